Source: an optimization exercise on an open RTL-to-GDS flow (aim: small area and a short achievable clock period). Production flows keep margins and buffers that such runs may drop. At most, simulation tests tie the RTL to the original design; equivalence was not proved. Order is by start time. A run may have started before the one above it ended, and the first run may already hold edits. The series may have gaps, and a smaller design here may also do less where the tests do not look. For runs 3 to 10, 13, 14, 16, 17, 22, 32 and 38, only the layout was checked, not whether the RTL still works. Power figures rest on the tool's default switching activity, not on a simulated workload.

File: flow/run.sh
#!/bin/bash
# synth_recipe.tcl (not shown) runs the flow's synth.tcl, then flattens the netlist and writes it again
# the make line also repeats each setting of config.mk as NAME=value (left out here)
make -C /OpenROAD-flow-scripts/flow DESIGN_CONFIG=/design/flow/config.mk WORK_HOME=/design/flow/orfs CLKGATE_MAP_FILE= SYNTH_SCRIPT=/design/flow/synth_recipe.tcl finish
File: flow/config.mk
export PLATFORM = sky130hd
export DESIGN_NAME = bumpy_core
export DESIGN_NICKNAME = bumpy_core
export VERILOG_FILES = /design/flow/design.v
export SDC_FILE = /design/flow/constraint.sdc
export NUM_CORES = 4
export LEC_CHECK = 0
export CAP_MARGIN = 20
export CORE_MARGIN = 2
export CORE_UTILIZATION = 40
export SLEW_MARGIN = 20
File: flow/constraint.sdc
create_clock -name core_clock -period 6.0 [get_ports {clk}]
set_input_delay 1.2000 -clock core_clock [delete_from_list [all_inputs] [get_ports {clk}]]
set_output_delay 1.2000 -clock core_clock [all_outputs]
set_load 0.01 [all_outputs]
File: flow/design.v
`default_nettype none
package geom_pkg;
	localparam int FIXED_SHIFT = 6;
	localparam int TILE_PX = 64;
	localparam int BUMPY_PX = 16;
	localparam int GRID_COLS = 10;
	localparam int GRID_ROWS = 8;
	typedef logic signed [31:0] fixed_t;
	typedef logic signed [10:0] pixel_t;
	typedef logic [3:0] tile_idx_t;
	typedef struct packed {
		tile_idx_t col;
		tile_idx_t row;
	} tile_coord_t;
	typedef logic [1:0] tile_kind_t;
	localparam tile_kind_t TILE_FREE = 2'd0;
	localparam tile_kind_t TILE_STEP = 2'd1;
	localparam tile_kind_t TILE_TELEPORT = 2'd2;
	localparam tile_kind_t TILE_BORDER = 2'd3;
	typedef tile_kind_t [GRID_COLS*GRID_ROWS-1:0] tile_map_t;
	typedef logic [3:0] edge_code_t;
	localparam edge_code_t EDGE_NONE = 4'b0000;
	localparam edge_code_t EDGE_BOTTOM = 4'b0001;
	localparam edge_code_t EDGE_RIGHT = 4'b0010;
	localparam edge_code_t EDGE_TOP = 4'b0100;
	localparam edge_code_t EDGE_LEFT = 4'b1000;
endpackage
`default_nettype wire
`default_nettype none
package motion_pkg;
	typedef enum logic [2:0] {
		S_RESET,
		S_IDLE,
		S_LEFT,
		S_RIGHT,
		S_DOWN,
		S_UP,
		S_DIE
	} move_state_e;
	typedef struct packed {
		logic left;
		logic right;
		logic up;
		logic down;
	} keys_t;
	typedef struct packed {
		logic step;
		logic free;
		logic border;
		logic teleport;
		logic [3:0] hit_edge;
	} collision_t;
endpackage
`default_nettype wire
`timescale 1ns/100ps
`default_nettype none
module bumpy_controller (
	input wire logic clk,
	input wire logic resetN,
	input wire logic start_of_frame,
	input wire motion_pkg::keys_t keys,
	input wire logic die,
	input wire logic restart,
	input wire motion_pkg::collision_t coll,
	output motion_pkg::move_state_e state
);
	motion_pkg::move_state_e next_state;
	logic can_climb;
	assign can_climb = coll.free && (coll.hit_edge == geom_pkg::EDGE_BOTTOM);
	always_comb begin
		next_state = state;
		if (die) begin
			next_state = motion_pkg::S_DIE;
		end
		else begin
			case (state)
				motion_pkg::S_RESET: begin
					next_state = motion_pkg::S_IDLE;
				end
				motion_pkg::S_DIE: begin
					if (restart)
						next_state = motion_pkg::S_RESET;
				end
				default: begin
					if (keys.up) begin
						if (can_climb)
							next_state = motion_pkg::S_UP;
						else
							next_state = motion_pkg::S_IDLE;
					end
					else if (keys.down) begin
						next_state = motion_pkg::S_DOWN;
					end
					else if (keys.left) begin
						next_state = motion_pkg::S_LEFT;
					end
					else if (keys.right) begin
						next_state = motion_pkg::S_RIGHT;
					end
					else begin
						next_state = motion_pkg::S_IDLE;
					end
				end
			endcase
		end
	end
	always_ff @(posedge clk or negedge resetN) begin
		if (!resetN) begin
			state <= motion_pkg::S_RESET;
		end
		else if (start_of_frame) begin
			state <= next_state;
		end
	end
endmodule
`default_nettype wire
`timescale 1ns/100ps
`default_nettype none
module tile_collision (
	input wire logic clk,
	input wire logic resetN,
	input wire geom_pkg::fixed_t pos_x,
	input wire geom_pkg::fixed_t pos_y,
	input wire geom_pkg::tile_map_t tile_map,
	output motion_pkg::collision_t coll
);
	localparam int TILE_SHIFT = $clog2(geom_pkg::TILE_PX);
	localparam int HALF_PX = geom_pkg::BUMPY_PX / 2;
	geom_pkg::fixed_t px;
	geom_pkg::fixed_t py;
	geom_pkg::tile_kind_t foot_kind;
	geom_pkg::tile_kind_t left_kind;
	geom_pkg::tile_kind_t right_kind;
	motion_pkg::collision_t next_coll;
	function automatic geom_pkg::tile_kind_t kind_at(input geom_pkg::fixed_t x,
			input geom_pkg::fixed_t y, input geom_pkg::tile_map_t tiles);
		geom_pkg::fixed_t col;
		geom_pkg::fixed_t row;
		logic [2*geom_pkg::GRID_COLS*geom_pkg::GRID_ROWS-1:0] flat;
		col = x >>> TILE_SHIFT;
		row = y >>> TILE_SHIFT;
		if (col < 0 || row < 0 || col >= geom_pkg::GRID_COLS || row >= geom_pkg::GRID_ROWS)
			kind_at = geom_pkg::TILE_BORDER;
		else begin
			flat = tiles;
			kind_at = flat[(row * geom_pkg::GRID_COLS + col) * 2 +: 2];
		end
	endfunction
	assign px = pos_x >>> geom_pkg::FIXED_SHIFT;
	assign py = pos_y >>> geom_pkg::FIXED_SHIFT;
	assign foot_kind = kind_at(px + HALF_PX, py + geom_pkg::BUMPY_PX, tile_map);
	assign left_kind = kind_at(px - 1, py + HALF_PX, tile_map);
	assign right_kind = kind_at(px + geom_pkg::BUMPY_PX, py + HALF_PX, tile_map);
	always_comb begin
		next_coll = '0;
		next_coll.hit_edge = geom_pkg::EDGE_NONE;
		case (foot_kind)
			geom_pkg::TILE_STEP: begin
				next_coll.step = 1'b1;
				next_coll.hit_edge = geom_pkg::EDGE_BOTTOM;
			end
			geom_pkg::TILE_TELEPORT: begin
				next_coll.teleport = 1'b1;
				next_coll.hit_edge = geom_pkg::EDGE_BOTTOM;
			end
			geom_pkg::TILE_FREE: begin
				next_coll.free = 1'b1;
				next_coll.hit_edge = geom_pkg::EDGE_BOTTOM;
			end
			default: begin
				if (left_kind == geom_pkg::TILE_BORDER) begin
					next_coll.border = 1'b1;
					next_coll.hit_edge = geom_pkg::EDGE_LEFT;
				end
				else if (right_kind == geom_pkg::TILE_BORDER) begin
					next_coll.border = 1'b1;
					next_coll.hit_edge = geom_pkg::EDGE_RIGHT;
				end
			end
		endcase
	end
	always_ff @(posedge clk or negedge resetN) begin
		if (!resetN)
			coll <= '0;
		else
			coll <= next_coll;
	end
endmodule
`default_nettype wire
`timescale 1ns/100ps
`default_nettype none
module bumpy_move #(
	parameter int SPEED_X = 120,
	parameter int SPEED_Y = 150,
	parameter geom_pkg::tile_coord_t START_TILE = {4'd0, 4'd4}
) (
	input wire logic clk,
	input wire logic resetN,
	input wire logic start_of_frame,
	input wire motion_pkg::move_state_e state,
	input wire motion_pkg::collision_t coll,
	input wire geom_pkg::tile_coord_t teleport_target,
	output geom_pkg::fixed_t pos_x,
	output geom_pkg::fixed_t pos_y,
	output geom_pkg::pixel_t offset_x,
	output geom_pkg::pixel_t offset_y
);
	localparam geom_pkg::fixed_t TILE_FX = geom_pkg::TILE_PX << geom_pkg::FIXED_SHIFT;
	localparam geom_pkg::fixed_t BUMPY_FX = geom_pkg::BUMPY_PX << geom_pkg::FIXED_SHIFT;
	localparam geom_pkg::fixed_t STEP_FX = 7 << geom_pkg::FIXED_SHIFT;
	localparam geom_pkg::fixed_t CENTER_FX = TILE_FX / 2 - BUMPY_FX / 2;
	localparam geom_pkg::fixed_t JUMP_LIMIT_Y = TILE_FX - 3 * STEP_FX;
	localparam geom_pkg::fixed_t JUMP_LIMIT_X = TILE_FX;
	geom_pkg::fixed_t speed_x;
	geom_pkg::fixed_t speed_y;
	geom_pkg::fixed_t jump_start_x;
	geom_pkg::fixed_t jump_start_y;
	logic on_bottom;
	function automatic geom_pkg::fixed_t tile_origin(input geom_pkg::tile_idx_t idx);
		tile_origin = geom_pkg::fixed_t'(idx) * TILE_FX + CENTER_FX;
	endfunction
	assign on_bottom = (coll.hit_edge == geom_pkg::EDGE_BOTTOM);
	always_ff @(posedge clk or negedge resetN) begin
		if (!resetN) begin
			jump_start_x <= '0;
			jump_start_y <= '0;
		end
		else if ((coll.step && on_bottom) ||
				(state == motion_pkg::S_UP && coll.free && on_bottom)) begin
			jump_start_x <= pos_x;
			jump_start_y <= pos_y;
		end
		else if (coll.border) begin
			if (coll.hit_edge == geom_pkg::EDGE_LEFT)
				jump_start_x <= pos_x - JUMP_LIMIT_X / 2 - BUMPY_FX / 2;
			else if (coll.hit_edge == geom_pkg::EDGE_RIGHT)
				jump_start_x <= pos_x + JUMP_LIMIT_X / 2 + BUMPY_FX / 2;
		end
	end
	always_ff @(posedge clk or negedge resetN) begin
		if (!resetN) begin
			speed_y <= '0;
		end
		else begin
			case (state)
				motion_pkg::S_RESET: speed_y <= '0;
				motion_pkg::S_IDLE, motion_pkg::S_LEFT, motion_pkg::S_RIGHT: begin
					if (coll.step && on_bottom && speed_y >= 0)
						speed_y <= -SPEED_Y;
					else if (pos_y < jump_start_y - JUMP_LIMIT_Y && speed_y <= 0)
						speed_y <= SPEED_Y;
				end
				motion_pkg::S_DOWN: speed_y <= SPEED_Y;
				motion_pkg::S_UP: speed_y <= -SPEED_Y;
				default: speed_y <= '0;
			endcase
		end
	end
	always_ff @(posedge clk or negedge resetN) begin
		if (!resetN) begin
			speed_x <= '0;
		end
		else begin
			case (state)
				motion_pkg::S_LEFT: begin
					if (pos_x < jump_start_x - JUMP_LIMIT_X - speed_x && speed_x <= 0)
						speed_x <= '0;
					else
						speed_x <= -SPEED_X;
				end
				motion_pkg::S_RIGHT: begin
					if (pos_x > jump_start_x + JUMP_LIMIT_X - speed_x && speed_x >= 0)
						speed_x <= '0;
					else
						speed_x <= SPEED_X;
				end
				default: speed_x <= '0;
			endcase
		end
	end
	always_ff @(posedge clk or negedge resetN) begin
		if (!resetN) begin
			pos_x <= tile_origin(START_TILE.col);
			pos_y <= tile_origin(START_TILE.row);
		end
		else if (coll.teleport && on_bottom) begin
			pos_x <= tile_origin(teleport_target.col);
			pos_y <= tile_origin(teleport_target.row);
		end
		else if (start_of_frame) begin
			pos_x <= pos_x + speed_x;
			pos_y <= pos_y + speed_y;
		end
	end
	assign offset_x = geom_pkg::pixel_t'(pos_x >>> geom_pkg::FIXED_SHIFT);
	assign offset_y = geom_pkg::pixel_t'(pos_y >>> geom_pkg::FIXED_SHIFT);
endmodule
`default_nettype wire
`timescale 1ns/100ps
`default_nettype none
module bumpy_core #(
	parameter int SPEED_X = 120,
	parameter int SPEED_Y = 150,
	parameter geom_pkg::tile_coord_t START_TILE = {4'd0, 4'd4}
) (
	input wire logic clk,
	input wire logic resetN,
	input wire logic start_of_frame,
	input wire motion_pkg::keys_t keys,
	input wire logic die,
	input wire logic restart,
	input wire geom_pkg::tile_map_t tile_map,
	input wire geom_pkg::tile_coord_t teleport_target,
	output geom_pkg::pixel_t offset_x,
	output geom_pkg::pixel_t offset_y,
	output motion_pkg::move_state_e state
);
	geom_pkg::fixed_t pos_x;
	geom_pkg::fixed_t pos_y;
	motion_pkg::collision_t coll;
	bumpy_controller u_controller (
		.clk            (clk),
		.resetN         (resetN),
		.start_of_frame (start_of_frame),
		.keys           (keys),
		.die            (die),
		.restart        (restart),
		.coll           (coll),
		.state          (state)
	);
	tile_collision u_collision (
		.clk      (clk),
		.resetN   (resetN),
		.pos_x    (pos_x),
		.pos_y    (pos_y),
		.tile_map (tile_map),
		.coll     (coll)
	);
	bumpy_move #(
		.SPEED_X    (SPEED_X),
		.SPEED_Y    (SPEED_Y),
		.START_TILE (START_TILE)
	) u_move (
		.clk             (clk),
		.resetN          (resetN),
		.start_of_frame  (start_of_frame),
		.state           (state),
		.coll            (coll),
		.teleport_target (teleport_target),
		.pos_x           (pos_x),
		.pos_y           (pos_y),
		.offset_x        (offset_x),
		.offset_y        (offset_y)
	);
endmodule
`default_nettype wire
==> metrics.cfg, run 1 <==
[cts]
ctsHtreeMaxLevel = 4
cts_sinks = 136
cts_resized = 0
clock_latency_ns = 0.46
cts_buffers = 17
cts_root_buf = clkbuf_16
path_clk_slew_ns = 0.07
postCtsSetupBuffers = 0
hold_buffers = 0
cts_tree = done
clock_path_buffers = 2

[worst_setup_path]
startpoint = u_move.pos_y[12]$_DFFE_PN0N_
end_kind = flop
r2r_slack_ns = 0.48
required_ns = 6.39
critical_path_class = reg2reg
crit_path_start_kind = flop
crit_arrival_ns = 5.90
r2r-start = u_move.pos_y[12]$_DFFE_PN0N_
cp_max_fo = 11

[floorplan]
pin_count = 202
initial_utilization = 0.407
die_h_um = 241
dieArea_mm2 = 0.0581
placeableCoreArea_mm2 = 0.0553
fp.dieW_um = 241
rows = 86

[yosys]
yosys.area.top_type = ha_1
synth_nets = 3392
avgSynthCellArea_um2 = 7.65
ys_types = 98
yosysMostFrequentCell = nand2_1
synth-main-ff-cell = dfrtp_1
synthCells = 2939
yosys_warnings = 3
synth_edf_count = 0
yosys-top-cells-count = 371 x nand2_1, 268 x ha_1, 207 x a21oi_1
synth-seq-cells = 136
synth.top_cell.area_share = 0.149
synthTopCellsByArea = ha_1 15%, dfrtp_1 15%, nand2_1 6.2%
synthArstFlopShare = 1.00
seq_area_frac_synth = 0.152
synth_area_mm2 = 0.0225

[grt]
grt-ovfl-total = 0
grt_pass1_vias = 23400
antenna_found_initial = 0
grt_max_degree = 86
grt_pass1_wl_um = 141000
groute.usage.overall = 0.316

[timing]
rsz0062_at_grt = false
max_freq_mhz = 181
finClkSkew_ns = 0.0145
maxSlewHeadroom = 0.283
fin_crit_sh = 0.920
fin_setup_tns_ns = 0
slew_viol_final = 0
tightestPinTransition_ns = 1.07
final.min_clock_period_ns = 5.52
finalSetupViolCount = 0
finalHoldViolCount = 0

[min_path]
hold_path.class = reg2reg
min_from = u_move.jump_start_y[1]$_DFFE_PN0N_

[final_layout]
syn_to_final_growth_pct = 14.4
final_nets = 3505
fillers = 5531
drive_gt1_frac = 0.0721
n_antenna_cell = 0

[run_status]
outcome = finished clean

[run]
maxCapViolations = 0

[placement]
finalWeightedCongestion = 1.01
hpwl_um = 71600
io_buffers = 201

[detailed_routing]
viasPerCell = 6.33
ant_nets = 0
num_vias = 24200
remaining_drc_errors = 0
initialDrtViolationCount = 2681
dr.pass1.iters = 6
wl_um = 92600
wl_per_cell_um = 24.3

metrics by stage:
step / area [µm²] / hold WS [ns] / instances / worst slack (ns) / util
5_1_grt: 25700 / 0.521 / 3813 / 0.156 / 0.465
3_3_place_gp: 25100 / 0.474 / 3781 / 0.660 / 0.454
2_1_floorplan: 22500 / 0.445 / 2939 / 0.499 / -
6_report: 25700 / 0.494 / 3813 / 0.483 / 0.465
4_1_cts: 25700 / 0.489 / 3813 / 0.595 / 0.465
3_5_place_dp: 25100 / 0.475 / 3781 / 0.590 / 0.454
placed cells by master, fill, tap and decap left out, drive strengths merged, types with 10 or more instances in the layout:
cell and instances:
and3 44, xor2 75, mux4 46, o221ai 11, ha 268, nand2b 31, o21bai 20, clkbuf 19
nor3b 17, nor3 93, a211oi 48, o21ai 182, nand4 43, nand3b 10, buf 70, or4 10
a21oi 207, nor2 199, mux2i 68, clkdlybuf4s50 199, a21o 57, and2 19, mux2 19, o2111ai 10
a31oi 43, a211o 13, o22ai 17, or3 31, o211ai 35, and4 13, o21a 36, a2111oi 10
xnor2 131, o31ai 10, nand3 99, nor2b 28, inv 137, nand2 373, nor4 47, dfrtp 131
state kept, by name, summed over array words and instances (netlist names):
signal / flops
u_controller.state: 3
u_collision.coll: 7
u_move.pos_x: 29
u_move.speed_x: 3
u_move.speed_y: 3
u_move.jump_start_y: 31
u_move.pos_y: 31
u_move.jump_start_x: 29
logic make-up after synthesis:
logic type                 synth area share
adders and majority gates             0.156
xor gates and xnor gates             0.0802
DFF                                   0.152
and+or+nand+nor                       0.236
muxes                                0.0859
buffers and inverters                0.0603
AOI/OAI and AO/OA                     0.229
critical path: stages, from the launching register on:
cell	delay, ns
dfrtp_1	0.66
and4_1	0.47
a21oi_1	0.12
nor2_1	0.33
ha_1	0.32
ha_1	0.22
fa_1	0.43
ha_1	0.38
inv_1	0.08
xnor2_1	0.67
nand2_1	0.26
a2111oi_0	0.43
a311oi_1	0.20
a311oi_2	0.44
a21oi_1	0.22
nor3b_2	0.22
worst paths after layout:
check	to	cells after the start
setup / recovery	u_collision.coll[1]$_DFF_PN0_	15
hold / removal	u_move.jump_start_y[1]$_DFFE_PN0N_	2
setup reg to reg	u_collision.coll[1]$_DFF_PN0_	15
hold reg to reg	u_move.jump_start_y[1]$_DFFE_PN0N_	2
max in group asynchronous	u_move.speed_x[30]$_DFF_PN0_	2
min in group asynchronous	u_move.pos_x[11]$_DFFE_PN0N_	1
layer usage:
layer / global-route usage / vias up / part of all wire / wire length (µm)
li1: - / 11100 / - / -
met1: 0.440 / 11700 / 0.44 / 40800
met2: 0.502 / 1244 / 0.44 / 40900
met3: 0.0518 / 180 / 0.089 / 8280
met4: 0.0933 / 0 / 0.028 / 2620
met5: 0 / - / 0 / 0
area by class of cell:
type | instances | area, µm² | area share
multi-input combinational | 2493 | 17800 | 0.690
sequential | 136 | 3410 | 0.133
timing repair buffer | 269 | 2520 | 0.0979
tap | 748 | 936 | 0.0364
inverter | 135 | 507 | 0.0197
clock buffer | 19 | 433 | 0.0168
clock inverter | 13 | 169 | 0.00657
Power of run 1 is left out: the tool's default activity adds up to more than one toggle a clock period on the data nets, which glitch-free logic cannot reach.
==> run 2: changes to the inputs <==
==> flow/design.v (replaced) <==
`default_nettype none
package geom_pkg;
	localparam int FIXED_SHIFT = 6;
	localparam int TILE_PX = 64;
	localparam int BUMPY_PX = 16;
	localparam int GRID_COLS = 10;
	localparam int GRID_ROWS = 8;
	typedef logic signed [31:0] fixed_t;
	typedef logic signed [10:0] pixel_t;
	typedef logic [3:0] tile_idx_t;
	typedef struct packed {
		tile_idx_t col;
		tile_idx_t row;
	} tile_coord_t;
	typedef logic [1:0] tile_kind_t;
	localparam tile_kind_t TILE_FREE = 2'd0;
	localparam tile_kind_t TILE_STEP = 2'd1;
	localparam tile_kind_t TILE_TELEPORT = 2'd2;
	localparam tile_kind_t TILE_BORDER = 2'd3;
	typedef tile_kind_t [GRID_COLS*GRID_ROWS-1:0] tile_map_t;
	typedef logic [3:0] edge_code_t;
	localparam edge_code_t EDGE_NONE = 4'b0000;
	localparam edge_code_t EDGE_BOTTOM = 4'b0001;
	localparam edge_code_t EDGE_RIGHT = 4'b0010;
	localparam edge_code_t EDGE_TOP = 4'b0100;
	localparam edge_code_t EDGE_LEFT = 4'b1000;
endpackage
`default_nettype wire
`default_nettype none
package motion_pkg;
	typedef enum logic [2:0] {
		S_RESET,
		S_IDLE,
		S_LEFT,
		S_RIGHT,
		S_DOWN,
		S_UP,
		S_DIE
	} move_state_e;
	typedef struct packed {
		logic left;
		logic right;
		logic up;
		logic down;
	} keys_t;
	typedef struct packed {
		logic step;
		logic free;
		logic border;
		logic teleport;
		logic [3:0] hit_edge;
	} collision_t;
endpackage
`default_nettype wire
`timescale 1ns/100ps
`default_nettype none
module bumpy_core (
	input wire logic clk,
	input wire logic resetN,
	input wire logic start_of_frame,
	input wire motion_pkg::keys_t keys,
	input wire logic die,
	input wire logic restart,
	input wire geom_pkg::tile_map_t tile_map,
	input wire geom_pkg::tile_coord_t teleport_target,
	output geom_pkg::pixel_t offset_x,
	output geom_pkg::pixel_t offset_y,
	output motion_pkg::move_state_e state
);
	localparam logic [2:0] S_RESET = 3'd0;
	localparam logic [2:0] S_IDLE = 3'd1;
	localparam logic [2:0] S_LEFT = 3'd2;
	localparam logic [2:0] S_RIGHT = 3'd3;
	localparam logic [2:0] S_DOWN = 3'd4;
	localparam logic [2:0] S_UP = 3'd5;
	localparam logic [2:0] S_DIE = 3'd6;
	localparam logic [28:0] RST_PX = 29'd192;    
	localparam logic [30:0] RST_PY = 31'd8960;   
	localparam logic [30:0] LIM_Y = 31'd1376;
	logic [2:0] st;
	logic [2:0] cc;
	logic sxn, sxp, syn, syp;
	logic [28:0] px;    
	logic [30:0] py;    
	logic [28:0] jx;    
	logic [30:0] jyl;   
	assign state = motion_pkg::move_state_e'(st);
	assign offset_x = px[13:3];
	assign offset_y = py[15:5];
	logic c_step, c_tele, c_free, c_bl, c_br;
	assign c_step = cc[0] & cc[1];
	assign c_tele = cc[0] & cc[2];
	assign c_free = cc[0] & ~cc[1] & ~cc[2];
	assign c_bl = ~cc[0] & cc[2];
	assign c_br = ~cc[0] & cc[1];
	logic [2:0] st_n;
	always_comb begin
		st_n = st;
		if (die)
			st_n = S_DIE;
		else if (st == S_RESET)
			st_n = S_IDLE;
		else if (st == S_DIE) begin
			if (restart)
				st_n = S_RESET;
		end
		else if (keys.up)
			st_n = c_free ? S_UP : S_IDLE;
		else if (keys.down)
			st_n = S_DOWN;
		else if (keys.left)
			st_n = S_LEFT;
		else if (keys.right)
			st_n = S_RIGHT;
		else
			st_n = S_IDLE;
	end
	always_ff @(posedge clk or negedge resetN) begin
		if (!resetN)
			st <= S_RESET;
		else if (start_of_frame)
			st <= st_n;
	end
	logic [159:0] tm;
	assign tm = tile_map;
	logic signed [19:0] cx, cy;
	logic [5:0] mx, my;
	assign cx = px[28:9];
	assign mx = px[8:3];
	assign cy = py[30:11];
	assign my = py[10:5];
	logic [11:0] dcx;   
	logic [8:0] dcy;    
	always_comb begin
		for (int k = -1; k <= 10; k++)
			dcx[k + 1] = (cx == 20'(k));
		for (int k = -1; k <= 7; k++)
			dcy[k + 1] = (cy == 20'(k));
	end
	logic inc_f, dec_l, inc_r, inc_rf, inc_rs;
	assign inc_f = (mx >= 6'd56);
	assign dec_l = (mx == 6'd0);
	assign inc_r = (mx >= 6'd48);
	assign inc_rf = (my >= 6'd48);
	assign inc_rs = (my >= 6'd56);
	logic [9:0] col_f, col_l, col_r;
	logic [7:0] row_f, row_s;
	always_comb begin
		for (int k = 0; k < 10; k++) begin
			col_f[k] = inc_f ? dcx[k] : dcx[k + 1];
			col_l[k] = dec_l ? dcx[k + 2] : dcx[k + 1];
			col_r[k] = inc_r ? dcx[k] : dcx[k + 1];
		end
		for (int k = 0; k < 8; k++) begin
			row_f[k] = inc_rf ? dcy[k] : dcy[k + 1];
			row_s[k] = inc_rs ? dcy[k] : dcy[k + 1];
		end
	end
	logic [1:0] rsel_f [10];
	logic rsel_s [10];
	logic [1:0] kf;
	logic lb, rb;
	always_comb begin
		for (int c = 0; c < 10; c++) begin
			rsel_f[c] = 2'b00;
			rsel_s[c] = 1'b0;
			for (int r = 0; r < 8; r++) begin
				rsel_f[c] = rsel_f[c] | ({2{row_f[r]}} & tm[2 * (r * 10 + c) +: 2]);
				rsel_s[c] = rsel_s[c] | (row_s[r] & tm[2 * (r * 10 + c)] & tm[2 * (r * 10 + c) + 1]);
			end
		end
		kf = {2{~(|col_f) | ~(|row_f)}};
		lb = ~(|col_l) | ~(|row_s);
		rb = ~(|col_r) | ~(|row_s);
		for (int c = 0; c < 10; c++) begin
			kf = kf | ({2{col_f[c]}} & rsel_f[c]);
			lb = lb | (col_l[c] & rsel_s[c]);
			rb = rb | (col_r[c] & rsel_s[c]);
		end
	end
	logic [2:0] cc_n;
	assign cc_n = (kf != 2'd3) ? {kf, 1'b1} : {lb, ~lb & rb, 1'b0};
	always_ff @(posedge clk or negedge resetN) begin
		if (!resetN)
			cc <= 3'b000;
		else
			cc <= cc_n;
	end
	logic lt_y;
	assign lt_y = signed'(py) < signed'(jyl);
	logic signed [29:0] dx;
	assign dx = signed'({px[28], px}) - signed'({jx[28], jx});
	logic signed [31:0] dx32, jx32, cl, cr;
	assign dx32 = 32'(dx);
	assign jx32 = 32'(signed'(jx));
	assign cl = sxn ? -32'sd497 : -32'sd512;
	assign cr = sxp ? 32'sd497 : 32'sd512;
	logic wrap_l, wrap_r, lt_l, gt_r;
	assign wrap_l = jx32 + cl < -32'sd268435456;
	assign wrap_r = jx32 + cr >= 32'sd268435456;
	assign lt_l = wrap_l ? (dx32 < cl + 32'sd536870912) : (dx32 < cl);
	assign gt_r = wrap_r ? (dx32 > cr - 32'sd536870912) : (dx32 > cr);
	always_ff @(posedge clk or negedge resetN) begin
		if (!resetN) begin
			syn <= 1'b0;
			syp <= 1'b0;
		end
		else begin
			case (st)
				S_IDLE, S_LEFT, S_RIGHT: begin
					if (c_step && !syn) begin
						syn <= 1'b1;
						syp <= 1'b0;
					end
					else if (lt_y && !syp) begin
						syn <= 1'b0;
						syp <= 1'b1;
					end
				end
				S_DOWN: begin
					syn <= 1'b0;
					syp <= 1'b1;
				end
				S_UP: begin
					syn <= 1'b1;
					syp <= 1'b0;
				end
				default: begin
					syn <= 1'b0;
					syp <= 1'b0;
				end
			endcase
		end
	end
	always_ff @(posedge clk or negedge resetN) begin
		if (!resetN) begin
			sxn <= 1'b0;
			sxp <= 1'b0;
		end
		else begin
			sxn <= (st == S_LEFT) && !(lt_l && !sxp);
			sxp <= (st == S_RIGHT) && !(gt_r && !sxn);
		end
	end
	logic jump;
	assign jump = c_step || (st == S_UP && c_free);
	always_ff @(posedge clk or negedge resetN) begin
		if (!resetN) begin
			jx <= '0;
			jyl <= -LIM_Y;
		end
		else if (jump) begin
			jx <= px;
			jyl <= py - LIM_Y;
		end
		else if (c_bl)
			jx <= px - 29'd320;
		else if (c_br)
			jx <= px + 29'd320;
	end
	logic [28:0] vx;
	logic [30:0] vy;
	assign vx = sxn ? -29'sd15 : (sxp ? 29'sd15 : 29'sd0);
	assign vy = syn ? -31'sd75 : (syp ? 31'sd75 : 31'sd0);
	always_ff @(posedge clk or negedge resetN) begin
		if (!resetN) begin
			px <= RST_PX;
			py <= RST_PY;
		end
		else if (c_tele) begin
			px <= {21'd0, teleport_target.col, 9'd0} + 29'd192;
			py <= {23'd0, teleport_target.row, 11'd0} + 31'd768;
		end
		else if (start_of_frame) begin
			px <= px + vx;
			py <= py + vy;
		end
	end
endmodule
`default_nettype wire
==> run 2 against run 1 <==
  * First-iteration DRC count is 40% lower
  * Die area is 27% lower
  * Non-clock buffer count is 37 lower
==> metrics.cfg, run 2 <==
[timing]
finalSetupViolCount = 0  ; unchanged
finClkSkew_ns = 0.0144  ; was 0.0145 ns
fin_crit_sh = 0.758  ; was 0.920
fin_setup_tns_ns = 0  ; unchanged
tightestPinTransition_ns = 1.08  ; was 1.07 ns
max_freq_mhz = 220  ; was 181 MHz
final.min_clock_period_ns = 4.55  ; was 5.52 ns
slew_viol_final = 0  ; unchanged
finalHoldViolCount = 0  ; unchanged
maxSlewHeadroom = 0.270  ; was 0.283
rsz0062_at_grt = false  ; unchanged

[yosys]
ys_types = 94  ; was 98
yosys.area.top_type = dfrtp_1  ; was ha_1
synthArstFlopShare = 1.00  ; unchanged
synth-seq-cells = 130  ; was 136
synth_area_mm2 = 0.0164  ; was 0.0225 mm²
seq_area_frac_synth = 0.200  ; was 0.152
synthTopCellsByArea = dfrtp_1 16%, ha_1 12%, nand2_1 4.7%  ; was ha_1 15%, dfrtp_1 15%, nand2_1 6.2%
synth-main-ff-cell = dfrtp_1  ; unchanged
yosys-top-cells-count = 205 x nand2_1, 167 x nor2_1, 160 x ha_1  ; was 371 x nand2_1, 268 x ha_1, 207 x a21oi_1
synthCells = 2141  ; was 2,939
synth_nets = 2482  ; was 3,392
yosysMostFrequentCell = nand2_1  ; unchanged
synth.top_cell.area_share = 0.155  ; was 0.149
yosys_warnings = 3  ; unchanged
synth_edf_count = 0  ; unchanged
avgSynthCellArea_um2 = 7.67  ; was 7.65 µm²

[worst_setup_path]
cp_max_fo = 6  ; was 11
slowest_stage = dfrtp_1  ; was xnor2_1
crit_arrival_ns = 4.92  ; was 5.90 ns
max_stage_delay_ns = 0.48  ; was 0.67 ns
r2r-start = px[1]$_DFFE_PN0P_  ; was u_move.pos_y[12]$_DFFE_PN0N_
critical_path_class = reg2reg  ; unchanged
end_kind = flop  ; unchanged
crit_chain = ha_1, nor2b_1, o31ai_1, a21oi_1, nor4b_1, nand4bb_1, ha_1, a21oi_1, a41oi_1, o31ai_1, nand3_1, or4_1, nor4b_1, and3_1, nand3b_1, o21ai_1  ; was and4_1, a21oi_1, nor2_1, ha_1, ha_1, fa_1, ha_1, inv_1, xnor2_1, nand2_1, a2111oi_0, a311oi_1, a311oi_2, a21oi_1, nor3b_2
required_ns = 6.37  ; was 6.39 ns
crit_path_start_kind = flop  ; unchanged
startpoint = px[1]$_DFFE_PN0P_  ; was u_move.pos_y[12]$_DFFE_PN0N_

[power]
swShare = 0.520
power_switching_uw = 5610
internal_power_uw = 5170
power.leakage_uw = 0.00801
power_density_mw_per_mm2 = 557
ir_worst_vdd_v = 0.000303
seqPwrFrac = 0.177
power_frac_comb = 0.728
pwr-share-clk = 0.095

[floorplan]
placeableCoreArea_mm2 = 0.0406  ; was 0.0553 mm²
fp.dieW_um = 207  ; was 241 µm
pin_count = 202  ; unchanged
initial_utilization = 0.404  ; was 0.407
die_h_um = 207  ; was 241 µm
rows = 74  ; was 86
dieArea_mm2 = 0.0427  ; was 0.0581 mm²

[placement]
finalWeightedCongestion = 1.01  ; about the same
io_buffers = 201  ; unchanged
dp_cells = 2788  ; was 3,781
hpwl_um = 50400  ; was 71,600 µm

[grt]
groute.usage.overall = 0.301  ; was 0.316
grt-ovfl-total = 0  ; unchanged
antenna_found_initial = 3  ; was 0
grt_max_degree = 87  ; was 86
grt_pass1_vias = 17200  ; was 23,400
grt_pass1_wl_um = 98900  ; was 141,000 µm

[min_path]
hold_path.class = reg2reg  ; unchanged
min_from = jyl[21]$_DFFE_PN1P_  ; was u_move.jump_start_y[1]$_DFFE_PN0N_

[final_layout]
syn_to_final_growth_pct = 17.8  ; was 14.4%
mostFrequentLayoutCell = nand2_1  ; unchanged
final_nets = 2616  ; was 3,505
final_cell_count_no_fill = 2820  ; was 3,813
drive_gt1_frac = 0.0673  ; was 0.0721
regArea_mm2 = 0.00329  ; was 0.00341 mm²
multi_input_area_mm2 = 0.0122  ; was 0.0178 mm²
reg_top3 = jyl: 31 flops, py: 31 flops  ; was u_move.jump_start_y: 31 flops, u_move.pos_y: 31 flops
layout_common_cells = 205 x nand2_1, 199 x clkdlybuf4s50_1, 167 x nor2_1, 160 x ha_1, 143 x o21ai_0  ; was 371 x nand2_1, 268 x ha_1, 207 x a21oi_1, 199 x clkdlybuf4s50_1, 196 x nor2_1
n_antenna_cell = 0  ; unchanged
fillers = 3948  ; was 5,531

[cts]
path_clk_slew_ns = 0.07  ; about the same
ctsHtreeMaxLevel = 4  ; unchanged
cts_tree = done  ; unchanged
clock_latency_ns = 0.45  ; was 0.46 ns
postCtsSetupBuffers = 0  ; unchanged
hold_buffers = 0  ; unchanged
cts_resized = 0  ; unchanged
cts_root_buf = clkbuf_16  ; unchanged
clock_path_buffers = 2  ; unchanged
cts_buffers = 17  ; unchanged
cts_sinks = 130  ; was 136

[detailed_routing]
wl_per_cell_um = 22.8  ; was 24.3 µm
initialDrtViolationCount = 1615  ; was 2,681
remaining_drc_errors = 0  ; unchanged
ant_nets = 0  ; unchanged
dr.pass1.iters = 9  ; was 6
wl_um = 64300  ; was 92,600 µm
num_vias = 17600  ; was 24,200
viasPerCell = 6.26  ; was 6.33

[run_status]
outcome = finished clean  ; unchanged

[run]
maxCapViolations = 0  ; unchanged

==> run 2: cell count changes after synthesis, moves of 28 or more <==
cell and change:
mux4_2 -46, nor3_1 -30, clkbuf_1 -28, ha_1 -108, nor2_1 -31, xnor2_1 -62, dfrtp_1 -29, xor2_1 -33
nand2_1 -166, o21ai_0 -36, a21oi_1 -69
==> run 2: critical path, delay by kind of cell, from the launching register on <==
family	cells	cell delay, ns
and+or+nand+nor	8	1.85
AOI/OAI and AO/OA	6	1.54
adders and majority gates	2	0.59
DFF	1	0.48
==> run 2: kinds of logic (layout without fill, tap and decap cells) <==
family,count (synthesis),count (layout),share of synthesized area
AO/OA/AOI/OAI,664,664,0.271
XOR/XNOR,112,112,0.0602
adder cells (fa/ha/maj),164,164,0.127
buffers and inverters,224,371,0.0605
flip-flops,130,130,0.200
multiplexers,79,79,0.0497
AND/OR/NAND/NOR,768,768,0.232
==> run 2: final cells by class <==
cell class	count	area share
clock buffer	19	0.0229
clock inverter	13	0.00582
inverter	107	0.0207
multi-input combinational	1787	0.630
sequential	130	0.170
tap	532	0.0344
timing repair buffer	232	0.116
==> run 2: path summary, 6_finish.rpt <==
| path | to | slack (ns) | cells past startpoint |
|---|---|---|---|
| setup reg to reg | sxp$_DFF_PN0_ | 1.45 | 16 |
| setup / recovery | sxp$_DFF_PN0_ | 1.45 | 16 |
| min in group asynchronous | jyl[6]$_DFFE_PN0P_ | 0.83 | 1 |
| max in group asynchronous | jx[4]$_DFFE_PN0P_ | 4.00 | 2 |
| hold / removal | jyl[21]$_DFFE_PN1P_ | 0.48 | 2 |
| hold reg to reg | jyl[21]$_DFFE_PN1P_ | 0.48 | 2 |
==> run 2: power groups by stage <==
stage          registers [µW]  clock network [µW]  logic, µW
6_report                 1910                1030       7860
5_1_grt                  1970                1080       8740
4_1_cts                  1900                1050       7760
3_5_place_dp             1920                   0       7710
3_3_place_gp             1900                   0       7560
2_1_floorplan            1680                   0       5970
==> run 2: layer usage <==
| layer | vias up | global-route usage | wire, µm |
|---|---|---|---|
| met2 | 721 | 0.505 | 30100 |
| li1 | 8296 | - | - |
| met3 | 140 | 0.0589 | 4550 |
| met1 | 8483 | 0.390 | 27700 |
| met4 | 6 | 0.0913 | 1840 |
| met5 | - | 0 | 33 |
==> run 2: through the flow <==
step	utilization	hold WS, ns	instance area (µm²)	power (µW)	setup WS, ns
after global routing	0.476	0.500	19400	11800	1.10
after CTS	0.476	0.479	19400	10700	1.54
after global placement	0.462	0.462	18800	9460	1.23
after detailed placement	0.463	0.470	18800	9630	1.56
after floorplan	-	0.447	16400	7650	2.17
final	0.476	0.476	19400	10800	1.45
==> run 3: changes to the inputs <==
--- a/flow/design.v
+++ b/flow/design.v
@@ -84,5 +84,6 @@
 	logic [30:0] py;    
 	logic [28:0] jx;    
-	logic [30:0] jyl;   
+	logic jom, jop;     
+	logic [30:0] jy;    
 	assign state = motion_pkg::move_state_e'(st);
 	assign offset_x = px[13:3];
@@ -187,18 +188,30 @@
 			cc <= cc_n;
 	end
-	logic lt_y;
-	assign lt_y = signed'(py) < signed'(jyl);
-	logic signed [29:0] dx;
-	assign dx = signed'({px[28], px}) - signed'({jx[28], jx});
-	logic signed [31:0] dx32, jx32, cl, cr;
-	assign dx32 = 32'(dx);
-	assign jx32 = 32'(signed'(jx));
-	assign cl = sxn ? -32'sd497 : -32'sd512;
-	assign cr = sxp ? 32'sd497 : 32'sd512;
+	logic [32:0] zy;
+	logic wrap_y, lt_y;
+	assign zy = {py[30], py[30], py} + ~{jy[30], jy[30], jy} + 33'd1377;
+	assign wrap_y = ({~jy[30], jy[29:0]} < 31'd1376);
+	assign lt_y = wrap_y ? ~(~zy[32] & zy[31]) : zy[32];
+	logic signed [10:0] off, kl, kr, qx;
+	assign off = jom ? -11'sd320 : (jop ? 11'sd320 : 11'sd0);
+	assign kl = off - (sxn ? 11'sd497 : 11'sd512);
+	assign kr = off + (sxp ? 11'sd497 : 11'sd512);
+	assign qx = st[0] ? -kr : 11'sd1 - kl;
+	logic [30:0] ax, bx, cx3, sx3, kx3, zx;
+	assign ax = {px[28], px[28], px};
+	assign bx = ~{jx[28], jx[28], jx};
+	assign cx3 = {{20{qx[10]}}, qx};
+	assign sx3 = ax ^ bx ^ cx3;
+	assign kx3 = {(ax[29:0] & bx[29:0]) | (ax[29:0] & cx3[29:0]) | (bx[29:0] & cx3[29:0]), 1'b0};
+	assign zx = sx3 + kx3;
+	logic [28:0] ux;
+	logic [10:0] ml;
 	logic wrap_l, wrap_r, lt_l, gt_r;
-	assign wrap_l = jx32 + cl < -32'sd268435456;
-	assign wrap_r = jx32 + cr >= 32'sd268435456;
-	assign lt_l = wrap_l ? (dx32 < cl + 32'sd536870912) : (dx32 < cl);
-	assign gt_r = wrap_r ? (dx32 > cr - 32'sd536870912) : (dx32 > cr);
+	assign ux = {~jx[28], jx[27:0]};
+	assign ml = -kl;
+	assign wrap_l = (ux[28:10] == 19'd0) && ({1'b0, ux[9:0]} < ml);
+	assign wrap_r = (ux[28:10] == 19'h7ffff) && ({1'b0, ~ux[9:0]} < kr);
+	assign lt_l = wrap_l ? ~(~zx[30] & zx[29]) : zx[30];
+	assign gt_r = wrap_r ? ~(zx[30] & ~zx[29]) : ~zx[30];
 	always_ff @(posedge clk or negedge resetN) begin
 		if (!resetN) begin
@@ -248,19 +261,50 @@
 		if (!resetN) begin
 			jx <= '0;
-			jyl <= -LIM_Y;
+			jom <= 1'b0;
+			jop <= 1'b0;
 		end
-		else if (jump) begin
+		else if (jump || c_bl || c_br) begin
 			jx <= px;
-			jyl <= py - LIM_Y;
+			jom <= c_bl && !jump;
+			jop <= c_br && !jump;
 		end
-		else if (c_bl)
-			jx <= px - 29'd320;
-		else if (c_br)
-			jx <= px + 29'd320;
-	end
-	logic [28:0] vx;
-	logic [30:0] vy;
-	assign vx = sxn ? -29'sd15 : (sxp ? 29'sd15 : 29'sd0);
-	assign vy = syn ? -31'sd75 : (syp ? 31'sd75 : 31'sd0);
+	end
+	always_ff @(posedge clk or negedge resetN) begin
+		if (!resetN)
+			jy <= '0;
+		else if (jump)
+			jy <= py;
+	end
+	logic mvx, mvy;
+	assign mvx = start_of_frame & (sxn | sxp);
+	assign mvy = start_of_frame & (syn | syp);
+	logic [28:0] xx, tx;
+	assign xx = px ^ {29{sxn}};
+	always_comb begin
+		logic run;
+		run = 1'b1;
+		for (int i = 0; i < 4; i++) begin
+			tx[i] = run;
+			run = run & ~xx[i];
+		end
+		run = ~run;
+		for (int i = 4; i < 29; i++) begin
+			tx[i] = run;
+			run = run & xx[i];
+		end
+	end
+	logic [30:0] xy, ty;
+	logic [7:0] ly;
+	assign xy = py ^ {31{syn}};
+	assign ly = {1'b0, xy[6:0]} + 8'd75;
+	always_comb begin
+		logic run;
+		ty[6:0] = ly[6:0] ^ xy[6:0];
+		run = ly[7];
+		for (int i = 7; i < 31; i++) begin
+			ty[i] = run;
+			run = run & xy[i];
+		end
+	end
 	always_ff @(posedge clk or negedge resetN) begin
 		if (!resetN) begin
@@ -269,10 +313,10 @@
 		end
 		else if (c_tele) begin
-			px <= {21'd0, teleport_target.col, 9'd0} + 29'd192;
-			py <= {23'd0, teleport_target.row, 11'd0} + 31'd768;
+			px <= {16'd0, teleport_target.col, 9'd192};
+			py <= {16'd0, teleport_target.row, 11'd768};
 		end
-		else if (start_of_frame) begin
-			px <= px + vx;
-			py <= py + vy;
+		else begin
+			px <= px ^ ({29{mvx}} & tx);
+			py <= py ^ ({31{mvy}} & ty);
 		end
 	end
==> run 3 against run 2 <==
  * Still clean
  * Synthesized area is 17% lower
  * Sequential share of layout area is 3.1 points higher
  * Critical path depth is 5 higher
  * Worst hold slack better by 0.030 ns
  * Clock power is 19% higher
  * Fmax is 18% lower
  * Design area is 15% lower
  * Largest cell class unchanged
==> metrics.cfg, run 3 <==
[min_path]
hold_path.class = reg2reg  ; unchanged

[timing]
rsz0062_at_grt = false  ; unchanged
finalHoldViolCount = 0  ; unchanged
fin_setup_tns_ns = 0  ; unchanged
finClkSkew_ns = 0.0145  ; was 0.0144 ns
final.min_clock_period_ns = 5.54  ; was 4.55 ns
tightestPinTransition_ns = 1.06  ; was 1.08 ns
max_freq_mhz = 181  ; was 220 MHz
maxSlewHeadroom = 0.272  ; was 0.270
finalSetupViolCount = 0  ; unchanged
slew_viol_final = 0  ; unchanged
fin_crit_sh = 0.923  ; was 0.758

[detailed_routing]
remaining_drc_errors = 0  ; unchanged
wl_per_cell_um = 22.2  ; was 22.8 µm
wl_um = 50200  ; was 64,300 µm
initialDrtViolationCount = 1394  ; was 1,615
ant_nets = 0  ; unchanged
num_vias = 13800  ; was 17,600
dr.pass1.iters = 6  ; was 9
viasPerCell = 6.07  ; was 6.26

[worst_setup_path]
cp_max_fo = 13  ; was 6
crit_path_start_kind = flop  ; unchanged
crit_arrival_ns = 5.86  ; was 4.92 ns
required_ns = 6.32  ; was 6.37 ns
end_kind = flop  ; unchanged
critical_path_class = reg2reg  ; unchanged

[grt]
grt_pass1_wl_um = 78200  ; was 98,900 µm
antenna_found_initial = 0  ; was 3
grt_pass1_vias = 13700  ; was 17,200
met1_usage = 0.364  ; was 0.390
top_usage_layer = met2  ; unchanged
grt_max_degree = 87  ; unchanged
grt-ovfl-total = 0  ; unchanged
grtUsageMet3 = 0.0535  ; was 0.0589
gr-usage-met2 = 0.464  ; was 0.505
groute.usage.overall = 0.284  ; was 0.301

[power]
ir_worst_vdd_v = 0.000457  ; was 0.000303 V
power_switching_uw = 4170  ; was 5610 µW
swShare = 0.491  ; was 0.520
pwr-share-clk = 0.145  ; was 0.095
power_density_mw_per_mm2 = 515  ; was 557 mW/mm²
power_frac_comb = 0.685  ; was 0.728
seqPwrFrac = 0.171  ; was 0.177
internal_power_uw = 4320  ; was 5170 µW
power.leakage_uw = 0.00680  ; was 0.00801 µW

[final_layout]
reg_top3 = jy: 31 flops, py: 31 flops  ; was jyl: 31 flops, py: 31 flops
final_util = 0.493  ; was 0.476
mostFrequentLayoutCell = clkdlybuf4s50_1  ; was nand2_1
layout_common_cells = 200 x clkdlybuf4s50_1, 177 x nand2_1, 127 x dfrtp_1, 116 x nor2_1, 114 x ha_1  ; was 205 x nand2_1, 199 x clkdlybuf4s50_1, 167 x nor2_1, 160 x ha_1, 143 x o21ai_0
final_cell_count_no_fill = 2264  ; was 2,820
syn_to_final_growth_pct = 21.5  ; was 17.8%
final_nets = 2123  ; was 2,616
n_antenna_cell = 0  ; unchanged
final_area_mm2 = 0.0165  ; was 0.0194 mm²
drive_gt1_frac = 0.0765  ; was 0.0673

[cts]
cts_sinks = 132  ; was 130
cts_tree = done  ; unchanged
ctsHtreeMaxLevel = 4  ; unchanged
cts_resized = 0  ; unchanged
cts_root_buf = clkbuf_16  ; unchanged
path_clk_slew_ns = 0.07  ; about the same
hold_buffers = 0  ; unchanged
cts_buffers = 17  ; unchanged
postCtsSetupBuffers = 0  ; unchanged
clock_path_buffers = 2  ; unchanged
clock_latency_ns = 0.45  ; about the same

[floorplan]
rows = 67  ; was 74
dieArea_mm2 = 0.0354  ; was 0.0427 mm²
fp.dieW_um = 188  ; was 207 µm
placeableCoreArea_mm2 = 0.0334  ; was 0.0406 mm²
pin_count = 202  ; unchanged
initial_utilization = 0.406  ; was 0.404
die_h_um = 188  ; was 207 µm

[yosys]
synth_area_mm2 = 0.0136  ; was 0.0164 mm²
yosys_warnings = 3  ; unchanged
synth_edf_count = 0  ; unchanged
seq_area_frac_synth = 0.244  ; was 0.200
synth-seq-cells = 132  ; was 130
synth.top_cell.area_share = 0.234  ; was 0.155
yosysMostFrequentCell = nand2_1  ; unchanged
yosys.area.top_type = dfrtp_1  ; unchanged
ys_types = 84  ; was 94
synthTopCellsByArea = dfrtp_1 23%, ha_1 11%, nand2_1 4.9%  ; was dfrtp_1 16%, ha_1 12%, nand2_1 4.7%
avgSynthCellArea_um2 = 8.14  ; was 7.67 µm²
synthCells = 1667  ; was 2,141
yosys-top-cells-count = 177 x nand2_1, 127 x dfrtp_1, 116 x nor2_1  ; was 205 x nand2_1, 167 x nor2_1, 160 x ha_1
synth_nets = 1987  ; was 2,482
synthArstFlopShare = 1.00  ; unchanged
synth-main-ff-cell = dfrtp_1  ; unchanged

[placement]
finalWeightedCongestion = 0.995  ; was 1.01
hpwl_um = 39100  ; was 50,400 µm
dpl_cell_area_mm2 = 0.0158  ; was 0.0188 mm²
io_buffers = 201  ; unchanged
dp_cells = 2232  ; was 2,788

[run]
maxCapViolations = 0  ; unchanged

[run_status]
outcome = finished clean  ; unchanged

==> run 3: cell types whose count changed after synthesis, sizes merged, moves of 20 or more <==
cell and delta:
a21o -36, nor2 -49, ha -46, dfrtp +25, mux2i -37, a21oi -53
a31oi -23, dfstp -23, nand3 -37, a211oi -20, nand2 -25, fa +25
clkbuf -23, o21ai -35
==> run 3: logic make-up (layout without fill, tap and decap cells) <==
group           count (synthesis)  in the layout  synth area share
flops                         132            132             0.244
fa+ha+maj                     144            144             0.149
simple gates                  599            599             0.226
xor+xnor                       84             84            0.0542
buf+inv                       218            367            0.0723
compound gates                434            434             0.211
mux                            56             56            0.0445
==> run 3: metal layers <==
metal | up-vias | wire, µm
met5 | - | 0
met4 | 0 | 2450
met3 | 148 | 4080
met2 | 705 | 22800
met1 | 6535 | 20900
li1 | 6365 | -
==> run 3: cell type report <==
type | instances | area (µm²)
clock buffer | 21 | 450
clock inverter | 11 | 220
fill | 3218 | 17000
inverter | 105 | 394
multi-input combinational | 1317 | 9320
sequential | 132 | 3310
tap | 448 | 561
timing repair buffer | 230 | 2230
==> run 3: power by group through the flow <==
stage               registers, µW  clock network [µW]  logic (µW)
floorplan                    1260                   0        4170
global placement             1460                   0        5580
detailed placement           1460                   0        5720
CTS                          1450                1240        5760
global route                 1490                1280        6500
finish                       1450                1230        5810
==> run 3: final timing paths <==
kind | startpoint | to | slack, ns | depth (start not counted)
min in group asynchronous | resetN | jy[4]$_DFFE_PN0P_ | 0.83 | 1
max in group asynchronous | resetN | px[13]$_DFF_PN0_ | 4.03 | 2
max reg2reg | sxp$_DFF_PN0_ | sxn$_DFF_PN0_ | 0.46 | 21
min reg2reg | jy[0]$_DFFE_PN0P_ | jy[0]$_DFFE_PN0P_ | 0.51 | 1
max | sxp$_DFF_PN0_ | sxn$_DFF_PN0_ | 0.46 | 21
min | jy[0]$_DFFE_PN0P_ | jy[0]$_DFFE_PN0P_ | 0.51 | 1
==> run 3: per-stage QoR <==
step / hold slack (ns) / total power, µW / setup WS (ns)
final: 0.506 / 8480 / 0.462
after CTS: 0.509 / 8450 / 0.193
after detailed placement: 0.496 / 7180 / 0.217
after floorplan: 0.473 / 5420 / 0.390
after global placement: 0.488 / 7040 / 0.387
after global routing: 0.525 / 9270 / 0.0347
==> run 3: critical path, cell delays in order (launching register included) <==
cell and delay (ns):
dfrtp_1 0.61, inv_1 0.27, ha_1 0.39, nor2_1 0.06, a22oi_1 0.27, inv_1 0.10, and3_1 0.16, xor2_1 0.17
a21oi_4 0.49, buf_4 0.28, fa_1 0.43, ha_1 0.30, a21o_1 0.18, a21o_1 0.17, a21oi_1 0.14, o221ai_1 0.13
a21o_1 0.20, a221o_1 0.32, a21oi_1 0.28, nand4b_1 0.16, a31oi_1 0.22, nor3b_1 0.07
==> run 4: changes to the inputs <==
--- a/flow/design.v
+++ b/flow/design.v
@@ -193,9 +193,22 @@
 	assign wrap_y = ({~jy[30], jy[29:0]} < 31'd1376);
 	assign lt_y = wrap_y ? ~(~zy[32] & zy[31]) : zy[32];
-	logic signed [10:0] off, kl, kr, qx;
-	assign off = jom ? -11'sd320 : (jop ? 11'sd320 : 11'sd0);
-	assign kl = off - (sxn ? 11'sd497 : 11'sd512);
-	assign kr = off + (sxp ? 11'sd497 : 11'sd512);
-	assign qx = st[0] ? -kr : 11'sd1 - kl;
+	logic signed [10:0] qx;
+	always_comb begin
+		case ({st[0], jom, jop, st[0] ? sxp : sxn})
+			4'b0000: qx = 11'sd513;
+			4'b0001: qx = 11'sd498;
+			4'b0100: qx = 11'sd833;
+			4'b0101: qx = 11'sd818;
+			4'b0010: qx = 11'sd193;
+			4'b0011: qx = 11'sd178;
+			4'b1000: qx = -11'sd512;
+			4'b1001: qx = -11'sd497;
+			4'b1100: qx = -11'sd192;
+			4'b1101: qx = -11'sd177;
+			4'b1010: qx = -11'sd832;
+			4'b1011: qx = -11'sd817;
+			default: qx = 11'sd0;
+		endcase
+	end
 	logic [30:0] ax, bx, cx3, sx3, kx3, zx;
 	assign ax = {px[28], px[28], px};
@@ -206,10 +219,24 @@
 	assign zx = sx3 + kx3;
 	logic [28:0] ux;
-	logic [10:0] ml;
 	logic wrap_l, wrap_r, lt_l, gt_r;
+	logic ul512, ul497, ul832, ul817, ul192, ul177;
+	logic vl512, vl497, vl832, vl817, vl192, vl177;
 	assign ux = {~jx[28], jx[27:0]};
-	assign ml = -kl;
-	assign wrap_l = (ux[28:10] == 19'd0) && ({1'b0, ux[9:0]} < ml);
-	assign wrap_r = (ux[28:10] == 19'h7ffff) && ({1'b0, ~ux[9:0]} < kr);
+	assign ul512 = ux[9:0] < 10'd512;
+	assign ul497 = ux[9:0] < 10'd497;
+	assign ul832 = ux[9:0] < 10'd832;
+	assign ul817 = ux[9:0] < 10'd817;
+	assign ul192 = ux[9:0] < 10'd192;
+	assign ul177 = ux[9:0] < 10'd177;
+	assign vl512 = ~ux[9:0] < 10'd512;
+	assign vl497 = ~ux[9:0] < 10'd497;
+	assign vl832 = ~ux[9:0] < 10'd832;
+	assign vl817 = ~ux[9:0] < 10'd817;
+	assign vl192 = ~ux[9:0] < 10'd192;
+	assign vl177 = ~ux[9:0] < 10'd177;
+	assign wrap_l = (ux[28:10] == 19'd0) &&
+		(jom ? (sxn ? ul817 : ul832) : jop ? (sxn ? ul177 : ul192) : (sxn ? ul497 : ul512));
+	assign wrap_r = (ux[28:10] == 19'h7ffff) &&
+		(jom ? (sxp ? vl177 : vl192) : jop ? (sxp ? vl817 : vl832) : (sxp ? vl497 : vl512));
 	assign lt_l = wrap_l ? ~(~zx[30] & zx[29]) : zx[30];
 	assign gt_r = wrap_r ? ~(zx[30] & ~zx[29]) : ~zx[30];
==> flow/flow/run.sh (new file) <==
#!/bin/bash
export BUFFER_PORTS_ARGS="-buffer_cell sky130_fd_sc_hd__buf_1"
bash standard.sh > standard.log 2>&1
==> flow/standard.sh (new file) <==
#!/bin/bash
# synth_recipe.tcl (not shown) runs the flow's synth.tcl, then flattens the netlist and writes it again
# the make line also repeats each setting of config.mk as NAME=value (left out here)
make -C /OpenROAD-flow-scripts/flow DESIGN_CONFIG=/design/flow/config.mk WORK_HOME=/design/flow/orfs CLKGATE_MAP_FILE= SYNTH_SCRIPT=/design/flow/synth_recipe.tcl "${@:-finish}"
--- a/flow/config.mk
+++ b/flow/config.mk
@@ -8,4 +8,4 @@
 export CAP_MARGIN = 20
 export CORE_MARGIN = 2
-export CORE_UTILIZATION = 40
+export CORE_UTILIZATION = 65
 export SLEW_MARGIN = 20
removed: flow/run.sh
==> run 4 against run 3 <==
  * Still clean on timing, DRC and antenna
  * Register-to-register slack improved by 1.3 ns
  * Synthesized cell count fell by 6.7%
  * Critical path depth fell by 6
==> metrics.cfg, run 4 <==
[detailed_routing]
num_vias = 13600  ; was 13,800
viasPerCell = 6.90  ; was 6.07
ant_nets = 0  ; unchanged
dr.pass1.iters = 14  ; was 6
routed.top_layer = met4  ; unchanged
wl_per_cell_um = 23.0  ; was 22.2 µm
wl_met2_um = 20500  ; was 22,800 µm
initialDrtViolationCount = 1860  ; was 1,394
drt-met1-wl_um = 17300  ; was 20,900 µm
wl_met3_um = 5060  ; was 4080 µm
remaining_drc_errors = 0  ; unchanged
wl_um = 45200  ; was 50,200 µm

[cts]
cts_buffers = 17  ; unchanged
path_clk_slew_ns = 0.07  ; about the same
cts_tree = done  ; unchanged
cts_sinks = 132  ; unchanged
cts_resized = 0  ; unchanged
hold_buffers = 0  ; unchanged
clock_latency_ns = 0.43  ; was 0.45 ns
postCtsSetupBuffers = 0  ; unchanged
ctsHtreeMaxLevel = 4  ; unchanged
cts_root_buf = clkbuf_16  ; unchanged
clock_path_buffers = 2  ; unchanged

[final_layout]
regArea_mm2 = 0.00331  ; unchanged
fillers = 1512  ; was 3,218
mostFrequentLayoutCell = buf_1  ; was clkdlybuf4s50_1
multi_input_area_mm2 = 0.00871  ; was 0.00932 mm²
drive_gt1_frac = 0.0907  ; was 0.0765
final_util = 0.726  ; was 0.493
final_nets = 1984  ; was 2,123
syn_to_final_growth_pct = 8.82  ; was 21.5%
reg_top3 = jy: 31 flops, py: 31 flops  ; unchanged
layout_common_cells = 200 x buf_1, 129 x nor2_1, 129 x nand2_1, 127 x dfrtp_1, 125 x inv_1  ; was 200 x clkdlybuf4s50_1, 177 x nand2_1, 127 x dfrtp_1, 116 x nor2_1, 114 x ha_1

[timing]
finClkSkew_ns = 0.0157  ; was 0.0145 ns
maxSlewHeadroom = 0.231  ; was 0.272
rsz0062_at_grt = false  ; unchanged
max_freq_mhz = 234  ; was 181 MHz
finalSetupViolCount = 0  ; unchanged
finalHoldViolCount = 0  ; unchanged
slew_viol_final = 0  ; unchanged
final.min_clock_period_ns = 4.27  ; was 5.54 ns
fin_setup_tns_ns = 0  ; unchanged
tightestPinTransition_ns = 1.15  ; was 1.06 ns
fin_crit_sh = 0.711  ; was 0.923

[worst_setup_path]
cpLargestDelayFamily = compound AO/OA/AOI/OAI gates  ; unchanged
max_stage_delay_ns = 0.73  ; was 0.61 ns
r2r_cells = 15  ; was 21
crit_arrival_ns = 4.59  ; was 5.86 ns
slowest_stage = dfrtp_1  ; unchanged
cp_max_fo = 21  ; was 13
crit_chain = nand2b_1, buf_4, fa_1, inv_1, ha_1, a21o_1, a21o_1, a21oi_1, nor2b_1, o21ai_0, o211ai_1, a31oi_1, nor2_1, xor2_1, o221a_2  ; was inv_1, ha_1, nor2_1, a22oi_1, inv_1, and3_1, xor2_1, a21oi_4, buf_4, fa_1, ha_1, a21o_1, a21o_1, a21oi_1, o221ai_1, a21o_1, a221o_1, a21oi_1, nand4b_1, a31oi_1, nor3b_1
required_ns = 6.32  ; about the same
critical_path_class = reg2reg  ; unchanged
cp_num_cells = 15  ; was 21
crit_path_start_kind = flop  ; unchanged
worst-path-buf-inv = 2  ; was 3
cp_common_cell = a21o_1  ; unchanged
end_kind = flop  ; unchanged

[run_status]
outcome = finished clean  ; unchanged

[floorplan]
fp.dieW_um = 146  ; was 188 µm
initial_utilization = 0.667  ; was 0.406
dieArea_mm2 = 0.0213  ; was 0.0354 mm²
pin_count = 202  ; unchanged
die_h_um = 146  ; was 188 µm
placeableCoreArea_mm2 = 0.0197  ; was 0.0334 mm²
rows = 51  ; was 67

[power]
ir_worst_vdd_v = 0.000272  ; was 0.000457 V
power.leakage_uw = 0.00587  ; was 0.00680 µW
power_density_mw_per_mm2 = 308  ; was 515 mW/mm²

[yosys]
synthTopCellsByArea = dfrtp_1 24%, ha_1 9.0%, mux2_2 4.3%  ; was dfrtp_1 23%, ha_1 11%, nand2_1 4.9%
synth_edf_count = 0  ; unchanged
synth-seq-cells = 132  ; unchanged
synth_nets = 1855  ; was 1,987
synth-main-ff-cell = dfrtp_1  ; unchanged
seq_area_frac_synth = 0.253  ; was 0.244
synthCells = 1556  ; was 1,667
synthArstFlopShare = 1.00  ; unchanged
yosys.area.top_type = dfrtp_1  ; unchanged
synth_area_mm2 = 0.0131  ; was 0.0136 mm²
ys_types = 103  ; was 84
avgSynthCellArea_um2 = 8.42  ; was 8.14 µm²
yosys_warnings = 3  ; unchanged
synth.top_cell.area_share = 0.242  ; was 0.234
yosys-top-cells-count = 129 x nand2_1, 129 x nor2_1, 127 x dfrtp_1  ; was 177 x nand2_1, 127 x dfrtp_1, 116 x nor2_1

[grt]
grt_max_degree = 62  ; was 87
grt_pass1_vias = 13000  ; was 13,700
grt-ovfl-total = 0  ; unchanged
groute.usage.overall = 0.420  ; was 0.284
antenna_found_initial = 0  ; unchanged
grt_pass1_wl_um = 71300  ; was 78,200 µm

[placement]
finalWeightedCongestion = 1.06  ; was 0.995
io_buffers = 201  ; unchanged
hpwl_um = 33900  ; was 39,100 µm

[min_path]
hold_path.class = reg2reg  ; unchanged
hold_depth = 2  ; was 1

[run]
maxCapViolations = 0  ; unchanged

run 4: cell count changes in the layout (fill, tap and decap cells not counted), moves of 20 or more:
cell	change
buf_1	+200
clkdlybuf4s50_1	-200
nand2_1	-48
o21ai_0	-28
inv_1	+22
a22o_1	+20
ha_1	-20
run 4: worst register-to-register path, stage by stage, from the launching register on:
cell      delay, ns
dfrtp_1        0.73
nand2b_1       0.67
buf_4          0.41
fa_1           0.49
inv_1          0.04
ha_1           0.29
a21o_1         0.18
a21o_1         0.17
a21oi_1        0.14
nor2b_1        0.06
o21ai_0        0.22
o211ai_1       0.14
a31oi_1        0.16
nor2_1         0.07
xor2_1         0.15
o221a_2        0.24
run 4: per-stage QoR:
stage	area (µm²)	std cells	hold WS (ns)	power [µW]	setup WS [ns]
2_1_floorplan	13100	1556	0.468	2790	2.27
3_3_place_gp	13700	1931	0.486	3240	1.91
3_5_place_dp	13700	1931	0.495	3310	1.80
4_1_cts	14300	1963	0.512	4340	1.80
5_1_grt	14300	1963	0.522	4680	1.44
6_report	14300	1964	0.509	4390	1.73
run 4: where the power goes:
part	total [µW]	internal [µW]	switching [µW]
clock network	1020	574	447
logic	2020	787	1230
registers	1350	1040	312
run 4: final timing paths:
check / end / from / slack, ns
worst max-delay path: sxn$_DFF_PN0_ / st[0]$_DFFE_PN0P_ / 1.73
worst min-delay path: jy[8]$_DFFE_PN0P_ / jy[8]$_DFFE_PN0P_ / 0.51
worst max register to register: sxn$_DFF_PN0_ / st[0]$_DFFE_PN0P_ / 1.73
worst min register to register: jy[8]$_DFFE_PN0P_ / jy[8]$_DFFE_PN0P_ / 0.51
max in group asynchronous: py[16]$_DFF_PN0_ / resetN / 3.93
min in group asynchronous: px[2]$_DFF_PN0_ / resetN / 0.83
run 4: final cells by class:
cell class	count	area share
multi-input combinational	1190	0.610
timing repair buffer	217	0.0616
antenna	1	0.000175
tap	265	0.0232
clock inverter	14	0.00895
sequential	132	0.232
clock buffer	18	0.0301
inverter	127	0.0334
run 4: kinds of logic after synthesis:
kind of cell | count (synthesis) | share of synthesized area
XOR/XNOR | 76 | 0.0508
AND/OR/NAND/NOR | 541 | 0.215
buffers and inverters | 234 | 0.0838
adder cells (fa/ha/maj) | 124 | 0.134
AO/OA/AOI/OAI | 391 | 0.213
multiplexers | 58 | 0.0505
flip-flops | 132 | 0.253
run 4: routing by layer:
| layer | GRT usage | vias to the layer above |
|---|---|---|
| li1 | - | 5939 |
| met1 | 0.557 | 6341 |
| met2 | 0.665 | 1064 |
| met3 | 0.0824 | 213 |
| met4 | 0.198 | 0 |
| met5 | 0 | - |
==> run 5: changes to the inputs <==
--- a/flow/design.v
+++ b/flow/design.v
@@ -306,30 +306,35 @@
 	assign mvx = start_of_frame & (sxn | sxp);
 	assign mvy = start_of_frame & (syn | syp);
-	logic [28:0] xx, tx;
-	assign xx = px ^ {29{sxn}};
+	logic [28:0] tx;
 	always_comb begin
-		logic run;
-		run = 1'b1;
+		logic one, zero;
+		one = 1'b1;
+		zero = 1'b1;
 		for (int i = 0; i < 4; i++) begin
-			tx[i] = run;
-			run = run & ~xx[i];
+			tx[i] = sxp ? zero : one;
+			one = one & px[i];
+			zero = zero & ~px[i];
 		end
-		run = ~run;
+		one = ~one;
+		zero = ~zero;
 		for (int i = 4; i < 29; i++) begin
-			tx[i] = run;
-			run = run & xx[i];
+			tx[i] = sxp ? zero : one;
+			one = one & ~px[i];
+			zero = zero & px[i];
 		end
 	end
-	logic [30:0] xy, ty;
-	logic [7:0] ly;
-	assign xy = py ^ {31{syn}};
-	assign ly = {1'b0, xy[6:0]} + 8'd75;
+	logic [30:0] ty;
+	logic [7:0] lyp, lym;
+	assign lyp = {1'b0, py[6:0]} + 8'd75;
+	assign lym = {1'b0, py[6:0]} - 8'd75;
 	always_comb begin
-		logic run;
-		ty[6:0] = ly[6:0] ^ xy[6:0];
-		run = ly[7];
+		logic one, zero;
+		ty[6:0] = (syp ? lyp[6:0] : lym[6:0]) ^ py[6:0];
+		one = lyp[7];
+		zero = lym[7];
 		for (int i = 7; i < 31; i++) begin
-			ty[i] = run;
-			run = run & xy[i];
+			ty[i] = syp ? one : zero;
+			one = one & py[i];
+			zero = zero & ~py[i];
 		end
 	end
--- a/flow/config.mk
+++ b/flow/config.mk
@@ -8,4 +8,5 @@
 export CAP_MARGIN = 20
 export CORE_MARGIN = 2
-export CORE_UTILIZATION = 65
+export CORE_UTILIZATION = 45
+export SETUP_SLACK_MARGIN = 3.0
 export SLEW_MARGIN = 20
==> run 5 against run 4 <==
  * First-iteration DRC count grew 6.0%
  * Design area grew 22%
  * Core utilization shrank 14 points
  * Non-clock buffer count grew 144
  * Global-route usage shrank 3.6 points
  * Count of clock-buffer cells in the layout grew 4
  * Critical path depth grew 3
  * Synthesized cell count grew 9.1%
  * Combinational power grew 110%
  * Power grew 57%
  * Largest power group unchanged
==> metrics.cfg, run 5 <==
[final_layout]
mostFrequentLayoutCell = buf_1  ; unchanged
layout_common_cells = 199 x buf_1, 160 x nand2_1, 130 x inv_1, 123 x buf_4, 122 x nor2_1  ; was 200 x buf_1, 129 x nor2_1, 129 x nand2_1, 127 x dfrtp_1, 125 x inv_1
syn_to_final_growth_pct = 29.3  ; was 8.82%
final_util = 0.588  ; was 0.726
final_cell_count_no_fill = 2365  ; was 1,964
reg_top3 = jy: 31 flops, py: 31 flops  ; unchanged
drive_gt1_frac = 0.228  ; was 0.0907
final_nets = 2262  ; was 1,984

[yosys]
synth-seq-cells = 132  ; unchanged
synth_edf_count = 0  ; unchanged
synthCells = 1698  ; was 1,556
yosys_warnings = 3  ; unchanged
avgSynthCellArea_um2 = 7.90  ; was 8.42 µm²
synth.top_cell.area_share = 0.237  ; was 0.242
yosys-top-cells-count = 173 x nand2_1, 134 x inv_1, 131 x nor2_1  ; was 129 x nand2_1, 129 x nor2_1, 127 x dfrtp_1
yosys.area.top_type = dfrtp_1  ; unchanged
seq_area_frac_synth = 0.247  ; was 0.253
synth-main-ff-cell = dfrtp_1  ; unchanged
ys_types = 83  ; was 103
synthTopCellsByArea = dfrtp_1 24%, ha_1 9.0%, nand2_1 4.8%  ; was dfrtp_1 24%, ha_1 9.0%, mux2_2 4.3%
synth_nets = 1999  ; was 1,855
synthArstFlopShare = 1.00  ; unchanged
yosysMostFrequentCell = nand2_1
synth_area_mm2 = 0.0134  ; was 0.0131 mm²

[timing]
max_freq_mhz = 285  ; was 234 MHz
final.min_clock_period_ns = 3.51  ; was 4.27 ns
postLayoutSetupSlackWorst_ns = 2.49  ; was 1.73 ns
maxSlewHeadroom = 0.354  ; was 0.231
slew_viol_final = 0  ; unchanged
fin_setup_tns_ns = 0  ; unchanged
finalSetupViolCount = 0  ; unchanged
rsz0062_at_grt = true  ; was false
finalHoldViolCount = 0  ; unchanged
finClkSkew_ns = 0.0126  ; was 0.0157 ns
tightestPinTransition_ns = 0.962  ; was 1.15 ns
fin_crit_sh = 0.585  ; was 0.711

[worst_setup_path]
end_kind = flop  ; unchanged
crit_arrival_ns = 3.82  ; was 4.59 ns
crit_path_start_kind = flop  ; unchanged
r2r_slack_ns = 2.49  ; was 1.73 ns
r2r-start = st[0]$_DFFE_PN0P_  ; unchanged
r2r_end = sxn$_DFF_PN0_  ; unchanged
required_ns = 6.31  ; was 6.32 ns
critical_path_class = reg2reg  ; unchanged
r2r_cells = 18  ; was 15
cp_max_fo = 3  ; was 21

[floorplan]
die_h_um = 177  ; was 146 µm
initial_utilization = 0.455  ; was 0.667
placeableCoreArea_mm2 = 0.0295  ; was 0.0197 mm²
rows = 63  ; was 51
pin_count = 202  ; unchanged
dieArea_mm2 = 0.0312  ; was 0.0213 mm²
fp.dieW_um = 177  ; was 146 µm

[placement]
dp_slack_ns = 1.61  ; was 1.80 ns
io_buffers = 201  ; unchanged
finalWeightedCongestion = 1.08  ; was 1.06
hpwl_um = 44400  ; was 33,900 µm
dp_cells = 2196  ; was 1,931

[detailed_routing]
wl_per_cell_um = 25.7  ; was 23.0 µm
dr.pass1.iters = 9  ; was 14
remaining_drc_errors = 0  ; unchanged
wl_um = 60700  ; was 45,200 µm
viasPerCell = 6.45  ; was 6.90
initialDrtViolationCount = 1972  ; was 1,860
ant_nets = 0  ; unchanged
num_vias = 15200  ; was 13,600

[grt]
grt_max_degree = 59  ; was 62
grt_pass1_vias = 14600  ; was 13,000
antenna_found_initial = 1  ; was 0
grt_pass1_wl_um = 90100  ; was 71,300 µm
grt-ovfl-total = 0  ; unchanged
groute.usage.overall = 0.384  ; was 0.420

[min_path]
hold_path.class = reg2reg  ; unchanged
min_to = jy[0]$_DFFE_PN0P_  ; was jy[8]$_DFFE_PN0P_
hold_depth = 2  ; unchanged
min_from = jy[0]$_DFFE_PN0P_  ; was jy[8]$_DFFE_PN0P_

[run_status]
outcome = finished clean  ; unchanged

[cts]
clock_latency_ns = 0.44  ; was 0.43 ns
cts_buffers = 17  ; unchanged
path_clk_slew_ns = 0.06  ; was 0.07 ns
cts_sinks = 132  ; unchanged
clock_path_buffers = 2  ; unchanged
cts_root_buf = clkbuf_16  ; unchanged
hold_buffers = 0  ; unchanged
cts_tree = done  ; unchanged
ctsHtreeMaxLevel = 4  ; unchanged

[power]
power_density_mw_per_mm2 = 397  ; was 308 mW/mm²
ir_worst_vdd_v = 0.000241  ; was 0.000272 V
power.leakage_uw = 0.00683  ; was 0.00587 µW
power_uw = 6890  ; was 4390 µW

[run]
maxCapViolations = 0  ; unchanged

-- run 5: cell types whose count changed in the layout (fill, tap and decap cells not counted), sizes merged, moves of 12 or more --
cell / change
buf: +143
nand2: +46
nor3: +31
a22o: -19
o21ai: +16
a21oi: +15
a41oi: +13
nand4: +13
o22ai: +13
a22oi: +12
-- run 5: kinds of logic after synthesis --
family,after synthesis,share of synthesized area
flops,132,0.247
compound gates,447,0.223
xor+xnor,66,0.0431
simple gates,606,0.220
fa+ha+maj,125,0.132
buf+inv,256,0.0799
mux,66,0.0549
-- run 5: through the flow --
step | cell area [µm²] | hold slack (ns)
3_5_place_dp | 14400 | 0.481
6_report | 17300 | 0.488
4_1_cts | 16900 | 0.495
5_1_grt | 17300 | 0.531
3_3_place_gp | 14400 | 0.470
2_1_floorplan | 13600 | 0.450
-- run 5: power breakdown --
group	switching [µW]	internal [µW]	total, µW
registers	401	1120	1520
clock network	431	658	1090
logic	2460	1820	4280
total	3290	3590	6890
-- run 5: layout make-up --
cell class	count	area [µm²]
fillers	2706	12100
multi-input cells	1313	10200
flip-flops and latches	132	3360
repair buffers	361	2220
inverters	136	515
well taps	390	488
clock buffers	22	484
clock inverters	10	121
diodes	1	2.50
-- run 5: how the worst max path moves through the flow --
stage	start	endpoint	slack (ns)	depth (start not counted)
after floorplan	sxp$_DFF_PN0_	sxn$_DFF_PN0_	2.48	22
after global placement	py[12]$_DFF_PN0_	cc[2]$_DFF_PN0_	1.75	12
after detailed placement	py[12]$_DFF_PN0_	cc[2]$_DFF_PN0_	1.61	10
after CTS	st[0]$_DFFE_PN0P_	sxn$_DFF_PN0_	2.51	18
after global routing	st[0]$_DFFE_PN0P_	sxn$_DFF_PN0_	2.36	18
final	st[0]$_DFFE_PN0P_	sxn$_DFF_PN0_	2.49	18
-- run 5: repair_timing --
action	4_1_cts	5_1_grt
cloned	2	2
pin swaps	87	34
setup endpoints to repair	24	16
setup buffers	107	25
endpoints found under the hold margin	0	0
gates resized for setup	206	58
-- run 5: critical path, stage by stage (launching register included) --
cell,delay [ns]
dfrtp_4,0.52
nand2_4,0.08
o21ai_4,0.06
ha_1,0.29
nand2_1,0.07
o21ai_1,0.07
o21ai_2,0.20
fa_1,0.47
ha_2,0.19
a21o_1,0.14
a21o_1,0.15
a21oi_1,0.16
o21ai_1,0.09
a22oi_2,0.17
o21ai_2,0.11
a21oi_2,0.15
xor2_1,0.21
nand3_1,0.09
o2111a_1,0.15
-- run 5: layer usage --
| layer | wire length (µm) | GRT usage | up-vias |
|---|---|---|---|
| met5 | 0 | 0 | - |
| met4 | 4240 | 0.230 | 0 |
| met3 | 5750 | 0.0704 | 228 |
| met2 | 25700 | 0.579 | 931 |
| met1 | 25100 | 0.514 | 7347 |
| li1 | - | - | 6740 |
==> run 6: changes to the inputs <==
--- a/flow/design.v
+++ b/flow/design.v
@@ -80,5 +80,5 @@
 	logic [2:0] st;
 	logic [2:0] cc;
-	logic sxn, sxp, syn, syp;
+	logic sxn, sxp, syn, syp, sx_nz;
 	logic [28:0] px;    
 	logic [30:0] py;    
@@ -117,9 +117,14 @@
 			st_n = S_IDLE;
 	end
+	logic dir_r;
 	always_ff @(posedge clk or negedge resetN) begin
-		if (!resetN)
+		if (!resetN) begin
 			st <= S_RESET;
-		else if (start_of_frame)
+			dir_r <= 1'b0;
+		end
+		else if (start_of_frame) begin
 			st <= st_n;
+			dir_r <= st_n[0];
+		end
 	end
 	logic [159:0] tm;
@@ -195,5 +200,5 @@
 	logic signed [10:0] qx;
 	always_comb begin
-		case ({st[0], jom, jop, st[0] ? sxp : sxn})
+		case ({dir_r, jom, jop, sx_nz})
 			4'b0000: qx = 11'sd513;
 			4'b0001: qx = 11'sd498;
@@ -236,7 +241,7 @@
 	assign vl177 = ~ux[9:0] < 10'd177;
 	assign wrap_l = (ux[28:10] == 19'd0) &&
-		(jom ? (sxn ? ul817 : ul832) : jop ? (sxn ? ul177 : ul192) : (sxn ? ul497 : ul512));
+		(jom ? (sx_nz ? ul817 : ul832) : jop ? (sx_nz ? ul177 : ul192) : (sx_nz ? ul497 : ul512));
 	assign wrap_r = (ux[28:10] == 19'h7ffff) &&
-		(jom ? (sxp ? vl177 : vl192) : jop ? (sxp ? vl817 : vl832) : (sxp ? vl497 : vl512));
+		(jom ? (sx_nz ? vl177 : vl192) : jop ? (sx_nz ? vl817 : vl832) : (sx_nz ? vl497 : vl512));
 	assign lt_l = wrap_l ? ~(~zx[30] & zx[29]) : zx[30];
 	assign gt_r = wrap_r ? ~(zx[30] & ~zx[29]) : ~zx[30];
@@ -273,12 +278,17 @@
 		end
 	end
+	logic sxn_n, sxp_n;
+	assign sxn_n = (st == S_LEFT) && !(lt_l && !sxp);
+	assign sxp_n = (st == S_RIGHT) && !(gt_r && !sxn);
 	always_ff @(posedge clk or negedge resetN) begin
 		if (!resetN) begin
 			sxn <= 1'b0;
 			sxp <= 1'b0;
+			sx_nz <= 1'b0;
 		end
 		else begin
-			sxn <= (st == S_LEFT) && !(lt_l && !sxp);
-			sxp <= (st == S_RIGHT) && !(gt_r && !sxn);
+			sxn <= sxn_n;
+			sxp <= sxp_n;
+			sx_nz <= sxn_n | sxp_n;
 		end
 	end
--- a/flow/config.mk
+++ b/flow/config.mk
@@ -9,4 +9,4 @@
 export CORE_MARGIN = 2
 export CORE_UTILIZATION = 45
-export SETUP_SLACK_MARGIN = 3.0
+export SETUP_SLACK_MARGIN = 2.5
 export SLEW_MARGIN = 20
==> run 6 against run 5 <==
  * Flip-flop and latch count rose by 1
  * Worst hold slack got worse by 0.0015 ns
  * Sequential power rose by 3%
  * Count of clock-buffer cells in the layout fell by 5
  * Still clean on timing, DRC and antenna
  * Power fell by 18%
  * Routed wire length fell by 14%
  * Synthesized area rose by 1.6%
==> metrics.cfg, run 6 <==
[cts]
clock_latency_ns = 0.45  ; was 0.44 ns
cts_root_buf = clkbuf_16  ; unchanged
cts_tree = done  ; unchanged
ctsHtreeMaxLevel = 4  ; unchanged
path_clk_slew_ns = 0.07  ; was 0.06 ns
cts_sinks = 133  ; was 132
clock_path_buffers = 2  ; unchanged
cts_buffers = 17  ; unchanged

[run_status]
outcome = finished clean  ; unchanged

[placement]
dpl_cell_area_mm2 = 0.0145  ; was 0.0144 mm²
hpwl_um = 39500  ; was 44,400 µm
io_buffers = 201  ; unchanged
finalWeightedCongestion = 1.03  ; was 1.08

[worst_setup_path]
required_ns = 6.33  ; was 6.31 ns
critical_path_class = reg2reg  ; unchanged
r2r_end = sx_nz$_DFF_PN0_  ; was sxn$_DFF_PN0_
crit_path_start_kind = flop  ; unchanged
r2r_cells = 17  ; was 18
cp_common_cell = a21o_1
cpLargestDelayFamily = compound AO/OA/AOI/OAI gates  ; unchanged
r2r_slack_ns = 2.46  ; was 2.49 ns
slowest_stage = dfrtp_2  ; was dfrtp_4
crit_chain = buf_4, inv_4, ha_1, nand2_1, o21ai_0, fa_2, ha_4, a21o_1, a21o_1, a21o_1, a21o_1, a21oi_2, o31ai_4, a31oi_4, xnor2_2, and2_4, o41ai_2  ; was nand2_4, o21ai_4, ha_1, nand2_1, o21ai_1, o21ai_2, fa_1, ha_2, a21o_1, a21o_1, a21oi_1, o21ai_1, a22oi_2, o21ai_2, a21oi_2, xor2_1, nand3_1, o2111a_1
max_stage_delay_ns = 0.46  ; was 0.52 ns
startpoint = jom$_DFFE_PN0P_  ; was st[0]$_DFFE_PN0P_
r2r-start = jom$_DFFE_PN0P_  ; was st[0]$_DFFE_PN0P_
crit_arrival_ns = 3.87  ; was 3.82 ns
end_kind = flop  ; unchanged
cp_max_fo = 5  ; was 3
worst-path-buf-inv = 2  ; was 0

[timing]
fin_crit_sh = 0.590  ; was 0.585
rsz0062_at_grt = true  ; unchanged
maxSlewHeadroom = 0.460  ; was 0.354
max_freq_mhz = 282  ; was 285 MHz
finalHoldViolCount = 0  ; unchanged
finClkSkew_ns = 0.0135  ; was 0.0126 ns
fin_setup_tns_ns = 0  ; unchanged
slew_viol_final = 0  ; unchanged
finalSetupViolCount = 0  ; unchanged
tightestPinTransition_ns = 0.810  ; was 0.962 ns
final.min_clock_period_ns = 3.54  ; was 3.51 ns

[detailed_routing]
ant_nets = 0  ; unchanged
dr.pass1.iters = 8  ; was 9
remaining_drc_errors = 0  ; unchanged
wl_per_cell_um = 23.1  ; was 25.7 µm
wl_um = 52200  ; was 60,700 µm
viasPerCell = 6.31  ; was 6.45
initialDrtViolationCount = 1330  ; was 1,972
num_vias = 14300  ; was 15,200

[final_layout]
final_nets = 2158  ; was 2,262
reg_top3 = jy: 31 flops, py: 31 flops  ; unchanged
drive_gt1_frac = 0.139  ; was 0.228
fillers = 2889  ; was 2,706
mostFrequentLayoutCell = buf_1  ; unchanged
final_area_mm2 = 0.0159  ; was 0.0173 mm²
n_antenna_cell = 0  ; was 1
layout_common_cells = 200 x buf_1, 165 x nand2_1, 129 x inv_1, 122 x dfrtp_1, 111 x nor2_1  ; was 199 x buf_1, 160 x nand2_1, 130 x inv_1, 123 x buf_4, 122 x nor2_1
syn_to_final_growth_pct = 16.9  ; was 29.3%

[yosys]
synth-seq-cells = 133  ; was 132
synth_edf_count = 0  ; unchanged
yosys-top-cells-count = 168 x nand2_1, 133 x inv_1, 128 x dfrtp_1  ; was 173 x nand2_1, 134 x inv_1, 131 x nor2_1
synthArstFlopShare = 1.00  ; unchanged
yosysMostFrequentCell = nand2_1  ; unchanged
seq_area_frac_synth = 0.245  ; was 0.247
synth_area_mm2 = 0.0136  ; was 0.0134 mm²
synth-main-ff-cell = dfrtp_1  ; unchanged
synthTopCellsByArea = dfrtp_1 24%, ha_1 8.8%, nand2_1 4.6%  ; was dfrtp_1 24%, ha_1 9.0%, nand2_1 4.8%
ys_types = 88  ; was 83
synth.top_cell.area_share = 0.235  ; was 0.237
yosys_warnings = 3  ; unchanged
avgSynthCellArea_um2 = 8.04  ; was 7.90 µm²
yosys.area.top_type = dfrtp_1  ; unchanged
synthCells = 1695  ; was 1,698
synth_nets = 1996  ; was 1,999

[power]
power_density_mw_per_mm2 = 354  ; was 397 mW/mm²
power.leakage_uw = 0.00632  ; was 0.00683 µW
ir_worst_vdd_v = 0.000224  ; was 0.000241 V

[run]
maxCapViolations = 0  ; unchanged

[grt]
grt_max_degree = 134  ; was 59
antenna_found_initial = 0  ; was 1
grt_pass1_vias = 13600  ; was 14,600
groute.usage.overall = 0.329  ; was 0.384
grt_pass1_wl_um = 79300  ; was 90,100 µm
grt-ovfl-total = 0  ; unchanged

[floorplan]
die_h_um = 178  ; was 177 µm
pin_count = 202  ; unchanged
dieArea_mm2 = 0.0317  ; was 0.0312 mm²
initial_utilization = 0.459  ; was 0.455
rows = 63  ; unchanged
placeableCoreArea_mm2 = 0.0297  ; was 0.0295 mm²
fp.dieW_um = 178  ; was 177 µm

[min_path]
min_to = jy[1]$_DFFE_PN0P_  ; was jy[0]$_DFFE_PN0P_
min_from = jy[1]$_DFFE_PN0P_  ; was jy[0]$_DFFE_PN0P_
hold_path.class = reg2reg  ; unchanged
hold_depth = 2  ; unchanged

run 6: cell types whose count changed in the layout (fill, tap and decap cells not counted), moves of 11 or more:
cell,delta
dfrtp_1,+18
dfrtp_2,-14
o2111ai_1,+11
o21ai_0,+13
buf_6,-22
nor2_1,-11
buf_4,-69
and2_1,+16
o22ai_1,-11
nor4_1,+16
run 6: report_power, final:
part | switching (µW) | total [µW] | leakage, µW | internal [µW]
sequential | 463 | 1560 | 0.00166 | 1100
clock | 457 | 1040 | 0.000275 | 580
combinational | 1800 | 3030 | 0.00439 | 1240
total | 2720 | 5630 | 0.00632 | 2910
run 6: cell type report:
| cell class | instances | area, µm² | area share |
|---|---|---|---|
| Multi-Input combinational cell | 1305 | 9740 | 0.611 |
| Sequential cell | 133 | 3350 | 0.210 |
| Clock buffer | 17 | 425 | 0.0267 |
| Timing Repair Buffer | 262 | 1260 | 0.0790 |
| Tap cell | 390 | 488 | 0.0306 |
| Inverter | 138 | 523 | 0.0328 |
| Clock inverter | 15 | 146 | 0.00919 |
run 6: worst min-delay path: stages, from the launching register on:
cell	delay, ns
dfrtp_1	0.34
nand2_1	0.05
o21ai_0	0.06
run 6: stage by stage:
stage	util	total power (µW)	hold slack [ns]	setup WS [ns]	instances
after floorplan	-	3460	0.450	2.51	1695
after global placement	0.487	4140	0.466	1.85	2188
after detailed placement	0.487	4190	0.481	1.74	2188
after CTS	0.522	5450	0.496	2.45	2245
after global routing	0.536	6080	0.522	2.32	2260
final	0.536	5630	0.486	2.46	2260
run 6: worst max path at each step:
| stage | endpoint | depth (start not counted) |
|---|---|---|
| after floorplan | sx_nz$_DFF_PN0_ | 15 |
| after detailed placement | cc[1]$_DFF_PN0_ | 10 |
| after CTS | cc[1]$_DFF_PN0_ | 11 |
| final | sx_nz$_DFF_PN0_ | 17 |
| after global placement | cc[1]$_DFF_PN0_ | 10 |
| after global routing | sx_nz$_DFF_PN0_ | 17 |
run 6: what timing repair did:
action,4_1_cts,5_1_grt
resized for setup,68,52
hold buffers,0,0
cloned,2,0
endpoints found under the setup margin,7,10
pin swaps,21,23
setup buffers,23,15
run 6: routing by layer:
layer | GRT usage | share of wire | vias to the layer above
li1 | - | - | 6546
met1 | 0.440 | 0.42 | 6871
met2 | 0.523 | 0.45 | 703
met3 | 0.0552 | 0.079 | 148
met4 | 0.147 | 0.047 | 0
met5 | 0 | 0 | -
run 6: cells by family after synthesis:
kind of cell               after synthesis  share of synthesized area
adders and majority gates              124                      0.129
and+or+nand+nor                        621                      0.234
AOI/OAI and AO/OA                      435                      0.219
buffers and inverters                  259                     0.0838
xor gates and xnor gates                68                     0.0442
muxes                                   55                     0.0448
DFF                                    133                      0.245
==> run 7: changes to the inputs <==
--- a/flow/design.v
+++ b/flow/design.v
@@ -136,12 +136,4 @@
 	assign cy = py[30:11];
 	assign my = py[10:5];
-	logic [11:0] dcx;   
-	logic [8:0] dcy;    
-	always_comb begin
-		for (int k = -1; k <= 10; k++)
-			dcx[k + 1] = (cx == 20'(k));
-		for (int k = -1; k <= 7; k++)
-			dcy[k + 1] = (cy == 20'(k));
-	end
 	logic inc_f, dec_l, inc_r, inc_rf, inc_rs;
 	assign inc_f = (mx >= 6'd56);
@@ -150,21 +142,40 @@
 	assign inc_rf = (my >= 6'd48);
 	assign inc_rs = (my >= 6'd56);
+	logic [3:0] cf4, cl4, cr4;
+	logic [2:0] rf3, rs3;
+	assign cf4 = cx[3:0] + {3'd0, inc_f};
+	assign cl4 = cx[3:0] - {3'd0, dec_l};
+	assign cr4 = cx[3:0] + {3'd0, inc_r};
+	assign rf3 = cy[2:0] + {2'd0, inc_rf};
+	assign rs3 = cy[2:0] + {2'd0, inc_rs};
+	logic cx_in, cx_m1, cx_10, cy_in, cy_m1;
+	logic in_cf, in_cl, in_cr, in_rf, in_rs;
+	assign cx_in = (cx[19:4] == 16'd0) && (cx[3:0] <= 4'd9);
+	assign cx_m1 = (cx == -20'sd1);
+	assign cx_10 = (cx == 20'sd10);
+	assign cy_in = (cy[19:3] == 17'd0);
+	assign cy_m1 = (cy == -20'sd1);
+	assign in_cf = (cx_in && !(cx[3:0] == 4'd9 && inc_f)) || (cx_m1 && inc_f);
+	assign in_cl = (cx_in && !(cx[3:0] == 4'd0 && dec_l)) || (cx_10 && dec_l);
+	assign in_cr = (cx_in && !(cx[3:0] == 4'd9 && inc_r)) || (cx_m1 && inc_r);
+	assign in_rf = (cy_in && !(cy[2:0] == 3'd7 && inc_rf)) || (cy_m1 && inc_rf);
+	assign in_rs = (cy_in && !(cy[2:0] == 3'd7 && inc_rs)) || (cy_m1 && inc_rs);
 	logic [9:0] col_f, col_l, col_r;
 	logic [7:0] row_f, row_s;
 	always_comb begin
 		for (int k = 0; k < 10; k++) begin
-			col_f[k] = inc_f ? dcx[k] : dcx[k + 1];
-			col_l[k] = dec_l ? dcx[k + 2] : dcx[k + 1];
-			col_r[k] = inc_r ? dcx[k] : dcx[k + 1];
+			col_f[k] = (cf4 == 4'(k));
+			col_l[k] = (cl4 == 4'(k));
+			col_r[k] = (cr4 == 4'(k));
 		end
 		for (int k = 0; k < 8; k++) begin
-			row_f[k] = inc_rf ? dcy[k] : dcy[k + 1];
-			row_s[k] = inc_rs ? dcy[k] : dcy[k + 1];
+			row_f[k] = (rf3 == 3'(k));
+			row_s[k] = (rs3 == 3'(k));
 		end
 	end
 	logic [1:0] rsel_f [10];
 	logic rsel_s [10];
-	logic [1:0] kf;
-	logic lb, rb;
+	logic [1:0] kfs;
+	logic lbs, rbs;
 	always_comb begin
 		for (int c = 0; c < 10; c++) begin
@@ -176,13 +187,18 @@
 			end
 		end
-		kf = {2{~(|col_f) | ~(|row_f)}};
-		lb = ~(|col_l) | ~(|row_s);
-		rb = ~(|col_r) | ~(|row_s);
+		kfs = 2'b00;
+		lbs = 1'b0;
+		rbs = 1'b0;
 		for (int c = 0; c < 10; c++) begin
-			kf = kf | ({2{col_f[c]}} & rsel_f[c]);
-			lb = lb | (col_l[c] & rsel_s[c]);
-			rb = rb | (col_r[c] & rsel_s[c]);
+			kfs = kfs | ({2{col_f[c]}} & rsel_f[c]);
+			lbs = lbs | (col_l[c] & rsel_s[c]);
+			rbs = rbs | (col_r[c] & rsel_s[c]);
 		end
 	end
+	logic [1:0] kf;
+	logic lb, rb;
+	assign kf = kfs | {2{~(in_cf & in_rf)}};
+	assign lb = lbs | ~(in_cl & in_rs);
+	assign rb = rbs | ~(in_cr & in_rs);
 	logic [2:0] cc_n;
 	assign cc_n = (kf != 2'd3) ? {kf, 1'b1} : {lb, ~lb & rb, 1'b0};
==> run 7 against run 6 <==
  * Design area is 4.4% lower
  * Non-clock buffer count down 15
  * Synthesized area down 3.7%
  * Sequential power fell by about 10%
  * Critical path depth stayed put
  * Critical path type unchanged
  * Core utilization is 0.56 points lower
  * Critical endpoint unchanged
==> metrics.cfg, run 7 <==
[timing]
max_freq_mhz = 281  ; was 282 MHz
finalSetupViolCount = 0  ; unchanged
finClkSkew_ns = 0.0121  ; was 0.0135 ns
final.min_clock_period_ns = 3.56  ; was 3.54 ns
fin_setup_tns_ns = 0  ; unchanged
rsz0062_at_grt = true  ; unchanged
holdWs_ns = 0.480  ; was 0.486 ns
tightestPinTransition_ns = 1.09  ; was 0.810 ns
finalHoldViolCount = 0  ; unchanged
fin_crit_sh = 0.594  ; was 0.590
slew_viol_final = 0  ; unchanged
maxSlewHeadroom = 0.269  ; was 0.460

[yosys]
synthCells = 1518  ; was 1,695
synthArstFlopShare = 1.00  ; unchanged
avgSynthCellArea_um2 = 8.65  ; was 8.04 µm²
yosys-top-cells-count = 144 x nand2_1, 143 x inv_1, 128 x dfrtp_1  ; was 168 x nand2_1, 133 x inv_1, 128 x dfrtp_1
synthTopCellsByArea = dfrtp_1 24%, ha_1 10%, mux2_2 5.1%  ; was dfrtp_1 24%, ha_1 8.8%, nand2_1 4.6%
synth-main-ff-cell = dfrtp_1  ; unchanged
synth.top_cell.area_share = 0.244  ; was 0.235
synth-seq-cells = 133  ; unchanged
ys_types = 81  ; was 88
synth_nets = 1829  ; was 1,996
yosysMostFrequentCell = nand2_1  ; unchanged
synth_edf_count = 0  ; unchanged
synth_area_mm2 = 0.0131  ; was 0.0136 mm²
yosys.area.top_type = dfrtp_1  ; unchanged
seq_area_frac_synth = 0.254  ; was 0.245
yosys_warnings = 3  ; unchanged

[worst_setup_path]
critical_path_class = reg2reg  ; unchanged
required_ns = 6.30  ; was 6.33 ns
crit_path_start_kind = flop  ; unchanged
end_kind = flop  ; unchanged
r2r_cells = 17  ; unchanged
crit_arrival_ns = 3.86  ; was 3.87 ns
cp_max_fo = 6  ; was 5

[cts]
cts_root_buf = clkbuf_16  ; unchanged
clock_path_buffers = 2  ; unchanged
cts_buffers = 17  ; unchanged
cts_sinks = 133  ; unchanged
ctsHtreeMaxLevel = 4  ; unchanged
cts_tree = done  ; unchanged
hold_buffers = 0  ; unchanged
path_clk_slew_ns = 0.06  ; was 0.07 ns
clock_latency_ns = 0.43  ; was 0.45 ns

[detailed_routing]
num_vias = 12100  ; was 14,300
wl_um = 39500  ; was 52,200 µm
viasPerCell = 5.85  ; was 6.31
ant_nets = 0  ; unchanged
initialDrtViolationCount = 883  ; was 1,330
wl_per_cell_um = 19.0  ; was 23.1 µm
remaining_drc_errors = 0  ; unchanged
dr.pass1.iters = 6  ; was 8

[floorplan]
die_h_um = 175  ; was 178 µm
dieArea_mm2 = 0.0305  ; was 0.0317 mm²
rows = 62  ; was 63
placeableCoreArea_mm2 = 0.0287  ; was 0.0297 mm²
initial_utilization = 0.457  ; was 0.459
fp.dieW_um = 175  ; was 178 µm
pin_count = 202  ; unchanged

[final_layout]
syn_to_final_growth_pct = 16.0  ; was 16.9%
final_nets = 1992  ; was 2,158
drive_gt1_frac = 0.131  ; was 0.139
mostFrequentLayoutCell = buf_1  ; unchanged
n_antenna_cell = 0  ; unchanged
layout_common_cells = 200 x buf_1, 143 x nand2_1, 138 x inv_1, 124 x dfrtp_1, 102 x nor2_1  ; was 200 x buf_1, 165 x nand2_1, 129 x inv_1, 122 x dfrtp_1, 111 x nor2_1
final_cell_count_no_fill = 2078  ; was 2,260
reg_top3 = jy: 31 flops, py: 31 flops  ; unchanged

[power]
ir_worst_vdd_v = 0.000212  ; was 0.000224 V
power_density_mw_per_mm2 = 407  ; was 354 mW/mm²
power.leakage_uw = 0.00636  ; was 0.00632 µW

[run]
maxCapViolations = 0  ; unchanged

[min_path]
hold_path.class = reg2reg  ; unchanged
hold_depth = 2  ; unchanged

[placement]
dp_cells = 2016  ; was 2,188
finalWeightedCongestion = 0.974  ; was 1.03
hpwl_um = 30100  ; was 39,500 µm
io_buffers = 201  ; unchanged

[grt]
met1_usage = 0.346  ; was 0.440
groute.usage.overall = 0.259  ; was 0.329
gr-usage-met2 = 0.422  ; was 0.523
grtUsageMet3 = 0.0470  ; was 0.0552
grt_pass1_wl_um = 63000  ; was 79,300 µm
grt_pass1_vias = 11800  ; was 13,600
grt_max_degree = 65  ; was 134
top_usage_layer = met2  ; unchanged
antenna_found_initial = 0  ; unchanged
grt-ovfl-total = 0  ; unchanged

[run_status]
outcome = finished clean  ; unchanged

-- run 7: cell count changes in the layout (fill, tap and decap cells not counted), moves of 16 or more --
cell     before  now
a22oi_1      30    5
and2_1       21    3
buf_4        54   31
mux2i_1       6   33
mux4_2        0   25
nand2_1     165  143
nor3_1       40   24
-- run 7: area by class of cell --
class                      instances  area (µm²)
fill                            2690       13500
multi-input combinational       1138        9020
sequential                       133        3340
timing repair buffer             247        1200
inverter                         144         544
tap                              384         480
clock buffer                      21         460
clock inverter                    11         173
-- run 7: metrics by stage --
stage	util	total power [µW]	instance area (µm²)	worst slack, ns
2_1_floorplan	-	3880	13100	2.53
4_1_cts	0.525	6090	15100	2.46
6_report	0.530	6190	15200	2.44
3_3_place_gp	0.489	4660	14000	2.07
5_1_grt	0.530	6660	15200	2.28
3_5_place_dp	0.489	4710	14000	1.94
-- run 7: final timing paths --
check	slack [ns]	startpoint	endpoint
max	2.44	jop$_DFFE_PN0P_	sx_nz$_DFF_PN0_
min	0.48	jy[1]$_DFFE_PN0P_	jy[1]$_DFFE_PN0P_
min reg2reg	0.48	jy[1]$_DFFE_PN0P_	jy[1]$_DFFE_PN0P_
min in group asynchronous	0.74	resetN	py[6]$_DFF_PN0_
max reg2reg	2.44	jop$_DFFE_PN0P_	sx_nz$_DFF_PN0_
max in group asynchronous	3.97	resetN	jop$_DFFE_PN0P_
-- run 7: where the power goes --
| group | leakage (µW) | total [µW] | internal [µW] | switching, µW |
|---|---|---|---|---|
| clock | 0.000308 | 1140 | 720 | 417 |
| combinational | 0.00438 | 3660 | 1630 | 2030 |
| sequential | 0.00167 | 1400 | 1050 | 342 |
| total | 0.00636 | 6190 | 3400 | 2790 |
-- run 7: timing repair --
| item | 4_1_cts | 5_1_grt |
|---|---|---|
| setup buffers | 18 | 10 |
| pin swaps | 11 | 17 |
| endpoints found under the setup margin | 6 | 6 |
| resized for setup | 38 | 19 |
| endpoints found under the hold margin | 0 | 0 |
| gates cloned | 2 | 0 |
-- run 7: worst max-delay path: stages, from the launching register on --
cell      delay, ns
dfrtp_2        0.41
buf_4          0.14
inv_2          0.09
ha_1           0.17
mux2i_1        0.10
inv_1          0.10
nand2_1        0.11
fa_1           0.49
inv_1          0.04
ha_1           0.28
a21o_1         0.21
a211oi_4       0.27
o2111a_1       0.23
a221o_1        0.15
o211ai_1       0.11
xor2_1         0.20
o21a_1         0.20
o21bai_1       0.15
-- run 7: logic make-up after synthesis --
family	after synthesis	share of synthesized area
mux	120	0.122
fa+ha+maj	134	0.144
compound gates	311	0.159
xor+xnor	76	0.0507
flops	133	0.254
simple gates	496	0.189
buf+inv	248	0.0807
-- run 7: layer usage --
metal / routed length, µm / vias up
met4: 1140 / 0
met1: 17500 / 5818
met5: 0 / -
li1: - / 5768
met3: 2460 / 70
met2: 18400 / 493
==> run 8: changes to the inputs <==
--- a/flow/design.v
+++ b/flow/design.v
@@ -84,5 +84,4 @@
 	logic [30:0] py;    
 	logic [28:0] jx;    
-	logic jom, jop;     
 	logic [30:0] jy;    
 	assign state = motion_pkg::move_state_e'(st);
@@ -216,18 +215,9 @@
 	logic signed [10:0] qx;
 	always_comb begin
-		case ({dir_r, jom, jop, sx_nz})
-			4'b0000: qx = 11'sd513;
-			4'b0001: qx = 11'sd498;
-			4'b0100: qx = 11'sd833;
-			4'b0101: qx = 11'sd818;
-			4'b0010: qx = 11'sd193;
-			4'b0011: qx = 11'sd178;
-			4'b1000: qx = -11'sd512;
-			4'b1001: qx = -11'sd497;
-			4'b1100: qx = -11'sd192;
-			4'b1101: qx = -11'sd177;
-			4'b1010: qx = -11'sd832;
-			4'b1011: qx = -11'sd817;
-			default: qx = 11'sd0;
+		case ({dir_r, sx_nz})
+			2'b00: qx = 11'sd513;
+			2'b01: qx = 11'sd498;
+			2'b10: qx = -11'sd512;
+			default: qx = -11'sd497;
 		endcase
 	end
@@ -241,23 +231,7 @@
 	logic [28:0] ux;
 	logic wrap_l, wrap_r, lt_l, gt_r;
-	logic ul512, ul497, ul832, ul817, ul192, ul177;
-	logic vl512, vl497, vl832, vl817, vl192, vl177;
 	assign ux = {~jx[28], jx[27:0]};
-	assign ul512 = ux[9:0] < 10'd512;
-	assign ul497 = ux[9:0] < 10'd497;
-	assign ul832 = ux[9:0] < 10'd832;
-	assign ul817 = ux[9:0] < 10'd817;
-	assign ul192 = ux[9:0] < 10'd192;
-	assign ul177 = ux[9:0] < 10'd177;
-	assign vl512 = ~ux[9:0] < 10'd512;
-	assign vl497 = ~ux[9:0] < 10'd497;
-	assign vl832 = ~ux[9:0] < 10'd832;
-	assign vl817 = ~ux[9:0] < 10'd817;
-	assign vl192 = ~ux[9:0] < 10'd192;
-	assign vl177 = ~ux[9:0] < 10'd177;
-	assign wrap_l = (ux[28:10] == 19'd0) &&
-		(jom ? (sx_nz ? ul817 : ul832) : jop ? (sx_nz ? ul177 : ul192) : (sx_nz ? ul497 : ul512));
-	assign wrap_r = (ux[28:10] == 19'h7ffff) &&
-		(jom ? (sx_nz ? vl177 : vl192) : jop ? (sx_nz ? vl817 : vl832) : (sx_nz ? vl497 : vl512));
+	assign wrap_l = (ux[28:10] == 19'd0) && (sx_nz ? (ux[9:0] < 10'd497) : (ux[9:0] < 10'd512));
+	assign wrap_r = (ux[28:10] == 19'h7ffff) && (sx_nz ? (~ux[9:0] < 10'd497) : (~ux[9:0] < 10'd512));
 	assign lt_l = wrap_l ? ~(~zx[30] & zx[29]) : zx[30];
 	assign gt_r = wrap_r ? ~(zx[30] & ~zx[29]) : ~zx[30];
@@ -311,15 +285,27 @@
 	logic jump;
 	assign jump = c_step || (st == S_UP && c_free);
+	logic [3:0] jlp, jlm;
+	logic [28:0] jpush;
+	assign jlp = {1'b0, px[8:6]} + 4'd5;
+	assign jlm = {1'b0, px[8:6]} - 4'd5;
+	always_comb begin
+		logic one, zero;
+		jpush[5:0] = px[5:0];
+		jpush[8:6] = c_br ? jlp[2:0] : jlm[2:0];
+		one = jlp[3];
+		zero = jlm[3];
+		for (int i = 9; i < 29; i++) begin
+			jpush[i] = px[i] ^ (c_br ? one : zero);
+			one = one & px[i];
+			zero = zero & ~px[i];
+		end
+	end
 	always_ff @(posedge clk or negedge resetN) begin
-		if (!resetN) begin
+		if (!resetN)
 			jx <= '0;
-			jom <= 1'b0;
-			jop <= 1'b0;
-		end
-		else if (jump || c_bl || c_br) begin
+		else if (jump)
 			jx <= px;
-			jom <= c_bl && !jump;
-			jop <= c_br && !jump;
-		end
+		else if (c_bl || c_br)
+			jx <= jpush;
 	end
 	always_ff @(posedge clk or negedge resetN) begin
==> run 8 against run 7 <==
  * Still clean
  * Power increased by 25%
  * Die area increased by 1.1%
  * Via count increased by 5.5%
  * Combinational power increased by about 40%
  * Core utilization decreased by 0.80 points
  * Critical path type unchanged
  * Largest power group unchanged
==> metrics.cfg, run 8 <==
[run_status]
outcome = finished clean  ; unchanged

[final_layout]
multi_input_area_mm2 = 0.00922  ; was 0.00902 mm²
regArea_mm2 = 0.00329  ; was 0.00334 mm²
final_nets = 2081  ; was 1,992
fillers = 2829  ; was 2,690
n_antenna_cell = 0  ; unchanged
final_area_mm2 = 0.0151  ; was 0.0152 mm²
final_util = 0.522  ; was 0.530
syn_to_final_growth_pct = 13.6  ; was 16.0%
layout_common_cells = 200 x buf_1, 180 x nand2_1, 134 x nor2_1, 124 x dfrtp_1  ; was 200 x buf_1, 143 x nand2_1, 138 x inv_1, 124 x dfrtp_1, 102 x nor2_1
final_cell_count_no_fill = 2167  ; was 2,078
drive_gt1_frac = 0.0959  ; was 0.131
reg_top3 = jy: 31 flops, py: 31 flops  ; unchanged
mostFrequentLayoutCell = buf_1  ; unchanged

[timing]
fin_crit_sh = 0.602  ; was 0.594
maxSlewHeadroom = 0.403  ; was 0.269
rsz0062_at_grt = true  ; unchanged
fin_setup_tns_ns = 0  ; unchanged
postLayoutSetupSlackWorst_ns = 2.39  ; was 2.44 ns
final.min_clock_period_ns = 3.61  ; was 3.56 ns
finalSetupViolCount = 0  ; unchanged
finalHoldViolCount = 0  ; unchanged
finClkSkew_ns = 0.0159  ; was 0.0121 ns
max_freq_mhz = 277  ; was 281 MHz
slew_viol_final = 0  ; unchanged
tightestPinTransition_ns = 0.896  ; was 1.09 ns

[yosys]
synthCells = 1634  ; was 1,518
synth_edf_count = 0  ; unchanged
synth_nets = 1945  ; was 1,829
synth-seq-cells = 131  ; was 133
synthTopCellsByArea = dfrtp_1 24%, ha_1 10%, nand2_1 5.1%  ; was dfrtp_1 24%, ha_1 10%, mux2_2 5.1%
avgSynthCellArea_um2 = 8.12  ; was 8.65 µm²
yosys-top-cells-count = 181 x nand2_1, 134 x nor2_1, 126 x dfrtp_1  ; was 144 x nand2_1, 143 x inv_1, 128 x dfrtp_1
synth.top_cell.area_share = 0.238  ; was 0.244
yosys.area.top_type = dfrtp_1  ; unchanged
synthArstFlopShare = 1.00  ; unchanged
ys_types = 87  ; was 81
yosysMostFrequentCell = nand2_1  ; unchanged
seq_area_frac_synth = 0.247  ; was 0.254
synth-main-ff-cell = dfrtp_1  ; unchanged
synth_area_mm2 = 0.0133  ; was 0.0131 mm²
yosys_warnings = 3  ; unchanged

[detailed_routing]
initialDrtViolationCount = 988  ; was 883
ant_nets = 0  ; unchanged
wl_um = 41100  ; was 39,500 µm
num_vias = 12800  ; was 12,100
wl_per_cell_um = 18.9  ; was 19.0 µm
viasPerCell = 5.91  ; was 5.85
dr.pass1.iters = 5  ; was 6
remaining_drc_errors = 0  ; unchanged

[min_path]
min_from = jy[1]$_DFFE_PN0N_  ; was jy[1]$_DFFE_PN0P_
hold_path.class = reg2reg  ; unchanged
min_to = jy[1]$_DFFE_PN0N_  ; was jy[1]$_DFFE_PN0P_
hold_depth = 2  ; unchanged

[floorplan]
placeableCoreArea_mm2 = 0.0289  ; was 0.0287 mm²
dieArea_mm2 = 0.0309  ; was 0.0305 mm²
die_h_um = 176  ; was 175 µm
fp.dieW_um = 176  ; was 175 µm
rows = 62  ; unchanged
pin_count = 202  ; unchanged
initial_utilization = 0.460  ; was 0.457

[grt]
grt-ovfl-total = 0  ; unchanged
groute.usage.overall = 0.263  ; was 0.259
grt_pass1_vias = 12500  ; was 11,800
grt_max_degree = 62  ; was 65
grt_pass1_wl_um = 65400  ; was 63,000 µm
antenna_found_initial = 0  ; unchanged

[placement]
dp_cells = 2114  ; was 2,016
dpl_cell_area_mm2 = 0.0141  ; was 0.0140 mm²
hpwl_um = 30600  ; was 30,100 µm
finalWeightedCongestion = 0.896  ; was 0.974
dp_slack_ns = 1.96  ; was 1.94 ns
io_buffers = 201  ; unchanged

[worst_setup_path]
max_stage_delay_ns = 0.52  ; was 0.49 ns
r2r_cells = 14  ; was 17
r2r_end = sxn$_DFF_PN0_  ; was sx_nz$_DFF_PN0_
r2r_slack_ns = 2.39  ; was 2.44 ns
critical_path_class = reg2reg  ; unchanged
r2r-start = st[0]$_DFFE_PN0P_  ; was jop$_DFFE_PN0P_
required_ns = 6.36  ; was 6.30 ns
crit_path_start_kind = flop  ; unchanged
slowest_stage = fa_1  ; unchanged
cp_common_cell = ha_4
end_kind = flop  ; unchanged
crit_arrival_ns = 3.98  ; was 3.86 ns
crit_chain = ha_4, or2_4, fa_1, ha_4, a21o_1, a21oi_2, o21ai_2, a211oi_2, a2111oi_2, o31ai_1, buf_4, xor2_4, a2111oi_4, and2_1  ; was buf_4, inv_2, ha_1, mux2i_1, inv_1, nand2_1, fa_1, inv_1, ha_1, a21o_1, a211oi_4, o2111a_1, a221o_1, o211ai_1, xor2_1, o21a_1, o21bai_1
cp_max_fo = 5  ; was 6

[cts]
cts_sinks = 131  ; was 133
cts_buffers = 17  ; unchanged
clock_path_buffers = 2  ; unchanged
ctsHtreeMaxLevel = 4  ; unchanged
clock_latency_ns = 0.43  ; about the same
path_clk_slew_ns = 0.07  ; was 0.06 ns
cts_root_buf = clkbuf_16  ; unchanged
cts_tree = done  ; unchanged

[power]
ir_worst_vdd_v = 0.000410  ; was 0.000212 V
power.leakage_uw = 0.00633  ; was 0.00636 µW
power_density_mw_per_mm2 = 513  ; was 407 mW/mm²

[run]
maxCapViolations = 0  ; unchanged

-- run 8: changes by cell type in the layout (fill, tap and decap cells not counted), moves of 11 or more --
cell / change
a21oi_1: +42
nand2_1: +37
inv_1: -34
nor2_1: +32
mux2_2: -30
o21ai_0: +23
nand3_1: +22
xor2_1: +11
-- run 8: per-stage QoR --
step	power (µW)	hold slack, ns
2_1_floorplan	5100	0.450
3_3_place_gp	6130	0.465
3_5_place_dp	6210	0.471
4_1_cts	7490	0.485
5_1_grt	8410	0.510
6_report	7740	0.483
-- run 8: where the power goes --
part           leakage, µW  internal [µW]  switching (µW)  total [µW]
combinational      0.00434           2140            3000        5140
sequential         0.00170           1130             392        1520
clock             0.000284            627             451        1080
-- run 8: critical path, delay by kind of cell, from the launching register on --
kind                       cells  cell delay, ns
DFF                            1            0.47
and+or+nand+nor                2            0.47
AOI/OAI and AO/OA              7            1.27
buffers and inverters          1            0.17
xor gates and xnor gates       1            0.16
adders and majority gates      3            1.00
-- run 8: layer usage --
metal	global-route usage	routed length, µm
met5	0	0
met4	0.0620	649
met3	0.0390	2190
met2	0.450	19800
met1	0.351	18400
-- run 8: logic make-up after synthesis --
kind of cell    share of synthesized area
mux                                0.0707
xor+xnor                           0.0666
flops                               0.247
buf+inv                            0.0780
fa+ha+maj                           0.142
simple gates                        0.212
compound gates                      0.184
-- run 8: worst max-delay path by stage --
stage / from / end / slack [ns] / cells past startpoint
after global placement: st[0]$_DFFE_PN0P_ / sxn$_DFF_PN0_ / 2.03 / 13
final: st[0]$_DFFE_PN0P_ / sxn$_DFF_PN0_ / 2.39 / 14
after detailed placement: st[0]$_DFFE_PN0P_ / sxn$_DFF_PN0_ / 1.96 / 13
after CTS: st[0]$_DFFE_PN0P_ / sxn$_DFF_PN0_ / 2.50 / 15
after floorplan: sx_nz$_DFF_PN0_ / sxn$_DFF_PN0_ / 2.51 / 13
after global routing: sx_nz$_DFF_PN0_ / sxn$_DFF_PN0_ / 2.24 / 15
-- run 8: timing repair --
| action | 4_1_cts | 5_1_grt |
|---|---|---|
| pin swaps | 7 | 15 |
| hold buffers | 0 | 0 |
| setup buffers | 13 | 5 |
| setup endpoints to repair | 6 | 8 |
| cloned | 3 | 0 |
| gates resized for setup | 14 | 30 |
-- run 8: cell type report --
| type | instances | area share |
|---|---|---|
| Clock inverter | 14 | 0.0112 |
| Timing Repair Buffer | 239 | 0.0718 |
| Tap cell | 384 | 0.0319 |
| Multi-Input combinational cell | 1273 | 0.611 |
| Inverter | 108 | 0.0273 |
| Clock buffer | 18 | 0.0285 |
| Sequential cell | 131 | 0.218 |
==> run 9: changes to the inputs <==
--- a/flow/design.v
+++ b/flow/design.v
@@ -84,5 +84,5 @@
 	logic [30:0] py;    
 	logic [28:0] jx;    
-	logic [30:0] jy;    
+	logic [30:0] jyl;   
 	assign state = motion_pkg::move_state_e'(st);
 	assign offset_x = px[13:3];
@@ -208,9 +208,6 @@
 			cc <= cc_n;
 	end
-	logic [32:0] zy;
-	logic wrap_y, lt_y;
-	assign zy = {py[30], py[30], py} + ~{jy[30], jy[30], jy} + 33'd1377;
-	assign wrap_y = ({~jy[30], jy[29:0]} < 31'd1376);
-	assign lt_y = wrap_y ? ~(~zy[32] & zy[31]) : zy[32];
+	logic lt_y;
+	assign lt_y = signed'(py) < signed'(jyl);
 	logic signed [10:0] qx;
 	always_comb begin
@@ -309,13 +306,23 @@
 			jx <= jpush;
 	end
+	logic [6:0] jyb;
+	logic [30:0] jyn;
+	assign jyb = {1'b0, py[10:5]} - 7'd43;
+	always_comb begin
+		logic zero;
+		jyn[4:0] = py[4:0];
+		jyn[10:5] = jyb[5:0];
+		zero = jyb[6];
+		for (int i = 11; i < 31; i++) begin
+			jyn[i] = py[i] ^ zero;
+			zero = zero & ~py[i];
+		end
+	end
 	always_ff @(posedge clk or negedge resetN) begin
 		if (!resetN)
-			jy <= '0;
+			jyl <= -LIM_Y;
 		else if (jump)
-			jy <= py;
+			jyl <= jyn;
 	end
-	logic mvx, mvy;
-	assign mvx = start_of_frame & (sxn | sxp);
-	assign mvy = start_of_frame & (syn | syp);
 	logic [28:0] tx;
 	always_comb begin
@@ -360,7 +367,7 @@
 			py <= {16'd0, teleport_target.row, 11'd768};
 		end
-		else begin
-			px <= px ^ ({29{mvx}} & tx);
-			py <= py ^ ({31{mvy}} & ty);
+		else if (start_of_frame) begin
+			px <= px ^ ({29{sxn | sxp}} & tx);
+			py <= py ^ ({31{syn | syp}} & ty);
 		end
 	end
==> run 9 against run 8 <==
  * First-iteration DRC count fell by 8.7%
  * Count of clock-buffer cells in the layout increased by 2
  * Combinational power is 5.1% lower
  * Non-clock buffer count increased by 4
  * Power fell by 3.3%
  * Routed wire length fell by 0.93%
  * Core utilization increased by 0.97 points
  * Fmax fell by 12%
  * Clock skew is 0.0017 ns lower
  * Critical path type unchanged
  * Critical endpoint is now jyl[30]$_DFFE_PN1N_
==> metrics.cfg, run 9 <==
[power]
pwr-share-clk = 0.140  ; was 0.139
swShare = 0.477  ; was 0.497
power.leakage_uw = 0.00607  ; was 0.00633 µW
power_density_mw_per_mm2 = 491  ; was 513 mW/mm²
seqPwrFrac = 0.207  ; was 0.197
internal_power_uw = 3910  ; was 3900 µW
ir_worst_vdd_v = 0.000264  ; was 0.000410 V
power_frac_comb = 0.652  ; was 0.664
power_switching_uw = 3570  ; was 3840 µW

[worst_setup_path]
cp_max_fo = 2  ; was 5
max_stage_delay_ns = 0.55  ; was 0.52 ns
critical_path_class = reg2reg  ; unchanged
required_ns = 6.35  ; was 6.36 ns
cp_common_cell = ha_4  ; unchanged
crit_path_start_kind = flop  ; unchanged
crit_arrival_ns = 4.46  ; was 3.98 ns
end_kind = flop  ; unchanged
slowest_stage = dfstp_2  ; was fa_1

[final_layout]
final_area_mm2 = 0.0152  ; was 0.0151 mm²
final_cell_count_no_fill = 2159  ; was 2,167
drive_gt1_frac = 0.122  ; was 0.0959
mostFrequentLayoutCell = buf_1  ; unchanged
syn_to_final_growth_pct = 16.5  ; was 13.6%
final_util = 0.532  ; was 0.522
fillers = 2711  ; was 2,829
reg_top3 = jyl: 31 flops, py: 31 flops  ; was jy: 31 flops, py: 31 flops
layout_common_cells = 200 x buf_1, 195 x nand2_1, 135 x nor2_1, 111 x inv_1, 109 x o21ai_0  ; was 200 x buf_1, 180 x nand2_1, 134 x nor2_1, 124 x dfrtp_1
final_nets = 2063  ; was 2,081

[yosys]
synth_comb_area_leader = simple AND/OR/NAND/NOR gates  ; unchanged
synth_compound_area_frac = 0.165  ; was 0.184
yosysMostFrequentCell = nand2_1  ; unchanged
yosys-top-cells-count = 196 x nand2_1, 135 x nor2_1, 116 x o21ai_0  ; was 181 x nand2_1, 134 x nor2_1, 126 x dfrtp_1
yosys_warnings = 3  ; unchanged
synth.top_cell.area_share = 0.197  ; was 0.238
synth_area_mm2 = 0.0131  ; was 0.0133 mm²
synth-seq-cells = 131  ; unchanged
synth_nets = 1918  ; was 1,945
seq_area_frac_synth = 0.254  ; was 0.247
ys_types = 73  ; was 87
synthMuxAreaShare = 0.0789  ; was 0.0707
synth_fa_ha_area_frac = 0.136  ; was 0.142
synthCells = 1616  ; was 1,634
yosys.area.top_type = dfrtp_1  ; unchanged
synth-xor-area-share = 0.0697  ; was 0.0666
synth-main-ff-cell = dfrtp_1  ; unchanged
avgSynthCellArea_um2 = 8.09  ; was 8.12 µm²
synth-simple-area-share = 0.223  ; was 0.212
synthArstFlopShare = 1.00  ; unchanged
synthTopCellsByArea = dfrtp_1 20%, ha_1 9.4%, dfstp_2 5.6%  ; was dfrtp_1 24%, ha_1 10%, nand2_1 5.1%
synth_edf_count = 0  ; unchanged

[timing]
tightestPinTransition_ns = 0.948  ; was 0.896 ns
fin_setup_tns_ns = 0  ; unchanged
rsz0062_at_grt = true  ; unchanged
final.min_clock_period_ns = 4.11  ; was 3.61 ns
maxSlewHeadroom = 0.368  ; was 0.403
slew_viol_final = 0  ; unchanged
finalSetupViolCount = 0  ; unchanged
holdWs_ns = 0.462  ; was 0.483 ns
fin_crit_sh = 0.685  ; was 0.602
finalHoldViolCount = 0  ; unchanged
max_freq_mhz = 243  ; was 277 MHz
finClkSkew_ns = 0.0142  ; was 0.0159 ns

[floorplan]
initial_utilization = 0.457  ; was 0.460
dieArea_mm2 = 0.0304  ; was 0.0309 mm²
placeableCoreArea_mm2 = 0.0286  ; was 0.0289 mm²
pin_count = 202  ; unchanged
rows = 62  ; unchanged
die_h_um = 174  ; was 176 µm
fp.dieW_um = 174  ; was 176 µm

[cts]
path_clk_slew_ns = 0.07  ; about the same
cts_root_buf = clkbuf_16  ; unchanged
cts_sinks = 131  ; unchanged
cts_tree = done  ; unchanged
hold_buffers = 0  ; unchanged
cts_buffers = 17  ; unchanged
clock_path_buffers = 2  ; unchanged
clock_latency_ns = 0.43  ; about the same
ctsHtreeMaxLevel = 4  ; unchanged

[placement]
dpl_cell_area_mm2 = 0.0142  ; was 0.0141 mm²
hpwl_um = 30800  ; was 30,600 µm
dp_cells = 2100  ; was 2,114
io_buffers = 201  ; unchanged
finalWeightedCongestion = 0.939  ; was 0.896

[grt]
grt_pass1_wl_um = 66700  ; was 65,400 µm
grt_pass1_vias = 12100  ; was 12,500
grt_max_degree = 64  ; was 62
groute.usage.overall = 0.273  ; was 0.263
antenna_found_initial = 0  ; unchanged
grt-ovfl-total = 0  ; unchanged

[min_path]
hold_path.class = reg2reg  ; unchanged

[detailed_routing]
dr.pass1.iters = 8  ; was 5
num_vias = 12500  ; was 12,800
wl_per_cell_um = 18.8  ; was 18.9 µm
initialDrtViolationCount = 902  ; was 988
remaining_drc_errors = 0  ; unchanged
viasPerCell = 5.78  ; was 5.91
wl_um = 40700  ; was 41,100 µm
ant_nets = 0  ; unchanged

[run_status]
outcome = finished clean  ; unchanged

[run]
maxCapViolations = 0  ; unchanged

## run 9: cell types whose count changed after synthesis, sizes merged, moves of 9 or more
cell	previous run	this run
a21oi	104	88
buf	62	44
clkbuf	63	73
dfrtp	126	103
dfstp	5	28
ha	107	98
mux2	30	15
mux4	16	27
nand2	181	196
nand3	86	70
nand4	28	41
nor3	29	41
## run 9: layer usage
metal	vias up	track usage	routed length (µm)
li1	6012	-	-
met2	392	0.457	19900
met4	0	0.0648	733
met5	-	0	0
met3	45	0.0361	2030
met1	6028	0.374	18000
## run 9: power groups by stage
stage / combinational (µW) / clock, µW / sequential (µW)
after detailed placement: 4410 / 0 / 1580
after global placement: 4310 / 0 / 1580
after global routing: 5450 / 1100 / 1610
final: 4880 / 1050 / 1550
after floorplan: 3570 / 0 / 1320
after CTS: 4690 / 1060 / 1550
## run 9: critical path: cells and delay by family, from the launching register on
family	cells	cell delay [ns]
AOI/OAI and AO/OA	2	0.19
xor gates and xnor gates	1	0.12
adders and majority gates	19	2.92
DFF	1	0.55
and+or+nand+nor	3	0.21
## run 9: what timing repair did
item / CTS / global route
resized for setup: 22 / 24
setup buffers: 22 / 4
cloned: 0 / 0
pin swaps: 8 / 10
setup endpoints to repair: 13 / 15
## run 9: final timing paths
check | slack, ns | endpoint | cells after the start | from
worst min-delay path | 0.46 | jyl[26]$_DFFE_PN1N_ | 2 | jyl[26]$_DFFE_PN1N_
worst max register to register | 1.89 | jyl[30]$_DFFE_PN1N_ | 25 | py[8]$_DFFE_PN1P_
min in group asynchronous | 0.94 | jyl[2]$_DFFE_PN0N_ | 1 | resetN
max in group asynchronous | 3.75 | px[9]$_DFFE_PN0P_ | 2 | resetN
worst min register to register | 0.46 | jyl[26]$_DFFE_PN1N_ | 2 | jyl[26]$_DFFE_PN1N_
worst max-delay path | 1.89 | jyl[30]$_DFFE_PN1N_ | 25 | py[8]$_DFFE_PN1P_
## run 9: area by class of cell
class	count	area, µm²	share of cell area
Antenna cell	1	2.50	0.000164
Clock buffer	20	437	0.0287
Clock inverter	12	136	0.00895
Inverter	115	434	0.0285
Multi-Input combinational cell	1253	9240	0.607
Sequential cell	131	3320	0.218
Tap cell	384	480	0.0315
Timing Repair Buffer	243	1180	0.0772
## run 9: cells by family after synthesis
family | Yosys count
XOR/XNOR | 101
buffers and inverters | 232
AO/OA/AOI/OAI | 351
AND/OR/NAND/NOR | 608
adder cells (fa/ha/maj) | 126
multiplexers | 67
flip-flops | 131
## run 9: metrics by stage
step	power [µW]	setup slack, ns
3_5_place_dp	5990	1.65
6_report	7480	1.89
5_1_grt	8160	1.75
3_3_place_gp	5880	1.69
2_1_floorplan	4890	1.86
4_1_cts	7300	1.89
==> run 10: changes to the inputs <==
--- a/flow/design.v
+++ b/flow/design.v
@@ -141,11 +141,4 @@
 	assign inc_rf = (my >= 6'd48);
 	assign inc_rs = (my >= 6'd56);
-	logic [3:0] cf4, cl4, cr4;
-	logic [2:0] rf3, rs3;
-	assign cf4 = cx[3:0] + {3'd0, inc_f};
-	assign cl4 = cx[3:0] - {3'd0, dec_l};
-	assign cr4 = cx[3:0] + {3'd0, inc_r};
-	assign rf3 = cy[2:0] + {2'd0, inc_rf};
-	assign rs3 = cy[2:0] + {2'd0, inc_rs};
 	logic cx_in, cx_m1, cx_10, cy_in, cy_m1;
 	logic in_cf, in_cl, in_cr, in_rf, in_rs;
@@ -164,11 +157,11 @@
 	always_comb begin
 		for (int k = 0; k < 10; k++) begin
-			col_f[k] = (cf4 == 4'(k));
-			col_l[k] = (cl4 == 4'(k));
-			col_r[k] = (cr4 == 4'(k));
+			col_f[k] = inc_f ? (cx[3:0] == 4'(k - 1)) : (cx[3:0] == 4'(k));
+			col_l[k] = dec_l ? (cx[3:0] == 4'(k + 1)) : (cx[3:0] == 4'(k));
+			col_r[k] = inc_r ? (cx[3:0] == 4'(k - 1)) : (cx[3:0] == 4'(k));
 		end
 		for (int k = 0; k < 8; k++) begin
-			row_f[k] = (rf3 == 3'(k));
-			row_s[k] = (rs3 == 3'(k));
+			row_f[k] = inc_rf ? (cy[2:0] == 3'(k - 1)) : (cy[2:0] == 3'(k));
+			row_s[k] = inc_rs ? (cy[2:0] == 3'(k - 1)) : (cy[2:0] == 3'(k));
 		end
 	end
==> run 10 against run 9 <==
  * Clock skew is 0.0057 ns lower
  * Critical endpoint unchanged
  * Global-route usage is 4.1 points higher
  * Sequential share of layout area is 0.73 points lower
  * Still clean on timing, DRC and antenna
  * Critical path type unchanged
==> metrics.cfg, run 10 <==
[detailed_routing]
wl_per_cell_um = 21.6  ; was 18.8 µm
initialDrtViolationCount = 1055  ; was 902
viasPerCell = 6.09  ; was 5.78
num_vias = 13800  ; was 12,500
remaining_drc_errors = 0  ; unchanged
ant_nets = 0  ; unchanged
wl_um = 48900  ; was 40,700 µm
dr.pass1.iters = 5  ; was 8

[timing]
maxSlewHeadroom = 0.312  ; was 0.368
tightestPinTransition_ns = 1.03  ; was 0.948 ns
finalSetupViolCount = 0  ; unchanged
slew_viol_final = 0  ; unchanged
fin_crit_sh = 0.676  ; was 0.685
finalHoldViolCount = 0  ; unchanged
max_freq_mhz = 246  ; was 243 MHz
rsz0062_at_grt = true  ; unchanged
final.min_clock_period_ns = 4.06  ; was 4.11 ns
finClkSkew_ns = 0.00847  ; was 0.0142 ns
fin_setup_tns_ns = 0  ; unchanged

[run_status]
outcome = finished clean  ; unchanged

[cts]
clock_latency_ns = 0.44  ; was 0.43 ns
cts_tree = done  ; unchanged
ctsHtreeMaxLevel = 4  ; unchanged
clock_path_buffers = 2  ; unchanged
hold_buffers = 0  ; unchanged
cts_root_buf = clkbuf_16  ; unchanged
cts_buffers = 17  ; unchanged
path_clk_slew_ns = 0.07  ; about the same
cts_sinks = 131  ; unchanged

[placement]
dp_cells = 2199  ; was 2,100
io_buffers = 201  ; unchanged
finalWeightedCongestion = 0.967  ; was 0.939
hpwl_um = 36000  ; was 30,800 µm

[final_layout]
final_cell_count_no_fill = 2265  ; was 2,159
fillers = 2950  ; was 2,711
regArea_mm2 = 0.00334  ; was 0.00332 mm²
drive_gt1_frac = 0.126  ; was 0.122
mostFrequentLayoutCell = nand2_1  ; was buf_1
final_nets = 2154  ; was 2,063
syn_to_final_growth_pct = 17.5  ; was 16.5%
n_antenna_cell = 0  ; was 1
reg_top3 = jyl: 31 flops, py: 31 flops  ; unchanged
layout_common_cells = 207 x nand2_1, 200 x buf_1, 133 x nor2_1, 116 x o21ai_0, 105 x inv_1  ; was 200 x buf_1, 195 x nand2_1, 135 x nor2_1, 111 x inv_1, 109 x o21ai_0
multi_input_area_mm2 = 0.00977  ; was 0.00924 mm²

[worst_setup_path]
crit_path_start_kind = flop  ; unchanged
end_kind = flop  ; unchanged
r2r_slack_ns = 1.94  ; was 1.89 ns
required_ns = 6.37  ; was 6.35 ns
cp_max_fo = 2  ; unchanged
critical_path_class = reg2reg  ; unchanged
crit_arrival_ns = 4.43  ; was 4.46 ns

[yosys]
avgSynthCellArea_um2 = 7.89  ; was 8.09 µm²
synth_area_mm2 = 0.0135  ; was 0.0131 mm²
synth.top_cell.area_share = 0.192  ; was 0.197
synthArstFlopShare = 1.00  ; unchanged
ys_types = 88  ; was 73
synth_nets = 1997  ; was 1,918
yosys-top-cells-count = 209 x nand2_1, 136 x nor2_1, 127 x o21ai_0  ; was 196 x nand2_1, 135 x nor2_1, 116 x o21ai_0
synth_edf_count = 0  ; unchanged
yosysMostFrequentCell = nand2_1  ; unchanged
yosys.area.top_type = dfrtp_1  ; unchanged
seq_area_frac_synth = 0.246  ; was 0.254
synthTopCellsByArea = dfrtp_1 19%, ha_1 8.2%, nand2_1 5.8%  ; was dfrtp_1 20%, ha_1 9.4%, dfstp_2 5.6%
synth-seq-cells = 131  ; unchanged
synthCells = 1705  ; was 1,616
synth-main-ff-cell = dfrtp_1  ; unchanged
yosys_warnings = 3  ; unchanged

[floorplan]
initial_utilization = 0.455  ; was 0.457
pin_count = 202  ; unchanged
dieArea_mm2 = 0.0313  ; was 0.0304 mm²
die_h_um = 177  ; was 174 µm
fp.dieW_um = 177  ; was 174 µm
rows = 63  ; was 62
placeableCoreArea_mm2 = 0.0296  ; was 0.0286 mm²

[grt]
grt_pass1_vias = 13500  ; was 12,100
grt-ovfl-total = 0  ; unchanged
antenna_found_initial = 0  ; unchanged
grt_max_degree = 132  ; was 64
grt_pass1_wl_um = 76200  ; was 66,700 µm
groute.usage.overall = 0.314  ; was 0.273

[power]
power.leakage_uw = 0.00610  ; was 0.00607 µW
seqPwrFrac = 0.219  ; was 0.207
ir_worst_vdd_v = 0.000229  ; was 0.000264 V
internal_power_uw = 3490  ; was 3910 µW
power_density_mw_per_mm2 = 421  ; was 491 mW/mm²
pwr-share-clk = 0.163  ; was 0.140
power_frac_comb = 0.617  ; was 0.652
swShare = 0.475  ; was 0.477
power_switching_uw = 3160  ; was 3570 µW

[min_path]
hold_path.class = reg2reg  ; unchanged

[run]
maxCapViolations = 0  ; unchanged

==> run 10: cell types whose count changed after synthesis, sizes merged, moves of 11 or more <==
cell    change
a211oi     +16
a221oi     +14
mux2i      +30
mux4       -24
nand2      +13
nand3      -18
nand4      -13
nor3       +12
nor4       +11
o21ai      +11
o22ai      +35
==> run 10: path summary, 6_finish.rpt <==
path / from / endpoint / cells after the start
worst max register to register: py[8]$_DFFE_PN1P_ / jyl[30]$_DFFE_PN1N_ / 25
worst min register to register: jyl[28]$_DFFE_PN1N_ / jyl[28]$_DFFE_PN1N_ / 2
min in group asynchronous: resetN / jyl[1]$_DFFE_PN0N_ / 2
max in group asynchronous: resetN / sx_nz$_DFF_PN0_ / 2
worst min-delay path: jyl[28]$_DFFE_PN1N_ / jyl[28]$_DFFE_PN1N_ / 2
worst max-delay path: py[8]$_DFFE_PN1P_ / jyl[30]$_DFFE_PN1N_ / 25
==> run 10: worst max-delay path: stages (launching register included) <==
cell	delay [ns]
dfstp_2	0.54
o21ai_2	0.06
inv_1	0.07
o21ai_2	0.05
ha_2	0.19
ha_4	0.16
ha_4	0.16
ha_4	0.16
ha_4	0.15
ha_4	0.15
ha_4	0.15
ha_4	0.15
ha_4	0.15
ha_4	0.15
ha_4	0.15
ha_4	0.15
ha_4	0.16
ha_4	0.15
ha_4	0.15
ha_4	0.15
ha_4	0.15
ha_4	0.15
ha_4	0.15
xor2_1	0.11
nor2_1	0.05
a21oi_1	0.13
==> run 10: routing by layer <==
layer / wire length (µm) / up-vias / GRT usage
li1: - / 6457 / -
met2: 22900 / 625 / 0.521
met5: 0 / - / 0
met1: 20800 / 6602 / 0.405
met3: 3720 / 102 / 0.0653
met4: 1490 / 0 / 0.109
==> run 10: area by class of cell <==
class | instances | area share
timing repair buffer | 251 | 0.0756
inverter | 110 | 0.0269
sequential | 131 | 0.211
tap | 390 | 0.0309
clock buffer | 24 | 0.0317
multi-input combinational | 1351 | 0.618
clock inverter | 8 | 0.00625
==> run 10: logic make-up after synthesis <==
kind of cell | synth area share
fa+ha+maj | 0.123
buf+inv | 0.0724
xor+xnor | 0.0631
flops | 0.246
simple gates | 0.223
mux | 0.0609
compound gates | 0.211
==> run 10: through the flow <==
step                hold slack (ns)  power (µW)  area [µm²]   util  setup slack, ns
global placement              0.452        4840       14600  0.492             1.77
global route                  0.493        7150       15800  0.535             1.79
floorplan                     0.442        3960       13700      -             1.86
CTS                           0.464        6260       15500  0.526             1.93
finish                        0.461        6650       15800  0.535             1.94
detailed placement            0.457        4910       14600  0.492             1.73
==> run 10: power groups by stage <==
stage / logic [µW] / clock network (µW) / registers [µW]
floorplan: 2640 / 0 / 1320
global placement: 3330 / 0 / 1510
detailed placement: 3380 / 0 / 1520
CTS: 3700 / 1100 / 1460
global route: 4510 / 1140 / 1500
finish: 4110 / 1090 / 1460
==> run 10: repair_timing <==
action | in CTS | in global routing
pin swaps | 8 | 22
endpoints found under the setup margin | 13 | 19
cloned | 1 | 0
setup buffers | 28 | 5
gates resized for setup | 37 | 44
==> run 11: changes to the inputs <==
--- a/flow/design.v
+++ b/flow/design.v
@@ -68,4 +68,13 @@
 	output motion_pkg::move_state_e state
 );
+	function automatic logic [31:0] pre_and(input logic [31:0] x);
+		logic [31:0] p;
+		p = x;
+		for (int l = 0; l < 5; l++)
+			for (int i = 0; i < 32; i++)
+				if (((i >> l) & 1) != 0)
+					p[i] = p[i] & p[((i >> l) << l) - 1];
+		pre_and = {p[30:0], 1'b1};
+	endfunction
 	localparam logic [2:0] S_RESET = 3'd0;
 	localparam logic [2:0] S_IDLE = 3'd1;
@@ -141,4 +150,11 @@
 	assign inc_rf = (my >= 6'd48);
 	assign inc_rs = (my >= 6'd56);
+	logic [3:0] cf4, cl4, cr4;
+	logic [2:0] rf3, rs3;
+	assign cf4 = cx[3:0] + {3'd0, inc_f};
+	assign cl4 = cx[3:0] - {3'd0, dec_l};
+	assign cr4 = cx[3:0] + {3'd0, inc_r};
+	assign rf3 = cy[2:0] + {2'd0, inc_rf};
+	assign rs3 = cy[2:0] + {2'd0, inc_rs};
 	logic cx_in, cx_m1, cx_10, cy_in, cy_m1;
 	logic in_cf, in_cl, in_cr, in_rf, in_rs;
@@ -157,11 +173,11 @@
 	always_comb begin
 		for (int k = 0; k < 10; k++) begin
-			col_f[k] = inc_f ? (cx[3:0] == 4'(k - 1)) : (cx[3:0] == 4'(k));
-			col_l[k] = dec_l ? (cx[3:0] == 4'(k + 1)) : (cx[3:0] == 4'(k));
-			col_r[k] = inc_r ? (cx[3:0] == 4'(k - 1)) : (cx[3:0] == 4'(k));
+			col_f[k] = (cf4 == 4'(k));
+			col_l[k] = (cl4 == 4'(k));
+			col_r[k] = (cr4 == 4'(k));
 		end
 		for (int k = 0; k < 8; k++) begin
-			row_f[k] = inc_rf ? (cy[2:0] == 3'(k - 1)) : (cy[2:0] == 3'(k));
-			row_s[k] = inc_rs ? (cy[2:0] == 3'(k - 1)) : (cy[2:0] == 3'(k));
+			row_f[k] = (rf3 == 3'(k));
+			row_s[k] = (rs3 == 3'(k));
 		end
 	end
@@ -279,15 +295,12 @@
 	assign jlp = {1'b0, px[8:6]} + 4'd5;
 	assign jlm = {1'b0, px[8:6]} - 4'd5;
+	logic [31:0] jp1, jp0;
+	assign jp1 = pre_and({12'hfff, px[28:9]});
+	assign jp0 = pre_and({12'hfff, ~px[28:9]});
 	always_comb begin
-		logic one, zero;
 		jpush[5:0] = px[5:0];
 		jpush[8:6] = c_br ? jlp[2:0] : jlm[2:0];
-		one = jlp[3];
-		zero = jlm[3];
-		for (int i = 9; i < 29; i++) begin
-			jpush[i] = px[i] ^ (c_br ? one : zero);
-			one = one & px[i];
-			zero = zero & ~px[i];
-		end
+		for (int i = 9; i < 29; i++)
+			jpush[i] = px[i] ^ (c_br ? jlp[3] & jp1[i - 9] : jlm[3] & jp0[i - 9]);
 	end
 	always_ff @(posedge clk or negedge resetN) begin
@@ -302,13 +315,11 @@
 	logic [30:0] jyn;
 	assign jyb = {1'b0, py[10:5]} - 7'd43;
+	logic [31:0] jy0;
+	assign jy0 = pre_and({12'hfff, ~py[30:11]});
 	always_comb begin
-		logic zero;
 		jyn[4:0] = py[4:0];
 		jyn[10:5] = jyb[5:0];
-		zero = jyb[6];
-		for (int i = 11; i < 31; i++) begin
-			jyn[i] = py[i] ^ zero;
-			zero = zero & ~py[i];
-		end
+		for (int i = 11; i < 31; i++)
+			jyn[i] = py[i] ^ (jyb[6] & jy0[i - 11]);
 	end
 	always_ff @(posedge clk or negedge resetN) begin
@@ -319,20 +330,14 @@
 	end
 	logic [28:0] tx;
+	logic [31:0] tl1, tl0, tu1, tu0;
+	assign tl1 = pre_and({28'hfffffff, px[3:0]});
+	assign tl0 = pre_and({28'hfffffff, ~px[3:0]});
+	assign tu1 = pre_and({7'h7f, px[28:4]});
+	assign tu0 = pre_and({7'h7f, ~px[28:4]});
 	always_comb begin
-		logic one, zero;
-		one = 1'b1;
-		zero = 1'b1;
-		for (int i = 0; i < 4; i++) begin
-			tx[i] = sxp ? zero : one;
-			one = one & px[i];
-			zero = zero & ~px[i];
-		end
-		one = ~one;
-		zero = ~zero;
-		for (int i = 4; i < 29; i++) begin
-			tx[i] = sxp ? zero : one;
-			one = one & ~px[i];
-			zero = zero & px[i];
-		end
+		for (int i = 0; i < 4; i++)
+			tx[i] = sxp ? tl0[i] : tl1[i];
+		for (int i = 4; i < 29; i++)
+			tx[i] = sxp ? ~tl0[4] & tu1[i - 4] : ~tl1[4] & tu0[i - 4];
 	end
 	logic [30:0] ty;
@@ -340,14 +345,11 @@
 	assign lyp = {1'b0, py[6:0]} + 8'd75;
 	assign lym = {1'b0, py[6:0]} - 8'd75;
+	logic [31:0] ty1, ty0;
+	assign ty1 = pre_and({8'hff, py[30:7]});
+	assign ty0 = pre_and({8'hff, ~py[30:7]});
 	always_comb begin
-		logic one, zero;
 		ty[6:0] = (syp ? lyp[6:0] : lym[6:0]) ^ py[6:0];
-		one = lyp[7];
-		zero = lym[7];
-		for (int i = 7; i < 31; i++) begin
-			ty[i] = syp ? one : zero;
-			one = one & py[i];
-			zero = zero & ~py[i];
-		end
+		for (int i = 7; i < 31; i++)
+			ty[i] = syp ? lyp[7] & ty1[i - 7] : lym[7] & ty0[i - 7];
 	end
 	always_ff @(posedge clk or negedge resetN) begin
==> run 11 against run 10 <==
  * Final cell count shrank 3.5%
  * Synthesized cell count shrank 3.4%
  * Core utilization shrank 1.1 points
  * Design area shrank 4.3%
  * Largest cell class unchanged
  * Combinational power grew 16%
  * Fmax grew 18%
  * Routed wire length shrank 13%
  * Sequential power grew 15%
  * Clock skew grew 0.0060 ns
  * Setup slack gained 0.62 ns
  * Sequential share of layout area grew 0.83 points
==> metrics.cfg, run 11 <==
[placement]
dpl_cell_area_mm2 = 0.0140  ; was 0.0146 mm²
hpwl_um = 31300  ; was 36,000 µm
dp_slack_ns = 2.03  ; was 1.73 ns
finalWeightedCongestion = 1.03  ; was 0.967
io_buffers = 201  ; unchanged

[final_layout]
fillers = 2785  ; was 2,950
final_nets = 2073  ; was 2,154
layout_common_cells = 200 x buf_1, 184 x nand2_1, 137 x nor2_1, 132 x o21ai_0, 105 x a21oi_1  ; was 207 x nand2_1, 200 x buf_1, 133 x nor2_1, 116 x o21ai_0, 105 x inv_1
syn_to_final_growth_pct = 14.2  ; was 17.5%
reg_top3 = jyl: 31 flops, py: 31 flops  ; unchanged
final_area_mm2 = 0.0151  ; was 0.0158 mm²
mostFrequentLayoutCell = buf_1  ; was nand2_1
drive_gt1_frac = 0.111  ; was 0.126

[yosys]
avgSynthCellArea_um2 = 8.04  ; was 7.89 µm²
synth_nets = 1933  ; was 1,997
synth_edf_count = 0  ; unchanged
yosys_warnings = 3  ; unchanged
yosys.area.top_type = dfrtp_1  ; unchanged
synthArstFlopShare = 1.00  ; unchanged
synthTopCellsByArea = dfrtp_1 19%, ha_1 7.7%, dfstp_2 5.6%  ; was dfrtp_1 19%, ha_1 8.2%, nand2_1 5.8%
seq_area_frac_synth = 0.250  ; was 0.246
synthCells = 1647  ; was 1,705
ys_types = 99  ; was 88
yosysMostFrequentCell = nand2_1  ; unchanged
synth_area_mm2 = 0.0132  ; was 0.0135 mm²
synth-main-ff-cell = dfrtp_1  ; unchanged
yosys-top-cells-count = 184 x nand2_1, 138 x nor2_1, 135 x o21ai_0  ; was 209 x nand2_1, 136 x nor2_1, 127 x o21ai_0
synth-seq-cells = 131  ; unchanged
synth.top_cell.area_share = 0.195  ; was 0.192

[floorplan]
placeableCoreArea_mm2 = 0.0289  ; was 0.0296 mm²
pin_count = 202  ; unchanged
die_h_um = 176  ; was 177 µm
fp.dieW_um = 176  ; was 177 µm
rows = 62  ; was 63
dieArea_mm2 = 0.0308  ; was 0.0313 mm²
initial_utilization = 0.459  ; was 0.455

[min_path]
hold_path.class = reg2reg  ; unchanged
min_from = jyl[27]$_DFFE_PN1N_  ; was jyl[28]$_DFFE_PN1N_

[timing]
postLayoutSetupSlackWorst_ns = 2.56  ; was 1.94 ns
tightestPinTransition_ns = 1.07  ; was 1.03 ns
slew_viol_final = 0  ; unchanged
rsz0062_at_grt = true  ; unchanged
maxSlewHeadroom = 0.288  ; was 0.312
finClkSkew_ns = 0.0144  ; was 0.00847 ns
final.min_clock_period_ns = 3.44  ; was 4.06 ns
fin_setup_tns_ns = 0  ; unchanged
holdWs_ns = 0.480  ; was 0.461 ns
fin_crit_sh = 0.573  ; was 0.676
finalHoldViolCount = 0  ; unchanged
max_freq_mhz = 291  ; was 246 MHz
finalSetupViolCount = 0  ; unchanged

[worst_setup_path]
crit_chain = ha_4, or2_4, buf_12, fa_1, ha_4, nand4_1, nor2_2, nand2_1, a311oi_2, a211oi_2, o211a_1, or2_2
worst-path-buf-inv = 1  ; unchanged
r2r-start = st[0]$_DFFE_PN0P_  ; was py[8]$_DFFE_PN1P_
cp_common_cell = ha_4  ; unchanged
max_stage_delay_ns = 0.49  ; was 0.54 ns
critical_path_class = reg2reg  ; unchanged
required_ns = 6.33  ; was 6.37 ns
end_kind = flop  ; unchanged
crit_path_start_kind = flop  ; unchanged
startpoint = st[0]$_DFFE_PN0P_  ; was py[8]$_DFFE_PN1P_
slowest_stage = dfrtp_2  ; was dfstp_2
cpLargestDelayFamily = adder cells  ; unchanged
crit_arrival_ns = 3.77  ; was 4.43 ns
cp_max_fo = 5  ; was 2

[detailed_routing]
wl_per_cell_um = 19.5  ; was 21.6 µm
dr.pass1.iters = 5  ; unchanged
num_vias = 13000  ; was 13,800
initialDrtViolationCount = 988  ; was 1,055
remaining_drc_errors = 0  ; unchanged
viasPerCell = 5.95  ; was 6.09
ant_nets = 0  ; unchanged
wl_um = 42500  ; was 48,900 µm

[cts]
hold_buffers = 0  ; unchanged
clock_path_buffers = 2  ; unchanged
ctsHtreeMaxLevel = 4  ; unchanged
path_clk_slew_ns = 0.07  ; about the same
clock_latency_ns = 0.45  ; was 0.44 ns
cts_sinks = 131  ; unchanged
cts_tree = done  ; unchanged
cts_root_buf = clkbuf_16  ; unchanged
cts_buffers = 17  ; unchanged

[grt]
groute.usage.overall = 0.276  ; was 0.314
antenna_found_initial = 1  ; was 0
grt_pass1_wl_um = 67300  ; was 76,200 µm
grt_pass1_vias = 12500  ; was 13,500
grt-ovfl-total = 0  ; unchanged
grt_max_degree = 58  ; was 132

[power]
power.leakage_uw = 0.00604  ; was 0.00610 µW
ir_worst_vdd_v = 0.000290  ; was 0.000229 V
power_density_mw_per_mm2 = 496  ; was 421 mW/mm²

[run_status]
outcome = finished clean  ; unchanged

[run]
maxCapViolations = 0  ; unchanged

run 11: worst paths after layout:
| path | end | slack, ns | depth (start not counted) |
|---|---|---|---|
| worst max-delay path | sx_nz$_DFF_PN0_ | 2.56 | 12 |
| worst min-delay path | jyl[27]$_DFFE_PN1N_ | 0.48 | 2 |
| worst max register to register | sx_nz$_DFF_PN0_ | 2.56 | 12 |
| worst min register to register | jyl[27]$_DFFE_PN1N_ | 0.48 | 2 |
| max in group asynchronous | px[8]$_DFFE_PN0P_ | 3.93 | 2 |
| min in group asynchronous | jyl[10]$_DFFE_PN0N_ | 0.86 | 1 |
run 11: power breakdown:
group	internal (µW)	switching (µW)	total, µW
combinational	1990	2770	4770
sequential	1220	459	1680
clock	613	450	1060
run 11: cells by family (layout without fill, tap and decap cells):
group,after synthesis,count (layout),share of synthesized area
AND/OR/NAND/NOR,597,599,0.222
AO/OA/AOI/OAI,417,417,0.195
buffers and inverters,231,380,0.0781
flip-flops,131,131,0.250
adder cells (fa/ha/maj),110,110,0.120
XOR/XNOR,100,102,0.0667
multiplexers,61,61,0.0682
other,0,2,0
run 11: tightest hold or removal path, delay by kind of cell, from the launching register on:
family	cells	cell delay, ns
flops	1	0.37
compound gates	1	0.07
simple gates	1	0.04
run 11: routing by layer:
layer  global-route usage  routed length [µm]  up-vias
met5                    0                   0        -
met1                0.360               18100     6281
li1                     -                   -     6167
met3               0.0481                2520      106
met2                0.453               20300      455
met4                0.115                1610        0
run 11: timing repair:
| action | in CTS | in global routing |
|---|---|---|
| setup endpoints to repair | 6 | 6 |
| pin swaps | 2 | 9 |
| gates resized for setup | 14 | 42 |
| setup buffers | 3 | 21 |
| gates cloned | 3 | 2 |
run 11: through the flow:
stage               instances  power (µW)  utilization
floorplan                1647        4940            -
global placement         2123        5960        0.486
detailed placement       2123        6060        0.486
CTS                      2161        7240        0.510
global route             2185        8150        0.524
finish                   2186        7510        0.524
run 11: cell type report:
class	count	area (µm²)	area share
antenna	2	5.00	0.000331
sequential	131	3320	0.219
tap	384	480	0.0318
inverter	105	405	0.0268
multi-input combinational	1289	9210	0.609
timing repair buffer	242	1120	0.0742
clock buffer	17	425	0.0281
timing repair inverter	1	7.51	0.000496
clock inverter	15	159	0.0105
==> run 12: changes to the inputs <==
--- a/flow/config.mk
+++ b/flow/config.mk
@@ -9,4 +9,4 @@
 export CORE_MARGIN = 2
 export CORE_UTILIZATION = 45
-export SETUP_SLACK_MARGIN = 2.5
+export SETUP_SLACK_MARGIN = 3.0
 export SLEW_MARGIN = 20
==> run 12 against run 11 <==
  * Global-route usage grew 0.76 points
  * Fmax grew 1.1%
  * Largest power group unchanged
  * Core utilization grew 2.1 points
  * Setup slack gained 0.038 ns
  * Power grew 7.3%
  * Routed wire length grew 3.3%
  * Worst hold slack lost 0.0018 ns
  * Sequential power shrank 3%
  * Clock skew shrank 0.0021 ns
  * Largest cell class unchanged
==> metrics.cfg, run 12 <==
[worst_setup_path]
critical_path_class = reg2reg  ; unchanged
cp_num_cells = 13  ; was 12
cp_max_fo = 5  ; unchanged
r2r-start = st[0]$_DFFE_PN0P_  ; unchanged
end_kind = flop  ; unchanged
worst-path-buf-inv = 0  ; was 1
crit_chain = ha_4, or2_4, fa_1, ha_1, o21a_1, o21ai_0, nand2b_1, a21oi_2, a311oi_4, a211oi_2, a31oi_1, o211a_1, or2_4  ; was ha_4, or2_4, buf_12, fa_1, ha_4, nand4_1, nor2_2, nand2_1, a311oi_2, a211oi_2, o211a_1, or2_2
cp_common_cell = or2_4  ; was ha_4
slowest_stage = dfrtp_2  ; unchanged
r2r_end = sx_nz$_DFF_PN0_  ; unchanged
r2r_cells = 13  ; was 12
crit_arrival_ns = 3.72  ; was 3.77 ns
crit_path_start_kind = flop  ; unchanged
max_stage_delay_ns = 0.48  ; was 0.49 ns
required_ns = 6.32  ; was 6.33 ns
cpLargestDelayFamily = compound AO/OA/AOI/OAI gates  ; was adder cells
startpoint = st[0]$_DFFE_PN0P_  ; unchanged
r2r_slack_ns = 2.60  ; was 2.56 ns

[power]
pwr-share-clk = 0.129  ; was 0.142
power_switching_uw = 3910  ; was 3680 µW
internal_power_uw = 4140  ; was 3830 µW
seqPwrFrac = 0.203  ; was 0.223
ir_worst_vdd_v = 0.000314  ; was 0.000290 V
power_density_mw_per_mm2 = 512  ; was 496 mW/mm²
swShare = 0.486  ; was 0.490
power_frac_comb = 0.669  ; was 0.635
power.leakage_uw = 0.00627  ; was 0.00604 µW

[grt]
groute.usage.overall = 0.284  ; was 0.276
grt_pass1_vias = 12700  ; was 12,500
grt-ovfl-total = 0  ; unchanged
grt_max_degree = 58  ; unchanged
antenna_found_initial = 0  ; was 1
grt_pass1_wl_um = 69200  ; was 67,300 µm

[yosys]
yosys_warnings = 3  ; unchanged
synth_edf_count = 0  ; unchanged
synthArstFlopShare = 1.00  ; unchanged
yosys.area.top_type = dfrtp_1  ; unchanged
yosysMostFrequentCell = nand2_1  ; unchanged
ys_types = 99  ; unchanged
synth-main-ff-cell = dfrtp_1  ; unchanged
synth.top_cell.area_share = 0.195  ; unchanged
yosys-top-cells-count = 184 x nand2_1, 138 x nor2_1, 135 x o21ai_0  ; unchanged
synth_nets = 1933  ; unchanged
avgSynthCellArea_um2 = 8.04  ; unchanged
synthCells = 1647  ; unchanged
synthTopCellsByArea = dfrtp_1 19%, ha_1 7.7%, dfstp_2 5.6%  ; unchanged
seq_area_frac_synth = 0.250  ; unchanged
synth_area_mm2 = 0.0132  ; unchanged
synth-seq-cells = 131  ; unchanged

[timing]
finalSetupViolCount = 0  ; unchanged
maxSlewHeadroom = 0.273  ; was 0.288
rsz0062_at_grt = true  ; unchanged
final.min_clock_period_ns = 3.40  ; was 3.44 ns
fin_crit_sh = 0.567  ; was 0.573
slew_viol_final = 0  ; unchanged
tightestPinTransition_ns = 1.09  ; was 1.07 ns
finClkSkew_ns = 0.0123  ; was 0.0144 ns
fin_setup_tns_ns = 0  ; unchanged
finalHoldViolCount = 0  ; unchanged
holdWs_ns = 0.478  ; was 0.480 ns
max_freq_mhz = 294  ; was 291 MHz

[cts]
ctsHtreeMaxLevel = 4  ; unchanged
cts_sinks = 131  ; unchanged
cts_root_buf = clkbuf_16  ; unchanged
cts_tree = done  ; unchanged
path_clk_slew_ns = 0.06  ; was 0.07 ns
hold_buffers = 0  ; unchanged
clock_latency_ns = 0.44  ; was 0.45 ns
clock_path_buffers = 2  ; unchanged
cts_buffers = 17  ; unchanged

[detailed_routing]
wl_um = 43900  ; was 42,500 µm
wl_per_cell_um = 19.8  ; was 19.5 µm
dr.pass1.iters = 6  ; was 5
initialDrtViolationCount = 969  ; was 988
ant_nets = 0  ; unchanged
num_vias = 13100  ; was 13,000
viasPerCell = 5.90  ; was 5.95
remaining_drc_errors = 0  ; unchanged

[final_layout]
syn_to_final_growth_pct = 18.8  ; was 14.2%
layout_common_cells = 199 x buf_1, 179 x nand2_1, 136 x nor2_1, 120 x o21ai_0, 102 x a21oi_1  ; was 200 x buf_1, 184 x nand2_1, 137 x nor2_1, 132 x o21ai_0, 105 x a21oi_1
multi_input_area_mm2 = 0.00943  ; was 0.00921 mm²
n_antenna_cell = 0  ; was 2
drive_gt1_frac = 0.150  ; was 0.111
regArea_mm2 = 0.00333  ; was 0.00332 mm²
final_nets = 2103  ; was 2,073
reg_top3 = jyl: 31 flops, py: 31 flops  ; unchanged
final_area_mm2 = 0.0157  ; was 0.0151 mm²
mostFrequentLayoutCell = buf_1  ; unchanged
fillers = 2805  ; was 2,785
final_util = 0.545  ; was 0.524

[min_path]
min_from = jyl[29]$_DFFE_PN1N_  ; was jyl[27]$_DFFE_PN1N_
hold_depth = 2  ; unchanged
hold_path.class = reg2reg  ; unchanged
min_to = jyl[29]$_DFFE_PN1N_  ; was jyl[27]$_DFFE_PN1N_

[floorplan]
rows = 62  ; unchanged
pin_count = 202  ; unchanged
initial_utilization = 0.459  ; unchanged
fp.dieW_um = 176  ; unchanged
placeableCoreArea_mm2 = 0.0289  ; unchanged
dieArea_mm2 = 0.0308  ; unchanged
die_h_um = 176  ; unchanged

[placement]
finalWeightedCongestion = 0.935  ; was 1.03
dpl_cell_area_mm2 = 0.0141  ; was 0.0140 mm²
io_buffers = 201  ; unchanged
hpwl_um = 31300  ; about the same

[run_status]
outcome = finished clean  ; unchanged

[run]
maxCapViolations = 0  ; unchanged

-- run 12: through the flow --
| stage | power, µW | instances | setup WS [ns] |
|---|---|---|---|
| after global routing | 8690 | 2214 | 2.49 |
| after global placement | 6010 | 2127 | 2.19 |
| after floorplan | 4980 | 1647 | 2.89 |
| after CTS | 7670 | 2188 | 2.62 |
| final | 8060 | 2214 | 2.60 |
| after detailed placement | 6090 | 2127 | 2.09 |
-- run 12: worst max path at each step --
stage	end	slack (ns)
floorplan	sx_nz$_DFF_PN0_	2.89
global placement	cc[1]$_DFF_PN0_	2.19
detailed placement	cc[1]$_DFF_PN0_	2.09
CTS	sx_nz$_DFF_PN0_	2.62
global route	sx_nz$_DFF_PN0_	2.49
finish	sx_nz$_DFF_PN0_	2.60
-- run 12: cell families after synthesis --
| group | count (synthesis) | synth area share |
|---|---|---|
| flops | 131 | 0.250 |
| xor+xnor | 100 | 0.0667 |
| buf+inv | 231 | 0.0781 |
| compound gates | 417 | 0.195 |
| mux | 61 | 0.0682 |
| fa+ha+maj | 110 | 0.120 |
| simple gates | 597 | 0.222 |
-- run 12: layer usage --
| metal | track usage | routed length [µm] | vias up | part of all wire |
|---|---|---|---|---|
| met1 | 0.370 | 18900 | 6239 | 0.43 |
| li1 | - | - | 6212 | - |
| met3 | 0.0355 | 2390 | 106 | 0.054 |
| met5 | 0 | 0 | - | 0 |
| met4 | 0.0961 | 1470 | 0 | 0.033 |
| met2 | 0.486 | 21100 | 510 | 0.48 |
-- run 12: timing repair --
item / CTS / global route
gates cloned: 5 / 0
pin swaps: 8 / 30
setup buffers: 24 / 26
endpoints found under the setup margin: 24 / 18
gates resized for setup: 66 / 70
-- run 12: cell type report --
type                            instances  share of cell area
Clock buffer                           19              0.0282
Clock inverter                         13             0.00795
Inverter                              105              0.0259
Multi-Input combinational cell       1286               0.599
Sequential cell                       131               0.212
Tap cell                              384              0.0305
Timing Repair Buffer                  275              0.0960
Timing Repair inverter                  1            0.000477
-- run 12: power groups by stage --
stage | Sequential, µW | Clock, µW | Combinational (µW)
detailed placement | 1640 | 0 | 4460
floorplan | 1450 | 0 | 3530
global route | 1680 | 1080 | 5930
global placement | 1630 | 0 | 4390
CTS | 1620 | 1060 | 4990
finish | 1630 | 1040 | 5390
-- run 12: worst min-delay path, stage by stage, from the launching register on --
cell     delay (ns)
dfstp_2        0.37
nand2_1        0.05
o21ai_1        0.05
==> run 13: changes to the inputs <==
--- a/flow/design.v
+++ b/flow/design.v
@@ -133,5 +133,5 @@
 		else if (start_of_frame) begin
 			st <= st_n;
-			dir_r <= st_n[0];
+			dir_r <= (st_n == S_RIGHT);
 		end
 	end
@@ -169,39 +169,34 @@
 	assign in_rf = (cy_in && !(cy[2:0] == 3'd7 && inc_rf)) || (cy_m1 && inc_rf);
 	assign in_rs = (cy_in && !(cy[2:0] == 3'd7 && inc_rs)) || (cy_m1 && inc_rs);
-	logic [9:0] col_f, col_l, col_r;
-	logic [7:0] row_f, row_s;
+	function automatic logic m8(input logic [7:0] d, input logic [2:0] s);
+		m8 = s[2] ? (s[1] ? (s[0] ? d[7] : d[6]) : (s[0] ? d[5] : d[4]))
+		          : (s[1] ? (s[0] ? d[3] : d[2]) : (s[0] ? d[1] : d[0]));
+	endfunction
+	function automatic logic m10(input logic [9:0] d, input logic [3:0] s);
+		m10 = s[3] ? (s[0] ? d[9] : d[8]) :
+		      s[2] ? (s[1] ? (s[0] ? d[7] : d[6]) : (s[0] ? d[5] : d[4]))
+		           : (s[1] ? (s[0] ? d[3] : d[2]) : (s[0] ? d[1] : d[0]));
+	endfunction
+	logic [19:0] rowf;
+	logic [9:0] bs, f0, f1;
 	always_comb begin
-		for (int k = 0; k < 10; k++) begin
-			col_f[k] = (cf4 == 4'(k));
-			col_l[k] = (cl4 == 4'(k));
-			col_r[k] = (cr4 == 4'(k));
+		for (int i = 0; i < 20; i++) begin
+			logic [7:0] d;
+			for (int r = 0; r < 8; r++) d[r] = tm[r * 20 + i];
+			rowf[i] = m8(d, rf3);
 		end
-		for (int k = 0; k < 8; k++) begin
-			row_f[k] = (rf3 == 3'(k));
-			row_s[k] = (rs3 == 3'(k));
+		for (int c = 0; c < 10; c++) begin
+			logic [7:0] d;
+			for (int r = 0; r < 8; r++) d[r] = tm[r * 20 + 2 * c] & tm[r * 20 + 2 * c + 1];
+			bs[c] = m8(d, rs3);
+			f0[c] = rowf[2 * c];
+			f1[c] = rowf[2 * c + 1];
 		end
 	end
-	logic [1:0] rsel_f [10];
-	logic rsel_s [10];
 	logic [1:0] kfs;
 	logic lbs, rbs;
-	always_comb begin
-		for (int c = 0; c < 10; c++) begin
-			rsel_f[c] = 2'b00;
-			rsel_s[c] = 1'b0;
-			for (int r = 0; r < 8; r++) begin
-				rsel_f[c] = rsel_f[c] | ({2{row_f[r]}} & tm[2 * (r * 10 + c) +: 2]);
-				rsel_s[c] = rsel_s[c] | (row_s[r] & tm[2 * (r * 10 + c)] & tm[2 * (r * 10 + c) + 1]);
-			end
-		end
-		kfs = 2'b00;
-		lbs = 1'b0;
-		rbs = 1'b0;
-		for (int c = 0; c < 10; c++) begin
-			kfs = kfs | ({2{col_f[c]}} & rsel_f[c]);
-			lbs = lbs | (col_l[c] & rsel_s[c]);
-			rbs = rbs | (col_r[c] & rsel_s[c]);
-		end
-	end
+	assign kfs = {m10(f1, cf4), m10(f0, cf4)};
+	assign lbs = m10(bs, cl4);
+	assign rbs = m10(bs, cr4);
 	logic [1:0] kf;
 	logic lb, rb;
--- a/flow/config.mk
+++ b/flow/config.mk
@@ -9,4 +9,4 @@
 export CORE_MARGIN = 2
 export CORE_UTILIZATION = 45
-export SETUP_SLACK_MARGIN = 3.0
+export SETUP_SLACK_MARGIN = 2.5
 export SLEW_MARGIN = 20
==> run 13 against run 12 <==
  * Non-clock buffer count down 29
  * Critical endpoint is now cc[1]$_DFF_PN0_
  * Fmax is 0.32% lower
  * Critical path type unchanged
  * Via count fell by 5.5%
  * Synthesized cell count shrank 3.2%
  * Sequential share of layout area rose by 1.1 points
  * Synthesized area is 1.1% lower
==> metrics.cfg, run 13 <==
[worst_setup_path]
required_ns = 6.32  ; about the same
r2r_slack_ns = 2.59  ; was 2.60 ns
crit_arrival_ns = 3.74  ; was 3.72 ns
crit_path_start_kind = flop  ; unchanged
cp_max_fo = 24  ; was 5
critical_path_class = reg2reg  ; unchanged
end_kind = flop  ; unchanged

[grt]
grt_max_degree = 81  ; was 58
grt-ovfl-total = 0  ; unchanged
grt_pass1_wl_um = 64100  ; was 69,200 µm
grt_pass1_vias = 12300  ; was 12,700
groute.usage.overall = 0.262  ; was 0.284
antenna_found_initial = 0  ; unchanged

[detailed_routing]
num_vias = 12400  ; was 13,100
wl_per_cell_um = 18.3  ; was 19.8 µm
remaining_drc_errors = 0  ; unchanged
viasPerCell = 5.78  ; was 5.90
ant_nets = 0  ; unchanged
wl_um = 39100  ; was 43,900 µm
dr.pass1.iters = 5  ; was 6
initialDrtViolationCount = 937  ; was 969

[timing]
fin_setup_tns_ns = 0  ; unchanged
fin_crit_sh = 0.569  ; was 0.567
tightestPinTransition_ns = 0.715  ; was 1.09 ns
rsz0062_at_grt = true  ; unchanged
max_freq_mhz = 293  ; was 294 MHz
postLayoutSetupSlackWorst_ns = 2.59  ; was 2.60 ns
maxSlewHeadroom = 0.523  ; was 0.273
slew_viol_final = 0  ; unchanged
finalSetupViolCount = 0  ; unchanged
finClkSkew_ns = 0.0135  ; was 0.0123 ns
final.min_clock_period_ns = 3.41  ; was 3.40 ns
finalHoldViolCount = 0  ; unchanged
holdWs_ns = 0.462  ; was 0.478 ns

[placement]
io_buffers = 201  ; unchanged
dp_cells = 2077  ; was 2,127
hpwl_um = 29200  ; was 31,300 µm
finalWeightedCongestion = 0.917  ; was 0.935
dp_slack_ns = 1.93  ; was 2.09 ns

[run]
maxCapViolations = 0  ; unchanged

[yosys]
synth.top_cell.area_share = 0.199  ; was 0.195
synthTopCellsByArea = dfrtp_1 20%, ha_1 11%, mux4_2 8.1%  ; was dfrtp_1 19%, ha_1 7.7%, dfstp_2 5.6%
ys_types = 68  ; was 99
yosys.area.top_type = dfrtp_1  ; unchanged
synthCells = 1595  ; was 1,647
synth-main-ff-cell = dfrtp_1  ; unchanged
synth-seq-cells = 132  ; was 131
seq_area_frac_synth = 0.255  ; was 0.250
yosys_warnings = 1  ; was 3
yosysMostFrequentCell = o21ai_0  ; was nand2_1
synth_nets = 1883  ; was 1,933
yosys-top-cells-count = 166 x o21ai_0, 147 x nand2_1, 132 x nor2_1  ; was 184 x nand2_1, 138 x nor2_1, 135 x o21ai_0
avgSynthCellArea_um2 = 8.21  ; was 8.04 µm²
synth_area_mm2 = 0.0131  ; was 0.0132 mm²
synth_edf_count = 0  ; unchanged
synthArstFlopShare = 1.00  ; unchanged

[cts]
ctsHtreeMaxLevel = 4  ; unchanged
cts_sinks = 132  ; was 131
cts_buffers = 17  ; unchanged
cts_tree = done  ; unchanged
clock_path_buffers = 2  ; unchanged
clock_latency_ns = 0.44  ; about the same
path_clk_slew_ns = 0.06  ; about the same
cts_root_buf = clkbuf_16  ; unchanged

[final_layout]
n_antenna_cell = 0  ; unchanged
final_cell_count_no_fill = 2138  ; was 2,214
drive_gt1_frac = 0.121  ; was 0.150
final_nets = 2029  ; was 2,103
fillers = 2798  ; was 2,805
mostFrequentLayoutCell = buf_1  ; unchanged
syn_to_final_growth_pct = 14.5  ; was 18.8%
reg_top3 = jyl: 31 flops, py: 31 flops  ; unchanged
layout_common_cells = 200 x buf_1, 156 x o21ai_0, 145 x nand2_1, 130 x nor2_1, 107 x a21oi_1  ; was 199 x buf_1, 179 x nand2_1, 136 x nor2_1, 120 x o21ai_0, 102 x a21oi_1

[power]
pwr-share-clk = 0.153  ; was 0.129
power_switching_uw = 3210  ; was 3910 µW
power.leakage_uw = 0.00598  ; was 0.00627 µW
power_frac_comb = 0.618  ; was 0.669
seqPwrFrac = 0.229  ; was 0.203
ir_worst_vdd_v = 0.000299  ; was 0.000314 V
internal_power_uw = 3900  ; was 4140 µW
swShare = 0.452  ; was 0.486
power_uw = 7120  ; was 8060 µW
power_density_mw_per_mm2 = 475  ; was 512 mW/mm²

[floorplan]
rows = 62  ; unchanged
pin_count = 202  ; unchanged
dieArea_mm2 = 0.0305  ; was 0.0308 mm²
placeableCoreArea_mm2 = 0.0287  ; was 0.0289 mm²
initial_utilization = 0.456  ; was 0.459
fp.dieW_um = 175  ; was 176 µm
die_h_um = 175  ; was 176 µm

[min_path]
hold_path.class = reg2reg  ; unchanged

[run_status]
outcome = finished clean  ; unchanged

## run 13: cell types whose count changed in the layout (fill, tap and decap cells not counted), sizes merged, moves of 12 or more
cell,delta
xnor2,+19
inv,-19
o21ai,+32
fa,-27
o211ai,-16
xor2,+12
buf,-26
ha,+29
mux2i,-23
mux4,+28
nand2,-37
a31oi,-13
## run 13: worst paths after layout
kind | start | to | depth (start not counted)
worst min-delay path | jyl[29]$_DFFE_PN1N_ | jyl[29]$_DFFE_PN1N_ | 2
min in group asynchronous | resetN | px[21]$_DFFE_PN0P_ | 1
worst max-delay path | py[9]$_DFFE_PN1P_ | cc[1]$_DFF_PN0_ | 13
worst max register to register | py[9]$_DFFE_PN1P_ | cc[1]$_DFF_PN0_ | 13
max in group asynchronous | resetN | py[10]$_DFFE_PN0P_ | 2
worst min register to register | jyl[29]$_DFFE_PN1N_ | jyl[29]$_DFFE_PN1N_ | 2
## run 13: final cells by class
cell class                 count  area (µm²)  share of cell area
timing repair buffer         246        1190              0.0796
clock buffer                  21         480              0.0321
multi-input combinational   1258        9050               0.604
clock inverter                11         124             0.00826
inverter                      86         323              0.0215
sequential                   132        3340               0.223
tap                          384         480              0.0321
## run 13: cell families after synthesis
group / count (synthesis) / share of synthesized area
multiplexers: 71 / 0.105
buffers and inverters: 206 / 0.0690
AND/OR/NAND/NOR: 551 / 0.204
flip-flops: 132 / 0.255
AO/OA/AOI/OAI: 392 / 0.171
adder cells (fa/ha/maj): 112 / 0.107
XOR/XNOR: 131 / 0.0891
## run 13: worst max-delay path, cell delays in order (launching register included)
cell,delay (ns)
dfstp_2,0.65
and2_1,0.20
ha_4,0.15
ha_4,0.28
buf_6,0.27
mux4_2,0.34
mux4_2,0.52
nor2_1,0.11
nor2_1,0.06
a211oi_2,0.26
nand2_1,0.10
nand4_1,0.11
a21oi_1,0.06
a21o_1,0.18
## run 13: power by group through the flow
stage | logic [µW] | registers [µW] | clock network (µW)
final | 4400 | 1630 | 1090
after floorplan | 3450 | 1340 | 0
after global placement | 3930 | 1620 | 0
after global routing | 4900 | 1690 | 1140
after CTS | 4150 | 1620 | 1100
after detailed placement | 3990 | 1630 | 0
## run 13: repair_timing
item	4_1_cts	5_1_grt
hold endpoints to repair	0	0
resized for setup	13	33
setup buffers	13	15
setup endpoints to repair	6	4
hold buffers	0	0
gates cloned	1	0
pin swaps	3	19
## run 13: per-layer routing
| layer | track usage | part of all wire | up-vias |
|---|---|---|---|
| met3 | 0.0446 | 0.049 | 75 |
| li1 | - | - | 5987 |
| met4 | 0.0948 | 0.027 | 0 |
| met2 | 0.431 | 0.48 | 363 |
| met1 | 0.349 | 0.45 | 5929 |
| met5 | 0 | 0 | - |
## run 13: per-stage QoR
stage	utilization	instance area, µm²
after floorplan	-	13100
after global placement	0.485	13900
after detailed placement	0.485	13900
after CTS	0.513	14700
after global routing	0.522	15000
final	0.522	15000
==> run 14: changes to the inputs <==
--- a/flow/config.mk
+++ b/flow/config.mk
@@ -8,5 +8,6 @@
 export CAP_MARGIN = 20
 export CORE_MARGIN = 2
-export CORE_UTILIZATION = 45
+export CORE_UTILIZATION = 50
+export CTS_BUF_LIST = sky130_fd_sc_hd__clkbuf_8
 export SETUP_SLACK_MARGIN = 2.5
 export SLEW_MARGIN = 20
==> run 14 against run 13 <==
  * Critical path type unchanged
  * Core utilization is 4.7 points higher
  * Combinational power about the same
  * Setup slack worse by 0.034 ns
  * Routed wire length shrank 1.4%
  * Global-route usage rose by 1.6 points
  * Critical path depth is 4 lower
  * Flip-flop and latch count stayed put
  * Worst hold slack improved by 0.0071 ns
==> metrics.cfg, run 14 <==
[run_status]
outcome = finished clean  ; unchanged

[power]
power.leakage_uw = 0.00590  ; was 0.00598 µW
ir_worst_vdd_v = 0.000308  ; was 0.000299 V
power_density_mw_per_mm2 = 468  ; was 475 mW/mm²

[yosys]
synth-seq-cells = 132  ; unchanged
synth_edf_count = 0  ; unchanged
yosys_warnings = 1  ; unchanged
synthArstFlopShare = 1.00  ; unchanged
synthTopCellsByArea = dfrtp_1 20%, ha_1 11%, mux4_2 8.1%  ; unchanged
synthCells = 1595  ; unchanged
synth_area_mm2 = 0.0131  ; unchanged
yosys-top-cells-count = 166 x o21ai_0, 147 x nand2_1, 132 x nor2_1  ; unchanged
yosysMostFrequentCell = o21ai_0  ; unchanged
avgSynthCellArea_um2 = 8.21  ; unchanged
synth_nets = 1883  ; unchanged
ys_types = 68  ; unchanged
synth-main-ff-cell = dfrtp_1  ; unchanged
yosys.area.top_type = dfrtp_1  ; unchanged
seq_area_frac_synth = 0.255  ; unchanged
synth.top_cell.area_share = 0.199  ; unchanged

[worst_setup_path]
r2r_end = cc[1]$_DFF_PN0_  ; unchanged
crit_arrival_ns = 3.78  ; was 3.74 ns
required_ns = 6.34  ; was 6.32 ns
end_kind = flop  ; unchanged
r2r_cells = 9  ; was 13
critical_path_class = reg2reg  ; unchanged
r2r-start = py[9]$_DFFE_PN1P_  ; unchanged
cp_max_fo = 27  ; was 24
r2r_slack_ns = 2.55  ; was 2.59 ns
crit_path_start_kind = flop  ; unchanged

[placement]
hpwl_um = 28500  ; was 29,200 µm
dpl_cell_area_mm2 = 0.0138  ; was 0.0139 mm²
dp_slack_ns = 1.88  ; was 1.93 ns
finalWeightedCongestion = 0.929  ; was 0.917
io_buffers = 201  ; unchanged

[floorplan]
dieArea_mm2 = 0.0275  ; was 0.0305 mm²
fp.dieW_um = 166  ; was 175 µm
pin_count = 202  ; unchanged
die_h_um = 166  ; was 175 µm
initial_utilization = 0.505  ; was 0.456
rows = 59  ; was 62
placeableCoreArea_mm2 = 0.0259  ; was 0.0287 mm²

[final_layout]
fillers = 2408  ; was 2,798
final_area_mm2 = 0.0147  ; was 0.0150 mm²
reg_top3 = jyl: 31 flops, py: 31 flops  ; unchanged
final_nets = 2032  ; was 2,029
n_antenna_cell = 0  ; unchanged
syn_to_final_growth_pct = 12.5  ; was 14.5%
mostFrequentLayoutCell = buf_1  ; unchanged
final_util = 0.569  ; was 0.522
drive_gt1_frac = 0.124  ; was 0.121
layout_common_cells = 200 x buf_1, 158 x o21ai_0, 145 x nand2_1, 130 x nor2_1, 105 x a21oi_1  ; was 200 x buf_1, 156 x o21ai_0, 145 x nand2_1, 130 x nor2_1, 107 x a21oi_1

[cts]
cts_buffers = 17  ; unchanged
hold_buffers = 0  ; unchanged
path_clk_slew_ns = 0.09  ; was 0.06 ns
clock_path_buffers = 2  ; unchanged
cts_sinks = 132  ; unchanged
cts_tree = done  ; unchanged
cts_root_buf = clkbuf_8  ; was clkbuf_16
ctsHtreeMaxLevel = 4  ; unchanged
clock_latency_ns = 0.46  ; was 0.44 ns

[timing]
final.min_clock_period_ns = 3.45  ; was 3.41 ns
slew_viol_final = 0  ; unchanged
finClkSkew_ns = 0.0188  ; was 0.0135 ns
rsz0062_at_grt = true  ; unchanged
max_freq_mhz = 290  ; was 293 MHz
maxSlewHeadroom = 0.395  ; was 0.523
fin_setup_tns_ns = 0  ; unchanged
tightestPinTransition_ns = 0.908  ; was 0.715 ns
postLayoutSetupSlackWorst_ns = 2.55  ; was 2.59 ns
finalSetupViolCount = 0  ; unchanged
holdWs_ns = 0.469  ; was 0.462 ns
finalHoldViolCount = 0  ; unchanged
fin_crit_sh = 0.574  ; was 0.569

[detailed_routing]
ant_nets = 0  ; unchanged
dr.pass1.iters = 5  ; unchanged
initialDrtViolationCount = 661  ; was 937
num_vias = 12300  ; was 12,400
wl_um = 38500  ; was 39,100 µm
wl_per_cell_um = 18.4  ; was 18.3 µm
remaining_drc_errors = 0  ; unchanged
viasPerCell = 5.90  ; was 5.78

[min_path]
min_from = jyl[29]$_DFFE_PN1N_  ; unchanged
hold_depth = 2  ; unchanged
min_to = jyl[29]$_DFFE_PN1N_  ; unchanged
hold_path.class = reg2reg  ; unchanged

[grt]
grt-ovfl-total = 0  ; unchanged
grt_pass1_vias = 12100  ; was 12,300
grt_max_degree = 81  ; unchanged
grt_pass1_wl_um = 62400  ; was 64,100 µm
groute.usage.overall = 0.278  ; was 0.262
antenna_found_initial = 0  ; unchanged

[run]
maxCapViolations = 0  ; unchanged

## run 14: cell types whose count changed in the layout (fill, tap and decap cells not counted), sizes merged
| cell | change |
|---|---|
| inv | +6 |
| clkbuf | -3 |
| clkinvlp | -3 |
| buf | +1 |
| bufinv | +1 |
| clkinv | -1 |
| nor2 | +1 |
| or2 | +1 |
## run 14: how the worst max path moves through the flow
stage                 startpoint              end  slack, ns  cells past startpoint
2_1_floorplan    sx_nz$_DFF_PN0_  sx_nz$_DFF_PN0_       2.50                     17
3_3_place_gp     sx_nz$_DFF_PN0_  sx_nz$_DFF_PN0_       2.04                     13
3_5_place_dp     sx_nz$_DFF_PN0_  sx_nz$_DFF_PN0_       1.88                     13
4_1_cts          sx_nz$_DFF_PN0_  sx_nz$_DFF_PN0_       2.50                     16
5_1_grt        py[8]$_DFFE_PN1P_  cc[1]$_DFF_PN0_       2.45                     11
6_report       py[9]$_DFFE_PN1P_  cc[1]$_DFF_PN0_       2.55                      9
## run 14: logic make-up (layout without fill, tap and decap cells)
logic type               after synthesis  after routing  share of synthesized area
AO/OA/AOI/OAI                        392            392                      0.171
multiplexers                          71             71                      0.105
adder cells (fa/ha/maj)              112            112                      0.107
buffers and inverters                206            365                     0.0690
flip-flops                           132            132                      0.255
XOR/XNOR                             131            131                     0.0891
AND/OR/NAND/NOR                      551            554                      0.204
## run 14: metal layers
| metal | global-route usage | up-vias | part of all wire |
|---|---|---|---|
| met5 | 0 | - | 0 |
| met4 | 0.0896 | 0 | 0.024 |
| met3 | 0.0412 | 70 | 0.053 |
| met2 | 0.472 | 371 | 0.49 |
| met1 | 0.367 | 5910 | 0.43 |
| li1 | - | 5993 | - |
## run 14: through the flow
stage / power [µW] / cells
after floorplan: 4780 / 1595
after global placement: 5550 / 2027
after detailed placement: 5630 / 2027
after CTS: 6680 / 2070
after global routing: 7490 / 2092
final: 6900 / 2092
## run 14: cell type report
cell class / count / area [µm²] / area share
Tap cell: 335 / 419 / 0.0284
Sequential cell: 132 / 3340 / 0.227
Clock buffer: 18 / 248 / 0.0168
Multi-Input combinational cell: 1260 / 9050 / 0.614
Timing Repair Buffer: 247 / 1160 / 0.0786
Inverter: 86 / 323 / 0.0219
Clock inverter: 14 / 191 / 0.0130
## run 14: timing repair
item,4_1_cts,5_1_grt
setup endpoints to repair,6,4
gates resized for setup,23,22
pin swaps,4,21
setup buffers,9,21
gates cloned,2,1
## run 14: worst max-delay path, cell delays in order (launching register included)
cell and delay, ns:
dfstp_2 0.67, and2_1 0.20, ha_4 0.14, ha_4 0.25
buf_8 0.25, mux4_2 0.34, a2111oi_1 0.74, nor4b_1 0.14
or3_4 0.41, a21o_1 0.17
## run 14: power breakdown
part	internal (µW)	switching, µW	total, µW
sequential	1110	512	1620
combinational	2130	2280	4410
clock	438	433	871
total	3680	3220	6900
==> run 15: changes to the inputs <==
--- a/flow/design.v
+++ b/flow/design.v
@@ -133,5 +133,5 @@
 		else if (start_of_frame) begin
 			st <= st_n;
-			dir_r <= (st_n == S_RIGHT);
+			dir_r <= st_n[0];
 		end
 	end
--- a/flow/config.mk
+++ b/flow/config.mk
@@ -8,6 +8,5 @@
 export CAP_MARGIN = 20
 export CORE_MARGIN = 2
-export CORE_UTILIZATION = 50
-export CTS_BUF_LIST = sky130_fd_sc_hd__clkbuf_8
+export CORE_UTILIZATION = 45
 export SETUP_SLACK_MARGIN = 2.5
 export SLEW_MARGIN = 20
==> run 15 against run 14 <==
  * Largest power group unchanged
  * Clock skew down 0.0029 ns
  * Sequential power up 9.9%
  * Sequential share of layout area down 0.64 points
  * Routed wire length up 2.2%
  * Global-route usage down 2.5 points
  * Largest cell class unchanged
==> metrics.cfg, run 15 <==
[timing]
final.min_clock_period_ns = 3.35  ; was 3.45 ns
fin_setup_tns_ns = 0  ; unchanged
slew_viol_final = 0  ; unchanged
rsz0062_at_grt = false  ; was true
finalHoldViolCount = 0  ; unchanged
finClkSkew_ns = 0.0159  ; was 0.0188 ns
fin_crit_sh = 0.559  ; was 0.574
finalSetupViolCount = 0  ; unchanged
tightestPinTransition_ns = 0.896  ; was 0.908 ns
maxSlewHeadroom = 0.399  ; was 0.395
max_freq_mhz = 298  ; was 290 MHz

[yosys]
synth-main-ff-cell = dfrtp_1  ; unchanged
synth_area_mm2 = 0.0132  ; was 0.0131 mm²
yosys_warnings = 1  ; unchanged
synthArstFlopShare = 1.00  ; unchanged
synth.top_cell.area_share = 0.195  ; was 0.199
synth_edf_count = 0  ; unchanged
yosysMostFrequentCell = nand2_1  ; was o21ai_0
avgSynthCellArea_um2 = 8.32  ; was 8.21 µm²
synth-seq-cells = 131  ; was 132
synthTopCellsByArea = dfrtp_1 20%, ha_1 10%, mux4_2 9.9%  ; was dfrtp_1 20%, ha_1 11%, mux4_2 8.1%
yosys-top-cells-count = 175 x nand2_1, 150 x o21ai_0, 144 x nor2_1  ; was 166 x o21ai_0, 147 x nand2_1, 132 x nor2_1
yosys.area.top_type = dfrtp_1  ; unchanged
synth_nets = 1876  ; was 1,883
seq_area_frac_synth = 0.251  ; was 0.255
synthCells = 1588  ; was 1,595
ys_types = 80  ; was 68

[placement]
finalWeightedCongestion = 0.986  ; was 0.929
io_buffers = 201  ; unchanged
hpwl_um = 29600  ; was 28,500 µm

[final_layout]
final_util = 0.523  ; was 0.569
layout_common_cells = 200 x buf_1, 175 x nand2_1, 146 x o21ai_0, 143 x nor2_1, 108 x a21oi_1  ; was 200 x buf_1, 158 x o21ai_0, 145 x nand2_1, 130 x nor2_1, 105 x a21oi_1
n_antenna_cell = 0  ; unchanged
reg_top3 = jyl: 31 flops, py: 31 flops  ; unchanged
drive_gt1_frac = 0.117  ; was 0.124
mostFrequentLayoutCell = buf_1  ; unchanged
syn_to_final_growth_pct = 13.8  ; was 12.5%
final_nets = 2015  ; was 2,032
fillers = 2809  ; was 2,408

[grt]
grt_pass1_vias = 11700  ; was 12,100
antenna_found_initial = 0  ; unchanged
grt_pass1_wl_um = 62200  ; was 62,400 µm
grt_max_degree = 67  ; was 81
groute.usage.overall = 0.253  ; was 0.278
grt-ovfl-total = 0  ; unchanged

[cts]
cts_tree = done  ; unchanged
clock_latency_ns = 0.43  ; was 0.46 ns
ctsHtreeMaxLevel = 4  ; unchanged
clock_path_buffers = 2  ; unchanged
hold_buffers = 0  ; unchanged
path_clk_slew_ns = 0.06  ; was 0.09 ns
cts_root_buf = clkbuf_16  ; was clkbuf_8
cts_buffers = 17  ; unchanged
cts_sinks = 131  ; was 132

[worst_setup_path]
cp_max_fo = 8  ; was 27
r2r-start = st[0]$_DFFE_PN0P_  ; was py[9]$_DFFE_PN1P_
crit_path_start_kind = flop  ; unchanged
crit_arrival_ns = 3.70  ; was 3.78 ns
end_kind = flop  ; unchanged
critical_path_class = reg2reg  ; unchanged
startpoint = st[0]$_DFFE_PN0P_  ; was py[9]$_DFFE_PN1P_
required_ns = 6.35  ; was 6.34 ns

[detailed_routing]
viasPerCell = 5.81  ; was 5.90
remaining_drc_errors = 0  ; unchanged
ant_nets = 0  ; unchanged
wl_per_cell_um = 18.5  ; was 18.4 µm
num_vias = 12300  ; unchanged
wl_um = 39400  ; was 38,500 µm
initialDrtViolationCount = 974  ; was 661
dr.pass1.iters = 6  ; was 5

[run]
maxCapViolations = 0  ; unchanged

[power]
pwr-share-clk = 0.138  ; was 0.126
power_frac_comb = 0.634  ; was 0.639
power_density_mw_per_mm2 = 517  ; was 468 mW/mm²
swShare = 0.453  ; was 0.467
power_switching_uw = 3530  ; was 3220 µW
power.leakage_uw = 0.00590  ; about the same
seqPwrFrac = 0.228  ; was 0.235
ir_worst_vdd_v = 0.000302  ; was 0.000308 V
internal_power_uw = 4260  ; was 3680 µW

[floorplan]
fp.dieW_um = 175  ; was 166 µm
placeableCoreArea_mm2 = 0.0288  ; was 0.0259 mm²
pin_count = 202  ; unchanged
dieArea_mm2 = 0.0308  ; was 0.0275 mm²
rows = 62  ; was 59
die_h_um = 175  ; was 166 µm
initial_utilization = 0.459  ; was 0.505

[min_path]
hold_path.class = reg2reg  ; unchanged
min_from = jyl[28]$_DFFE_PN1N_  ; was jyl[29]$_DFFE_PN1N_

[run_status]
outcome = finished clean  ; unchanged

==> run 15: changes by cell type in the layout (fill, tap and decap cells not counted), moves of 8 or more <==
cell | previous run | this run
o22ai_1 | 20 | 11
and3_1 | 15 | 7
xnor2_1 | 77 | 87
nor2_1 | 130 | 143
o21ai_0 | 158 | 146
clkbuf_8 | 18 | 1
o211ai_1 | 6 | 24
nand3_1 | 77 | 53
nor4_1 | 24 | 16
mux4_2 | 47 | 58
nand2_1 | 145 | 175
clkbuf_16 | 0 | 18
a21o_1 | 21 | 12
buf_4 | 40 | 30
==> run 15: final timing paths <==
path                                        to  slack [ns]  cells after the start
min                        jyl[28]$_DFFE_PN1N_        0.47                      2
max                            sx_nz$_DFF_PN0_        2.65                     15
max reg2reg                    sx_nz$_DFF_PN0_        2.65                     15
min reg2reg                jyl[28]$_DFFE_PN1N_        0.47                      2
max in group asynchronous    st[0]$_DFFE_PN0P_        4.09                      2
min in group asynchronous   jyl[0]$_DFFE_PN0N_        0.82                      1
==> run 15: layout make-up <==
cell class | instances | area (µm²) | area share
Clock buffer | 21 | 450 | 0.0299
Clock inverter | 10 | 134 | 0.00890
Inverter | 92 | 349 | 0.0232
Multi-Input combinational cell | 1248 | 9220 | 0.613
Sequential cell | 131 | 3320 | 0.220
Tap cell | 384 | 480 | 0.0319
Timing Repair Buffer | 237 | 1090 | 0.0728
==> run 15: timing repair <==
item | in CTS | in global routing
setup endpoints to repair | 6 | 6
pin swaps | 2 | 8
setup buffers | 4 | 19
cloned | 1 | 2
gates resized for setup | 11 | 33
==> run 15: cell families after synthesis <==
family                   Yosys count  synth area share
AO/OA/AOI/OAI                    381             0.171
XOR/XNOR                         139            0.0935
adder cells (fa/ha/maj)          111             0.106
buffers and inverters            211            0.0687
flip-flops                       131             0.251
multiplexers                      79             0.120
AND/OR/NAND/NOR                  536             0.190
==> run 15: critical path, cell delays in order, from the launching register on <==
cell	delay, ns
dfrtp_2	0.52
ha_4	0.23
or2_4	0.29
buf_4	0.19
a21oi_2	0.13
o21ai_1	0.07
ha_1	0.31
a21oi_2	0.06
o221a_2	0.29
o211ai_1	0.17
buf_4	0.15
nor2_1	0.04
a311o_1	0.37
o21ai_1	0.14
nand4_1	0.14
o22ai_1	0.18
==> run 15: layer usage <==
metal | track usage | vias up | part of all wire
met5 | 0 | - | 0
met4 | 0.0813 | 0 | 0.029
met3 | 0.0504 | 77 | 0.065
met2 | 0.409 | 427 | 0.47
met1 | 0.341 | 5894 | 0.44
li1 | - | 5946 | -
==> run 15: metrics by stage <==
stage          total power (µW)  area, µm²  hold slack (ns)  setup WS (ns)  std cells
5_1_grt                    8440      15000            0.496           2.48       2123
2_1_floorplan              5370      13200            0.450           2.51       1588
4_1_cts                    7580      14700            0.480           2.52       2102
6_report                   7780      15000            0.474           2.65       2123
3_5_place_dp               6370      14000            0.471           2.06       2066
3_3_place_gp               6290      14000            0.464           2.13       2066
==> run 15: power by group through the flow <==
stage / combinational (µW) / sequential (µW) / clock [µW]
floorplan: 3920 / 1450 / 0
global placement: 4510 / 1780 / 0
detailed placement: 4580 / 1790 / 0
CTS: 4710 / 1780 / 1090
global route: 5470 / 1850 / 1130
finish: 4940 / 1780 / 1070
==> run 16: changes to the inputs <==
--- a/flow/design.v
+++ b/flow/design.v
@@ -125,5 +125,7 @@
 			st_n = S_IDLE;
 	end
-	logic dir_r;
+	logic dir_r, dir_n;
+	logic q9, q84, q32, q0;
+	assign dir_n = start_of_frame ? st_n[0] : dir_r;
 	always_ff @(posedge clk or negedge resetN) begin
 		if (!resetN) begin
@@ -215,12 +217,5 @@
 	assign lt_y = signed'(py) < signed'(jyl);
 	logic signed [10:0] qx;
-	always_comb begin
-		case ({dir_r, sx_nz})
-			2'b00: qx = 11'sd513;
-			2'b01: qx = 11'sd498;
-			2'b10: qx = -11'sd512;
-			default: qx = -11'sd497;
-		endcase
-	end
+	assign qx = {dir_r, q9, {5{q84}}, {2{q32}}, sx_nz, q0};
 	logic [30:0] ax, bx, cx3, sx3, kx3, zx;
 	assign ax = {px[28], px[28], px};
@@ -277,4 +272,8 @@
 			sxp <= 1'b0;
 			sx_nz <= 1'b0;
+			q9 <= 1'b1;
+			q84 <= 1'b0;
+			q32 <= 1'b0;
+			q0 <= 1'b1;
 		end
 		else begin
@@ -282,4 +281,8 @@
 			sxp <= sxp_n;
 			sx_nz <= sxn_n | sxp_n;
+			q9 <= dir_n | ~(sxn_n | sxp_n);
+			q84 <= ~dir_n & (sxn_n | sxp_n);
+			q32 <= dir_n & (sxn_n | sxp_n);
+			q0 <= ~(dir_n ^ (sxn_n | sxp_n));
 		end
 	end
==> run 16 against run 15 <==
  * Setup slack lost 0.32 ns
  * Register-to-register slack lost 0.32 ns
  * Combinational power shrank 27%
  * Critical path depth shrank 2
  * Design area grew 1.7%
==> metrics.cfg, run 16 <==
[detailed_routing]
initialDrtViolationCount = 817  ; was 974
viasPerCell = 5.69  ; was 5.81
dr.pass1.iters = 5  ; was 6
wl_per_cell_um = 18.5  ; about the same
num_vias = 12100  ; was 12,300
remaining_drc_errors = 0  ; unchanged
wl_um = 39400  ; about the same
ant_nets = 0  ; unchanged

[worst_setup_path]
end_kind = flop  ; unchanged
worst-path-buf-inv = 2  ; unchanged
critical_path_class = reg2reg  ; unchanged
r2r_slack_ns = 2.32  ; was 2.65 ns
r2r-start = px[7]$_DFFE_PN1P_  ; was st[0]$_DFFE_PN0P_
cp-endpoint = q0$_DFF_PN1_  ; was sx_nz$_DFF_PN0_
cp_num_cells = 13  ; was 15
r2r_end = q0$_DFF_PN1_  ; was sx_nz$_DFF_PN0_
slowest_stage = dfstp_2  ; was dfrtp_2
cpLargestDelayFamily = compound AO/OA/AOI/OAI gates  ; unchanged
crit_path_start_kind = flop  ; unchanged
max_stage_delay_ns = 0.55  ; was 0.52 ns
cp_common_cell = a221o_1
crit_chain = inv_4, fa_1, inv_2, ha_4, and3_4, a221o_1, a21o_1, a221o_1, a221oi_2, xor2_1, nor4b_4, o22ai_2, ha_1  ; was ha_4, or2_4, buf_4, a21oi_2, o21ai_1, ha_1, a21oi_2, o221a_2, o211ai_1, buf_4, nor2_1, a311o_1, o21ai_1, nand4_1, o22ai_1
startpoint = px[7]$_DFFE_PN1P_  ; was st[0]$_DFFE_PN0P_
crit_arrival_ns = 4.05  ; was 3.70 ns
cp_max_fo = 4  ; was 8
required_ns = 6.37  ; was 6.35 ns
r2r_cells = 13  ; was 15

[yosys]
yosys_warnings = 1  ; unchanged
ys_types = 70  ; was 80
synth-xor-area-share = 0.0711  ; was 0.0935
yosysMostFrequentCell = nand2_1  ; unchanged
synthArstFlopShare = 1.00  ; unchanged
synthCells = 1548  ; was 1,588
synth_fa_ha_area_frac = 0.121  ; was 0.106
synth-seq-cells = 136  ; was 131
synth_edf_count = 0  ; unchanged
avgSynthCellArea_um2 = 8.43  ; was 8.32 µm²
yosys-top-cells-count = 181 x nand2_1, 139 x inv_1, 136 x nor2_1  ; was 175 x nand2_1, 150 x o21ai_0, 144 x nor2_1
synth_nets = 1834  ; was 1,876
seq_area_frac_synth = 0.264  ; was 0.251
synth_area_mm2 = 0.0131  ; was 0.0132 mm²
synth.top_cell.area_share = 0.203  ; was 0.195
synth-main-ff-cell = dfrtp_1  ; unchanged
synth_comb_area_leader = simple AND/OR/NAND/NOR gates  ; unchanged
synth-simple-area-share = 0.197  ; was 0.190
synthTopCellsByArea = dfrtp_1 20%, mux4_2 11%, ha_1 7.8%  ; was dfrtp_1 20%, ha_1 10%, mux4_2 9.9%
synthMuxAreaShare = 0.121  ; was 0.120
yosys.area.top_type = dfrtp_1  ; unchanged
synth_compound_area_frac = 0.149  ; was 0.171

[final_layout]
reg_top3 = jyl: 31 flops, py: 31 flops  ; unchanged
syn_to_final_growth_pct = 17.2  ; was 13.8%
mostFrequentLayoutCell = buf_1  ; unchanged
final_nets = 2016  ; was 2,015
drive_gt1_frac = 0.146  ; was 0.117
layout_common_cells = 200 x buf_1, 180 x nand2_1, 135 x nor2_1, 132 x inv_1, 116 x o21ai_0  ; was 200 x buf_1, 175 x nand2_1, 146 x o21ai_0, 143 x nor2_1, 108 x a21oi_1

[power]
pwr-share-clk = 0.169  ; was 0.138
swShare = 0.419  ; was 0.453
ir_worst_vdd_v = 0.000329  ; was 0.000302 V
internal_power_uw = 3530  ; was 4260 µW
power_density_mw_per_mm2 = 397  ; was 517 mW/mm²
power_switching_uw = 2550  ; was 3530 µW
power_frac_comb = 0.596  ; was 0.634
power.leakage_uw = 0.00614  ; was 0.00590 µW
seqPwrFrac = 0.235  ; was 0.228

[grt]
grt_max_degree = 69  ; was 67
grt-ovfl-total = 0  ; unchanged
grt_pass1_vias = 12000  ; was 11,700
antenna_found_initial = 1  ; was 0
grt_pass1_wl_um = 63800  ; was 62,200 µm
groute.usage.overall = 0.263  ; was 0.253

[cts]
ctsHtreeMaxLevel = 4  ; unchanged
hold_buffers = 0  ; unchanged
cts_sinks = 136  ; was 131
cts_tree = done  ; unchanged
cts_root_buf = clkbuf_16  ; unchanged
cts_buffers = 17  ; unchanged
clock_latency_ns = 0.44  ; was 0.43 ns
path_clk_slew_ns = 0.06  ; about the same
clock_path_buffers = 2  ; unchanged

[timing]
tightestPinTransition_ns = 0.927  ; was 0.896 ns
maxSlewHeadroom = 0.382  ; was 0.399
finClkSkew_ns = 0.0116  ; was 0.0159 ns
slew_viol_final = 0  ; unchanged
holdWs_ns = 0.476  ; was 0.474 ns
fin_setup_tns_ns = 0  ; unchanged
finalHoldViolCount = 0  ; unchanged
finalSetupViolCount = 0  ; unchanged
final.min_clock_period_ns = 3.68  ; was 3.35 ns
rsz0062_at_grt = true  ; was false
max_freq_mhz = 272  ; was 298 MHz
fin_crit_sh = 0.613  ; was 0.559

[floorplan]
dieArea_mm2 = 0.0304  ; was 0.0308 mm²
fp.dieW_um = 174  ; was 175 µm
die_h_um = 174  ; was 175 µm
placeableCoreArea_mm2 = 0.0286  ; was 0.0288 mm²
pin_count = 202  ; unchanged
rows = 62  ; unchanged
initial_utilization = 0.456  ; was 0.459

[min_path]
hold_path.class = reg2reg  ; unchanged

[placement]
finalWeightedCongestion = 0.999  ; was 0.986
io_buffers = 201  ; unchanged
hpwl_um = 29600  ; about the same

[run]
maxCapViolations = 0  ; unchanged

[run_status]
outcome = finished clean  ; unchanged

## run 16: cell count changes after synthesis, moves of 27 or more
cell / change
inv_1: +47
fa_1: +27
o21ai_0: -32
xor2_1: -31
a21oi_1: -34
ha_1: -29
## run 16: what timing repair did
action / in CTS / in global routing
pin swaps: 11 / 14
endpoints found under the setup margin: 10 / 15
setup buffers: 32 / 19
hold endpoints to repair: 0 / 0
gates cloned: 1 / 0
resized for setup: 19 / 29
## run 16: stage by stage
step	setup WS [ns]	power (µW)	utilization	cells	instance area, µm²
2_1_floorplan	2.35	3870	-	1548	13200
3_3_place_gp	1.79	4420	0.490	2042	14000
3_5_place_dp	1.71	4490	0.490	2042	14000
4_1_cts	2.37	5910	0.525	2107	15000
5_1_grt	2.14	6560	0.535	2128	15300
6_report	2.32	6080	0.535	2128	15300
## run 16: layer usage
metal	GRT usage	vias up	wire, µm
li1	-	5795	-
met2	0.430	406	18700
met3	0.0486	63	2410
met5	0	-	0
met4	0.0753	0	892
met1	0.358	5853	17400
## run 16: worst reg2reg max path: stages, from the launching register on
cell and delay, ns:
dfstp_2 0.55, inv_4 0.04, fa_1 0.51, inv_2 0.05, ha_4 0.21, and3_4 0.17
a221o_1 0.32, a21o_1 0.19, a221o_1 0.31, a221oi_2 0.26, xor2_1 0.23, nor4b_4 0.28
o22ai_2 0.17, ha_1 0.32
## run 16: how the worst min path moves through the flow
stage | from | endpoint | cells past startpoint
3_3_place_gp | jyl[29]$_DFFE_PN1N_ | jyl[29]$_DFFE_PN1N_ | 2
4_1_cts | jyl[15]$_DFFE_PN1N_ | jyl[15]$_DFFE_PN1N_ | 2
5_1_grt | jyl[27]$_DFFE_PN1N_ | jyl[27]$_DFFE_PN1N_ | 2
6_report | jyl[19]$_DFFE_PN1N_ | jyl[19]$_DFFE_PN1N_ | 2
3_5_place_dp | jyl[15]$_DFFE_PN1N_ | jyl[15]$_DFFE_PN1N_ | 2
2_1_floorplan | jyl[10]$_DFFE_PN0N_ | jyl[10]$_DFFE_PN0N_ | 2
## run 16: cell type report
type                    instances  area [µm²]
well taps                     384         480
inverters                     140         541
clock buffers                  18         439
diodes                          1        2.50
multi-input cells            1168        8890
flip-flops and latches        136        3450
repair buffers                267        1390
fillers                      2698       13300
clock inverters                14         115
## run 16: kinds of logic (layout without fill, tap and decap cells)
kind of cell,count (synthesis),count (layout)
AOI/OAI and AO/OA,323,323
DFF,136,136
buffers and inverters,245,439
xor gates and xnor gates,103,104
and+or+nand+nor,554,554
adders and majority gates,109,109
other,0,1
muxes,78,78
## run 16: power by group through the flow
stage / logic, µW / registers [µW] / clock network, µW
5_1_grt: 4000 / 1470 / 1080
6_report: 3630 / 1430 / 1020
3_5_place_dp: 3020 / 1470 / 0
4_1_cts: 3430 / 1440 / 1040
2_1_floorplan: 2590 / 1280 / 0
3_3_place_gp: 2960 / 1460 / 0
==> run 17: changes to the inputs <==
--- a/flow/design.v
+++ b/flow/design.v
@@ -68,4 +68,11 @@
 	output motion_pkg::move_state_e state
 );
+	function automatic logic [31:0] pre_and_r(input logic [31:0] x);
+		logic [31:0] p;
+		p = x;
+		for (int i = 1; i < 32; i++)
+			p[i] = p[i] & p[i - 1];
+		pre_and_r = {p[30:0], 1'b1};
+	endfunction
 	function automatic logic [31:0] pre_and(input logic [31:0] x);
 		logic [31:0] p;
@@ -89,5 +96,7 @@
 	logic [2:0] st;
 	logic [2:0] cc;
-	logic sxn, sxp, syn, syp, sx_nz;
+	logic sxn, syn, syp, sx_nz;    
+	logic sxp;
+	assign sxp = sx_nz & ~sxn;
 	logic [28:0] px;    
 	logic [30:0] py;    
@@ -125,7 +134,5 @@
 			st_n = S_IDLE;
 	end
-	logic dir_r, dir_n;
-	logic q9, q84, q32, q0;
-	assign dir_n = start_of_frame ? st_n[0] : dir_r;
+	logic dir_r;
 	always_ff @(posedge clk or negedge resetN) begin
 		if (!resetN) begin
@@ -217,5 +224,12 @@
 	assign lt_y = signed'(py) < signed'(jyl);
 	logic signed [10:0] qx;
-	assign qx = {dir_r, q9, {5{q84}}, {2{q32}}, sx_nz, q0};
+	always_comb begin
+		case ({dir_r, sx_nz})
+			2'b00: qx = 11'sd513;
+			2'b01: qx = 11'sd498;
+			2'b10: qx = -11'sd512;
+			default: qx = -11'sd497;
+		endcase
+	end
 	logic [30:0] ax, bx, cx3, sx3, kx3, zx;
 	assign ax = {px[28], px[28], px};
@@ -270,19 +284,9 @@
 		if (!resetN) begin
 			sxn <= 1'b0;
-			sxp <= 1'b0;
 			sx_nz <= 1'b0;
-			q9 <= 1'b1;
-			q84 <= 1'b0;
-			q32 <= 1'b0;
-			q0 <= 1'b1;
 		end
 		else begin
 			sxn <= sxn_n;
-			sxp <= sxp_n;
 			sx_nz <= sxn_n | sxp_n;
-			q9 <= dir_n | ~(sxn_n | sxp_n);
-			q84 <= ~dir_n & (sxn_n | sxp_n);
-			q32 <= dir_n & (sxn_n | sxp_n);
-			q0 <= ~(dir_n ^ (sxn_n | sxp_n));
 		end
 	end
@@ -329,13 +333,13 @@
 	logic [28:0] tx;
 	logic [31:0] tl1, tl0, tu1, tu0;
-	assign tl1 = pre_and({28'hfffffff, px[3:0]});
-	assign tl0 = pre_and({28'hfffffff, ~px[3:0]});
-	assign tu1 = pre_and({7'h7f, px[28:4]});
-	assign tu0 = pre_and({7'h7f, ~px[28:4]});
+	assign tl1 = pre_and_r({28'hfffffff, px[3:0]});
+	assign tl0 = pre_and_r({28'hfffffff, ~px[3:0]});
+	assign tu1 = pre_and_r({7'h7f, px[28:4]});
+	assign tu0 = pre_and_r({7'h7f, ~px[28:4]});
 	always_comb begin
 		for (int i = 0; i < 4; i++)
-			tx[i] = sxp ? tl0[i] : tl1[i];
+			tx[i] = ~sxn ? tl0[i] : tl1[i];
 		for (int i = 4; i < 29; i++)
-			tx[i] = sxp ? ~tl0[4] & tu1[i - 4] : ~tl1[4] & tu0[i - 4];
+			tx[i] = ~sxn ? ~tl0[4] & tu1[i - 4] : ~tl1[4] & tu0[i - 4];
 	end
 	logic [30:0] ty;
@@ -344,6 +348,6 @@
 	assign lym = {1'b0, py[6:0]} - 8'd75;
 	logic [31:0] ty1, ty0;
-	assign ty1 = pre_and({8'hff, py[30:7]});
-	assign ty0 = pre_and({8'hff, ~py[30:7]});
+	assign ty1 = pre_and_r({8'hff, py[30:7]});
+	assign ty0 = pre_and_r({8'hff, ~py[30:7]});
 	always_comb begin
 		ty[6:0] = (syp ? lyp[6:0] : lym[6:0]) ^ py[6:0];
@@ -361,5 +365,5 @@
 		end
 		else if (start_of_frame) begin
-			px <= px ^ ({29{sxn | sxp}} & tx);
+			px <= px ^ ({29{sx_nz}} & tx);
 			py <= py ^ ({31{syn | syp}} & ty);
 		end
--- a/flow/config.mk
+++ b/flow/config.mk
@@ -8,5 +8,6 @@
 export CAP_MARGIN = 20
 export CORE_MARGIN = 2
-export CORE_UTILIZATION = 45
+export CORE_UTILIZATION = 50
+export CTS_BUF_LIST = sky130_fd_sc_hd__clkbuf_8
 export SETUP_SLACK_MARGIN = 2.5
 export SLEW_MARGIN = 20
==> run 17 against run 16 <==
  * Still clean
  * Final cell count fell by 6.1%
  * Clock power down 22%
  * Routed wire length decreased by 3.8%
  * Global-route usage is 2.6 points higher
  * Critical path type unchanged
  * Largest cell class unchanged
==> metrics.cfg, run 17 <==
[grt]
grt_pass1_wl_um = 60700  ; was 63,800 µm
grt_max_degree = 60  ; was 69
groute.usage.overall = 0.289  ; was 0.263
grt_pass1_vias = 11400  ; was 12,000
grt-ovfl-total = 0  ; unchanged
antenna_found_initial = 1  ; unchanged

[worst_setup_path]
critical_path_class = reg2reg  ; unchanged
cp_max_fo = 6  ; was 4
crit_path_start_kind = flop  ; unchanged
end_kind = flop  ; unchanged
crit_arrival_ns = 3.82  ; was 4.05 ns
required_ns = 6.37  ; about the same

[final_layout]
final_area_mm2 = 0.0145  ; was 0.0153 mm²
layout_common_cells = 200 x nand2_1, 200 x buf_1, 124 x nor2_1, 122 x o21ai_0, 100 x dfrtp_1  ; was 200 x buf_1, 180 x nand2_1, 135 x nor2_1, 132 x inv_1, 116 x o21ai_0
reg_top3 = jyl: 31 flops, py: 31 flops  ; unchanged
drive_gt1_frac = 0.137  ; was 0.146
final_nets = 1940  ; was 2,016
syn_to_final_growth_pct = 14.4  ; was 17.2%
final_cell_count_no_fill = 1999  ; was 2,128

[placement]
io_buffers = 201  ; unchanged
dp_cells = 1918  ; was 2,042
dpl_cell_area_mm2 = 0.0135  ; was 0.0140 mm²
hpwl_um = 28600  ; was 29,600 µm
finalWeightedCongestion = 0.901  ; was 0.999

[yosys]
synth-xor-area-share = 0.0760  ; was 0.0711
synth_edf_count = 0  ; unchanged
synth-simple-area-share = 0.191  ; was 0.197
yosys-top-cells-count = 200 x nand2_1, 125 x nor2_1, 124 x o21ai_0  ; was 181 x nand2_1, 139 x inv_1, 136 x nor2_1
avgSynthCellArea_um2 = 8.56  ; was 8.43 µm²
synth_fa_ha_area_frac = 0.123  ; was 0.121
synth_comb_area_leader = simple AND/OR/NAND/NOR gates  ; unchanged
synth.top_cell.area_share = 0.201  ; was 0.203
yosys.area.top_type = dfrtp_1  ; unchanged
yosys_warnings = 1  ; unchanged
seq_area_frac_synth = 0.259  ; was 0.264
synth-seq-cells = 130  ; was 136
synthMuxAreaShare = 0.137  ; was 0.121
synth_area_mm2 = 0.0127  ; was 0.0131 mm²
synth_nets = 1766  ; was 1,834
ys_types = 67  ; was 70
synthTopCellsByArea = dfrtp_1 20%, mux4_2 9.9%, ha_1 8.0%  ; was dfrtp_1 20%, mux4_2 11%, ha_1 7.8%
synth-main-ff-cell = dfrtp_1  ; unchanged
synthCells = 1481  ; was 1,548
synthArstFlopShare = 1.00  ; unchanged
yosysMostFrequentCell = nand2_1  ; unchanged
synth_compound_area_frac = 0.145  ; was 0.149

[cts]
ctsHtreeMaxLevel = 4  ; unchanged
clock_path_buffers = 2  ; unchanged
hold_buffers = 0  ; unchanged
cts_tree = done  ; unchanged
cts_sinks = 130  ; was 136
cts_buffers = 17  ; unchanged
path_clk_slew_ns = 0.08  ; was 0.06 ns
clock_latency_ns = 0.46  ; was 0.44 ns
cts_root_buf = clkbuf_8  ; was clkbuf_16

[timing]
fin_crit_sh = 0.575  ; was 0.613
final.min_clock_period_ns = 3.45  ; was 3.68 ns
tightestPinTransition_ns = 1.00  ; was 0.927 ns
finClkSkew_ns = 0.0207  ; was 0.0116 ns
maxSlewHeadroom = 0.331  ; was 0.382
finalSetupViolCount = 0  ; unchanged
fin_setup_tns_ns = 0  ; unchanged
max_freq_mhz = 290  ; was 272 MHz
finalHoldViolCount = 0  ; unchanged
rsz0062_at_grt = true  ; unchanged
slew_viol_final = 0  ; unchanged

[power]
power.leakage_uw = 0.00595  ; was 0.00614 µW
power_density_mw_per_mm2 = 509  ; was 397 mW/mm²
ir_worst_vdd_v = 0.000291  ; was 0.000329 V

[floorplan]
fp.dieW_um = 163  ; was 174 µm
dieArea_mm2 = 0.0267  ; was 0.0304 mm²
die_h_um = 163  ; was 174 µm
rows = 58  ; was 62
initial_utilization = 0.507  ; was 0.456
placeableCoreArea_mm2 = 0.0250  ; was 0.0286 mm²
pin_count = 202  ; unchanged

[run]
maxCapViolations = 0  ; unchanged

[detailed_routing]
wl_per_cell_um = 19.0  ; was 18.5 µm
viasPerCell = 5.84  ; was 5.69
wl_um = 37900  ; was 39,400 µm
num_vias = 11700  ; was 12,100
initialDrtViolationCount = 885  ; was 817
remaining_drc_errors = 0  ; unchanged
dr.pass1.iters = 7  ; was 5
ant_nets = 0  ; unchanged

[min_path]
hold_path.class = reg2reg  ; unchanged

[run_status]
outcome = finished clean  ; unchanged

==> run 17: cell types whose count changed in the layout (fill, tap and decap cells not counted), moves of 11 or more <==
cell	change
xor2_1	+32
clkbuf_8	+17
nor3_1	-16
nand2_1	+20
xnor2_1	-28
clkbuf_16	-16
inv_1	-36
nor2_1	-11
==> run 17: final timing paths <==
path                       cells after the start                   to  slack, ns                start
setup / recovery                              15      sx_nz$_DFF_PN0_       2.55    st[0]$_DFFE_PN0P_
hold / removal                                 2  jyl[27]$_DFFE_PN1N_       0.48  jyl[27]$_DFFE_PN1N_
setup reg to reg                              15      sx_nz$_DFF_PN0_       2.55    st[0]$_DFFE_PN0P_
hold reg to reg                                2  jyl[27]$_DFFE_PN1N_       0.48  jyl[27]$_DFFE_PN1N_
max in group asynchronous                      2    st[0]$_DFFE_PN0P_       3.99               resetN
min in group asynchronous                      1   jx[18]$_DFFE_PN0P_       0.84               resetN
==> run 17: through the flow <==
step	hold slack (ns)	power [µW]	worst slack [ns]	util
CTS	0.484	7060	2.48	0.562
floorplan	0.450	5070	2.54	-
finish	0.480	7390	2.55	0.580
global placement	0.465	6010	1.92	0.538
detailed placement	0.472	6100	1.89	0.538
global route	0.498	8040	2.40	0.580
==> run 17: final cells by class <==
| type | count | area (µm²) |
|---|---|---|
| Inverter | 100 | 384 |
| Antenna cell | 1 | 2.50 |
| Timing Repair Buffer | 261 | 1300 |
| Sequential cell | 130 | 3290 |
| Multi-Input combinational cell | 1145 | 8710 |
| Clock inverter | 14 | 161 |
| Tap cell | 330 | 413 |
| Fill cell | 2356 | 10500 |
| Clock buffer | 18 | 248 |
==> run 17: power by group <==
part / internal [µW] / switching, µW / leakage (µW)
logic: 2310 / 2560 / 0.00412
clock network: 362 / 436 / 0.000203
registers: 1210 / 505 / 0.00162
==> run 17: logic make-up (layout without fill, tap and decap cells) <==
kind of cell    count (synthesis)  count (layout)
compound gates                311             311
xor+xnor                      107             108
fa+ha+maj                     109             109
buf+inv                       208             393
flops                         130             130
mux                            88              88
other cells                     0               1
simple gates                  528             529
==> run 17: critical path: stages (launching register included) <==
cell,delay (ns)
dfrtp_2,0.50
inv_4,0.11
ha_2,0.22
inv_4,0.08
fa_1,0.48
inv_1,0.04
ha_1,0.29
a21o_1,0.18
a21o_1,0.18
a21oi_2,0.16
o21ai_0,0.11
a21oi_1,0.20
o211ai_1,0.23
mux2i_1,0.19
nor3b_2,0.25
o21bai_1,0.14
==> run 17: timing repair <==
item	CTS	global route
resized for setup	12	35
endpoints found under the hold margin	0	0
cloned	1	2
endpoints found under the setup margin	5	4
pin swaps	3	14
setup buffers	13	32
==> run 17: layer usage <==
metal  global-route usage  part of all wire
met4               0.0809             0.020
met3               0.0363             0.042
met1                0.388              0.44
met5                    0                 0
met2                0.494              0.50
==> run 18: changes to the inputs <==
--- a/flow/design.v
+++ b/flow/design.v
@@ -68,11 +68,4 @@
 	output motion_pkg::move_state_e state
 );
-	function automatic logic [31:0] pre_and_r(input logic [31:0] x);
-		logic [31:0] p;
-		p = x;
-		for (int i = 1; i < 32; i++)
-			p[i] = p[i] & p[i - 1];
-		pre_and_r = {p[30:0], 1'b1};
-	endfunction
 	function automatic logic [31:0] pre_and(input logic [31:0] x);
 		logic [31:0] p;
@@ -96,7 +89,5 @@
 	logic [2:0] st;
 	logic [2:0] cc;
-	logic sxn, syn, syp, sx_nz;    
-	logic sxp;
-	assign sxp = sx_nz & ~sxn;
+	logic sxn, sxp, syn, syp, sx_nz;
 	logic [28:0] px;    
 	logic [30:0] py;    
@@ -284,8 +275,10 @@
 		if (!resetN) begin
 			sxn <= 1'b0;
+			sxp <= 1'b0;
 			sx_nz <= 1'b0;
 		end
 		else begin
 			sxn <= sxn_n;
+			sxp <= sxp_n;
 			sx_nz <= sxn_n | sxp_n;
 		end
@@ -333,13 +326,13 @@
 	logic [28:0] tx;
 	logic [31:0] tl1, tl0, tu1, tu0;
-	assign tl1 = pre_and_r({28'hfffffff, px[3:0]});
-	assign tl0 = pre_and_r({28'hfffffff, ~px[3:0]});
-	assign tu1 = pre_and_r({7'h7f, px[28:4]});
-	assign tu0 = pre_and_r({7'h7f, ~px[28:4]});
+	assign tl1 = pre_and({28'hfffffff, px[3:0]});
+	assign tl0 = pre_and({28'hfffffff, ~px[3:0]});
+	assign tu1 = pre_and({7'h7f, px[28:4]});
+	assign tu0 = pre_and({7'h7f, ~px[28:4]});
 	always_comb begin
 		for (int i = 0; i < 4; i++)
-			tx[i] = ~sxn ? tl0[i] : tl1[i];
+			tx[i] = sxp ? tl0[i] : tl1[i];
 		for (int i = 4; i < 29; i++)
-			tx[i] = ~sxn ? ~tl0[4] & tu1[i - 4] : ~tl1[4] & tu0[i - 4];
+			tx[i] = sxp ? ~tl0[4] & tu1[i - 4] : ~tl1[4] & tu0[i - 4];
 	end
 	logic [30:0] ty;
@@ -348,6 +341,6 @@
 	assign lym = {1'b0, py[6:0]} - 8'd75;
 	logic [31:0] ty1, ty0;
-	assign ty1 = pre_and_r({8'hff, py[30:7]});
-	assign ty0 = pre_and_r({8'hff, ~py[30:7]});
+	assign ty1 = pre_and({8'hff, py[30:7]});
+	assign ty0 = pre_and({8'hff, ~py[30:7]});
 	always_comb begin
 		ty[6:0] = (syp ? lyp[6:0] : lym[6:0]) ^ py[6:0];
@@ -365,5 +358,5 @@
 		end
 		else if (start_of_frame) begin
-			px <= px ^ ({29{sx_nz}} & tx);
+			px <= px ^ ({29{sxn | sxp}} & tx);
 			py <= py ^ ({31{syn | syp}} & ty);
 		end
==> run 18 against run 17 <==
  * Power up 0.62%
  * Fmax up 2.4%
  * Still clean on timing, DRC and antenna
  * Highest routed layer unchanged
  * Clock power up 3.9%
==> metrics.cfg, run 18 <==
[run_status]
outcome = finished clean  ; unchanged

[timing]
fin_crit_sh = 0.562  ; was 0.575
finalHoldViolCount = 0  ; unchanged
final.min_clock_period_ns = 3.37  ; was 3.45 ns
finClkSkew_ns = 0.0230  ; was 0.0207 ns
rsz0062_at_grt = true  ; unchanged
fin_setup_tns_ns = 0  ; unchanged
finalSetupViolCount = 0  ; unchanged
slew_viol_final = 0  ; unchanged
maxSlewHeadroom = 0.375  ; was 0.331
max_freq_mhz = 297  ; was 290 MHz
tightestPinTransition_ns = 0.938  ; was 1.00 ns

[floorplan]
dieArea_mm2 = 0.0277  ; was 0.0267 mm²
fp.dieW_um = 167  ; was 163 µm
pin_count = 202  ; unchanged
placeableCoreArea_mm2 = 0.0260  ; was 0.0250 mm²
die_h_um = 167  ; was 163 µm
initial_utilization = 0.509  ; was 0.507
rows = 59  ; was 58

[cts]
path_clk_slew_ns = 0.08  ; about the same
hold_buffers = 0  ; unchanged
cts_sinks = 131  ; was 130
cts_tree = done  ; unchanged
clock_path_buffers = 2  ; unchanged
ctsHtreeMaxLevel = 4  ; unchanged
cts_buffers = 17  ; unchanged
clock_latency_ns = 0.47  ; was 0.46 ns
cts_root_buf = clkbuf_8  ; unchanged

[grt]
grtUsageMet3 = 0.0518  ; was 0.0363
gr-usage-met2 = 0.475  ; was 0.494
met1_usage = 0.370  ; was 0.388
antenna_found_initial = 1  ; unchanged
grt_pass1_wl_um = 63000  ; was 60,700 µm
groute.usage.overall = 0.280  ; was 0.289
grt_pass1_vias = 11900  ; was 11,400
grt_max_degree = 68  ; was 60
grt-ovfl-total = 0  ; unchanged
top_usage_layer = met2  ; unchanged

[yosys]
synthArstFlopShare = 1.00  ; unchanged
yosys.area.top_type = dfrtp_1  ; unchanged
yosys_warnings = 1  ; unchanged
yosys-top-cells-count = 175 x nand2_1, 150 x o21ai_0, 144 x nor2_1  ; was 200 x nand2_1, 125 x nor2_1, 124 x o21ai_0
synth_nets = 1876  ; was 1,766
avgSynthCellArea_um2 = 8.32  ; was 8.56 µm²
yosysMostFrequentCell = nand2_1  ; unchanged
synth_area_mm2 = 0.0132  ; was 0.0127 mm²
ys_types = 80  ; was 67
synth-seq-cells = 131  ; was 130
seq_area_frac_synth = 0.251  ; was 0.259
synthCells = 1588  ; was 1,481
synth-main-ff-cell = dfrtp_1  ; unchanged
synth_edf_count = 0  ; unchanged
synthTopCellsByArea = dfrtp_1 20%, ha_1 10%, mux4_2 9.9%  ; was dfrtp_1 20%, mux4_2 9.9%, ha_1 8.0%
synth.top_cell.area_share = 0.195  ; was 0.201

[worst_setup_path]
cp_common_cell = mux4_2
end_kind = flop  ; unchanged
max_stage_delay_ns = 0.61  ; was 0.50 ns
slowest_stage = dfstp_2  ; was dfrtp_2
crit_arrival_ns = 3.72  ; was 3.82 ns
crit_path_start_kind = flop  ; unchanged
cp_max_fo = 16  ; was 6
r2r_cells = 10  ; was 15
required_ns = 6.35  ; was 6.37 ns
crit_chain = nand2_1, inv_1, ha_4, buf_16, mux4_2, mux4_2, mux4_2, nor2_1, o21ai_1, and2_1  ; was inv_4, ha_2, inv_4, fa_1, inv_1, ha_1, a21o_1, a21o_1, a21oi_2, o21ai_0, a21oi_1, o211ai_1, mux2i_1, nor3b_2, o21bai_1
critical_path_class = reg2reg  ; unchanged

[final_layout]
drive_gt1_frac = 0.108  ; was 0.137
final_area_mm2 = 0.0147  ; was 0.0145 mm²
final_nets = 2008  ; was 1,940
final_cell_count_no_fill = 2069  ; was 1,999
syn_to_final_growth_pct = 11.1  ; was 14.4%
mostFrequentLayoutCell = buf_1
reg_top3 = jyl: 31 flops, py: 31 flops  ; unchanged
final_util = 0.565  ; was 0.580
layout_common_cells = 200 x buf_1, 175 x nand2_1, 148 x o21ai_0, 143 x nor2_1, 110 x a21oi_1  ; was 200 x nand2_1, 200 x buf_1, 124 x nor2_1, 122 x o21ai_0, 100 x dfrtp_1

[detailed_routing]
remaining_drc_errors = 0  ; unchanged
initialDrtViolationCount = 822  ; was 885
viasPerCell = 5.96  ; was 5.84
dr.pass1.iters = 5  ; was 7
num_vias = 12300  ; was 11,700
ant_nets = 0  ; unchanged
wl_um = 39500  ; was 37,900 µm
wl_per_cell_um = 19.1  ; was 19.0 µm

[min_path]
hold_depth = 2  ; unchanged
hold_path.class = reg2reg  ; unchanged

[placement]
dpl_cell_area_mm2 = 0.0140  ; was 0.0135 mm²
io_buffers = 201  ; unchanged
finalWeightedCongestion = 0.922  ; was 0.901
hpwl_um = 29600  ; was 28,600 µm
dp_cells = 2017  ; was 1,918

[run]
maxCapViolations = 0  ; unchanged

[power]
ir_worst_vdd_v = 0.000295  ; was 0.000291 V
power.leakage_uw = 0.00580  ; was 0.00595 µW
power_density_mw_per_mm2 = 506  ; was 509 mW/mm²
power_uw = 7430  ; was 7390 µW

[run 18: cell count changes in the layout (fill, tap and decap cells not counted), moves of 8 or more]
cell	change
fa_1	-26
buf_4	-24
ha_1	+30
nand2_1	-25
nor2_1	+19
o21ai_0	+26
a21o_1	-9
and3_1	-8
a21oi_1	+33
xnor2_1	+34
[run 18: through the flow]
stage / worst slack (ns) / hold slack, ns
3_3_place_gp: 2.29 / 0.466
6_report: 2.63 / 0.478
2_1_floorplan: 2.51 / 0.450
5_1_grt: 2.43 / 0.509
3_5_place_dp: 2.17 / 0.471
4_1_cts: 2.54 / 0.482
[run 18: worst paths after layout]
kind,startpoint,endpoint,slack (ns)
worst max-delay path,py[9]$_DFFE_PN1P_,cc[2]$_DFF_PN0_,2.63
max in group asynchronous,resetN,jyl[11]$_DFFE_PN1N_,4.08
worst min-delay path,jyl[26]$_DFFE_PN1N_,jyl[26]$_DFFE_PN1N_,0.48
min in group asynchronous,resetN,px[21]$_DFFE_PN0P_,0.84
worst min register to register,jyl[26]$_DFFE_PN1N_,jyl[26]$_DFFE_PN1N_,0.48
worst max register to register,py[9]$_DFFE_PN1P_,cc[2]$_DFF_PN0_,2.63
[run 18: what timing repair did]
action | CTS | global route
cloned | 1 | 2
setup buffers | 2 | 14
pin swaps | 0 | 5
setup endpoints to repair | 6 | 5
gates resized for setup | 11 | 13
[run 18: area by class of cell]
cell class / instances / area (µm²)
diodes: 1 / 2.50
clock buffers: 17 / 234
clock inverters: 15 / 181
fillers: 2490 / 11300
inverters: 92 / 345
multi-input cells: 1248 / 9150
flip-flops and latches: 131 / 3320
well taps: 335 / 419
repair buffers: 230 / 1040
[run 18: cell families (layout without fill, tap and decap cells)]
kind of cell | Yosys count | in the layout | synth area share
flip-flops | 131 | 131 | 0.251
adder cells (fa/ha/maj) | 111 | 111 | 0.106
XOR/XNOR | 139 | 140 | 0.0935
buffers and inverters | 211 | 354 | 0.0687
multiplexers | 79 | 79 | 0.120
AO/OA/AOI/OAI | 381 | 381 | 0.171
AND/OR/NAND/NOR | 536 | 537 | 0.190
other | 0 | 1 | 0
[run 18: power by group]
part	internal (µW)	switching (µW)	leakage (µW)
registers	1200	576	0.00162
clock network	416	412	0.000218
logic	2330	2490	0.00396
total	3950	3480	0.00580
[run 18: worst max-delay path, delay by kind of cell, from the launching register on]
| family | cells | cell delay [ns] |
|---|---|---|
| AO/OA/AOI/OAI | 1 | 0.10 |
| adder cells (fa/ha/maj) | 1 | 0.35 |
| buffers and inverters | 2 | 0.33 |
| flip-flops | 1 | 0.61 |
| multiplexers | 3 | 1.46 |
| AND/OR/NAND/NOR | 3 | 0.39 |
[run 18: layer usage]
layer / wire (µm) / part of all wire
met4: 884 / 0.022
met2: 19000 / 0.48
met5: 0 / 0
met3: 2390 / 0.060
met1: 17300 / 0.44
==> run 19: changes to the inputs <==
--- a/flow/design.v
+++ b/flow/design.v
@@ -89,5 +89,7 @@
 	logic [2:0] st;
 	logic [2:0] cc;
-	logic sxn, sxp, syn, syp, sx_nz;
+	logic sxn, syn, syp, sx_nz;    
+	logic sxp;
+	assign sxp = sx_nz & ~sxn;
 	logic [28:0] px;    
 	logic [30:0] py;    
@@ -275,10 +277,8 @@
 		if (!resetN) begin
 			sxn <= 1'b0;
-			sxp <= 1'b0;
 			sx_nz <= 1'b0;
 		end
 		else begin
 			sxn <= sxn_n;
-			sxp <= sxp_n;
 			sx_nz <= sxn_n | sxp_n;
 		end
@@ -332,7 +332,7 @@
 	always_comb begin
 		for (int i = 0; i < 4; i++)
-			tx[i] = sxp ? tl0[i] : tl1[i];
+			tx[i] = ~sxn ? tl0[i] : tl1[i];
 		for (int i = 4; i < 29; i++)
-			tx[i] = sxp ? ~tl0[4] & tu1[i - 4] : ~tl1[4] & tu0[i - 4];
+			tx[i] = ~sxn ? ~tl0[4] & tu1[i - 4] : ~tl1[4] & tu0[i - 4];
 	end
 	logic [30:0] ty;
@@ -358,5 +358,5 @@
 		end
 		else if (start_of_frame) begin
-			px <= px ^ ({29{sxn | sxp}} & tx);
+			px <= px ^ ({29{sx_nz}} & tx);
 			py <= py ^ ({31{syn | syp}} & ty);
 		end
--- a/flow/config.mk
+++ b/flow/config.mk
@@ -8,6 +8,6 @@
 export CAP_MARGIN = 20
 export CORE_MARGIN = 2
-export CORE_UTILIZATION = 50
+export CORE_UTILIZATION = 55
 export CTS_BUF_LIST = sky130_fd_sc_hd__clkbuf_8
-export SETUP_SLACK_MARGIN = 2.5
+export SETUP_SLACK_MARGIN = 2.7
 export SLEW_MARGIN = 20
==> run 19 against run 18 <==
  * Sequential share of layout area is 0.55 points lower
  * Global-route usage rose by 4.3 points
  * Critical path type unchanged
  * Final cell count increased by 2.3%
  * Combinational power fell by 3%
  * Synthesized area decreased by 1.2%
  * Critical endpoint is now sx_nz$_DFF_PN0_
==> metrics.cfg, run 19 <==
[worst_setup_path]
required_ns = 6.36  ; was 6.35 ns
end_kind = flop  ; unchanged
critical_path_class = reg2reg  ; unchanged
cp_max_fo = 6  ; was 16
max_stage_delay_ns = 0.51  ; was 0.61 ns
cp_common_cell = a21o_1  ; was mux4_2
slowest_stage = dfrtp_2  ; was dfstp_2
crit_path_start_kind = flop  ; unchanged
crit_chain = clkinvlp_4, ha_4, inv_1, fa_1, ha_1, a21o_1, a21o_1, a21oi_2, o21a_1, a21oi_4, a211oi_2, o21ai_2, a2111o_1, o22ai_1  ; was nand2_1, inv_1, ha_4, buf_16, mux4_2, mux4_2, mux4_2, nor2_1, o21ai_1, and2_1
crit_arrival_ns = 3.67  ; was 3.72 ns

[detailed_routing]
remaining_drc_errors = 0  ; unchanged
num_vias = 12700  ; was 12,300
viasPerCell = 6.00  ; was 5.96
initialDrtViolationCount = 887  ; was 822
wl_per_cell_um = 19.1  ; about the same
ant_nets = 0  ; unchanged
dr.pass1.iters = 6  ; was 5
wl_um = 40400  ; was 39,500 µm

[yosys]
avgSynthCellArea_um2 = 8.08  ; was 8.32 µm²
ys_types = 64  ; was 80
seq_area_frac_synth = 0.252  ; was 0.251
synthArstFlopShare = 1.00  ; unchanged
synth-seq-cells = 130  ; was 131
synthTopCellsByArea = dfrtp_1 20%, ha_1 11%, mux4_2 9.0%  ; was dfrtp_1 20%, ha_1 10%, mux4_2 9.9%
yosys.area.top_type = dfrtp_1  ; unchanged
synth_edf_count = 0  ; unchanged
yosysMostFrequentCell = o21ai_0  ; was nand2_1
yosys_warnings = 1  ; unchanged
synth.top_cell.area_share = 0.195  ; about the same
synthCells = 1617  ; was 1,588
synth_area_mm2 = 0.0131  ; was 0.0132 mm²
synth-main-ff-cell = dfrtp_1  ; unchanged
synth_nets = 1905  ; was 1,876
yosys-top-cells-count = 166 x o21ai_0, 151 x nand2_1, 144 x nor2_1  ; was 175 x nand2_1, 150 x o21ai_0, 144 x nor2_1

[grt]
grt-ovfl-total = 0  ; unchanged
grt_max_degree = 81  ; was 68
grt_pass1_vias = 12100  ; was 11,900
antenna_found_initial = 2  ; was 1
grt_pass1_wl_um = 63100  ; was 63,000 µm
groute.usage.overall = 0.323  ; was 0.280

[final_layout]
reg_top3 = jyl: 31 flops, py: 31 flops  ; unchanged
fillers = 2080  ; was 2,490
final_nets = 2070  ; was 2,008
syn_to_final_growth_pct = 14.6  ; was 11.1%
layout_common_cells = 199 x buf_1, 157 x o21ai_0, 149 x nand2_1, 140 x nor2_1, 121 x a21oi_1  ; was 200 x buf_1, 175 x nand2_1, 148 x o21ai_0, 143 x nor2_1, 110 x a21oi_1
final_area_mm2 = 0.0150  ; was 0.0147 mm²
mostFrequentLayoutCell = buf_1  ; unchanged
drive_gt1_frac = 0.145  ; was 0.108

[floorplan]
pin_count = 202  ; unchanged
dieArea_mm2 = 0.0250  ; was 0.0277 mm²
placeableCoreArea_mm2 = 0.0234  ; was 0.0260 mm²
initial_utilization = 0.558  ; was 0.509
die_h_um = 158  ; was 167 µm
fp.dieW_um = 158  ; was 167 µm
rows = 56  ; was 59

[cts]
cts_tree = done  ; unchanged
ctsHtreeMaxLevel = 4  ; unchanged
clock_latency_ns = 0.46  ; was 0.47 ns
cts_buffers = 17  ; unchanged
cts_root_buf = clkbuf_8  ; unchanged
clock_path_buffers = 2  ; unchanged
cts_sinks = 130  ; was 131
hold_buffers = 0  ; unchanged
path_clk_slew_ns = 0.09  ; was 0.08 ns

[power]
power.leakage_uw = 0.00601  ; was 0.00580 µW
ir_worst_vdd_v = 0.000269  ; was 0.000295 V
power_density_mw_per_mm2 = 464  ; was 506 mW/mm²
power_uw = 6950  ; was 7430 µW

[run]
maxCapViolations = 0  ; unchanged

[placement]
dp_slack_ns = 2.08  ; was 2.17 ns
hpwl_um = 29600  ; about the same
io_buffers = 201  ; unchanged
dpl_cell_area_mm2 = 0.0138  ; was 0.0140 mm²
finalWeightedCongestion = 0.973  ; was 0.922

[timing]
postLayoutSetupSlackWorst_ns = 2.69  ; was 2.63 ns
finalSetupViolCount = 0  ; unchanged
slew_viol_final = 0  ; unchanged
tightestPinTransition_ns = 1.00  ; was 0.938 ns
maxSlewHeadroom = 0.325  ; was 0.375
finalHoldViolCount = 0  ; unchanged
fin_setup_tns_ns = 0  ; unchanged
final.min_clock_period_ns = 3.31  ; was 3.37 ns
max_freq_mhz = 302  ; was 297 MHz
rsz0062_at_grt = true  ; unchanged
finClkSkew_ns = 0.0247  ; was 0.0230 ns
fin_crit_sh = 0.551  ; was 0.562

[run_status]
outcome = finished clean  ; unchanged

[min_path]
hold_path.class = reg2reg  ; unchanged

-- run 19: cell count changes after synthesis, moves of 16 or more --
| cell | delta |
|---|---|
| a21oi_1 | +21 |
| nand3_1 | +22 |
| o211ai_1 | -20 |
| a21o_1 | +21 |
| o21ai_0 | +16 |
| nand2_1 | -24 |
-- run 19: worst max-delay path: cells and delay by family, from the launching register on --
family                   cells  cell delay (ns)
buffers and inverters        2             0.33
adder cells (fa/ha/maj)      3             0.85
flip-flops                   1             0.51
AO/OA/AOI/OAI                9             1.52
-- run 19: what timing repair did --
item                                    in CTS  in global routing
gates resized for setup                     30                 54
pin swaps                                   13                 30
endpoints found under the setup margin       9                 11
setup buffers                               26                 23
cloned                                       1                  0
-- run 19: final timing paths --
path / end / slack (ns) / cells past startpoint / startpoint
setup / recovery: sx_nz$_DFF_PN0_ / 2.69 / 14 / st[0]$_DFFE_PN0P_
hold / removal: jyl[30]$_DFFE_PN1N_ / 0.47 / 2 / jyl[30]$_DFFE_PN1N_
setup reg to reg: sx_nz$_DFF_PN0_ / 2.69 / 14 / st[0]$_DFFE_PN0P_
hold reg to reg: jyl[30]$_DFFE_PN1N_ / 0.47 / 2 / jyl[30]$_DFFE_PN1N_
max in group asynchronous: jyl[22]$_DFFE_PN1N_ / 4.01 / 2 / resetN
min in group asynchronous: px[3]$_DFFE_PN0P_ / 0.90 / 1 / resetN
-- run 19: final cells by class --
class / instances / area, µm² / area share
antenna: 2 / 5.00 / 0.000334
clock buffer: 18 / 248 / 0.0165
clock inverter: 14 / 119 / 0.00794
inverter: 92 / 349 / 0.0233
multi-input combinational: 1275 / 9240 / 0.617
sequential: 130 / 3300 / 0.220
tap: 319 / 399 / 0.0267
timing repair buffer: 266 / 1310 / 0.0876
-- run 19: layer usage --
metal  global-route usage  vias to the layer above  share of wire  wire, µm
met4                0.140                        0          0.042      1690
met5                    0                        -              0         0
met2                0.555                      438           0.49     19700
met1                0.403                     6047           0.42     16900
met3               0.0509                      102          0.054      2170
li1                     -                     6112              -         -
-- run 19: per-stage QoR --
| stage | hold slack (ns) | std cells | util |
|---|---|---|---|
| after floorplan | 0.442 | 1617 | - |
| after global placement | 0.450 | 2032 | 0.591 |
| after detailed placement | 0.459 | 2032 | 0.591 |
| after CTS | 0.472 | 2091 | 0.622 |
| after global routing | 0.482 | 2115 | 0.640 |
| final | 0.468 | 2116 | 0.640 |
-- run 19: power by group --
group | switching, µW | internal, µW | total, µW | leakage [µW]
Clock | 422 | 311 | 733 | 0.000183
Sequential | 441 | 1090 | 1530 | 0.00159
Combinational | 2460 | 2220 | 4680 | 0.00424
Total | 3320 | 3630 | 6950 | 0.00601
-- run 19: logic make-up (layout without fill, tap and decap cells) --
group                    after synthesis  in the layout  share of synthesized area
buffers and inverters                213            390                     0.0690
AO/OA/AOI/OAI                        419            419                      0.185
adder cells (fa/ha/maj)              111            111                      0.107
AND/OR/NAND/NOR                      553            554                      0.202
XOR/XNOR                             122            122                     0.0824
other                                  0              2                          0
multiplexers                          69             69                      0.103
flip-flops                           130            130                      0.252
==> run 20: changes to the inputs <==
--- a/flow/config.mk
+++ b/flow/config.mk
@@ -8,6 +8,6 @@
 export CAP_MARGIN = 20
 export CORE_MARGIN = 2
-export CORE_UTILIZATION = 55
+export CORE_UTILIZATION = 50
 export CTS_BUF_LIST = sky130_fd_sc_hd__clkbuf_8
-export SETUP_SLACK_MARGIN = 2.7
+export SETUP_SLACK_MARGIN = 2.5
 export SLEW_MARGIN = 20
==> run 20 against run 19 <==
  * Still clean
  * Non-clock buffer count fell by 23
  * Sequential share of layout area rose by 0.58 points
  * Flip-flop and latch count did not move
  * First-iteration DRC count fell by 11%
  * Fmax fell by 1.5%
  * Clock power rose by 2%
  * Register-to-register slack got worse by 0.05 ns
  * Count of clock-buffer cells in the layout rose by 1
  * Setup slack got worse by 0.051 ns
  * Sequential power barely moved
  * Via count fell by 1.8%
  * Design area fell by 2.7%
  * Critical path type unchanged
  * Highest routed layer unchanged
==> metrics.cfg, run 20 <==
[floorplan]
rows = 59  ; was 56
placeableCoreArea_mm2 = 0.0258  ; was 0.0234 mm²
pin_count = 202  ; unchanged
dieArea_mm2 = 0.0274  ; was 0.0250 mm²
fp.dieW_um = 166  ; was 158 µm
die_h_um = 166  ; was 158 µm
initial_utilization = 0.505  ; was 0.558

[yosys]
ys_types = 64  ; unchanged
synth_area_mm2 = 0.0131  ; unchanged
synth-main-ff-cell = dfrtp_1  ; unchanged
synthTopCellsByArea = dfrtp_1 20%, ha_1 11%, mux4_2 9.0%  ; unchanged
seq_area_frac_synth = 0.252  ; unchanged
synth-seq-cells = 130  ; unchanged
synthCells = 1617  ; unchanged
yosys-top-cells-count = 166 x o21ai_0, 151 x nand2_1, 144 x nor2_1  ; unchanged
yosys_warnings = 1  ; unchanged
avgSynthCellArea_um2 = 8.08  ; unchanged
synthArstFlopShare = 1.00  ; unchanged
synth_nets = 1905  ; unchanged
synth.top_cell.area_share = 0.195  ; unchanged
yosys.area.top_type = dfrtp_1  ; unchanged
yosysMostFrequentCell = o21ai_0  ; unchanged
synth_edf_count = 0  ; unchanged

[cts]
cts_tree = done  ; unchanged
clock_latency_ns = 0.46  ; about the same
clock_path_buffers = 2  ; unchanged
path_clk_slew_ns = 0.09  ; about the same
cts_sinks = 130  ; unchanged
hold_buffers = 0  ; unchanged
ctsHtreeMaxLevel = 4  ; unchanged
cts_buffers = 17  ; unchanged
cts_root_buf = clkbuf_8  ; unchanged

[timing]
fin_setup_tns_ns = 0  ; unchanged
slew_viol_final = 0  ; unchanged
maxSlewHeadroom = 0.280  ; was 0.325
holdWs_ns = 0.462  ; was 0.468 ns
finClkSkew_ns = 0.0204  ; was 0.0247 ns
final.min_clock_period_ns = 3.36  ; was 3.31 ns
rsz0062_at_grt = true  ; unchanged
finalHoldViolCount = 0  ; unchanged
fin_crit_sh = 0.560  ; was 0.551
tightestPinTransition_ns = 1.07  ; was 1.00 ns
finalSetupViolCount = 0  ; unchanged
max_freq_mhz = 298  ; was 302 MHz

[final_layout]
layout_common_cells = 200 x buf_1, 161 x o21ai_0, 149 x nand2_1, 143 x nor2_1, 131 x a21oi_1  ; was 199 x buf_1, 157 x o21ai_0, 149 x nand2_1, 140 x nor2_1, 121 x a21oi_1
final_nets = 2048  ; was 2,070
reg_top3 = jyl: 31 flops, py: 31 flops  ; unchanged
drive_gt1_frac = 0.112  ; was 0.145
fillers = 2569  ; was 2,080
mostFrequentLayoutCell = buf_1  ; unchanged
syn_to_final_growth_pct = 11.5  ; was 14.6%

[worst_setup_path]
end_kind = flop  ; unchanged
r2r_end = sx_nz$_DFF_PN0_  ; unchanged
cpLargestDelayFamily = compound AO/OA/AOI/OAI gates  ; unchanged
critical_path_class = reg2reg  ; unchanged
cp_max_fo = 8  ; was 6
r2r_cells = 14  ; unchanged
crit_path_start_kind = flop  ; unchanged
r2r-start = st[0]$_DFFE_PN0P_  ; unchanged
required_ns = 6.36  ; about the same
crit_arrival_ns = 3.72  ; was 3.67 ns
max_stage_delay_ns = 0.49  ; was 0.51 ns
r2r_slack_ns = 2.64  ; was 2.69 ns
crit_chain = inv_4, ha_4, inv_1, fa_1, ha_1, a21o_1, a21o_1, a21oi_1, o21a_1, a21oi_1, a211oi_2, o21ai_1, a2111o_1, o22ai_1  ; was clkinvlp_4, ha_4, inv_1, fa_1, ha_1, a21o_1, a21o_1, a21oi_2, o21a_1, a21oi_4, a211oi_2, o21ai_2, a2111o_1, o22ai_1
worst-path-buf-inv = 2  ; unchanged
slowest_stage = dfrtp_2  ; unchanged

[grt]
grt_pass1_wl_um = 63100  ; about the same
grt-ovfl-total = 0  ; unchanged
groute.usage.overall = 0.283  ; was 0.323
antenna_found_initial = 2  ; unchanged
grt_max_degree = 81  ; unchanged
grt_pass1_vias = 12100  ; about the same

[run_status]
outcome = finished clean  ; unchanged

[power]
ir_worst_vdd_v = 0.000234  ; was 0.000269 V
power_density_mw_per_mm2 = 451  ; was 464 mW/mm²
power.leakage_uw = 0.00586  ; was 0.00601 µW

[detailed_routing]
wl_per_cell_um = 18.6  ; was 19.1 µm
ant_nets = 0  ; unchanged
wl_um = 39300  ; was 40,400 µm
initialDrtViolationCount = 786  ; was 887
viasPerCell = 5.91  ; was 6.00
remaining_drc_errors = 0  ; unchanged
dr.pass1.iters = 5  ; was 6
num_vias = 12500  ; was 12,700

[min_path]
min_to = jyl[29]$_DFFE_PN1N_  ; was jyl[30]$_DFFE_PN1N_
hold_depth = 2  ; unchanged
min_from = jyl[29]$_DFFE_PN1N_  ; was jyl[30]$_DFFE_PN1N_
hold_path.class = reg2reg  ; unchanged

[placement]
io_buffers = 201  ; unchanged
hpwl_um = 29400  ; was 29,600 µm
finalWeightedCongestion = 0.909  ; was 0.973

[run]
maxCapViolations = 0  ; unchanged

==> run 20: cell count changes in the layout (fill, tap and decap cells not counted), sizes merged <==
cell,change
buf,-23
clkinvlp,-4
clkinv,+2
clkbuf,+1
inv,+1
or2,+1
==> run 20: how the worst max path moves through the flow <==
stage	from	end	slack, ns	cells after the start
finish	st[0]$_DFFE_PN0P_	sx_nz$_DFF_PN0_	2.64	14
global route	st[0]$_DFFE_PN0P_	sx_nz$_DFF_PN0_	2.48	14
CTS	st[0]$_DFFE_PN0P_	sx_nz$_DFF_PN0_	2.49	14
detailed placement	sx_nz$_DFF_PN0_	sx_nz$_DFF_PN0_	1.88	15
global placement	st[0]$_DFFE_PN0P_	sx_nz$_DFF_PN0_	2.04	14
floorplan	sx_nz$_DFF_PN0_	sx_nz$_DFF_PN0_	2.52	17
==> run 20: final cells by class <==
class	instances	area, µm²	share of cell area
Timing Repair Buffer	243	1110	0.0759
Clock buffer	19	262	0.0180
Tap cell	335	419	0.0288
Multi-Input combinational cell	1276	9020	0.619
Clock inverter	13	116	0.00799
Sequential cell	130	3290	0.226
Antenna cell	2	5.00	0.000344
Inverter	92	348	0.0239
==> run 20: kinds of logic (layout without fill, tap and decap cells) <==
family                   Yosys count  in the layout  synth area share
adder cells (fa/ha/maj)          111            111             0.107
buffers and inverters            213            367            0.0690
other                              0              2                 0
XOR/XNOR                         122            122            0.0824
multiplexers                      69             69             0.103
AO/OA/AOI/OAI                    419            419             0.185
flip-flops                       130            130             0.252
AND/OR/NAND/NOR                  553            555             0.202
==> run 20: report_power, final <==
group / internal, µW / switching, µW / leakage (µW)
Combinational: 2010 / 2250 / 0.00407
Sequential: 1090 / 464 / 0.00159
Clock: 325 / 421 / 0.000199
==> run 20: tightest hold or removal path, cell delays in order (launching register included) <==
cell     delay, ns
dfstp_2       0.38
nand2_1       0.04
o21ai_1       0.05
==> run 20: repair_timing <==
| item | 4_1_cts | 5_1_grt |
|---|---|---|
| setup buffers | 3 | 22 |
| cloned | 1 | 1 |
| resized for setup | 17 | 14 |
| pin swaps | 1 | 5 |
| setup endpoints to repair | 5 | 7 |
==> run 20: per-stage QoR <==
step           total power (µW)   util  std cells  setup WS, ns  instance area (µm²)
2_1_floorplan              4620      -       1617          2.52                13100
3_3_place_gp               5440  0.536       2049          2.04                13800
3_5_place_dp               5530  0.536       2049          1.88                13900
4_1_cts                    6370  0.555       2085          2.49                14300
5_1_grt                    7140  0.564       2108          2.48                14600
6_report                   6570  0.564       2110          2.64                14600
==> run 20: per-layer routing <==
metal	vias to the layer above	share of wire	wire length (µm)	track usage
met5	-	0	0	0
met4	0	0.037	1440	0.113
met3	82	0.054	2110	0.0538
li1	6062	-	-	-
met1	5951	0.43	16900	0.360
met2	377	0.48	18900	0.475
==> run 21: changes to the inputs <==
--- a/flow/config.mk
+++ b/flow/config.mk
@@ -10,4 +10,4 @@
 export CORE_UTILIZATION = 50
 export CTS_BUF_LIST = sky130_fd_sc_hd__clkbuf_8
-export SETUP_SLACK_MARGIN = 2.5
+export SETUP_SLACK_MARGIN = 2.6
 export SLEW_MARGIN = 20
==> run 21 against run 20 <==
  * Global-route usage grew 0.17 points
  * Critical endpoint unchanged
  * Setup slack gained 0.055 ns
  * Non-clock buffer count grew 11
==> metrics.cfg, run 21 <==
[grt]
antenna_found_initial = 2  ; unchanged
grt_max_degree = 58  ; was 81
groute.usage.overall = 0.284  ; was 0.283
grt-ovfl-total = 0  ; unchanged
grt_pass1_vias = 12200  ; was 12,100
grt_pass1_wl_um = 63700  ; was 63,100 µm

[floorplan]
dieArea_mm2 = 0.0274  ; unchanged
rows = 59  ; unchanged
pin_count = 202  ; unchanged
placeableCoreArea_mm2 = 0.0258  ; unchanged
die_h_um = 166  ; unchanged
initial_utilization = 0.505  ; unchanged
fp.dieW_um = 166  ; unchanged

[cts]
clock_path_buffers = 2  ; unchanged
cts_sinks = 130  ; unchanged
clock_latency_ns = 0.46  ; about the same
cts_tree = done  ; unchanged
hold_buffers = 0  ; unchanged
ctsHtreeMaxLevel = 4  ; unchanged
cts_root_buf = clkbuf_8  ; unchanged
cts_buffers = 17  ; unchanged
path_clk_slew_ns = 0.08  ; was 0.09 ns

[min_path]
min_to = jyl[30]$_DFFE_PN1N_  ; was jyl[29]$_DFFE_PN1N_
min_from = jyl[30]$_DFFE_PN1N_  ; was jyl[29]$_DFFE_PN1N_
hold_depth = 2  ; unchanged
hold_path.class = reg2reg  ; unchanged

[power]
power.leakage_uw = 0.00597  ; was 0.00586 µW
power_density_mw_per_mm2 = 458  ; was 451 mW/mm²
ir_worst_vdd_v = 0.000250  ; was 0.000234 V

[detailed_routing]
wl_per_cell_um = 18.7  ; was 18.6 µm
dr.pass1.iters = 5  ; unchanged
remaining_drc_errors = 0  ; unchanged
initialDrtViolationCount = 820  ; was 786
ant_nets = 0  ; unchanged
num_vias = 12600  ; was 12,500
viasPerCell = 5.94  ; was 5.91
wl_um = 39600  ; was 39,300 µm

[placement]
dpl_cell_area_mm2 = 0.0138  ; was 0.0139 mm²
io_buffers = 201  ; unchanged
finalWeightedCongestion = 0.961  ; was 0.909
dp_slack_ns = 2.10  ; was 1.88 ns
hpwl_um = 29300  ; was 29,400 µm

[final_layout]
layout_common_cells = 200 x buf_1, 161 x o21ai_0, 149 x nand2_1, 143 x nor2_1, 127 x a21oi_1  ; was 200 x buf_1, 161 x o21ai_0, 149 x nand2_1, 143 x nor2_1, 131 x a21oi_1
drive_gt1_frac = 0.122  ; was 0.112
syn_to_final_growth_pct = 13.3  ; was 11.5%
final_area_mm2 = 0.0148  ; was 0.0146 mm²
fillers = 2476  ; was 2,569
reg_top3 = jyl: 31 flops, py: 31 flops  ; unchanged
mostFrequentLayoutCell = buf_1  ; unchanged
final_nets = 2058  ; was 2,048

[worst_setup_path]
cpLargestDelayFamily = compound AO/OA/AOI/OAI gates  ; unchanged
crit_arrival_ns = 3.66  ; was 3.72 ns
end_kind = flop  ; unchanged
required_ns = 6.36  ; about the same
max_stage_delay_ns = 0.50  ; was 0.49 ns
worst-path-buf-inv = 2  ; unchanged
r2r_slack_ns = 2.70  ; was 2.64 ns
slowest_stage = dfrtp_2  ; unchanged
cp_common_cell = a21o_1
startpoint = st[0]$_DFFE_PN0P_  ; unchanged
cp_max_fo = 7  ; was 8
crit_chain = clkinvlp_4, ha_4, inv_4, fa_1, ha_1, a21o_1, a21o_1, a21oi_2, o21a_1, a21oi_1, a211oi_1, o21ai_1, a2111o_1, o22ai_2  ; was inv_4, ha_4, inv_1, fa_1, ha_1, a21o_1, a21o_1, a21oi_1, o21a_1, a21oi_1, a211oi_2, o21ai_1, a2111o_1, o22ai_1
r2r-start = st[0]$_DFFE_PN0P_  ; unchanged
crit_path_start_kind = flop  ; unchanged
r2r_end = sx_nz$_DFF_PN0_  ; unchanged
r2r_cells = 14  ; unchanged
critical_path_class = reg2reg  ; unchanged

[timing]
rsz0062_at_grt = true  ; unchanged
final.min_clock_period_ns = 3.30  ; was 3.36 ns
finalSetupViolCount = 0  ; unchanged
fin_crit_sh = 0.550  ; was 0.560
finClkSkew_ns = 0.0239  ; was 0.0204 ns
fin_setup_tns_ns = 0  ; unchanged
tightestPinTransition_ns = 0.985  ; was 1.07 ns
max_freq_mhz = 303  ; was 298 MHz
finalHoldViolCount = 0  ; unchanged
postLayoutSetupSlackWorst_ns = 2.70  ; was 2.64 ns
slew_viol_final = 0  ; unchanged
maxSlewHeadroom = 0.337  ; was 0.280

[yosys]
synthCells = 1617  ; unchanged
yosys_warnings = 1  ; unchanged
yosys-top-cells-count = 166 x o21ai_0, 151 x nand2_1, 144 x nor2_1  ; unchanged
synth-seq-cells = 130  ; unchanged
synthArstFlopShare = 1.00  ; unchanged
synthTopCellsByArea = dfrtp_1 20%, ha_1 11%, mux4_2 9.0%  ; unchanged
synth-main-ff-cell = dfrtp_1  ; unchanged
synth_nets = 1905  ; unchanged
avgSynthCellArea_um2 = 8.08  ; unchanged
yosysMostFrequentCell = o21ai_0  ; unchanged
synth.top_cell.area_share = 0.195  ; unchanged
yosys.area.top_type = dfrtp_1  ; unchanged
seq_area_frac_synth = 0.252  ; unchanged
synth_area_mm2 = 0.0131  ; unchanged
ys_types = 64  ; unchanged
synth_edf_count = 0  ; unchanged

[run_status]
outcome = finished clean  ; unchanged

[run]
maxCapViolations = 0  ; unchanged

run 21: cell counts after synthesis:
Identical to the previous run, type by type.
run 21: area by class of cell:
| cell class | count | area, µm² | share of cell area |
|---|---|---|---|
| clock inverter | 14 | 188 | 0.0127 |
| multi-input combinational | 1275 | 9070 | 0.613 |
| clock buffer | 18 | 248 | 0.0167 |
| timing repair buffer | 254 | 1220 | 0.0828 |
| tap | 335 | 419 | 0.0283 |
| inverter | 92 | 352 | 0.0238 |
| sequential | 130 | 3290 | 0.223 |
| antenna | 1 | 2.50 | 0.000169 |
run 21: cells by family after synthesis:
family / share of synthesized area
buffers and inverters: 0.0690
multiplexers: 0.103
AO/OA/AOI/OAI: 0.185
adder cells (fa/ha/maj): 0.107
flip-flops: 0.252
AND/OR/NAND/NOR: 0.202
XOR/XNOR: 0.0824
run 21: worst max path at each step:
stage	to	slack (ns)	cells after the start
3_5_place_dp	sx_nz$_DFF_PN0_	2.10	13
4_1_cts	sx_nz$_DFF_PN0_	2.60	14
3_3_place_gp	sx_nz$_DFF_PN0_	2.20	14
5_1_grt	sx_nz$_DFF_PN0_	2.56	14
6_report	sx_nz$_DFF_PN0_	2.70	14
2_1_floorplan	sx_nz$_DFF_PN0_	2.60	17
run 21: stage by stage:
step	hold slack, ns	util	power (µW)	std cells
after global placement	0.449	0.536	5420	2049
after CTS	0.471	0.559	6540	2089
after floorplan	0.442	-	4620	1617
final	0.467	0.573	6770	2119
after global routing	0.487	0.573	7340	2119
after detailed placement	0.459	0.536	5490	2049
run 21: layer usage:
metal / up-vias / GRT usage / part of all wire
li1: 6090 / - / -
met1: 6028 / 0.367 / 0.43
met2: 396 / 0.494 / 0.49
met3: 66 / 0.0454 / 0.057
met4: 2 / 0.0794 / 0.022
met5: - / 0 / 0.00033
run 21: report_power, final:
part	internal, µW	switching, µW	leakage, µW	total, µW
Sequential	1090	466	0.00159	1560
Combinational	2070	2280	0.00415	4350
Clock	437	430	0.000223	867
Total	3600	3180	0.00597	6770
run 21: repair_timing:
action,in CTS,in global routing
resized for setup,18,30
gates cloned,0,2
endpoints found under the setup margin,5,8
pin swaps,3,12
setup buffers,8,27
run 21: worst register-to-register path, cell delays in order, from the launching register on:
cell and delay, ns:
dfrtp_2 0.50, clkinvlp_4 0.25, ha_4 0.26, inv_4 0.08
fa_1 0.41, ha_1 0.19, a21o_1 0.15, a21o_1 0.18
a21oi_2 0.12, o21a_1 0.13, a21oi_1 0.09, a211oi_1 0.22
o21ai_1 0.11, a2111o_1 0.40, o22ai_2 0.13
==> run 22: changes to the inputs <==
--- a/flow/design.v
+++ b/flow/design.v
@@ -325,14 +325,13 @@
 	end
 	logic [28:0] tx;
-	logic [31:0] tl1, tl0, tu1, tu0;
+	logic [31:0] tl1, tl0, tu;
 	assign tl1 = pre_and({28'hfffffff, px[3:0]});
 	assign tl0 = pre_and({28'hfffffff, ~px[3:0]});
-	assign tu1 = pre_and({7'h7f, px[28:4]});
-	assign tu0 = pre_and({7'h7f, ~px[28:4]});
+	assign tu = pre_and({7'h7f, px[28:4] ^ {25{sxn}}});
 	always_comb begin
 		for (int i = 0; i < 4; i++)
 			tx[i] = ~sxn ? tl0[i] : tl1[i];
 		for (int i = 4; i < 29; i++)
-			tx[i] = ~sxn ? ~tl0[4] & tu1[i - 4] : ~tl1[4] & tu0[i - 4];
+			tx[i] = (sxn ? ~tl1[4] : ~tl0[4]) & tu[i - 4];
 	end
 	logic [30:0] ty;
@@ -340,11 +339,10 @@
 	assign lyp = {1'b0, py[6:0]} + 8'd75;
 	assign lym = {1'b0, py[6:0]} - 8'd75;
-	logic [31:0] ty1, ty0;
-	assign ty1 = pre_and({8'hff, py[30:7]});
-	assign ty0 = pre_and({8'hff, ~py[30:7]});
+	logic [31:0] tyu;
+	assign tyu = pre_and({8'hff, py[30:7] ^ {24{syn}}});
 	always_comb begin
 		ty[6:0] = (syp ? lyp[6:0] : lym[6:0]) ^ py[6:0];
 		for (int i = 7; i < 31; i++)
-			ty[i] = syp ? lyp[7] & ty1[i - 7] : lym[7] & ty0[i - 7];
+			ty[i] = (syn ? lym[7] : lyp[7]) & tyu[i - 7];
 	end
 	always_ff @(posedge clk or negedge resetN) begin
--- a/flow/config.mk
+++ b/flow/config.mk
@@ -10,4 +10,4 @@
 export CORE_UTILIZATION = 50
 export CTS_BUF_LIST = sky130_fd_sc_hd__clkbuf_8
-export SETUP_SLACK_MARGIN = 2.6
+export SETUP_SLACK_MARGIN = 2.5
 export SLEW_MARGIN = 20
==> run 22 against run 21 <==
  * Sequential power down 14%
  * Global-route usage increased by 0.67 points
  * Register-to-register slack lost 0.10 ns
  * Setup slack worse by 0.10 ns
  * Fmax shrank 3.1%
  * Core utilization increased by 0.59 points
  * Combinational power fell by 8.5%
  * Flip-flop and latch count did not move
  * Non-clock buffer count decreased by 10
  * Final cell count is 3.5% lower
  * Highest routed layer is now met4
  * Clock power fell by 4.5%
  * Still clean
==> metrics.cfg, run 22 <==
[cts]
cts_buffers = 17  ; unchanged
cts_tree = done  ; unchanged
clock_latency_ns = 0.48  ; was 0.46 ns
cts_root_buf = clkbuf_8  ; unchanged
clock_path_buffers = 2  ; unchanged
ctsHtreeMaxLevel = 4  ; unchanged
path_clk_slew_ns = 0.10  ; was 0.08 ns
cts_sinks = 130  ; unchanged
hold_buffers = 0  ; unchanged

[final_layout]
layout_common_cells = 200 x buf_1, 162 x nand2_1, 145 x o21ai_0, 123 x nor2_1, 100 x ha_1  ; was 200 x buf_1, 161 x o21ai_0, 149 x nand2_1, 143 x nor2_1, 127 x a21oi_1
drive_gt1_frac = 0.135  ; was 0.122
n_antenna_cell = 0  ; was 1
syn_to_final_growth_pct = 13.1  ; was 13.3%
final_area_mm2 = 0.0147  ; was 0.0148 mm²
final_nets = 1988  ; was 2,058
mostFrequentLayoutCell = buf_1  ; unchanged
reg_top3 = jyl: 31 flops, py: 31 flops  ; unchanged

[floorplan]
die_h_um = 165  ; was 166 µm
placeableCoreArea_mm2 = 0.0253  ; was 0.0258 mm²
rows = 58  ; was 59
dieArea_mm2 = 0.0272  ; was 0.0274 mm²
pin_count = 202  ; unchanged
initial_utilization = 0.512  ; was 0.505
fp.dieW_um = 165  ; was 166 µm

[worst_setup_path]
cp-endpoint = sx_nz$_DFF_PN0_  ; unchanged
startpoint = sx_nz$_DFF_PN0_  ; was st[0]$_DFFE_PN0P_
r2r_slack_ns = 2.59  ; was 2.70 ns
cp_max_fo = 9  ; was 7
required_ns = 6.37  ; was 6.36 ns
end_kind = flop  ; unchanged
r2r_end = sx_nz$_DFF_PN0_  ; unchanged
r2r_cells = 16  ; was 14
r2r-start = sx_nz$_DFF_PN0_  ; was st[0]$_DFFE_PN0P_
crit_arrival_ns = 3.78  ; was 3.66 ns
crit_path_start_kind = flop  ; unchanged
critical_path_class = reg2reg  ; unchanged

[yosys]
synth-main-ff-cell = dfrtp_1  ; unchanged
ys_types = 79  ; was 64
yosysMostFrequentCell = nand2_1  ; was o21ai_0
synth_area_mm2 = 0.0130  ; was 0.0131 mm²
synth_edf_count = 0  ; unchanged
synth-seq-cells = 130  ; unchanged
synth_nets = 1840  ; was 1,905
yosys_warnings = 1  ; unchanged
yosys-top-cells-count = 165 x nand2_1, 151 x o21ai_0, 128 x nor2_1  ; was 166 x o21ai_0, 151 x nand2_1, 144 x nor2_1
synthTopCellsByArea = dfrtp_1 20%, ha_1 11%, mux4_2 9.9%  ; was dfrtp_1 20%, ha_1 11%, mux4_2 9.0%
yosys.area.top_type = dfrtp_1  ; unchanged
synthCells = 1553  ; was 1,617
synthArstFlopShare = 1.00  ; unchanged
seq_area_frac_synth = 0.254  ; was 0.252
synth.top_cell.area_share = 0.197  ; was 0.195
avgSynthCellArea_um2 = 8.34  ; was 8.08 µm²

[run]
maxCapViolations = 0  ; unchanged

[power]
seqPwrFrac = 0.218  ; was 0.230
ir_worst_vdd_v = 0.000351  ; was 0.000250 V
power_switching_uw = 2810  ; was 3180 µW
internal_power_uw = 3330  ; was 3600 µW
power_density_mw_per_mm2 = 419  ; was 458 mW/mm²
swShare = 0.457  ; was 0.469
pwr-share-clk = 0.135  ; was 0.128
power.leakage_uw = 0.00591  ; was 0.00597 µW
power_frac_comb = 0.648  ; was 0.642

[detailed_routing]
remaining_drc_errors = 0  ; unchanged
wl_per_cell_um = 19.3  ; was 18.7 µm
wl_um = 39400  ; was 39,600 µm
num_vias = 12100  ; was 12,600
viasPerCell = 5.90  ; was 5.94
dr.pass1.iters = 6  ; was 5
initialDrtViolationCount = 794  ; was 820
ant_nets = 0  ; unchanged

[timing]
slew_viol_final = 0  ; unchanged
rsz0062_at_grt = true  ; unchanged
maxSlewHeadroom = 0.396  ; was 0.337
max_freq_mhz = 294  ; was 303 MHz
fin_setup_tns_ns = 0  ; unchanged
holdWs_ns = 0.481  ; was 0.467 ns
final.min_clock_period_ns = 3.41  ; was 3.30 ns
fin_crit_sh = 0.568  ; was 0.550
tightestPinTransition_ns = 0.906  ; was 0.985 ns
finalSetupViolCount = 0  ; unchanged
finalHoldViolCount = 0  ; unchanged
finClkSkew_ns = 0.0273  ; was 0.0239 ns
postLayoutSetupSlackWorst_ns = 2.59  ; was 2.70 ns

[placement]
dp_slack_ns = 1.88  ; was 2.10 ns
dpl_cell_area_mm2 = 0.0137  ; was 0.0138 mm²
io_buffers = 201  ; unchanged
finalWeightedCongestion = 0.870  ; was 0.961
hpwl_um = 28800  ; was 29,300 µm

[min_path]
hold_path.class = reg2reg  ; unchanged

[grt]
antenna_found_initial = 0  ; was 2
grt-ovfl-total = 0  ; unchanged
groute.usage.overall = 0.291  ; was 0.284
grt_max_degree = 69  ; was 58
grt_pass1_wl_um = 61600  ; was 63,700 µm
grt_pass1_vias = 11400  ; was 12,200

[run_status]
outcome = finished clean  ; unchanged

==> run 22: cell types whose count changed in the layout (fill, tap and decap cells not counted), sizes merged, moves of 5 or more <==
cell	change
xnor2	+14
nor2	-15
buf	-9
mux4	+5
a31oi	+6
o21ai	-11
nor4	-11
nor2b	+7
a21o	-12
o21a	-8
nand3	-18
nor3	-26
nand2	+14
a21oi	-40
==> run 22: worst max-delay path: stages, from the launching register on <==
cell and delay (ns):
dfrtp_2 0.39, buf_4 0.11, inv_1 0.06, ha_4 0.20
or2_4 0.32, a21oi_1 0.17, o21ai_0 0.11, ha_1 0.32
nand4_1 0.11, nor2_1 0.07, and2_1 0.18, a311oi_1 0.30
o21ai_0 0.17, a211oi_1 0.25, o22ai_1 0.13, and4_1 0.22
a41o_1 0.20
==> run 22: per-layer routing <==
metal | vias to the layer above | GRT usage | wire [µm]
li1 | 5809 | - | -
met1 | 5796 | 0.388 | 17500
met2 | 388 | 0.489 | 18900
met3 | 66 | 0.0442 | 2080
met4 | 0 | 0.0866 | 846
met5 | - | 0 | 0
==> run 22: cell families (layout without fill, tap and decap cells) <==
kind of cell	Yosys count	count (layout)	share of synthesized area
AOI/OAI and AO/OA	373	373	0.168
xor gates and xnor gates	140	140	0.0967
adders and majority gates	111	111	0.108
buffers and inverters	208	366	0.0686
DFF	130	130	0.254
muxes	79	79	0.117
and+or+nand+nor	512	515	0.188
==> run 22: how the worst min path moves through the flow <==
stage	depth (start not counted)	start	slack [ns]	to
after global placement	2	jyl[0]$_DFFE_PN0N_	0.46	jyl[0]$_DFFE_PN0N_
after CTS	2	jyl[23]$_DFFE_PN1N_	0.48	jyl[23]$_DFFE_PN1N_
after floorplan	2	jyl[0]$_DFFE_PN0N_	0.44	jyl[0]$_DFFE_PN0N_
final	2	jyl[23]$_DFFE_PN1N_	0.48	jyl[23]$_DFFE_PN1N_
after detailed placement	2	jyl[0]$_DFFE_PN0N_	0.47	jyl[0]$_DFFE_PN0N_
after global routing	2	jyl[23]$_DFFE_PN1N_	0.49	jyl[23]$_DFFE_PN1N_
==> run 22: repair_timing <==
action | 4_1_cts | 5_1_grt
setup buffers | 14 | 16
pin swaps | 4 | 21
gates cloned | 3 | 0
endpoints found under the setup margin | 5 | 5
resized for setup | 20 | 31
==> run 22: cell type report <==
| cell class | count | area [µm²] |
|---|---|---|
| Clock inverter | 15 | 191 |
| Multi-Input combinational cell | 1218 | 9050 |
| Timing Repair Buffer | 244 | 1140 |
| Fill cell | 2401 | 10700 |
| Sequential cell | 130 | 3290 |
| Tap cell | 330 | 413 |
| Clock buffer | 17 | 234 |
| Inverter | 90 | 340 |
==> run 22: power groups by stage <==
stage,Sequential (µW),Combinational [µW],Clock (µW)
finish,1340,3980,828
global route,1370,4370,876
CTS,1340,3720,839
detailed placement,1370,3490,0
global placement,1360,3450,0
floorplan,1180,2930,0
==> run 22: per-stage QoR <==
stage                      util  std cells  power, µW
final                     0.579       2044       6140
after detailed placement  0.542       1979       4860
after floorplan               -       1553       4110
after CTS                 0.569       2028       5900
after global routing      0.579       2044       6620
after global placement    0.542       1979       4810
==> run 23: changes to the inputs <==
--- a/flow/design.v
+++ b/flow/design.v
@@ -88,5 +88,6 @@
 	localparam logic [30:0] LIM_Y = 31'd1376;
 	logic [2:0] st;
-	logic [2:0] cc;
+	logic [1:0] nk;
+	logic lbr, rbr;
 	logic sxn, syn, syp, sx_nz;    
 	logic sxp;
@@ -100,9 +101,9 @@
 	assign offset_y = py[15:5];
 	logic c_step, c_tele, c_free, c_bl, c_br;
-	assign c_step = cc[0] & cc[1];
-	assign c_tele = cc[0] & cc[2];
-	assign c_free = cc[0] & ~cc[1] & ~cc[2];
-	assign c_bl = ~cc[0] & cc[2];
-	assign c_br = ~cc[0] & cc[1];
+	assign c_step = nk == 2'b10;
+	assign c_tele = nk == 2'b01;
+	assign c_free = nk == 2'b11;
+	assign c_bl = (nk == 2'b00) & lbr;
+	assign c_br = (nk == 2'b00) & ~lbr & rbr;
 	logic [2:0] st_n;
 	always_comb begin
@@ -206,11 +207,15 @@
 	assign lb = lbs | ~(in_cl & in_rs);
 	assign rb = rbs | ~(in_cr & in_rs);
-	logic [2:0] cc_n;
-	assign cc_n = (kf != 2'd3) ? {kf, 1'b1} : {lb, ~lb & rb, 1'b0};
 	always_ff @(posedge clk or negedge resetN) begin
-		if (!resetN)
-			cc <= 3'b000;
-		else
-			cc <= cc_n;
+		if (!resetN) begin
+			nk <= 2'b00;
+			lbr <= 1'b0;
+			rbr <= 1'b0;
+		end
+		else begin
+			nk <= ~kf;
+			lbr <= lb;
+			rbr <= rb;
+		end
 	end
 	logic lt_y;
==> run 23 against run 22 <==
  * Global-route usage decreased by 0.58 points
  * Sequential share of layout area up 0.37 points
  * Register-to-register slack improved by 0.07 ns
  * Flip-flop and latch count rose by 1
  * Clock power up 0.7%
  * Combinational power shrank 8.5%
  * Highest routed layer unchanged
  * Clock skew decreased by 0.0065 ns
  * Non-clock buffer count fell by 10
  * Largest cell class unchanged
  * Die area up 1.5%
  * Core utilization down 2.0 points
==> metrics.cfg, run 23 <==
[run_status]
outcome = finished clean  ; unchanged

[cts]
cts_tree = done  ; unchanged
clock_path_buffers = 2  ; unchanged
path_clk_slew_ns = 0.10  ; about the same
ctsHtreeMaxLevel = 4  ; unchanged
clock_latency_ns = 0.46  ; was 0.48 ns
cts_root_buf = clkbuf_8  ; unchanged
cts_buffers = 17  ; unchanged
hold_buffers = 0  ; unchanged
cts_sinks = 131  ; was 130

[timing]
slew_viol_final = 0  ; unchanged
maxSlewHeadroom = 0.458  ; was 0.396
finClkSkew_ns = 0.0208  ; was 0.0273 ns
max_freq_mhz = 300  ; was 294 MHz
finalHoldViolCount = 0  ; unchanged
rsz0062_at_grt = false  ; was true
postLayoutSetupSlackWorst_ns = 2.66  ; was 2.59 ns
fin_setup_tns_ns = 0  ; unchanged
final.min_clock_period_ns = 3.34  ; was 3.41 ns
fin_crit_sh = 0.556  ; was 0.568
finalSetupViolCount = 0  ; unchanged
tightestPinTransition_ns = 0.813  ; was 0.906 ns

[final_layout]
drive_gt1_frac = 0.114  ; was 0.135
syn_to_final_growth_pct = 10.4  ; was 13.1%
layout_common_cells = 200 x buf_1, 149 x nand2_1, 144 x o21ai_0, 130 x nor2_1, 120 x a21oi_1  ; was 200 x buf_1, 162 x nand2_1, 145 x o21ai_0, 123 x nor2_1, 100 x ha_1
final_util = 0.559  ; was 0.579
fillers = 2415  ; was 2,401
final_nets = 1981  ; was 1,988
reg_top3 = jyl: 31 flops, py: 31 flops  ; unchanged
n_antenna_cell = 0  ; unchanged
mostFrequentLayoutCell = buf_1  ; unchanged

[placement]
hpwl_um = 30200  ; was 28,800 µm
io_buffers = 201  ; unchanged
dp_slack_ns = 2.07  ; was 1.88 ns
finalWeightedCongestion = 0.994  ; was 0.870

[floorplan]
rows = 59  ; was 58
placeableCoreArea_mm2 = 0.0260  ; was 0.0253 mm²
initial_utilization = 0.506  ; was 0.512
die_h_um = 166  ; was 165 µm
pin_count = 202  ; unchanged
dieArea_mm2 = 0.0276  ; was 0.0272 mm²
fp.dieW_um = 166  ; was 165 µm

[grt]
grt_max_degree = 81  ; was 69
grt_pass1_vias = 11600  ; was 11,400
antenna_found_initial = 1  ; was 0
grt_pass1_wl_um = 63100  ; was 61,600 µm
grt-ovfl-total = 0  ; unchanged
groute.usage.overall = 0.285  ; was 0.291

[worst_setup_path]
end_kind = flop  ; unchanged
crit_path_start_kind = flop  ; unchanged
crit_arrival_ns = 3.73  ; was 3.78 ns
critical_path_class = reg2reg  ; unchanged
required_ns = 6.39  ; was 6.37 ns
r2r_cells = 8  ; was 16
cp_max_fo = 28  ; was 9

[yosys]
synthCells = 1559  ; was 1,553
yosysMostFrequentCell = nand2_1  ; unchanged
synthTopCellsByArea = dfrtp_1 20%, mux4_2 11%, ha_1 10%  ; was dfrtp_1 20%, ha_1 11%, mux4_2 9.9%
synth.top_cell.area_share = 0.196  ; was 0.197
synth-seq-cells = 131  ; was 130
seq_area_frac_synth = 0.252  ; was 0.254
synth-main-ff-cell = dfrtp_1  ; unchanged
synth_nets = 1846  ; was 1,840
yosys_warnings = 1  ; unchanged
avgSynthCellArea_um2 = 8.44  ; was 8.34 µm²
synth_area_mm2 = 0.0132  ; was 0.0130 mm²
yosys-top-cells-count = 149 x nand2_1, 144 x o21ai_0, 131 x nor2_1  ; was 165 x nand2_1, 151 x o21ai_0, 128 x nor2_1
ys_types = 86  ; was 79
synthArstFlopShare = 1.00  ; unchanged
yosys.area.top_type = dfrtp_1  ; unchanged
synth_edf_count = 0  ; unchanged

[detailed_routing]
initialDrtViolationCount = 803  ; was 794
remaining_drc_errors = 0  ; unchanged
num_vias = 12200  ; was 12,100
ant_nets = 0  ; unchanged
viasPerCell = 5.99  ; was 5.90
wl_per_cell_um = 19.4  ; was 19.3 µm
wl_um = 39600  ; was 39,400 µm
dr.pass1.iters = 6  ; unchanged

[power]
internal_power_uw = 3230  ; was 3330 µW
pwr-share-clk = 0.142  ; was 0.135
power.leakage_uw = 0.00569  ; was 0.00591 µW
power_switching_uw = 2630  ; was 2810 µW
power_frac_comb = 0.622  ; was 0.648
swShare = 0.449  ; was 0.457
ir_worst_vdd_v = 0.000251  ; was 0.000351 V
power_uw = 5860  ; was 6140 µW
power_density_mw_per_mm2 = 403  ; was 419 mW/mm²
seqPwrFrac = 0.236  ; was 0.218

[min_path]
hold_depth = 2  ; unchanged
hold_path.class = reg2reg  ; unchanged

[run]
maxCapViolations = 0  ; unchanged

## run 23: changes by cell type in the layout (fill, tap and decap cells not counted), sizes merged, moves of 6 or more
| cell | previous run | this run |
|---|---|---|
| nand3 | 57 | 72 |
| mux4 | 57 | 64 |
| nor4 | 15 | 22 |
| o22ai | 27 | 3 |
| nand2 | 165 | 149 |
| and2 | 9 | 3 |
| xor2 | 52 | 43 |
| o21ai | 158 | 152 |
| a21o | 21 | 11 |
| nor3 | 16 | 27 |
| a21oi | 91 | 120 |
| buf | 243 | 233 |
| or2 | 10 | 4 |
## run 23: power by group through the flow
| stage | Combinational, µW | Clock [µW] | Sequential (µW) |
|---|---|---|---|
| CTS | 3520 | 854 | 1380 |
| floorplan | 2850 | 0 | 1190 |
| global route | 4020 | 892 | 1420 |
| detailed placement | 3430 | 0 | 1390 |
| finish | 3640 | 834 | 1380 |
| global placement | 3380 | 0 | 1380 |
## run 23: repair_timing
item,4_1_cts,5_1_grt
setup buffers,1,16
setup endpoints to repair,6,4
pin swaps,2,1
cloned,1,0
resized for setup,5,6
## run 23: metrics by stage
stage	instance area, µm²	hold WS (ns)	std cells
2_1_floorplan	13200	0.444	1559
3_3_place_gp	13900	0.453	1992
3_5_place_dp	13900	0.457	1992
4_1_cts	14400	0.470	2026
5_1_grt	14500	0.497	2042
6_report	14500	0.468	2042
## run 23: routing by layer
metal,global-route usage,vias up,share of wire
met2,0.482,462,0.49
met1,0.389,5863,0.43
met3,0.0336,41,0.056
met5,0,-,0
li1,-,5859,-
met4,0.0795,0,0.020
## run 23: kinds of logic (layout without fill, tap and decap cells)
logic type,after synthesis,count (layout),share of synthesized area
adder cells (fa/ha/maj),110,110,0.105
flip-flops,131,131,0.252
XOR/XNOR,133,133,0.0897
multiplexers,79,79,0.122
buffers and inverters,210,357,0.0721
AND/OR/NAND/NOR,528,529,0.197
AO/OA/AOI/OAI,368,368,0.162
## run 23: critical path, stage by stage (launching register included)
cell and delay, ns:
dfrtp_1 0.60, ha_4 0.27, ha_2 0.52, buf_6 0.32, mux4_2 0.35, mux4_2 0.51
mux4_2 0.48, nand2_1 0.07, and3_1 0.14
## run 23: final timing paths
check / start / slack [ns] / end
worst max register to register: py[11]$_DFFE_PN0P_ / 2.66 / nk[0]$_DFF_PN0_
worst min register to register: jyl[30]$_DFFE_PN1N_ / 0.47 / jyl[30]$_DFFE_PN1N_
worst min-delay path: jyl[30]$_DFFE_PN1N_ / 0.47 / jyl[30]$_DFFE_PN1N_
min in group asynchronous: resetN / 0.82 / px[1]$_DFFE_PN0P_
max in group asynchronous: resetN / 4.06 / py[13]$_DFFE_PN1P_
worst max-delay path: py[11]$_DFFE_PN0P_ / 2.66 / nk[0]$_DFF_PN0_
## run 23: final cells by class
| cell class | instances | area [µm²] | area share |
|---|---|---|---|
| Multi-Input combinational cell | 1219 | 8980 | 0.618 |
| Clock inverter | 14 | 176 | 0.0121 |
| Tap cell | 335 | 419 | 0.0289 |
| Sequential cell | 131 | 3320 | 0.228 |
| Timing Repair Buffer | 234 | 1040 | 0.0718 |
| Clock buffer | 18 | 248 | 0.0171 |
| Inverter | 91 | 342 | 0.0235 |
==> run 24: changes to the inputs <==
==> flow/flow/run.sh (replaced) <==
#!/bin/bash
export BUFFER_PORTS_ARGS="-buffer_cell sky130_fd_sc_hd__buf_1"
bash standard.sh RECOVER_POWER=100 finish > standard.log 2>&1
==> run 24 against run 23 <==
  * Now fails the layout checks on max-capacitance violations, max-slew violations
  * Core utilization down 0.30 points
  * Synthesized cell count unchanged
  * First-iteration DRC count up 5.2%
  * Synthesized area unchanged
  * Clock power about the same
  * Final cell count unchanged
  * Sequential power about the same
  * Die area unchanged
  * Sequential share of layout area up 0.12 points
  * Critical path type unchanged
  * Largest power group unchanged
  * Highest routed layer unchanged
==> metrics.cfg, run 24 <==
[run_status]
outcome = finished with violations  ; was finished clean
so_faults = max-capacitance violations, max-slew violations

[yosys]
yosys-top-cells-count = 149 x nand2_1, 144 x o21ai_0, 131 x nor2_1  ; unchanged
synth-main-ff-cell = dfrtp_1  ; unchanged
ys_types = 86  ; unchanged
synthCells = 1559  ; unchanged
seq_area_frac_synth = 0.252  ; unchanged
synth_edf_count = 0  ; unchanged
avgSynthCellArea_um2 = 8.44  ; unchanged
synthArstFlopShare = 1.00  ; unchanged
yosysMostFrequentCell = nand2_1  ; unchanged
synth.top_cell.area_share = 0.196  ; unchanged
yosys.area.top_type = dfrtp_1  ; unchanged
synth-seq-cells = 131  ; unchanged
synth_area_mm2 = 0.0132  ; unchanged
yosys_warnings = 1  ; unchanged
synth_nets = 1846  ; unchanged
synthTopCellsByArea = dfrtp_1 20%, mux4_2 11%, ha_1 10%  ; unchanged

[final_layout]
multi_input_area_mm2 = 0.00894  ; was 0.00898 mm²
syn_to_final_growth_pct = 9.76  ; was 10.4%
regArea_mm2 = 0.00331  ; was 0.00332 mm²
reg_top3 = jyl: 31 flops, py: 31 flops  ; unchanged
mostFrequentLayoutCell = buf_1  ; unchanged
drive_gt1_frac = 0.100  ; was 0.114
final_cell_count_no_fill = 2042  ; unchanged
layout_common_cells = 197 x buf_1, 149 x nand2_1, 148 x o21ai_0, 131 x nor2_1, 120 x a21oi_1  ; was 200 x buf_1, 149 x nand2_1, 144 x o21ai_0, 130 x nor2_1, 120 x a21oi_1
n_antenna_cell = 0  ; unchanged
final_nets = 1981  ; unchanged
fillers = 2433  ; was 2,415

[cts]
cts_root_buf = clkbuf_8  ; unchanged
path_clk_slew_ns = 0.10  ; about the same
clock_path_buffers = 2  ; unchanged
cts_tree = done  ; unchanged
ctsHtreeMaxLevel = 4  ; unchanged
hold_buffers = 0  ; unchanged
clock_latency_ns = 0.46  ; about the same
cts_sinks = 131  ; unchanged
cts_buffers = 17  ; unchanged

[run]
maxCapViolations = 8  ; was 0

[detailed_routing]
dr.pass1.iters = 5  ; was 6
wl_per_cell_um = 19.4  ; about the same
ant_nets = 0  ; unchanged
num_vias = 12200  ; about the same
initialDrtViolationCount = 845  ; was 803
remaining_drc_errors = 0  ; unchanged
viasPerCell = 5.96  ; was 5.99
wl_um = 39600  ; about the same

[floorplan]
fp.dieW_um = 166  ; unchanged
pin_count = 202  ; unchanged
placeableCoreArea_mm2 = 0.0260  ; unchanged
initial_utilization = 0.506  ; unchanged
die_h_um = 166  ; unchanged
dieArea_mm2 = 0.0276  ; unchanged
rows = 59  ; unchanged

[power]
power.leakage_uw = 0.00565  ; was 0.00569 µW
power_density_mw_per_mm2 = 404  ; was 403 mW/mm²
ir_worst_vdd_v = 0.000261  ; was 0.000251 V

[timing]
finalSetupViolCount = 0  ; unchanged
finalHoldViolCount = 0  ; unchanged
final.min_clock_period_ns = 4.50  ; was 3.34 ns
max_freq_mhz = 222  ; was 300 MHz
tightestPinTransition_ns = 3.11  ; was 0.813 ns
finClkSkew_ns = 0.0241  ; was 0.0208 ns
rsz0062_at_grt = false  ; unchanged
slew_viol_final = 321  ; was 0
maxSlewHeadroom = -1.08  ; was 0.458
fin_crit_sh = 0.750  ; was 0.556
fin_setup_tns_ns = 0  ; unchanged

[placement]
dp_cells = 1992  ; unchanged
finalWeightedCongestion = 0.994  ; unchanged
hpwl_um = 30200  ; unchanged
io_buffers = 201  ; unchanged

[worst_setup_path]
max_stage_delay_ns = 1.18  ; was 0.60 ns
slowest_stage = clkbuf_1  ; was dfrtp_1
worst-path-buf-inv = 2  ; was 1
critical_path_class = reg2reg  ; unchanged
crit_arrival_ns = 4.89  ; was 3.73 ns
required_ns = 6.39  ; about the same
cp_common_cell = mux4_2  ; unchanged
end_kind = flop  ; unchanged
crit_path_start_kind = flop  ; unchanged
cp_max_fo = 28  ; unchanged
r2r_cells = 10  ; was 8
crit_chain = nand2_1, inv_1, ha_4, ha_1, clkbuf_1, mux4_2, mux4_2, mux4_2, nand2_1, and3_1  ; was ha_4, ha_2, buf_6, mux4_2, mux4_2, mux4_2, nand2_1, and3_1
cpLargestDelayFamily = multiplexers  ; unchanged
cp_num_cells = 10  ; was 8

[min_path]
hold_depth = 2  ; unchanged
hold_path.class = reg2reg  ; unchanged

[grt]
antenna_found_initial = 0  ; was 1
groute.usage.overall = 0.285  ; unchanged
grt-ovfl-total = 0  ; unchanged
grt_pass1_wl_um = 63100  ; unchanged
grt_max_degree = 81  ; unchanged
grt_pass1_vias = 11600  ; unchanged

## run 24: cell counts after synthesis
Identical to the previous run, type by type.
## run 24: through the flow
stage,utilization,setup WS (ns),area (µm²),hold slack (ns),total power (µW)
3_3_place_gp,0.534,2.20,13900,0.453,4760
6_report,0.556,1.50,14400,0.484,5830
4_1_cts,0.553,2.45,14400,0.470,5750
2_1_floorplan,-,2.50,13200,0.444,4040
3_5_place_dp,0.534,2.07,13900,0.457,4830
5_1_grt,0.556,1.31,14400,0.502,6310
## run 24: final timing paths
check	start	endpoint	slack, ns
setup reg to reg	py[9]$_DFFE_PN1P_	nk[0]$_DFF_PN0_	1.50
min in group asynchronous	resetN	px[1]$_DFFE_PN0P_	1.75
hold reg to reg	jyl[5]$_DFFE_PN1N_	jyl[5]$_DFFE_PN1N_	0.48
max in group asynchronous	resetN	sx_nz$_DFF_PN0_	2.27
hold / removal	jyl[5]$_DFFE_PN1N_	jyl[5]$_DFFE_PN1N_	0.48
setup / recovery	py[9]$_DFFE_PN1P_	nk[0]$_DFF_PN0_	1.50
## run 24: kinds of logic (layout without fill, tap and decap cells)
| kind of cell | after synthesis | count (layout) | synth area share |
|---|---|---|---|
| and+or+nand+nor | 528 | 529 | 0.197 |
| AOI/OAI and AO/OA | 368 | 368 | 0.162 |
| buffers and inverters | 210 | 357 | 0.0721 |
| xor gates and xnor gates | 133 | 133 | 0.0897 |
| DFF | 131 | 131 | 0.252 |
| adders and majority gates | 110 | 110 | 0.105 |
| muxes | 79 | 79 | 0.122 |
## run 24: repair_timing
| action | in CTS | in global routing |
|---|---|---|
| setup endpoints to repair | 6 | 4 |
| setup buffers | 1 | 16 |
| gates cloned | 1 | 0 |
| pin swaps | 2 | 1 |
| gates resized for setup | 5 | 6 |
## run 24: worst min-delay path, cell delays in order (launching register included)
cell and delay [ns]:
dfstp_2 0.38, nand2_1 0.04, o21ai_0 0.06
## run 24: where the power goes
part / internal [µW] / total, µW / switching [µW]
logic: 1750 / 3630 / 1880
clock network: 429 / 834 / 405
registers: 1030 / 1370 / 344
## run 24: layout make-up
type                       count  area share
clock buffer                  18      0.0172
clock inverter                14      0.0122
inverter                      91      0.0236
multi-input combinational   1219       0.619
sequential                   131       0.229
tap                          335      0.0290
timing repair buffer         234      0.0696
## run 24: routing by layer
metal | up-vias | global-route usage | wire length (µm) | part of all wire
met5 | - | 0 | 0 | 0
met4 | 0 | 0.0795 | 857 | 0.022
met3 | 42 | 0.0336 | 2100 | 0.053
met2 | 430 | 0.482 | 19300 | 0.49
met1 | 5837 | 0.389 | 17300 | 0.44
li1 | 5855 | - | - | -
==> run 25: changes to the inputs <==
--- a/flow/design.v
+++ b/flow/design.v
@@ -300,14 +300,12 @@
 	always_comb begin
 		jpush[5:0] = px[5:0];
-		jpush[8:6] = c_br ? jlp[2:0] : jlm[2:0];
+		jpush[8:6] = c_br ? jlp[2:0] : (c_bl ? jlm[2:0] : px[8:6]);
 		for (int i = 9; i < 29; i++)
-			jpush[i] = px[i] ^ (c_br ? jlp[3] & jp1[i - 9] : jlm[3] & jp0[i - 9]);
+			jpush[i] = px[i] ^ ((c_br & jlp[3] & jp1[i - 9]) | (c_bl & jlm[3] & jp0[i - 9]));
 	end
 	always_ff @(posedge clk or negedge resetN) begin
 		if (!resetN)
 			jx <= '0;
-		else if (jump)
-			jx <= px;
-		else if (c_bl || c_br)
+		else if (jump || c_bl || c_br)
 			jx <= jpush;
 	end
==> flow/flow/run.sh (replaced) <==
#!/bin/bash
export BUFFER_PORTS_ARGS="-buffer_cell sky130_fd_sc_hd__buf_1"
bash standard.sh > standard.log 2>&1
==> run 25 against run 24 <==
  * Now clean on timing, DRC and antenna
  * Register-to-register slack improved by 1.1 ns
  * Fmax grew 32%
  * Non-clock buffer count down 14
  * Critical path type unchanged
  * Largest power group unchanged
==> metrics.cfg, run 25 <==
[detailed_routing]
num_vias = 11300  ; was 12,200
wl_met2_um = 18400  ; was 19,300 µm
wl_per_cell_um = 18.7  ; was 19.4 µm
drt-met1-wl_um = 16000  ; was 17,300 µm
viasPerCell = 5.77  ; was 5.96
initialDrtViolationCount = 673  ; was 845
ant_nets = 0  ; unchanged
wl_um = 36700  ; was 39,600 µm
wl_met3_um = 1580  ; was 2100 µm
remaining_drc_errors = 0  ; unchanged
dr.pass1.iters = 7  ; was 5
routed.top_layer = met4  ; unchanged

[power]
power_switching_uw = 3350  ; was 2620 µW
internal_power_uw = 3700  ; was 3210 µW
power_density_mw_per_mm2 = 502  ; was 404 mW/mm²
swShare = 0.475  ; was 0.450
power_uw = 7040  ; was 5830 µW
seqPwrFrac = 0.237  ; was 0.235
power.leakage_uw = 0.00549  ; was 0.00565 µW
power_frac_comb = 0.654  ; was 0.622
pwr-share-clk = 0.109  ; was 0.143
ir_worst_vdd_v = 0.000255  ; was 0.000261 V

[worst_setup_path]
end_kind = flop  ; unchanged
critical_path_class = reg2reg  ; unchanged
r2r-start = sx_nz$_DFF_PN0_  ; was py[9]$_DFFE_PN1P_
r2r_slack_ns = 2.60  ; was 1.50 ns
r2r_end = sx_nz$_DFF_PN0_  ; was nk[0]$_DFF_PN0_
crit_path_start_kind = flop  ; unchanged
crit_arrival_ns = 3.74  ; was 4.89 ns
cp_max_fo = 12  ; was 28
r2r_cells = 13  ; was 10
required_ns = 6.34  ; was 6.39 ns

[yosys]
ys_types = 75  ; was 86
synthArstFlopShare = 1.00  ; unchanged
seq_area_frac_synth = 0.260  ; was 0.252
synth-seq-cells = 131  ; unchanged
yosys.area.top_type = dfrtp_1  ; unchanged
yosys-top-cells-count = 165 x nand2_1, 165 x o21ai_0, 116 x nor2_1  ; was 149 x nand2_1, 144 x o21ai_0, 131 x nor2_1
synthCells = 1487  ; was 1,559
avgSynthCellArea_um2 = 8.56  ; was 8.44 µm²
synth_area_mm2 = 0.0127  ; was 0.0132 mm²
synth-main-ff-cell = dfrtp_1  ; unchanged
synth_edf_count = 0  ; unchanged
synth.top_cell.area_share = 0.203  ; was 0.196
synth_nets = 1773  ; was 1,846
yosys_warnings = 1  ; unchanged
synthTopCellsByArea = dfrtp_1 20%, mux4_2 12%, ha_1 11%  ; was dfrtp_1 20%, mux4_2 11%, ha_1 10%

[timing]
finClkSkew_ns = 0.0198  ; was 0.0241 ns
rsz0062_at_grt = true  ; was false
fin_setup_tns_ns = 0  ; unchanged
fin_crit_sh = 0.567  ; was 0.750
final.min_clock_period_ns = 3.40  ; was 4.50 ns
finalSetupViolCount = 0  ; unchanged
max_freq_mhz = 294  ; was 222 MHz
slew_viol_final = 0  ; was 321
maxSlewHeadroom = 0.310  ; was -1.08
tightestPinTransition_ns = 1.04  ; was 3.11 ns
holdWs_ns = 0.480  ; was 0.484 ns
finalHoldViolCount = 0  ; unchanged

[cts]
ctsHtreeMaxLevel = 4  ; unchanged
clock_path_buffers = 2  ; unchanged
cts_buffers = 17  ; unchanged
path_clk_slew_ns = 0.08  ; was 0.10 ns
hold_buffers = 0  ; unchanged
cts_sinks = 131  ; unchanged
clock_latency_ns = 0.47  ; was 0.46 ns
cts_tree = done  ; unchanged
cts_root_buf = clkbuf_8  ; unchanged

[final_layout]
mostFrequentLayoutCell = buf_1  ; unchanged
final_cell_count_no_fill = 1960  ; was 2,042
n_antenna_cell = 0  ; unchanged
final_util = 0.559  ; was 0.556
layout_common_cells = 200 x buf_1, 165 x o21ai_0, 165 x nand2_1, 114 x nor2_1, 105 x ha_1  ; was 197 x buf_1, 149 x nand2_1, 148 x o21ai_0, 131 x nor2_1, 120 x a21oi_1
final_nets = 1903  ; was 1,981
reg_top3 = jyl: 31 flops, py: 31 flops  ; unchanged
syn_to_final_growth_pct = 10.2  ; was 9.76%
drive_gt1_frac = 0.116  ; was 0.100

[placement]
finalWeightedCongestion = 0.955  ; was 0.994
dp_cells = 1920  ; was 1,992
io_buffers = 201  ; unchanged
hpwl_um = 28000  ; was 30,200 µm

[run]
maxCapViolations = 0  ; was 8

[floorplan]
die_h_um = 164  ; was 166 µm
fp.dieW_um = 164  ; was 166 µm
placeableCoreArea_mm2 = 0.0251  ; was 0.0260 mm²
pin_count = 202  ; unchanged
dieArea_mm2 = 0.0267  ; was 0.0276 mm²
rows = 58  ; was 59
initial_utilization = 0.507  ; was 0.506

[grt]
grt_max_degree = 52  ; was 81
grt_pass1_vias = 11300  ; was 11,600
antenna_found_initial = 1  ; was 0
grt_pass1_wl_um = 59800  ; was 63,100 µm
groute.usage.overall = 0.284  ; was 0.285
grt-ovfl-total = 0  ; unchanged

[min_path]
min_to = jyl[25]$_DFFE_PN1P_  ; was jyl[5]$_DFFE_PN1N_
hold_path.class = reg2reg  ; unchanged
min_from = jyl[25]$_DFFE_PN1P_  ; was jyl[5]$_DFFE_PN1N_
hold_depth = 2  ; unchanged

[run_status]
outcome = finished clean  ; was finished with violations

## run 25: layer usage
| metal | up-vias | global-route usage |
|---|---|---|
| li1 | 5547 | - |
| met1 | 5416 | 0.361 |
| met2 | 300 | 0.506 |
| met3 | 39 | 0.0373 |
| met4 | 0 | 0.0778 |
| met5 | - | 0 |
## run 25: final cells by class
class,count,area [µm²]
Inverter,79,297
Clock inverter,15,148
Fill cell,2384,11100
Sequential cell,131,3320
Tap cell,330,413
Multi-Input combinational cell,1168,8670
Clock buffer,17,234
Timing Repair Buffer,220,937
## run 25: how the worst max path moves through the flow
stage	from	endpoint	slack, ns	depth (start not counted)
after global routing	sx_nz$_DFF_PN0_	sx_nz$_DFF_PN0_	2.37	13
after floorplan	py[8]$_DFFE_PN1P_	lbr$_DFF_PN0_	2.44	10
after detailed placement	py[8]$_DFFE_PN1P_	lbr$_DFF_PN0_	2.11	9
final	sx_nz$_DFF_PN0_	sx_nz$_DFF_PN0_	2.60	13
after CTS	py[8]$_DFFE_PN1P_	lbr$_DFF_PN0_	2.43	9
after global placement	py[8]$_DFFE_PN1P_	lbr$_DFF_PN0_	2.15	9
## run 25: power by group through the flow
stage               Clock (µW)  Combinational (µW)  Sequential (µW)
floorplan                    0                3690             1440
global route               823                5140             1730
CTS                        781                4570             1680
global placement             0                4400             1680
detailed placement           0                4450             1690
finish                     765                4600             1670
## run 25: logic make-up (layout without fill, tap and decap cells)
kind of cell	after synthesis	after routing	share of synthesized area
DFF	131	131	0.260
and+or+nand+nor	496	497	0.185
AOI/OAI and AO/OA	338	338	0.152
muxes	81	81	0.129
adders and majority gates	109	109	0.108
xor gates and xnor gates	143	143	0.0996
buffers and inverters	189	331	0.0657
## run 25: worst max-delay path, stage by stage, from the launching register on
cell and delay (ns):
dfrtp_2 0.48, inv_1 0.08, ha_1 0.29, nor2_2 0.55, xnor2_1 0.20, ha_1 0.26, a21o_1 0.19, a21oi_1 0.16
o21ai_0 0.14, a21oi_1 0.17, o21ai_0 0.19, o31ai_1 0.32, nor3b_2 0.09, nand3b_1 0.16
## run 25: what timing repair did
item / 4_1_cts / 5_1_grt
setup buffers: 3 / 4
cloned: 0 / 1
setup endpoints to repair: 6 / 14
gates resized for setup: 10 / 10
pin swaps: 1 / 2
## run 25: stage by stage
| stage | worst slack [ns] | cell area [µm²] |
|---|---|---|
| finish | 2.60 | 14000 |
| global route | 2.37 | 14000 |
| CTS | 2.43 | 13900 |
| detailed placement | 2.11 | 13500 |
| global placement | 2.15 | 13500 |
| floorplan | 2.44 | 12700 |
==> run 26: changes to the inputs <==
--- a/flow/config.mk
+++ b/flow/config.mk
@@ -8,5 +8,5 @@
 export CAP_MARGIN = 20
 export CORE_MARGIN = 2
-export CORE_UTILIZATION = 50
+export CORE_UTILIZATION = 45
 export CTS_BUF_LIST = sky130_fd_sc_hd__clkbuf_8
 export SETUP_SLACK_MARGIN = 2.5
==> run 26 against run 25 <==
  * Combinational power increased by 3%
  * Synthesized area unchanged
  * Power grew 2.7%
  * Flip-flop and latch count is the same
  * Critical path type unchanged
  * Largest cell class unchanged
==> metrics.cfg, run 26 <==
[run_status]
outcome = finished clean  ; unchanged

[worst_setup_path]
crit_chain = and3_2, ha_4, buf_12, nand3_1, o21ai_0, mux4_2, mux4_2, mux2i_1, a21oi_1, or4_1  ; was inv_1, ha_1, nor2_2, xnor2_1, ha_1, a21o_1, a21oi_1, o21ai_0, a21oi_1, o21ai_0, o31ai_1, nor3b_2, nand3b_1
required_ns = 6.34  ; about the same
crit_path_start_kind = flop  ; unchanged
end_kind = flop  ; unchanged
cp_common_cell = mux4_2
cp_max_fo = 40  ; was 12
critical_path_class = reg2reg  ; unchanged
cpLargestDelayFamily = multiplexers  ; was compound AO/OA/AOI/OAI gates
max_stage_delay_ns = 0.61  ; was 0.55 ns
crit_arrival_ns = 3.74  ; about the same
slowest_stage = dfstp_2  ; was nor2_2
worst-path-buf-inv = 1  ; unchanged

[yosys]
synth_nets = 1773  ; unchanged
synthCells = 1487  ; unchanged
synthTopCellsByArea = dfrtp_1 20%, mux4_2 12%, ha_1 11%  ; unchanged
yosys.area.top_type = dfrtp_1  ; unchanged
yosys_warnings = 1  ; unchanged
seq_area_frac_synth = 0.260  ; unchanged
synth_edf_count = 0  ; unchanged
synth_area_mm2 = 0.0127  ; unchanged
avgSynthCellArea_um2 = 8.56  ; unchanged
synthArstFlopShare = 1.00  ; unchanged
synth-main-ff-cell = dfrtp_1  ; unchanged
yosys-top-cells-count = 165 x nand2_1, 165 x o21ai_0, 116 x nor2_1  ; unchanged
synth.top_cell.area_share = 0.203  ; unchanged
ys_types = 75  ; unchanged
synth-seq-cells = 131  ; unchanged

[run]
maxCapViolations = 0  ; unchanged

[timing]
tightestPinTransition_ns = 1.00  ; was 1.04 ns
finalHoldViolCount = 0  ; unchanged
fin_setup_tns_ns = 0  ; unchanged
slew_viol_final = 0  ; unchanged
max_freq_mhz = 294  ; about the same
final.min_clock_period_ns = 3.40  ; about the same
maxSlewHeadroom = 0.333  ; was 0.310
fin_crit_sh = 0.567  ; about the same
rsz0062_at_grt = true  ; unchanged
finalSetupViolCount = 0  ; unchanged
finClkSkew_ns = 0.0223  ; was 0.0198 ns

[grt]
grt_pass1_wl_um = 62300  ; was 59,800 µm
groute.usage.overall = 0.272  ; was 0.284
grt_pass1_vias = 11600  ; was 11,300
antenna_found_initial = 0  ; was 1
grt-ovfl-total = 0  ; unchanged
grt_max_degree = 51  ; was 52

[cts]
ctsHtreeMaxLevel = 4  ; unchanged
cts_buffers = 17  ; unchanged
hold_buffers = 0  ; unchanged
cts_root_buf = clkbuf_8  ; unchanged
cts_tree = done  ; unchanged
clock_path_buffers = 2  ; unchanged
cts_sinks = 131  ; unchanged
clock_latency_ns = 0.48  ; was 0.47 ns
path_clk_slew_ns = 0.09  ; was 0.08 ns

[detailed_routing]
dr.pass1.iters = 6  ; was 7
ant_nets = 0  ; unchanged
wl_um = 39200  ; was 36,700 µm
viasPerCell = 5.77  ; about the same
initialDrtViolationCount = 841  ; was 673
wl_per_cell_um = 19.5  ; was 18.7 µm
remaining_drc_errors = 0  ; unchanged
num_vias = 11600  ; was 11,300

[floorplan]
placeableCoreArea_mm2 = 0.0278  ; was 0.0251 mm²
fp.dieW_um = 172  ; was 164 µm
dieArea_mm2 = 0.0296  ; was 0.0267 mm²
die_h_um = 172  ; was 164 µm
pin_count = 202  ; unchanged
rows = 61  ; was 58
initial_utilization = 0.458  ; was 0.507

[final_layout]
syn_to_final_growth_pct = 11.2  ; was 10.2%
multi_input_area_mm2 = 0.00867  ; about the same
mostFrequentLayoutCell = buf_1  ; unchanged
layout_common_cells = 200 x buf_1, 165 x nand2_1, 164 x o21ai_0, 114 x nor2_1, 104 x ha_1  ; was 200 x buf_1, 165 x o21ai_0, 165 x nand2_1, 114 x nor2_1, 105 x ha_1
drive_gt1_frac = 0.120  ; was 0.116
regArea_mm2 = 0.00332  ; unchanged
reg_top3 = jyl: 31 flops, py: 31 flops  ; unchanged
fillers = 2795  ; was 2,384
final_nets = 1907  ; was 1,903
n_antenna_cell = 0  ; unchanged
final_area_mm2 = 0.0141  ; was 0.0140 mm²

[power]
ir_worst_vdd_v = 0.000259  ; was 0.000255 V
power.leakage_uw = 0.00553  ; was 0.00549 µW
power_density_mw_per_mm2 = 511  ; was 502 mW/mm²

[min_path]
hold_path.class = reg2reg  ; unchanged

[placement]
finalWeightedCongestion = 0.946  ; was 0.955
hpwl_um = 30000  ; was 28,000 µm
io_buffers = 201  ; unchanged
dpl_cell_area_mm2 = 0.0135  ; about the same

run 26: through the flow:
step                std cells  utilization  total power [µW]  setup WS (ns)  hold slack (ns)
floorplan                1487            -              5120           2.44            0.450
global placement         1968        0.487              6150           2.11            0.463
detailed placement       1968        0.488              6230           2.01            0.471
CTS                      2005        0.506              7180           2.42            0.486
global route             2012        0.509              7870           2.37            0.500
finish                   2012        0.509              7230           2.60            0.482
run 26: final cells by class:
cell class	count	share of cell area
Clock buffer	18	0.0175
Clock inverter	14	0.0108
Inverter	79	0.0210
Multi-Input combinational cell	1167	0.613
Sequential cell	131	0.235
Tap cell	378	0.0334
Timing Repair Buffer	225	0.0698
run 26: power breakdown:
part	leakage [µW]	total [µW]	internal, µW	switching (µW)
combinational	0.00371	4760	2200	2560
clock	0.000198	796	384	411
sequential	0.00163	1670	1200	477
run 26: layer usage:
layer	vias up	routed length (µm)	global-route usage	share of wire
li1	5560	-	-	-
met1	5586	16400	0.332	0.42
met2	399	19600	0.483	0.50
met3	69	1810	0.0426	0.046
met4	0	1320	0.103	0.034
met5	-	0	0	0
run 26: cells by family (layout without fill, tap and decap cells):
group	after synthesis	in the layout	synth area share
adders and majority gates	109	109	0.108
AOI/OAI and AO/OA	338	338	0.152
DFF	131	131	0.260
xor gates and xnor gates	143	143	0.0996
and+or+nand+nor	496	496	0.185
buffers and inverters	189	336	0.0657
muxes	81	81	0.129
run 26: final timing paths:
check,start,endpoint,slack (ns),cells past startpoint
min in group asynchronous,resetN,jx[14]$_DFFE_PN0P_,0.80,1
min reg2reg,jyl[16]$_DFFE_PN1P_,jyl[16]$_DFFE_PN1P_,0.48,2
max in group asynchronous,resetN,py[10]$_DFFE_PN0P_,4.06,2
max reg2reg,py[8]$_DFFE_PN1P_,lbr$_DFF_PN0_,2.60,10
min,jyl[16]$_DFFE_PN1P_,jyl[16]$_DFFE_PN1P_,0.48,2
max,py[8]$_DFFE_PN1P_,lbr$_DFF_PN0_,2.60,10
run 26: worst reg2reg max path, cell delays in order, from the launching register on:
cell	delay [ns]
dfstp_2	0.61
and3_2	0.28
ha_4	0.30
buf_12	0.21
nand3_1	0.14
o21ai_0	0.12
mux4_2	0.52
mux4_2	0.47
mux2i_1	0.15
a21oi_1	0.09
or4_1	0.40
run 26: what timing repair did:
item | 4_1_cts | 5_1_grt
setup buffers | 5 | 7
gates resized for setup | 5 | 14
pin swaps | 3 | 2
endpoints found under the setup margin | 5 | 12
==> run 27: changes to the inputs <==
--- a/flow/config.mk
+++ b/flow/config.mk
@@ -8,6 +8,6 @@
 export CAP_MARGIN = 20
 export CORE_MARGIN = 2
-export CORE_UTILIZATION = 45
+export CORE_UTILIZATION = 50
 export CTS_BUF_LIST = sky130_fd_sc_hd__clkbuf_8
-export SETUP_SLACK_MARGIN = 2.5
+export SETUP_SLACK_MARGIN = 2.65
 export SLEW_MARGIN = 20
==> run 27 against run 26 <==
  * Fmax increased by 3.7%
  * Critical path type unchanged
  * Combinational power increased by 0.8%
  * First-iteration DRC count decreased by 18%
  * Power increased by 0.97%
  * Via count decreased by 1.3%
  * Largest power group unchanged
  * Highest routed layer is now met5
  * Register-to-register slack improved by 0.12 ns
  * Worst hold slack got worse by 0.0017 ns
  * Sequential share of layout area decreased by 0.12 points
  * Critical path depth unchanged
  * Final cell count decreased by 2.2%
  * Die area decreased by 9.8%
  * Synthesized area unchanged
==> metrics.cfg, run 27 <==
[run_status]
outcome = finished clean  ; unchanged

[final_layout]
final_nets = 1908  ; was 1,907
drive_gt1_frac = 0.127  ; was 0.120
regArea_mm2 = 0.00332  ; about the same
reg_top3 = jyl: 31 flops, py: 31 flops  ; unchanged
fillers = 2401  ; was 2,795
layout_common_cells = 200 x buf_1, 165 x nand2_1, 164 x o21ai_0, 114 x nor2_1, 102 x ha_1  ; was 200 x buf_1, 165 x nand2_1, 164 x o21ai_0, 114 x nor2_1, 104 x ha_1
mostFrequentLayoutCell = buf_1  ; unchanged
final_util = 0.567  ; was 0.509
multi_input_area_mm2 = 0.00873  ; was 0.00867 mm²
syn_to_final_growth_pct = 11.8  ; was 11.2%

[timing]
rsz0062_at_grt = true  ; unchanged
fin_crit_sh = 0.547  ; was 0.567
finalHoldViolCount = 0  ; unchanged
slew_viol_final = 0  ; unchanged
max_freq_mhz = 305  ; was 294 MHz
postLayoutSetupSlackWorst_ns = 2.72  ; was 2.60 ns
finClkSkew_ns = 0.0210  ; was 0.0223 ns
maxSlewHeadroom = 0.292  ; was 0.333
final.min_clock_period_ns = 3.28  ; was 3.40 ns
holdWs_ns = 0.481  ; was 0.482 ns
tightestPinTransition_ns = 1.06  ; was 1.00 ns
fin_setup_tns_ns = 0  ; unchanged
finalSetupViolCount = 0  ; unchanged

[yosys]
yosys-top-cells-count = 165 x nand2_1, 165 x o21ai_0, 116 x nor2_1  ; unchanged
synth_nets = 1773  ; unchanged
synth_edf_count = 0  ; unchanged
yosys_warnings = 1  ; unchanged
synthTopCellsByArea = dfrtp_1 20%, mux4_2 12%, ha_1 11%  ; unchanged
yosys.area.top_type = dfrtp_1  ; unchanged
synth-main-ff-cell = dfrtp_1  ; unchanged
synth.top_cell.area_share = 0.203  ; unchanged
avgSynthCellArea_um2 = 8.56  ; unchanged
synth-seq-cells = 131  ; unchanged
seq_area_frac_synth = 0.260  ; unchanged
ys_types = 75  ; unchanged
synthCells = 1487  ; unchanged
synth_area_mm2 = 0.0127  ; unchanged
synthArstFlopShare = 1.00  ; unchanged

[min_path]
hold_path.class = reg2reg  ; unchanged

[floorplan]
initial_utilization = 0.507  ; was 0.458
fp.dieW_um = 164  ; was 172 µm
die_h_um = 164  ; was 172 µm
placeableCoreArea_mm2 = 0.0251  ; was 0.0278 mm²
pin_count = 202  ; unchanged
dieArea_mm2 = 0.0267  ; was 0.0296 mm²
rows = 58  ; was 61

[grt]
grt-ovfl-total = 0  ; unchanged
groute.usage.overall = 0.297  ; was 0.272
grt_pass1_vias = 11400  ; was 11,600
grt_pass1_wl_um = 61800  ; was 62,300 µm
grt_max_degree = 61  ; was 51
antenna_found_initial = 5  ; was 0

[cts]
hold_buffers = 0  ; unchanged
ctsHtreeMaxLevel = 4  ; unchanged
clock_path_buffers = 2  ; unchanged
cts_root_buf = clkbuf_8  ; unchanged
cts_tree = done  ; unchanged
cts_buffers = 17  ; unchanged
path_clk_slew_ns = 0.10  ; was 0.09 ns
cts_sinks = 131  ; unchanged
clock_latency_ns = 0.47  ; was 0.48 ns

[power]
internal_power_uw = 3810  ; was 3780 µW
power.leakage_uw = 0.00556  ; was 0.00553 µW
power_uw = 7300  ; was 7230 µW
power_switching_uw = 3490  ; was 3450 µW
power_density_mw_per_mm2 = 513  ; was 511 mW/mm²
power_frac_comb = 0.658  ; was 0.659
ir_worst_vdd_v = 0.000220  ; was 0.000259 V
pwr-share-clk = 0.112  ; was 0.110
swShare = 0.479  ; was 0.477
seqPwrFrac = 0.230  ; was 0.231

[worst_setup_path]
end_kind = flop  ; unchanged
critical_path_class = reg2reg  ; unchanged
cp_max_fo = 5  ; was 40
crit_path_start_kind = flop  ; unchanged
crit_arrival_ns = 3.60  ; was 3.74 ns
r2r_slack_ns = 2.72  ; was 2.60 ns
required_ns = 6.32  ; was 6.34 ns

[detailed_routing]
wl_um = 38800  ; was 39,200 µm
remaining_drc_errors = 0  ; unchanged
dr.pass1.iters = 8  ; was 6
num_vias = 11500  ; was 11,600
ant_nets = 0  ; unchanged
viasPerCell = 5.83  ; was 5.77
wl_per_cell_um = 19.7  ; was 19.5 µm
initialDrtViolationCount = 686  ; was 841

[placement]
hpwl_um = 29300  ; was 30,000 µm
finalWeightedCongestion = 1.04  ; was 0.946
dp_slack_ns = 2.17  ; was 2.01 ns
io_buffers = 201  ; unchanged

[run]
maxCapViolations = 0  ; unchanged

## run 27: cell counts after synthesis
Identical to the previous run, type by type.
## run 27: worst paths after layout
check | from | end | cells past startpoint
worst max-delay path | py[8]$_DFFE_PN1P_ | lbr$_DFF_PN0_ | 10
worst min-delay path | jyl[21]$_DFFE_PN1P_ | jyl[21]$_DFFE_PN1P_ | 2
worst max register to register | py[8]$_DFFE_PN1P_ | lbr$_DFF_PN0_ | 10
worst min register to register | jyl[21]$_DFFE_PN1P_ | jyl[21]$_DFFE_PN1P_ | 2
max in group asynchronous | resetN | py[11]$_DFFE_PN0P_ | 2
min in group asynchronous | resetN | px[12]$_DFFE_PN0P_ | 1
## run 27: kinds of logic (layout without fill, tap and decap cells)
group | Yosys count | after routing | synth area share
buf+inv | 189 | 337 | 0.0657
other cells | 0 | 2 | 0
flops | 131 | 131 | 0.260
simple gates | 496 | 496 | 0.185
fa+ha+maj | 109 | 109 | 0.108
compound gates | 338 | 338 | 0.152
mux | 81 | 81 | 0.129
xor+xnor | 143 | 143 | 0.0996
## run 27: layout make-up
type | instances | area share
Timing Repair Buffer | 226 | 0.0732
Tap cell | 330 | 0.0290
Multi-Input combinational cell | 1167 | 0.614
Antenna cell | 2 | 0.000352
Inverter | 79 | 0.0208
Clock inverter | 15 | 0.0129
Sequential cell | 131 | 0.234
Clock buffer | 17 | 0.0164
## run 27: worst max-delay path: stages (launching register included)
cell and delay, ns:
dfstp_2 0.55, and3_4 0.21, ha_4 0.14, ha_4 0.15
xor2_4 0.23, buf_12 0.16, mux4_2 0.52, mux4_2 0.48
mux2i_1 0.18, a21oi_1 0.10, or4_1 0.41
## run 27: layer usage
layer / share of wire / GRT usage
met1: 0.43 / 0.372
met2: 0.49 / 0.516
met3: 0.051 / 0.0556
met4: 0.026 / 0.0981
met5: 0.0011 / 0
## run 27: stage by stage
stage	cell area (µm²)	instances
detailed placement	13500	1919
floorplan	12800	1487
global placement	13500	1919
finish	14200	1967
global route	14200	1966
CTS	14100	1957
## run 27: power by group through the flow
stage	clock network [µW]	logic, µW	registers (µW)
finish	815	4800	1680
global route	870	5370	1740
CTS	829	4720	1680
detailed placement	0	4470	1700
global placement	0	4410	1690
floorplan	0	3700	1440
## run 27: what timing repair did
item | in CTS | in global routing
cloned | 1 | 1
pin swaps | 1 | 1
setup buffers | 5 | 7
hold endpoints to repair | 0 | 0
gates resized for setup | 21 | 20
setup endpoints to repair | 11 | 19
==> run 28: changes to the inputs <==
--- a/flow/config.mk
+++ b/flow/config.mk
@@ -10,4 +10,4 @@
 export CORE_UTILIZATION = 50
 export CTS_BUF_LIST = sky130_fd_sc_hd__clkbuf_8
-export SETUP_SLACK_MARGIN = 2.65
+export SETUP_SLACK_MARGIN = 2.8
 export SLEW_MARGIN = 20
==> run 28 against run 27 <==
  * Power increased by 2.7%
  * Setup slack gained 0.096 ns
  * Highest routed layer unchanged
  * Flip-flop and latch count unchanged
  * Critical endpoint is now sx_nz$_DFF_PN0_
  * Critical path type unchanged
==> metrics.cfg, run 28 <==
[run_status]
outcome = finished clean  ; unchanged

[placement]
io_buffers = 201  ; unchanged
hpwl_um = 29000  ; was 29,300 µm
finalWeightedCongestion = 0.971  ; was 1.04
dp_slack_ns = 2.08  ; was 2.17 ns

[worst_setup_path]
cp_max_fo = 8  ; was 5
slowest_stage = dfrtp_2  ; was dfstp_2
critical_path_class = reg2reg  ; unchanged
end_kind = flop  ; unchanged
crit_arrival_ns = 3.52  ; was 3.60 ns
crit_chain = buf_4, ha_4, or2_4, buf_4, a21oi_1, o21ai_0, ha_1, a21o_1, a21oi_1, o21ai_0, a21oi_1, o21ai_2, nor3_1, nor3b_2, nand3b_1  ; was and3_4, ha_4, ha_4, xor2_4, buf_12, mux4_2, mux4_2, mux2i_1, a21oi_1, or4_1
required_ns = 6.33  ; was 6.32 ns
r2r_end = sx_nz$_DFF_PN0_  ; was lbr$_DFF_PN0_
max_stage_delay_ns = 0.44  ; was 0.55 ns
r2r_cells = 15  ; was 10
r2r_slack_ns = 2.82  ; was 2.72 ns
r2r-start = sx_nz$_DFF_PN0_  ; was py[8]$_DFFE_PN1P_
cp_common_cell = a21oi_1
cpLargestDelayFamily = compound AO/OA/AOI/OAI gates  ; was multiplexers
worst-path-buf-inv = 2  ; was 1
crit_path_start_kind = flop  ; unchanged

[min_path]
min_to = jyl[5]$_DFFE_PN1P_  ; was jyl[21]$_DFFE_PN1P_
hold_depth = 2  ; unchanged
hold_path.class = reg2reg  ; unchanged
min_from = jyl[5]$_DFFE_PN1P_  ; was jyl[21]$_DFFE_PN1P_

[cts]
cts_buffers = 17  ; unchanged
clock_latency_ns = 0.47  ; about the same
path_clk_slew_ns = 0.10  ; about the same
cts_tree = done  ; unchanged
cts_root_buf = clkbuf_8  ; unchanged
cts_sinks = 131  ; unchanged
clock_path_buffers = 2  ; unchanged
hold_buffers = 0  ; unchanged
ctsHtreeMaxLevel = 4  ; unchanged

[power]
power_frac_comb = 0.673  ; was 0.658
pwr-share-clk = 0.104  ; was 0.112
power_density_mw_per_mm2 = 518  ; was 513 mW/mm²
power_switching_uw = 3600  ; was 3490 µW
internal_power_uw = 3900  ; was 3810 µW
seqPwrFrac = 0.223  ; was 0.230
power.leakage_uw = 0.00572  ; was 0.00556 µW
swShare = 0.480  ; was 0.479
ir_worst_vdd_v = 0.000235  ; was 0.000220 V

[timing]
max_freq_mhz = 314  ; was 305 MHz
maxSlewHeadroom = 0.349  ; was 0.292
finClkSkew_ns = 0.0239  ; was 0.0210 ns
final.min_clock_period_ns = 3.18  ; was 3.28 ns
fin_crit_sh = 0.531  ; was 0.547
finalHoldViolCount = 0  ; unchanged
finalSetupViolCount = 0  ; unchanged
fin_setup_tns_ns = 0  ; unchanged
slew_viol_final = 0  ; unchanged
rsz0062_at_grt = true  ; unchanged
tightestPinTransition_ns = 0.977  ; was 1.06 ns
postLayoutSetupSlackWorst_ns = 2.82  ; was 2.72 ns

[detailed_routing]
wl_um = 39600  ; was 38,800 µm
remaining_drc_errors = 0  ; unchanged
ant_nets = 0  ; unchanged
viasPerCell = 5.87  ; was 5.83
initialDrtViolationCount = 770  ; was 686
wl_per_cell_um = 19.8  ; was 19.7 µm
num_vias = 11700  ; was 11,500
dr.pass1.iters = 5  ; was 8

[floorplan]
rows = 58  ; unchanged
initial_utilization = 0.507  ; unchanged
fp.dieW_um = 164  ; unchanged
die_h_um = 164  ; unchanged
pin_count = 202  ; unchanged
dieArea_mm2 = 0.0267  ; unchanged
placeableCoreArea_mm2 = 0.0251  ; unchanged

[grt]
grtUsageMet3 = 0.0589  ; was 0.0556
grt_pass1_vias = 11500  ; was 11,400
antenna_found_initial = 5  ; unchanged
top_usage_layer = met2  ; unchanged
grt_pass1_wl_um = 62900  ; was 61,800 µm
gr-usage-met2 = 0.517  ; was 0.516
met1_usage = 0.398  ; was 0.372
groute.usage.overall = 0.303  ; was 0.297
grt-ovfl-total = 0  ; unchanged
grt_max_degree = 64  ; was 61

[yosys]
synth-main-ff-cell = dfrtp_1  ; unchanged
synth.top_cell.area_share = 0.203  ; unchanged
yosys_warnings = 1  ; unchanged
synth_edf_count = 0  ; unchanged
yosys.area.top_type = dfrtp_1  ; unchanged
ys_types = 75  ; unchanged
synth_nets = 1773  ; unchanged
synth-seq-cells = 131  ; unchanged
yosys-top-cells-count = 165 x nand2_1, 165 x o21ai_0, 116 x nor2_1  ; unchanged
synthTopCellsByArea = dfrtp_1 20%, mux4_2 12%, ha_1 11%  ; unchanged
seq_area_frac_synth = 0.260  ; unchanged
synthArstFlopShare = 1.00  ; unchanged
synthCells = 1487  ; unchanged
synth_area_mm2 = 0.0127  ; unchanged
avgSynthCellArea_um2 = 8.56  ; unchanged

[final_layout]
syn_to_final_growth_pct = 13.7  ; was 11.8%
layout_common_cells = 199 x buf_1, 164 x nand2_1, 161 x o21ai_0, 114 x nor2_1, 102 x ha_1  ; was 200 x buf_1, 165 x nand2_1, 164 x o21ai_0, 114 x nor2_1, 102 x ha_1
drive_gt1_frac = 0.145  ; was 0.127
final_nets = 1940  ; was 1,908
mostFrequentLayoutCell = buf_1  ; unchanged
reg_top3 = jyl: 31 flops, py: 31 flops  ; unchanged

[run]
maxCapViolations = 0  ; unchanged

## run 28: layout make-up
| cell class | count | area (µm²) |
|---|---|---|
| fillers | 2398 | 10600 |
| multi-input cells | 1169 | 8770 |
| flip-flops and latches | 131 | 3330 |
| repair buffers | 256 | 1270 |
| well taps | 330 | 413 |
| inverters | 79 | 297 |
| clock buffers | 17 | 234 |
| clock inverters | 15 | 156 |
| diodes | 3 | 7.51 |
## run 28: power by group through the flow
stage               sequential (µW)  clock (µW)  combinational [µW]
finish                         1670         777                5050
global route                   1730         841                5590
CTS                            1670         797                4830
detailed placement             1700           0                4520
global placement               1700           0                4460
floorplan                      1440           0                3720
## run 28: timing repair
action,CTS,global route
setup buffers,12,31
endpoints found under the hold margin,0,0
pin swaps,3,13
resized for setup,24,18
setup endpoints to repair,18,20
cloned,2,1
## run 28: per-layer routing
| metal | vias up | part of all wire |
|---|---|---|
| met1 | 5640 | 0.43 |
| li1 | 5638 | - |
| met3 | 42 | 0.065 |
| met2 | 407 | 0.49 |
| met4 | 4 | 0.016 |
| met5 | - | 0.00068 |
## run 28: kinds of logic after synthesis
logic type,Yosys count,share of synthesized area
flops,131,0.260
fa+ha+maj,109,0.108
xor+xnor,143,0.0996
buf+inv,189,0.0657
simple gates,496,0.185
compound gates,338,0.152
mux,81,0.129
## run 28: worst max-delay path by stage
stage               slack [ns]  cells after the start                from               to
global route              2.67                     15     sx_nz$_DFF_PN0_  sx_nz$_DFF_PN0_
global placement          2.19                      7  py[10]$_DFFE_PN0P_  nk[1]$_DFF_PN0_
detailed placement        2.08                     12   st[0]$_DFFE_PN0P_  sx_nz$_DFF_PN0_
floorplan                 2.70                     10   py[8]$_DFFE_PN1P_    lbr$_DFF_PN0_
finish                    2.82                     15     sx_nz$_DFF_PN0_  sx_nz$_DFF_PN0_
CTS                       2.67                     13   st[0]$_DFFE_PN0P_  sx_nz$_DFF_PN0_
## run 28: metrics by stage
| step | cell area [µm²] | power, µW | hold WS (ns) | instances | utilization |
|---|---|---|---|---|---|
| final | 14500 | 7500 | 0.483 | 2000 | 0.576 |
| after global routing | 14500 | 8160 | 0.501 | 1998 | 0.576 |
| after CTS | 14100 | 7300 | 0.488 | 1965 | 0.563 |
| after detailed placement | 13500 | 6220 | 0.472 | 1919 | 0.538 |
| after global placement | 13500 | 6150 | 0.463 | 1919 | 0.538 |
| after floorplan | 12800 | 5160 | 0.450 | 1487 | - |
## run 28: worst reg2reg max path, delay by kind of cell, from the launching register on
kind            cells  cell delay, ns
compound gates      7            0.98
simple gates        4            0.83
fa+ha+maj           2            0.50
flops               1            0.44
buf+inv             2            0.32
==> run 29: changes to the inputs <==
--- a/flow/config.mk
+++ b/flow/config.mk
@@ -8,5 +8,5 @@
 export CAP_MARGIN = 20
 export CORE_MARGIN = 2
-export CORE_UTILIZATION = 50
+export CORE_UTILIZATION = 45
 export CTS_BUF_LIST = sky130_fd_sc_hd__clkbuf_8
 export SETUP_SLACK_MARGIN = 2.8
==> run 29 against run 28 <==
  * Still clean
  * Routed wire length down 0.33%
  * Worst hold slack barely moved
  * Clock power rose by 3.3%
  * Sequential power about the same
  * Critical endpoint is now lbr$_DFF_PN0_
==> metrics.cfg, run 29 <==
[timing]
slew_viol_final = 0  ; unchanged
holdWs_ns = 0.483  ; about the same
tightestPinTransition_ns = 0.941  ; was 0.977 ns
final.min_clock_period_ns = 3.22  ; was 3.18 ns
rsz0062_at_grt = true  ; unchanged
finalHoldViolCount = 0  ; unchanged
maxSlewHeadroom = 0.373  ; was 0.349
finalSetupViolCount = 0  ; unchanged
max_freq_mhz = 310  ; was 314 MHz
fin_setup_tns_ns = 0  ; unchanged
fin_crit_sh = 0.537  ; was 0.531
finClkSkew_ns = 0.0228  ; was 0.0239 ns

[yosys]
yosys.area.top_type = dfrtp_1  ; unchanged
synth_edf_count = 0  ; unchanged
yosys_warnings = 1  ; unchanged
avgSynthCellArea_um2 = 8.56  ; unchanged
synth-simple-area-share = 0.185  ; unchanged
synth-xor-area-share = 0.0996  ; unchanged
synth_compound_area_frac = 0.152  ; unchanged
synthMuxAreaShare = 0.129  ; unchanged
synth_fa_ha_area_frac = 0.108  ; unchanged
yosys-top-cells-count = 165 x nand2_1, 165 x o21ai_0, 116 x nor2_1  ; unchanged
synthArstFlopShare = 1.00  ; unchanged
synthTopCellsByArea = dfrtp_1 20%, mux4_2 12%, ha_1 11%  ; unchanged
synth.top_cell.area_share = 0.203  ; unchanged
ys_types = 75  ; unchanged
synth-main-ff-cell = dfrtp_1  ; unchanged
synth_comb_area_leader = simple AND/OR/NAND/NOR gates  ; unchanged
synth_nets = 1773  ; unchanged
seq_area_frac_synth = 0.260  ; unchanged
synth-seq-cells = 131  ; unchanged
synth_area_mm2 = 0.0127  ; unchanged
synthCells = 1487  ; unchanged

[worst_setup_path]
critical_path_class = reg2reg  ; unchanged
r2r_end = lbr$_DFF_PN0_  ; was sx_nz$_DFF_PN0_
startpoint = py[8]$_DFFE_PN1P_  ; was sx_nz$_DFF_PN0_
crit_path_start_kind = flop  ; unchanged
r2r-start = py[8]$_DFFE_PN1P_  ; was sx_nz$_DFF_PN0_
cp-endpoint = lbr$_DFF_PN0_  ; was sx_nz$_DFF_PN0_
r2r_slack_ns = 2.78  ; was 2.82 ns
r2r_cells = 10  ; was 15
required_ns = 6.33  ; about the same
cp_max_fo = 20  ; was 8
crit_arrival_ns = 3.55  ; was 3.52 ns
end_kind = flop  ; unchanged

[run_status]
outcome = finished clean  ; unchanged

[detailed_routing]
num_vias = 11700  ; about the same
wl_per_cell_um = 19.4  ; was 19.8 µm
initialDrtViolationCount = 669  ; was 770
viasPerCell = 5.75  ; was 5.87
dr.pass1.iters = 5  ; unchanged
wl_um = 39500  ; was 39,600 µm
ant_nets = 0  ; unchanged
remaining_drc_errors = 0  ; unchanged

[cts]
cts_tree = done  ; unchanged
path_clk_slew_ns = 0.09  ; was 0.10 ns
hold_buffers = 0  ; unchanged
cts_sinks = 131  ; unchanged
ctsHtreeMaxLevel = 4  ; unchanged
cts_buffers = 17  ; unchanged
clock_path_buffers = 2  ; unchanged
clock_latency_ns = 0.46  ; was 0.47 ns
cts_root_buf = clkbuf_8  ; unchanged

[power]
ir_worst_vdd_v = 0.000278  ; was 0.000235 V
power_density_mw_per_mm2 = 509  ; was 518 mW/mm²
power.leakage_uw = 0.00564  ; was 0.00572 µW

[floorplan]
pin_count = 202  ; unchanged
die_h_um = 172  ; was 164 µm
fp.dieW_um = 172  ; was 164 µm
initial_utilization = 0.458  ; was 0.507
dieArea_mm2 = 0.0296  ; was 0.0267 mm²
rows = 61  ; was 58
placeableCoreArea_mm2 = 0.0278  ; was 0.0251 mm²

[placement]
finalWeightedCongestion = 1.10  ; was 0.971
hpwl_um = 29500  ; was 29,000 µm
dpl_cell_area_mm2 = 0.0136  ; was 0.0135 mm²
dp_cells = 1967  ; was 1,919
io_buffers = 201  ; unchanged

[final_layout]
n_antenna_cell = 0  ; was 3
final_nets = 1924  ; was 1,940
layout_common_cells = 200 x buf_1, 164 x nand2_1, 162 x o21ai_0, 114 x nor2_1, 101 x ha_1  ; was 199 x buf_1, 164 x nand2_1, 161 x o21ai_0, 114 x nor2_1, 102 x ha_1
reg_top3 = jyl: 31 flops, py: 31 flops  ; unchanged
final_util = 0.520  ; was 0.576
mostFrequentLayoutCell = buf_1  ; unchanged
syn_to_final_growth_pct = 13.5  ; was 13.7%
drive_gt1_frac = 0.139  ; was 0.145
fillers = 2762  ; was 2,398
final_cell_count_no_fill = 2029  ; was 2,000
final_area_mm2 = 0.0144  ; was 0.0145 mm²

[grt]
antenna_found_initial = 0  ; was 5
groute.usage.overall = 0.268  ; was 0.303
grt_pass1_vias = 11400  ; was 11,500
grt-ovfl-total = 0  ; unchanged
grt_max_degree = 72  ; was 64
grt_pass1_wl_um = 61200  ; was 62,900 µm

[run]
maxCapViolations = 0  ; unchanged

[min_path]
hold_path.class = reg2reg  ; unchanged

[run 29: critical path, cell delays in order (launching register included)]
cell     delay, ns
dfstp_2       0.56
and3_4        0.24
ha_4          0.25
buf_12        0.17
nand3_1       0.11
o21ai_0       0.14
mux4_2        0.50
mux4_2        0.48
mux2i_1       0.16
a21oi_1       0.08
or4_1         0.39
[run 29: layout make-up]
type	count	area, µm²	share of cell area
tap	378	473	0.0327
timing repair buffer	240	1160	0.0800
multi-input combinational	1169	8790	0.608
clock inverter	15	173	0.0120
clock buffer	17	234	0.0162
inverter	79	299	0.0207
sequential	131	3320	0.230
[run 29: logic make-up after synthesis]
family | after synthesis
adder cells (fa/ha/maj) | 109
AO/OA/AOI/OAI | 338
flip-flops | 131
buffers and inverters | 189
XOR/XNOR | 143
AND/OR/NAND/NOR | 496
multiplexers | 81
[run 29: where the power goes]
part           internal (µW)  total, µW  switching [µW]  leakage [µW]
Clock                    382        803             420      0.000201
Combinational           2330       4880            2550       0.00382
Sequential              1200       1670             474       0.00162
[run 29: through the flow]
stage	setup slack, ns	power (µW)
3_5_place_dp	2.15	6160
6_report	2.78	7350
4_1_cts	2.81	7290
5_1_grt	2.71	7980
3_3_place_gp	2.17	6080
2_1_floorplan	2.70	5160
[run 29: worst min-delay path by stage]
stage	from	to	slack [ns]	cells after the start
after floorplan	jyl[10]$_DFFE_PN0P_	jyl[10]$_DFFE_PN0P_	0.45	2
after global placement	jyl[19]$_DFFE_PN1P_	jyl[19]$_DFFE_PN1P_	0.46	2
after detailed placement	jyl[30]$_DFFE_PN1P_	jyl[30]$_DFFE_PN1P_	0.47	2
after CTS	jyl[21]$_DFFE_PN1P_	jyl[21]$_DFFE_PN1P_	0.49	2
after global routing	jyl[30]$_DFFE_PN1P_	jyl[30]$_DFFE_PN1P_	0.50	2
final	jyl[21]$_DFFE_PN1P_	jyl[21]$_DFFE_PN1P_	0.48	2
[run 29: routing by layer]
metal | vias up | share of wire | track usage
li1 | 5591 | - | -
met1 | 5595 | 0.44 | 0.346
met2 | 403 | 0.47 | 0.448
met3 | 76 | 0.047 | 0.0382
met4 | 0 | 0.043 | 0.120
met5 | - | 0 | 0
[run 29: timing repair]
| action | 4_1_cts | 5_1_grt |
|---|---|---|
| endpoints found under the setup margin | 19 | 21 |
| resized for setup | 23 | 23 |
| setup buffers | 15 | 12 |
| pin swaps | 5 | 10 |
| cloned | 1 | 2 |
==> run 30: changes to the inputs <==
--- a/flow/config.mk
+++ b/flow/config.mk
@@ -10,4 +10,4 @@
 export CORE_UTILIZATION = 45
 export CTS_BUF_LIST = sky130_fd_sc_hd__clkbuf_8
-export SETUP_SLACK_MARGIN = 2.8
+export SETUP_SLACK_MARGIN = 2.65
 export SLEW_MARGIN = 20
==> run 30 against run 29 <==
  * Design area shrank 1.3%
  * Final cell count down 0.64%
  * Die area stayed put
  * Fmax down 0.72%
  * Combinational power decreased by 1%
  * Sequential share of layout area up 0.28 points
  * Routed wire length up 1.1%
  * Largest power group unchanged
  * Still clean
  * Sequential power is essentially flat
  * Worst hold slack lost 0.0038 ns
  * Via count down 1.5%
==> metrics.cfg, run 30 <==
[yosys]
synth_area_mm2 = 0.0127  ; unchanged
synth-xor-area-share = 0.0996  ; unchanged
yosys_warnings = 1  ; unchanged
synth_comb_area_leader = simple AND/OR/NAND/NOR gates  ; unchanged
synthArstFlopShare = 1.00  ; unchanged
seq_area_frac_synth = 0.260  ; unchanged
synthCells = 1487  ; unchanged
synth_edf_count = 0  ; unchanged
synth_compound_area_frac = 0.152  ; unchanged
synth-main-ff-cell = dfrtp_1  ; unchanged
synthTopCellsByArea = dfrtp_1 20%, mux4_2 12%, ha_1 11%  ; unchanged
synthMuxAreaShare = 0.129  ; unchanged
avgSynthCellArea_um2 = 8.56  ; unchanged
synth-simple-area-share = 0.185  ; unchanged
synth-seq-cells = 131  ; unchanged
synth.top_cell.area_share = 0.203  ; unchanged
ys_types = 75  ; unchanged
synth_fa_ha_area_frac = 0.108  ; unchanged
yosys-top-cells-count = 165 x nand2_1, 165 x o21ai_0, 116 x nor2_1  ; unchanged
yosys.area.top_type = dfrtp_1  ; unchanged
synth_nets = 1773  ; unchanged

[detailed_routing]
ant_nets = 0  ; unchanged
wl_per_cell_um = 19.8  ; was 19.4 µm
wl_um = 39900  ; was 39,500 µm
dr.pass1.iters = 5  ; unchanged
viasPerCell = 5.70  ; was 5.75
remaining_drc_errors = 0  ; unchanged
initialDrtViolationCount = 668  ; was 669
num_vias = 11500  ; was 11,700

[final_layout]
syn_to_final_growth_pct = 12.1  ; was 13.5%
mostFrequentLayoutCell = buf_1  ; unchanged
multi_input_area_mm2 = 0.00871  ; was 0.00879 mm²
fillers = 2758  ; was 2,762
regArea_mm2 = 0.00332  ; about the same
layout_common_cells = 200 x buf_1, 164 x o21ai_0, 164 x nand2_1, 114 x nor2_1, 103 x ha_1  ; was 200 x buf_1, 164 x nand2_1, 162 x o21ai_0, 114 x nor2_1, 101 x ha_1
reg_top3 = jyl: 31 flops, py: 31 flops  ; unchanged
final_cell_count_no_fill = 2016  ; was 2,029
final_area_mm2 = 0.0143  ; was 0.0144 mm²
drive_gt1_frac = 0.125  ; was 0.139
final_nets = 1909  ; was 1,924

[power]
ir_worst_vdd_v = 0.000229  ; was 0.000278 V
power.leakage_uw = 0.00555  ; was 0.00564 µW
power_density_mw_per_mm2 = 513  ; was 509 mW/mm²

[run_status]
outcome = finished clean  ; unchanged

[worst_setup_path]
worst-path-buf-inv = 1  ; unchanged
crit_path_start_kind = flop  ; unchanged
crit_arrival_ns = 3.59  ; was 3.55 ns
critical_path_class = reg2reg  ; unchanged
crit_chain = and3_2, ha_4, ha_2, xor2_4, buf_12, mux4_2, mux4_2, mux2i_1, a21oi_1, or4_1  ; was and3_4, ha_4, buf_12, nand3_1, o21ai_0, mux4_2, mux4_2, mux2i_1, a21oi_1, or4_1
end_kind = flop  ; unchanged
slowest_stage = dfstp_2  ; unchanged
required_ns = 6.35  ; was 6.33 ns
cpLargestDelayFamily = multiplexers  ; unchanged
cp_common_cell = mux4_2  ; unchanged
cp_max_fo = 9  ; was 20
max_stage_delay_ns = 0.55  ; was 0.56 ns

[timing]
tightestPinTransition_ns = 1.03  ; was 0.941 ns
finalHoldViolCount = 0  ; unchanged
maxSlewHeadroom = 0.311  ; was 0.373
finalSetupViolCount = 0  ; unchanged
fin_setup_tns_ns = 0  ; unchanged
fin_crit_sh = 0.541  ; was 0.537
rsz0062_at_grt = true  ; unchanged
final.min_clock_period_ns = 3.25  ; was 3.22 ns
slew_viol_final = 0  ; unchanged
finClkSkew_ns = 0.0193  ; was 0.0228 ns
max_freq_mhz = 308  ; was 310 MHz

[floorplan]
placeableCoreArea_mm2 = 0.0278  ; unchanged
dieArea_mm2 = 0.0296  ; unchanged
initial_utilization = 0.458  ; unchanged
die_h_um = 172  ; unchanged
rows = 61  ; unchanged
pin_count = 202  ; unchanged
fp.dieW_um = 172  ; unchanged

[cts]
cts_buffers = 17  ; unchanged
clock_path_buffers = 2  ; unchanged
cts_sinks = 131  ; unchanged
path_clk_slew_ns = 0.09  ; about the same
cts_tree = done  ; unchanged
cts_root_buf = clkbuf_8  ; unchanged
ctsHtreeMaxLevel = 4  ; unchanged
clock_latency_ns = 0.48  ; was 0.46 ns

[placement]
hpwl_um = 30600  ; was 29,500 µm
dp_cells = 1967  ; unchanged
io_buffers = 201  ; unchanged
finalWeightedCongestion = 0.975  ; was 1.10
dpl_cell_area_mm2 = 0.0135  ; was 0.0136 mm²

[grt]
grt_pass1_vias = 11300  ; was 11,400
antenna_found_initial = 2  ; was 0
grt_max_degree = 81  ; was 72
grt-ovfl-total = 0  ; unchanged
groute.usage.overall = 0.274  ; was 0.268
grt_pass1_wl_um = 62500  ; was 61,200 µm

[run]
maxCapViolations = 0  ; unchanged

[min_path]
hold_path.class = reg2reg  ; unchanged

-- run 30: cell types whose count changed in the layout (fill, tap and decap cells not counted), moves of 3 or more --
cell / change
nor3_2: -4
ha_4: -3
or2_4: -3
buf_4: -11
inv_8: -3
nor3_1: +4
-- run 30: timing repair --
item                       CTS  global route
setup buffers                9             3
gates cloned                 0             2
hold buffers                 0             0
setup endpoints to repair   12            17
pin swaps                    2             1
resized for setup           17            14
-- run 30: cell families after synthesis --
group | after synthesis
AOI/OAI and AO/OA | 338
and+or+nand+nor | 496
muxes | 81
adders and majority gates | 109
buffers and inverters | 189
xor gates and xnor gates | 143
DFF | 131
-- run 30: worst paths after layout --
kind	start	end	slack (ns)	depth (start not counted)
worst max register to register	py[8]$_DFFE_PN1P_	lbr$_DFF_PN0_	2.75	10
worst max-delay path	py[8]$_DFFE_PN1P_	lbr$_DFF_PN0_	2.75	10
min in group asynchronous	resetN	jx[20]$_DFFE_PN0P_	0.73	1
worst min-delay path	jyl[19]$_DFFE_PN1P_	jyl[19]$_DFFE_PN1P_	0.48	2
worst min register to register	jyl[19]$_DFFE_PN1P_	jyl[19]$_DFFE_PN1P_	0.48	2
max in group asynchronous	resetN	py[10]$_DFFE_PN0P_	4.14	2
-- run 30: worst min-delay path, stage by stage (launching register included) --
cell	delay (ns)
dfstp_2	0.38
nand2_1	0.04
o21ai_0	0.06
-- run 30: metal layers --
layer | global-route usage | up-vias | share of wire
li1 | - | 5562 | -
met1 | 0.353 | 5491 | 0.43
met2 | 0.474 | 384 | 0.49
met3 | 0.0373 | 56 | 0.052
met4 | 0.0968 | 0 | 0.028
met5 | 0 | - | 0
-- run 30: power breakdown --
group          internal (µW)  switching, µW
Combinational           2270           2550
Clock                    413            409
Sequential              1200            482
Total                   3880           3450
-- run 30: cell type report --
class                   instances  share of cell area
diodes                          2            0.000351
clock buffers                  17              0.0164
clock inverters                15              0.0126
inverters                      79              0.0208
multi-input cells            1167               0.611
flip-flops and latches        131               0.233
well taps                     378              0.0332
repair buffers                227              0.0732
-- run 30: per-stage QoR --
| step | power [µW] | utilization | worst slack, ns | hold slack, ns |
|---|---|---|---|---|
| global route | 7980 | 0.513 | 2.51 | 0.510 |
| floorplan | 5140 | - | 2.61 | 0.450 |
| CTS | 7190 | 0.508 | 2.62 | 0.483 |
| finish | 7320 | 0.513 | 2.75 | 0.479 |
| detailed placement | 6180 | 0.487 | 2.05 | 0.470 |
| global placement | 6120 | 0.487 | 2.09 | 0.465 |
==> run 31: changes to the inputs <==
--- a/flow/config.mk
+++ b/flow/config.mk
@@ -10,4 +10,4 @@
 export CORE_UTILIZATION = 45
 export CTS_BUF_LIST = sky130_fd_sc_hd__clkbuf_8
-export SETUP_SLACK_MARGIN = 2.65
+export SETUP_SLACK_MARGIN = 3.0
 export SLEW_MARGIN = 20
==> run 31 against run 30 <==
  * Die area stayed put
  * First-iteration DRC count is 32% higher
  * Design area is 4.0% higher
  * Routed wire length is 0.94% higher
  * Non-clock buffer count is 34 higher
  * Final cell count is 1.8% higher
  * Power is 4.9% higher
  * Critical path depth stayed put
  * Flip-flop and latch count stayed put
  * Count of clock-buffer cells in the layout is 2 higher
  * Combinational power is 8.5% higher
  * Setup slack better by 0.054 ns
==> metrics.cfg, run 31 <==
[run_status]
outcome = finished clean  ; unchanged

[grt]
grt_pass1_vias = 11500  ; was 11,300
grt_pass1_wl_um = 62700  ; was 62,500 µm
grt_max_degree = 57  ; was 81
groute.usage.overall = 0.276  ; was 0.274
antenna_found_initial = 1  ; was 2
grt-ovfl-total = 0  ; unchanged

[placement]
hpwl_um = 29500  ; was 30,600 µm
finalWeightedCongestion = 0.986  ; was 0.975
io_buffers = 201  ; unchanged
dpl_cell_area_mm2 = 0.0136  ; was 0.0135 mm²
dp_cells = 1966  ; was 1,967

[timing]
final.min_clock_period_ns = 3.19  ; was 3.25 ns
slew_viol_final = 0  ; unchanged
fin_setup_tns_ns = 0  ; unchanged
tightestPinTransition_ns = 1.01  ; was 1.03 ns
rsz0062_at_grt = true  ; unchanged
finClkSkew_ns = 0.0146  ; was 0.0193 ns
fin_crit_sh = 0.532  ; was 0.541
finalSetupViolCount = 0  ; unchanged
max_freq_mhz = 313  ; was 308 MHz
finalHoldViolCount = 0  ; unchanged
maxSlewHeadroom = 0.329  ; was 0.311

[final_layout]
fillers = 2662  ; was 2,758
final_area_mm2 = 0.0148  ; was 0.0143 mm²
regArea_mm2 = 0.00334  ; was 0.00332 mm²
final_cell_count_no_fill = 2053  ; was 2,016
mostFrequentLayoutCell = buf_1  ; unchanged
drive_gt1_frac = 0.162  ; was 0.125
layout_common_cells = 199 x buf_1, 164 x nand2_1, 158 x o21ai_0, 112 x nor2_1, 100 x ha_1  ; was 200 x buf_1, 164 x o21ai_0, 164 x nand2_1, 114 x nor2_1, 103 x ha_1
reg_top3 = jyl: 31 flops, py: 31 flops  ; unchanged
final_nets = 1946  ; was 1,909
syn_to_final_growth_pct = 16.6  ; was 12.1%
multi_input_area_mm2 = 0.00891  ; was 0.00871 mm²

[yosys]
ys_types = 75  ; unchanged
yosys_warnings = 1  ; unchanged
synth.top_cell.area_share = 0.203  ; unchanged
synth_compound_area_frac = 0.152  ; unchanged
yosys-top-cells-count = 165 x nand2_1, 165 x o21ai_0, 116 x nor2_1  ; unchanged
synthTopCellsByArea = dfrtp_1 20%, mux4_2 12%, ha_1 11%  ; unchanged
synth-seq-cells = 131  ; unchanged
seq_area_frac_synth = 0.260  ; unchanged
synthMuxAreaShare = 0.129  ; unchanged
synth_edf_count = 0  ; unchanged
synth-xor-area-share = 0.0996  ; unchanged
synth_comb_area_leader = simple AND/OR/NAND/NOR gates  ; unchanged
synth-simple-area-share = 0.185  ; unchanged
synth-main-ff-cell = dfrtp_1  ; unchanged
synth_area_mm2 = 0.0127  ; unchanged
synthArstFlopShare = 1.00  ; unchanged
avgSynthCellArea_um2 = 8.56  ; unchanged
synth_fa_ha_area_frac = 0.108  ; unchanged
yosys.area.top_type = dfrtp_1  ; unchanged
synth_nets = 1773  ; unchanged
synthCells = 1487  ; unchanged

[detailed_routing]
ant_nets = 0  ; unchanged
num_vias = 11800  ; was 11,500
initialDrtViolationCount = 885  ; was 668
remaining_drc_errors = 0  ; unchanged
wl_per_cell_um = 19.6  ; was 19.8 µm
dr.pass1.iters = 6  ; was 5
wl_um = 40200  ; was 39,900 µm
viasPerCell = 5.77  ; was 5.70

[cts]
clock_latency_ns = 0.47  ; was 0.48 ns
cts_tree = done  ; unchanged
clock_path_buffers = 2  ; unchanged
path_clk_slew_ns = 0.09  ; about the same
cts_buffers = 17  ; unchanged
cts_sinks = 131  ; unchanged
ctsHtreeMaxLevel = 4  ; unchanged
cts_root_buf = clkbuf_8  ; unchanged

[power]
power_switching_uw = 3560  ; was 3450 µW
power_uw = 7680  ; was 7320 µW
ir_worst_vdd_v = 0.000270  ; was 0.000229 V
swShare = 0.463  ; was 0.471
power.leakage_uw = 0.00586  ; was 0.00555 µW
power_density_mw_per_mm2 = 518  ; was 513 mW/mm²
internal_power_uw = 4120  ; was 3880 µW
pwr-share-clk = 0.102  ; was 0.112
power_frac_comb = 0.681  ; was 0.659
seqPwrFrac = 0.217  ; was 0.229

[min_path]
hold_depth = 2  ; unchanged
hold_path.class = reg2reg  ; unchanged

[run]
maxCapViolations = 0  ; unchanged

[worst_setup_path]
critical_path_class = reg2reg  ; unchanged
worst-path-buf-inv = 1  ; unchanged
max_stage_delay_ns = 0.56  ; was 0.55 ns
crit_arrival_ns = 3.54  ; was 3.59 ns
cp_num_cells = 10  ; unchanged
cpLargestDelayFamily = multiplexers  ; unchanged
crit_path_start_kind = flop  ; unchanged
required_ns = 6.35  ; about the same
crit_chain = and3_4, ha_4, ha_4, xor2_4, buf_12, mux4_2, mux4_2, mux2i_1, a21oi_1, or4_1  ; was and3_2, ha_4, ha_2, xor2_4, buf_12, mux4_2, mux4_2, mux2i_1, a21oi_1, or4_1
r2r_cells = 10  ; unchanged
cp_max_fo = 9  ; unchanged
end_kind = flop  ; unchanged
slowest_stage = dfstp_2  ; unchanged

[floorplan]
die_h_um = 172  ; unchanged
initial_utilization = 0.458  ; unchanged
rows = 61  ; unchanged
dieArea_mm2 = 0.0296  ; unchanged
pin_count = 202  ; unchanged
fp.dieW_um = 172  ; unchanged
placeableCoreArea_mm2 = 0.0278  ; unchanged

==> run 31: cell counts after synthesis <==
No cell type changed its count.
==> run 31: worst min-delay path, delay by kind of cell (launching register included) <==
kind / cells / cell delay, ns
AND/OR/NAND/NOR: 1 / 0.04
AO/OA/AOI/OAI: 1 / 0.06
flip-flops: 1 / 0.38
==> run 31: path summary, 6_finish.rpt <==
path / slack (ns) / from / end
worst max-delay path: 2.81 / py[9]$_DFFE_PN1P_ / lbr$_DFF_PN0_
worst min-delay path: 0.48 / jyl[14]$_DFFE_PN1P_ / jyl[14]$_DFFE_PN1P_
worst max register to register: 2.81 / py[9]$_DFFE_PN1P_ / lbr$_DFF_PN0_
worst min register to register: 0.48 / jyl[14]$_DFFE_PN1P_ / jyl[14]$_DFFE_PN1P_
max in group asynchronous: 4.06 / resetN / jyl[5]$_DFFE_PN1P_
min in group asynchronous: 0.84 / resetN / px[12]$_DFFE_PN0P_
==> run 31: kinds of logic (layout without fill, tap and decap cells) <==
group	Yosys count	in the layout
xor gates and xnor gates	143	143
AOI/OAI and AO/OA	338	338
and+or+nand+nor	496	499
DFF	131	131
buffers and inverters	189	372
adders and majority gates	109	109
muxes	81	81
other	0	2
==> run 31: power by group through the flow <==
| stage | clock [µW] | combinational [µW] | sequential [µW] |
|---|---|---|---|
| finish | 783 | 5230 | 1660 |
| global route | 841 | 5750 | 1720 |
| CTS | 799 | 4980 | 1660 |
| detailed placement | 0 | 4510 | 1710 |
| global placement | 0 | 4440 | 1700 |
| floorplan | 0 | 3800 | 1450 |
==> run 31: repair_timing <==
action	in CTS	in global routing
hold buffers	0	0
gates cloned	4	3
endpoints found under the setup margin	39	32
resized for setup	34	31
setup buffers	33	13
pin swaps	12	17
==> run 31: through the flow <==
stage / hold slack, ns / worst slack (ns) / util
4_1_cts: 0.485 / 2.82 / 0.523
5_1_grt: 0.496 / 2.68 / 0.534
6_report: 0.479 / 2.81 / 0.534
3_5_place_dp: 0.471 / 2.21 / 0.490
3_3_place_gp: 0.463 / 2.27 / 0.490
2_1_floorplan: 0.450 / 2.71 / -
==> run 31: layer usage <==
metal / up-vias / global-route usage / routed length [µm]
met5: - / 0 / 0
met4: 0 / 0.114 / 1590
met3: 82 / 0.0401 / 2470
met2: 443 / 0.478 / 19800
met1: 5689 / 0.345 / 16400
li1: 5631 / - / -
==> run 31: cell type report <==
cell class                      instances  area share
Antenna cell                            2    0.000337
Clock buffer                           19      0.0176
Timing Repair Buffer                  261      0.0951
Inverter                               79      0.0202
Multi-Input combinational cell       1170       0.601
Clock inverter                         13     0.00911
Sequential cell                       131       0.225
Tap cell                              378      0.0319
==> run 32: changes to the inputs <==
--- a/flow/design.v
+++ b/flow/design.v
@@ -136,5 +136,5 @@
 		else if (start_of_frame) begin
 			st <= st_n;
-			dir_r <= st_n[0];
+			dir_r <= (st_n == S_RIGHT);
 		end
 	end
--- a/flow/config.mk
+++ b/flow/config.mk
@@ -10,4 +10,4 @@
 export CORE_UTILIZATION = 45
 export CTS_BUF_LIST = sky130_fd_sc_hd__clkbuf_8
-export SETUP_SLACK_MARGIN = 3.0
+export SETUP_SLACK_MARGIN = 2.65
 export SLEW_MARGIN = 20
==> run 32 against run 31 <==
  * Still clean
  * Fmax down 0.83%
  * Sequential power fell by 22%
  * Critical path depth shrank 2
  * Count of clock-buffer cells in the layout unchanged
  * Synthesized area increased by 1.0%
==> metrics.cfg, run 32 <==
[timing]
finClkSkew_ns = 0.0182  ; was 0.0146 ns
max_freq_mhz = 311  ; was 313 MHz
final.min_clock_period_ns = 3.22  ; was 3.19 ns
holdWs_ns = 0.466  ; was 0.479 ns
finalHoldViolCount = 0  ; unchanged
fin_crit_sh = 0.537  ; was 0.532
tightestPinTransition_ns = 0.959  ; was 1.01 ns
finalSetupViolCount = 0  ; unchanged
maxSlewHeadroom = 0.359  ; was 0.329
fin_setup_tns_ns = 0  ; unchanged
slew_viol_final = 0  ; unchanged
rsz0062_at_grt = true  ; unchanged

[grt]
grt_pass1_wl_um = 60100  ; was 62,700 µm
top_usage_layer = met2  ; unchanged
grt_pass1_vias = 11500  ; about the same
grt-ovfl-total = 0  ; unchanged
grtUsageMet3 = 0.0405  ; was 0.0401
gr-usage-met2 = 0.413  ; was 0.478
grt_max_degree = 81  ; was 57
groute.usage.overall = 0.248  ; was 0.276
antenna_found_initial = 2  ; was 1
met1_usage = 0.318  ; was 0.345

[yosys]
synthTopCellsByArea = dfrtp_1 20%, mux4_2 11%, ha_1 11%  ; was dfrtp_1 20%, mux4_2 12%, ha_1 11%
yosys-top-cells-count = 178 x o21ai_0, 176 x nand2_1, 119 x nor2_1  ; was 165 x nand2_1, 165 x o21ai_0, 116 x nor2_1
ys_types = 67  ; was 75
synth_edf_count = 0  ; unchanged
synth_comb_area_leader = simple AND/OR/NAND/NOR gates  ; unchanged
synthMuxAreaShare = 0.128  ; was 0.129
seq_area_frac_synth = 0.260  ; about the same
yosysMostFrequentCell = o21ai_0
synthCells = 1539  ; was 1,487
synthArstFlopShare = 1.00  ; unchanged
synth.top_cell.area_share = 0.202  ; was 0.203
synth_nets = 1825  ; was 1,773
avgSynthCellArea_um2 = 8.35  ; was 8.56 µm²
synth_fa_ha_area_frac = 0.107  ; was 0.108
synth-seq-cells = 132  ; was 131
yosys.area.top_type = dfrtp_1  ; unchanged
synth_area_mm2 = 0.0129  ; was 0.0127 mm²
synth_compound_area_frac = 0.157  ; was 0.152
synth-simple-area-share = 0.194  ; was 0.185
yosys_warnings = 1  ; unchanged
synth-main-ff-cell = dfrtp_1  ; unchanged
synth-xor-area-share = 0.0892  ; was 0.0996

[floorplan]
fp.dieW_um = 173  ; was 172 µm
initial_utilization = 0.460  ; was 0.458
placeableCoreArea_mm2 = 0.0279  ; was 0.0278 mm²
rows = 61  ; unchanged
die_h_um = 173  ; was 172 µm
pin_count = 202  ; unchanged
dieArea_mm2 = 0.0299  ; was 0.0296 mm²

[final_layout]
drive_gt1_frac = 0.111  ; was 0.162
fillers = 2757  ; was 2,662
reg_top3 = jyl: 31 flops, py: 31 flops  ; unchanged
final_nets = 1954  ; was 1,946
multi_input_area_mm2 = 0.00877  ; was 0.00891 mm²
regArea_mm2 = 0.00334  ; about the same
layout_common_cells = 200 x buf_1, 178 x o21ai_0, 176 x nand2_1, 118 x nor2_1, 103 x dfrtp_1  ; was 199 x buf_1, 164 x nand2_1, 158 x o21ai_0, 112 x nor2_1, 100 x ha_1
syn_to_final_growth_pct = 11.9  ; was 16.6%
mostFrequentLayoutCell = buf_1  ; unchanged

[cts]
cts_sinks = 132  ; was 131
path_clk_slew_ns = 0.08  ; was 0.09 ns
ctsHtreeMaxLevel = 4  ; unchanged
clock_latency_ns = 0.48  ; was 0.47 ns
cts_root_buf = clkbuf_8  ; unchanged
cts_tree = done  ; unchanged
clock_path_buffers = 2  ; unchanged
cts_buffers = 17  ; unchanged

[worst_setup_path]
crit_path_start_kind = flop  ; unchanged
cp_max_fo = 33  ; was 9
end_kind = flop  ; unchanged
crit_arrival_ns = 3.63  ; was 3.54 ns
critical_path_class = reg2reg  ; unchanged
required_ns = 6.41  ; was 6.35 ns

[detailed_routing]
viasPerCell = 5.71  ; was 5.77
wl_um = 37100  ; was 40,200 µm
wl_per_cell_um = 18.0  ; was 19.6 µm
ant_nets = 0  ; unchanged
dr.pass1.iters = 5  ; was 6
initialDrtViolationCount = 816  ; was 885
num_vias = 11800  ; about the same
remaining_drc_errors = 0  ; unchanged

[placement]
io_buffers = 201  ; unchanged
finalWeightedCongestion = 0.922  ; was 0.986
hpwl_um = 28500  ; was 29,500 µm

[power]
power.leakage_uw = 0.00567  ; was 0.00586 µW
ir_worst_vdd_v = 0.000263  ; was 0.000270 V
power_density_mw_per_mm2 = 337  ; was 518 mW/mm²

[run]
maxCapViolations = 0  ; unchanged

[min_path]
hold_path.class = reg2reg  ; unchanged

[run_status]
outcome = finished clean  ; unchanged

[run 32: repair_timing]
action	4_1_cts	5_1_grt
hold buffers	0	0
gates resized for setup	7	9
setup buffers	7	6
cloned	1	0
pin swaps	2	3
endpoints found under the hold margin	0	0
endpoints found under the setup margin	6	9
[run 32: kinds of logic after synthesis]
kind of cell               Yosys count
AOI/OAI and AO/OA                  360
adders and majority gates          110
and+or+nand+nor                    524
xor gates and xnor gates           128
DFF                                132
muxes                               84
buffers and inverters              201
[run 32: stage by stage]
| stage | std cells | cell area, µm² | worst slack [ns] | util | total power (µW) |
|---|---|---|---|---|---|
| floorplan | 1539 | 12900 | 2.67 | - | 3270 |
| global placement | 2012 | 13700 | 2.13 | 0.489 | 3810 |
| detailed placement | 2013 | 13700 | 2.05 | 0.490 | 3850 |
| CTS | 2053 | 14300 | 2.66 | 0.511 | 4860 |
| global route | 2061 | 14400 | 2.59 | 0.515 | 5220 |
| finish | 2061 | 14400 | 2.78 | 0.515 | 4850 |
[run 32: final cells by class]
type | count | area share
antenna | 2 | 0.000348
multi-input combinational | 1207 | 0.610
timing repair buffer | 226 | 0.0726
clock inverter | 13 | 0.0119
sequential | 132 | 0.232
inverter | 84 | 0.0219
clock buffer | 19 | 0.0182
tap | 378 | 0.0329
[run 32: layer usage]
| layer | part of all wire | vias to the layer above |
|---|---|---|
| met2 | 0.47 | 403 |
| met1 | 0.44 | 5545 |
| met4 | 0.039 | 0 |
| met5 | 0 | - |
| met3 | 0.052 | 75 |
| li1 | - | 5740 |
[run 32: critical path, stage by stage, from the launching register on]
cell     delay (ns)
dfstp_2        0.63
and2_1         0.34
ha_4           0.19
ha_4           0.40
mux4_2         0.38
mux4_2         0.54
mux4_2         0.47
nand2_1        0.08
and3_1         0.15
[run 32: final timing paths]
path                                startpoint  depth (start not counted)  slack [ns]                  end
max                          py[9]$_DFFE_PN1P_                          8        2.78      nk[1]$_DFF_PN0_
min                        jyl[29]$_DFFE_PN1P_                          2        0.47  jyl[29]$_DFFE_PN1P_
max reg2reg                  py[9]$_DFFE_PN1P_                          8        2.78      nk[1]$_DFF_PN0_
min reg2reg                jyl[29]$_DFFE_PN1P_                          2        0.47  jyl[29]$_DFFE_PN1P_
max in group asynchronous               resetN                          2        3.97      sx_nz$_DFF_PN0_
min in group asynchronous               resetN                          1        0.84   py[14]$_DFFE_PN0P_
[run 32: report_power, final]
part | internal, µW | total, µW | switching, µW
registers | 1020 | 1300 | 283
logic | 1400 | 2700 | 1310
clock network | 438 | 843 | 405
==> run 33: changes to the inputs <==
--- a/flow/design.v
+++ b/flow/design.v
@@ -136,5 +136,5 @@
 		else if (start_of_frame) begin
 			st <= st_n;
-			dir_r <= (st_n == S_RIGHT);
+			dir_r <= st_n[0];
 		end
 	end
--- a/flow/config.mk
+++ b/flow/config.mk
@@ -10,4 +10,5 @@
 export CORE_UTILIZATION = 45
 export CTS_BUF_LIST = sky130_fd_sc_hd__clkbuf_8
+export PLACE_DENSITY = 0.75
 export SETUP_SLACK_MARGIN = 2.65
 export SLEW_MARGIN = 20
==> run 33 against run 32 <==
  * Design area shrank 0.94%
  * Largest power group unchanged
  * Synthesized area shrank 1.0%
  * Die area shrank 1.0%
==> metrics.cfg, run 33 <==
[run_status]
outcome = finished clean  ; unchanged

[floorplan]
die_h_um = 172  ; was 173 µm
fp.dieW_um = 172  ; was 173 µm
initial_utilization = 0.458  ; was 0.460
dieArea_mm2 = 0.0296  ; was 0.0299 mm²
placeableCoreArea_mm2 = 0.0278  ; was 0.0279 mm²
rows = 61  ; unchanged
pin_count = 202  ; unchanged

[power]
ir_worst_vdd_v = 0.000289  ; was 0.000263 V
power.leakage_uw = 0.00557  ; was 0.00567 µW
power_density_mw_per_mm2 = 503  ; was 337 mW/mm²
power_uw = 7160  ; was 4850 µW

[timing]
fin_setup_tns_ns = 0  ; unchanged
finClkSkew_ns = 0.0193  ; was 0.0182 ns
finalHoldViolCount = 0  ; unchanged
maxSlewHeadroom = 0.338  ; was 0.359
fin_crit_sh = 0.547  ; was 0.537
tightestPinTransition_ns = 0.993  ; was 0.959 ns
final.min_clock_period_ns = 3.28  ; was 3.22 ns
rsz0062_at_grt = true  ; unchanged
holdWs_ns = 0.483  ; was 0.466 ns
slew_viol_final = 0  ; unchanged
max_freq_mhz = 305  ; was 311 MHz
finalSetupViolCount = 0  ; unchanged

[detailed_routing]
wl_per_cell_um = 18.9  ; was 18.0 µm
initialDrtViolationCount = 1004  ; was 816
dr.pass1.iters = 5  ; unchanged
num_vias = 11800  ; about the same
wl_um = 38300  ; was 37,100 µm
remaining_drc_errors = 0  ; unchanged
viasPerCell = 5.86  ; was 5.71
ant_nets = 0  ; unchanged

[worst_setup_path]
cp_common_cell = mux4_2  ; unchanged
r2r_cells = 10  ; was 8
critical_path_class = reg2reg  ; unchanged
crit_path_start_kind = flop  ; unchanged
crit_arrival_ns = 3.62  ; was 3.63 ns
r2r_slack_ns = 2.72  ; was 2.78 ns
end_kind = flop  ; unchanged
r2r-start = py[9]$_DFFE_PN1P_  ; unchanged
slowest_stage = dfstp_2  ; unchanged
crit_chain = and3_4, ha_4, ha_2, xor2_4, buf_12, mux4_2, mux4_2, mux2i_1, a21oi_1, or4_1  ; was and2_1, ha_4, ha_4, mux4_2, mux4_2, mux4_2, nand2_1, and3_1
max_stage_delay_ns = 0.58  ; was 0.63 ns
cp_max_fo = 10  ; was 33
required_ns = 6.34  ; was 6.41 ns
r2r_end = lbr$_DFF_PN0_  ; was nk[1]$_DFF_PN0_

[final_layout]
reg_top3 = jyl: 31 flops, py: 31 flops  ; unchanged
drive_gt1_frac = 0.126  ; was 0.111
layout_common_cells = 200 x buf_1, 164 x o21ai_0, 164 x nand2_1, 114 x nor2_1, 102 x ha_1  ; was 200 x buf_1, 178 x o21ai_0, 176 x nand2_1, 118 x nor2_1, 103 x dfrtp_1
final_nets = 1914  ; was 1,954
syn_to_final_growth_pct = 11.9  ; about the same
n_antenna_cell = 0  ; was 2
fillers = 2712  ; was 2,757
mostFrequentLayoutCell = buf_1  ; unchanged
regArea_mm2 = 0.00332  ; was 0.00334 mm²
final_util = 0.513  ; was 0.515
multi_input_area_mm2 = 0.00869  ; was 0.00877 mm²

[yosys]
synth_edf_count = 0  ; unchanged
synth_nets = 1773  ; was 1,825
synth-seq-cells = 131  ; was 132
synth-main-ff-cell = dfrtp_1  ; unchanged
avgSynthCellArea_um2 = 8.56  ; was 8.35 µm²
ys_types = 75  ; was 67
synthArstFlopShare = 1.00  ; unchanged
yosys_warnings = 1  ; unchanged
yosys-top-cells-count = 165 x nand2_1, 165 x o21ai_0, 116 x nor2_1  ; was 178 x o21ai_0, 176 x nand2_1, 119 x nor2_1
synth_area_mm2 = 0.0127  ; was 0.0129 mm²
synthTopCellsByArea = dfrtp_1 20%, mux4_2 12%, ha_1 11%  ; was dfrtp_1 20%, mux4_2 11%, ha_1 11%
seq_area_frac_synth = 0.260  ; about the same
yosys.area.top_type = dfrtp_1  ; unchanged
synth.top_cell.area_share = 0.203  ; was 0.202
synthCells = 1487  ; was 1,539

[cts]
hold_buffers = 0  ; unchanged
cts_buffers = 17  ; unchanged
clock_path_buffers = 2  ; unchanged
path_clk_slew_ns = 0.09  ; was 0.08 ns
cts_sinks = 131  ; was 132
ctsHtreeMaxLevel = 4  ; unchanged
clock_latency_ns = 0.47  ; was 0.48 ns
cts_root_buf = clkbuf_8  ; unchanged
cts_tree = done  ; unchanged

[min_path]
min_from = jyl[26]$_DFFE_PN1P_  ; was jyl[29]$_DFFE_PN1P_
hold_path.class = reg2reg  ; unchanged
min_to = jyl[26]$_DFFE_PN1P_  ; was jyl[29]$_DFFE_PN1P_
hold_depth = 2  ; unchanged

[grt]
top_usage_layer = met2  ; unchanged
gr-usage-met2 = 0.450  ; was 0.413
grt_pass1_wl_um = 60600  ; was 60,100 µm
met1_usage = 0.339  ; was 0.318
grtUsageMet3 = 0.0369  ; was 0.0405
antenna_found_initial = 0  ; was 2
grt_pass1_vias = 11400  ; was 11,500
grt_max_degree = 63  ; was 81
grt-ovfl-total = 0  ; unchanged
groute.usage.overall = 0.262  ; was 0.248

[placement]
io_buffers = 201  ; unchanged
hpwl_um = 29400  ; was 28,500 µm
finalWeightedCongestion = 0.976  ; was 0.922

[run]
maxCapViolations = 0  ; unchanged

-- run 33: changes by cell type after synthesis, sizes merged, moves of 7 or more --
cell	before	now
a21oi	95	86
o21ai	182	167
nand2	176	165
a21o	13	20
xor2	48	55
clkbuf	79	68
xnor2	80	88
nand3	73	64
-- run 33: layout make-up --
cell class,count,share of cell area
clock buffers,18,0.0174
multi-input cells,1168,0.610
flip-flops and latches,131,0.233
repair buffers,231,0.0759
inverters,79,0.0208
well taps,378,0.0332
clock inverters,14,0.00922
-- run 33: kinds of logic (layout without fill, tap and decap cells) --
family,after synthesis,count (layout),share of synthesized area
xor+xnor,143,143,0.0996
compound gates,338,338,0.152
simple gates,496,497,0.185
fa+ha+maj,109,109,0.108
flops,131,131,0.260
mux,81,81,0.129
buf+inv,189,342,0.0657
-- run 33: how the worst max path moves through the flow --
stage / slack (ns) / depth (start not counted) / start / to
3_5_place_dp: 2.19 / 12 / st[0]$_DFFE_PN0P_ / sx_nz$_DFF_PN0_
4_1_cts: 2.63 / 13 / st[0]$_DFFE_PN0P_ / sx_nz$_DFF_PN0_
5_1_grt: 2.57 / 13 / st[0]$_DFFE_PN0P_ / sx_nz$_DFF_PN0_
3_3_place_gp: 2.24 / 7 / py[9]$_DFFE_PN1P_ / nk[1]$_DFF_PN0_
2_1_floorplan: 2.61 / 10 / py[9]$_DFFE_PN1P_ / lbr$_DFF_PN0_
6_report: 2.72 / 10 / py[9]$_DFFE_PN1P_ / lbr$_DFF_PN0_
-- run 33: metal layers --
layer  up-vias  part of all wire
met5         -                 0
met4         0             0.035
met3        79             0.064
met2       500              0.49
met1      5669              0.41
li1       5575                 -
-- run 33: repair_timing --
action                                  4_1_cts  5_1_grt
setup buffers                                 6       10
gates cloned                                  1        1
gates resized for setup                      17       17
pin swaps                                     2        3
endpoints found under the setup margin       10       20
-- run 33: report_power, final --
group / total [µW] / internal (µW) / leakage [µW] / switching, µW
combinational: 4740 / 2250 / 0.00376 / 2490
sequential: 1690 / 1200 / 0.00162 / 490
clock: 741 / 342 / 0.000187 / 399
-- run 33: per-stage QoR --
stage                     instance area [µm²]  worst slack [ns]  instances
after detailed placement                13500              2.19       1969
after global routing                    14200              2.57       2019
after global placement                  13500              2.24       1969
final                                   14200              2.72       2019
after CTS                               14100              2.63       2008
after floorplan                         12800              2.61       1487
-- run 33: worst max-delay path: cells and delay by family (launching register included) --
family | cells | cell delay, ns
DFF | 1 | 0.58
adders and majority gates | 2 | 0.34
AOI/OAI and AO/OA | 1 | 0.08
muxes | 3 | 1.19
and+or+nand+nor | 2 | 0.63
xor gates and xnor gates | 1 | 0.17
buffers and inverters | 1 | 0.17
==> run 34: changes to the inputs <==
--- a/flow/config.mk
+++ b/flow/config.mk
@@ -10,5 +10,5 @@
 export CORE_UTILIZATION = 45
 export CTS_BUF_LIST = sky130_fd_sc_hd__clkbuf_8
-export PLACE_DENSITY = 0.75
-export SETUP_SLACK_MARGIN = 2.65
+export GPL_ROUTABILITY_DRIVEN = 0
+export SETUP_SLACK_MARGIN = 2.7
 export SLEW_MARGIN = 20
==> run 34 against run 33 <==
  * Final cell count is essentially flat
  * Register-to-register slack gained 0.04 ns
  * Power grew 0.67%
  * Highest routed layer unchanged
  * First-iteration DRC count shrank 23%
  * Critical endpoint is now sx_nz$_DFF_PN0_
  * Synthesized area is the same
  * Clock power grew 2%
  * Core utilization is essentially flat
  * Worst hold slack lost 0.0029 ns
  * Setup slack gained 0.035 ns
  * Clock skew grew 0.0040 ns
  * Flip-flop and latch count is the same
==> metrics.cfg, run 34 <==
[power]
power.leakage_uw = 0.00555  ; was 0.00557 µW
power_density_mw_per_mm2 = 506  ; was 503 mW/mm²
ir_worst_vdd_v = 0.000361  ; was 0.000289 V
power_uw = 7210  ; was 7160 µW

[final_layout]
final_util = 0.513  ; about the same
drive_gt1_frac = 0.125  ; was 0.126
reg_top3 = jyl: 31 flops, py: 31 flops  ; unchanged
layout_common_cells = 200 x buf_1, 165 x nand2_1, 164 x o21ai_0, 114 x nor2_1, 102 x ha_1  ; was 200 x buf_1, 164 x o21ai_0, 164 x nand2_1, 114 x nor2_1, 102 x ha_1
fillers = 2736  ; was 2,712
multi_input_area_mm2 = 0.00871  ; was 0.00869 mm²
regArea_mm2 = 0.00332  ; about the same
final_nets = 1915  ; was 1,914
mostFrequentLayoutCell = buf_1  ; unchanged
syn_to_final_growth_pct = 12.0  ; was 11.9%

[yosys]
yosys-top-cells-count = 165 x nand2_1, 165 x o21ai_0, 116 x nor2_1  ; unchanged
synth_comb_area_leader = simple AND/OR/NAND/NOR gates  ; unchanged
synth_edf_count = 0  ; unchanged
synthCells = 1487  ; unchanged
synth-simple-area-share = 0.185  ; unchanged
ys_types = 75  ; unchanged
synth-main-ff-cell = dfrtp_1  ; unchanged
synth_compound_area_frac = 0.152  ; unchanged
synth_area_mm2 = 0.0127  ; unchanged
avgSynthCellArea_um2 = 8.56  ; unchanged
synthArstFlopShare = 1.00  ; unchanged
synth.top_cell.area_share = 0.203  ; unchanged
synthTopCellsByArea = dfrtp_1 20%, mux4_2 12%, ha_1 11%  ; unchanged
synth_fa_ha_area_frac = 0.108  ; unchanged
seq_area_frac_synth = 0.260  ; unchanged
synthMuxAreaShare = 0.129  ; unchanged
synth_nets = 1773  ; unchanged
yosys.area.top_type = dfrtp_1  ; unchanged
synth-seq-cells = 131  ; unchanged
synth-xor-area-share = 0.0996  ; unchanged
yosys_warnings = 1  ; unchanged

[worst_setup_path]
slowest_stage = dfrtp_2  ; was dfstp_2
crit_chain = inv_2, ha_4, inv_1, fa_1, ha_1, a21o_1, a221oi_1, o211ai_1, a21oi_1, o21ai_1, o31ai_1, nor3b_1, nand3b_1  ; was and3_4, ha_4, ha_2, xor2_4, buf_12, mux4_2, mux4_2, mux2i_1, a21oi_1, or4_1
required_ns = 6.33  ; was 6.34 ns
cp_max_fo = 9  ; was 10
r2r-start = st[0]$_DFFE_PN0P_  ; was py[9]$_DFFE_PN1P_
crit_arrival_ns = 3.57  ; was 3.62 ns
r2r_cells = 13  ; was 10
crit_path_start_kind = flop  ; unchanged
end_kind = flop  ; unchanged
r2r_end = sx_nz$_DFF_PN0_  ; was lbr$_DFF_PN0_
max_stage_delay_ns = 0.48  ; was 0.58 ns
critical_path_class = reg2reg  ; unchanged
r2r_slack_ns = 2.75  ; was 2.72 ns

[timing]
tightestPinTransition_ns = 1.03  ; was 0.993 ns
finalHoldViolCount = 0  ; unchanged
slew_viol_final = 0  ; unchanged
max_freq_mhz = 308  ; was 305 MHz
finalSetupViolCount = 0  ; unchanged
finClkSkew_ns = 0.0233  ; was 0.0193 ns
holdWs_ns = 0.480  ; was 0.483 ns
fin_crit_sh = 0.541  ; was 0.547
rsz0062_at_grt = true  ; unchanged
maxSlewHeadroom = 0.313  ; was 0.338
postLayoutSetupSlackWorst_ns = 2.75  ; was 2.72 ns
fin_setup_tns_ns = 0  ; unchanged
final.min_clock_period_ns = 3.25  ; was 3.28 ns

[floorplan]
placeableCoreArea_mm2 = 0.0278  ; unchanged
dieArea_mm2 = 0.0296  ; unchanged
rows = 61  ; unchanged
initial_utilization = 0.458  ; unchanged
fp.dieW_um = 172  ; unchanged
pin_count = 202  ; unchanged
die_h_um = 172  ; unchanged

[placement]
io_buffers = 201  ; unchanged
dp_slack_ns = 2.12  ; was 2.19 ns
hpwl_um = 28800  ; was 29,400 µm

[cts]
cts_buffers = 17  ; unchanged
cts_tree = done  ; unchanged
clock_path_buffers = 2  ; unchanged
cts_root_buf = clkbuf_8  ; unchanged
ctsHtreeMaxLevel = 4  ; unchanged
cts_sinks = 131  ; unchanged
clock_latency_ns = 0.46  ; was 0.47 ns
path_clk_slew_ns = 0.08  ; was 0.09 ns

[min_path]
hold_path.class = reg2reg  ; unchanged
min_from = jyl[25]$_DFFE_PN1P_  ; was jyl[26]$_DFFE_PN1P_
hold_depth = 2  ; unchanged
min_to = jyl[25]$_DFFE_PN1P_  ; was jyl[26]$_DFFE_PN1P_

[run_status]
outcome = finished clean  ; unchanged

[grt]
antenna_found_initial = 1  ; was 0
groute.usage.overall = 0.261  ; was 0.262
grt_max_degree = 51  ; was 63
grt-ovfl-total = 0  ; unchanged
grt_pass1_vias = 11000  ; was 11,400
grt_pass1_wl_um = 59700  ; was 60,600 µm

[detailed_routing]
remaining_drc_errors = 0  ; unchanged
num_vias = 11600  ; was 11,800
wl_um = 38100  ; was 38,300 µm
wl_per_cell_um = 18.8  ; was 18.9 µm
viasPerCell = 5.75  ; was 5.86
ant_nets = 0  ; unchanged
initialDrtViolationCount = 778  ; was 1,004
dr.pass1.iters = 5  ; unchanged

[run]
maxCapViolations = 0  ; unchanged

run 34: metrics by stage:
step / std cells / area (µm²)
global placement: 1967 / 13600
floorplan: 1487 / 12800
global route: 2020 / 14200
detailed placement: 1967 / 13600
finish: 2021 / 14300
CTS: 2006 / 14100
run 34: cell type report:
type / instances / share of cell area
diodes: 1 / 0.000176
clock buffers: 17 / 0.0164
well taps: 378 / 0.0332
inverters: 79 / 0.0208
clock inverters: 15 / 0.0103
repair buffers: 233 / 0.0746
flip-flops and latches: 131 / 0.233
multi-input cells: 1167 / 0.611
run 34: power breakdown:
part	switching [µW]	total, µW	internal (µW)	leakage, µW
Clock	420	758	339	0.000182
Sequential	471	1670	1190	0.00163
Combinational	2510	4790	2280	0.00374
Total	3400	7210	3810	0.00555
run 34: repair_timing:
action / 4_1_cts / 5_1_grt
gates cloned: 0 / 1
hold buffers: 0 / 0
gates resized for setup: 17 / 6
endpoints found under the setup margin: 9 / 19
pin swaps: 2 / 2
setup buffers: 7 / 13
run 34: per-layer routing:
| metal | track usage | vias up | routed length (µm) |
|---|---|---|---|
| li1 | - | 5564 | - |
| met1 | 0.330 | 5484 | 15800 |
| met2 | 0.437 | 476 | 18000 |
| met3 | 0.0373 | 104 | 2250 |
| met4 | 0.131 | 0 | 1970 |
| met5 | 0 | - | 0 |
run 34: critical path, delay by kind of cell, from the launching register on:
| family | cells | cell delay (ns) |
|---|---|---|
| compound gates | 6 | 1.17 |
| fa+ha+maj | 3 | 0.94 |
| flops | 1 | 0.48 |
| buf+inv | 2 | 0.27 |
| simple gates | 2 | 0.25 |
run 34: cells by family after synthesis:
family,Yosys count
XOR/XNOR,143
adder cells (fa/ha/maj),109
flip-flops,131
AO/OA/AOI/OAI,338
AND/OR/NAND/NOR,496
buffers and inverters,189
multiplexers,81
run 34: worst max path at each step:
stage | from | end | slack, ns | cells past startpoint
floorplan | py[9]$_DFFE_PN1P_ | nk[1]$_DFF_PN0_ | 2.69 | 9
global placement | py[9]$_DFFE_PN1P_ | nk[1]$_DFF_PN0_ | 2.20 | 7
detailed placement | py[9]$_DFFE_PN1P_ | nk[1]$_DFF_PN0_ | 2.12 | 7
CTS | sx_nz$_DFF_PN0_ | sx_nz$_DFF_PN0_ | 2.70 | 13
global route | sx_nz$_DFF_PN0_ | sx_nz$_DFF_PN0_ | 2.53 | 14
finish | st[0]$_DFFE_PN0P_ | sx_nz$_DFF_PN0_ | 2.75 | 13
==> run 35: changes to the inputs <==
--- a/flow/config.mk
+++ b/flow/config.mk
@@ -8,7 +8,6 @@
 export CAP_MARGIN = 20
 export CORE_MARGIN = 2
-export CORE_UTILIZATION = 45
+export CORE_UTILIZATION = 40
 export CTS_BUF_LIST = sky130_fd_sc_hd__clkbuf_8
-export GPL_ROUTABILITY_DRIVEN = 0
 export SETUP_SLACK_MARGIN = 2.7
 export SLEW_MARGIN = 20
==> run 35 against run 34 <==
  * Count of clock-buffer cells in the layout did not move
  * Combinational power hardly changed
  * Die area grew 12%
  * Routed wire length grew 2.5%
  * Clock power is 11% higher
  * Critical path depth unchanged
  * Synthesized cell count did not move
  * Power up 1.0%
  * Register-to-register slack better by 0.08 ns
  * Core utilization decreased by 5.7 points
  * Highest routed layer is now met5
  * Via count is 1.3% lower
  * Fmax increased by 2.5%
==> metrics.cfg, run 35 <==
[run_status]
outcome = finished clean  ; unchanged

[worst_setup_path]
startpoint = st[0]$_DFFE_PN0P_  ; unchanged
r2r_end = sx_nz$_DFF_PN0_  ; unchanged
r2r_slack_ns = 2.83  ; was 2.75 ns
cp-endpoint = sx_nz$_DFF_PN0_  ; unchanged
r2r_cells = 13  ; unchanged
crit_path_start_kind = flop  ; unchanged
cp_max_fo = 10  ; was 9
r2r-start = st[0]$_DFFE_PN0P_  ; unchanged
critical_path_class = reg2reg  ; unchanged
end_kind = flop  ; unchanged
required_ns = 6.35  ; was 6.33 ns
crit_arrival_ns = 3.52  ; was 3.57 ns

[cts]
path_clk_slew_ns = 0.08  ; about the same
cts_root_buf = clkbuf_8  ; unchanged
cts_tree = done  ; unchanged
cts_sinks = 131  ; unchanged
cts_buffers = 17  ; unchanged
clock_latency_ns = 0.47  ; was 0.46 ns
ctsHtreeMaxLevel = 4  ; unchanged
clock_path_buffers = 2  ; unchanged
hold_buffers = 0  ; unchanged

[yosys]
synth_nets = 1773  ; unchanged
ys_types = 75  ; unchanged
seq_area_frac_synth = 0.260  ; unchanged
synth_edf_count = 0  ; unchanged
synth.top_cell.area_share = 0.203  ; unchanged
avgSynthCellArea_um2 = 8.56  ; unchanged
synthCells = 1487  ; unchanged
synthArstFlopShare = 1.00  ; unchanged
yosys-top-cells-count = 165 x nand2_1, 165 x o21ai_0, 116 x nor2_1  ; unchanged
synthTopCellsByArea = dfrtp_1 20%, mux4_2 12%, ha_1 11%  ; unchanged
synth_area_mm2 = 0.0127  ; unchanged
synth-main-ff-cell = dfrtp_1  ; unchanged
synth-seq-cells = 131  ; unchanged
yosys_warnings = 1  ; unchanged
yosys.area.top_type = dfrtp_1  ; unchanged

[final_layout]
final_nets = 1914  ; was 1,915
final_cell_count_no_fill = 2046  ; was 2,021
reg_top3 = jyl: 31 flops, py: 31 flops  ; unchanged
syn_to_final_growth_pct = 12.7  ; was 12.0%
mostFrequentLayoutCell = buf_1  ; unchanged
final_util = 0.456  ; was 0.513
layout_common_cells = 200 x buf_1, 164 x nand2_1, 163 x o21ai_0, 114 x nor2_1, 103 x ha_1  ; was 200 x buf_1, 165 x nand2_1, 164 x o21ai_0, 114 x nor2_1, 102 x ha_1
drive_gt1_frac = 0.124  ; was 0.125

[floorplan]
dieArea_mm2 = 0.0333  ; was 0.0296 mm²
die_h_um = 182  ; was 172 µm
placeableCoreArea_mm2 = 0.0315  ; was 0.0278 mm²
fp.dieW_um = 182  ; was 172 µm
pin_count = 202  ; unchanged
rows = 65  ; was 61
initial_utilization = 0.404  ; was 0.458

[detailed_routing]
initialDrtViolationCount = 740  ; was 778
ant_nets = 0  ; unchanged
wl_per_cell_um = 19.1  ; was 18.8 µm
dr.pass1.iters = 8  ; was 5
viasPerCell = 5.61  ; was 5.75
remaining_drc_errors = 0  ; unchanged
wl_um = 39000  ; was 38,100 µm
num_vias = 11500  ; was 11,600

[timing]
fin_crit_sh = 0.528  ; was 0.541
rsz0062_at_grt = true  ; unchanged
slew_viol_final = 0  ; unchanged
finClkSkew_ns = 0.0157  ; was 0.0233 ns
postLayoutSetupSlackWorst_ns = 2.83  ; was 2.75 ns
tightestPinTransition_ns = 1.08  ; was 1.03 ns
finalHoldViolCount = 0  ; unchanged
holdWs_ns = 0.480  ; about the same
max_freq_mhz = 316  ; was 308 MHz
maxSlewHeadroom = 0.283  ; was 0.313
fin_setup_tns_ns = 0  ; unchanged
finalSetupViolCount = 0  ; unchanged
final.min_clock_period_ns = 3.17  ; was 3.25 ns

[power]
power_switching_uw = 3380  ; was 3400 µW
power_frac_comb = 0.660  ; was 0.664
internal_power_uw = 3900  ; was 3810 µW
ir_worst_vdd_v = 0.000302  ; was 0.000361 V
pwr-share-clk = 0.115  ; was 0.105
seqPwrFrac = 0.225  ; was 0.231
power.leakage_uw = 0.00560  ; was 0.00555 µW
power_density_mw_per_mm2 = 508  ; was 506 mW/mm²
swShare = 0.464  ; was 0.471

[placement]
io_buffers = 201  ; unchanged
dp_cells = 1992  ; was 1,967
finalWeightedCongestion = 0.962
dp_slack_ns = 2.19  ; was 2.12 ns
hpwl_um = 29900  ; was 28,800 µm

[grt]
groute.usage.overall = 0.238  ; was 0.261
antenna_found_initial = 4  ; was 1
grt-ovfl-total = 0  ; unchanged
grt_pass1_wl_um = 62300  ; was 59,700 µm
grt_pass1_vias = 11200  ; was 11,000
grt_max_degree = 57  ; was 51

[min_path]
hold_path.class = reg2reg  ; unchanged

[run]
maxCapViolations = 0  ; unchanged

==> run 35: cell types whose count changed in the layout (fill, tap and decap cells not counted), moves of 3 or more <==
cell / previous run / this run
clkinv_4: 0 / 3
inv_6: 6 / 1
clkinvlp_4: 5 / 2
buf_4: 24 / 21
bufinv_16: 1 / 4
==> run 35: area by class of cell <==
cell class                 instances  area [µm²]
antenna                            3        7.51
clock buffer                      17         234
clock inverter                    15         191
fill                            3111       17100
inverter                          79         297
multi-input combinational       1167        8710
sequential                       131        3320
tap                              402         503
timing repair buffer             232        1080
==> run 35: worst max-delay path: stages (launching register included) <==
cell and delay (ns):
dfrtp_2 0.48, inv_2 0.13, ha_4 0.21, inv_1 0.12, fa_1 0.39, ha_1 0.32
a21o_1 0.19, a221oi_1 0.29, o211ai_1 0.12, a21oi_1 0.19, o21ai_2 0.13, nor3_1 0.25
nor3b_2 0.08, nand3b_1 0.15
==> run 35: how the worst min path moves through the flow <==
stage | start | to | slack, ns | cells past startpoint
floorplan | jyl[10]$_DFFE_PN0P_ | jyl[10]$_DFFE_PN0P_ | 0.45 | 2
global placement | jyl[6]$_DFFE_PN0P_ | jyl[6]$_DFFE_PN0P_ | 0.46 | 2
detailed placement | jyl[6]$_DFFE_PN0P_ | jyl[6]$_DFFE_PN0P_ | 0.47 | 2
CTS | jyl[21]$_DFFE_PN1P_ | jyl[21]$_DFFE_PN1P_ | 0.48 | 2
global route | jyl[23]$_DFFE_PN1P_ | jyl[23]$_DFFE_PN1P_ | 0.50 | 2
finish | jyl[23]$_DFFE_PN1P_ | jyl[23]$_DFFE_PN1P_ | 0.48 | 2
==> run 35: power by group through the flow <==
stage | sequential, µW | combinational, µW | clock (µW)
after floorplan | 1440 | 3710 | 0
after global placement | 1660 | 4440 | 0
after detailed placement | 1670 | 4510 | 0
after CTS | 1640 | 4720 | 856
after global routing | 1700 | 5330 | 891
final | 1640 | 4810 | 838
==> run 35: cell families (layout without fill, tap and decap cells) <==
family,count (synthesis),count (layout),synth area share
AO/OA/AOI/OAI,338,338,0.152
flip-flops,131,131,0.260
AND/OR/NAND/NOR,496,496,0.185
multiplexers,81,81,0.129
buffers and inverters,189,343,0.0657
other,0,3,0
XOR/XNOR,143,143,0.0996
adder cells (fa/ha/maj),109,109,0.108
==> run 35: through the flow <==
step / total power (µW) / area (µm²)
after floorplan: 5150 / 12800
after global placement: 6100 / 13600
after detailed placement: 6180 / 13600
after CTS: 7210 / 14200
after global routing: 7920 / 14300
final: 7290 / 14300
==> run 35: routing by layer <==
metal  GRT usage  share of wire  vias up
met1       0.308           0.43     5450
met4      0.0871          0.029        2
li1            -              -     5573
met5           0        0.00033        -
met3      0.0331          0.056       52
met2       0.406           0.49      400
==> run 35: timing repair <==
action                                  4_1_cts  5_1_grt
pin swaps                                     3        4
gates resized for setup                      12       11
endpoints found under the hold margin         0        0
endpoints found under the setup margin       13       19
setup buffers                                 8       10
gates cloned                                  0        1
==> run 36: changes to the inputs <==
--- a/flow/config.mk
+++ b/flow/config.mk
@@ -10,4 +10,4 @@
 export CORE_UTILIZATION = 40
 export CTS_BUF_LIST = sky130_fd_sc_hd__clkbuf_8
-export SETUP_SLACK_MARGIN = 2.7
+export SETUP_SLACK_MARGIN = 2.85
 export SLEW_MARGIN = 20
==> run 36 against run 35 <==
  * Global-route usage grew 0.43 points
  * Via count grew 3.0%
  * Fmax grew 0.17%
  * Critical path type unchanged
  * Largest power group unchanged
  * Register-to-register slack is essentially flat
==> metrics.cfg, run 36 <==
[run_status]
outcome = finished clean  ; unchanged

[final_layout]
reg_top3 = jyl: 31 flops, py: 31 flops  ; unchanged
syn_to_final_growth_pct = 16.2  ; was 12.7%
final_cell_count_no_fill = 2077  ; was 2,046
final_area_mm2 = 0.0148  ; was 0.0143 mm²
drive_gt1_frac = 0.157  ; was 0.124
fillers = 3061  ; was 3,111
mostFrequentLayoutCell = buf_1  ; unchanged
layout_common_cells = 199 x buf_1, 164 x nand2_1, 156 x o21ai_0, 113 x nor2_1, 99 x ha_1  ; was 200 x buf_1, 164 x nand2_1, 163 x o21ai_0, 114 x nor2_1, 103 x ha_1
final_nets = 1946  ; was 1,914
final_util = 0.470  ; was 0.456

[run]
maxCapViolations = 0  ; unchanged

[placement]
hpwl_um = 30300  ; was 29,900 µm
finalWeightedCongestion = 1.00  ; was 0.962
dpl_cell_area_mm2 = 0.0136  ; about the same
io_buffers = 201  ; unchanged
dp_slack_ns = 2.12  ; was 2.19 ns
dp_cells = 1992  ; unchanged

[worst_setup_path]
required_ns = 6.35  ; about the same
r2r-start = py[8]$_DFFE_PN1P_  ; was st[0]$_DFFE_PN0P_
r2r_slack_ns = 2.84  ; was 2.83 ns
end_kind = flop  ; unchanged
r2r_end = lbr$_DFF_PN0_  ; was sx_nz$_DFF_PN0_
cp_max_fo = 9  ; was 10
crit_path_start_kind = flop  ; unchanged
crit_arrival_ns = 3.51  ; was 3.52 ns
r2r_cells = 10  ; was 13
critical_path_class = reg2reg  ; unchanged

[grt]
grt-ovfl-total = 0  ; unchanged
antenna_found_initial = 2  ; was 4
groute.usage.overall = 0.242  ; was 0.238
grt_max_degree = 55  ; was 57
grt_pass1_wl_um = 62500  ; was 62,300 µm
grt_pass1_vias = 11300  ; was 11,200

[timing]
fin_setup_tns_ns = 0  ; unchanged
maxSlewHeadroom = 0.269  ; was 0.283
slew_viol_final = 0  ; unchanged
finalSetupViolCount = 0  ; unchanged
finClkSkew_ns = 0.0184  ; was 0.0157 ns
finalHoldViolCount = 0  ; unchanged
rsz0062_at_grt = true  ; unchanged
postLayoutSetupSlackWorst_ns = 2.84  ; was 2.83 ns
final.min_clock_period_ns = 3.16  ; was 3.17 ns
tightestPinTransition_ns = 1.10  ; was 1.08 ns
fin_crit_sh = 0.527  ; was 0.528
max_freq_mhz = 316  ; about the same

[cts]
cts_tree = done  ; unchanged
ctsHtreeMaxLevel = 4  ; unchanged
path_clk_slew_ns = 0.09  ; was 0.08 ns
cts_sinks = 131  ; unchanged
clock_latency_ns = 0.47  ; about the same
cts_buffers = 17  ; unchanged
clock_path_buffers = 2  ; unchanged
cts_root_buf = clkbuf_8  ; unchanged
hold_buffers = 0  ; unchanged

[yosys]
seq_area_frac_synth = 0.260  ; unchanged
synth-simple-area-share = 0.185  ; unchanged
synth.top_cell.area_share = 0.203  ; unchanged
ys_types = 75  ; unchanged
yosys-top-cells-count = 165 x nand2_1, 165 x o21ai_0, 116 x nor2_1  ; unchanged
synth_fa_ha_area_frac = 0.108  ; unchanged
synth_nets = 1773  ; unchanged
synth-xor-area-share = 0.0996  ; unchanged
synthTopCellsByArea = dfrtp_1 20%, mux4_2 12%, ha_1 11%  ; unchanged
synthArstFlopShare = 1.00  ; unchanged
synth_edf_count = 0  ; unchanged
synthCells = 1487  ; unchanged
synth_comb_area_leader = simple AND/OR/NAND/NOR gates  ; unchanged
avgSynthCellArea_um2 = 8.56  ; unchanged
synth_area_mm2 = 0.0127  ; unchanged
synthMuxAreaShare = 0.129  ; unchanged
synth-main-ff-cell = dfrtp_1  ; unchanged
yosys.area.top_type = dfrtp_1  ; unchanged
synth-seq-cells = 131  ; unchanged
yosys_warnings = 1  ; unchanged
synth_compound_area_frac = 0.152  ; unchanged

[detailed_routing]
dr.pass1.iters = 5  ; was 8
wl_met2_um = 20000  ; was 19,000 µm
routed.top_layer = met4  ; was met5
ant_nets = 0  ; unchanged
wl_met3_um = 2330  ; was 2190 µm
drt-met1-wl_um = 16600  ; was 16,700 µm
initialDrtViolationCount = 714  ; was 740
num_vias = 11800  ; was 11,500
viasPerCell = 5.69  ; was 5.61
wl_per_cell_um = 19.6  ; was 19.1 µm
remaining_drc_errors = 0  ; unchanged
wl_um = 40800  ; was 39,000 µm

[power]
power.leakage_uw = 0.00579  ; was 0.00560 µW
ir_worst_vdd_v = 0.000249  ; was 0.000302 V
power_density_mw_per_mm2 = 519  ; was 508 mW/mm²

[floorplan]
initial_utilization = 0.404  ; unchanged
rows = 65  ; unchanged
fp.dieW_um = 182  ; unchanged
placeableCoreArea_mm2 = 0.0315  ; unchanged
die_h_um = 182  ; unchanged
pin_count = 202  ; unchanged
dieArea_mm2 = 0.0333  ; unchanged

[min_path]
min_from = jyl[25]$_DFFE_PN1P_  ; was jyl[23]$_DFFE_PN1P_
min_to = jyl[25]$_DFFE_PN1P_  ; was jyl[23]$_DFFE_PN1P_
hold_path.class = reg2reg  ; unchanged
hold_depth = 2  ; unchanged

==> run 36: cell counts after synthesis <==
No cell type changed its count.
==> run 36: worst max-delay path: stages, from the launching register on <==
cell	delay (ns)
dfstp_2	0.55
and3_4	0.22
ha_4	0.14
ha_4	0.14
xor2_4	0.16
buf_12	0.17
mux4_2	0.55
mux4_2	0.51
mux2i_1	0.14
a21oi_1	0.08
or4_1	0.39
==> run 36: power breakdown <==
group,total [µW],internal [µW],switching (µW)
logic,5180,2450,2720
registers,1640,1200,440
clock network,864,474,390
==> run 36: metal layers <==
metal | track usage | vias up
met3 | 0.0399 | 85
met1 | 0.296 | 5631
met4 | 0.114 | 0
li1 | - | 5638
met5 | 0 | -
met2 | 0.418 | 465
==> run 36: worst max-delay path by stage <==
stage                             startpoint              end  slack [ns]  depth (start not counted)
after floorplan            py[8]$_DFFE_PN1P_    lbr$_DFF_PN0_        2.70                         10
after global placement    py[10]$_DFFE_PN0P_  nk[1]$_DFF_PN0_        2.15                          7
after detailed placement   py[9]$_DFFE_PN1P_  nk[0]$_DFF_PN0_        2.12                          7
after CTS                  py[8]$_DFFE_PN1P_    lbr$_DFF_PN0_        2.82                         10
after global routing       py[8]$_DFFE_PN1P_    lbr$_DFF_PN0_        2.72                         10
final                      py[8]$_DFFE_PN1P_    lbr$_DFF_PN0_        2.84                         10
==> run 36: logic make-up after synthesis <==
family,count (synthesis)
compound gates,338
xor+xnor,143
fa+ha+maj,109
buf+inv,189
flops,131
mux,81
simple gates,496
==> run 36: final cells by class <==
type	count	area, µm²	area share
timing repair buffer	263	1340	0.0908
tap	402	503	0.0340
multi-input combinational	1168	8860	0.599
antenna	2	5.00	0.000338
clock buffer	19	262	0.0177
sequential	131	3330	0.225
clock inverter	13	183	0.0124
inverter	79	303	0.0205
==> run 36: repair_timing <==
action / in CTS / in global routing
setup buffers: 18 / 30
cloned: 1 / 2
pin swaps: 4 / 21
resized for setup: 32 / 39
setup endpoints to repair: 24 / 20
==> run 36: stage by stage <==
step	power (µW)	hold WS [ns]
after global routing	8300	0.504
final	7680	0.477
after global placement	6120	0.464
after CTS	7390	0.481
after floorplan	5160	0.450
after detailed placement	6200	0.469
==> run 37: changes to the inputs <==
--- a/flow/config.mk
+++ b/flow/config.mk
@@ -8,6 +8,6 @@
 export CAP_MARGIN = 20
 export CORE_MARGIN = 2
-export CORE_UTILIZATION = 40
+export CORE_UTILIZATION = 35
 export CTS_BUF_LIST = sky130_fd_sc_hd__clkbuf_8
-export SETUP_SLACK_MARGIN = 2.85
+export SETUP_SLACK_MARGIN = 2.75
 export SLEW_MARGIN = 20
==> run 37 against run 36 <==
  * Still clean
  * Global-route usage fell by 2.7 points
  * Fmax fell by 3.9%
  * Final cell count up 2.2%
  * Register-to-register slack lost 0.13 ns
  * Routed wire length shrank 0.90%
  * Design area is 1.0% lower
  * Non-clock buffer count shrank 13
  * Critical path type unchanged
  * Highest routed layer unchanged
==> metrics.cfg, run 37 <==
[placement]
dpl_cell_area_mm2 = 0.0137  ; was 0.0136 mm²
hpwl_um = 30900  ; was 30,300 µm
io_buffers = 201  ; unchanged
finalWeightedCongestion = 0.911  ; was 1.00

[final_layout]
reg_top3 = jyl: 31 flops, py: 31 flops  ; unchanged
syn_to_final_growth_pct = 15.0  ; was 16.2%
final_util = 0.410  ; was 0.470
drive_gt1_frac = 0.145  ; was 0.157
final_nets = 1933  ; was 1,946
final_area_mm2 = 0.0146  ; was 0.0148 mm²
layout_common_cells = 199 x buf_1, 164 x nand2_1, 163 x o21ai_0, 113 x nor2_1, 100 x ha_1  ; was 199 x buf_1, 164 x nand2_1, 156 x o21ai_0, 113 x nor2_1, 99 x ha_1
mostFrequentLayoutCell = buf_1  ; unchanged

[cts]
hold_buffers = 0  ; unchanged
cts_buffers = 17  ; unchanged
path_clk_slew_ns = 0.09  ; about the same
clock_path_buffers = 2  ; unchanged
clock_latency_ns = 0.49  ; was 0.47 ns
cts_sinks = 131  ; unchanged
cts_tree = done  ; unchanged
ctsHtreeMaxLevel = 4  ; unchanged
cts_root_buf = clkbuf_8  ; unchanged

[floorplan]
initial_utilization = 0.357  ; was 0.404
dieArea_mm2 = 0.0379  ; was 0.0333 mm²
fp.dieW_um = 195  ; was 182 µm
pin_count = 202  ; unchanged
die_h_um = 195  ; was 182 µm
placeableCoreArea_mm2 = 0.0357  ; was 0.0315 mm²
rows = 69  ; was 65

[timing]
holdWs_ns = 0.481  ; was 0.477 ns
max_freq_mhz = 304  ; was 316 MHz
fin_crit_sh = 0.549  ; was 0.527
rsz0062_at_grt = true  ; unchanged
finalHoldViolCount = 0  ; unchanged
finalSetupViolCount = 0  ; unchanged
finClkSkew_ns = 0.0132  ; was 0.0184 ns
slew_viol_final = 0  ; unchanged
tightestPinTransition_ns = 0.852  ; was 1.10 ns
final.min_clock_period_ns = 3.29  ; was 3.16 ns
maxSlewHeadroom = 0.430  ; was 0.269
fin_setup_tns_ns = 0  ; unchanged

[grt]
antenna_found_initial = 2  ; unchanged
grt-ovfl-total = 0  ; unchanged
grt_pass1_vias = 11600  ; was 11,300
grt_max_degree = 59  ; was 55
groute.usage.overall = 0.215  ; was 0.242
grt_pass1_wl_um = 63900  ; was 62,500 µm

[yosys]
synth.top_cell.area_share = 0.203  ; unchanged
synthCells = 1487  ; unchanged
seq_area_frac_synth = 0.260  ; unchanged
avgSynthCellArea_um2 = 8.56  ; unchanged
synthTopCellsByArea = dfrtp_1 20%, mux4_2 12%, ha_1 11%  ; unchanged
yosys.area.top_type = dfrtp_1  ; unchanged
synth-main-ff-cell = dfrtp_1  ; unchanged
synthArstFlopShare = 1.00  ; unchanged
synth_nets = 1773  ; unchanged
ys_types = 75  ; unchanged
yosys_warnings = 1  ; unchanged
synth-seq-cells = 131  ; unchanged
synth_area_mm2 = 0.0127  ; unchanged
yosys-top-cells-count = 165 x nand2_1, 165 x o21ai_0, 116 x nor2_1  ; unchanged
synth_edf_count = 0  ; unchanged

[detailed_routing]
remaining_drc_errors = 0  ; unchanged
initialDrtViolationCount = 733  ; was 714
num_vias = 11700  ; was 11,800
wl_per_cell_um = 19.0  ; was 19.6 µm
wl_um = 40400  ; was 40,800 µm
ant_nets = 0  ; unchanged
dr.pass1.iters = 5  ; unchanged
viasPerCell = 5.51  ; was 5.69

[run]
maxCapViolations = 0  ; unchanged

[worst_setup_path]
required_ns = 6.35  ; about the same
crit_arrival_ns = 3.64  ; was 3.51 ns
worst-path-buf-inv = 1  ; unchanged
crit_chain = and3_4, ha_4, buf_12, nand3_1, o21ai_0, mux4_2, mux4_2, mux2i_1, a21oi_1, or4_1  ; was and3_4, ha_4, ha_4, xor2_4, buf_12, mux4_2, mux4_2, mux2i_1, a21oi_1, or4_1
critical_path_class = reg2reg  ; unchanged
cp_common_cell = mux4_2
slowest_stage = dfstp_2  ; unchanged
crit_path_start_kind = flop  ; unchanged
cpLargestDelayFamily = multiplexers  ; unchanged
cp_max_fo = 40  ; was 9
max_stage_delay_ns = 0.58  ; was 0.55 ns
end_kind = flop  ; unchanged

[power]
power_density_mw_per_mm2 = 509  ; was 519 mW/mm²
power_uw = 7450  ; was 7680 µW
ir_worst_vdd_v = 0.000248  ; was 0.000249 V
power.leakage_uw = 0.00569  ; was 0.00579 µW

[min_path]
hold_path.class = reg2reg  ; unchanged

[run_status]
outcome = finished clean  ; unchanged

[run 37: cell counts after synthesis]
Identical to the previous run, type by type.
[run 37: cell type report]
class,count,area (µm²)
antenna,2,5.00
clock inverter,15,166
fill,3617,21000
inverter,79,303
clock buffer,17,234
sequential,131,3320
timing repair buffer,250,1230
tap,461,577
multi-input combinational,1168,8790
[run 37: logic make-up after synthesis]
family | count (synthesis) | synth area share
multiplexers | 81 | 0.129
buffers and inverters | 189 | 0.0657
AND/OR/NAND/NOR | 496 | 0.185
flip-flops | 131 | 0.260
adder cells (fa/ha/maj) | 109 | 0.108
XOR/XNOR | 143 | 0.0996
AO/OA/AOI/OAI | 338 | 0.152
[run 37: repair_timing]
item / 4_1_cts / 5_1_grt
gates resized for setup: 22 / 23
setup buffers: 16 / 19
endpoints found under the setup margin: 12 / 15
gates cloned: 0 / 2
pin swaps: 4 / 8
hold endpoints to repair: 0 / 0
[run 37: path summary, 6_finish.rpt]
kind | start | end | slack, ns | cells past startpoint
min reg2reg | jyl[15]$_DFFE_PN1P_ | jyl[15]$_DFFE_PN1P_ | 0.48 | 2
max reg2reg | py[9]$_DFFE_PN1P_ | lbr$_DFF_PN0_ | 2.71 | 10
min | jyl[15]$_DFFE_PN1P_ | jyl[15]$_DFFE_PN1P_ | 0.48 | 2
max | py[9]$_DFFE_PN1P_ | lbr$_DFF_PN0_ | 2.71 | 10
min in group asynchronous | resetN | jyl[6]$_DFFE_PN0P_ | 0.82 | 1
max in group asynchronous | resetN | px[11]$_DFFE_PN0P_ | 4.03 | 2
[run 37: per-layer routing]
metal  vias to the layer above  global-route usage  part of all wire
met5                         -                   0                 0
met3                        81              0.0281             0.053
met2                       425               0.362              0.47
li1                       5613                   -                 -
met4                         0               0.121             0.052
met1                      5571               0.266              0.42
[run 37: power breakdown]
group / switching (µW) / leakage [µW] / internal (µW)
Combinational: 2650 / 0.00386 / 2350
Clock: 439 / 0.000201 / 347
Sequential: 466 / 0.00163 / 1200
[run 37: worst reg2reg max path, cell delays in order (launching register included)]
cell and delay, ns:
dfstp_2 0.58, and3_4 0.25, ha_4 0.28, buf_12 0.20, nand3_1 0.11, o21ai_0 0.12, mux4_2 0.50, mux4_2 0.51
mux2i_1 0.15, a21oi_1 0.08, or4_1 0.39
[run 37: through the flow]
stage / std cells / setup WS (ns)
after floorplan: 1487 / 2.70
after global placement: 2052 / 2.09
after detailed placement: 2052 / 2.05
after CTS: 2100 / 2.74
after global routing: 2123 / 2.60
final: 2123 / 2.71
==> run 38: changes to the inputs <==
--- a/flow/design.v
+++ b/flow/design.v
@@ -136,5 +136,5 @@
 		else if (start_of_frame) begin
 			st <= st_n;
-			dir_r <= st_n[0];
+			dir_r <= (st_n == S_RIGHT);
 		end
 	end
--- a/flow/config.mk
+++ b/flow/config.mk
@@ -8,6 +8,6 @@
 export CAP_MARGIN = 20
 export CORE_MARGIN = 2
-export CORE_UTILIZATION = 35
+export CORE_UTILIZATION = 40
 export CTS_BUF_LIST = sky130_fd_sc_hd__clkbuf_8
-export SETUP_SLACK_MARGIN = 2.75
+export SETUP_SLACK_MARGIN = 2.7
 export SLEW_MARGIN = 20
==> run 38 against run 37 <==
  * Die area down 11%
  * Largest power group unchanged
  * Setup slack better by 0.11 ns
  * Critical endpoint is now nk[0]$_DFF_PN0_
  * Global-route usage up 2.4 points
==> metrics.cfg, run 38 <==
[timing]
finClkSkew_ns = 0.0128  ; was 0.0132 ns
final.min_clock_period_ns = 3.18  ; was 3.29 ns
rsz0062_at_grt = true  ; unchanged
fin_setup_tns_ns = 0  ; unchanged
slew_viol_final = 0  ; unchanged
postLayoutSetupSlackWorst_ns = 2.82  ; was 2.71 ns
tightestPinTransition_ns = 0.809  ; was 0.852 ns
fin_crit_sh = 0.531  ; was 0.549
finalSetupViolCount = 0  ; unchanged
max_freq_mhz = 314  ; was 304 MHz
finalHoldViolCount = 0  ; unchanged
maxSlewHeadroom = 0.458  ; was 0.430

[yosys]
synthArstFlopShare = 1.00  ; unchanged
avgSynthCellArea_um2 = 8.35  ; was 8.56 µm²
synth_area_mm2 = 0.0129  ; was 0.0127 mm²
synthTopCellsByArea = dfrtp_1 20%, mux4_2 11%, ha_1 11%  ; was dfrtp_1 20%, mux4_2 12%, ha_1 11%
seq_area_frac_synth = 0.260  ; about the same
synthCells = 1539  ; was 1,487
ys_types = 67  ; was 75
synth_edf_count = 0  ; unchanged
yosys-top-cells-count = 178 x o21ai_0, 176 x nand2_1, 119 x nor2_1  ; was 165 x nand2_1, 165 x o21ai_0, 116 x nor2_1
synth-main-ff-cell = dfrtp_1  ; unchanged
yosys.area.top_type = dfrtp_1  ; unchanged
yosys_warnings = 1  ; unchanged
synth_nets = 1825  ; was 1,773
synth-seq-cells = 132  ; was 131
synth.top_cell.area_share = 0.202  ; was 0.203
yosysMostFrequentCell = o21ai_0

[floorplan]
placeableCoreArea_mm2 = 0.0316  ; was 0.0357 mm²
dieArea_mm2 = 0.0336  ; was 0.0379 mm²
fp.dieW_um = 183  ; was 195 µm
rows = 65  ; was 69
die_h_um = 183  ; was 195 µm
pin_count = 202  ; unchanged
initial_utilization = 0.406  ; was 0.357

[worst_setup_path]
max_stage_delay_ns = 0.64  ; was 0.58 ns
cp_max_fo = 18  ; was 40
crit_chain = and2_2, ha_4, ha_4, buf_6, mux4_2, mux4_2, mux4_2, nand2_1, and3_1  ; was and3_4, ha_4, buf_12, nand3_1, o21ai_0, mux4_2, mux4_2, mux2i_1, a21oi_1, or4_1
r2r-start = py[9]$_DFFE_PN1P_  ; unchanged
slowest_stage = dfstp_2  ; unchanged
r2r_cells = 9  ; was 10
r2r_slack_ns = 2.82  ; was 2.71 ns
r2r_end = nk[0]$_DFF_PN0_  ; was lbr$_DFF_PN0_
required_ns = 6.39  ; was 6.35 ns
critical_path_class = reg2reg  ; unchanged
crit_path_start_kind = flop  ; unchanged
cp_common_cell = mux4_2  ; unchanged
crit_arrival_ns = 3.58  ; was 3.64 ns
end_kind = flop  ; unchanged

[final_layout]
fillers = 3167  ; was 3,617
mostFrequentLayoutCell = buf_1  ; unchanged
final_nets = 1955  ; was 1,933
reg_top3 = jyl: 31 flops, py: 31 flops  ; unchanged
final_cell_count_no_fill = 2084  ; was 2,123
drive_gt1_frac = 0.112  ; was 0.145
n_antenna_cell = 0  ; was 2
final_util = 0.454  ; was 0.410
layout_common_cells = 199 x buf_1, 178 x o21ai_0, 176 x nand2_1, 118 x nor2_1  ; was 199 x buf_1, 164 x nand2_1, 163 x o21ai_0, 113 x nor2_1, 100 x ha_1
syn_to_final_growth_pct = 11.8  ; was 15.0%

[grt]
grt_pass1_wl_um = 63200  ; was 63,900 µm
grt_max_degree = 81  ; was 59
groute.usage.overall = 0.238  ; was 0.215
grt_pass1_vias = 11600  ; about the same
grt-ovfl-total = 0  ; unchanged
antenna_found_initial = 0  ; was 2

[detailed_routing]
viasPerCell = 5.64  ; was 5.51
wl_um = 39100  ; was 40,400 µm
dr.pass1.iters = 5  ; unchanged
num_vias = 11800  ; was 11,700
remaining_drc_errors = 0  ; unchanged
initialDrtViolationCount = 771  ; was 733
wl_per_cell_um = 18.8  ; was 19.0 µm
ant_nets = 0  ; unchanged

[power]
power_density_mw_per_mm2 = 336  ; was 509 mW/mm²
ir_worst_vdd_v = 0.000302  ; was 0.000248 V
power.leakage_uw = 0.00568  ; was 0.00569 µW

[run]
maxCapViolations = 0  ; unchanged

[placement]
hpwl_um = 30400  ; was 30,900 µm
io_buffers = 201  ; unchanged
dp_cells = 2037  ; was 2,052
finalWeightedCongestion = 0.976  ; was 0.911
dp_slack_ns = 1.97  ; was 2.05 ns

[cts]
path_clk_slew_ns = 0.08  ; was 0.09 ns
cts_tree = done  ; unchanged
clock_path_buffers = 2  ; unchanged
clock_latency_ns = 0.45  ; was 0.49 ns
ctsHtreeMaxLevel = 4  ; unchanged
hold_buffers = 0  ; unchanged
cts_sinks = 132  ; was 131
cts_root_buf = clkbuf_8  ; unchanged
cts_buffers = 17  ; unchanged

[min_path]
hold_depth = 2  ; unchanged
min_from = jyl[29]$_DFFE_PN1P_  ; was jyl[15]$_DFFE_PN1P_
min_to = jyl[29]$_DFFE_PN1P_  ; was jyl[15]$_DFFE_PN1P_
hold_path.class = reg2reg  ; unchanged

[run_status]
outcome = finished clean  ; unchanged

-- run 38: critical path: cells and delay by family (launching register included) --
family / cells / cell delay, ns
AND/OR/NAND/NOR: 3 / 0.51
flip-flops: 1 / 0.64
multiplexers: 3 / 1.26
buffers and inverters: 1 / 0.24
adder cells (fa/ha/maj): 2 / 0.47
-- run 38: repair_timing --
item	CTS	global route
resized for setup	9	11
setup buffers	6	8
setup endpoints to repair	7	9
pin swaps	1	2
cloned	0	1
-- run 38: cell families (layout without fill, tap and decap cells) --
| family | Yosys count | after routing | synth area share |
|---|---|---|---|
| compound gates | 360 | 360 | 0.157 |
| xor+xnor | 128 | 128 | 0.0892 |
| fa+ha+maj | 110 | 110 | 0.107 |
| buf+inv | 201 | 343 | 0.0649 |
| flops | 132 | 132 | 0.260 |
| mux | 84 | 84 | 0.128 |
| simple gates | 524 | 525 | 0.194 |
-- run 38: routing by layer --
layer	part of all wire	wire, µm	global-route usage
met5	0	0	0
met4	0.037	1430	0.0899
met3	0.057	2250	0.0411
met2	0.46	18100	0.385
met1	0.44	17300	0.320
-- run 38: layout make-up --
class,count,area [µm²],share of cell area
clock buffers,18,248,0.0172
flip-flops and latches,132,3340,0.232
well taps,402,503,0.0350
repair buffers,227,1030,0.0717
clock inverters,14,164,0.0114
multi-input cells,1207,8770,0.610
inverters,84,315,0.0219
-- run 38: where the power goes --
part           total (µW)  internal (µW)  switching, µW  leakage [µW]
Combinational        2730           1380           1340       0.00386
Sequential           1290           1020            276       0.00162
Clock                 801            419            381      0.000204
-- run 38: worst max-delay path by stage --
stage	start	cells past startpoint	end	slack [ns]
2_1_floorplan	sx_nz$_DFF_PN0_	15	sx_nz$_DFF_PN0_	2.71
3_3_place_gp	py[9]$_DFFE_PN1P_	8	nk[0]$_DFF_PN0_	2.07
3_5_place_dp	py[9]$_DFFE_PN1P_	8	nk[0]$_DFF_PN0_	1.97
4_1_cts	sx_nz$_DFF_PN0_	13	sx_nz$_DFF_PN0_	2.71
5_1_grt	dir_r$_DFFE_PN0P_	14	sx_nz$_DFF_PN0_	2.64
6_report	py[9]$_DFFE_PN1P_	9	nk[0]$_DFF_PN0_	2.82
-- run 38: per-stage QoR --
step / power [µW] / hold slack, ns / cell area, µm²
after floorplan: 3270 / 0.444 / 12900
after global placement: 3810 / 0.451 / 13700
after detailed placement: 3870 / 0.457 / 13700
after CTS: 4810 / 0.469 / 14300
after global routing: 5210 / 0.484 / 14400
final: 4820 / 0.466 / 14400
==> run 39: changes to the inputs <==
--- a/flow/design.v
+++ b/flow/design.v
@@ -136,5 +136,5 @@
 		else if (start_of_frame) begin
 			st <= st_n;
-			dir_r <= (st_n == S_RIGHT);
+			dir_r <= st_n[0];
 		end
 	end
--- a/flow/config.mk
+++ b/flow/config.mk
@@ -10,4 +10,6 @@
 export CORE_UTILIZATION = 40
 export CTS_BUF_LIST = sky130_fd_sc_hd__clkbuf_8
+export CTS_CLUSTER_DIAMETER = 120
+export CTS_CLUSTER_SIZE = 40
 export SETUP_SLACK_MARGIN = 2.7
 export SLEW_MARGIN = 20
==> run 39 against run 38 <==
  * First-iteration DRC count is 4.0% lower
  * Flip-flop and latch count fell by 1
  * Synthesized area fell by 1.0%
  * Largest power group unchanged
  * Sequential power rose by 27%
  * Critical path type unchanged
  * Global-route usage about the same
  * Register-to-register slack improved by 0.02 ns
  * Fmax rose by 0.53%
  * Worst hold slack better by 0.014 ns
  * Setup slack better by 0.017 ns
  * Power rose by 51%
  * Sequential share of layout area decreased by 0.079 points
  * Critical path depth grew 4
==> metrics.cfg, run 39 <==
[timing]
final.min_clock_period_ns = 3.17  ; was 3.18 ns
finClkSkew_ns = 0.0157  ; was 0.0128 ns
fin_setup_tns_ns = 0  ; unchanged
fin_crit_sh = 0.528  ; was 0.531
rsz0062_at_grt = true  ; unchanged
slew_viol_final = 0  ; unchanged
finalHoldViolCount = 0  ; unchanged
tightestPinTransition_ns = 1.08  ; was 0.809 ns
maxSlewHeadroom = 0.283  ; was 0.458
max_freq_mhz = 316  ; was 314 MHz
finalSetupViolCount = 0  ; unchanged

[yosys]
yosys_warnings = 1  ; unchanged
synth_nets = 1773  ; was 1,825
synth.top_cell.area_share = 0.203  ; was 0.202
yosys.area.top_type = dfrtp_1  ; unchanged
yosys-top-cells-count = 165 x nand2_1, 165 x o21ai_0, 116 x nor2_1  ; was 178 x o21ai_0, 176 x nand2_1, 119 x nor2_1
synth_area_mm2 = 0.0127  ; was 0.0129 mm²
synthArstFlopShare = 1.00  ; unchanged
synthTopCellsByArea = dfrtp_1 20%, mux4_2 12%, ha_1 11%  ; was dfrtp_1 20%, mux4_2 11%, ha_1 11%
synth-main-ff-cell = dfrtp_1  ; unchanged
avgSynthCellArea_um2 = 8.56  ; was 8.35 µm²
seq_area_frac_synth = 0.260  ; about the same
synth_edf_count = 0  ; unchanged
ys_types = 75  ; was 67
synthCells = 1487  ; was 1,539
synth-seq-cells = 131  ; was 132

[worst_setup_path]
crit_chain = inv_2, ha_4, inv_1, fa_1, ha_1, a21o_1, a221oi_1, o211ai_1, a21oi_1, o21ai_2, nor3_1, nor3b_2, nand3b_1  ; was and2_2, ha_4, ha_4, buf_6, mux4_2, mux4_2, mux4_2, nand2_1, and3_1
cp_max_fo = 10  ; was 18
crit_path_start_kind = flop  ; unchanged
slowest_stage = dfrtp_2  ; was dfstp_2
worst-path-buf-inv = 2  ; was 1
required_ns = 6.35  ; was 6.39 ns
cpLargestDelayFamily = compound AO/OA/AOI/OAI gates  ; was multiplexers
crit_arrival_ns = 3.52  ; was 3.58 ns
end_kind = flop  ; unchanged
max_stage_delay_ns = 0.48  ; was 0.64 ns
critical_path_class = reg2reg  ; unchanged

[placement]
io_buffers = 201  ; unchanged
dpl_cell_area_mm2 = 0.0136  ; was 0.0137 mm²
hpwl_um = 29900  ; was 30,400 µm
finalWeightedCongestion = 0.962  ; was 0.976

[detailed_routing]
wl_um = 39000  ; was 39,100 µm
initialDrtViolationCount = 740  ; was 771
remaining_drc_errors = 0  ; unchanged
dr.pass1.iters = 8  ; was 5
ant_nets = 0  ; unchanged
wl_per_cell_um = 19.1  ; was 18.8 µm
num_vias = 11500  ; was 11,800
viasPerCell = 5.61  ; was 5.64

[final_layout]
final_util = 0.456  ; was 0.454
drive_gt1_frac = 0.124  ; was 0.112
layout_common_cells = 200 x buf_1, 164 x nand2_1, 163 x o21ai_0, 114 x nor2_1, 103 x ha_1  ; was 199 x buf_1, 178 x o21ai_0, 176 x nand2_1, 118 x nor2_1
reg_top3 = jyl: 31 flops, py: 31 flops  ; unchanged
fillers = 3111  ; was 3,167
final_area_mm2 = 0.0143  ; was 0.0144 mm²
final_nets = 1914  ; was 1,955
syn_to_final_growth_pct = 12.7  ; was 11.8%
mostFrequentLayoutCell = buf_1  ; unchanged

[grt]
grt_pass1_vias = 11200  ; was 11,600
groute.usage.overall = 0.238  ; about the same
grt-ovfl-total = 0  ; unchanged
grt_pass1_wl_um = 62300  ; was 63,200 µm
grt_max_degree = 57  ; was 81
antenna_found_initial = 4  ; was 0

[floorplan]
dieArea_mm2 = 0.0333  ; was 0.0336 mm²
rows = 65  ; unchanged
die_h_um = 182  ; was 183 µm
fp.dieW_um = 182  ; was 183 µm
placeableCoreArea_mm2 = 0.0315  ; was 0.0316 mm²
pin_count = 202  ; unchanged
initial_utilization = 0.404  ; was 0.406

[cts]
ctsHtreeMaxLevel = 4  ; unchanged
clock_latency_ns = 0.47  ; was 0.45 ns
clock_path_buffers = 2  ; unchanged
cts_tree = done  ; unchanged
cts_root_buf = clkbuf_8  ; unchanged
cts_buffers = 17  ; unchanged
hold_buffers = 0  ; unchanged
path_clk_slew_ns = 0.08  ; about the same
cts_sinks = 131  ; was 132

[run]
maxCapViolations = 0  ; unchanged

[power]
power_density_mw_per_mm2 = 508  ; was 336 mW/mm²
ir_worst_vdd_v = 0.000302  ; about the same
power.leakage_uw = 0.00560  ; was 0.00568 µW

[min_path]
hold_path.class = reg2reg  ; unchanged

[run_status]
outcome = finished clean  ; unchanged

==> run 39: changes by cell type in the layout (fill, tap and decap cells not counted), moves of 6 or more <==
cell and change:
mux2i_1 -6, or3_1 -6, a21o_1 +7, nand2_1 -12, o21ai_0 -15, a21oi_1 -9, nand3_1 -9, xnor2_1 +8
o211ai_1 -6, xor2_1 +7
==> run 39: metal layers <==
layer / GRT usage / vias up / wire, µm
met3: 0.0331 / 52 / 2190
met5: 0 / - / 13
met4: 0.0871 / 2 / 1120
li1: - / 5573 / -
met2: 0.406 / 400 / 19000
met1: 0.308 / 5450 / 16700
==> run 39: path summary, 6_finish.rpt <==
kind | from | end | slack (ns) | depth (start not counted)
setup / recovery | st[0]$_DFFE_PN0P_ | sx_nz$_DFF_PN0_ | 2.83 | 13
hold / removal | jyl[23]$_DFFE_PN1P_ | jyl[23]$_DFFE_PN1P_ | 0.48 | 2
setup reg to reg | st[0]$_DFFE_PN0P_ | sx_nz$_DFF_PN0_ | 2.83 | 13
hold reg to reg | jyl[23]$_DFFE_PN1P_ | jyl[23]$_DFFE_PN1P_ | 0.48 | 2
max in group asynchronous | resetN | py[10]$_DFFE_PN0P_ | 3.89 | 2
min in group asynchronous | resetN | jyl[6]$_DFFE_PN0P_ | 0.83 | 1
==> run 39: worst min-delay path, stage by stage (launching register included) <==
cell	delay, ns
dfstp_2	0.37
nand2_1	0.04
o21ai_0	0.06
==> run 39: where the power goes <==
group	total, µW	switching (µW)	internal (µW)
combinational	4810	2550	2260
clock	838	388	449
sequential	1640	446	1190
total	7290	3380	3900
==> run 39: logic make-up after synthesis <==
| group | after synthesis | synth area share |
|---|---|---|
| AOI/OAI and AO/OA | 338 | 0.152 |
| xor gates and xnor gates | 143 | 0.0996 |
| adders and majority gates | 109 | 0.108 |
| buffers and inverters | 189 | 0.0657 |
| DFF | 131 | 0.260 |
| muxes | 81 | 0.129 |
| and+or+nand+nor | 496 | 0.185 |
==> run 39: final cells by class <==
class / count / area (µm²) / area share
inverter: 79 / 297 / 0.0207
clock inverter: 15 / 191 / 0.0134
clock buffer: 17 / 234 / 0.0163
tap: 402 / 503 / 0.0351
sequential: 131 / 3320 / 0.232
multi-input combinational: 1167 / 8710 / 0.607
antenna: 3 / 7.51 / 0.000524
timing repair buffer: 232 / 1080 / 0.0751
==> run 39: per-stage QoR <==
| stage | instances | hold slack [ns] | setup WS [ns] | total power (µW) |
|---|---|---|---|---|
| after floorplan | 1487 | 0.450 | 2.69 | 5150 |
| after global placement | 1992 | 0.464 | 2.23 | 6100 |
| after detailed placement | 1992 | 0.470 | 2.19 | 6180 |
| after CTS | 2032 | 0.483 | 2.68 | 7210 |
| after global routing | 2046 | 0.497 | 2.60 | 7920 |
| final | 2046 | 0.480 | 2.83 | 7290 |
==> run 39: what timing repair did <==
| action | CTS | global route |
|---|---|---|
| endpoints found under the setup margin | 13 | 19 |
| cloned | 0 | 1 |
| setup buffers | 8 | 10 |
| pin swaps | 3 | 4 |
| gates resized for setup | 12 | 11 |

==> re-timing with driven ports <==
How much do the figures lean on ideal ports? The routed layouts below were timed once more, with nothing changed but the port constraints. Step 1 assumes that a clkbuf_16 drives the clock port and a buf_2 every other input. Step 2 also shifts input and output timing later by t, the mid clock arrival at the registers, as if the neighbouring blocks saw the same clock. Slacks: ideal ports / drivers / drivers and shift; pairs: ideal ports / drivers.
run	t (ns)	setup WS [ns]	latest minus earliest clock arrival (ns)	worst slew at a driven data input, ns
run 1	0.510	0.483 / 0.483 / 0.483	0.014 / 0.015	0.07
run 2	0.495	1.451 / 1.451 / 1.451	0.014 / 0.014	0.12
run 3	0.489	0.462 / 0.462 / 0.462	0.015 / 0.014	0.06
run 4	0.476	1.734 / 1.734 / 1.734	0.016 / 0.017	0.07
run 5	0.488	2.492 / 2.492 / 2.492	0.013 / 0.012	0.10
run 6	0.490	2.460 / 2.460 / 2.190	0.014 / 0.014	0.04
run 7	0.479	2.439 / 2.439 / 2.439	0.013 / 0.014	0.05
run 8	0.469	2.388 / 2.388 / 2.206	0.016 / 0.016	0.08
run 9	0.474	1.890 / 1.890 / 1.890	0.014 / 0.015	0.07
run 10	0.491	1.943 / 1.943 / 1.943	0.009 / 0.009	0.06
run 11	0.494	2.561 / 2.561 / 2.357	0.014 / 0.014	0.10
run 12	0.482	2.599 / 2.599 / 2.599	0.014 / 0.013	0.10
run 13	0.483	2.588 / 2.588 / 2.588	0.015 / 0.015	0.04
run 14	0.495	2.554 / 2.554 / 2.541	0.021 / 0.021	0.06
run 15	0.474	2.646 / 2.646 / 2.595	0.016 / 0.016	0.08
run 16	0.488	2.322 / 2.322 / 2.282	0.012 / 0.012	0.07
run 17	0.493	2.548 / 2.548 / 2.548	0.021 / 0.021	0.08
run 18	0.508	2.629 / 2.629 / 2.370	0.025 / 0.025	0.11
run 19	0.492	2.694 / 2.694 / 2.351	0.025 / 0.025	0.08
run 20	0.499	2.642 / 2.642 / 2.344	0.020 / 0.020	0.08
run 21	0.497	2.698 / 2.698 / 2.369	0.024 / 0.024	0.08
run 22	0.517	2.594 / 2.594 / 2.533	0.028 / 0.028	0.06
run 23	0.489	2.662 / 2.662 / 2.662	0.021 / 0.020	0.06
run 24	0.492	1.500 / 1.500 / 1.500	0.024 / 0.024	0.06
run 25	0.504	2.597 / 2.597 / 2.178	0.022 / 0.021	0.07
run 26	0.515	2.599 / 2.599 / 2.112	0.022 / 0.022	0.09
run 27	0.504	2.720 / 2.720 / 2.269	0.021 / 0.021	0.09
run 28	0.504	2.816 / 2.816 / 2.679	0.025 / 0.025	0.08
run 29	0.497	2.777 / 2.777 / 2.490	0.023 / 0.023	0.10
run 30	0.515	2.753 / 2.753 / 2.411	0.020 / 0.020	0.10
run 31	0.512	2.807 / 2.807 / 2.653	0.015 / 0.014	0.09
run 32	0.511	2.780 / 2.780 / 2.311	0.019 / 0.018	0.11
run 33	0.498	2.719 / 2.719 / 2.338	0.020 / 0.019	0.09
run 34	0.496	2.754 / 2.754 / 2.361	0.023 / 0.024	0.09
run 35	0.505	2.832 / 2.832 / 2.431	0.016 / 0.016	0.11
run 36	0.504	2.837 / 2.837 / 2.629	0.019 / 0.019	0.11
run 37	0.527	2.708 / 2.708 / 2.583	0.013 / 0.014	0.11
run 38	0.495	2.815 / 2.815 / 2.520	0.013 / 0.013	0.08
run 39	0.505	2.832 / 2.832 / 2.431	0.016 / 0.016	0.11
The setup slack of run 26, which loses most, moves by 0.000 ns with the drivers and by -0.487 ns with both steps.
